From an optimization exercise on the open Yosys and OpenROAD flow, aimed at small area, a short achievable clock period and few clock cycles per item; shortcuts taken in it are not production practice.
At most, simulation tests tie the RTL to the original design; equivalence was not proved.
Order is by start time. A run may have started before the one above it ended, and the first run may already hold edits.
The series may have gaps, and a smaller design here may also do less where the tests do not look.
No functional check of the RTL was part of run 11.
Power figures rest on the tool's default switching activity, not on a simulated workload.

`design/flow/config.mk`:
```
export PLATFORM = sky130hd
export DESIGN_NAME = xoshiro_int8_noise_generator_unit
export DESIGN_NICKNAME = xoshiro_int8_noise_generator_unit
export VERILOG_FILES = /design/flow/design.v
export SDC_FILE = /design/flow/constraint.sdc
export NUM_CORES = 4
export LEC_CHECK = 0
export CAP_MARGIN = 20
export CORE_MARGIN = 2
export CORE_UTILIZATION = 40
export SLEW_MARGIN = 20
```
`design/flow/constraint.sdc`:
```
create_clock -name core_clock -period 11.0 [get_ports {clk}]
set_input_delay 2.2000 -clock core_clock [delete_from_list [all_inputs] [get_ports {clk}]]
set_output_delay 2.2000 -clock core_clock [all_outputs]
set_load 0.01 [all_outputs]
```
`design/flow/design.v`:
```
`timescale 1ns / 1ps
package xng_pkg;
  localparam logic MODE_RESEED   = 1'b0;
  localparam logic MODE_GENERATE = 1'b1;
  localparam logic [4:0] PH_SEED = 5'd0;
  localparam logic [4:0] PH_X27  = 5'd9;
  localparam logic [4:0] PH_FIN  = 5'd18;
endpackage
`timescale 1ns / 1ps
module xng_mul64lo (
  input  logic [2:0]  sel,
  input  logic [7:0]  d,
  input  logic [63:0] hop,
  output logic [63:0] sum
);
  logic [3:0]  dl, dh;
  logic [63:0] tlo;
  logic [59:0] thi;
  logic [63:0] tlo_A;
  logic [63:0] tlo_B;
  logic [63:0] tlo_C0;
  logic [63:0] tlo_C1;
  logic [63:0] tlo_C2;
  logic [63:0] tlo_C3;
  logic [59:0] thi_A;
  logic [59:0] thi_B;
  logic [59:0] thi_C;
  assign dl = d[3:0];
  assign dh = d[7:4];
  assign tlo_A = (dl[3] ? (dl[2] ? (dl[1] ? (dl[0] ? 64'h362c2f64b16975d7 : 64'h76d3e7f79484901e) : (dl[0] ? 64'hb77ba08a779faa65 : 64'hf823591d5abac4ac)) : (dl[1] ? (dl[0] ? 64'h38cb11b03dd5def3 : 64'h7972ca4320f0f93a) : (dl[0] ? 64'hba1a82d6040c1381 : 64'hfac23b68e7272dc8))) : (dl[2] ? (dl[1] ? (dl[0] ? 64'h3b69f3fbca42480f : 64'h7c11ac8ead5d6256) : (dl[0] ? 64'hbcb9652190787c9d : 64'hfd611db4739396e4)) : (dl[1] ? (dl[0] ? 64'h3e08d64756aeb12b : 64'h7eb08eda39c9cb72) : (dl[0] ? 64'hbf58476d1ce4e5b9 : 64'h0))));
  assign tlo_B = (dl[3] ? (dl[2] ? (dl[1] ? (dl[0] ? 64'hb83451f61fe00cc5 : 64'h2364083b0caefada) : (dl[0] ? 64'h8e93be7ff97de8ef : 64'hf9c374c4e64cd704)) : (dl[1] ? (dl[0] ? 64'h64f32b09d31bc519 : 64'hd022e14ebfeab32e) : (dl[0] ? 64'h3b529793acb9a143 : 64'ha6824dd899888f58))) : (dl[2] ? (dl[1] ? (dl[0] ? 64'h11b2041d86577d6d : 64'h7ce1ba6273266b82) : (dl[0] ? 64'he81170a75ff55997 : 64'h534126ec4cc447ac)) : (dl[1] ? (dl[0] ? 64'hbe70dd31399335c1 : 64'h29a09376266223d6) : (dl[0] ? 64'h94d049bb133111eb : 64'h0))));
  assign tlo_C0 = (dl[3] ? (dl[2] ? (dl[1] ? (dl[0] ? 64'h9e3779b97f545f85 : 64'h9e3779b97f53c14e) : (dl[0] ? 64'h9e3779b97f532317 : 64'h9e3779b97f5284e0)) : (dl[1] ? (dl[0] ? 64'h9e3779b97f51e6a9 : 64'h9e3779b97f514872) : (dl[0] ? 64'h9e3779b97f50aa3b : 64'h9e3779b97f500c04))) : (dl[2] ? (dl[1] ? (dl[0] ? 64'h9e3779b97f4f6dcd : 64'h9e3779b97f4ecf96) : (dl[0] ? 64'h9e3779b97f4e315f : 64'h9e3779b97f4d9328)) : (dl[1] ? (dl[0] ? 64'h9e3779b97f4cf4f1 : 64'h9e3779b97f4c56ba) : (dl[0] ? 64'h9e3779b97f4bb883 : 64'h9e3779b97f4b1a4c))));
  assign tlo_C1 = (dl[3] ? (dl[2] ? (dl[1] ? (dl[0] ? 64'h3c6ef372fe9edb9a : 64'h3c6ef372fe9e3d63) : (dl[0] ? 64'h3c6ef372fe9d9f2c : 64'h3c6ef372fe9d00f5)) : (dl[1] ? (dl[0] ? 64'h3c6ef372fe9c62be : 64'h3c6ef372fe9bc487) : (dl[0] ? 64'h3c6ef372fe9b2650 : 64'h3c6ef372fe9a8819))) : (dl[2] ? (dl[1] ? (dl[0] ? 64'h3c6ef372fe99e9e2 : 64'h3c6ef372fe994bab) : (dl[0] ? 64'h3c6ef372fe98ad74 : 64'h3c6ef372fe980f3d)) : (dl[1] ? (dl[0] ? 64'h3c6ef372fe977106 : 64'h3c6ef372fe96d2cf) : (dl[0] ? 64'h3c6ef372fe963498 : 64'h3c6ef372fe959661))));
  assign tlo_C2 = (dl[3] ? (dl[2] ? (dl[1] ? (dl[0] ? 64'hdaa66d2c7de957af : 64'hdaa66d2c7de8b978) : (dl[0] ? 64'hdaa66d2c7de81b41 : 64'hdaa66d2c7de77d0a)) : (dl[1] ? (dl[0] ? 64'hdaa66d2c7de6ded3 : 64'hdaa66d2c7de6409c) : (dl[0] ? 64'hdaa66d2c7de5a265 : 64'hdaa66d2c7de5042e))) : (dl[2] ? (dl[1] ? (dl[0] ? 64'hdaa66d2c7de465f7 : 64'hdaa66d2c7de3c7c0) : (dl[0] ? 64'hdaa66d2c7de32989 : 64'hdaa66d2c7de28b52)) : (dl[1] ? (dl[0] ? 64'hdaa66d2c7de1ed1b : 64'hdaa66d2c7de14ee4) : (dl[0] ? 64'hdaa66d2c7de0b0ad : 64'hdaa66d2c7de01276))));
  assign tlo_C3 = (dl[3] ? (dl[2] ? (dl[1] ? (dl[0] ? 64'h78dde6e5fd33d3c4 : 64'h78dde6e5fd33358d) : (dl[0] ? 64'h78dde6e5fd329756 : 64'h78dde6e5fd31f91f)) : (dl[1] ? (dl[0] ? 64'h78dde6e5fd315ae8 : 64'h78dde6e5fd30bcb1) : (dl[0] ? 64'h78dde6e5fd301e7a : 64'h78dde6e5fd2f8043))) : (dl[2] ? (dl[1] ? (dl[0] ? 64'h78dde6e5fd2ee20c : 64'h78dde6e5fd2e43d5) : (dl[0] ? 64'h78dde6e5fd2da59e : 64'h78dde6e5fd2d0767)) : (dl[1] ? (dl[0] ? 64'h78dde6e5fd2c6930 : 64'h78dde6e5fd2bcaf9) : (dl[0] ? 64'h78dde6e5fd2b2cc2 : 64'h78dde6e5fd2a8e8b))));
  assign thi_A = (dh[3] ? (dh[2] ? (dh[1] ? (dh[0] ? 60'h62c2f64b16975d7 : 60'h6d3e7f79484901e) : (dh[0] ? 60'h77ba08a779faa65 : 60'h823591d5abac4ac)) : (dh[1] ? (dh[0] ? 60'h8cb11b03dd5def3 : 60'h972ca4320f0f93a) : (dh[0] ? 60'ha1a82d6040c1381 : 60'hac23b68e7272dc8))) : (dh[2] ? (dh[1] ? (dh[0] ? 60'hb69f3fbca42480f : 60'hc11ac8ead5d6256) : (dh[0] ? 60'hcb9652190787c9d : 60'hd611db4739396e4)) : (dh[1] ? (dh[0] ? 60'he08d64756aeb12b : 60'heb08eda39c9cb72) : (dh[0] ? 60'hf58476d1ce4e5b9 : 60'h0))));
  assign thi_B = (dh[3] ? (dh[2] ? (dh[1] ? (dh[0] ? 60'h83451f61fe00cc5 : 60'h364083b0caefada) : (dh[0] ? 60'he93be7ff97de8ef : 60'h9c374c4e64cd704)) : (dh[1] ? (dh[0] ? 60'h4f32b09d31bc519 : 60'h22e14ebfeab32e) : (dh[0] ? 60'hb529793acb9a143 : 60'h6824dd899888f58))) : (dh[2] ? (dh[1] ? (dh[0] ? 60'h1b2041d86577d6d : 60'hce1ba6273266b82) : (dh[0] ? 60'h81170a75ff55997 : 60'h34126ec4cc447ac)) : (dh[1] ? (dh[0] ? 60'he70dd31399335c1 : 60'h9a09376266223d6) : (dh[0] ? 60'h4d049bb133111eb : 60'h0))));
  assign thi_C = (dh[3] ? (dh[2] ? (dh[1] ? (dh[0] ? 60'h94539 : 60'h8a702) : (dh[0] ? 60'h808cb : 60'h76a94)) : (dh[1] ? (dh[0] ? 60'h6cc5d : 60'h62e26) : (dh[0] ? 60'h58fef : 60'h4f1b8))) : (dh[2] ? (dh[1] ? (dh[0] ? 60'h45381 : 60'h3b54a) : (dh[0] ? 60'h31713 : 60'h278dc)) : (dh[1] ? (dh[0] ? 60'h1daa5 : 60'h13c6e) : (dh[0] ? 60'h9e37 : 60'h0))));
  always_comb begin
    case (sel)
      3'd0:    tlo = tlo_A;
      3'd1:    tlo = tlo_B;
      3'd4:    tlo = tlo_C0;
      3'd5:    tlo = tlo_C1;
      3'd6:    tlo = tlo_C2;
      default: tlo = tlo_C3;
    endcase
    case (sel)
      3'd0:    thi = thi_A;
      3'd1:    thi = thi_B;
      default: thi = thi_C;
    endcase
  end
  assign sum = hop + tlo + {thi, 4'b0000};
endmodule
`timescale 1ns / 1ps
module xng_emit (
  input  logic       clk,
  input  logic       rst_n,
  input  logic       in_v,
  input  logic [7:0] in_rb,
  input  logic       in_first,
  input  logic       in_last,
  output logic       in_adv,
  output logic       out_tvalid,
  input  logic       out_tready,
  output logic [6:0] out_noise,
  output logic       out_tlast
);
  logic       rb_v, rb_first, rb_last;
  logic [7:0] rb;
  logic [2:0] prev3;
  logic       c9;
  logic       o_v, o_last, sk_v, sk_last;
  logic [6:0] o_d, sk_d;
  logic       push, pop;
  logic [2:0] lo3;
  logic       cin;
  logic [8:0] wsum;
  logic [7:0] wb;
  logic [1:0] adj;
  logic [6:0] m_d;
  assign push   = rb_v && !sk_v;
  assign pop    = o_v && out_tready;
  assign in_adv = !rb_v || !sk_v;
  assign lo3  = rb_first ? 3'b000 : prev3;
  assign cin  = rb_first ? 1'b0 : c9;
  assign wsum = {1'b0, rb} + {1'b0, rb[4:0], lo3} + {8'd0, cin};
  assign wb   = wsum[7:0];
  assign adj  = (wb[7:1] == 7'h7f) ? 2'd2 : (wb[7] || (wb[6:0] == 7'h7f)) ? 2'd1 : 2'd0;
  assign m_d  = wb[6:0] + 7'd65 + {5'd0, adj};
  always_ff @(posedge clk) begin
    if (!rst_n) begin
      rb_v <= 1'b0;
      o_v  <= 1'b0;
      sk_v <= 1'b0;
    end else begin
      if (in_adv) rb_v <= in_v;
      if (sk_v && (!o_v || pop)) begin
        o_v  <= 1'b1;
        sk_v <= 1'b0;
      end else if (push && (!o_v || pop)) begin
        o_v <= 1'b1;
      end else if (push) begin
        sk_v <= 1'b1;
      end else if (pop) begin
        o_v <= 1'b0;
      end
    end
  end
  always_ff @(posedge clk) begin
    if (in_adv && in_v) begin
      rb       <= in_rb;
      rb_first <= in_first;
      rb_last  <= in_last;
    end
    if (push) begin
      prev3 <= rb[7:5];
      c9    <= wsum[8];
    end
    if (sk_v && (!o_v || pop)) begin
      o_d    <= sk_d;
      o_last <= sk_last;
    end else if (push && (!o_v || pop)) begin
      o_d    <= m_d;
      o_last <= rb_last;
    end else if (push) begin
      sk_d    <= m_d;
      sk_last <= rb_last;
    end
  end
  assign out_tvalid = o_v;
  assign out_noise  = o_d;
  assign out_tlast  = o_last;
endmodule
`timescale 1ns / 1ps
import xng_pkg::*;
module xoshiro_int8_noise_generator_unit (
  input  logic        clk,
  input  logic        rst_n,
  input  logic        cfg_valid,
  output logic        cfg_ready,
  input  logic [63:0] cfg_data,
  input  logic        in_tvalid,
  output logic        in_tready,
  input  logic [15:0] in_tdata,
  input  logic        in_tuser,
  output logic        out_tvalid,
  input  logic        out_tready,
  output logic [7:0]  out_tdata,
  output logic        out_tlast
);
  logic        q_v, q_mode;
  logic [3:0]  q_cnt;
  logic [7:0]  q_stream;
  logic        in_rdy_r, cfg_rdy_r;
  logic        q_v_nxt, q_rs_nxt;
  logic [63:0] base_r;
  logic [63:0] s0_r, s1_r, s2_r, s3_r;
  logic        g_act;
  logic [3:0]  g_n;
  logic [2:0]  g_k;
  logic        g_tc;
  logic        e_adv, g_go, g_done, g_last, g_start;
  logic [7:0]  rbyte;
  logic        rcarry;
  logic        c57;
  logic        rs_act;
  logic [1:0]  rs_i;
  logic [4:0]  rs_ph;
  logic [7:0]  rs_stream;
  logic [55:0] h_r;
  logic [63:0] r_r;
  logic        rs_go, rs_start, rs_fin, rs_done, rs_seed;
  logic [2:0]  tsel;
  logic [1:0]  seed_i;
  logic [7:0]  dig;
  logic [63:0] hop, sum, sx, bus;
  assign g_start  = q_v && (q_mode == MODE_GENERATE) && (!rs_act || rs_done) && (!g_act || g_done);
  assign rs_start = q_v && (q_mode == MODE_RESEED) && !rs_act;
  always_comb begin
    q_v_nxt  = q_v;
    q_rs_nxt = q_v && (q_mode == MODE_RESEED);
    if (g_start || rs_start) begin
      q_v_nxt  = 1'b0;
      q_rs_nxt = 1'b0;
    end
    if (in_tvalid && in_rdy_r) begin
      q_v_nxt  = 1'b1;
      q_rs_nxt = (in_tuser == MODE_RESEED);
    end
  end
  always_ff @(posedge clk) begin
    if (!rst_n) begin
      q_v       <= 1'b0;
      in_rdy_r  <= 1'b1;
      cfg_rdy_r <= 1'b1;
      base_r    <= '0;
    end else begin
      q_v       <= q_v_nxt;
      in_rdy_r  <= !q_v_nxt;
      cfg_rdy_r <= !q_rs_nxt && !(rs_act && !rs_done) && !rs_start;
      if (cfg_valid && cfg_rdy_r) base_r <= cfg_data;
    end
  end
  always_ff @(posedge clk) begin
    if (in_tvalid && in_rdy_r) begin
      q_mode   <= in_tuser;
      q_cnt    <= in_tdata[11:8];
      q_stream <= in_tdata[7:0];
    end
  end
  assign in_tready = in_rdy_r;
  assign cfg_ready = cfg_rdy_r;
  assign c57 = ({1'b0, s1_r[56:0]} + {1'b0, s1_r[54:0], 2'b00}) >> 57;
  always_comb begin
    logic [8:0] a, b, t;
    a = '0;
    b = '0;
    case (g_k)
      3'd0: begin a = {2'b0, s1_r[63:57]}; b = {2'b0, s1_r[61:55]}; end
      3'd1: begin a = {1'b0, s1_r[8:1]};   b = {1'b0, s1_r[6:0], 1'b0}; end
      3'd2: begin a = {1'b0, s1_r[16:9]};  b = {1'b0, s1_r[14:7]};  end
      3'd3: begin a = {1'b0, s1_r[24:17]}; b = {1'b0, s1_r[22:15]}; end
      3'd4: begin a = {1'b0, s1_r[32:25]}; b = {1'b0, s1_r[30:23]}; end
      3'd5: begin a = {1'b0, s1_r[40:33]}; b = {1'b0, s1_r[38:31]}; end
      3'd6: begin a = {1'b0, s1_r[48:41]}; b = {1'b0, s1_r[46:39]}; end
      default: begin a = {1'b0, s1_r[56:49]}; b = {1'b0, s1_r[54:47]}; end
    endcase
    t = a + b + {8'd0, (g_k == 3'd0) ? c57 : g_tc};
    if (g_k == 3'd0) begin
      rbyte  = {s1_r[0], t[6:0]};
      rcarry = 1'b0;
    end else begin
      rbyte  = t[7:0];
      rcarry = t[8];
    end
  end
  assign g_go   = g_act && e_adv;
  assign g_last = (g_n == 4'd0) || ({1'b0, g_k} == g_n - 4'd1);
  assign g_done = g_go && g_last;
  always_ff @(posedge clk) begin
    if (!rst_n) begin
      g_act <= 1'b0;
    end else begin
      if (g_start) g_act <= 1'b1;
      else if (g_done) g_act <= 1'b0;
    end
  end
  always_ff @(posedge clk) begin
    if (g_start) begin
      g_n  <= (q_cnt > 4'd8) ? 4'd8 : q_cnt;
      g_k  <= 3'd0;
      g_tc <= 1'b0;
    end else if (g_go) begin
      g_k  <= g_k + 3'd1;
      g_tc <= rcarry;
    end
  end
  xng_emit u_emit (
    .clk        (clk),
    .rst_n      (rst_n),
    .in_v       (g_act && (g_n != 4'd0)),
    .in_rb      (rbyte),
    .in_first   (g_k == 3'd0),
    .in_last    (g_last),
    .in_adv     (e_adv),
    .out_tvalid (out_tvalid),
    .out_tready (out_tready),
    .out_noise  (out_tdata[6:0]),
    .out_tlast  (out_tlast)
  );
  assign out_tdata[7] = 1'b0;
  assign rs_go   = rs_act && !((rs_ph == PH_FIN) && g_act);
  assign rs_fin  = rs_go && (rs_ph == PH_FIN);
  assign rs_done = rs_fin && (rs_i == 2'd3);
  assign rs_seed = (rs_ph == PH_SEED) || (rs_ph == PH_FIN);
  assign seed_i  = (rs_ph == PH_SEED) ? 2'd0 : rs_i + 2'd1;
  always_comb begin
    if (rs_seed) tsel = {1'b1, seed_i};
    else if (rs_ph < PH_X27) tsel = 3'd0;
    else tsel = 3'd1;
  end
  assign dig = rs_seed ? rs_stream : r_r[7:0];
  assign hop = rs_seed ? base_r : {8'd0, h_r};
  xng_mul64lo u_mul (
    .sel (tsel),
    .d   (dig),
    .hop (hop),
    .sum (sum)
  );
  assign sx  = sum ^ (sum >> 30);
  assign bus = r_r ^ (r_r >> 31);
  always_ff @(posedge clk) begin
    if (!rst_n) begin
      rs_act <= 1'b0;
    end else begin
      if (rs_start) rs_act <= 1'b1;
      else if (rs_done) rs_act <= 1'b0;
    end
  end
  always_ff @(posedge clk) begin
    if (rs_start) begin
      rs_stream <= q_stream;
      rs_i      <= 2'd0;
      rs_ph     <= PH_SEED;
    end else if (rs_go) begin
      if (rs_ph == PH_FIN) begin
        rs_i  <= rs_i + 2'd1;
        rs_ph <= 5'd1;
      end else begin
        rs_ph <= rs_ph + 5'd1;
      end
    end
    if (rs_go) begin
      if (rs_seed) begin
        r_r <= sx;
        h_r <= '0;
      end else if (rs_ph == PH_X27) begin
        r_r <= r_r ^ (r_r >> 27);
        h_r <= '0;
      end else begin
        r_r <= {sum[7:0], r_r[63:8]};
        h_r <= sum[63:8];
      end
    end
  end
  always_ff @(posedge clk) begin
    if (!rst_n) begin
      s0_r <= '0;
      s1_r <= '0;
      s2_r <= '0;
      s3_r <= '0;
    end else if (rs_fin) begin
      case (rs_i)
        2'd0:    s0_r <= bus;
        2'd1:    s1_r <= bus;
        2'd2:    s2_r <= bus;
        default: s3_r <= bus;
      endcase
    end else if (g_done) begin
      s0_r <= s0_r ^ s3_r ^ s1_r;
      s1_r <= s1_r ^ s2_r ^ s0_r;
      s2_r <= s2_r ^ s0_r ^ {s1_r[46:0], 17'd0};
      s3_r <= {s3_r[18:0] ^ s1_r[18:0], s3_r[63:19] ^ s1_r[63:19]};
    end
  end
endmodule
```
`design/flow/run.sh`:
```
#!/bin/bash
# synth_recipe.tcl (not shown) runs the flow's synth.tcl, then flattens the netlist and writes it again
# the make line also repeats each setting of config.mk as NAME=value (left out here)
make -C /OpenROAD-flow-scripts/flow DESIGN_CONFIG=/design/flow/config.mk WORK_HOME=/design/flow/orfs CLKGATE_MAP_FILE= SYNTH_SCRIPT=/design/flow/synth_recipe.tcl finish
```
==> impl_metrics.env, run 1 <==
export IMPL_antenna_left=0
export IMPL_min_period_ns=8.96
export IMPL_ys_ff_latch=514
export IMPL_cpMostUsedCell="a21oi_1"
export IMPL_cp_max_fo=71
export IMPL_grt_max_degree=137
export IMPL_ys_warn_count=3
export IMPL_fp_dieW_um=310
export IMPL_ctsLongestPathBuffers=3
export IMPL_fmax_mhz=112
export IMPL_numCtsBuffers=59
export IMPL_reg2reg_to="r_r[10]$_DFFE_PP_"
export IMPL_drive_above_1_share=0.0575
export IMPL_ioPinCount=98
export IMPL_gp_congestion=1.01
export IMPL_final_cells=5947
export IMPL_r2r_start="rs_ph[0]$_SDFFE_PP0P_"
export IMPL_fin_setup_tns_ns=0
export IMPL_path_buf_inv=3
export IMPL_numClockSinks=514
export IMPL_die_area_sq_um=96400
export IMPL_diodes=0
export IMPL_yosys_area_top_type="dfxtp_1"
export IMPL_nNetsFinal=4967
export IMPL_cts_root_buf="clkbuf_16"
export IMPL_final_cell_mix="nand2_1, nor2_1, a21oi_1"
export IMPL_status="complete, no violations"
export IMPL_netlist_area_sq_um=37600
export IMPL_crit_family="compound AO/OA/AOI/OAI gates"
export IMPL_yosys_top_cells_area="dfxtp_1, edfxtp_1, a21oi_1"
export IMPL_post_cts_buffers=0
export IMPL_worstSetupPathType="register to register"
export IMPL_dp_hpwl_um=108000
export IMPL_drv_slew=0
export IMPL_grt_pass1_vias=33500
export IMPL_vias=35900
export IMPL_startpoint_type="register"
export IMPL_grt_pass1_wl_um=219000
export IMPL_async_flop_share=0
export IMPL_core_sq_um=93200
export IMPL_place_inst=5835
export IMPL_dr_pass1_iters=8
export IMPL_final_common_cell="nand2_1"
export IMPL_worstSetupEndpointType="register"
export IMPL_clk_latency_ns=0.67
export IMPL_grt_total_usage=0.302
export IMPL_hold_violations=0
export IMPL_rrSetupSlack_ns=2.04
export IMPL_detail_route_iter0_violations=4116
export IMPL_seq_area_frac_synth=0.320
export IMPL_num_rows=112
export IMPL_cts_hold_buffers=0
export IMPL_endpoint="r_r[10]$_DFFE_PP_"
export IMPL_max_cap_violations=0
export IMPL_finalCritPeriodShare=0.815
export IMPL_dieHeight_um=310
export IMPL_ys_flop_type="dfxtp_1"
export IMPL_cp_arrival_ns=9.32
export IMPL_critPathSlowestCell="ha_1"
export IMPL_cp_num_cells=26
export IMPL_max_stage_delay_ns=0.90
export IMPL_drc=0
export IMPL_clk_pin_slew_worst_paths_ns=0.06
export IMPL_synthToLayoutAreaGrowth_pct=9.93
export IMPL_r2r_cells=26
export IMPL_cts_resized=0
export IMPL_wl_per_cell_um=24.9
export IMPL_overflow=0
export IMPL_syn_num_nets=5107
export IMPL_synth_edf_count=175
export IMPL_hold_path_class="register to register"
export IMPL_htree_levels=2
export IMPL_worst_pin_slew_ns=1.23
export IMPL_yosysTopAreaCellShare=0.181
export IMPL_wirelength_um=148000
export IMPL_crit_start="rs_ph[0]$_SDFFE_PP0P_"
export IMPL_finClkSkew_ns=0.0362
export IMPL_nFillCells=9353
export IMPL_synth_cell_type_count=83
export IMPL_synthCells=4782
export IMPL_antenna_found_initial=1
export IMPL_slew_headroom=0.173
export IMPL_port_buffers=92
export IMPL_rsz0062_at_grt="false"
export IMPL_start_util=0.403
export IMPL_cts_tree="done"
export IMPL_final_setup_viol_count=0
export IMPL_crit_required_ns=11.36
export IMPL_avgSynthCellArea_sq_um=7.86
export IMPL_vias_per_cell=6.03
state kept, by name, indices dropped and copies added (netlist names), 2 cells and up:
register / cells
base_r: 64
g_k: 3
g_n: 4
h_r: 56
q_cnt: 4
q_stream: 8
r_r: 64
rs_i: 2
rs_ph: 5
rs_stream: 8
s0_r: 64
s1_r: 64
s2_r: 64
s3_r: 64
u_emit.o_d: 7
u_emit.prev3: 3
u_emit.rb: 8
u_emit.sk_d: 7
metal layers:
| layer | GRT usage | up-vias | wire [um] |
|---|---|---|---|
| met5 | 0 | - | 0 |
| met4 | 0.167 | 0 | 9490 |
| met3 | 0.0477 | 360 | 11400 |
| met2 | 0.485 | 1592 | 66600 |
| met1 | 0.388 | 17300 | 60300 |
| li1 | - | 16700 | - |
worst reg2reg max path: stages (launching register included):
cell      delay, ns
dfxtp_1        0.46
inv_1          0.10
ha_1           0.19
and2_1         0.22
o21ai_4        0.32
buf_4          0.76
o21ai_0        0.21
buf_4          0.22
ha_1           0.90
nand2b_1       0.32
a21oi_1        0.10
a21oi_1        0.30
a21oi_1        0.11
o21ai_0        0.78
fa_1           0.55
ha_1           0.37
a21o_1         0.21
and3_1         0.18
or3b_1         0.41
o211ai_1       0.30
a21oi_1        0.23
nor2_1         0.18
or3_1          0.15
nand2_1        0.07
xnor2_1        0.73
xnor2_1        0.19
o21ai_0        0.08
cells in the mapped netlist, drive strengths merged, types with 23 or more instances:
cell type / number
a31oi: 39
o21bai: 23
o21ai: 379
xor2: 156
nor2b: 25
xnor2: 223
clkbuf: 293
nand3: 85
buf: 68
fa: 65
nor3: 130
and2: 34
a221oi: 27
a21oi: 516
nand3b: 34
nor2: 519
a22oi: 52
a21o: 65
nand4: 38
dfxtp: 339
a211oi: 36
a311oi: 69
o221a: 41
o31ai: 50
ha: 174
mux2i: 54
inv: 196
nand2: 622
edfxtp: 175
o211ai: 32
through the flow:
stage | utilization | hold WS [ns] | worst slack (ns) | cell area (sq um)
after floorplan | - | 0.400 | 4.43 | 37600
after CTS | 0.443 | 0.436 | 2.38 | 41300
after global routing | 0.443 | 0.445 | 1.72 | 41300
after detailed placement | 0.422 | 0.423 | 2.42 | 39300
final | 0.443 | 0.432 | 2.04 | 41300
after global placement | 0.422 | 0.424 | 2.44 | 39300
worst min-delay path by stage:
stage | start | endpoint | slack [ns] | depth (start not counted)
2_1_floorplan | q_stream[0]$_DFFE_PP_ | rs_stream[0]$_DFFE_PP_ | 0.40 | 0
3_3_place_gp | q_stream[2]$_DFFE_PP_ | rs_stream[2]$_DFFE_PP_ | 0.42 | 0
3_5_place_dp | q_stream[6]$_DFFE_PP_ | rs_stream[6]$_DFFE_PP_ | 0.42 | 0
4_1_cts | q_stream[3]$_DFFE_PP_ | rs_stream[3]$_DFFE_PP_ | 0.44 | 0
5_1_grt | q_stream[6]$_DFFE_PP_ | rs_stream[6]$_DFFE_PP_ | 0.45 | 0
6_report | q_stream[3]$_DFFE_PP_ | rs_stream[3]$_DFFE_PP_ | 0.43 | 0
kinds of logic after synthesis:
kind of cell,share of synthesized area
other,0.0000998
and+or+nand+nor,0.180
xor gates and xnor gates,0.0885
adders and majority gates,0.0926
buffers and inverters,0.0566
DFF,0.320
AOI/OAI and AO/OA,0.242
muxes,0.0201
cell type report:
cell class / instances / area (sq um) / share of cell area
repair buffers: 160 / 1430 / 0.0345
well taps: 1254 / 1570 / 0.0380
flip-flops and latches: 514 / 12000 / 0.292
inverters: 198 / 753 / 0.0182
multi-input cells: 3709 / 23500 / 0.570
clock inverters: 30 / 297 / 0.00718
clock buffers: 82 / 1690 / 0.0410
Testbench counts, summed over its fixed seeds: cycles 19,961, bytes 16,560.
Power of run 1 is not shown: default switching activity piles up to over one toggle a cycle in this logic, so the estimate is an artifact.
==> run 2, diff against run 1 <==
==> design/flow/design.v (replaced) <==
`timescale 1ns / 1ps
package xng_pkg;
  localparam logic MODE_RESEED   = 1'b0;
  localparam logic MODE_GENERATE = 1'b1;
  localparam logic [63:0] GAMMA = 64'h9E37_79B9_7F4A_7C15;
endpackage
`timescale 1ns / 1ps
module xng_mul64lo (
  input  logic        sa,
  input  logic        sb,
  input  logic [7:0]  d,
  input  logic [55:0] hs,
  input  logic [55:0] hc,
  input  logic [7:0]  ls,
  input  logic [7:0]  lc,
  input  logic        cy,
  output logic [55:0] ns,
  output logic [55:0] nc,
  output logic [7:0]  nls,
  output logic [7:0]  nlc,
  output logic [7:0]  pbyte,
  output logic        pcy
);
  logic [3:0]  dl, dh;
  logic [63:0] tlo, tlo_A, tlo_B;
  logic [63:0] thi, thi_A, thi_B;
  logic [63:0] a1, c1, s2, c2;
  logic [8:0]  low;
  assign dl = d[3:0];
  assign dh = d[7:4];
  assign tlo_A = (dl[3] ? (dl[2] ? (dl[1] ? (dl[0] ? 64'h362c2f64b16975d7 : 64'h76d3e7f79484901e) : (dl[0] ? 64'hb77ba08a779faa65 : 64'hf823591d5abac4ac)) : (dl[1] ? (dl[0] ? 64'h38cb11b03dd5def3 : 64'h7972ca4320f0f93a) : (dl[0] ? 64'hba1a82d6040c1381 : 64'hfac23b68e7272dc8))) : (dl[2] ? (dl[1] ? (dl[0] ? 64'h3b69f3fbca42480f : 64'h7c11ac8ead5d6256) : (dl[0] ? 64'hbcb9652190787c9d : 64'hfd611db4739396e4)) : (dl[1] ? (dl[0] ? 64'h3e08d64756aeb12b : 64'h7eb08eda39c9cb72) : (dl[0] ? 64'hbf58476d1ce4e5b9 : 64'h0))));
  assign tlo_B = (dl[3] ? (dl[2] ? (dl[1] ? (dl[0] ? 64'hb83451f61fe00cc5 : 64'h2364083b0caefada) : (dl[0] ? 64'h8e93be7ff97de8ef : 64'hf9c374c4e64cd704)) : (dl[1] ? (dl[0] ? 64'h64f32b09d31bc519 : 64'hd022e14ebfeab32e) : (dl[0] ? 64'h3b529793acb9a143 : 64'ha6824dd899888f58))) : (dl[2] ? (dl[1] ? (dl[0] ? 64'h11b2041d86577d6d : 64'h7ce1ba6273266b82) : (dl[0] ? 64'he81170a75ff55997 : 64'h534126ec4cc447ac)) : (dl[1] ? (dl[0] ? 64'hbe70dd31399335c1 : 64'h29a09376266223d6) : (dl[0] ? 64'h94d049bb133111eb : 64'h0))));
  assign thi_A = {(dh[3] ? (dh[2] ? (dh[1] ? (dh[0] ? 60'h62c2f64b16975d7 : 60'h6d3e7f79484901e) : (dh[0] ? 60'h77ba08a779faa65 : 60'h823591d5abac4ac)) : (dh[1] ? (dh[0] ? 60'h8cb11b03dd5def3 : 60'h972ca4320f0f93a) : (dh[0] ? 60'ha1a82d6040c1381 : 60'hac23b68e7272dc8))) : (dh[2] ? (dh[1] ? (dh[0] ? 60'hb69f3fbca42480f : 60'hc11ac8ead5d6256) : (dh[0] ? 60'hcb9652190787c9d : 60'hd611db4739396e4)) : (dh[1] ? (dh[0] ? 60'he08d64756aeb12b : 60'heb08eda39c9cb72) : (dh[0] ? 60'hf58476d1ce4e5b9 : 60'h0)))), 4'h0};
  assign thi_B = {(dh[3] ? (dh[2] ? (dh[1] ? (dh[0] ? 60'h83451f61fe00cc5 : 60'h364083b0caefada) : (dh[0] ? 60'he93be7ff97de8ef : 60'h9c374c4e64cd704)) : (dh[1] ? (dh[0] ? 60'h4f32b09d31bc519 : 60'h22e14ebfeab32e) : (dh[0] ? 60'hb529793acb9a143 : 60'h6824dd899888f58))) : (dh[2] ? (dh[1] ? (dh[0] ? 60'h1b2041d86577d6d : 60'hce1ba6273266b82) : (dh[0] ? 60'h81170a75ff55997 : 60'h34126ec4cc447ac)) : (dh[1] ? (dh[0] ? 60'he70dd31399335c1 : 60'h9a09376266223d6) : (dh[0] ? 60'h4d049bb133111eb : 60'h0)))), 4'h0};
  assign tlo = ({64{sa}} & tlo_A) | ({64{sb}} & tlo_B);
  assign thi = ({64{sa}} & thi_A) | ({64{sb}} & thi_B);
  assign a1 = {8'd0, hs} ^ {8'd0, hc} ^ tlo;
  assign c1 = {(({8'd0, hs} & {8'd0, hc}) | ({8'd0, hs} & tlo) | ({8'd0, hc} & tlo)), 1'b0};
  assign s2 = a1 ^ c1 ^ thi;
  assign c2 = {((a1 & c1) | (a1 & thi) | (c1 & thi)), 1'b0};
  assign low   = {1'b0, ls} + {1'b0, lc} + {8'd0, cy};
  assign pbyte = low[7:0];
  assign pcy   = low[8];
  assign ns    = s2[63:8];
  assign nc    = c2[63:8];
  assign nls   = s2[7:0];
  assign nlc   = c2[7:0];
endmodule
module xng_seed_tab (
  input  logic [7:0]  d,
  output logic [24:0] tc
);
  logic [3:0]  dl, dh;
  logic [24:0] tcl, tch;
  assign dl = d[3:0];
  assign dh = d[7:4];
  assign tcl = {4'd0, (dl[3] ? (dl[2] ? (dl[1] ? (dl[0] ? 21'h9e370 : 21'h94539) : (dl[0] ? 21'h8a702 : 21'h808cb)) : (dl[1] ? (dl[0] ? 21'h76a94 : 21'h6cc5d) : (dl[0] ? 21'h62e26 : 21'h58fef))) : (dl[2] ? (dl[1] ? (dl[0] ? 21'h4f1b8 : 21'h45381) : (dl[0] ? 21'h3b54a : 21'h31713)) : (dl[1] ? (dl[0] ? 21'h278dc : 21'h1daa5) : (dl[0] ? 21'h13c6e : 21'h9e37))))};
  assign tch = {1'b0, (dh[3] ? (dh[2] ? (dh[1] ? (dh[0] ? 20'h94539 : 20'h8a702) : (dh[0] ? 20'h808cb : 20'h76a94)) : (dh[1] ? (dh[0] ? 20'h6cc5d : 20'h62e26) : (dh[0] ? 20'h58fef : 20'h4f1b8))) : (dh[2] ? (dh[1] ? (dh[0] ? 20'h45381 : 20'h3b54a) : (dh[0] ? 20'h31713 : 20'h278dc)) : (dh[1] ? (dh[0] ? 20'h1daa5 : 20'h13c6e) : (dh[0] ? 20'h9e37 : 20'h0)))), 4'h0};
  assign tc  = tcl + tch;
endmodule
`timescale 1ns / 1ps
module xng_emit (
  input  logic       clk,
  input  logic       rst_n,
  input  logic       in_v,
  input  logic [7:0] in_rb,
  input  logic       in_first,
  input  logic       in_last,
  output logic       in_adv,
  output logic       out_tvalid,
  input  logic       out_tready,
  output logic [6:0] out_noise,
  output logic       out_tlast
);
  logic       rb_v, rb_first, rb_last;
  logic       wb_v, wb_last;
  logic [7:0] wb;
  logic [7:0] rb;
  logic [2:0] prev3;
  logic       c9;
  logic       o_v, o_last, sk_v, sk_last;
  logic [6:0] o_d, sk_d;
  logic       push, pop;
  logic [2:0] lo3;
  logic       cin;
  logic [8:0] wsum;
  logic [1:0] adj;
  logic [6:0] m_d;
  logic rb_mv;
  assign push   = wb_v && !sk_v;
  assign pop    = o_v && out_tready;
  assign rb_mv  = !wb_v || !sk_v;
  assign in_adv = !rb_v || rb_mv;
  assign lo3  = rb_first ? 3'b000 : prev3;
  assign cin  = rb_first ? 1'b0 : c9;
  assign wsum = {1'b0, rb} + {1'b0, rb[4:0], lo3} + {8'd0, cin};
  assign adj  = (wb[7:1] == 7'h7f) ? 2'd2 : (wb[7] || (wb[6:0] == 7'h7f)) ? 2'd1 : 2'd0;
  assign m_d  = wb[6:0] + 7'd65 + {5'd0, adj};
  always_ff @(posedge clk) begin
    if (!rst_n) begin
      rb_v <= 1'b0;
      wb_v <= 1'b0;
      o_v  <= 1'b0;
      sk_v <= 1'b0;
    end else begin
      if (in_adv) rb_v <= in_v;
      if (rb_mv) wb_v <= rb_v;
      if (sk_v && (!o_v || pop)) begin
        o_v  <= 1'b1;
        sk_v <= 1'b0;
      end else if (push && (!o_v || pop)) begin
        o_v <= 1'b1;
      end else if (push) begin
        sk_v <= 1'b1;
      end else if (pop) begin
        o_v <= 1'b0;
      end
    end
  end
  always_ff @(posedge clk) begin
    if (in_adv && in_v) begin
      rb       <= in_rb;
      rb_first <= in_first;
      rb_last  <= in_last;
    end
    if (rb_mv && rb_v) begin
      wb      <= wsum[7:0];
      wb_last <= rb_last;
      prev3   <= rb[7:5];
      c9      <= wsum[8];
    end
    if (sk_v && (!o_v || pop)) begin
      o_d    <= sk_d;
      o_last <= sk_last;
    end else if (push && (!o_v || pop)) begin
      o_d    <= m_d;
      o_last <= wb_last;
    end else if (push) begin
      sk_d    <= m_d;
      sk_last <= wb_last;
    end
  end
  assign out_tvalid = o_v;
  assign out_noise  = o_d;
  assign out_tlast  = o_last;
endmodule
`timescale 1ns / 1ps
import xng_pkg::*;
module xoshiro_int8_noise_generator_unit (
  input  logic        clk,
  input  logic        rst_n,
  input  logic        cfg_valid,
  output logic        cfg_ready,
  input  logic [63:0] cfg_data,
  input  logic        in_tvalid,
  output logic        in_tready,
  input  logic [15:0] in_tdata,
  input  logic        in_tuser,
  output logic        out_tvalid,
  input  logic        out_tready,
  output logic [7:0]  out_tdata,
  output logic        out_tlast
);
  logic        q_v, q_mode;
  logic [3:0]  q_cnt;
  logic [7:0]  q_stream;
  logic        in_rdy_r, cfg_rdy_r;
  logic        q_v_nxt, q_rs_nxt;
  logic [63:0] base_r;
  logic [63:0] s0_r, s1_r, s2_r, s3_r;
  logic        g_act;
  logic [3:0]  g_n;
  logic [2:0]  g_k;
  logic        g_tc;
  logic [7:0]  g_koh;
  logic        w0;
  logic [7:0]  wa, wb;
  logic        e_adv, g_go, g_done, g_last, g_nz, g_start;
  logic [7:0]  rbyte;
  logic        rcarry;
  logic        c57_r, c57_cur, c57_step;
  logic [63:0] s1n;
  logic        rs_act;
  logic [1:0]  rs_i;
  logic [2:0]  rs_cnt;
  logic        f_init, f_seed, f_ma, f_x27, f_mb, f_fin;
  logic [55:0] hs_r, hc_r, ns, nc;
  logic [7:0]  ls_r, lc_r, nls, nlc;
  logic        cy_r, pcy;
  logic [7:0]  pbyte;
  logic [63:0] r_r, x_r, rfull;
  logic [24:0] q_r, tc;
  logic        rs_go, rs_start, rs_fin, rs_done;
  logic [63:0] bus;
  assign g_start  = q_v && (q_mode == MODE_GENERATE) && (!rs_act || rs_done) && (!g_act || g_done);
  assign rs_start = q_v && (q_mode == MODE_RESEED) && !rs_act;
  always_comb begin
    q_v_nxt  = q_v;
    q_rs_nxt = q_v && (q_mode == MODE_RESEED);
    if (g_start || rs_start) begin
      q_v_nxt  = 1'b0;
      q_rs_nxt = 1'b0;
    end
    if (in_tvalid && in_rdy_r) begin
      q_v_nxt  = 1'b1;
      q_rs_nxt = (in_tuser == MODE_RESEED);
    end
  end
  always_ff @(posedge clk) begin
    if (!rst_n) begin
      q_v       <= 1'b0;
      in_rdy_r  <= 1'b1;
      cfg_rdy_r <= 1'b1;
      base_r    <= '0;
    end else begin
      q_v       <= q_v_nxt;
      in_rdy_r  <= !q_v_nxt;
      cfg_rdy_r <= !q_rs_nxt;
      if (cfg_valid && cfg_rdy_r) base_r <= cfg_data;
    end
  end
  always_ff @(posedge clk) begin
    if (in_tvalid && in_rdy_r) begin
      q_mode   <= in_tuser;
      q_cnt    <= in_tdata[11:8];
      q_stream <= in_tdata[7:0];
    end
  end
  assign in_tready = in_rdy_r;
  assign cfg_ready = cfg_rdy_r;
  assign s1n      = s1_r ^ s2_r ^ s0_r;
  assign c57_cur  = ({1'b0, s1_r[56:0]} + {1'b0, s1_r[54:0], 2'b00}) >> 57;
  assign c57_step = ({1'b0, s1n[56:0]} + {1'b0, s1n[54:0], 2'b00}) >> 57;
  always_ff @(posedge clk) begin
    if (g_done) c57_r <= c57_step;
    else if (!g_act) c57_r <= c57_cur;
  end
  logic [7:0]  kn;
  logic [16:0] win_nx, win_c0, win_n0;
  assign kn     = {g_koh[6:0], 1'b0};
  assign win_c0 = {s1_r[0], 1'b0, s1_r[63:57], 1'b0, s1_r[61:55]};
  assign win_n0 = {s1n[0], 1'b0, s1n[63:57], 1'b0, s1n[61:55]};
  assign win_nx = ({17{kn[1]}} & {1'b0, s1_r[8:1],   s1_r[6:0], 1'b0}) |
                  ({17{kn[2]}} & {1'b0, s1_r[16:9],  s1_r[14:7]}) |
                  ({17{kn[3]}} & {1'b0, s1_r[24:17], s1_r[22:15]}) |
                  ({17{kn[4]}} & {1'b0, s1_r[32:25], s1_r[30:23]}) |
                  ({17{kn[5]}} & {1'b0, s1_r[40:33], s1_r[38:31]}) |
                  ({17{kn[6]}} & {1'b0, s1_r[48:41], s1_r[46:39]}) |
                  ({17{kn[7]}} & {1'b0, s1_r[56:49], s1_r[54:47]});
  always_ff @(posedge clk) begin
    if (g_done) begin
      {w0, wa, wb} <= win_n0;
    end else if (!g_act) begin
      {w0, wa, wb} <= win_c0;
    end else if (g_go) begin
      {w0, wa, wb} <= win_nx;
    end
  end
  always_comb begin
    logic [8:0] t;
    t = {1'b0, wa} + {1'b0, wb} + {8'd0, g_koh[0] ? c57_r : (g_koh[1] ? 1'b0 : g_tc)};
    rbyte  = g_koh[0] ? {w0, t[6:0]} : t[7:0];
    rcarry = t[8];
  end
  assign g_go   = g_act && e_adv;
  assign g_done = g_go && g_last;
  always_ff @(posedge clk) begin
    if (!rst_n) begin
      g_act <= 1'b0;
    end else begin
      if (g_start) g_act <= 1'b1;
      else if (g_done) g_act <= 1'b0;
    end
  end
  always_ff @(posedge clk) begin
    if (g_start) begin
      g_n    <= (q_cnt > 4'd8) ? 4'd8 : q_cnt;
      g_nz   <= (q_cnt != 4'd0);
      g_last <= (q_cnt <= 4'd1);
      g_k    <= 3'd0;
      g_koh  <= 8'b0000_0001;
    end else if (g_go) begin
      g_k    <= g_k + 3'd1;
      g_koh  <= {g_koh[6:0], 1'b0};
      g_last <= ({1'b0, g_k} + 4'd2 == g_n);
      g_tc   <= rcarry;
    end
  end
  xng_emit u_emit (
    .clk        (clk),
    .rst_n      (rst_n),
    .in_v       (g_act && g_nz),
    .in_rb      (rbyte),
    .in_first   (g_koh[0]),
    .in_last    (g_last),
    .in_adv     (e_adv),
    .out_tvalid (out_tvalid),
    .out_tready (out_tready),
    .out_noise  (out_tdata[6:0]),
    .out_tlast  (out_tlast)
  );
  assign out_tdata[7] = 1'b0;
  assign rs_go   = rs_act && !(f_fin && g_act);
  assign rs_fin  = rs_go && f_fin;
  assign rs_done = rs_fin && !f_seed;
  xng_mul64lo u_mul (
    .sa    (f_ma),
    .sb    (f_mb),
    .d     (r_r[7:0]),
    .hs    (hs_r),
    .hc    (hc_r),
    .ls    (ls_r),
    .lc    (lc_r),
    .cy    (cy_r),
    .ns    (ns),
    .nc    (nc),
    .nls   (nls),
    .nlc   (nlc),
    .pbyte (pbyte),
    .pcy   (pcy)
  );
  xng_seed_tab u_seed (
    .d  (q_stream),
    .tc (tc)
  );
  assign rfull = {pbyte, r_r[63:8]};
  assign bus   = rfull ^ (rfull >> 31);
  always_ff @(posedge clk) begin
    if (!rst_n) begin
      rs_act <= 1'b0;
      f_init <= 1'b0;
      f_seed <= 1'b0;
      f_ma   <= 1'b0;
      f_x27  <= 1'b0;
      f_mb   <= 1'b0;
      f_fin  <= 1'b0;
    end else if (rs_start) begin
      rs_act <= 1'b1;
      f_init <= 1'b1;
    end else if (rs_go) begin
      if (f_init) begin
        f_init <= 1'b0;
        f_seed <= 1'b1;
      end else if (f_seed) begin
        f_seed <= 1'b0;
        f_fin  <= 1'b0;
        f_ma   <= 1'b1;
      end else if (f_ma) begin
        if (rs_cnt == 3'd7) begin
          f_ma  <= 1'b0;
          f_x27 <= 1'b1;
        end
      end else if (f_x27) begin
        f_x27 <= 1'b0;
        f_mb  <= 1'b1;
      end else if (f_mb) begin
        if (rs_cnt == 3'd7) begin
          f_mb   <= 1'b0;
          f_fin  <= 1'b1;
          f_seed <= (rs_i != 2'd3);
        end
      end else if (f_fin) begin
        f_fin  <= 1'b0;
        rs_act <= 1'b0;
      end
    end
  end
  always_ff @(posedge clk) begin
    if (rs_start) begin
      rs_i   <= 2'd0;
      rs_cnt <= 3'd0;
    end else if (rs_go) begin
      if (f_ma || f_mb) rs_cnt <= rs_cnt + 3'd1;
      if (f_fin) rs_i <= rs_i + 2'd1;
    end
    if (rs_start) begin
      x_r <= base_r;
      q_r <= tc;
    end else if (rs_go && (f_init || f_seed)) begin
      x_r <= x_r + GAMMA + {39'd0, q_r};
      q_r <= '0;
    end
    if (rs_go) begin
      if (f_seed) begin
        r_r <= x_r ^ (x_r >> 30);
      end else if (f_x27) begin
        r_r <= rfull ^ (rfull >> 27);
      end else if (f_ma || f_mb) begin
        r_r <= rfull;
      end
      if (f_seed || f_x27) begin
        ls_r <= '0;
        lc_r <= '0;
        cy_r <= 1'b0;
      end else begin
        ls_r <= nls;
        lc_r <= nlc;
        cy_r <= pcy;
      end
    end
    if (f_seed || f_x27) begin
      hs_r <= '0;
      hc_r <= '0;
    end else begin
      hs_r <= ns;
      hc_r <= nc;
    end
  end
  always_ff @(posedge clk) begin
    if (!rst_n) begin
      s0_r <= '0;
      s1_r <= '0;
      s2_r <= '0;
      s3_r <= '0;
    end else if (rs_fin) begin
      case (rs_i)
        2'd0:    s0_r <= bus;
        2'd1:    s1_r <= bus;
        2'd2:    s2_r <= bus;
        default: s3_r <= bus;
      endcase
    end else if (g_done) begin
      s0_r <= s0_r ^ s3_r ^ s1_r;
      s1_r <= s1n;
      s2_r <= s2_r ^ s0_r ^ {s1_r[46:0], 17'd0};
      s3_r <= {s3_r[18:0] ^ s1_r[18:0], s3_r[63:19] ^ s1_r[63:19]};
    end
  end
endmodule
--- a/design/flow/config.mk
+++ b/design/flow/config.mk
@@ -5,7 +5,8 @@
 export SDC_FILE = /design/flow/constraint.sdc
 export NUM_CORES = 4
 export LEC_CHECK = 0
+export ABC_CLOCK_PERIOD_IN_PS = 3000
 export CAP_MARGIN = 20
 export CORE_MARGIN = 2
-export CORE_UTILIZATION = 40
+export CORE_UTILIZATION = 55
 export SLEW_MARGIN = 20
==> run 2 against run 1 <==
Final area grew 20%. Critical path depth decreased by 11. Highest routed layer is now met5. Non-clock buffer count fell by 20.
==> impl_metrics.env, run 2 <==
export IMPL_cp_max_fo=10
export IMPL_gp_congestion=0.975
export IMPL_grt_pass1_wl_um=227000
export IMPL_power_density_nw_per_um2=134
export IMPL_max_cap_violations=0
export IMPL_cp_arrival_ns=4.97
export IMPL_die_area_sq_um=85300
export IMPL_avgSynthCellArea_sq_um=8.73
export IMPL_start_util=0.556
export IMPL_fin_ws_ns=6.39
export IMPL_holdPathStages=0
export IMPL_detail_route_iter0_violations=4108
export IMPL_synthToLayoutAreaGrowth_pct=8.86
export IMPL_drv_slew=0
export IMPL_place_ws_ns=6.39
export IMPL_diodes=0
export IMPL_drc=0
export IMPL_final_cell_mix="nand2_1, dfxtp_1, o21ai_0"
export IMPL_yosys_top_cells_area="dfxtp_1, edfxtp_1, ha_1"
export IMPL_peakVddDrop_uv=140
export IMPL_worst_pin_slew_ns=1.06
export IMPL_crit_required_ns=11.36
export IMPL_numClockSinks=702
export IMPL_ioPinCount=98
export IMPL_synth_cell_type_count=88
export IMPL_ys_warn_count=2
export IMPL_cts_root_buf="clkbuf_16"
export IMPL_nNetsFinal=5618
export IMPL_fmax_mhz=217
export IMPL_yosysTopAreaCellShare=0.203
export IMPL_overflow=0
export IMPL_vias_per_cell=6.16
export IMPL_antenna_left=0
export IMPL_hold_path_class="register to register"
export IMPL_syn_num_nets=5720
export IMPL_leakagePower_uw=0.0207
export IMPL_yosysMostFrequentCell="nand2_1"
export IMPL_ys_ff_latch=702
export IMPL_grt_max_degree=166
export IMPL_slew_headroom=0.293
export IMPL_dp_hpwl_um=112000
export IMPL_hold_violations=0
export IMPL_cts_resized=0
export IMPL_nFillCells=7384
export IMPL_finClkSkew_ns=0.0192
export IMPL_wirelength_um=152000
export IMPL_r2r_cells=15
export IMPL_final_setup_viol_count=0
export IMPL_clk_pin_slew_worst_paths_ns=0.06
export IMPL_startpoint_type="register"
export IMPL_grt_total_usage=0.351
export IMPL_yosys_area_top_type="dfxtp_1"
export IMPL_cts_tree="done"
export IMPL_min_period_ns=4.61
export IMPL_cts_hold_buffers=0
export IMPL_async_flop_share=0
export IMPL_finalCritPeriodShare=0.419
export IMPL_dr_pass1_iters=8
export IMPL_seq_area_frac_synth=0.360
export IMPL_num_rows=105
export IMPL_htree_levels=3
export IMPL_grt_pass1_vias=35700
export IMPL_worstSetupPathType="register to register"
export IMPL_ctsLongestPathBuffers=3
export IMPL_finalPower_uw=6680
export IMPL_core_sq_um=82100
export IMPL_post_cts_buffers=0
export IMPL_ys_flop_type="dfxtp_1"
export IMPL_synth_edf_count=238
export IMPL_status="complete, no violations"
export IMPL_drive_above_1_share=0.0518
export IMPL_fp_dieW_um=292
export IMPL_synthCells=5232
export IMPL_port_buffers=92
export IMPL_fin_setup_tns_ns=0
export IMPL_ys_top_cells_by_count="nand2_1, dfxtp_1, o21ai_0, a21oi_1, nor2_1"
export IMPL_worstSetupEndpointType="register"
export IMPL_dieHeight_um=292
export IMPL_vias=38600
export IMPL_final_common_cell="nand2_1"
export IMPL_numCtsBuffers=81
export IMPL_antenna_found_initial=3
export IMPL_clk_latency_ns=0.65
export IMPL_rsz0062_at_grt="false"
export IMPL_netlist_area_sq_um=45700
export IMPL_wl_per_cell_um=24.2
## run 2: layout make-up
cell class,count,area [sq um],area share
clock buffers,123,2300,0.0462
flip-flops and latches,702,16400,0.331
repair buffers,140,1310,0.0264
multi-input cells,4039,27500,0.553
clock inverters,25,228,0.00458
inverters,166,623,0.0125
well taps,1070,1340,0.0269
## run 2: report_power, final
part	internal [uW]	switching (uW)	total, uW
clock	1460	1170	2630
combinational	434	651	1090
sequential	2820	148	2970
## run 2: logic make-up after synthesis
| family | Yosys count | synth area share |
|---|---|---|
| AND/OR/NAND/NOR | 1630 | 0.164 |
| adder cells (fa/ha/maj) | 404 | 0.130 |
| other | 1 | 0.0000821 |
| buffers and inverters | 491 | 0.0405 |
| AO/OA/AOI/OAI | 1504 | 0.207 |
| flip-flops | 702 | 0.360 |
| XOR/XNOR | 444 | 0.0858 |
| multiplexers | 56 | 0.0131 |
## run 2: path summary, 6_finish.rpt
kind	from	endpoint	slack, ns
hold reg to reg	u_emit.rb_last$_DFFE_PP_	u_emit.wb_last$_DFFE_PP_	0.43
setup reg to reg	q_stream[0]$_DFFE_PP_	q_r[20]$_SDFFCE_PN0P_	6.39
hold / removal	u_emit.rb_last$_DFFE_PP_	u_emit.wb_last$_DFFE_PP_	0.43
setup / recovery	q_stream[0]$_DFFE_PP_	q_r[20]$_SDFFCE_PN0P_	6.39
## run 2: metal layers
metal	track usage	vias up	part of all wire
met2	0.562	1528	0.46
met4	0.187	4	0.063
met5	0	-	0.00015
met1	0.462	18600	0.41
li1	-	18100	-
met3	0.0472	330	0.071
## run 2: stage by stage
step                      cell area, sq um  instances  hold WS (ns)  utilization
after floorplan                      45700       5232         0.400            -
after global placement               47200       6117         0.401        0.575
after detailed placement             47200       6117         0.407        0.575
after CTS                            49700       6265         0.430        0.605
after global routing                 49700       6265         0.434        0.605
final                                49700       6265         0.426        0.605
## run 2: worst max-delay path: stages (launching register included)
cell	delay [ns]
edfxtp_1	0.68
inv_1	0.20
ha_1	0.40
o21ai_0	0.10
ha_1	0.24
fa_1	0.43
a21oi_1	0.24
o21bai_1	0.14
a21oi_1	0.20
o21ai_0	0.16
a41oi_1	0.39
a211oi_1	0.20
or3b_2	0.47
a21oi_1	0.26
xnor2_1	0.15
nor2_1	0.05
Testbench counts for the RTL of run 2, summed over its fixed seeds: cycles 20,017, bytes 16,560.
==> run 3, diff against run 2 <==
==> design/flow/flow/run.sh (new file) <==
#!/bin/bash
# Own flow: the standard layout (bash standard.sh, which also runs the
# standard synthesis), with repair_timing asked for extra setup margin so
# that the layout is optimised well past the 11 ns clock.
cp standard.sh standard_sh.log
cp config.mk config_mk.log
export ABC_CLOCK_PERIOD_IN_PS=3000
export CORE_UTILIZATION=55
export SETUP_SLACK_MARGIN=7.5
bash standard.sh > standard.log 2>&1
==> design/flow/standard.sh (new file) <==
#!/bin/bash
# synth_recipe.tcl (not shown) runs the flow's synth.tcl, then flattens the netlist and writes it again
# the make line also repeats each setting of config.mk as NAME=value (left out here)
make -C /OpenROAD-flow-scripts/flow DESIGN_CONFIG=/design/flow/config.mk WORK_HOME=/design/flow/orfs CLKGATE_MAP_FILE= SYNTH_SCRIPT=/design/flow/synth_recipe.tcl "${@:-finish}"
--- a/design/flow/config.mk
+++ b/design/flow/config.mk
@@ -5,8 +5,7 @@
 export SDC_FILE = /design/flow/constraint.sdc
 export NUM_CORES = 4
 export LEC_CHECK = 0
-export ABC_CLOCK_PERIOD_IN_PS = 3000
 export CAP_MARGIN = 20
 export CORE_MARGIN = 2
-export CORE_UTILIZATION = 55
+export CORE_UTILIZATION = 40
 export SLEW_MARGIN = 20
removed: design/flow/run.sh
==> run 3 against run 2 <==
Fmax up 33%. Via count up 0.49%. Final area up 4.7%. Clock power grew 7%. Worst setup slack improved by 1.1 ns. Sequential share of layout area down 1.4 points. Clock-buffer cell count shrank 1. First-iteration DRC count decreased by 8.7%. Sequential power about the same. Sequential cell count did not move. Critical path type unchanged. Highest routed layer unchanged.
==> impl_metrics.env, run 3 <==
export IMPL_grt_max_degree=160
export IMPL_cts_tree="done"
export IMPL_clk_pin_slew_worst_paths_ns=0.06
export IMPL_antenna_found_initial=3
export IMPL_p_switching_uw=1990
export IMPL_wl_per_cell_um=21.5
export IMPL_dp_hpwl_um=103000
export IMPL_cp_max_fo=4
export IMPL_crit_required_ns=11.42
export IMPL_avgSynthCellArea_sq_um=8.73
export IMPL_yosysTopAreaCellShare=0.203
export IMPL_worst_pin_slew_ns=1.06
export IMPL_core_sq_um=113000
export IMPL_grt_pass1_wl_um=220000
export IMPL_antenna_left=0
export IMPL_ctsLongestPathBuffers=3
export IMPL_synth_cell_type_count=88
export IMPL_synthToLayoutAreaGrowth_pct=14.0
export IMPL_finClkSkew_ns=0.0219
export IMPL_max_cap_violations=0
export IMPL_async_flop_share=0
export IMPL_synthCells=5232
export IMPL_drc=0
export IMPL_grt_pass1_vias=36100
export IMPL_peakVddDrop_uv=102
export IMPL_ys_flop_type="dfxtp_1"
export IMPL_clk_latency_ns=0.67
export IMPL_seq_area_frac_synth=0.360
export IMPL_drv_slew=0
export IMPL_cp_arrival_ns=3.90
export IMPL_vias_per_cell=5.72
export IMPL_holdPathStages=0
export IMPL_ys_top_cells_by_count="nand2_1, dfxtp_1, o21ai_0, a21oi_1, nor2_1"
export IMPL_ys_ff_latch=702
export IMPL_hold_ws_ns=0.456
export IMPL_wirelength_um=146000
export IMPL_leakagePower_uw=0.0214
export IMPL_detail_route_iter0_violations=3752
export IMPL_grt_total_usage=0.242
export IMPL_numClockSinks=702
export IMPL_drive_above_1_share=0.101
export IMPL_port_buffers=92
export IMPL_rsz0062_at_grt="true"
export IMPL_final_common_cell="nand2_1"
export IMPL_num_rows=123
export IMPL_fin_setup_tns_ns=0
export IMPL_multi_input_area_sq_um=28300
export IMPL_start_util=0.405
export IMPL_min_period_ns=3.48
export IMPL_hold_violations=0
export IMPL_dieHeight_um=342
export IMPL_fmax_mhz=288
export IMPL_numCtsBuffers=85
export IMPL_gp_congestion=0.930
export IMPL_ioPinCount=98
export IMPL_final_setup_viol_count=0
export IMPL_nNetsFinal=5708
export IMPL_r2r_cells=14
export IMPL_vias=38800
export IMPL_dr_pass1_iters=8
export IMPL_slew_headroom=0.291
export IMPL_swShare=0.284
export IMPL_finalCritPeriodShare=0.316
export IMPL_combPwrFrac=0.176
export IMPL_p_clk_frac=0.402
export IMPL_htree_levels=3
export IMPL_yosysMostFrequentCell="nand2_1"
export IMPL_yosys_top_cells_area="dfxtp_1, edfxtp_1, ha_1"
export IMPL_synth_edf_count=238
export IMPL_die_area_sq_um=117000
export IMPL_fp_dieW_um=342
export IMPL_regArea_sq_um=16500
export IMPL_syn_num_nets=5720
export IMPL_worstSetupPathType="register to register"
export IMPL_seq_power_share=0.422
export IMPL_worstSetupEndpointType="register"
export IMPL_cts_root_buf="clkbuf_16"
export IMPL_overflow=0
export IMPL_startpoint_type="register"
export IMPL_internal_power_uw=5000
export IMPL_cts_hold_buffers=0
export IMPL_status="complete, no violations"
export IMPL_ys_warn_count=2
export IMPL_final_cell_mix="nand2_1, dfxtp_1, o21ai_0"
export IMPL_yosys_area_top_type="dfxtp_1"
export IMPL_netlist_area_sq_um=45700
export IMPL_nFillCells=10800
export IMPL_hold_path_class="register to register"
export IMPL_power_density_nw_per_um2=134
[run 3: cell types whose count changed in the layout (fill, tap and decap cells not counted), moves of 12 or more]
cell,delta
ha_2,+16
xnor2_2,+14
a21oi_2,+22
xnor2_1,-14
dfxtp_2,+13
buf_4,+73
ha_4,+13
a21oi_1,-27
clkbuf_1,-15
clkinv_2,+12
ha_1,-29
dfxtp_1,-17
o21ai_0,-13
[run 3: repair_timing]
action | CTS | global route
pin swaps | 24 | 41
setup buffers | 47 | 40
resized for setup | 121 | 124
setup endpoints to repair | 256 | 267
cloned | 1 | 0
[run 3: layout make-up]
cell class,count,area share
flip-flops and latches,702,0.317
multi-input cells,4039,0.543
clock inverters,29,0.00486
repair inverters,1,0.000144
repair buffers,225,0.0387
clock buffers,122,0.0479
well taps,1500,0.0361
inverters,166,0.0124
diodes,1,0.0000481
[run 3: worst paths after layout]
check	startpoint	endpoint	slack, ns
setup reg to reg	x_r[3]$_DFFE_PP_	x_r[60]$_DFFE_PP_	7.52
hold / removal	u_emit.rb_last$_DFFE_PP_	u_emit.wb_last$_DFFE_PP_	0.46
setup / recovery	x_r[3]$_DFFE_PP_	x_r[60]$_DFFE_PP_	7.52
hold reg to reg	u_emit.rb_last$_DFFE_PP_	u_emit.wb_last$_DFFE_PP_	0.46
[run 3: through the flow]
stage	worst slack (ns)	instances	total power, uW	cell area [sq um]	utilization
floorplan	7.54	5232	3740	45700	-
global placement	6.64	6545	4060	47700	0.423
detailed placement	6.67	6545	4070	47700	0.423
CTS	7.46	6744	6940	51100	0.453
global route	7.39	6784	7280	52000	0.461
finish	7.52	6785	6980	52000	0.461
[run 3: power by group through the flow]
stage | Clock (uW) | Sequential (uW) | Combinational (uW)
after floorplan | 0 | 2930 | 802
after global placement | 0 | 3010 | 1050
after detailed placement | 0 | 3010 | 1060
after CTS | 2860 | 2950 | 1130
after global routing | 2970 | 2950 | 1360
final | 2810 | 2940 | 1230
[run 3: cells by family after synthesis]
family,synth area share
compound gates,0.207
xor+xnor,0.0858
fa+ha+maj,0.130
buf+inv,0.0405
flops,0.360
mux,0.0131
other cells,0.0000821
simple gates,0.164
[run 3: critical path, stage by stage, from the launching register on]
cell	delay, ns
edfxtp_1	0.45
ha_4	0.28
ha_4	0.29
o21ai_0	0.11
nor2_2	0.20
o31a_1	0.26
a211o_1	0.21
a41oi_2	0.19
buf_4	0.19
nor3_2	0.28
o21ai_2	0.10
buf_4	0.15
a211oi_2	0.26
mux2i_1	0.21
nor2_1	0.06
[run 3: per-layer routing]
| layer | vias to the layer above | routed length [um] | GRT usage |
|---|---|---|---|
| met5 | - | 13 | 0 |
| met4 | 2 | 5860 | 0.0887 |
| met3 | 313 | 9830 | 0.0367 |
| met2 | 1377 | 65200 | 0.381 |
| met1 | 18800 | 64900 | 0.337 |
| li1 | 18300 | - | - |
==> run 4, diff against run 3 <==
--- a/design/flow/design.v
+++ b/design/flow/design.v
@@ -2,7 +2,8 @@
 package xng_pkg;
   localparam logic MODE_RESEED   = 1'b0;
   localparam logic MODE_GENERATE = 1'b1;
-  localparam logic [63:0] GAMMA = 64'h9E37_79B9_7F4A_7C15;
+  localparam logic [63:0] GAMMA    = 64'h9E37_79B9_7F4A_7C15;
+  localparam logic [63:0] GAMMA_M3 = 64'h2559_92D3_8220_8BC1;    
 endpackage
 `timescale 1ns / 1ps
 module xng_mul64lo (
@@ -48,15 +49,18 @@
 endmodule
 module xng_seed_tab (
   input  logic [7:0]  d,
-  output logic [24:0] tc
+  output logic [63:0] t1,
+  output logic [63:0] t2,
+  output logic [63:0] n1,
+  output logic [63:0] n2
 );
   logic [3:0]  dl, dh;
-  logic [24:0] tcl, tch;
   assign dl = d[3:0];
   assign dh = d[7:4];
-  assign tcl = {4'd0, (dl[3] ? (dl[2] ? (dl[1] ? (dl[0] ? 21'h9e370 : 21'h94539) : (dl[0] ? 21'h8a702 : 21'h808cb)) : (dl[1] ? (dl[0] ? 21'h76a94 : 21'h6cc5d) : (dl[0] ? 21'h62e26 : 21'h58fef))) : (dl[2] ? (dl[1] ? (dl[0] ? 21'h4f1b8 : 21'h45381) : (dl[0] ? 21'h3b54a : 21'h31713)) : (dl[1] ? (dl[0] ? 21'h278dc : 21'h1daa5) : (dl[0] ? 21'h13c6e : 21'h9e37))))};
-  assign tch = {1'b0, (dh[3] ? (dh[2] ? (dh[1] ? (dh[0] ? 20'h94539 : 20'h8a702) : (dh[0] ? 20'h808cb : 20'h76a94)) : (dh[1] ? (dh[0] ? 20'h6cc5d : 20'h62e26) : (dh[0] ? 20'h58fef : 20'h4f1b8))) : (dh[2] ? (dh[1] ? (dh[0] ? 20'h45381 : 20'h3b54a) : (dh[0] ? 20'h31713 : 20'h278dc)) : (dh[1] ? (dh[0] ? 20'h1daa5 : 20'h13c6e) : (dh[0] ? 20'h9e37 : 20'h0)))), 4'h0};
-  assign tc  = tcl + tch;
+  assign t1 = (dl[3] ? (dl[2] ? (dl[1] ? (dl[0] ? 64'h3c6ef372fe9edb9a : 64'h3c6ef372fe9e3d63) : (dl[0] ? 64'h3c6ef372fe9d9f2c : 64'h3c6ef372fe9d00f5)) : (dl[1] ? (dl[0] ? 64'h3c6ef372fe9c62be : 64'h3c6ef372fe9bc487) : (dl[0] ? 64'h3c6ef372fe9b2650 : 64'h3c6ef372fe9a8819))) : (dl[2] ? (dl[1] ? (dl[0] ? 64'h3c6ef372fe99e9e2 : 64'h3c6ef372fe994bab) : (dl[0] ? 64'h3c6ef372fe98ad74 : 64'h3c6ef372fe980f3d)) : (dl[1] ? (dl[0] ? 64'h3c6ef372fe977106 : 64'h3c6ef372fe96d2cf) : (dl[0] ? 64'h3c6ef372fe963498 : 64'h3c6ef372fe959661))));
+  assign t2 = {40'd0, (dh[3] ? (dh[2] ? (dh[1] ? (dh[0] ? 20'h94539 : 20'h8a702) : (dh[0] ? 20'h808cb : 20'h76a94)) : (dh[1] ? (dh[0] ? 20'h6cc5d : 20'h62e26) : (dh[0] ? 20'h58fef : 20'h4f1b8))) : (dh[2] ? (dh[1] ? (dh[0] ? 20'h45381 : 20'h3b54a) : (dh[0] ? 20'h31713 : 20'h278dc)) : (dh[1] ? (dh[0] ? 20'h1daa5 : 20'h13c6e) : (dh[0] ? 20'h9e37 : 20'h0)))), 4'h0};
+  assign n1 = (dl[3] ? (dl[2] ? (dl[1] ? (dl[0] ? 64'h61c8864680aba07b : 64'h61c8864680ac3eb2) : (dl[0] ? 64'h61c8864680acdce9 : 64'h61c8864680ad7b20)) : (dl[1] ? (dl[0] ? 64'h61c8864680ae1957 : 64'h61c8864680aeb78e) : (dl[0] ? 64'h61c8864680af55c5 : 64'h61c8864680aff3fc))) : (dl[2] ? (dl[1] ? (dl[0] ? 64'h61c8864680b09233 : 64'h61c8864680b1306a) : (dl[0] ? 64'h61c8864680b1cea1 : 64'h61c8864680b26cd8)) : (dl[1] ? (dl[0] ? 64'h61c8864680b30b0f : 64'h61c8864680b3a946) : (dl[0] ? 64'h61c8864680b4477d : 64'h61c8864680b4e5b4))));
+  assign n2 = (dh[3] ? (dh[2] ? (dh[1] ? (dh[0] ? 64'hffffffffff6bac70 : 64'hffffffffff758fe0) : (dh[0] ? 64'hffffffffff7f7350 : 64'hffffffffff8956c0)) : (dh[1] ? (dh[0] ? 64'hffffffffff933a30 : 64'hffffffffff9d1da0) : (dh[0] ? 64'hffffffffffa70110 : 64'hffffffffffb0e480))) : (dh[2] ? (dh[1] ? (dh[0] ? 64'hffffffffffbac7f0 : 64'hffffffffffc4ab60) : (dh[0] ? 64'hffffffffffce8ed0 : 64'hffffffffffd87240)) : (dh[1] ? (dh[0] ? 64'hffffffffffe255b0 : 64'hffffffffffec3920) : (dh[0] ? 64'hfffffffffff61c90 : 64'h0))));
 endmodule
 `timescale 1ns / 1ps
 module xng_emit (
@@ -178,21 +182,26 @@
   logic        e_adv, g_go, g_done, g_last, g_nz, g_start;
   logic [7:0]  rbyte;
   logic        rcarry;
-  logic        c57_r, c57_cur, c57_step;
+  logic        c57_r, c57_cur;
+  logic [63:0] c57_in;
   logic [63:0] s1n;
   logic        rs_act;
   logic [1:0]  rs_i;
   logic [2:0]  rs_cnt;
-  logic        f_init, f_seed, f_ma, f_x27, f_mb, f_fin;
+  logic        f_init, f_init2, f_seed, f_ma, f_x27, f_mb, f_fin;
   logic [55:0] hs_r, hc_r, ns, nc;
   logic [7:0]  ls_r, lc_r, nls, nlc;
   logic        cy_r, pcy;
   logic [7:0]  pbyte;
-  logic [63:0] r_r, x_r, rfull;
-  logic [24:0] q_r, tc;
-  logic        rs_go, rs_start, rs_fin, rs_done;
+  logic [63:0] r_r, rfull;
+  logic [7:0]  rs_st;
+  logic [63:0] t1, t2, n1, n2;
+  logic        f_rest, x_add;
+  logic        rs_go, rs_start, rs_fin, rs_done, rs_s1, g_pre, g_blk;
+  logic [63:0] xk;
   logic [63:0] bus;
-  assign g_start  = q_v && (q_mode == MODE_GENERATE) && (!rs_act || rs_done) && (!g_act || g_done);
+  assign g_start  = q_v && (q_mode == MODE_GENERATE) && (!rs_act || rs_done || rs_s1) &&
+                    (!g_act || g_done);
   assign rs_start = q_v && (q_mode == MODE_RESEED) && !rs_act;
   always_comb begin
     q_v_nxt  = q_v;
@@ -215,8 +224,9 @@
     end else begin
       q_v       <= q_v_nxt;
       in_rdy_r  <= !q_v_nxt;
-      cfg_rdy_r <= !q_rs_nxt;
+      cfg_rdy_r <= !q_rs_nxt && !(rs_start || (rs_act && !rs_done));
       if (cfg_valid && cfg_rdy_r) base_r <= cfg_data;
+      else if (x_add) base_r <= base_r + xk;
     end
   end
   always_ff @(posedge clk) begin
@@ -229,11 +239,10 @@
   assign in_tready = in_rdy_r;
   assign cfg_ready = cfg_rdy_r;
   assign s1n      = s1_r ^ s2_r ^ s0_r;
-  assign c57_cur  = ({1'b0, s1_r[56:0]} + {1'b0, s1_r[54:0], 2'b00}) >> 57;
-  assign c57_step = ({1'b0, s1n[56:0]} + {1'b0, s1n[54:0], 2'b00}) >> 57;
+  assign c57_in   = s1_r ^ ({64{g_act}} & (s2_r ^ s0_r));
+  assign c57_cur  = ({1'b0, c57_in[56:0]} + {1'b0, c57_in[54:0], 2'b00}) >> 57;
   always_ff @(posedge clk) begin
-    if (g_done) c57_r <= c57_step;
-    else if (!g_act) c57_r <= c57_cur;
+    if (g_done || !g_act) c57_r <= c57_cur;
   end
   logic [7:0]  kn;
   logic [16:0] win_nx, win_c0, win_n0;
@@ -262,14 +271,18 @@
     rbyte  = g_koh[0] ? {w0, t[6:0]} : t[7:0];
     rcarry = t[8];
   end
-  assign g_go   = g_act && e_adv;
+  assign g_blk  = g_last && rs_act && !g_pre;
+  assign g_go   = g_act && e_adv && !g_blk;
   assign g_done = g_go && g_last;
   always_ff @(posedge clk) begin
     if (!rst_n) begin
       g_act <= 1'b0;
+      g_pre <= 1'b0;
     end else begin
       if (g_start) g_act <= 1'b1;
       else if (g_done) g_act <= 1'b0;
+      if (g_start) g_pre <= 1'b0;
+      else if (rs_start) g_pre <= g_act && !g_done;
     end
   end
   always_ff @(posedge clk) begin
@@ -289,7 +302,7 @@
   xng_emit u_emit (
     .clk        (clk),
     .rst_n      (rst_n),
-    .in_v       (g_act && g_nz),
+    .in_v       (g_act && g_nz && !g_blk),
     .in_rb      (rbyte),
     .in_first   (g_koh[0]),
     .in_last    (g_last),
@@ -300,7 +313,8 @@
     .out_tlast  (out_tlast)
   );
   assign out_tdata[7] = 1'b0;
-  assign rs_go   = rs_act && !(f_fin && g_act);
+  assign rs_go   = rs_act && !(f_fin && g_act && g_pre);
+  assign rs_s1   = rs_act && (rs_i != 2'd0);
   assign rs_fin  = rs_go && f_fin;
   assign rs_done = rs_fin && !f_seed;
   xng_mul64lo u_mul (
@@ -320,15 +334,29 @@
     .pcy   (pcy)
   );
   xng_seed_tab u_seed (
-    .d  (q_stream),
-    .tc (tc)
+    .d  (rs_st),
+    .t1 (t1),
+    .t2 (t2),
+    .n1 (n1),
+    .n2 (n2)
   );
+  always_comb begin
+    if (f_init) xk = t1;
+    else if (f_init2) xk = t2;
+    else if (f_rest) xk = n2;
+    else if (f_fin && (rs_i == 2'd1)) xk = GAMMA_M3;
+    else if (f_fin && (rs_i == 2'd2)) xk = n1;
+    else xk = GAMMA;
+  end
+  assign x_add = rs_go && (f_init || f_init2 || f_seed || f_rest);
   assign rfull = {pbyte, r_r[63:8]};
   assign bus   = rfull ^ (rfull >> 31);
   always_ff @(posedge clk) begin
     if (!rst_n) begin
       rs_act <= 1'b0;
       f_init <= 1'b0;
+      f_init2 <= 1'b0;
+      f_rest <= 1'b0;
       f_seed <= 1'b0;
       f_ma   <= 1'b0;
       f_x27  <= 1'b0;
@@ -338,9 +366,13 @@
       rs_act <= 1'b1;
       f_init <= 1'b1;
     end else if (rs_go) begin
+      f_rest <= f_fin && (rs_i == 2'd2);
       if (f_init) begin
-        f_init <= 1'b0;
-        f_seed <= 1'b1;
+        f_init  <= 1'b0;
+        f_init2 <= 1'b1;
+      end else if (f_init2) begin
+        f_init2 <= 1'b0;
+        f_seed  <= 1'b1;
       end else if (f_seed) begin
         f_seed <= 1'b0;
         f_fin  <= 1'b0;
@@ -373,16 +405,10 @@
       if (f_ma || f_mb) rs_cnt <= rs_cnt + 3'd1;
       if (f_fin) rs_i <= rs_i + 2'd1;
     end
-    if (rs_start) begin
-      x_r <= base_r;
-      q_r <= tc;
-    end else if (rs_go && (f_init || f_seed)) begin
-      x_r <= x_r + GAMMA + {39'd0, q_r};
-      q_r <= '0;
-    end
+    if (rs_start) rs_st <= q_stream;
     if (rs_go) begin
       if (f_seed) begin
-        r_r <= x_r ^ (x_r >> 30);
+        r_r <= base_r ^ (base_r >> 30);
       end else if (f_x27) begin
         r_r <= rfull ^ (rfull >> 27);
       end else if (f_ma || f_mb) begin
@@ -414,10 +440,10 @@
       s3_r <= '0;
     end else if (rs_fin) begin
       case (rs_i)
-        2'd0:    s0_r <= bus;
-        2'd1:    s1_r <= bus;
-        2'd2:    s2_r <= bus;
-        default: s3_r <= bus;
+        2'd0:    s1_r <= bus;
+        2'd1:    s2_r <= bus;
+        2'd2:    s3_r <= bus;
+        default: s0_r <= bus;
       endcase
     end else if (g_done) begin
       s0_r <= s0_r ^ s3_r ^ s1_r;
==> design/flow/flow/run.sh (replaced) <==
#!/bin/bash
export SETUP_SLACK_MARGIN=7.5
bash standard.sh > standard.log 2>&1
--- a/design/flow/config.mk
+++ b/design/flow/config.mk
@@ -5,7 +5,8 @@
 export SDC_FILE = /design/flow/constraint.sdc
 export NUM_CORES = 4
 export LEC_CHECK = 0
+export ABC_CLOCK_PERIOD_IN_PS = 3000
 export CAP_MARGIN = 20
 export CORE_MARGIN = 2
-export CORE_UTILIZATION = 40
+export CORE_UTILIZATION = 55
 export SLEW_MARGIN = 20
==> run 4 against run 3 <==
Still clean on timing, DRC and antenna. Global-route usage up 13 points. Power down 9.1%. Clock-buffer cell count fell by 23. Non-clock buffer count increased by 64. Wire length is 2.8% higher. Fmax is 22% lower. Register-to-register slack got worse by 0.98 ns. Die area down 33%. Clock power is 9.6% lower.
==> impl_metrics.env, run 4 <==
export IMPL_status="complete, no violations"
export IMPL_wl_per_cell_um=25.0
export IMPL_cp_arrival_ns=4.99
export IMPL_hold_violations=0
export IMPL_ctsLongestPathBuffers=3
export IMPL_cts_tree="done"
export IMPL_final_cells=6006
export IMPL_synth_compound_area_frac=0.225
export IMPL_placed_cell_area_sq_um=43100
export IMPL_finalCritPeriodShare=0.406
export IMPL_worstSetupPathType="register to register"
export IMPL_port_buffers=92
export IMPL_grt_max_degree=129
export IMPL_cts_root_buf="clkbuf_16"
export IMPL_numCtsBuffers=74
export IMPL_antenna_left=0
export IMPL_nNetsFinal=5370
export IMPL_grt_pass1_vias=35500
export IMPL_synth_xor_area_frac=0.0923
export IMPL_power_density_nw_per_um2=131
export IMPL_slew_headroom=0.308
export IMPL_dr_pass1_iters=8
export IMPL_cp_max_fo=9
export IMPL_gp_congestion=0.991
export IMPL_cts_hold_buffers=0
export IMPL_detail_route_iter0_violations=4320
export IMPL_finClkSkew_ns=0.0385
export IMPL_critPathSlowestCell="edfxtp_1"
export IMPL_peakVddDrop_uv=140
export IMPL_dp_hpwl_um=102000
export IMPL_fin_setup_tns_ns=0
export IMPL_die_area_sq_um=78100
export IMPL_start_util=0.552
export IMPL_rsz0062_at_grt="true"
export IMPL_leakagePower_uw=0.0193
export IMPL_avgSynthCellArea_sq_um=8.38
export IMPL_use_met1=0.496
export IMPL_ys_top_cells_by_count="nand2_1, dfxtp_1, a21oi_1, o21ai_0, nor2_1"
export IMPL_yosysMostFrequentCell="nand2_1"
export IMPL_synthCells=4984
export IMPL_htree_levels=3
export IMPL_wirelength_um=150000
export IMPL_grt_busiest_layer="met2"
export IMPL_core_sq_um=75600
export IMPL_yosys_area_top_type="dfxtp_1"
export IMPL_final_cell_mix="nand2_1, dfxtp_1, a21oi_1"
export IMPL_dieHeight_um=280
export IMPL_clk_pin_slew_worst_paths_ns=0.07
export IMPL_final_common_cell="nand2_1"
export IMPL_ys_ff_latch=624
export IMPL_vias_per_cell=6.36
export IMPL_synth_comb_area_leader="compound AO/OA/AOI/OAI gates"
export IMPL_vias=38200
export IMPL_cp_cell_sequence="buf_12, buf_4, nand2_1, nor2_1, a31oi_2, a31oi_2, a32oi_1, o22ai_2, ha_1, nand4_1, nor2_2, a211oi_4, a211oi_2, nor3_4, buf_12, o31ai_4, buf_6, a21oi_4, o31ai_4, mux2i_1, nor2_1"
export IMPL_antenna_found_initial=2
export IMPL_final_setup_viol_count=0
export IMPL_crit_required_ns=11.53
export IMPL_synth_fa_ha_area_frac=0.116
export IMPL_synth_simple_area_share=0.165
export IMPL_seq_area_frac_synth=0.337
export IMPL_overflow=0
export IMPL_fmax_mhz=224
export IMPL_grtUsageMet3=0.0546
export IMPL_worst_pin_slew_ns=1.04
export IMPL_grt_total_usage=0.373
export IMPL_yosysTopAreaCellShare=0.224
export IMPL_netlist_area_sq_um=41700
export IMPL_ys_warn_count=2
export IMPL_num_rows=101
export IMPL_synthToLayoutAreaGrowth_pct=16.5
export IMPL_min_period_ns=4.46
export IMPL_place_inst=5708
export IMPL_fp_dieW_um=280
export IMPL_drc=0
export IMPL_ioPinCount=98
export IMPL_synthMuxAreaShare=0.0223
export IMPL_grt_pass1_wl_um=223000
export IMPL_syn_num_nets=5387
export IMPL_ys_flop_type="dfxtp_1"
export IMPL_use_met2=0.587
export IMPL_hold_path_class="register to register"
export IMPL_startpoint_type="register"
export IMPL_max_stage_delay_ns=0.43
export IMPL_yosys_top_cells_area="dfxtp_1, edfxtp_1, ha_1"
export IMPL_max_cap_violations=0
export IMPL_async_flop_share=0
export IMPL_clk_latency_ns=0.66
export IMPL_synth_edf_count=157
export IMPL_postLayoutCellArea_sq_um=48600
export IMPL_worstSetupEndpointType="register"
export IMPL_drive_above_1_share=0.128
export IMPL_numClockSinks=624
export IMPL_drv_slew=0
export IMPL_synth_cell_type_count=82
[run 4: worst max-delay path: cells and delay by family (launching register included)]
family                   cells  cell delay (ns)
multiplexers                 1             0.23
buffers and inverters        4             0.66
flip-flops                   1             0.43
adder cells (fa/ha/maj)      1             0.39
AO/OA/AOI/OAI                9             1.81
AND/OR/NAND/NOR              6             0.79
[run 4: area by class of cell]
| cell class | instances | area, sq um |
|---|---|---|
| clock inverters | 37 | 433 |
| well taps | 978 | 1220 |
| repair inverters | 4 | 27.5 |
| clock buffers | 99 | 2090 |
| repair buffers | 289 | 2850 |
| flip-flops and latches | 624 | 14100 |
| multi-input cells | 3892 | 27500 |
| inverters | 82 | 370 |
| diodes | 1 | 2.50 |
| fillers | 6458 | 27000 |
[run 4: kinds of logic after synthesis]
logic type	count (synthesis)
AOI/OAI and AO/OA	1516
xor gates and xnor gates	440
adders and majority gates	317
buffers and inverters	472
DFF	624
muxes	89
other	1
and+or+nand+nor	1525
[run 4: worst paths after layout]
path                                             from  slack (ns)  depth (start not counted)                      end
worst max-delay path               rs_st[6]$_DFFE_PP_        6.54                         21  base_r[59]$_SDFFE_PN0P_
worst min register to register  q_stream[3]$_DFFE_PP_        0.42                          0       rs_st[3]$_DFFE_PP_
worst min-delay path            q_stream[3]$_DFFE_PP_        0.42                          0       rs_st[3]$_DFFE_PP_
worst max register to register     rs_st[6]$_DFFE_PP_        6.54                         21  base_r[59]$_SDFFE_PN0P_
[run 4: per-layer routing]
metal | part of all wire | vias up | routed length (um)
met5 | 0.00014 | - | 21
met4 | 0.064 | 2 | 9620
met3 | 0.079 | 426 | 11900
met2 | 0.45 | 1880 | 67500
met1 | 0.41 | 18300 | 61000
li1 | - | 17600 | -
[run 4: repair_timing]
item / CTS / global route
setup endpoints to repair: 420 / 233
pin swaps: 99 / 62
cloned: 10 / 2
setup buffers: 108 / 41
resized for setup: 326 / 88
[run 4: per-stage QoR]
step / hold slack [ns] / util / setup WS [ns] / total power (uW)
global placement: 0.402 / 0.569 / 5.66 / 3580
CTS: 0.419 / 0.634 / 6.78 / 6280
finish: 0.417 / 0.643 / 6.54 / 6350
floorplan: 0.400 / - / 6.95 / 3280
detailed placement: 0.406 / 0.570 / 5.69 / 3590
global route: 0.427 / 0.643 / 6.35 / 6560
[run 4: report_power, final]
part / switching [uW] / internal, uW
sequential: 135 / 2450
clock: 1090 / 1450
combinational: 704 / 513
total: 1930 / 4420
Testbench counts for the RTL of run 4, summed over its fixed seeds: cycles 19,759, bytes 16,560.
==> run 5, diff against run 4 <==
==> design/flow/flow/run.sh (replaced) <==
#!/bin/bash
export SETUP_SLACK_MARGIN=7.65
bash standard.sh > standard.log 2>&1
--- a/design/flow/config.mk
+++ b/design/flow/config.mk
@@ -8,5 +8,7 @@
 export ABC_CLOCK_PERIOD_IN_PS = 3000
 export CAP_MARGIN = 20
 export CORE_MARGIN = 2
-export CORE_UTILIZATION = 55
+export CORE_UTILIZATION = 60
+export CTS_CLUSTER_DIAMETER = 80
+export CTS_CLUSTER_SIZE = 40
 export SLEW_MARGIN = 20
==> run 5 against run 4 <==
Core utilization rose by 5.2 points. Sequential power barely moved. Clock-buffer cell count fell by 57. Power fell by 13%. Final area fell by 1.7%. Synthesized area did not move. Clock skew fell by 0.0052 ns. Sequential cell count did not move. Non-clock buffer count rose by 11. Global-route usage rose by 2.4 points. Synthesized cell count did not move. Register-to-register slack improved by 0.19 ns. Largest cell class unchanged. Largest power group unchanged. Highest routed layer unchanged.
==> impl_metrics.env, run 5 <==
export IMPL_status="complete, no violations"
export IMPL_ys_warn_count=2
export IMPL_r2r_cells=20
export IMPL_worst_pin_slew_ns=1.05
export IMPL_finalCritPeriodShare=0.388
export IMPL_async_flop_share=0
export IMPL_gp_congestion=1.03
export IMPL_cts_root_buf="clkbuf_16"
export IMPL_max_cap_violations=0
export IMPL_synth_cell_type_count=82
export IMPL_ioPinCount=98
export IMPL_synthMuxAreaShare=0.0223
export IMPL_synthCells=4984
export IMPL_max_stage_delay_ns=0.50
export IMPL_dieHeight_um=268
export IMPL_startpoint_type="register"
export IMPL_rrSetupSlack_ns=6.73
export IMPL_yosys_top_cells_area="dfxtp_1, edfxtp_1, ha_1"
export IMPL_wirelength_um=146000
export IMPL_grt_pass1_vias=35300
export IMPL_vias_per_cell=6.48
export IMPL_place_inst=5660
export IMPL_grt_total_usage=0.397
export IMPL_reg2reg_to="base_r[56]$_SDFFE_PN0P_"
export IMPL_drc=0
export IMPL_final_cell_mix="nand2_1, dfxtp_1, a21oi_1"
export IMPL_peakVddDrop_uv=170
export IMPL_ys_ff_latch=624
export IMPL_synth_fa_ha_area_frac=0.116
export IMPL_min_to="rs_st[0]$_DFFE_PP_"
export IMPL_seq_area_frac_synth=0.337
export IMPL_nNetsFinal=5344
export IMPL_drive_above_1_share=0.134
export IMPL_yosys_area_top_type="dfxtp_1"
export IMPL_synth_compound_area_frac=0.225
export IMPL_cp_cell_sequence="inv_2, ha_4, nand2b_4, and3_4, o21ai_2, o21ai_1, o21ai_1, nand2_1, ha_2, a21o_1, a21o_1, a21o_1, a221o_1, a221o_1, a41oi_4, o41ai_4, buf_4, a21oi_4, mux2i_1, o21ai_1"
export IMPL_cp_arrival_ns=4.79
export IMPL_die_area_sq_um=71700
export IMPL_crit_required_ns=11.51
export IMPL_synth_simple_area_share=0.165
export IMPL_hold_path_class="register to register"
export IMPL_hold_violations=0
export IMPL_avgSynthCellArea_sq_um=8.38
export IMPL_ys_top_cells_by_count="nand2_1, dfxtp_1, a21oi_1, o21ai_0, nor2_1"
export IMPL_synth_edf_count=157
export IMPL_antenna_found_initial=4
export IMPL_leakagePower_uw=0.0189
export IMPL_final_common_cell="nand2_1"
export IMPL_overflow=0
export IMPL_clk_latency_ns=0.63
export IMPL_ys_flop_type="dfxtp_1"
export IMPL_cp_max_fo=5
export IMPL_worstSetupEndpointType="register"
export IMPL_yosysTopAreaCellShare=0.224
export IMPL_min_period_ns=4.27
export IMPL_netlist_area_sq_um=41700
export IMPL_crit_family="compound AO/OA/AOI/OAI gates"
export IMPL_finClkSkew_ns=0.0333
export IMPL_final_cells=5906
export IMPL_synth_comb_area_leader="compound AO/OA/AOI/OAI gates"
export IMPL_synthToLayoutAreaGrowth_pct=14.4
export IMPL_start_util=0.608
export IMPL_vias=38300
export IMPL_fp_dieW_um=268
export IMPL_wl_per_cell_um=24.8
export IMPL_cts_tree="done"
export IMPL_hold_ws_ns=0.425
export IMPL_fin_setup_tns_ns=0
export IMPL_nFillCells=5703
export IMPL_syn_num_nets=5387
export IMPL_critPathSlowestCell="edfxtp_1"
export IMPL_drv_slew=0
export IMPL_dp_hpwl_um=100000
export IMPL_yosysMostFrequentCell="nand2_1"
export IMPL_r2r_start="rs_st[5]$_DFFE_PP_"
export IMPL_slew_headroom=0.299
export IMPL_holdPathStages=0
export IMPL_dr_pass1_iters=7
export IMPL_final_setup_viol_count=0
export IMPL_numClockSinks=624
export IMPL_core_sq_um=68700
export IMPL_path_buf_inv=2
export IMPL_antenna_left=0
export IMPL_numCtsBuffers=38
export IMPL_grt_pass1_wl_um=217000
export IMPL_port_buffers=92
export IMPL_num_rows=96
export IMPL_power_density_nw_per_um2=116
export IMPL_grt_max_degree=128
export IMPL_worstSetupPathType="register to register"
export IMPL_detail_route_iter0_violations=4814
export IMPL_fmax_mhz=234
export IMPL_rsz0062_at_grt="true"
export IMPL_hp_start="q_stream[0]$_DFFE_PP_"
export IMPL_synth_xor_area_frac=0.0923
export IMPL_htree_levels=2
export IMPL_ctsLongestPathBuffers=3
export IMPL_clk_pin_slew_worst_paths_ns=0.10
[run 5: cell types whose count changed in the layout (fill, tap and decap cells not counted), sizes merged]
cell and delta:
inv +9, nand2 -1, clkdlybuf4s15 -7, clkbuf -62, clkdlybuf4s50 +1, bufbuf -1
buf +24, dlygate4sd2 -1, bufinv -4, clkinvlp -5, diode +3, clkinv -9
[run 5: metrics by stage]
| stage | worst slack [ns] | cell area (sq um) | utilization | power, uW |
|---|---|---|---|---|
| 2_1_floorplan | 6.95 | 42100 | - | 3290 |
| 3_5_place_dp | 5.67 | 43000 | 0.626 | 3590 |
| 5_1_grt | 6.59 | 47800 | 0.695 | 5710 |
| 3_3_place_gp | 5.69 | 43000 | 0.626 | 3580 |
| 6_report | 6.73 | 47800 | 0.695 | 5520 |
| 4_1_cts | 6.81 | 46800 | 0.681 | 5440 |
[run 5: cells by family after synthesis]
group                    Yosys count
AND/OR/NAND/NOR                 1525
AO/OA/AOI/OAI                   1516
flip-flops                       624
buffers and inverters            472
XOR/XNOR                         440
adder cells (fa/ha/maj)          317
multiplexers                      89
other                              1
[run 5: report_power, final]
part	switching [uW]	internal, uW
Sequential	139	2450
Combinational	693	514
Clock	972	758
[run 5: cell type report]
type                       instances  area [sq um]  share of cell area
clock inverter                    28           403             0.00843
clock buffer                      42          1040              0.0218
inverter                          82           368             0.00770
antenna                            4          10.0            0.000210
tap                              931          1160              0.0244
timing repair inverter             4          25.0            0.000524
timing repair buffer             300          2820              0.0590
sequential                       624         14100               0.295
multi-input combinational       3891         27800               0.583
[run 5: worst max path at each step]
stage                  startpoint                       to  slack (ns)  cells after the start
2_1_floorplan  rs_st[5]$_DFFE_PP_  base_r[48]$_SDFFE_PN0P_        6.95                     19
3_3_place_gp   rs_st[2]$_DFFE_PP_  base_r[48]$_SDFFE_PN0P_        5.69                     17
3_5_place_dp   rs_st[2]$_DFFE_PP_  base_r[48]$_SDFFE_PN0P_        5.67                     17
4_1_cts        rs_st[4]$_DFFE_PP_  base_r[56]$_SDFFE_PN0P_        6.81                     20
5_1_grt        rs_st[5]$_DFFE_PP_  base_r[56]$_SDFFE_PN0P_        6.59                     20
6_report       rs_st[5]$_DFFE_PP_  base_r[56]$_SDFFE_PN0P_        6.73                     20
[run 5: metal layers]
layer | track usage | share of wire | wire length, um
met1 | 0.514 | 0.39 | 56800
met2 | 0.623 | 0.45 | 65300
met3 | 0.0721 | 0.096 | 14000
met4 | 0.235 | 0.070 | 10200
met5 | 0 | 0.00018 | 26
[run 5: what timing repair did]
action                                  4_1_cts  5_1_grt
endpoints found under the setup margin      450      279
pin swaps                                   113       85
cloned                                        9        1
resized for setup                           342      146
hold buffers                                  0        0
setup buffers                               125       37
==> run 6, diff against run 5 <==
--- a/design/flow/design.v
+++ b/design/flow/design.v
@@ -3,7 +3,6 @@
   localparam logic MODE_RESEED   = 1'b0;
   localparam logic MODE_GENERATE = 1'b1;
   localparam logic [63:0] GAMMA    = 64'h9E37_79B9_7F4A_7C15;
-  localparam logic [63:0] GAMMA_M3 = 64'h2559_92D3_8220_8BC1;    
 endpackage
 `timescale 1ns / 1ps
 module xng_mul64lo (
@@ -49,18 +48,15 @@
 endmodule
 module xng_seed_tab (
   input  logic [7:0]  d,
-  output logic [63:0] t1,
-  output logic [63:0] t2,
-  output logic [63:0] n1,
-  output logic [63:0] n2
+  output logic [24:0] tc
 );
   logic [3:0]  dl, dh;
+  logic [24:0] tcl, tch;
   assign dl = d[3:0];
   assign dh = d[7:4];
-  assign t1 = (dl[3] ? (dl[2] ? (dl[1] ? (dl[0] ? 64'h3c6ef372fe9edb9a : 64'h3c6ef372fe9e3d63) : (dl[0] ? 64'h3c6ef372fe9d9f2c : 64'h3c6ef372fe9d00f5)) : (dl[1] ? (dl[0] ? 64'h3c6ef372fe9c62be : 64'h3c6ef372fe9bc487) : (dl[0] ? 64'h3c6ef372fe9b2650 : 64'h3c6ef372fe9a8819))) : (dl[2] ? (dl[1] ? (dl[0] ? 64'h3c6ef372fe99e9e2 : 64'h3c6ef372fe994bab) : (dl[0] ? 64'h3c6ef372fe98ad74 : 64'h3c6ef372fe980f3d)) : (dl[1] ? (dl[0] ? 64'h3c6ef372fe977106 : 64'h3c6ef372fe96d2cf) : (dl[0] ? 64'h3c6ef372fe963498 : 64'h3c6ef372fe959661))));
-  assign t2 = {40'd0, (dh[3] ? (dh[2] ? (dh[1] ? (dh[0] ? 20'h94539 : 20'h8a702) : (dh[0] ? 20'h808cb : 20'h76a94)) : (dh[1] ? (dh[0] ? 20'h6cc5d : 20'h62e26) : (dh[0] ? 20'h58fef : 20'h4f1b8))) : (dh[2] ? (dh[1] ? (dh[0] ? 20'h45381 : 20'h3b54a) : (dh[0] ? 20'h31713 : 20'h278dc)) : (dh[1] ? (dh[0] ? 20'h1daa5 : 20'h13c6e) : (dh[0] ? 20'h9e37 : 20'h0)))), 4'h0};
-  assign n1 = (dl[3] ? (dl[2] ? (dl[1] ? (dl[0] ? 64'h61c8864680aba07b : 64'h61c8864680ac3eb2) : (dl[0] ? 64'h61c8864680acdce9 : 64'h61c8864680ad7b20)) : (dl[1] ? (dl[0] ? 64'h61c8864680ae1957 : 64'h61c8864680aeb78e) : (dl[0] ? 64'h61c8864680af55c5 : 64'h61c8864680aff3fc))) : (dl[2] ? (dl[1] ? (dl[0] ? 64'h61c8864680b09233 : 64'h61c8864680b1306a) : (dl[0] ? 64'h61c8864680b1cea1 : 64'h61c8864680b26cd8)) : (dl[1] ? (dl[0] ? 64'h61c8864680b30b0f : 64'h61c8864680b3a946) : (dl[0] ? 64'h61c8864680b4477d : 64'h61c8864680b4e5b4))));
-  assign n2 = (dh[3] ? (dh[2] ? (dh[1] ? (dh[0] ? 64'hffffffffff6bac70 : 64'hffffffffff758fe0) : (dh[0] ? 64'hffffffffff7f7350 : 64'hffffffffff8956c0)) : (dh[1] ? (dh[0] ? 64'hffffffffff933a30 : 64'hffffffffff9d1da0) : (dh[0] ? 64'hffffffffffa70110 : 64'hffffffffffb0e480))) : (dh[2] ? (dh[1] ? (dh[0] ? 64'hffffffffffbac7f0 : 64'hffffffffffc4ab60) : (dh[0] ? 64'hffffffffffce8ed0 : 64'hffffffffffd87240)) : (dh[1] ? (dh[0] ? 64'hffffffffffe255b0 : 64'hffffffffffec3920) : (dh[0] ? 64'hfffffffffff61c90 : 64'h0))));
+  assign tcl = {4'd0, (dl[3] ? (dl[2] ? (dl[1] ? (dl[0] ? 21'h9e370 : 21'h94539) : (dl[0] ? 21'h8a702 : 21'h808cb)) : (dl[1] ? (dl[0] ? 21'h76a94 : 21'h6cc5d) : (dl[0] ? 21'h62e26 : 21'h58fef))) : (dl[2] ? (dl[1] ? (dl[0] ? 21'h4f1b8 : 21'h45381) : (dl[0] ? 21'h3b54a : 21'h31713)) : (dl[1] ? (dl[0] ? 21'h278dc : 21'h1daa5) : (dl[0] ? 21'h13c6e : 21'h9e37))))};
+  assign tch = {1'b0, (dh[3] ? (dh[2] ? (dh[1] ? (dh[0] ? 20'h94539 : 20'h8a702) : (dh[0] ? 20'h808cb : 20'h76a94)) : (dh[1] ? (dh[0] ? 20'h6cc5d : 20'h62e26) : (dh[0] ? 20'h58fef : 20'h4f1b8))) : (dh[2] ? (dh[1] ? (dh[0] ? 20'h45381 : 20'h3b54a) : (dh[0] ? 20'h31713 : 20'h278dc)) : (dh[1] ? (dh[0] ? 20'h1daa5 : 20'h13c6e) : (dh[0] ? 20'h9e37 : 20'h0)))), 4'h0};
+  assign tc  = tcl + tch;
 endmodule
 `timescale 1ns / 1ps
 module xng_emit (
@@ -182,23 +178,19 @@
   logic        e_adv, g_go, g_done, g_last, g_nz, g_start;
   logic [7:0]  rbyte;
   logic        rcarry;
-  logic        c57_r, c57_cur;
-  logic [63:0] c57_in;
+  logic        c57_r, c57_cur, c57_step;
   logic [63:0] s1n;
   logic        rs_act;
   logic [1:0]  rs_i;
   logic [2:0]  rs_cnt;
-  logic        f_init, f_init2, f_seed, f_ma, f_x27, f_mb, f_fin;
+  logic        f_init, f_seed, f_ma, f_x27, f_mb, f_fin;
   logic [55:0] hs_r, hc_r, ns, nc;
   logic [7:0]  ls_r, lc_r, nls, nlc;
   logic        cy_r, pcy;
   logic [7:0]  pbyte;
-  logic [63:0] r_r, rfull;
-  logic [7:0]  rs_st;
-  logic [63:0] t1, t2, n1, n2;
-  logic        f_rest, x_add;
+  logic [63:0] r_r, x_r, rfull;
+  logic [24:0] q_r, tc;
   logic        rs_go, rs_start, rs_fin, rs_done, rs_s1, g_pre, g_blk;
-  logic [63:0] xk;
   logic [63:0] bus;
   assign g_start  = q_v && (q_mode == MODE_GENERATE) && (!rs_act || rs_done || rs_s1) &&
                     (!g_act || g_done);
@@ -224,9 +216,8 @@
     end else begin
       q_v       <= q_v_nxt;
       in_rdy_r  <= !q_v_nxt;
-      cfg_rdy_r <= !q_rs_nxt && !(rs_start || (rs_act && !rs_done));
+      cfg_rdy_r <= !q_rs_nxt;
       if (cfg_valid && cfg_rdy_r) base_r <= cfg_data;
-      else if (x_add) base_r <= base_r + xk;
     end
   end
   always_ff @(posedge clk) begin
@@ -239,10 +230,11 @@
   assign in_tready = in_rdy_r;
   assign cfg_ready = cfg_rdy_r;
   assign s1n      = s1_r ^ s2_r ^ s0_r;
-  assign c57_in   = s1_r ^ ({64{g_act}} & (s2_r ^ s0_r));
-  assign c57_cur  = ({1'b0, c57_in[56:0]} + {1'b0, c57_in[54:0], 2'b00}) >> 57;
+  assign c57_cur  = ({1'b0, s1_r[56:0]} + {1'b0, s1_r[54:0], 2'b00}) >> 57;
+  assign c57_step = ({1'b0, s1n[56:0]} + {1'b0, s1n[54:0], 2'b00}) >> 57;
   always_ff @(posedge clk) begin
-    if (g_done || !g_act) c57_r <= c57_cur;
+    if (g_done) c57_r <= c57_step;
+    else if (!g_act) c57_r <= c57_cur;
   end
   logic [7:0]  kn;
   logic [16:0] win_nx, win_c0, win_n0;
@@ -314,7 +306,7 @@
   );
   assign out_tdata[7] = 1'b0;
   assign rs_go   = rs_act && !(f_fin && g_act && g_pre);
-  assign rs_s1   = rs_act && (rs_i != 2'd0);
+  assign rs_s1   = rs_act && rs_i[1];
   assign rs_fin  = rs_go && f_fin;
   assign rs_done = rs_fin && !f_seed;
   xng_mul64lo u_mul (
@@ -334,29 +326,15 @@
     .pcy   (pcy)
   );
   xng_seed_tab u_seed (
-    .d  (rs_st),
-    .t1 (t1),
-    .t2 (t2),
-    .n1 (n1),
-    .n2 (n2)
+    .d  (q_stream),
+    .tc (tc)
   );
-  always_comb begin
-    if (f_init) xk = t1;
-    else if (f_init2) xk = t2;
-    else if (f_rest) xk = n2;
-    else if (f_fin && (rs_i == 2'd1)) xk = GAMMA_M3;
-    else if (f_fin && (rs_i == 2'd2)) xk = n1;
-    else xk = GAMMA;
-  end
-  assign x_add = rs_go && (f_init || f_init2 || f_seed || f_rest);
   assign rfull = {pbyte, r_r[63:8]};
   assign bus   = rfull ^ (rfull >> 31);
   always_ff @(posedge clk) begin
     if (!rst_n) begin
       rs_act <= 1'b0;
       f_init <= 1'b0;
-      f_init2 <= 1'b0;
-      f_rest <= 1'b0;
       f_seed <= 1'b0;
       f_ma   <= 1'b0;
       f_x27  <= 1'b0;
@@ -366,13 +344,9 @@
       rs_act <= 1'b1;
       f_init <= 1'b1;
     end else if (rs_go) begin
-      f_rest <= f_fin && (rs_i == 2'd2);
       if (f_init) begin
-        f_init  <= 1'b0;
-        f_init2 <= 1'b1;
-      end else if (f_init2) begin
-        f_init2 <= 1'b0;
-        f_seed  <= 1'b1;
+        f_init <= 1'b0;
+        f_seed <= 1'b1;
       end else if (f_seed) begin
         f_seed <= 1'b0;
         f_fin  <= 1'b0;
@@ -405,10 +379,16 @@
       if (f_ma || f_mb) rs_cnt <= rs_cnt + 3'd1;
       if (f_fin) rs_i <= rs_i + 2'd1;
     end
-    if (rs_start) rs_st <= q_stream;
+    if (rs_start) begin
+      x_r <= base_r;
+      q_r <= tc;
+    end else if (rs_go && (f_init || f_seed)) begin
+      x_r <= x_r + GAMMA + {39'd0, q_r};
+      q_r <= '0;
+    end
     if (rs_go) begin
       if (f_seed) begin
-        r_r <= base_r ^ (base_r >> 30);
+        r_r <= x_r ^ (x_r >> 30);
       end else if (f_x27) begin
         r_r <= rfull ^ (rfull >> 27);
       end else if (f_ma || f_mb) begin
@@ -440,10 +420,10 @@
       s3_r <= '0;
     end else if (rs_fin) begin
       case (rs_i)
-        2'd0:    s1_r <= bus;
-        2'd1:    s2_r <= bus;
-        2'd2:    s3_r <= bus;
-        default: s0_r <= bus;
+        2'd0:    s0_r <= bus;
+        2'd1:    s1_r <= bus;
+        2'd2:    s2_r <= bus;
+        default: s3_r <= bus;
       endcase
     end else if (g_done) begin
       s0_r <= s0_r ^ s3_r ^ s1_r;
==> design/flow/flow/run.sh (replaced) <==
#!/bin/bash
export SETUP_SLACK_MARGIN=7.5
bash standard.sh > standard.log 2>&1
--- a/design/flow/config.mk
+++ b/design/flow/config.mk
@@ -8,7 +8,5 @@
 export ABC_CLOCK_PERIOD_IN_PS = 3000
 export CAP_MARGIN = 20
 export CORE_MARGIN = 2
-export CORE_UTILIZATION = 60
-export CTS_CLUSTER_DIAMETER = 80
-export CTS_CLUSTER_SIZE = 40
+export CORE_UTILIZATION = 55
 export SLEW_MARGIN = 20
==> run 6 against run 5 <==
Combinational power increased by 4%. Global-route usage is 5.3 points lower. Synthesized area grew 7.4%. Clock skew is 0.015 ns lower. Sequential share of layout area is 3.2 points higher. Synthesized cell count is 3.4% higher. Clock power is 55% higher. Core utilization is 7.0 points lower. Critical path type unchanged. Critical endpoint is now x_r[53]$_DFFE_PP_. Highest routed layer unchanged.
==> impl_metrics.env, run 6 <==
export IMPL_drc=0
export IMPL_yosysTopAreaCellShare=0.208
export IMPL_clk_pin_slew_worst_paths_ns=0.06
export IMPL_slew_headroom=0.211
export IMPL_clk_latency_ns=0.64
export IMPL_dp_hpwl_um=104000
export IMPL_post_route_util=0.626
export IMPL_synth_fa_ha_area_frac=0.133
export IMPL_fmax_mhz=248
export IMPL_grt_max_degree=126
export IMPL_wl_per_cell_um=23.5
export IMPL_max_cap_violations=0
export IMPL_netlist_area_sq_um=44800
export IMPL_multi_input_area_sq_um=27300
export IMPL_cp_max_fo=3
export IMPL_final_cell_mix="nand2_1, dfxtp_1, a21oi_1"
export IMPL_worstSetupPathType="register to register"
export IMPL_ys_top_cells_by_count="nand2_1, dfxtp_1, a21oi_1, nor2_1, o21ai_0"
export IMPL_dieHeight_um=289
export IMPL_min_period_ns=4.03
export IMPL_finClkSkew_ns=0.0181
export IMPL_synthMuxAreaShare=0.0206
export IMPL_rsz0062_at_grt="true"
export IMPL_ioPinCount=98
export IMPL_leakagePower_uw=0.0204
export IMPL_avgSynthCellArea_sq_um=8.70
export IMPL_status="complete, no violations"
export IMPL_synth_xor_area_frac=0.0877
export IMPL_vias_per_cell=6.09
export IMPL_die_area_sq_um=83800
export IMPL_fin_setup_tns_ns=0
export IMPL_vias=38100
export IMPL_crit_required_ns=11.39
export IMPL_gp_congestion=0.977
export IMPL_synth_simple_area_share=0.166
export IMPL_final_cells=6249
export IMPL_cpMostUsedCell="o31a_1"
export IMPL_synthCells=5152
export IMPL_postLayoutCellArea_sq_um=50400
export IMPL_ys_flop_type="dfxtp_1"
export IMPL_ctsLongestPathBuffers=3
export IMPL_syn_num_nets=5640
export IMPL_cp_cell_sequence="ha_1, ha_2, inv_2, fa_2, and2b_1, o31a_1, o211ai_2, a2111oi_4, buf_4, nor3_4, o31ai_4, a21oi_2, o31a_1, or4_1, o211a_1"
export IMPL_numCtsBuffers=79
export IMPL_ys_warn_count=2
export IMPL_crit_start="x_r[1]$_DFFE_PP_"
export IMPL_cp_arrival_ns=4.42
export IMPL_yosys_top_cells_area="dfxtp_1, edfxtp_1, ha_1"
export IMPL_peakVddDrop_uv=122
export IMPL_hold_path_class="register to register"
export IMPL_hold_violations=0
export IMPL_seq_area_frac_synth=0.367
export IMPL_synth_edf_count=238
export IMPL_cts_root_buf="clkbuf_16"
export IMPL_diodes=0
export IMPL_port_buffers=92
export IMPL_power_density_nw_per_um2=137
export IMPL_antenna_found_initial=4
export IMPL_worst_pin_slew_ns=1.18
export IMPL_ys_ff_latch=703
export IMPL_numClockSinks=703
export IMPL_cts_tree="done"
export IMPL_final_setup_viol_count=0
export IMPL_nFillCells=6998
export IMPL_num_rows=104
export IMPL_r2r_start="x_r[1]$_DFFE_PP_"
export IMPL_synth_compound_area_frac=0.184
export IMPL_regArea_sq_um=16500
export IMPL_start_util=0.556
export IMPL_hp_start="u_emit.rb_last$_DFFE_PP_"
export IMPL_async_flop_share=0
export IMPL_max_stage_delay_ns=0.48
export IMPL_overflow=0
export IMPL_core_sq_um=80500
export IMPL_grt_pass1_vias=35500
export IMPL_synthToLayoutAreaGrowth_pct=12.4
export IMPL_final_common_cell="nand2_1"
export IMPL_yosys_area_top_type="dfxtp_1"
export IMPL_synth_comb_area_leader="compound AO/OA/AOI/OAI gates"
export IMPL_detail_route_iter0_violations=3837
export IMPL_fp_dieW_um=289
export IMPL_yosysMostFrequentCell="nand2_1"
export IMPL_startpoint_type="register"
export IMPL_drv_slew=0
export IMPL_synth_cell_type_count=91
export IMPL_grt_pass1_wl_um=219000
export IMPL_grt_total_usage=0.344
export IMPL_place_inst=6007
export IMPL_worstSetupEndpointType="register"
export IMPL_htree_levels=3
export IMPL_drive_above_1_share=0.0960
export IMPL_finalCritPeriodShare=0.367
export IMPL_critPathSlowestCell="a2111oi_4"
export IMPL_placed_cell_area_sq_um=46300
export IMPL_nNetsFinal=5611
export IMPL_dr_pass1_iters=7
export IMPL_wirelength_um=147000
export IMPL_antenna_left=0
==> run 6: worst paths after layout <==
kind | endpoint | slack, ns | depth (start not counted)
hold reg to reg | u_emit.wb_last$_DFFE_PP_ | 0.43 | 0
setup reg to reg | x_r[53]$_DFFE_PP_ | 6.97 | 15
hold / removal | u_emit.wb_last$_DFFE_PP_ | 0.43 | 0
setup / recovery | x_r[53]$_DFFE_PP_ | 6.97 | 15
==> run 6: cells by family after synthesis <==
family,Yosys count
buf+inv,499
mux,88
flops,703
other cells,1
xor+xnor,449
compound gates,1347
fa+ha+maj,406
simple gates,1659
==> run 6: timing repair <==
item	in CTS	in global routing
pin swaps	25	51
cloned	4	1
setup endpoints to repair	315	212
gates resized for setup	105	132
hold buffers	0	0
setup buffers	50	40
endpoints found under the hold margin	0	0
==> run 6: layout make-up <==
class,instances,area share
Clock buffer,114,0.0450
Clock inverter,33,0.00663
Inverter,155,0.0123
Multi-Input combinational cell,3952,0.543
Sequential cell,703,0.327
Tap cell,1060,0.0263
Timing Repair Buffer,229,0.0400
Timing Repair inverter,3,0.000348
==> run 6: through the flow <==
step	hold slack, ns	power, uW	setup WS (ns)
floorplan	0.400	3810	7.45
global placement	0.405	4150	6.72
global route	0.458	7190	6.77
CTS	0.432	6860	7.00
detailed placement	0.406	4160	6.71
finish	0.427	6920	6.97
==> run 6: worst max-delay path: cells and delay by family, from the launching register on <==
family | cells | cell delay [ns]
flip-flops | 1 | 0.39
AO/OA/AOI/OAI | 7 | 1.66
buffers and inverters | 2 | 0.24
AND/OR/NAND/NOR | 3 | 0.68
adder cells (fa/ha/maj) | 3 | 0.82
==> run 6: routing by layer <==
| layer | wire, um | global-route usage | share of wire |
|---|---|---|---|
| met5 | 32 | 0 | 0.00022 |
| met4 | 8750 | 0.176 | 0.059 |
| met3 | 10500 | 0.0550 | 0.072 |
| met2 | 66300 | 0.546 | 0.45 |
| met1 | 61500 | 0.455 | 0.42 |
==> run 6: power breakdown <==
group / total [uW] / internal (uW) / switching, uW
clock network: 2680 / 1540 / 1140
registers: 2980 / 2830 / 149
logic: 1260 / 524 / 733
Testbench counts for the RTL of run 6, summed over its fixed seeds: cycles 19,711, bytes 16,560.
==> run 7, diff against run 6 <==
==> design/flow/flow/run.sh (replaced) <==
#!/bin/bash
export SETUP_SLACK_MARGIN=7.7
bash standard.sh > standard.log 2>&1
--- a/design/flow/config.mk
+++ b/design/flow/config.mk
@@ -8,5 +8,5 @@
 export ABC_CLOCK_PERIOD_IN_PS = 3000
 export CAP_MARGIN = 20
 export CORE_MARGIN = 2
-export CORE_UTILIZATION = 55
+export CORE_UTILIZATION = 65
 export SLEW_MARGIN = 20
==> run 7 against run 6 <==
Still clean on timing, DRC and antenna. Core utilization increased by 12 points. Final area is 1.5% higher. Register-to-register slack better by 0.20 ns. Wire length shrank 0.59%. Die area shrank 15%. Fmax increased by 5.3%. Sequential cell count unchanged.
==> impl_metrics.env, run 7 <==
export IMPL_status="complete, no violations"
export IMPL_antenna_left=0
export IMPL_synth_edf_count=238
export IMPL_netlist_area_sq_um=44800
export IMPL_finalCritPeriodShare=0.348
export IMPL_final_cell_mix="nand2_1, dfxtp_1, a21oi_1"
export IMPL_hold_path_class="register to register"
export IMPL_vias=39600
export IMPL_wl_met3_um=13800
export IMPL_dr_pass1_iters=7
export IMPL_clk_pin_slew_worst_paths_ns=0.06
export IMPL_power_density_nw_per_um2=138
export IMPL_drc=0
export IMPL_nNetsFinal=5658
export IMPL_hold_ws_ns=0.452
export IMPL_cts_tree="done"
export IMPL_vias_per_cell=6.47
export IMPL_grt_max_degree=126
export IMPL_worst_pin_slew_ns=1.18
export IMPL_syn_num_nets=5640
export IMPL_ys_top_cells_by_count="nand2_1, dfxtp_1, a21oi_1, nor2_1, o21ai_0"
export IMPL_finClkSkew_ns=0.0189
export IMPL_gp_congestion=1.01
export IMPL_path_buf_inv=2
export IMPL_worstSetupEndpointType="register"
export IMPL_overflow=0
export IMPL_wl_met1_um=56000
export IMPL_synth_cell_type_count=91
export IMPL_min_period_ns=3.83
export IMPL_numClockSinks=703
export IMPL_yosys_top_cells_area="dfxtp_1, edfxtp_1, ha_1"
export IMPL_slew_headroom=0.208
export IMPL_final_setup_viol_count=0
export IMPL_synthCells=5152
export IMPL_max_stage_delay_ns=0.44
export IMPL_fp_dieW_um=267
export IMPL_seq_area_frac_synth=0.367
export IMPL_startpoint_type="register"
export IMPL_die_area_sq_um=71100
export IMPL_antenna_found_initial=4
export IMPL_clk_latency_ns=0.65
export IMPL_wl_met2_um=65900
export IMPL_yosysMostFrequentCell="nand2_1"
export IMPL_fin_setup_tns_ns=0
export IMPL_ctsLongestPathBuffers=3
export IMPL_drive_above_1_share=0.117
export IMPL_port_buffers=92
export IMPL_detail_route_iter0_violations=4938
export IMPL_synthToLayoutAreaGrowth_pct=14.2
export IMPL_async_flop_share=0
export IMPL_ioPinCount=98
export IMPL_max_cap_violations=0
export IMPL_peakVddDrop_uv=134
export IMPL_cp_arrival_ns=4.23
export IMPL_final_common_cell="nand2_1"
export IMPL_ys_flop_type="dfxtp_1"
export IMPL_crit_required_ns=11.40
export IMPL_fmax_mhz=261
export IMPL_crit_family="compound AO/OA/AOI/OAI gates"
export IMPL_dp_hpwl_um=97800
export IMPL_internal_power_uw=4970
export IMPL_drv_slew=0
export IMPL_wl_per_cell_um=23.9
export IMPL_core_sq_um=68500
export IMPL_cp_cell_sequence="ha_4, ha_4, inv_2, fa_2, and2b_1, o31a_1, o211ai_4, a2111oi_4, buf_4, nor3_4, o31ai_4, a21oi_2, o31a_1, or4_1, o211a_1"
export IMPL_nFillCells=5043
export IMPL_dieHeight_um=267
export IMPL_ys_warn_count=2
export IMPL_start_util=0.655
export IMPL_hold_violations=0
export IMPL_yosys_area_top_type="dfxtp_1"
export IMPL_grt_total_usage=0.393
export IMPL_grt_pass1_vias=36800
export IMPL_critPathSlowestCell="edfxtp_1"
export IMPL_htree_levels=3
export IMPL_leakagePower_uw=0.0208
export IMPL_ys_ff_latch=703
export IMPL_yosysTopAreaCellShare=0.208
export IMPL_avgSynthCellArea_sq_um=8.70
export IMPL_num_rows=96
export IMPL_seq_power_share=0.423
export IMPL_cts_root_buf="clkbuf_16"
export IMPL_combPwrFrac=0.190
export IMPL_worstSetupPathType="register to register"
export IMPL_p_switching_uw=2080
export IMPL_grt_pass1_wl_um=215000
export IMPL_swShare=0.295
export IMPL_p_clk_frac=0.387
export IMPL_wirelength_um=146000
export IMPL_cp_max_fo=3
export IMPL_numCtsBuffers=79
export IMPL_rsz0062_at_grt="true"
export IMPL_highest_layer="met5"
run 7: cell counts after synthesis:
No cell type changed its count.
run 7: power groups by stage:
stage / clock (uW) / sequential, uW / combinational (uW)
after global placement: 0 / 3040 / 1080
after CTS: 2730 / 2970 / 1200
after floorplan: 0 / 2950 / 865
final: 2720 / 2980 / 1340
after global routing: 2840 / 2990 / 1460
after detailed placement: 0 / 3040 / 1100
run 7: final cells by class:
cell class | count | area, sq um | area share
tap | 882 | 1100 | 0.0216
timing repair buffer | 273 | 2500 | 0.0489
clock inverter | 27 | 318 | 0.00621
inverter | 155 | 632 | 0.0123
timing repair inverter | 5 | 31.3 | 0.000611
sequential | 703 | 16500 | 0.323
multi-input combinational | 3953 | 27700 | 0.542
clock buffer | 120 | 2350 | 0.0458
antenna | 2 | 5.00 | 0.0000978
run 7: metal layers:
layer	track usage	vias to the layer above
met4	0.240	6
met2	0.622	2176
met3	0.0679	521
met1	0.504	18900
li1	-	18000
met5	0	-
run 7: kinds of logic (layout without fill, tap and decap cells):
family,after synthesis,after routing,share of synthesized area
AND/OR/NAND/NOR,1659,1662,0.166
AO/OA/AOI/OAI,1347,1347,0.184
flip-flops,703,703,0.367
buffers and inverters,499,580,0.0421
XOR/XNOR,449,449,0.0877
adder cells (fa/ha/maj),406,406,0.133
multiplexers,88,88,0.0206
other,1,3,0.0000837
run 7: tightest hold or removal path, stage by stage, from the launching register on:
cell	delay [ns]
dfxtp_1	0.30
nand2_1	0.05
a21oi_1	0.05
run 7: path summary, 6_finish.rpt:
| check | startpoint | endpoint | slack [ns] | cells after the start |
|---|---|---|---|---|
| min reg2reg | base_r[29]$_SDFFE_PN0P_ | base_r[29]$_SDFFE_PN0P_ | 0.45 | 2 |
| max reg2reg | x_r[1]$_DFFE_PP_ | x_r[53]$_DFFE_PP_ | 7.17 | 15 |
| max | x_r[1]$_DFFE_PP_ | x_r[53]$_DFFE_PP_ | 7.17 | 15 |
| min | base_r[29]$_SDFFE_PN0P_ | base_r[29]$_SDFFE_PN0P_ | 0.45 | 2 |
run 7: metrics by stage:
stage,instances,utilization,power [uW],setup WS (ns),cell area (sq um)
after global placement,5822,0.672,4120,5.64,46000
after CTS,6044,0.728,6910,7.17,49800
final,6120,0.747,7040,7.17,51200
after floorplan,5152,-,3810,7.45,44900
after detailed placement,5822,0.672,4150,5.63,46000
after global routing,6118,0.747,7290,7.01,51200
run 7: timing repair:
item                                    in CTS  in global routing
pin swaps                                   32                 70
hold buffers                                 0                  0
endpoints found under the setup margin     409                265
setup buffers                               72                 66
gates resized for setup                    201                169
cloned                                       3                  8
==> run 8, diff against run 7 <==
--- a/design/flow/design.v
+++ b/design/flow/design.v
@@ -3,6 +3,8 @@
   localparam logic MODE_RESEED   = 1'b0;
   localparam logic MODE_GENERATE = 1'b1;
   localparam logic [63:0] GAMMA    = 64'h9E37_79B9_7F4A_7C15;
+  localparam logic [63:0] GAMMA_C  = 64'h9E37_79B9_7F4B_1A4C;    
+  localparam logic [63:0] GAMMA_R  = 64'hE8EA_9F60_838A_F562;    
 endpackage
 `timescale 1ns / 1ps
 module xng_mul64lo (
@@ -47,16 +49,10 @@
   assign nlc   = c2[7:0];
 endmodule
 module xng_seed_tab (
-  input  logic [7:0]  d,
-  output logic [24:0] tc
+  input  logic [3:0]  d,
+  output logic [19:0] t
 );
-  logic [3:0]  dl, dh;
-  logic [24:0] tcl, tch;
-  assign dl = d[3:0];
-  assign dh = d[7:4];
-  assign tcl = {4'd0, (dl[3] ? (dl[2] ? (dl[1] ? (dl[0] ? 21'h9e370 : 21'h94539) : (dl[0] ? 21'h8a702 : 21'h808cb)) : (dl[1] ? (dl[0] ? 21'h76a94 : 21'h6cc5d) : (dl[0] ? 21'h62e26 : 21'h58fef))) : (dl[2] ? (dl[1] ? (dl[0] ? 21'h4f1b8 : 21'h45381) : (dl[0] ? 21'h3b54a : 21'h31713)) : (dl[1] ? (dl[0] ? 21'h278dc : 21'h1daa5) : (dl[0] ? 21'h13c6e : 21'h9e37))))};
-  assign tch = {1'b0, (dh[3] ? (dh[2] ? (dh[1] ? (dh[0] ? 20'h94539 : 20'h8a702) : (dh[0] ? 20'h808cb : 20'h76a94)) : (dh[1] ? (dh[0] ? 20'h6cc5d : 20'h62e26) : (dh[0] ? 20'h58fef : 20'h4f1b8))) : (dh[2] ? (dh[1] ? (dh[0] ? 20'h45381 : 20'h3b54a) : (dh[0] ? 20'h31713 : 20'h278dc)) : (dh[1] ? (dh[0] ? 20'h1daa5 : 20'h13c6e) : (dh[0] ? 20'h9e37 : 20'h0)))), 4'h0};
-  assign tc  = tcl + tch;
+  assign t = (d[3] ? (d[2] ? (d[1] ? (d[0] ? 20'h94539 : 20'h8a702) : (d[0] ? 20'h808cb : 20'h76a94)) : (d[1] ? (d[0] ? 20'h6cc5d : 20'h62e26) : (d[0] ? 20'h58fef : 20'h4f1b8))) : (d[2] ? (d[1] ? (d[0] ? 20'h45381 : 20'h3b54a) : (d[0] ? 20'h31713 : 20'h278dc)) : (d[1] ? (d[0] ? 20'h1daa5 : 20'h13c6e) : (d[0] ? 20'h9e37 : 20'h0))));
 endmodule
 `timescale 1ns / 1ps
 module xng_emit (
@@ -178,7 +174,8 @@
   logic        e_adv, g_go, g_done, g_last, g_nz, g_start;
   logic [7:0]  rbyte;
   logic        rcarry;
-  logic        c57_r, c57_cur, c57_step;
+  logic        c57_r, c57_cur;
+  logic [63:0] c57_in;
   logic [63:0] s1n;
   logic        rs_act;
   logic [1:0]  rs_i;
@@ -188,8 +185,14 @@
   logic [7:0]  ls_r, lc_r, nls, nlc;
   logic        cy_r, pcy;
   logic [7:0]  pbyte;
-  logic [63:0] r_r, x_r, rfull;
-  logic [24:0] q_r, tc;
+  logic [63:0] r_r, rfull, x_lo, x_hi;
+  logic [19:0] tb, tb_r, tb_d;
+  logic [3:0]  tb_in;
+  logic        f_init4;
+  logic [7:0]  rs_st;
+  logic [6:0]  xf, xf_d;
+  logic [32:0] lo_sum, hi_sum;
+  logic        f_init2, f_init3, f_rest, f_rest2, f_rest3, x_add, xd_add, xc_r;
   logic        rs_go, rs_start, rs_fin, rs_done, rs_s1, g_pre, g_blk;
   logic [63:0] bus;
   assign g_start  = q_v && (q_mode == MODE_GENERATE) && (!rs_act || rs_done || rs_s1) &&
@@ -216,8 +219,12 @@
     end else begin
       q_v       <= q_v_nxt;
       in_rdy_r  <= !q_v_nxt;
-      cfg_rdy_r <= !q_rs_nxt;
+      cfg_rdy_r <= !q_rs_nxt && !(rs_start || (rs_act && !rs_done));
       if (cfg_valid && cfg_rdy_r) base_r <= cfg_data;
+      else begin
+        if (x_add) base_r[31:0] <= lo_sum[31:0];
+        if (xd_add) base_r[63:32] <= hi_sum[32:1];
+      end
     end
   end
   always_ff @(posedge clk) begin
@@ -230,11 +237,10 @@
   assign in_tready = in_rdy_r;
   assign cfg_ready = cfg_rdy_r;
   assign s1n      = s1_r ^ s2_r ^ s0_r;
-  assign c57_cur  = ({1'b0, s1_r[56:0]} + {1'b0, s1_r[54:0], 2'b00}) >> 57;
-  assign c57_step = ({1'b0, s1n[56:0]} + {1'b0, s1n[54:0], 2'b00}) >> 57;
+  assign c57_in   = s1_r ^ ({64{g_act}} & (s2_r ^ s0_r));
+  assign c57_cur  = ({1'b0, c57_in[56:0]} + {1'b0, c57_in[54:0], 2'b00}) >> 57;
   always_ff @(posedge clk) begin
-    if (g_done) c57_r <= c57_step;
-    else if (!g_act) c57_r <= c57_cur;
+    if (g_done || !g_act) c57_r <= c57_cur;
   end
   logic [7:0]  kn;
   logic [16:0] win_nx, win_c0, win_n0;
@@ -325,16 +331,45 @@
     .pbyte (pbyte),
     .pcy   (pcy)
   );
+  assign tb_in = rs_start ? q_stream[3:0] : ((f_init || f_rest) ? rs_st[7:4] : rs_st[3:0]);
   xng_seed_tab u_seed (
-    .d  (q_stream),
-    .tc (tc)
+    .d (tb_in),
+    .t (tb)
   );
+  function automatic logic [63:0] xop(input logic [6:0] f, input logic [19:0] t);
+    xop = ({64{f[6]}} & {44'd0, t}) | ({64{f[5]}} & {40'd0, t, 4'd0}) |
+          ({64{f[4]}} & ~{44'd0, t}) | ({64{f[3]}} & ~{40'd0, t, 4'd0}) |
+          ({64{f[2]}} & GAMMA_C) | ({64{f[1]}} & GAMMA_R) | ({64{f[0]}} & GAMMA);
+  endfunction
+  assign xf     = {f_init, f_init2, f_rest, f_rest2, f_init3, f_rest3, f_seed};
+  assign x_add  = rs_go && (|xf);
+  assign x_lo   = xop(xf, tb_r);
+  assign x_hi   = xop(xf_d, tb_d);
+  assign lo_sum = {1'b0, base_r[31:0]} + {1'b0, x_lo[31:0]};
+  assign hi_sum = {base_r[63:32], 1'b1} + {x_hi[63:32], xc_r};
+  always_ff @(posedge clk) begin
+    if (!rst_n) begin
+      xd_add <= 1'b0;
+    end else begin
+      xd_add <= x_add;
+    end
+    xf_d <= xf;
+    xc_r <= lo_sum[32];
+    tb_d <= tb_r;
+    if (rs_start || (rs_go && (f_init || (f_fin && (rs_i == 2'd2)) || f_rest))) tb_r <= tb;
+  end
   assign rfull = {pbyte, r_r[63:8]};
   assign bus   = rfull ^ (rfull >> 31);
   always_ff @(posedge clk) begin
     if (!rst_n) begin
       rs_act <= 1'b0;
       f_init <= 1'b0;
+      f_init2 <= 1'b0;
+      f_rest <= 1'b0;
+      f_rest2 <= 1'b0;
+      f_rest3 <= 1'b0;
+      f_init3 <= 1'b0;
+      f_init4 <= 1'b0;
       f_seed <= 1'b0;
       f_ma   <= 1'b0;
       f_x27  <= 1'b0;
@@ -344,9 +379,22 @@
       rs_act <= 1'b1;
       f_init <= 1'b1;
     end else if (rs_go) begin
+      f_rest  <= f_fin && (rs_i == 2'd2);
+      f_rest2 <= f_rest;
+      f_rest3 <= f_rest2;
       if (f_init) begin
-        f_init <= 1'b0;
-        f_seed <= 1'b1;
+        f_init  <= 1'b0;
+        f_init2 <= 1'b1;
+      end else if (f_init2) begin
+        f_init2 <= 1'b0;
+        f_init3 <= 1'b1;
+      end else if (f_init3) begin
+        f_init3 <= 1'b0;
+      f_init4 <= 1'b0;
+        f_init4 <= 1'b1;
+      end else if (f_init4) begin
+        f_init4 <= 1'b0;
+        f_seed  <= 1'b1;
       end else if (f_seed) begin
         f_seed <= 1'b0;
         f_fin  <= 1'b0;
@@ -379,16 +427,10 @@
       if (f_ma || f_mb) rs_cnt <= rs_cnt + 3'd1;
       if (f_fin) rs_i <= rs_i + 2'd1;
     end
-    if (rs_start) begin
-      x_r <= base_r;
-      q_r <= tc;
-    end else if (rs_go && (f_init || f_seed)) begin
-      x_r <= x_r + GAMMA + {39'd0, q_r};
-      q_r <= '0;
-    end
+    if (rs_start) rs_st <= q_stream;
     if (rs_go) begin
       if (f_seed) begin
-        r_r <= x_r ^ (x_r >> 30);
+        r_r <= base_r ^ (base_r >> 30);
       end else if (f_x27) begin
         r_r <= rfull ^ (rfull >> 27);
       end else if (f_ma || f_mb) begin
==> design/flow/flow/run.sh (replaced) <==
#!/bin/bash
export SETUP_SLACK_MARGIN=7.6
bash standard.sh > standard.log 2>&1
==> run 8 against run 7 <==
Sequential cell count down 48. Worst setup slack improved by 0.43 ns. Global-route usage up 0.35 points. Critical path type is now input port to register.
==> impl_metrics.env, run 8 <==
export IMPL_syn_num_nets=5285
export IMPL_synthCells=4894
export IMPL_yosysMostFrequentCell="nand2_1"
export IMPL_synth_edf_count=177
export IMPL_leakagePower_uw=0.0187
export IMPL_yosysTopAreaCellShare=0.228
export IMPL_status="complete, no violations"
export IMPL_antenna_left=0
export IMPL_nFillCells=4993
export IMPL_final_common_cell="nand2_1"
export IMPL_fin_setup_tns_ns=0
export IMPL_place_ws_ns=6.23
export IMPL_vias=37200
export IMPL_yosys_top_cells_area="dfxtp_1, edfxtp_1, nand2_1"
export IMPL_path_buf_inv=2
export IMPL_cp_cell_sequence="buf_4, buf_4, o21ai_0, a21oi_1"
export IMPL_internal_power_uw=4260
export IMPL_dieHeight_um=258
export IMPL_netlist_area_sq_um=42000
export IMPL_finClkSkew_ns=0.0310
export IMPL_fmax_mhz=294
export IMPL_p_switching_uw=1610
export IMPL_crit_family="buffers and inverters"
export IMPL_final_cell_mix="nand2_1, dfxtp_1, o21ai_0"
export IMPL_worstSetupPathType="input port to register"
export IMPL_clk_pin_slew_worst_paths_ns=0.06
export IMPL_ys_ff_latch=655
export IMPL_antenna_found_initial=4
export IMPL_endpoint="base_r[56]$_SDFFE_PN0P_"
export IMPL_hold_path_class="register to register"
export IMPL_swShare=0.274
export IMPL_nNetsFinal=5183
export IMPL_slew_headroom=0.273
export IMPL_critPathSlowestCell="buf_4"
export IMPL_cp_max_fo=79
export IMPL_wirelength_um=137000
export IMPL_cpMostUsedCell="buf_4"
export IMPL_startpoint_type="input port"
export IMPL_crit_required_ns=11.54
export IMPL_die_area_sq_um=66600
export IMPL_detail_route_iter0_violations=4747
export IMPL_ioPinCount=98
export IMPL_cts_tree="done"
export IMPL_avgSynthCellArea_sq_um=8.57
export IMPL_r2r_start="f_fin$_SDFFE_PN0P_"
export IMPL_htree_levels=3
export IMPL_max_stage_delay_ns=0.80
export IMPL_cts_hold_buffers=0
export IMPL_gp_congestion=0.994
export IMPL_numCtsBuffers=74
export IMPL_ys_warn_count=2
export IMPL_grt_max_degree=131
export IMPL_final_setup_viol_count=0
export IMPL_worstSetupEndpointType="register"
export IMPL_rsz0062_at_grt="true"
export IMPL_dp_hpwl_um=93800
export IMPL_overflow=0
export IMPL_cp_arrival_ns=3.94
export IMPL_reg2reg_to="s0_r[49]$_SDFFE_PN0P_"
export IMPL_vias_per_cell=6.52
export IMPL_r2r_cells=7
export IMPL_yosys_area_top_type="dfxtp_1"
export IMPL_ys_top_cells_by_count="nand2_1, dfxtp_1, o21ai_0, nor2_1, a21oi_1"
export IMPL_async_flop_share=0
export IMPL_numClockSinks=655
export IMPL_max_cap_violations=0
export IMPL_hold_ws_ns=0.417
export IMPL_grt_pass1_wl_um=205000
export IMPL_cp_num_cells=4
export IMPL_hp_start="q_stream[7]$_DFFE_PP_"
export IMPL_drc=0
export IMPL_core_sq_um=64100
export IMPL_finalCritPeriodShare=0.310
export IMPL_port_buffers=92
export IMPL_rrSetupSlack_ns=7.61
export IMPL_clk_latency_ns=0.63
export IMPL_synth_cell_type_count=85
export IMPL_synthToLayoutAreaGrowth_pct=11.0
export IMPL_dr_pass1_iters=9
export IMPL_cts_root_buf="clkbuf_16"
export IMPL_p_clk_frac=0.409
export IMPL_combPwrFrac=0.130
export IMPL_power_density_nw_per_um2=126
export IMPL_min_period_ns=3.41
export IMPL_drv_slew=0
export IMPL_peakVddDrop_uv=169
export IMPL_seq_area_frac_synth=0.355
export IMPL_grt_total_usage=0.397
export IMPL_fin_ws_ns=7.59
export IMPL_num_rows=93
export IMPL_hold_violations=0
export IMPL_ys_flop_type="dfxtp_1"
export IMPL_worst_pin_slew_ns=1.09
export IMPL_drive_above_1_share=0.0837
export IMPL_grt_pass1_vias=34300
export IMPL_seq_power_share=0.460
export IMPL_ctsLongestPathBuffers=3
export IMPL_crit_start="rst_n"
export IMPL_fp_dieW_um=258
export IMPL_start_util=0.654
export IMPL_finalPower_uw=5870
export IMPL_wl_per_cell_um=24.1
run 8: changes by cell type after synthesis, moves of 16 or more:
cell,delta
nand2_1,-47
a21oi_1,-84
ha_1,-97
a311oi_1,-21
o211ai_1,+41
edfxtp_1,-61
mux2i_1,+58
a22oi_1,+16
nor2_1,-34
nand2b_1,+24
o21ai_0,+54
inv_1,-90
run 8: routing by layer:
layer | vias to the layer above | GRT usage | wire, um
li1 | 17000 | - | -
met1 | 17600 | 0.513 | 53000
met2 | 1998 | 0.611 | 60600
met3 | 513 | 0.0768 | 13300
met4 | 6 | 0.257 | 10300
met5 | - | 0 | 34
run 8: cell families after synthesis:
group                    after synthesis  synth area share
AND/OR/NAND/NOR                     1546             0.166
AO/OA/AOI/OAI                       1380             0.203
flip-flops                           655             0.355
buffers and inverters                435            0.0397
XOR/XNOR                             428            0.0894
adder cells (fa/ha/maj)              305             0.112
multiplexers                         144            0.0353
other                                  1         0.0000894
run 8: cell type report:
| type | count | area [sq um] | share of cell area |
|---|---|---|---|
| multi-input cells | 3806 | 26200 | 0.563 |
| flip-flops and latches | 655 | 14900 | 0.320 |
| clock buffers | 110 | 2110 | 0.0453 |
| repair buffers | 181 | 1740 | 0.0374 |
| well taps | 855 | 1070 | 0.0230 |
| inverters | 70 | 308 | 0.00661 |
| clock inverters | 23 | 183 | 0.00392 |
| repair inverters | 4 | 28.8 | 0.000618 |
| diodes | 1 | 2.50 | 0.0000537 |
run 8: power by group through the flow:
stage          sequential (uW)  combinational (uW)  clock [uW]
4_1_cts                   2700                 715        2420
3_3_place_gp              2750                 673           0
6_report                  2700                 763        2400
5_1_grt                   2710                 832        2520
3_5_place_dp              2750                 687           0
2_1_floorplan             2690                 521           0
run 8: how the worst min path moves through the flow:
stage          depth (start not counted)  slack [ns]                 end
3_3_place_gp                           0        0.40  rs_st[7]$_DFFE_PP_
5_1_grt                                0        0.44  rs_st[5]$_DFFE_PP_
4_1_cts                                0        0.42  rs_st[7]$_DFFE_PP_
3_5_place_dp                           0        0.40  rs_st[7]$_DFFE_PP_
2_1_floorplan                          0        0.33     xf_d[1]$_DFF_P_
6_report                               0        0.42  rs_st[7]$_DFFE_PP_
run 8: repair_timing:
action | 4_1_cts | 5_1_grt
setup endpoints to repair | 389 | 188
gates resized for setup | 139 | 101
setup buffers | 21 | 25
cloned | 4 | 5
pin swaps | 12 | 54
run 8: through the flow:
step | utilization | cell area, sq um | std cells
after global routing | 0.726 | 46600 | 5704
final | 0.726 | 46600 | 5705
after CTS | 0.715 | 45800 | 5674
after detailed placement | 0.670 | 43000 | 5516
after floorplan | - | 42000 | 4894
after global placement | 0.670 | 43000 | 5516
Testbench counts for the RTL of run 8, summed over its fixed seeds: cycles 19,855, bytes 16,560.
==> run 9, diff against run 8 <==
==> design/flow/flow/run.sh (replaced) <==
#!/bin/bash
export SETUP_SLACK_MARGIN=7.75
bash standard.sh > standard.log 2>&1
--- a/design/flow/config.mk
+++ b/design/flow/config.mk
@@ -8,5 +8,5 @@
 export ABC_CLOCK_PERIOD_IN_PS = 3000
 export CAP_MARGIN = 20
 export CORE_MARGIN = 2
-export CORE_UTILIZATION = 65
+export CORE_UTILIZATION = 70
 export SLEW_MARGIN = 20
==> run 9 against run 8 <==
Still clean on timing, DRC and antenna. Core utilization increased by 7.3 points. Global-route usage grew 3.1 points. Worst setup slack got worse by 0.049 ns. Clock skew hardly changed. Final area rose by 1.5%. Clock-buffer cell count down 16. Sequential share of layout area fell by 0.44 points. Register-to-register slack worse by 0.06 ns.
==> impl_metrics.env, run 9 <==
export IMPL_cp_max_fo=7
export IMPL_peakVddDrop_uv=183
export IMPL_die_area_sq_um=61900
export IMPL_crit_start="xf_d[1]$_DFF_P_"
export IMPL_start_util=0.709
export IMPL_detail_route_iter0_violations=5028
export IMPL_internal_power_uw=4390
export IMPL_seq_area_frac_synth=0.355
export IMPL_synth_edf_count=177
export IMPL_netlist_area_sq_um=42000
export IMPL_cp_arrival_ns=4.00
export IMPL_rrSetupSlack_ns=7.55
export IMPL_clk_latency_ns=0.63
export IMPL_yosysMostFrequentCell="nand2_1"
export IMPL_r2r_start="xf_d[1]$_DFF_P_"
export IMPL_slew_headroom=0.306
export IMPL_num_rows=89
export IMPL_synthMuxAreaShare=0.0353
export IMPL_p_switching_uw=1620
export IMPL_clk_pin_slew_worst_paths_ns=0.06
export IMPL_grt_total_usage=0.428
export IMPL_drc=0
export IMPL_combPwrFrac=0.130
export IMPL_leakagePower_uw=0.0190
export IMPL_startpoint_type="register"
export IMPL_yosysTopAreaCellShare=0.228
export IMPL_gp_congestion=1.04
export IMPL_power_density_nw_per_um2=127
export IMPL_cts_hold_buffers=0
export IMPL_numCtsBuffers=71
export IMPL_vias=38100
export IMPL_fp_dieW_um=249
export IMPL_cts_root_buf="clkbuf_16"
export IMPL_nFillCells=3946
export IMPL_hold_ws_ns=0.419
export IMPL_avgSynthCellArea_sq_um=8.57
export IMPL_yosys_top_cells_area="dfxtp_1, edfxtp_1, nand2_1"
export IMPL_syn_num_nets=5285
export IMPL_ys_warn_count=2
export IMPL_port_buffers=92
export IMPL_r2r_cells=13
export IMPL_final_setup_viol_count=0
export IMPL_swShare=0.269
export IMPL_ctsLongestPathBuffers=3
export IMPL_status="complete, no violations"
export IMPL_seq_power_share=0.450
export IMPL_grt_pass1_vias=35400
export IMPL_finClkSkew_ns=0.0314
export IMPL_numClockSinks=655
export IMPL_worstSetupEndpointType="register"
export IMPL_dp_hpwl_um=93400
export IMPL_core_sq_um=59100
export IMPL_ioPinCount=98
export IMPL_hold_path_class="register to register"
export IMPL_synth_simple_area_share=0.166
export IMPL_synth_fa_ha_area_frac=0.112
export IMPL_synth_compound_area_frac=0.203
export IMPL_overflow=0
export IMPL_ys_flop_type="dfxtp_1"
export IMPL_endpoint="base_r[61]$_SDFFE_PN0P_"
export IMPL_cts_tree="done"
export IMPL_synth_comb_area_leader="compound AO/OA/AOI/OAI gates"
export IMPL_worst_pin_slew_ns=1.04
export IMPL_synthToLayoutAreaGrowth_pct=12.6
export IMPL_reg2reg_to="base_r[61]$_SDFFE_PN0P_"
export IMPL_finalCritPeriodShare=0.314
export IMPL_fmax_mhz=289
export IMPL_final_cell_mix="nand2_1, dfxtp_1, o21ai_0"
export IMPL_antenna_found_initial=1
export IMPL_p_clk_frac=0.420
export IMPL_dr_pass1_iters=6
export IMPL_antenna_left=0
export IMPL_post_route_util=0.799
export IMPL_synth_xor_area_frac=0.0894
export IMPL_wirelength_um=138000
export IMPL_htree_levels=3
export IMPL_nNetsFinal=5221
export IMPL_regArea_sq_um=14900
export IMPL_fin_setup_tns_ns=0
export IMPL_hp_start="q_stream[6]$_DFFE_PP_"
export IMPL_synthCells=4894
export IMPL_worstSetupPathType="register to register"
export IMPL_hold_violations=0
export IMPL_wl_per_cell_um=24.5
export IMPL_vias_per_cell=6.74
export IMPL_async_flop_share=0
export IMPL_grt_max_degree=159
export IMPL_drive_above_1_share=0.103
export IMPL_dieHeight_um=249
export IMPL_grt_pass1_wl_um=206000
export IMPL_ys_ff_latch=655
export IMPL_crit_required_ns=11.55
export IMPL_min_period_ns=3.45
export IMPL_synth_cell_type_count=85
export IMPL_rsz0062_at_grt="true"
export IMPL_drv_slew=0
export IMPL_multi_input_area_sq_um=26400
export IMPL_final_common_cell="nand2_1"
export IMPL_ys_top_cells_by_count="nand2_1, dfxtp_1, o21ai_0, nor2_1, a21oi_1"
export IMPL_yosys_area_top_type="dfxtp_1"
export IMPL_max_cap_violations=0
## run 9: cell counts after synthesis
Identical to the previous run, type by type.
## run 9: worst min-delay path by stage
stage / to / slack (ns) / cells past startpoint
finish: rs_st[6]$_DFFE_PP_ / 0.42 / 0
global route: u_emit.wb_last$_DFFE_PP_ / 0.42 / 0
detailed placement: rs_st[6]$_DFFE_PP_ / 0.41 / 0
global placement: u_emit.wb_last$_DFFE_PP_ / 0.40 / 0
CTS: rs_st[6]$_DFFE_PP_ / 0.42 / 0
floorplan: xf_d[1]$_DFF_P_ / 0.33 / 0
## run 9: power groups by stage
stage / clock network, uW / logic [uW] / registers, uW
2_1_floorplan: 0 / 522 / 2690
4_1_cts: 2520 / 726 / 2700
3_5_place_dp: 0 / 684 / 2750
6_report: 2520 / 778 / 2700
3_3_place_gp: 0 / 662 / 2750
5_1_grt: 2620 / 842 / 2710
## run 9: logic make-up after synthesis
logic type	after synthesis
AOI/OAI and AO/OA	1380
xor gates and xnor gates	428
adders and majority gates	305
buffers and inverters	435
DFF	655
muxes	144
other	1
and+or+nand+nor	1546
## run 9: final cells by class
class                   count  area share
diodes                      2    0.000106
clock buffers              94      0.0416
clock inverters            33     0.00954
inverters                  70     0.00683
multi-input cells        3806       0.560
flip-flops and latches    655       0.316
well taps                 773      0.0205
repair buffers            221      0.0454
repair inverters            5    0.000636
## run 9: repair_timing
| action | 4_1_cts | 5_1_grt |
|---|---|---|
| cloned | 3 | 8 |
| resized for setup | 196 | 125 |
| setup buffers | 49 | 40 |
| endpoints found under the setup margin | 433 | 265 |
| pin swaps | 42 | 65 |
## run 9: metal layers
metal,routed length (um),part of all wire,global-route usage
met1,49800,0.36,0.530
met2,61900,0.45,0.672
met3,15200,0.11,0.0916
met4,11500,0.083,0.293
met5,0,0,0
## run 9: stage by stage
stage	area, sq um	worst slack [ns]	total power, uW	instances
after floorplan	42000	7.74	3210	4894
after global placement	42800	6.59	3410	5430
after detailed placement	42800	6.56	3430	5430
after CTS	46300	7.65	5950	5609
after global routing	47200	7.47	6170	5657
final	47200	7.55	6010	5659
## run 9: critical path, cell delays in order, from the launching register on
cell and delay (ns):
dfxtp_1 0.30, or3_4 0.40, or3_4 0.45, ha_4 0.32
and3_1 0.21, nand2_1 0.13, a21oi_4 0.21, o21ai_4 0.11
buf_4 0.15, o2111ai_4 0.23, nand2_2 0.10, o31ai_2 0.22
mux2_4 0.33, a211oi_2 0.22
==> run 10, diff against run 9 <==
--- a/design/flow/design.v
+++ b/design/flow/design.v
@@ -188,7 +188,6 @@
   logic [63:0] r_r, rfull, x_lo, x_hi;
   logic [19:0] tb, tb_r, tb_d;
   logic [3:0]  tb_in;
-  logic        f_init4;
   logic [7:0]  rs_st;
   logic [6:0]  xf, xf_d;
   logic [32:0] lo_sum, hi_sum;
@@ -341,8 +340,8 @@
           ({64{f[4]}} & ~{44'd0, t}) | ({64{f[3]}} & ~{40'd0, t, 4'd0}) |
           ({64{f[2]}} & GAMMA_C) | ({64{f[1]}} & GAMMA_R) | ({64{f[0]}} & GAMMA);
   endfunction
-  assign xf     = {f_init, f_init2, f_rest, f_rest2, f_init3, f_rest3, f_seed};
-  assign x_add  = rs_go && (|xf);
+  assign xf     = {f_init, f_init2, f_rest, f_rest2, rs_start, f_rest3, f_seed};
+  assign x_add  = rs_start || (rs_go && (|xf));
   assign x_lo   = xop(xf, tb_r);
   assign x_hi   = xop(xf_d, tb_d);
   assign lo_sum = {1'b0, base_r[31:0]} + {1'b0, x_lo[31:0]};
@@ -369,7 +368,6 @@
       f_rest2 <= 1'b0;
       f_rest3 <= 1'b0;
       f_init3 <= 1'b0;
-      f_init4 <= 1'b0;
       f_seed <= 1'b0;
       f_ma   <= 1'b0;
       f_x27  <= 1'b0;
@@ -390,10 +388,6 @@
         f_init3 <= 1'b1;
       end else if (f_init3) begin
         f_init3 <= 1'b0;
-      f_init4 <= 1'b0;
-        f_init4 <= 1'b1;
-      end else if (f_init4) begin
-        f_init4 <= 1'b0;
         f_seed  <= 1'b1;
       end else if (f_seed) begin
         f_seed <= 1'b0;
--- a/design/flow/config.mk
+++ b/design/flow/config.mk
@@ -8,5 +8,5 @@
 export ABC_CLOCK_PERIOD_IN_PS = 3000
 export CAP_MARGIN = 20
 export CORE_MARGIN = 2
-export CORE_UTILIZATION = 70
+export CORE_UTILIZATION = 60
 export SLEW_MARGIN = 20
==> run 10 against run 9 <==
Still clean on timing, DRC and antenna. Worst hold slack worse by 0.0013 ns. Sequential power hardly changed. Core utilization is 11 points lower. Final area is 0.12% higher. Sequential cell count is 1 lower. Cell count is 1.1% higher. Non-clock buffer count is 6 lower. Clock power is 3% lower. Combinational power is 12% higher. Synthesized area is 1.4% lower. Critical endpoint is now c57_r$_DFFE_PN_. Largest power group unchanged. Highest routed layer is now met5.
==> impl_metrics.env, run 10 <==
export IMPL_yosys_area_top_type="dfxtp_1"
export IMPL_p_switching_uw=1690
export IMPL_cp_num_cells=12
export IMPL_netlist_area_sq_um=41400
export IMPL_numClockSinks=654
export IMPL_start_util=0.604
export IMPL_yosysTopAreaCellShare=0.231
export IMPL_leakagePower_uw=0.0190
export IMPL_crit_required_ns=11.36
export IMPL_worstSetupEndpointType="register"
export IMPL_synth_edf_count=177
export IMPL_ctsLongestPathBuffers=3
export IMPL_fin_setup_tns_ns=0
export IMPL_overflow=0
export IMPL_ioPinCount=98
export IMPL_nFillCells=5595
export IMPL_syn_num_nets=5220
export IMPL_cp_arrival_ns=3.85
export IMPL_drc=0
export IMPL_drv_slew=0
export IMPL_placed_cell_area_sq_um=42700
export IMPL_wirelength_um=140000
export IMPL_swShare=0.281
export IMPL_seq_power_share=0.449
export IMPL_num_rows=96
export IMPL_yosys_top_cells_area="dfxtp_1, edfxtp_1, nand2_1"
export IMPL_core_sq_um=68500
export IMPL_startpoint_type="register"
export IMPL_cp_max_fo=7
export IMPL_status="complete, no violations"
export IMPL_internal_power_uw=4340
export IMPL_fmax_mhz=287
export IMPL_min_period_ns=3.49
export IMPL_numCtsBuffers=74
export IMPL_p_clk_frac=0.407
export IMPL_seq_area_frac_synth=0.359
export IMPL_hold_path_class="register to register"
export IMPL_holdPathStages=0
export IMPL_gp_congestion=0.954
export IMPL_clk_latency_ns=0.64
export IMPL_power_density_nw_per_um2=128
export IMPL_synthCells=4829
export IMPL_final_common_cell="nand2_1"
export IMPL_crit_family="compound AO/OA/AOI/OAI gates"
export IMPL_fp_dieW_um=267
export IMPL_hold_ws_ns=0.417
export IMPL_ys_flop_type="dfxtp_1"
export IMPL_finalCritPeriodShare=0.317
export IMPL_finClkSkew_ns=0.0346
export IMPL_cts_root_buf="clkbuf_16"
export IMPL_synthToLayoutAreaGrowth_pct=14.3
export IMPL_async_flop_share=0
export IMPL_combPwrFrac=0.144
export IMPL_ys_ff_latch=654
export IMPL_r2r_cells=12
export IMPL_grt_pass1_vias=33700
export IMPL_drive_above_1_share=0.110
export IMPL_nNetsFinal=5171
export IMPL_cpMostUsedCell="a21o_1"
export IMPL_peakVddDrop_uv=112
export IMPL_vias=36600
export IMPL_worst_pin_slew_ns=0.961
export IMPL_hold_violations=0
export IMPL_wl_per_cell_um=24.6
export IMPL_worstSetupPathType="register to register"
export IMPL_max_stage_delay_ns=0.52
export IMPL_diodes=0
export IMPL_die_area_sq_um=71100
export IMPL_dr_pass1_iters=8
export IMPL_path_buf_inv=1
export IMPL_grt_max_degree=149
export IMPL_crit_start="g_act$_SDFFE_PN0P_"
export IMPL_clk_pin_slew_worst_paths_ns=0.06
export IMPL_final_cells=5721
export IMPL_postLayoutCellArea_sq_um=47300
export IMPL_htree_levels=3
export IMPL_cp_cell_sequence="buf_16, nand2_1, xnor2_2, ha_1, a21o_1, a21o_1, a221oi_1, o221ai_2, a21oi_1, o211ai_1, a221oi_2, o31ai_4"
export IMPL_rsz0062_at_grt="true"
export IMPL_avgSynthCellArea_sq_um=8.57
export IMPL_place_inst=5497
export IMPL_ys_top_cells_by_count="nand2_1, dfxtp_1, o21ai_0, nor2_1, a21oi_1"
export IMPL_final_setup_viol_count=0
export IMPL_port_buffers=92
export IMPL_ys_warn_count=2
export IMPL_hp_start="q_stream[7]$_DFFE_PP_"
export IMPL_synth_cell_type_count=79
export IMPL_r2r_start="g_act$_SDFFE_PN0P_"
export IMPL_dieHeight_um=267
export IMPL_dp_hpwl_um=93900
export IMPL_final_cell_mix="nand2_1, dfxtp_1, o21ai_0"
export IMPL_slew_headroom=0.357
export IMPL_critPathSlowestCell="a221oi_2"
export IMPL_cts_tree="done"
export IMPL_grt_total_usage=0.379
export IMPL_antenna_left=0
export IMPL_detail_route_iter0_violations=4680
export IMPL_max_cap_violations=0
export IMPL_yosysMostFrequentCell="nand2_1"
export IMPL_antenna_found_initial=2
export IMPL_vias_per_cell=6.40
export IMPL_grt_pass1_wl_um=206000
## run 10: changes by cell type in the layout (fill, tap and decap cells not counted), moves of 15 or more
cell     change
a31oi_1     -19
nor2b_1     +15
nor2_1      +28
xor2_1      -15
xor2_2      +15
nand2_1     -25
## run 10: stage by stage
stage	total power, uW	utilization	worst slack [ns]
after detailed placement	3510	0.624	5.87
after CTS	5980	0.674	7.47
after floorplan	3270	-	7.72
after global placement	3500	0.624	5.84
final	6040	0.691	7.51
after global routing	6220	0.691	7.45
## run 10: power by group through the flow
| stage | combinational, uW | clock (uW) | sequential (uW) |
|---|---|---|---|
| final | 870 | 2450 | 2710 |
| after global routing | 949 | 2560 | 2720 |
| after CTS | 806 | 2470 | 2700 |
| after detailed placement | 757 | 0 | 2760 |
| after global placement | 744 | 0 | 2760 |
| after floorplan | 581 | 0 | 2690 |
## run 10: timing repair
| action | CTS | global route |
|---|---|---|
| gates resized for setup | 202 | 148 |
| setup buffers | 45 | 31 |
| pin swaps | 44 | 70 |
| endpoints found under the setup margin | 433 | 184 |
| hold buffers | 0 | 0 |
| gates cloned | 6 | 7 |
## run 10: cell families (layout without fill, tap and decap cells)
| group | after synthesis | count (layout) | share of synthesized area |
|---|---|---|---|
| DFF | 654 | 654 | 0.359 |
| other | 1 | 1 | 0.0000906 |
| xor gates and xnor gates | 431 | 431 | 0.0912 |
| adders and majority gates | 305 | 305 | 0.113 |
| muxes | 134 | 134 | 0.0336 |
| buffers and inverters | 421 | 430 | 0.0388 |
| and+or+nand+nor | 1553 | 1554 | 0.168 |
| AOI/OAI and AO/OA | 1330 | 1330 | 0.195 |
## run 10: worst paths after layout
check,endpoint,slack [ns]
min reg2reg,rs_st[7]$_DFFE_PP_,0.42
max reg2reg,c57_r$_DFFE_PN_,7.51
max,c57_r$_DFFE_PN_,7.51
min,rs_st[7]$_DFFE_PP_,0.42
## run 10: per-layer routing
layer / track usage / wire, um / vias up
met5: 0 / 22 / -
met4: 0.219 / 9440 / 2
met3: 0.0573 / 12500 / 428
met2: 0.595 / 63300 / 1883
met1: 0.498 / 55200 / 17500
li1: - / - / 16800
## run 10: final cells by class
type | count | area [sq um] | area share
inverter | 74 | 345 | 0.00730
tap | 882 | 1100 | 0.0233
sequential | 654 | 14900 | 0.315
timing repair buffer | 215 | 2170 | 0.0459
clock inverter | 29 | 229 | 0.00484
clock buffer | 106 | 2130 | 0.0451
multi-input combinational | 3755 | 26400 | 0.557
timing repair inverter | 6 | 48.8 | 0.00103
Testbench counts for the RTL of run 10, summed over its fixed seeds: cycles 19,807, bytes 16,560.
==> run 11, diff against run 10 <==
--- a/design/flow/design.v
+++ b/design/flow/design.v
@@ -161,7 +161,8 @@
   logic [3:0]  q_cnt;
   logic [7:0]  q_stream;
   logic        in_rdy_r, cfg_rdy_r;
-  logic        q_v_nxt, q_rs_nxt;
+  logic        q_v_nxt, q_rs_nxt, rst_q;
+  logic [3:0]  fin_oh, ld;
   logic [63:0] base_r;
   logic [63:0] s0_r, s1_r, s2_r, s3_r;
   logic        g_act;
@@ -227,6 +228,9 @@
     end
   end
   always_ff @(posedge clk) begin
+    rst_q <= rst_n;
+  end
+  always_ff @(posedge clk) begin
     if (in_tvalid && in_rdy_r) begin
       q_mode   <= in_tuser;
       q_cnt    <= in_tdata[11:8];
@@ -373,6 +377,7 @@
       f_x27  <= 1'b0;
       f_mb   <= 1'b0;
       f_fin  <= 1'b0;
+      fin_oh <= 4'd0;
     end else if (rs_start) begin
       rs_act <= 1'b1;
       f_init <= 1'b1;
@@ -405,12 +410,14 @@
         if (rs_cnt == 3'd7) begin
           f_mb   <= 1'b0;
           f_fin  <= 1'b1;
+          fin_oh <= 4'b0001 << rs_i;
           f_seed <= (rs_i != 2'd3);
         end
       end else if (f_fin) begin
         f_fin  <= 1'b0;
         rs_act <= 1'b0;
       end
+      if (f_fin) fin_oh <= 4'd0;
     end
   end
   always_ff @(posedge clk) begin
@@ -448,24 +455,22 @@
       hc_r <= nc;
     end
   end
+  assign ld = fin_oh & {4{!(g_act && g_pre)}};
   always_ff @(posedge clk) begin
-    if (!rst_n) begin
+    if (!rst_q) begin
       s0_r <= '0;
       s1_r <= '0;
       s2_r <= '0;
       s3_r <= '0;
-    end else if (rs_fin) begin
-      case (rs_i)
-        2'd0:    s0_r <= bus;
-        2'd1:    s1_r <= bus;
-        2'd2:    s2_r <= bus;
-        default: s3_r <= bus;
-      endcase
-    end else if (g_done) begin
-      s0_r <= s0_r ^ s3_r ^ s1_r;
-      s1_r <= s1n;
-      s2_r <= s2_r ^ s0_r ^ {s1_r[46:0], 17'd0};
-      s3_r <= {s3_r[18:0] ^ s1_r[18:0], s3_r[63:19] ^ s1_r[63:19]};
+    end else begin
+      if (ld[0]) s0_r <= bus;
+      else if (g_done) s0_r <= s0_r ^ s3_r ^ s1_r;
+      if (ld[1]) s1_r <= bus;
+      else if (g_done) s1_r <= s1n;
+      if (ld[2]) s2_r <= bus;
+      else if (g_done) s2_r <= s2_r ^ s0_r ^ {s1_r[46:0], 17'd0};
+      if (ld[3]) s3_r <= bus;
+      else if (g_done) s3_r <= {s3_r[18:0] ^ s1_r[18:0], s3_r[63:19] ^ s1_r[63:19]};
     end
   end
 endmodule
==> design/flow/flow/run.sh (replaced) <==
#!/bin/bash
export SETUP_SLACK_MARGIN=7.6
bash standard.sh > standard.log 2>&1
==> run 11 against run 10 <==
Still clean on timing, DRC and antenna. Worst setup slack gained 0.049 ns. Global-route usage fell by 2.5 points. Clock skew fell by 0.010 ns. Worst hold slack worse by 0.0012 ns. Power grew 10%. Fmax rose by 1.4%. Clock power up 3%. Register-to-register slack improved by 0.05 ns. Cell count is 1.2% lower. Critical path type unchanged. Largest cell class unchanged. Highest routed layer is now met4.
==> impl_metrics.env, run 11 <==
export IMPL_cp_cell_sequence="nand2b_4, nand2b_4, clkinvlp_4, nor2_4, nand3_1, ha_2, nand3_1, a2111o_1, a211o_1, a211o_4, nand3b_4, a211oi_1, or3_1, a21oi_2"
export IMPL_highest_layer="met4"
export IMPL_yosys_top_cells_area="dfxtp_1, edfxtp_1, nand2_1"
export IMPL_yosysMostFrequentCell="nand2_1"
export IMPL_antenna_left=0
export IMPL_async_flop_share=0
export IMPL_vias_per_cell=6.15
export IMPL_synth_xor_area_frac=0.116
export IMPL_fp_dieW_um=269
export IMPL_gp_congestion=0.996
export IMPL_status="complete, no violations"
export IMPL_dp_hpwl_um=91200
export IMPL_cp_max_fo=6
export IMPL_vias=34800
export IMPL_worstSetupPathType="register to register"
export IMPL_place_ws_ns=6.23
export IMPL_synth_cell_type_count=86
export IMPL_wl_met3_um=10100
export IMPL_htree_levels=3
export IMPL_grt_pass1_wl_um=195000
export IMPL_diodes=0
export IMPL_hold_ws_ns=0.416
export IMPL_synth_simple_area_share=0.157
export IMPL_critPathSlowestCell="ha_2"
export IMPL_synth_compound_area_frac=0.191
export IMPL_worstSetupEndpointType="register"
export IMPL_peakVddDrop_uv=101
export IMPL_synthCells=4755
export IMPL_drive_above_1_share=0.0868
export IMPL_fmax_mhz=291
export IMPL_cts_tree="done"
export IMPL_synth_comb_area_leader="compound AO/OA/AOI/OAI gates"
export IMPL_syn_num_nets=5145
export IMPL_fin_setup_tns_ns=0
export IMPL_start_util=0.609
export IMPL_wl_per_cell_um=22.9
export IMPL_die_area_sq_um=72100
export IMPL_path_buf_inv=1
export IMPL_nFillCells=5769
export IMPL_synth_edf_count=177
export IMPL_max_stage_delay_ns=0.42
export IMPL_hold_violations=0
export IMPL_slew_headroom=0.274
export IMPL_final_cell_mix="nand2_1, dfxtp_1, a21oi_1"
export IMPL_final_setup_viol_count=0
export IMPL_ys_warn_count=2
export IMPL_wirelength_um=130000
export IMPL_yosys_area_top_type="dfxtp_1"
export IMPL_leakagePower_uw=0.0210
export IMPL_power_density_nw_per_um2=142
export IMPL_ys_ff_latch=659
export IMPL_fin_ws_ns=7.56
export IMPL_ys_flop_type="dfxtp_1"
export IMPL_seq_area_frac_synth=0.356
export IMPL_grt_total_usage=0.353
export IMPL_synth_fa_ha_area_frac=0.111
export IMPL_crit_required_ns=11.58
export IMPL_post_route_util=0.679
export IMPL_num_rows=96
export IMPL_hold_path_class="register to register"
export IMPL_finalCritPeriodShare=0.313
export IMPL_multi_input_area_sq_um=26100
export IMPL_overflow=0
export IMPL_min_period_ns=3.44
export IMPL_detail_route_iter0_violations=3955
export IMPL_core_sq_um=68900
export IMPL_ys_top_cells_by_count="nand2_1, dfxtp_1, a21oi_1, o21ai_0, xnor2_1"
export IMPL_dieHeight_um=269
export IMPL_cts_root_buf="clkbuf_16"
export IMPL_avgSynthCellArea_sq_um=8.83
export IMPL_dr_pass1_iters=7
export IMPL_crit_family="compound AO/OA/AOI/OAI gates"
export IMPL_worst_pin_slew_ns=1.09
export IMPL_synthMuxAreaShare=0.0261
export IMPL_synthToLayoutAreaGrowth_pct=11.5
export IMPL_wl_met2_um=58500
export IMPL_regArea_sq_um=15000
export IMPL_clk_pin_slew_worst_paths_ns=0.06
export IMPL_port_buffers=92
export IMPL_numClockSinks=659
export IMPL_numCtsBuffers=76
export IMPL_wl_met1_um=55000
export IMPL_yosysTopAreaCellShare=0.230
export IMPL_antenna_found_initial=2
export IMPL_drv_slew=0
export IMPL_ctsLongestPathBuffers=3
export IMPL_startpoint_type="register"
export IMPL_cp_arrival_ns=4.02
export IMPL_max_cap_violations=0
export IMPL_netlist_area_sq_um=42000
export IMPL_finClkSkew_ns=0.0244
export IMPL_grt_pass1_vias=31900
export IMPL_final_common_cell="nand2_1"
export IMPL_nNetsFinal=5054
export IMPL_rrSetupSlack_ns=7.56
export IMPL_grt_max_degree=127
export IMPL_clk_latency_ns=0.64
export IMPL_rsz0062_at_grt="true"
export IMPL_ioPinCount=98
export IMPL_drc=0
==> run 11: changes by cell type after synthesis, sizes merged, moves of 36 or more <==
cell,delta
o211a,+195
nor2,-154
o21ai,-92
nand2,+80
xnor2,+80
o211ai,-55
or3,+54
xor2,+46
nand3,+45
a22oi,-39
a311oi,-36
==> run 11: cell type report <==
| cell class | instances | area share |
|---|---|---|
| tap | 931 | 0.0249 |
| timing repair buffer | 184 | 0.0385 |
| clock buffer | 115 | 0.0476 |
| timing repair inverter | 1 | 0.000160 |
| clock inverter | 21 | 0.00492 |
| inverter | 77 | 0.00684 |
| multi-input combinational | 3665 | 0.557 |
| sequential | 659 | 0.320 |
==> run 11: cells by family after synthesis <==
family,count (synthesis)
compound gates,1224
xor+xnor,557
fa+ha+maj,304
buf+inv,431
flops,659
mux,105
other cells,1
simple gates,1474
==> run 11: repair_timing <==
action | CTS | global route
setup buffers | 31 | 17
hold buffers | 0 | 0
pin swaps | 14 | 29
gates cloned | 4 | 0
endpoints found under the setup margin | 320 | 84
resized for setup | 135 | 118
==> run 11: power breakdown <==
group | leakage (uW) | switching, uW | internal (uW)
clock network | 0.00120 | 1070 | 1450
logic | 0.0143 | 693 | 532
registers | 0.00558 | 236 | 2670
total | 0.0210 | 2000 | 4660
==> run 11: worst register-to-register path, delay by kind of cell (launching register included) <==
kind	cells	cell delay, ns
flops	1	0.35
compound gates	5	1.30
buf+inv	1	0.15
simple gates	7	1.18
fa+ha+maj	1	0.42
==> run 11: per-layer routing <==
| metal | track usage | vias to the layer above |
|---|---|---|
| met4 | 0.154 | 0 |
| li1 | - | 16400 |
| met2 | 0.555 | 1462 |
| met5 | 0 | - |
| met3 | 0.0467 | 278 |
| met1 | 0.489 | 16700 |
==> run 11: final timing paths <==
| path | from | to | depth (start not counted) |
|---|---|---|---|
| hold reg to reg | q_stream[7]$_DFFE_PP_ | rs_st[7]$_DFFE_PP_ | 0 |
| hold / removal | q_stream[7]$_DFFE_PP_ | rs_st[7]$_DFFE_PP_ | 0 |
| setup reg to reg | q_mode$_DFFE_PP_ | base_r[24]$_SDFFE_PN0P_ | 14 |
| setup / recovery | q_mode$_DFFE_PP_ | base_r[24]$_SDFFE_PN0P_ | 14 |
==> run 11: per-stage QoR <==
step	power (uW)	instances	cell area [sq um]
after floorplan	3740	4755	42000
after global placement	4060	5465	43000
after detailed placement	4080	5465	43000
after CTS	6620	5636	46100
after global routing	6920	5653	46800
final	6660	5653	46800
==> run 12, diff against run 11 <==
--- a/design/flow/design.v
+++ b/design/flow/design.v
@@ -163,6 +163,7 @@
   logic        in_rdy_r, cfg_rdy_r;
   logic        q_v_nxt, q_rs_nxt, rst_q;
   logic [3:0]  fin_oh, ld;
+  logic        f_init4;
   logic [63:0] base_r;
   logic [63:0] s0_r, s1_r, s2_r, s3_r;
   logic        g_act;
@@ -344,8 +345,8 @@
           ({64{f[4]}} & ~{44'd0, t}) | ({64{f[3]}} & ~{40'd0, t, 4'd0}) |
           ({64{f[2]}} & GAMMA_C) | ({64{f[1]}} & GAMMA_R) | ({64{f[0]}} & GAMMA);
   endfunction
-  assign xf     = {f_init, f_init2, f_rest, f_rest2, rs_start, f_rest3, f_seed};
-  assign x_add  = rs_start || (rs_go && (|xf));
+  assign xf     = {f_init, f_init2, f_rest, f_rest2, f_init3, f_rest3, f_seed};
+  assign x_add  = rs_go && (|xf);
   assign x_lo   = xop(xf, tb_r);
   assign x_hi   = xop(xf_d, tb_d);
   assign lo_sum = {1'b0, base_r[31:0]} + {1'b0, x_lo[31:0]};
@@ -372,6 +373,7 @@
       f_rest2 <= 1'b0;
       f_rest3 <= 1'b0;
       f_init3 <= 1'b0;
+      f_init4 <= 1'b0;
       f_seed <= 1'b0;
       f_ma   <= 1'b0;
       f_x27  <= 1'b0;
@@ -393,6 +395,9 @@
         f_init3 <= 1'b1;
       end else if (f_init3) begin
         f_init3 <= 1'b0;
+        f_init4 <= 1'b1;
+      end else if (f_init4) begin
+        f_init4 <= 1'b0;
         f_seed  <= 1'b1;
       end else if (f_seed) begin
         f_seed <= 1'b0;
==> design/flow/flow/run.sh (replaced) <==
#!/bin/bash
export SETUP_SLACK_MARGIN=7.7
export BUFFER_PORTS_ARGS="-buffer_cell sky130_fd_sc_hd__buf_4"
bash standard.sh > standard.log 2>&1
==> run 12 against run 11 <==
Still clean. Via count rose by 2.3%. Non-clock buffer count grew 12. Clock power increased by 4%. Die area is 1.6% higher. Sequential power is 7.9% lower. Worst setup slack better by 0.064 ns. Critical path depth fell by 1. Clock-buffer cell count decreased by 9. Cell count up 1.4%. Largest power group unchanged.
==> impl_metrics.env, run 12 <==
export IMPL_status="complete, no violations"
export IMPL_avgSynthCellArea_sq_um=8.82
export IMPL_num_rows=97
export IMPL_seq_area_frac_synth=0.351
export IMPL_peakVddDrop_uv=145
export IMPL_core_sq_um=70100
export IMPL_fmax_mhz=296
export IMPL_r2r_cells=13
export IMPL_nNetsFinal=5120
export IMPL_startpoint_type="register"
export IMPL_dr_pass1_iters=7
export IMPL_hp_start="q_stream[7]$_DFFE_PP_"
export IMPL_holdPathStages=0
export IMPL_drv_slew=0
export IMPL_hold_violations=0
export IMPL_diodes=0
export IMPL_rrSetupSlack_ns=7.62
export IMPL_leakagePower_uw=0.0214
export IMPL_vias=35600
export IMPL_async_flop_share=0
export IMPL_antenna_left=0
export IMPL_yosysMostFrequentCell="nand2_1"
export IMPL_clk_pin_slew_worst_paths_ns=0.06
export IMPL_port_buffers=92
export IMPL_drc=0
export IMPL_ioPinCount=98
export IMPL_cp_cell_sequence="or3_4, or3_4, ha_4, buf_6, a21oi_1, o211ai_1, a21oi_4, o2111a_1, a311oi_4, a41o_1, a211oi_2, a31oi_1, o21a_1"
export IMPL_worstSetupPathType="register to register"
export IMPL_final_common_cell="nand2_1"
export IMPL_netlist_area_sq_um=42600
export IMPL_fp_dieW_um=271
export IMPL_power_density_nw_per_um2=125
export IMPL_r2r_start="xf_d[4]$_DFF_P_"
export IMPL_ys_flop_type="dfxtp_1"
export IMPL_wl_per_cell_um=22.7
export IMPL_worst_pin_slew_ns=1.10
export IMPL_vias_per_cell=6.21
export IMPL_reg2reg_to="base_r[61]$_SDFFE_PN0P_"
export IMPL_synth_cell_type_count=88
export IMPL_start_util=0.608
export IMPL_cpMostUsedCell="or3_4"
export IMPL_overflow=0
export IMPL_rsz0062_at_grt="true"
export IMPL_ys_top_cells_by_count="nand2_1, dfxtp_1, o21ai_0, clkbuf_1, xnor2_1"
export IMPL_grt_pass1_vias=32900
export IMPL_fin_setup_tns_ns=0
export IMPL_min_to="rs_st[7]$_DFFE_PP_"
export IMPL_worstSetupEndpointType="register"
export IMPL_grt_max_degree=102
export IMPL_detail_route_iter0_violations=3905
export IMPL_die_area_sq_um=73200
export IMPL_wirelength_um=130000
export IMPL_hold_path_class="register to register"
export IMPL_numClockSinks=660
export IMPL_clk_latency_ns=0.64
export IMPL_finClkSkew_ns=0.0204
export IMPL_drive_above_1_share=0.105
export IMPL_synthToLayoutAreaGrowth_pct=11.2
export IMPL_synth_edf_count=177
export IMPL_ys_ff_latch=660
export IMPL_ys_warn_count=2
export IMPL_max_stage_delay_ns=0.45
export IMPL_antenna_found_initial=3
export IMPL_max_cap_violations=0
export IMPL_grt_pass1_wl_um=197000
export IMPL_gp_congestion=1.00
export IMPL_yosys_area_top_type="dfxtp_1"
export IMPL_finalCritPeriodShare=0.307
export IMPL_yosysTopAreaCellShare=0.227
export IMPL_syn_num_nets=5224
export IMPL_numCtsBuffers=75
export IMPL_final_cell_mix="nand2_1, dfxtp_1, o21ai_0"
export IMPL_final_setup_viol_count=0
export IMPL_grt_total_usage=0.346
export IMPL_ctsLongestPathBuffers=3
export IMPL_crit_required_ns=11.52
export IMPL_cp_arrival_ns=3.89
export IMPL_finalPower_uw=5900
export IMPL_slew_headroom=0.259
export IMPL_synthCells=4834
export IMPL_cp_max_fo=6
export IMPL_htree_levels=3
export IMPL_dp_hpwl_um=91000
export IMPL_critPathSlowestCell="or3_4"
export IMPL_dieHeight_um=271
export IMPL_cts_root_buf="clkbuf_16"
export IMPL_cts_tree="done"
export IMPL_min_period_ns=3.38
export IMPL_yosys_top_cells_area="dfxtp_1, edfxtp_1, xnor2_1"
run 12: cell count changes after synthesis, sizes merged, moves of 20 or more:
cell / before / now
nor2b: 23 / 89
and2: 135 / 182
clkbuf: 266 / 319
a21oi: 353 / 279
nand2: 727 / 601
o21ai: 355 / 401
buf: 84 / 59
xor2: 263 / 204
o211a: 197 / 217
or3: 62 / 115
nand3: 119 / 179
run 12: report_power, final:
group | switching [uW] | internal (uW) | leakage (uW)
clock network | 1070 | 1540 | 0.00127
logic | 369 | 248 | 0.0146
registers | 104 | 2570 | 0.00557
total | 1540 | 4360 | 0.0214
run 12: metal layers:
metal / track usage / wire (um) / vias to the layer above / part of all wire
li1: - / - / 16700 / -
met1: 0.473 / 55700 / 17200 / 0.43
met2: 0.557 / 59600 / 1447 / 0.46
met3: 0.0455 / 9260 / 289 / 0.071
met4: 0.136 / 5740 / 0 / 0.044
met5: 0 / 0 / - / 0
run 12: how the worst max path moves through the flow:
stage / from / endpoint / slack (ns)
3_5_place_dp: r_r[0]$_DFFE_PP_ / ls_r[4]$_SDFFCE_PN0P_ / 6.60
4_1_cts: u_emit.o_last$_DFFE_PP_ / out_tlast / 7.63
3_3_place_gp: r_r[0]$_DFFE_PP_ / ls_r[4]$_SDFFCE_PN0P_ / 6.62
6_report: xf_d[4]$_DFF_P_ / base_r[61]$_SDFFE_PN0P_ / 7.62
5_1_grt: xf_d[4]$_DFF_P_ / base_r[61]$_SDFFE_PN0P_ / 7.53
2_1_floorplan: xf_d[3]$_DFF_P_ / base_r[56]$_SDFFE_PN0P_ / 7.72
run 12: final cells by class:
| type | instances | area, sq um |
|---|---|---|
| Clock inverter | 34 | 357 |
| Sequential cell | 660 | 15000 |
| Fill cell | 5857 | 22700 |
| Multi-Input combinational cell | 3717 | 26600 |
| Tap cell | 940 | 1180 |
| Timing Repair Buffer | 196 | 1700 |
| Clock buffer | 106 | 2200 |
| Inverter | 80 | 323 |
run 12: repair_timing:
action,CTS,global route
setup buffers,45,14
resized for setup,130,74
pin swaps,38,23
gates cloned,2,2
hold buffers,0,0
endpoints found under the setup margin,381,156
run 12: critical path: cells and delay by family (launching register included):
kind	cells	cell delay, ns
buffers and inverters	1	0.13
AND/OR/NAND/NOR	2	0.82
adder cells (fa/ha/maj)	1	0.30
flip-flops	1	0.32
AO/OA/AOI/OAI	9	1.66
run 12: logic make-up after synthesis:
| kind of cell | Yosys count | share of synthesized area |
|---|---|---|
| adders and majority gates | 304 | 0.110 |
| DFF | 660 | 0.351 |
| AOI/OAI and AO/OA | 1236 | 0.194 |
| muxes | 109 | 0.0266 |
| xor gates and xnor gates | 511 | 0.105 |
| other | 1 | 0.0000879 |
| buffers and inverters | 458 | 0.0410 |
| and+or+nand+nor | 1555 | 0.173 |
run 12: per-stage QoR:
stage | worst slack [ns] | cell area [sq um] | util | cells | hold slack (ns)
global placement | 6.62 | 43500 | 0.620 | 5530 | 0.403
global route | 7.53 | 47400 | 0.676 | 5733 | 0.424
floorplan | 7.72 | 42700 | - | 4834 | 0.329
finish | 7.62 | 47400 | 0.676 | 5733 | 0.410
detailed placement | 6.60 | 43500 | 0.620 | 5530 | 0.405
CTS | 7.63 | 47000 | 0.670 | 5717 | 0.414
Testbench counts for the RTL of run 12, summed over its fixed seeds: cycles 19,855, bytes 16,560.
==> run 13, diff against run 12 <==
--- a/design/flow/design.v
+++ b/design/flow/design.v
@@ -10,7 +10,8 @@
 module xng_mul64lo (
   input  logic        sa,
   input  logic        sb,
-  input  logic [7:0]  d,
+  input  logic [15:0] dl_oh,
+  input  logic [15:0] dh_oh,
   input  logic [55:0] hs,
   input  logic [55:0] hc,
   input  logic [7:0]  ls,
@@ -23,17 +24,266 @@
   output logic [7:0]  pbyte,
   output logic        pcy
 );
-  logic [3:0]  dl, dh;
   logic [63:0] tlo, tlo_A, tlo_B;
   logic [63:0] thi, thi_A, thi_B;
   logic [63:0] a1, c1, s2, c2;
   logic [8:0]  low;
-  assign dl = d[3:0];
-  assign dh = d[7:4];
-  assign tlo_A = (dl[3] ? (dl[2] ? (dl[1] ? (dl[0] ? 64'h362c2f64b16975d7 : 64'h76d3e7f79484901e) : (dl[0] ? 64'hb77ba08a779faa65 : 64'hf823591d5abac4ac)) : (dl[1] ? (dl[0] ? 64'h38cb11b03dd5def3 : 64'h7972ca4320f0f93a) : (dl[0] ? 64'hba1a82d6040c1381 : 64'hfac23b68e7272dc8))) : (dl[2] ? (dl[1] ? (dl[0] ? 64'h3b69f3fbca42480f : 64'h7c11ac8ead5d6256) : (dl[0] ? 64'hbcb9652190787c9d : 64'hfd611db4739396e4)) : (dl[1] ? (dl[0] ? 64'h3e08d64756aeb12b : 64'h7eb08eda39c9cb72) : (dl[0] ? 64'hbf58476d1ce4e5b9 : 64'h0))));
-  assign tlo_B = (dl[3] ? (dl[2] ? (dl[1] ? (dl[0] ? 64'hb83451f61fe00cc5 : 64'h2364083b0caefada) : (dl[0] ? 64'h8e93be7ff97de8ef : 64'hf9c374c4e64cd704)) : (dl[1] ? (dl[0] ? 64'h64f32b09d31bc519 : 64'hd022e14ebfeab32e) : (dl[0] ? 64'h3b529793acb9a143 : 64'ha6824dd899888f58))) : (dl[2] ? (dl[1] ? (dl[0] ? 64'h11b2041d86577d6d : 64'h7ce1ba6273266b82) : (dl[0] ? 64'he81170a75ff55997 : 64'h534126ec4cc447ac)) : (dl[1] ? (dl[0] ? 64'hbe70dd31399335c1 : 64'h29a09376266223d6) : (dl[0] ? 64'h94d049bb133111eb : 64'h0))));
-  assign thi_A = {(dh[3] ? (dh[2] ? (dh[1] ? (dh[0] ? 60'h62c2f64b16975d7 : 60'h6d3e7f79484901e) : (dh[0] ? 60'h77ba08a779faa65 : 60'h823591d5abac4ac)) : (dh[1] ? (dh[0] ? 60'h8cb11b03dd5def3 : 60'h972ca4320f0f93a) : (dh[0] ? 60'ha1a82d6040c1381 : 60'hac23b68e7272dc8))) : (dh[2] ? (dh[1] ? (dh[0] ? 60'hb69f3fbca42480f : 60'hc11ac8ead5d6256) : (dh[0] ? 60'hcb9652190787c9d : 60'hd611db4739396e4)) : (dh[1] ? (dh[0] ? 60'he08d64756aeb12b : 60'heb08eda39c9cb72) : (dh[0] ? 60'hf58476d1ce4e5b9 : 60'h0)))), 4'h0};
-  assign thi_B = {(dh[3] ? (dh[2] ? (dh[1] ? (dh[0] ? 60'h83451f61fe00cc5 : 60'h364083b0caefada) : (dh[0] ? 60'he93be7ff97de8ef : 60'h9c374c4e64cd704)) : (dh[1] ? (dh[0] ? 60'h4f32b09d31bc519 : 60'h22e14ebfeab32e) : (dh[0] ? 60'hb529793acb9a143 : 60'h6824dd899888f58))) : (dh[2] ? (dh[1] ? (dh[0] ? 60'h1b2041d86577d6d : 60'hce1ba6273266b82) : (dh[0] ? 60'h81170a75ff55997 : 60'h34126ec4cc447ac)) : (dh[1] ? (dh[0] ? 60'he70dd31399335c1 : 60'h9a09376266223d6) : (dh[0] ? 60'h4d049bb133111eb : 60'h0)))), 4'h0};
+  assign tlo_A[0] = dl_oh[1] | dl_oh[3] | dl_oh[5] | dl_oh[7] | dl_oh[9] | dl_oh[11] | dl_oh[13] | dl_oh[15];
+  assign tlo_A[1] = dl_oh[2] | dl_oh[3] | dl_oh[6] | dl_oh[7] | dl_oh[10] | dl_oh[11] | dl_oh[14] | dl_oh[15];
+  assign tlo_A[2] = dl_oh[4] | dl_oh[5] | dl_oh[6] | dl_oh[7] | dl_oh[12] | dl_oh[13] | dl_oh[14] | dl_oh[15];
+  assign tlo_A[3] = dl_oh[1] | dl_oh[3] | dl_oh[5] | dl_oh[7] | dl_oh[8] | dl_oh[10] | dl_oh[12] | dl_oh[14];
+  assign tlo_A[4] = dl_oh[1] | dl_oh[2] | dl_oh[5] | dl_oh[6] | dl_oh[10] | dl_oh[11] | dl_oh[14] | dl_oh[15];
+  assign tlo_A[5] = dl_oh[1] | dl_oh[2] | dl_oh[3] | dl_oh[4] | dl_oh[10] | dl_oh[11] | dl_oh[12] | dl_oh[13];
+  assign tlo_A[6] = dl_oh[2] | dl_oh[4] | dl_oh[6] | dl_oh[8] | dl_oh[11] | dl_oh[13] | dl_oh[15];
+  assign tlo_A[7] = dl_oh[1] | dl_oh[4] | dl_oh[5] | dl_oh[8] | dl_oh[9] | dl_oh[11] | dl_oh[12] | dl_oh[15];
+  assign tlo_A[8] = dl_oh[1] | dl_oh[2] | dl_oh[3] | dl_oh[8] | dl_oh[9] | dl_oh[10] | dl_oh[15];
+  assign tlo_A[9] = dl_oh[2] | dl_oh[4] | dl_oh[6] | dl_oh[9] | dl_oh[11] | dl_oh[13];
+  assign tlo_A[10] = dl_oh[1] | dl_oh[4] | dl_oh[5] | dl_oh[8] | dl_oh[11] | dl_oh[12] | dl_oh[15];
+  assign tlo_A[11] = dl_oh[2] | dl_oh[5] | dl_oh[7] | dl_oh[8] | dl_oh[10] | dl_oh[11] | dl_oh[13];
+  assign tlo_A[12] = dl_oh[3] | dl_oh[4] | dl_oh[5] | dl_oh[9] | dl_oh[10] | dl_oh[11] | dl_oh[14] | dl_oh[15];
+  assign tlo_A[13] = dl_oh[1] | dl_oh[3] | dl_oh[5] | dl_oh[6] | dl_oh[8] | dl_oh[10] | dl_oh[13] | dl_oh[15];
+  assign tlo_A[14] = ~(dl_oh[0] | dl_oh[3] | dl_oh[4] | dl_oh[8] | dl_oh[9] | dl_oh[13] | dl_oh[14]);
+  assign tlo_A[15] = ~(dl_oh[0] | dl_oh[5] | dl_oh[6] | dl_oh[7] | dl_oh[8] | dl_oh[9] | dl_oh[15]);
+  assign tlo_A[16] = dl_oh[2] | dl_oh[4] | dl_oh[6] | dl_oh[8] | dl_oh[11] | dl_oh[13] | dl_oh[15];
+  assign tlo_A[17] = dl_oh[3] | dl_oh[4] | dl_oh[7] | dl_oh[8] | dl_oh[12] | dl_oh[13];
+  assign tlo_A[18] = dl_oh[1] | dl_oh[3] | dl_oh[6] | dl_oh[8] | dl_oh[9] | dl_oh[11] | dl_oh[13] | dl_oh[14];
+  assign tlo_A[19] = dl_oh[2] | dl_oh[3] | dl_oh[5] | dl_oh[6] | dl_oh[9] | dl_oh[12] | dl_oh[13] | dl_oh[15];
+  assign tlo_A[20] = dl_oh[4] | dl_oh[5] | dl_oh[6] | dl_oh[10] | dl_oh[11] | dl_oh[12] | dl_oh[13];
+  assign tlo_A[21] = dl_oh[1] | dl_oh[3] | dl_oh[5] | dl_oh[8] | dl_oh[10] | dl_oh[12] | dl_oh[15];
+  assign tlo_A[22] = dl_oh[1] | dl_oh[2] | dl_oh[5] | dl_oh[6] | dl_oh[7] | dl_oh[10] | dl_oh[11] | dl_oh[15];
+  assign tlo_A[23] = ~(dl_oh[0] | dl_oh[5] | dl_oh[6] | dl_oh[7] | dl_oh[8] | dl_oh[9] | dl_oh[15]);
+  assign tlo_A[24] = dl_oh[2] | dl_oh[4] | dl_oh[6] | dl_oh[8] | dl_oh[11] | dl_oh[13] | dl_oh[15];
+  assign tlo_A[25] = dl_oh[3] | dl_oh[4] | dl_oh[7] | dl_oh[8] | dl_oh[12] | dl_oh[13];
+  assign tlo_A[26] = dl_oh[1] | dl_oh[3] | dl_oh[6] | dl_oh[8] | dl_oh[9] | dl_oh[11] | dl_oh[13] | dl_oh[14];
+  assign tlo_A[27] = dl_oh[1] | dl_oh[2] | dl_oh[6] | dl_oh[7] | dl_oh[11] | dl_oh[12];
+  assign tlo_A[28] = ~(dl_oh[0] | dl_oh[6] | dl_oh[7] | dl_oh[8] | dl_oh[9] | dl_oh[10]);
+  assign tlo_A[29] = dl_oh[2] | dl_oh[4] | dl_oh[6] | dl_oh[8] | dl_oh[10] | dl_oh[11] | dl_oh[13] | dl_oh[15];
+  assign tlo_A[30] = dl_oh[3] | dl_oh[4] | dl_oh[7] | dl_oh[8] | dl_oh[12] | dl_oh[13];
+  assign tlo_A[31] = dl_oh[5] | dl_oh[6] | dl_oh[7] | dl_oh[8] | dl_oh[14] | dl_oh[15];
+  assign tlo_A[32] = dl_oh[1] | dl_oh[3] | dl_oh[5] | dl_oh[7] | dl_oh[10] | dl_oh[12] | dl_oh[14];
+  assign tlo_A[33] = dl_oh[2] | dl_oh[3] | dl_oh[6] | dl_oh[7] | dl_oh[9] | dl_oh[10] | dl_oh[13] | dl_oh[14];
+  assign tlo_A[34] = dl_oh[1] | dl_oh[3] | dl_oh[4] | dl_oh[6] | dl_oh[9] | dl_oh[12] | dl_oh[14] | dl_oh[15];
+  assign tlo_A[35] = dl_oh[1] | dl_oh[2] | dl_oh[6] | dl_oh[7] | dl_oh[8] | dl_oh[12] | dl_oh[13];
+  assign tlo_A[36] = dl_oh[2] | dl_oh[4] | dl_oh[7] | dl_oh[9] | dl_oh[11] | dl_oh[12] | dl_oh[14];
+  assign tlo_A[37] = dl_oh[1] | dl_oh[4] | dl_oh[5] | dl_oh[7] | dl_oh[8] | dl_oh[11] | dl_oh[14] | dl_oh[15];
+  assign tlo_A[38] = ~(dl_oh[0] | dl_oh[4] | dl_oh[5] | dl_oh[6] | dl_oh[11] | dl_oh[12] | dl_oh[13]);
+  assign tlo_A[39] = dl_oh[2] | dl_oh[4] | dl_oh[6] | dl_oh[7] | dl_oh[9] | dl_oh[11] | dl_oh[13] | dl_oh[14];
+  assign tlo_A[40] = ~(dl_oh[0] | dl_oh[2] | dl_oh[3] | dl_oh[6] | dl_oh[9] | dl_oh[10] | dl_oh[13]);
+  assign tlo_A[41] = ~(dl_oh[0] | dl_oh[4] | dl_oh[5] | dl_oh[6] | dl_oh[11] | dl_oh[12] | dl_oh[13]);
+  assign tlo_A[42] = dl_oh[1] | dl_oh[2] | dl_oh[3] | dl_oh[4] | dl_oh[5] | dl_oh[6] | dl_oh[14] | dl_oh[15];
+  assign tlo_A[43] = dl_oh[2] | dl_oh[4] | dl_oh[6] | dl_oh[8] | dl_oh[10] | dl_oh[12] | dl_oh[15];
+  assign tlo_A[44] = dl_oh[3] | dl_oh[4] | dl_oh[7] | dl_oh[8] | dl_oh[11] | dl_oh[12];
+  assign tlo_A[45] = dl_oh[5] | dl_oh[6] | dl_oh[7] | dl_oh[8] | dl_oh[13] | dl_oh[14] | dl_oh[15];
+  assign tlo_A[46] = dl_oh[1] | dl_oh[3] | dl_oh[5] | dl_oh[7] | dl_oh[10] | dl_oh[12] | dl_oh[14];
+  assign tlo_A[47] = dl_oh[2] | dl_oh[3] | dl_oh[6] | dl_oh[7] | dl_oh[9] | dl_oh[10] | dl_oh[13] | dl_oh[14];
+  assign tlo_A[48] = dl_oh[4] | dl_oh[5] | dl_oh[6] | dl_oh[7] | dl_oh[11] | dl_oh[12] | dl_oh[13] | dl_oh[14];
+  assign tlo_A[49] = dl_oh[8] | dl_oh[9] | dl_oh[10] | dl_oh[11] | dl_oh[12] | dl_oh[13] | dl_oh[14];
+  assign tlo_A[50] = dl_oh[15];
+  assign tlo_A[51] = dl_oh[1] | dl_oh[3] | dl_oh[5] | dl_oh[7] | dl_oh[9] | dl_oh[11] | dl_oh[13] | dl_oh[15];
+  assign tlo_A[52] = dl_oh[1] | dl_oh[2] | dl_oh[5] | dl_oh[6] | dl_oh[9] | dl_oh[10] | dl_oh[13] | dl_oh[14];
+  assign tlo_A[53] = dl_oh[2] | dl_oh[4] | dl_oh[5] | dl_oh[7] | dl_oh[10] | dl_oh[12] | dl_oh[13] | dl_oh[15];
+  assign tlo_A[54] = dl_oh[1] | dl_oh[4] | dl_oh[7] | dl_oh[8] | dl_oh[10] | dl_oh[11] | dl_oh[13] | dl_oh[14];
+  assign tlo_A[55] = dl_oh[2] | dl_oh[5] | dl_oh[8] | dl_oh[11] | dl_oh[14];
+  assign tlo_A[56] = dl_oh[1] | dl_oh[4] | dl_oh[7] | dl_oh[10] | dl_oh[13];
+  assign tlo_A[57] = ~(dl_oh[0] | dl_oh[4] | dl_oh[5] | dl_oh[6] | dl_oh[10] | dl_oh[11] | dl_oh[12]);
+  assign tlo_A[58] = ~(dl_oh[0] | dl_oh[7] | dl_oh[8] | dl_oh[9] | dl_oh[10] | dl_oh[11] | dl_oh[12]);
+  assign tlo_A[59] = ~(dl_oh[0] | dl_oh[13] | dl_oh[14] | dl_oh[15]);
+  assign tlo_A[60] = ~(dl_oh[0]);
+  assign tlo_A[61] = ~(dl_oh[0]);
+  assign tlo_A[62] = dl_oh[2] | dl_oh[4] | dl_oh[6] | dl_oh[8] | dl_oh[10] | dl_oh[12] | dl_oh[14];
+  assign tlo_A[63] = dl_oh[1] | dl_oh[4] | dl_oh[5] | dl_oh[8] | dl_oh[9] | dl_oh[12] | dl_oh[13];
+  assign tlo_B[0] = dl_oh[1] | dl_oh[3] | dl_oh[5] | dl_oh[7] | dl_oh[9] | dl_oh[11] | dl_oh[13] | dl_oh[15];
+  assign tlo_B[1] = dl_oh[1] | dl_oh[2] | dl_oh[5] | dl_oh[6] | dl_oh[9] | dl_oh[10] | dl_oh[13] | dl_oh[14];
+  assign tlo_B[2] = dl_oh[2] | dl_oh[4] | dl_oh[5] | dl_oh[7] | dl_oh[10] | dl_oh[12] | dl_oh[13] | dl_oh[15];
+  assign tlo_B[3] = dl_oh[1] | dl_oh[4] | dl_oh[7] | dl_oh[8] | dl_oh[10] | dl_oh[11] | dl_oh[13] | dl_oh[14];
+  assign tlo_B[4] = dl_oh[2] | dl_oh[5] | dl_oh[8] | dl_oh[11] | dl_oh[14];
+  assign tlo_B[5] = dl_oh[1] | dl_oh[4] | dl_oh[7] | dl_oh[10] | dl_oh[13];
+  assign tlo_B[6] = ~(dl_oh[0] | dl_oh[4] | dl_oh[5] | dl_oh[6] | dl_oh[10] | dl_oh[11] | dl_oh[12]);
+  assign tlo_B[7] = ~(dl_oh[0] | dl_oh[7] | dl_oh[8] | dl_oh[9] | dl_oh[10] | dl_oh[11] | dl_oh[12]);
+  assign tlo_B[8] = ~(dl_oh[0] | dl_oh[13] | dl_oh[14] | dl_oh[15]);
+  assign tlo_B[9] = dl_oh[2] | dl_oh[4] | dl_oh[6] | dl_oh[8] | dl_oh[10] | dl_oh[12] | dl_oh[14];
+  assign tlo_B[10] = dl_oh[3] | dl_oh[4] | dl_oh[7] | dl_oh[8] | dl_oh[11] | dl_oh[12] | dl_oh[15];
+  assign tlo_B[11] = dl_oh[5] | dl_oh[6] | dl_oh[7] | dl_oh[8] | dl_oh[13] | dl_oh[14] | dl_oh[15];
+  assign tlo_B[12] = dl_oh[1] | dl_oh[3] | dl_oh[5] | dl_oh[7] | dl_oh[10] | dl_oh[12] | dl_oh[14];
+  assign tlo_B[13] = dl_oh[2] | dl_oh[3] | dl_oh[6] | dl_oh[7] | dl_oh[9] | dl_oh[10] | dl_oh[13] | dl_oh[14];
+  assign tlo_B[14] = dl_oh[4] | dl_oh[5] | dl_oh[6] | dl_oh[7] | dl_oh[11] | dl_oh[12] | dl_oh[13] | dl_oh[14];
+  assign tlo_B[15] = dl_oh[8] | dl_oh[9] | dl_oh[10] | dl_oh[11] | dl_oh[12] | dl_oh[13] | dl_oh[14];
+  assign tlo_B[16] = dl_oh[1] | dl_oh[3] | dl_oh[5] | dl_oh[7] | dl_oh[9] | dl_oh[11] | dl_oh[13];
+  assign tlo_B[17] = dl_oh[2] | dl_oh[3] | dl_oh[6] | dl_oh[7] | dl_oh[10] | dl_oh[11] | dl_oh[14];
+  assign tlo_B[18] = dl_oh[4] | dl_oh[5] | dl_oh[6] | dl_oh[7] | dl_oh[12] | dl_oh[13] | dl_oh[14];
+  assign tlo_B[19] = dl_oh[8] | dl_oh[9] | dl_oh[10] | dl_oh[11] | dl_oh[12] | dl_oh[13] | dl_oh[14];
+  assign tlo_B[20] = dl_oh[1] | dl_oh[3] | dl_oh[5] | dl_oh[7] | dl_oh[9] | dl_oh[11] | dl_oh[13];
+  assign tlo_B[21] = ~(dl_oh[0] | dl_oh[3] | dl_oh[4] | dl_oh[7] | dl_oh[8] | dl_oh[11] | dl_oh[12]);
+  assign tlo_B[22] = dl_oh[2] | dl_oh[4] | dl_oh[5] | dl_oh[7] | dl_oh[10] | dl_oh[12] | dl_oh[13] | dl_oh[15];
+  assign tlo_B[23] = dl_oh[3] | dl_oh[4] | dl_oh[5] | dl_oh[8] | dl_oh[9] | dl_oh[10] | dl_oh[14] | dl_oh[15];
+  assign tlo_B[24] = ~(dl_oh[0] | dl_oh[2] | dl_oh[4] | dl_oh[7] | dl_oh[9] | dl_oh[12] | dl_oh[14]);
+  assign tlo_B[25] = ~(dl_oh[0] | dl_oh[3] | dl_oh[4] | dl_oh[8] | dl_oh[9] | dl_oh[13] | dl_oh[14]);
+  assign tlo_B[26] = ~(dl_oh[0] | dl_oh[1] | dl_oh[3] | dl_oh[6] | dl_oh[8] | dl_oh[11] | dl_oh[13]);
+  assign tlo_B[27] = ~(dl_oh[0] | dl_oh[1] | dl_oh[2] | dl_oh[6] | dl_oh[7] | dl_oh[11] | dl_oh[12]);
+  assign tlo_B[28] = ~(dl_oh[0] | dl_oh[2] | dl_oh[4] | dl_oh[7] | dl_oh[9] | dl_oh[12] | dl_oh[14]);
+  assign tlo_B[29] = dl_oh[2] | dl_oh[3] | dl_oh[6] | dl_oh[9] | dl_oh[10] | dl_oh[12] | dl_oh[13];
+  assign tlo_B[30] = dl_oh[4] | dl_oh[5] | dl_oh[6] | dl_oh[11] | dl_oh[12] | dl_oh[13];
+  assign tlo_B[31] = dl_oh[7] | dl_oh[8] | dl_oh[9] | dl_oh[10] | dl_oh[11] | dl_oh[12] | dl_oh[13];
+  assign tlo_B[32] = dl_oh[1] | dl_oh[3] | dl_oh[5] | dl_oh[7] | dl_oh[9] | dl_oh[11] | dl_oh[13] | dl_oh[14];
+  assign tlo_B[33] = ~(dl_oh[0] | dl_oh[3] | dl_oh[4] | dl_oh[7] | dl_oh[8] | dl_oh[11] | dl_oh[12]);
+  assign tlo_B[34] = dl_oh[2] | dl_oh[4] | dl_oh[5] | dl_oh[7] | dl_oh[10] | dl_oh[12] | dl_oh[13] | dl_oh[15];
+  assign tlo_B[35] = dl_oh[1] | dl_oh[4] | dl_oh[7] | dl_oh[8] | dl_oh[10] | dl_oh[11] | dl_oh[13] | dl_oh[14];
+  assign tlo_B[36] = ~(dl_oh[0] | dl_oh[4] | dl_oh[5] | dl_oh[6] | dl_oh[10] | dl_oh[11] | dl_oh[12]);
+  assign tlo_B[37] = ~(dl_oh[0] | dl_oh[7] | dl_oh[8] | dl_oh[9] | dl_oh[10] | dl_oh[11] | dl_oh[12]);
+  assign tlo_B[38] = dl_oh[2] | dl_oh[4] | dl_oh[6] | dl_oh[8] | dl_oh[10] | dl_oh[12] | dl_oh[13] | dl_oh[15];
+  assign tlo_B[39] = dl_oh[1] | dl_oh[4] | dl_oh[5] | dl_oh[8] | dl_oh[9] | dl_oh[12] | dl_oh[15];
+  assign tlo_B[40] = dl_oh[1] | dl_oh[2] | dl_oh[3] | dl_oh[8] | dl_oh[9] | dl_oh[10] | dl_oh[11] | dl_oh[15];
+  assign tlo_B[41] = dl_oh[2] | dl_oh[4] | dl_oh[6] | dl_oh[9] | dl_oh[11] | dl_oh[13];
+  assign tlo_B[42] = dl_oh[3] | dl_oh[4] | dl_oh[7] | dl_oh[8] | dl_oh[9] | dl_oh[12] | dl_oh[13];
+  assign tlo_B[43] = dl_oh[1] | dl_oh[3] | dl_oh[6] | dl_oh[8] | dl_oh[11] | dl_oh[13] | dl_oh[14];
+  assign tlo_B[44] = dl_oh[2] | dl_oh[3] | dl_oh[5] | dl_oh[6] | dl_oh[9] | dl_oh[12] | dl_oh[13] | dl_oh[15];
+  assign tlo_B[45] = dl_oh[4] | dl_oh[5] | dl_oh[6] | dl_oh[10] | dl_oh[11] | dl_oh[12] | dl_oh[13];
+  assign tlo_B[46] = dl_oh[1] | dl_oh[3] | dl_oh[5] | dl_oh[8] | dl_oh[10] | dl_oh[12] | dl_oh[15];
+  assign tlo_B[47] = dl_oh[2] | dl_oh[3] | dl_oh[6] | dl_oh[9] | dl_oh[10] | dl_oh[13];
+  assign tlo_B[48] = dl_oh[4] | dl_oh[5] | dl_oh[6] | dl_oh[11] | dl_oh[12] | dl_oh[13];
+  assign tlo_B[49] = dl_oh[7] | dl_oh[8] | dl_oh[9] | dl_oh[10] | dl_oh[11] | dl_oh[12] | dl_oh[13];
+  assign tlo_B[50] = dl_oh[14] | dl_oh[15];
+  assign tlo_B[51] = 1'b0;
+  assign tlo_B[52] = dl_oh[1] | dl_oh[3] | dl_oh[5] | dl_oh[7] | dl_oh[9] | dl_oh[11] | dl_oh[13] | dl_oh[15];
+  assign tlo_B[53] = dl_oh[2] | dl_oh[3] | dl_oh[6] | dl_oh[7] | dl_oh[10] | dl_oh[11] | dl_oh[14] | dl_oh[15];
+  assign tlo_B[54] = dl_oh[1] | dl_oh[3] | dl_oh[4] | dl_oh[6] | dl_oh[9] | dl_oh[11] | dl_oh[12] | dl_oh[14];
+  assign tlo_B[55] = dl_oh[1] | dl_oh[2] | dl_oh[6] | dl_oh[7] | dl_oh[8] | dl_oh[11] | dl_oh[12] | dl_oh[13];
+  assign tlo_B[56] = dl_oh[2] | dl_oh[4] | dl_oh[7] | dl_oh[9] | dl_oh[12] | dl_oh[14];
+  assign tlo_B[57] = dl_oh[3] | dl_oh[4] | dl_oh[8] | dl_oh[9] | dl_oh[13] | dl_oh[14];
+  assign tlo_B[58] = dl_oh[1] | dl_oh[3] | dl_oh[6] | dl_oh[8] | dl_oh[11] | dl_oh[13];
+  assign tlo_B[59] = dl_oh[2] | dl_oh[3] | dl_oh[5] | dl_oh[6] | dl_oh[9] | dl_oh[12] | dl_oh[13] | dl_oh[15];
+  assign tlo_B[60] = ~(dl_oh[0] | dl_oh[2] | dl_oh[5] | dl_oh[8] | dl_oh[11] | dl_oh[13] | dl_oh[14]);
+  assign tlo_B[61] = ~(dl_oh[0] | dl_oh[1] | dl_oh[4] | dl_oh[7] | dl_oh[10] | dl_oh[13]);
+  assign tlo_B[62] = dl_oh[4] | dl_oh[5] | dl_oh[6] | dl_oh[10] | dl_oh[11] | dl_oh[12];
+  assign tlo_B[63] = dl_oh[1] | dl_oh[3] | dl_oh[5] | dl_oh[8] | dl_oh[10] | dl_oh[12] | dl_oh[13] | dl_oh[15];
+  assign thi_A[4] = dh_oh[1] | dh_oh[3] | dh_oh[5] | dh_oh[7] | dh_oh[9] | dh_oh[11] | dh_oh[13] | dh_oh[15];
+  assign thi_A[5] = dh_oh[2] | dh_oh[3] | dh_oh[6] | dh_oh[7] | dh_oh[10] | dh_oh[11] | dh_oh[14] | dh_oh[15];
+  assign thi_A[6] = dh_oh[4] | dh_oh[5] | dh_oh[6] | dh_oh[7] | dh_oh[12] | dh_oh[13] | dh_oh[14] | dh_oh[15];
+  assign thi_A[7] = dh_oh[1] | dh_oh[3] | dh_oh[5] | dh_oh[7] | dh_oh[8] | dh_oh[10] | dh_oh[12] | dh_oh[14];
+  assign thi_A[8] = dh_oh[1] | dh_oh[2] | dh_oh[5] | dh_oh[6] | dh_oh[10] | dh_oh[11] | dh_oh[14] | dh_oh[15];
+  assign thi_A[9] = dh_oh[1] | dh_oh[2] | dh_oh[3] | dh_oh[4] | dh_oh[10] | dh_oh[11] | dh_oh[12] | dh_oh[13];
+  assign thi_A[10] = dh_oh[2] | dh_oh[4] | dh_oh[6] | dh_oh[8] | dh_oh[11] | dh_oh[13] | dh_oh[15];
+  assign thi_A[11] = dh_oh[1] | dh_oh[4] | dh_oh[5] | dh_oh[8] | dh_oh[9] | dh_oh[11] | dh_oh[12] | dh_oh[15];
+  assign thi_A[12] = dh_oh[1] | dh_oh[2] | dh_oh[3] | dh_oh[8] | dh_oh[9] | dh_oh[10] | dh_oh[15];
+  assign thi_A[13] = dh_oh[2] | dh_oh[4] | dh_oh[6] | dh_oh[9] | dh_oh[11] | dh_oh[13];
+  assign thi_A[14] = dh_oh[1] | dh_oh[4] | dh_oh[5] | dh_oh[8] | dh_oh[11] | dh_oh[12] | dh_oh[15];
+  assign thi_A[15] = dh_oh[2] | dh_oh[5] | dh_oh[7] | dh_oh[8] | dh_oh[10] | dh_oh[11] | dh_oh[13];
+  assign thi_A[16] = dh_oh[3] | dh_oh[4] | dh_oh[5] | dh_oh[9] | dh_oh[10] | dh_oh[11] | dh_oh[14] | dh_oh[15];
+  assign thi_A[17] = dh_oh[1] | dh_oh[3] | dh_oh[5] | dh_oh[6] | dh_oh[8] | dh_oh[10] | dh_oh[13] | dh_oh[15];
+  assign thi_A[18] = ~(dh_oh[0] | dh_oh[3] | dh_oh[4] | dh_oh[8] | dh_oh[9] | dh_oh[13] | dh_oh[14]);
+  assign thi_A[19] = ~(dh_oh[0] | dh_oh[5] | dh_oh[6] | dh_oh[7] | dh_oh[8] | dh_oh[9] | dh_oh[15]);
+  assign thi_A[20] = dh_oh[2] | dh_oh[4] | dh_oh[6] | dh_oh[8] | dh_oh[11] | dh_oh[13] | dh_oh[15];
+  assign thi_A[21] = dh_oh[3] | dh_oh[4] | dh_oh[7] | dh_oh[8] | dh_oh[12] | dh_oh[13];
+  assign thi_A[22] = dh_oh[1] | dh_oh[3] | dh_oh[6] | dh_oh[8] | dh_oh[9] | dh_oh[11] | dh_oh[13] | dh_oh[14];
+  assign thi_A[23] = dh_oh[2] | dh_oh[3] | dh_oh[5] | dh_oh[6] | dh_oh[9] | dh_oh[12] | dh_oh[13] | dh_oh[15];
+  assign thi_A[24] = dh_oh[4] | dh_oh[5] | dh_oh[6] | dh_oh[10] | dh_oh[11] | dh_oh[12] | dh_oh[13];
+  assign thi_A[25] = dh_oh[1] | dh_oh[3] | dh_oh[5] | dh_oh[8] | dh_oh[10] | dh_oh[12] | dh_oh[15];
+  assign thi_A[26] = dh_oh[1] | dh_oh[2] | dh_oh[5] | dh_oh[6] | dh_oh[7] | dh_oh[10] | dh_oh[11] | dh_oh[15];
+  assign thi_A[27] = ~(dh_oh[0] | dh_oh[5] | dh_oh[6] | dh_oh[7] | dh_oh[8] | dh_oh[9] | dh_oh[15]);
+  assign thi_A[28] = dh_oh[2] | dh_oh[4] | dh_oh[6] | dh_oh[8] | dh_oh[11] | dh_oh[13] | dh_oh[15];
+  assign thi_A[29] = dh_oh[3] | dh_oh[4] | dh_oh[7] | dh_oh[8] | dh_oh[12] | dh_oh[13];
+  assign thi_A[30] = dh_oh[1] | dh_oh[3] | dh_oh[6] | dh_oh[8] | dh_oh[9] | dh_oh[11] | dh_oh[13] | dh_oh[14];
+  assign thi_A[31] = dh_oh[1] | dh_oh[2] | dh_oh[6] | dh_oh[7] | dh_oh[11] | dh_oh[12];
+  assign thi_A[32] = ~(dh_oh[0] | dh_oh[6] | dh_oh[7] | dh_oh[8] | dh_oh[9] | dh_oh[10]);
+  assign thi_A[33] = dh_oh[2] | dh_oh[4] | dh_oh[6] | dh_oh[8] | dh_oh[10] | dh_oh[11] | dh_oh[13] | dh_oh[15];
+  assign thi_A[34] = dh_oh[3] | dh_oh[4] | dh_oh[7] | dh_oh[8] | dh_oh[12] | dh_oh[13];
+  assign thi_A[35] = dh_oh[5] | dh_oh[6] | dh_oh[7] | dh_oh[8] | dh_oh[14] | dh_oh[15];
+  assign thi_A[36] = dh_oh[1] | dh_oh[3] | dh_oh[5] | dh_oh[7] | dh_oh[10] | dh_oh[12] | dh_oh[14];
+  assign thi_A[37] = dh_oh[2] | dh_oh[3] | dh_oh[6] | dh_oh[7] | dh_oh[9] | dh_oh[10] | dh_oh[13] | dh_oh[14];
+  assign thi_A[38] = dh_oh[1] | dh_oh[3] | dh_oh[4] | dh_oh[6] | dh_oh[9] | dh_oh[12] | dh_oh[14] | dh_oh[15];
+  assign thi_A[39] = dh_oh[1] | dh_oh[2] | dh_oh[6] | dh_oh[7] | dh_oh[8] | dh_oh[12] | dh_oh[13];
+  assign thi_A[40] = dh_oh[2] | dh_oh[4] | dh_oh[7] | dh_oh[9] | dh_oh[11] | dh_oh[12] | dh_oh[14];
+  assign thi_A[41] = dh_oh[1] | dh_oh[4] | dh_oh[5] | dh_oh[7] | dh_oh[8] | dh_oh[11] | dh_oh[14] | dh_oh[15];
+  assign thi_A[42] = ~(dh_oh[0] | dh_oh[4] | dh_oh[5] | dh_oh[6] | dh_oh[11] | dh_oh[12] | dh_oh[13]);
+  assign thi_A[43] = dh_oh[2] | dh_oh[4] | dh_oh[6] | dh_oh[7] | dh_oh[9] | dh_oh[11] | dh_oh[13] | dh_oh[14];
+  assign thi_A[44] = ~(dh_oh[0] | dh_oh[2] | dh_oh[3] | dh_oh[6] | dh_oh[9] | dh_oh[10] | dh_oh[13]);
+  assign thi_A[45] = ~(dh_oh[0] | dh_oh[4] | dh_oh[5] | dh_oh[6] | dh_oh[11] | dh_oh[12] | dh_oh[13]);
+  assign thi_A[46] = dh_oh[1] | dh_oh[2] | dh_oh[3] | dh_oh[4] | dh_oh[5] | dh_oh[6] | dh_oh[14] | dh_oh[15];
+  assign thi_A[47] = dh_oh[2] | dh_oh[4] | dh_oh[6] | dh_oh[8] | dh_oh[10] | dh_oh[12] | dh_oh[15];
+  assign thi_A[48] = dh_oh[3] | dh_oh[4] | dh_oh[7] | dh_oh[8] | dh_oh[11] | dh_oh[12];
+  assign thi_A[49] = dh_oh[5] | dh_oh[6] | dh_oh[7] | dh_oh[8] | dh_oh[13] | dh_oh[14] | dh_oh[15];
+  assign thi_A[50] = dh_oh[1] | dh_oh[3] | dh_oh[5] | dh_oh[7] | dh_oh[10] | dh_oh[12] | dh_oh[14];
+  assign thi_A[51] = dh_oh[2] | dh_oh[3] | dh_oh[6] | dh_oh[7] | dh_oh[9] | dh_oh[10] | dh_oh[13] | dh_oh[14];
+  assign thi_A[52] = dh_oh[4] | dh_oh[5] | dh_oh[6] | dh_oh[7] | dh_oh[11] | dh_oh[12] | dh_oh[13] | dh_oh[14];
+  assign thi_A[53] = dh_oh[8] | dh_oh[9] | dh_oh[10] | dh_oh[11] | dh_oh[12] | dh_oh[13] | dh_oh[14];
+  assign thi_A[54] = dh_oh[15];
+  assign thi_A[55] = dh_oh[1] | dh_oh[3] | dh_oh[5] | dh_oh[7] | dh_oh[9] | dh_oh[11] | dh_oh[13] | dh_oh[15];
+  assign thi_A[56] = dh_oh[1] | dh_oh[2] | dh_oh[5] | dh_oh[6] | dh_oh[9] | dh_oh[10] | dh_oh[13] | dh_oh[14];
+  assign thi_A[57] = dh_oh[2] | dh_oh[4] | dh_oh[5] | dh_oh[7] | dh_oh[10] | dh_oh[12] | dh_oh[13] | dh_oh[15];
+  assign thi_A[58] = dh_oh[1] | dh_oh[4] | dh_oh[7] | dh_oh[8] | dh_oh[10] | dh_oh[11] | dh_oh[13] | dh_oh[14];
+  assign thi_A[59] = dh_oh[2] | dh_oh[5] | dh_oh[8] | dh_oh[11] | dh_oh[14];
+  assign thi_A[60] = dh_oh[1] | dh_oh[4] | dh_oh[7] | dh_oh[10] | dh_oh[13];
+  assign thi_A[61] = ~(dh_oh[0] | dh_oh[4] | dh_oh[5] | dh_oh[6] | dh_oh[10] | dh_oh[11] | dh_oh[12]);
+  assign thi_A[62] = ~(dh_oh[0] | dh_oh[7] | dh_oh[8] | dh_oh[9] | dh_oh[10] | dh_oh[11] | dh_oh[12]);
+  assign thi_A[63] = ~(dh_oh[0] | dh_oh[13] | dh_oh[14] | dh_oh[15]);
+  assign thi_A[0] = 1'b0;
+  assign thi_A[1] = 1'b0;
+  assign thi_A[2] = 1'b0;
+  assign thi_A[3] = 1'b0;
+  assign thi_B[4] = dh_oh[1] | dh_oh[3] | dh_oh[5] | dh_oh[7] | dh_oh[9] | dh_oh[11] | dh_oh[13] | dh_oh[15];
+  assign thi_B[5] = dh_oh[1] | dh_oh[2] | dh_oh[5] | dh_oh[6] | dh_oh[9] | dh_oh[10] | dh_oh[13] | dh_oh[14];
+  assign thi_B[6] = dh_oh[2] | dh_oh[4] | dh_oh[5] | dh_oh[7] | dh_oh[10] | dh_oh[12] | dh_oh[13] | dh_oh[15];
+  assign thi_B[7] = dh_oh[1] | dh_oh[4] | dh_oh[7] | dh_oh[8] | dh_oh[10] | dh_oh[11] | dh_oh[13] | dh_oh[14];
+  assign thi_B[8] = dh_oh[2] | dh_oh[5] | dh_oh[8] | dh_oh[11] | dh_oh[14];
+  assign thi_B[9] = dh_oh[1] | dh_oh[4] | dh_oh[7] | dh_oh[10] | dh_oh[13];
+  assign thi_B[10] = ~(dh_oh[0] | dh_oh[4] | dh_oh[5] | dh_oh[6] | dh_oh[10] | dh_oh[11] | dh_oh[12]);
+  assign thi_B[11] = ~(dh_oh[0] | dh_oh[7] | dh_oh[8] | dh_oh[9] | dh_oh[10] | dh_oh[11] | dh_oh[12]);
+  assign thi_B[12] = ~(dh_oh[0] | dh_oh[13] | dh_oh[14] | dh_oh[15]);
+  assign thi_B[13] = dh_oh[2] | dh_oh[4] | dh_oh[6] | dh_oh[8] | dh_oh[10] | dh_oh[12] | dh_oh[14];
+  assign thi_B[14] = dh_oh[3] | dh_oh[4] | dh_oh[7] | dh_oh[8] | dh_oh[11] | dh_oh[12] | dh_oh[15];
+  assign thi_B[15] = dh_oh[5] | dh_oh[6] | dh_oh[7] | dh_oh[8] | dh_oh[13] | dh_oh[14] | dh_oh[15];
+  assign thi_B[16] = dh_oh[1] | dh_oh[3] | dh_oh[5] | dh_oh[7] | dh_oh[10] | dh_oh[12] | dh_oh[14];
+  assign thi_B[17] = dh_oh[2] | dh_oh[3] | dh_oh[6] | dh_oh[7] | dh_oh[9] | dh_oh[10] | dh_oh[13] | dh_oh[14];
+  assign thi_B[18] = dh_oh[4] | dh_oh[5] | dh_oh[6] | dh_oh[7] | dh_oh[11] | dh_oh[12] | dh_oh[13] | dh_oh[14];
+  assign thi_B[19] = dh_oh[8] | dh_oh[9] | dh_oh[10] | dh_oh[11] | dh_oh[12] | dh_oh[13] | dh_oh[14];
+  assign thi_B[20] = dh_oh[1] | dh_oh[3] | dh_oh[5] | dh_oh[7] | dh_oh[9] | dh_oh[11] | dh_oh[13];
+  assign thi_B[21] = dh_oh[2] | dh_oh[3] | dh_oh[6] | dh_oh[7] | dh_oh[10] | dh_oh[11] | dh_oh[14];
+  assign thi_B[22] = dh_oh[4] | dh_oh[5] | dh_oh[6] | dh_oh[7] | dh_oh[12] | dh_oh[13] | dh_oh[14];
+  assign thi_B[23] = dh_oh[8] | dh_oh[9] | dh_oh[10] | dh_oh[11] | dh_oh[12] | dh_oh[13] | dh_oh[14];
+  assign thi_B[24] = dh_oh[1] | dh_oh[3] | dh_oh[5] | dh_oh[7] | dh_oh[9] | dh_oh[11] | dh_oh[13];
+  assign thi_B[25] = ~(dh_oh[0] | dh_oh[3] | dh_oh[4] | dh_oh[7] | dh_oh[8] | dh_oh[11] | dh_oh[12]);
+  assign thi_B[26] = dh_oh[2] | dh_oh[4] | dh_oh[5] | dh_oh[7] | dh_oh[10] | dh_oh[12] | dh_oh[13] | dh_oh[15];
+  assign thi_B[27] = dh_oh[3] | dh_oh[4] | dh_oh[5] | dh_oh[8] | dh_oh[9] | dh_oh[10] | dh_oh[14] | dh_oh[15];
+  assign thi_B[28] = ~(dh_oh[0] | dh_oh[2] | dh_oh[4] | dh_oh[7] | dh_oh[9] | dh_oh[12] | dh_oh[14]);
+  assign thi_B[29] = ~(dh_oh[0] | dh_oh[3] | dh_oh[4] | dh_oh[8] | dh_oh[9] | dh_oh[13] | dh_oh[14]);
+  assign thi_B[30] = ~(dh_oh[0] | dh_oh[1] | dh_oh[3] | dh_oh[6] | dh_oh[8] | dh_oh[11] | dh_oh[13]);
+  assign thi_B[31] = ~(dh_oh[0] | dh_oh[1] | dh_oh[2] | dh_oh[6] | dh_oh[7] | dh_oh[11] | dh_oh[12]);
+  assign thi_B[32] = ~(dh_oh[0] | dh_oh[2] | dh_oh[4] | dh_oh[7] | dh_oh[9] | dh_oh[12] | dh_oh[14]);
+  assign thi_B[33] = dh_oh[2] | dh_oh[3] | dh_oh[6] | dh_oh[9] | dh_oh[10] | dh_oh[12] | dh_oh[13];
+  assign thi_B[34] = dh_oh[4] | dh_oh[5] | dh_oh[6] | dh_oh[11] | dh_oh[12] | dh_oh[13];
+  assign thi_B[35] = dh_oh[7] | dh_oh[8] | dh_oh[9] | dh_oh[10] | dh_oh[11] | dh_oh[12] | dh_oh[13];
+  assign thi_B[36] = dh_oh[1] | dh_oh[3] | dh_oh[5] | dh_oh[7] | dh_oh[9] | dh_oh[11] | dh_oh[13] | dh_oh[14];
+  assign thi_B[37] = ~(dh_oh[0] | dh_oh[3] | dh_oh[4] | dh_oh[7] | dh_oh[8] | dh_oh[11] | dh_oh[12]);
+  assign thi_B[38] = dh_oh[2] | dh_oh[4] | dh_oh[5] | dh_oh[7] | dh_oh[10] | dh_oh[12] | dh_oh[13] | dh_oh[15];
+  assign thi_B[39] = dh_oh[1] | dh_oh[4] | dh_oh[7] | dh_oh[8] | dh_oh[10] | dh_oh[11] | dh_oh[13] | dh_oh[14];
+  assign thi_B[40] = ~(dh_oh[0] | dh_oh[4] | dh_oh[5] | dh_oh[6] | dh_oh[10] | dh_oh[11] | dh_oh[12]);
+  assign thi_B[41] = ~(dh_oh[0] | dh_oh[7] | dh_oh[8] | dh_oh[9] | dh_oh[10] | dh_oh[11] | dh_oh[12]);
+  assign thi_B[42] = dh_oh[2] | dh_oh[4] | dh_oh[6] | dh_oh[8] | dh_oh[10] | dh_oh[12] | dh_oh[13] | dh_oh[15];
+  assign thi_B[43] = dh_oh[1] | dh_oh[4] | dh_oh[5] | dh_oh[8] | dh_oh[9] | dh_oh[12] | dh_oh[15];
+  assign thi_B[44] = dh_oh[1] | dh_oh[2] | dh_oh[3] | dh_oh[8] | dh_oh[9] | dh_oh[10] | dh_oh[11] | dh_oh[15];
+  assign thi_B[45] = dh_oh[2] | dh_oh[4] | dh_oh[6] | dh_oh[9] | dh_oh[11] | dh_oh[13];
+  assign thi_B[46] = dh_oh[3] | dh_oh[4] | dh_oh[7] | dh_oh[8] | dh_oh[9] | dh_oh[12] | dh_oh[13];
+  assign thi_B[47] = dh_oh[1] | dh_oh[3] | dh_oh[6] | dh_oh[8] | dh_oh[11] | dh_oh[13] | dh_oh[14];
+  assign thi_B[48] = dh_oh[2] | dh_oh[3] | dh_oh[5] | dh_oh[6] | dh_oh[9] | dh_oh[12] | dh_oh[13] | dh_oh[15];
+  assign thi_B[49] = dh_oh[4] | dh_oh[5] | dh_oh[6] | dh_oh[10] | dh_oh[11] | dh_oh[12] | dh_oh[13];
+  assign thi_B[50] = dh_oh[1] | dh_oh[3] | dh_oh[5] | dh_oh[8] | dh_oh[10] | dh_oh[12] | dh_oh[15];
+  assign thi_B[51] = dh_oh[2] | dh_oh[3] | dh_oh[6] | dh_oh[9] | dh_oh[10] | dh_oh[13];
+  assign thi_B[52] = dh_oh[4] | dh_oh[5] | dh_oh[6] | dh_oh[11] | dh_oh[12] | dh_oh[13];
+  assign thi_B[53] = dh_oh[7] | dh_oh[8] | dh_oh[9] | dh_oh[10] | dh_oh[11] | dh_oh[12] | dh_oh[13];
+  assign thi_B[54] = dh_oh[14] | dh_oh[15];
+  assign thi_B[55] = 1'b0;
+  assign thi_B[56] = dh_oh[1] | dh_oh[3] | dh_oh[5] | dh_oh[7] | dh_oh[9] | dh_oh[11] | dh_oh[13] | dh_oh[15];
+  assign thi_B[57] = dh_oh[2] | dh_oh[3] | dh_oh[6] | dh_oh[7] | dh_oh[10] | dh_oh[11] | dh_oh[14] | dh_oh[15];
+  assign thi_B[58] = dh_oh[1] | dh_oh[3] | dh_oh[4] | dh_oh[6] | dh_oh[9] | dh_oh[11] | dh_oh[12] | dh_oh[14];
+  assign thi_B[59] = dh_oh[1] | dh_oh[2] | dh_oh[6] | dh_oh[7] | dh_oh[8] | dh_oh[11] | dh_oh[12] | dh_oh[13];
+  assign thi_B[60] = dh_oh[2] | dh_oh[4] | dh_oh[7] | dh_oh[9] | dh_oh[12] | dh_oh[14];
+  assign thi_B[61] = dh_oh[3] | dh_oh[4] | dh_oh[8] | dh_oh[9] | dh_oh[13] | dh_oh[14];
+  assign thi_B[62] = dh_oh[1] | dh_oh[3] | dh_oh[6] | dh_oh[8] | dh_oh[11] | dh_oh[13];
+  assign thi_B[63] = dh_oh[2] | dh_oh[3] | dh_oh[5] | dh_oh[6] | dh_oh[9] | dh_oh[12] | dh_oh[13] | dh_oh[15];
+  assign thi_B[0] = 1'b0;
+  assign thi_B[1] = 1'b0;
+  assign thi_B[2] = 1'b0;
+  assign thi_B[3] = 1'b0;
   assign tlo = ({64{sa}} & tlo_A) | ({64{sb}} & tlo_B);
   assign thi = ({64{sa}} & thi_A) | ({64{sb}} & thi_B);
   assign a1 = {8'd0, hs} ^ {8'd0, hc} ^ tlo;
@@ -163,6 +413,8 @@
   logic        in_rdy_r, cfg_rdy_r;
   logic        q_v_nxt, q_rs_nxt, rst_q;
   logic [3:0]  fin_oh, ld;
+  logic [7:0]  nd;
+  logic [15:0] dl_oh, dh_oh;
   logic        f_init4;
   logic [63:0] base_r;
   logic [63:0] s0_r, s1_r, s2_r, s3_r;
@@ -319,10 +571,17 @@
   assign rs_s1   = rs_act && rs_i[1];
   assign rs_fin  = rs_go && f_fin;
   assign rs_done = rs_fin && !f_seed;
+  assign nd = f_seed ? (base_r[7:0] ^ base_r[37:30]) :
+              f_x27  ? (r_r[15:8] ^ r_r[42:35]) : r_r[15:8];
+  always_ff @(posedge clk) begin
+    dl_oh <= 16'd1 << nd[3:0];
+    dh_oh <= 16'd1 << nd[7:4];
+  end
   xng_mul64lo u_mul (
     .sa    (f_ma),
     .sb    (f_mb),
-    .d     (r_r[7:0]),
+    .dl_oh (dl_oh),
+    .dh_oh (dh_oh),
     .hs    (hs_r),
     .hc    (hc_r),
     .ls    (ls_r),
==> run 13 against run 12 <==
Non-clock buffer count is 5 higher. Combinational power grew to 2.7 times the previous value. Sequential power grew 17%. Worst hold slack better by 0.014 ns. Clock-buffer cell count up 2. Core utilization rose by 0.39 points. Sequential cell count rose by 24.
==> impl_metrics.env, run 13 <==
export IMPL_status="complete, no violations"
export IMPL_syn_num_nets=5077
export IMPL_rrSetupSlack_ns=7.39
export IMPL_htree_levels=3
export IMPL_drive_above_1_share=0.125
export IMPL_synthMuxAreaShare=0.0249
export IMPL_leakagePower_uw=0.0216
export IMPL_internal_power_uw=5080
export IMPL_yosysMostFrequentCell="nand2_1"
export IMPL_crit_start="g_act$_SDFFE_PN0P_"
export IMPL_synthCells=4711
export IMPL_swShare=0.318
export IMPL_ioPinCount=98
export IMPL_rsz0062_at_grt="true"
export IMPL_r2r_cells=15
export IMPL_final_cell_mix="nand2_1, dfxtp_1, o21ai_0"
export IMPL_synth_fa_ha_area_frac=0.104
export IMPL_slew_headroom=0.272
export IMPL_final_common_cell="nand2_1"
export IMPL_wirelength_um=130000
export IMPL_synth_cell_type_count=86
export IMPL_seq_area_frac_synth=0.364
export IMPL_fin_setup_tns_ns=0
export IMPL_netlist_area_sq_um=42200
export IMPL_async_flop_share=0
export IMPL_synth_comb_area_leader="compound AO/OA/AOI/OAI gates"
export IMPL_hold_path_class="register to register"
export IMPL_ys_flop_type="dfxtp_1"
export IMPL_max_stage_delay_ns=0.45
export IMPL_crit_required_ns=11.33
export IMPL_combPwrFrac=0.222
export IMPL_endpoint="c57_r$_DFFE_PN_"
export IMPL_grt_total_usage=0.349
export IMPL_drc=0
export IMPL_r2r_start="g_act$_SDFFE_PN0P_"
export IMPL_reg2reg_to="c57_r$_DFFE_PN_"
export IMPL_clk_pin_slew_worst_paths_ns=0.06
export IMPL_path_buf_inv=2
export IMPL_grt_pass1_wl_um=197000
export IMPL_worstSetupEndpointType="register"
export IMPL_max_cap_violations=0
export IMPL_critPathSlowestCell="dfxtp_4"
export IMPL_p_clk_frac=0.355
export IMPL_port_buffers=92
export IMPL_yosys_top_cells_area="dfxtp_1, edfxtp_1, xnor2_1"
export IMPL_detail_route_iter0_violations=3497
export IMPL_fp_dieW_um=269
export IMPL_placed_cell_area_sq_um=43100
export IMPL_nNetsFinal=4987
export IMPL_wl_per_cell_um=23.1
export IMPL_cp_cell_sequence="buf_12, buf_16, nor2b_4, xor2_2, ha_4, a21o_1, a21o_1, a21o_1, a21oi_1, nor2b_1, o21ai_0, nand2b_1, a211oi_2, o21ai_1, a221o_1"
export IMPL_cpMostUsedCell="a21o_1"
export IMPL_yosys_area_top_type="dfxtp_1"
export IMPL_die_area_sq_um=72500
export IMPL_cp_max_fo=9
export IMPL_hold_violations=0
export IMPL_post_route_util=0.680
export IMPL_core_sq_um=69900
export IMPL_grt_pass1_vias=32800
export IMPL_clk_latency_ns=0.64
export IMPL_finalCritPeriodShare=0.329
export IMPL_numClockSinks=684
export IMPL_cp_arrival_ns=3.95
export IMPL_place_inst=5411
export IMPL_dieHeight_um=269
export IMPL_ctsLongestPathBuffers=3
export IMPL_num_rows=97
export IMPL_antenna_left=0
export IMPL_min_period_ns=3.61
export IMPL_hold_ws_ns=0.424
export IMPL_peakVddDrop_uv=138
export IMPL_dr_pass1_iters=7
export IMPL_drv_slew=0
export IMPL_numCtsBuffers=77
export IMPL_avgSynthCellArea_sq_um=8.97
export IMPL_diodes=0
export IMPL_power_density_nw_per_um2=157
export IMPL_finClkSkew_ns=0.0242
export IMPL_final_cells=5625
export IMPL_synth_compound_area_frac=0.183
export IMPL_antenna_found_initial=1
export IMPL_gp_congestion=0.952
export IMPL_worst_pin_slew_ns=1.09
export IMPL_seq_power_share=0.422
export IMPL_ys_top_cells_by_count="nand2_1, dfxtp_1, o21ai_0, clkbuf_1, xnor2_1"
export IMPL_cts_tree="done"
export IMPL_overflow=0
export IMPL_vias=34900
export IMPL_cts_root_buf="clkbuf_16"
export IMPL_grt_max_degree=129
export IMPL_ys_warn_count=2
export IMPL_synth_edf_count=169
export IMPL_vias_per_cell=6.20
export IMPL_start_util=0.604
export IMPL_dp_hpwl_um=90400
export IMPL_nFillCells=5711
export IMPL_cp_num_cells=15
export IMPL_ys_ff_latch=684
export IMPL_fmax_mhz=277
export IMPL_startpoint_type="register"
export IMPL_worstSetupPathType="register to register"
export IMPL_postLayoutCellArea_sq_um=47500
export IMPL_synth_xor_area_frac=0.105
export IMPL_synth_simple_area_share=0.180
export IMPL_final_setup_viol_count=0
export IMPL_synthToLayoutAreaGrowth_pct=12.5
export IMPL_p_switching_uw=2370
export IMPL_yosysTopAreaCellShare=0.244
export IMPL_crit_family="compound AO/OA/AOI/OAI gates"
run 13: changes by cell type in the layout (fill, tap and decap cells not counted), sizes merged, moves of 16 or more:
cell	change
a21boi	-21
a21o	+28
a21oi	-34
and2	-20
dfxtp	+32
ha	-24
nand2	-31
nand3	-17
nor2	+36
nor3	+20
o21ai	-46
o22ai	-16
run 13: cell type report:
class	count	area, sq um	area share
well taps	940	1180	0.0247
inverters	60	236	0.00498
repair buffers	201	1810	0.0382
multi-input cells	3597	26300	0.554
clock inverters	35	367	0.00771
clock buffers	108	2190	0.0461
flip-flops and latches	684	15400	0.325
run 13: worst reg2reg max path, delay by kind of cell, from the launching register on:
kind            cells  cell delay (ns)
compound gates      8             1.71
fa+ha+maj           1             0.26
xor+xnor            1             0.25
simple gates        3             0.34
buf+inv             2             0.32
flops               1             0.45
run 13: worst min path at each step:
stage	start	endpoint	slack [ns]	cells past startpoint
2_1_floorplan	f_rest3$_SDFFE_PN0P_	xf_d[1]$_DFF_P_	0.33	0
3_3_place_gp	q_stream[4]$_DFFE_PP_	rs_st[4]$_DFFE_PP_	0.41	0
3_5_place_dp	q_stream[4]$_DFFE_PP_	rs_st[4]$_DFFE_PP_	0.41	0
4_1_cts	q_stream[6]$_DFFE_PP_	rs_st[6]$_DFFE_PP_	0.43	0
5_1_grt	q_stream[6]$_DFFE_PP_	rs_st[6]$_DFFE_PP_	0.44	0
6_report	q_stream[4]$_DFFE_PP_	rs_st[4]$_DFFE_PP_	0.42	0
run 13: cell families after synthesis:
group | after synthesis
AND/OR/NAND/NOR | 1585
AO/OA/AOI/OAI | 1123
flip-flops | 684
XOR/XNOR | 507
buffers and inverters | 430
adder cells (fa/ha/maj) | 280
multiplexers | 101
other | 1
run 13: timing repair:
action,4_1_cts,5_1_grt
pin swaps,40,66
setup buffers,41,20
setup endpoints to repair,190,90
hold buffers,0,0
cloned,4,6
gates resized for setup,112,140
run 13: power groups by stage:
stage / combinational [uW] / sequential [uW] / clock (uW)
floorplan: 1190 / 3030 / 0
finish: 1650 / 3140 / 2650
CTS: 1600 / 3130 / 2680
global placement: 1520 / 3180 / 0
global route: 1830 / 3170 / 2780
detailed placement: 1540 / 3180 / 0
run 13: stage by stage:
stage,setup WS [ns],total power [uW]
3_3_place_gp,6.70,4690
3_5_place_dp,6.69,4720
2_1_floorplan,7.70,4220
4_1_cts,7.52,7410
5_1_grt,7.41,7780
6_report,7.39,7440
run 13: per-layer routing:
layer | GRT usage | share of wire | vias up
met5 | 0 | 0 | -
met4 | 0.183 | 0.065 | 0
met2 | 0.563 | 0.46 | 1373
met3 | 0.0566 | 0.073 | 370
met1 | 0.452 | 0.40 | 16800
li1 | - | - | 16300
Testbench counts for the RTL of run 13, summed over its fixed seeds: cycles 19,855, bytes 16,560.
==> run 14, diff against run 13 <==
--- a/design/flow/design.v
+++ b/design/flow/design.v
@@ -415,7 +415,12 @@
   logic [3:0]  fin_oh, ld;
   logic [7:0]  nd;
   logic [15:0] dl_oh, dh_oh;
-  logic        f_init4;
+  logic        f_init4, f_init5, xd2_add, xc2_r;
+  logic [6:0]  xf_d2;
+  logic [63:0] x_top;
+  logic [22:0] sum0;
+  logic [22:0] sum1;
+  logic [21:0] sum2;
   logic [63:0] base_r;
   logic [63:0] s0_r, s1_r, s2_r, s3_r;
   logic        g_act;
@@ -444,7 +449,6 @@
   logic [3:0]  tb_in;
   logic [7:0]  rs_st;
   logic [6:0]  xf, xf_d;
-  logic [32:0] lo_sum, hi_sum;
   logic        f_init2, f_init3, f_rest, f_rest2, f_rest3, x_add, xd_add, xc_r;
   logic        rs_go, rs_start, rs_fin, rs_done, rs_s1, g_pre, g_blk;
   logic [63:0] bus;
@@ -475,8 +479,9 @@
       cfg_rdy_r <= !q_rs_nxt && !(rs_start || (rs_act && !rs_done));
       if (cfg_valid && cfg_rdy_r) base_r <= cfg_data;
       else begin
-        if (x_add) base_r[31:0] <= lo_sum[31:0];
-        if (xd_add) base_r[63:32] <= hi_sum[32:1];
+        if (x_add) base_r[21:0] <= sum0[21:0];
+        if (xd_add) base_r[42:22] <= sum1[21:1];
+        if (xd2_add) base_r[63:43] <= sum2[21:1];
       end
     end
   end
@@ -608,16 +613,22 @@
   assign x_add  = rs_go && (|xf);
   assign x_lo   = xop(xf, tb_r);
   assign x_hi   = xop(xf_d, tb_d);
-  assign lo_sum = {1'b0, base_r[31:0]} + {1'b0, x_lo[31:0]};
-  assign hi_sum = {base_r[63:32], 1'b1} + {x_hi[63:32], xc_r};
+  assign x_top  = xop(xf_d2, tb_d);
+  assign sum0   = {1'b0, base_r[21:0]} + {1'b0, x_lo[21:0]};
+  assign sum1   = {1'b0, base_r[42:22], 1'b1} + {1'b0, x_hi[42:22], xc_r};
+  assign sum2   = {base_r[63:43], 1'b1} + {x_top[63:43], xc2_r};
   always_ff @(posedge clk) begin
     if (!rst_n) begin
-      xd_add <= 1'b0;
+      xd_add  <= 1'b0;
+      xd2_add <= 1'b0;
     end else begin
-      xd_add <= x_add;
+      xd_add  <= x_add;
+      xd2_add <= xd_add;
     end
-    xf_d <= xf;
-    xc_r <= lo_sum[32];
+    xf_d  <= xf;
+    xf_d2 <= xf_d;
+    xc_r  <= sum0[22];
+    xc2_r <= sum1[22];
     tb_d <= tb_r;
     if (rs_start || (rs_go && (f_init || (f_fin && (rs_i == 2'd2)) || f_rest))) tb_r <= tb;
   end
@@ -633,6 +644,7 @@
       f_rest3 <= 1'b0;
       f_init3 <= 1'b0;
       f_init4 <= 1'b0;
+      f_init5 <= 1'b0;
       f_seed <= 1'b0;
       f_ma   <= 1'b0;
       f_x27  <= 1'b0;
@@ -657,6 +669,9 @@
         f_init4 <= 1'b1;
       end else if (f_init4) begin
         f_init4 <= 1'b0;
+        f_init5 <= 1'b1;
+      end else if (f_init5) begin
+        f_init5 <= 1'b0;
         f_seed  <= 1'b1;
       end else if (f_seed) begin
         f_seed <= 1'b0;
==> run 14 against run 13 <==
Still clean. First-iteration DRC count grew 18%. Sequential cell count grew 11. Power shrank 17%. Worst setup slack gained 0.27 ns. Clock-buffer cell count grew 1. Clock power is essentially flat. Sequential power shrank about 10%. Register-to-register slack gained 0.29 ns. Sequential share of layout area grew 1.3 points. Critical endpoint is now out_tlast. Largest cell class unchanged. Largest power group unchanged.
==> impl_metrics.env, run 14 <==
export IMPL_yosysMostFrequentCell="nand2_1"
export IMPL_seq_area_frac_synth=0.369
export IMPL_finalCritPeriodShare=0.304
export IMPL_slew_headroom=0.302
export IMPL_wl_met2_um=58600
export IMPL_power_density_nw_per_um2=133
export IMPL_grt_pass1_wl_um=194000
export IMPL_highest_layer="met5"
export IMPL_grt_pass1_vias=32400
export IMPL_detail_route_iter0_violations=4143
export IMPL_drive_above_1_share=0.0857
export IMPL_yosysTopAreaCellShare=0.249
export IMPL_syn_num_nets=5065
export IMPL_status="complete, no violations"
export IMPL_vias=34300
export IMPL_leakagePower_uw=0.0213
export IMPL_ioPinCount=98
export IMPL_wl_per_cell_um=22.9
export IMPL_critPathSlowestCell="edfxtp_1"
export IMPL_hold_violations=0
export IMPL_clk_pin_slew_worst_paths_ns=0.06
export IMPL_worstSetupPathType="register to output pin"
export IMPL_wl_met3_um=8970
export IMPL_multi_input_area_sq_um=25400
export IMPL_synth_edf_count=169
export IMPL_dp_hpwl_um=91000
export IMPL_gp_congestion=1.01
export IMPL_drc=0
export IMPL_cts_hold_buffers=0
export IMPL_rsz0062_at_grt="true"
export IMPL_fin_ws_ns=7.66
export IMPL_dieHeight_um=270
export IMPL_dr_pass1_iters=9
export IMPL_crit_family="flip-flops"
export IMPL_cts_root_buf="clkbuf_16"
export IMPL_ys_top_cells_by_count="nand2_1, dfxtp_1, o21ai_0, xnor2_1, nor2_1"
export IMPL_fmax_mhz=299
export IMPL_ys_flop_type="dfxtp_1"
export IMPL_synthCells=4698
export IMPL_ctsLongestPathBuffers=3
export IMPL_grt_max_degree=176
export IMPL_antenna_found_initial=2
export IMPL_final_cell_mix="nand2_1, dfxtp_1, o21ai_0"
export IMPL_finClkSkew_ns=0.0229
export IMPL_path_buf_inv=1
export IMPL_port_buffers=92
export IMPL_avgSynthCellArea_sq_um=9.00
export IMPL_ys_warn_count=2
export IMPL_finalPower_uw=6140
export IMPL_core_sq_um=69900
export IMPL_cp_max_fo=1
export IMPL_max_stage_delay_ns=0.38
export IMPL_regArea_sq_um=15600
export IMPL_drv_slew=0
export IMPL_final_setup_viol_count=0
export IMPL_peakVddDrop_uv=132
export IMPL_fp_dieW_um=270
export IMPL_numCtsBuffers=78
export IMPL_wirelength_um=128000
export IMPL_grt_total_usage=0.343
export IMPL_nNetsFinal=4937
export IMPL_htree_levels=3
export IMPL_yosys_top_cells_area="dfxtp_1, edfxtp_1, xnor2_1"
export IMPL_yosys_area_top_type="dfxtp_1"
export IMPL_crit_required_ns=8.80
export IMPL_overflow=0
export IMPL_cp_cell_sequence="buf_6"
export IMPL_max_cap_violations=0
export IMPL_async_flop_share=0
export IMPL_synthToLayoutAreaGrowth_pct=9.42
export IMPL_worst_pin_slew_ns=1.05
export IMPL_clk_latency_ns=0.63
export IMPL_cp_arrival_ns=1.14
export IMPL_worstSetupEndpointType="output pin"
export IMPL_final_common_cell="nand2_1"
export IMPL_netlist_area_sq_um=42300
export IMPL_num_rows=97
export IMPL_numClockSinks=695
export IMPL_vias_per_cell=6.16
export IMPL_place_ws_ns=6.84
export IMPL_hold_path_class="register to register"
export IMPL_synth_cell_type_count=80
export IMPL_fin_setup_tns_ns=0
export IMPL_nFillCells=5899
export IMPL_cts_tree="done"
export IMPL_start_util=0.605
export IMPL_ys_ff_latch=695
export IMPL_wl_met1_um=53800
export IMPL_startpoint_type="register"
export IMPL_antenna_left=0
export IMPL_die_area_sq_um=72600
export IMPL_min_period_ns=3.34
[run 14: changes by cell type after synthesis, moves of 11 or more]
| cell | previous run | this run |
|---|---|---|
| a21oi_1 | 244 | 233 |
| and2_1 | 162 | 185 |
| buf_1 | 22 | 44 |
| clkbuf_1 | 325 | 288 |
| dfxtp_1 | 515 | 526 |
| nand2_1 | 570 | 528 |
| nand3_1 | 161 | 173 |
| o211a_1 | 221 | 201 |
| o21ai_0 | 336 | 348 |
| or3_1 | 116 | 131 |
[run 14: cell type report]
class                   count  area share
flip-flops and latches    695       0.338
multi-input cells        3584       0.548
well taps                 940      0.0254
clock buffers             109      0.0484
diodes                      1   0.0000541
repair buffers            146      0.0278
inverters                  65     0.00541
clock inverters            32     0.00652
[run 14: path summary, 6_finish.rpt]
path                      startpoint  slack, ns  cells after the start          endpoint
max reg2reg       g_act$_SDFFE_PN0P_       7.68                     12   c57_r$_DFFE_PN_
max          u_emit.o_last$_DFFE_PP_       7.66                      1         out_tlast
min                  xf_d[0]$_DFF_P_       0.35                      0  xf_d2[0]$_DFF_P_
min reg2reg          xf_d[0]$_DFF_P_       0.35                      0  xf_d2[0]$_DFF_P_
[run 14: logic make-up after synthesis]
| logic type | share of synthesized area |
|---|---|
| buffers and inverters | 0.0382 |
| AO/OA/AOI/OAI | 0.177 |
| multiplexers | 0.0273 |
| adder cells (fa/ha/maj) | 0.104 |
| AND/OR/NAND/NOR | 0.180 |
| other | 0.0000887 |
| flip-flops | 0.369 |
| XOR/XNOR | 0.105 |
[run 14: repair_timing]
item / CTS / global route
gates resized for setup: 56 / 35
setup endpoints to repair: 248 / 70
setup buffers: 6 / 14
pin swaps: 1 / 10
gates cloned: 1 / 2
[run 14: routing by layer]
layer	vias to the layer above	GRT usage
li1	16200	-
met1	16500	0.461
met2	1314	0.554
met3	311	0.0463
met4	2	0.150
met5	-	0
[run 14: metrics by stage]
stage	hold slack (ns)	area, sq um	std cells	utilization
after detailed placement	0.340	43100	5407	0.617
after floorplan	0.329	42300	4698	-
after CTS	0.351	46000	5555	0.658
final	0.354	46300	5572	0.662
after global placement	0.337	43100	5407	0.617
after global routing	0.361	46300	5571	0.662
[run 14: power breakdown]
part / leakage, uW / internal (uW) / switching [uW] / total, uW
Combinational: 0.0142 / 262 / 437 / 699
Clock: 0.00126 / 1540 / 1090 / 2630
Sequential: 0.00584 / 2700 / 117 / 2820
Total: 0.0213 / 4500 / 1640 / 6140
Testbench counts for the RTL of run 14, summed over its fixed seeds: cycles 19,903, bytes 16,560.
==> run 15, diff against run 14 <==
--- a/design/flow/design.v
+++ b/design/flow/design.v
@@ -435,6 +435,8 @@
   logic        rcarry;
   logic        c57_r, c57_cur;
   logic [63:0] c57_in;
+  logic [56:0] cg, cp;
+  logic        cgt1, cpt1, cgt2, cpt2, cgt3, cpt3, cgt4, cpt4, cgt5, cpt5, cgt6, cpt6, cgt7, cpt7, cgt8, cpt8, cgt9, cpt9, cgt10, cpt10, cgt11, cpt11, cgt12, cpt12, cgt13, cpt13, cgt14, cpt14, cgt15, cpt15, cgt16, cpt16, cgt17, cpt17, cgt18, cpt18, cgt19, cpt19, cgt20, cpt20, cgt21, cpt21, cgt22, cpt22, cgt23, cpt23, cgt24, cpt24, cgt25, cpt25, cgt26, cpt26, cgt27, cpt27, cgt28, cpt28, cgt29, cpt29, cgt30, cpt30, cgt31, cpt31, cgt32, cpt32, cgt33, cpt33, cgt34, cpt34, cgt35, cpt35, cgt36, cpt36, cgt37, cpt37, cgt38, cpt38, cgt39, cpt39, cgt40, cpt40, cgt41, cpt41, cgt42, cpt42, cgt43, cpt43, cgt44, cpt44, cgt45, cpt45, cgt46, cpt46, cgt47, cpt47, cgt48, cpt48, cgt49, cpt49, cgt50, cpt50, cgt51, cpt51, cgt52, cpt52, cgt53, cpt53, cgt54, cpt54;
   logic [63:0] s1n;
   logic        rs_act;
   logic [1:0]  rs_i;
@@ -499,7 +501,117 @@
   assign cfg_ready = cfg_rdy_r;
   assign s1n      = s1_r ^ s2_r ^ s0_r;
   assign c57_in   = s1_r ^ ({64{g_act}} & (s2_r ^ s0_r));
-  assign c57_cur  = ({1'b0, c57_in[56:0]} + {1'b0, c57_in[54:0], 2'b00}) >> 57;
+  assign cg = c57_in[56:0] & {c57_in[54:0], 2'b00};
+  assign cp = c57_in[56:0] | {c57_in[54:0], 2'b00};
+  assign cgt1 = cg[56] | (cp[56] & cg[55]);
+  assign cpt1 = cp[56] & cp[55];
+  assign cgt2 = cg[54] | (cp[54] & cg[53]);
+  assign cpt2 = cp[54] & cp[53];
+  assign cgt3 = cgt1 | (cpt1 & cgt2);
+  assign cpt3 = cpt1 & cpt2;
+  assign cgt4 = cg[52] | (cp[52] & cg[51]);
+  assign cpt4 = cp[52] & cp[51];
+  assign cgt5 = cgt4 | (cpt4 & cg[50]);
+  assign cpt5 = cpt4 & cp[50];
+  assign cgt6 = cgt3 | (cpt3 & cgt5);
+  assign cpt6 = cpt3 & cpt5;
+  assign cgt7 = cg[49] | (cp[49] & cg[48]);
+  assign cpt7 = cp[49] & cp[48];
+  assign cgt8 = cg[47] | (cp[47] & cg[46]);
+  assign cpt8 = cp[47] & cp[46];
+  assign cgt9 = cgt7 | (cpt7 & cgt8);
+  assign cpt9 = cpt7 & cpt8;
+  assign cgt10 = cg[45] | (cp[45] & cg[44]);
+  assign cpt10 = cp[45] & cp[44];
+  assign cgt11 = cgt10 | (cpt10 & cg[43]);
+  assign cpt11 = cpt10 & cp[43];
+  assign cgt12 = cgt9 | (cpt9 & cgt11);
+  assign cpt12 = cpt9 & cpt11;
+  assign cgt13 = cgt6 | (cpt6 & cgt12);
+  assign cpt13 = cpt6 & cpt12;
+  assign cgt14 = cg[42] | (cp[42] & cg[41]);
+  assign cpt14 = cp[42] & cp[41];
+  assign cgt15 = cg[40] | (cp[40] & cg[39]);
+  assign cpt15 = cp[40] & cp[39];
+  assign cgt16 = cgt14 | (cpt14 & cgt15);
+  assign cpt16 = cpt14 & cpt15;
+  assign cgt17 = cg[38] | (cp[38] & cg[37]);
+  assign cpt17 = cp[38] & cp[37];
+  assign cgt18 = cgt17 | (cpt17 & cg[36]);
+  assign cpt18 = cpt17 & cp[36];
+  assign cgt19 = cgt16 | (cpt16 & cgt18);
+  assign cpt19 = cpt16 & cpt18;
+  assign cgt20 = cg[35] | (cp[35] & cg[34]);
+  assign cpt20 = cp[35] & cp[34];
+  assign cgt21 = cg[33] | (cp[33] & cg[32]);
+  assign cpt21 = cp[33] & cp[32];
+  assign cgt22 = cgt20 | (cpt20 & cgt21);
+  assign cpt22 = cpt20 & cpt21;
+  assign cgt23 = cg[31] | (cp[31] & cg[30]);
+  assign cpt23 = cp[31] & cp[30];
+  assign cgt24 = cgt23 | (cpt23 & cg[29]);
+  assign cpt24 = cpt23 & cp[29];
+  assign cgt25 = cgt22 | (cpt22 & cgt24);
+  assign cpt25 = cpt22 & cpt24;
+  assign cgt26 = cgt19 | (cpt19 & cgt25);
+  assign cpt26 = cpt19 & cpt25;
+  assign cgt27 = cgt13 | (cpt13 & cgt26);
+  assign cpt27 = cpt13 & cpt26;
+  assign cgt28 = cg[28] | (cp[28] & cg[27]);
+  assign cpt28 = cp[28] & cp[27];
+  assign cgt29 = cg[26] | (cp[26] & cg[25]);
+  assign cpt29 = cp[26] & cp[25];
+  assign cgt30 = cgt28 | (cpt28 & cgt29);
+  assign cpt30 = cpt28 & cpt29;
+  assign cgt31 = cg[24] | (cp[24] & cg[23]);
+  assign cpt31 = cp[24] & cp[23];
+  assign cgt32 = cgt31 | (cpt31 & cg[22]);
+  assign cpt32 = cpt31 & cp[22];
+  assign cgt33 = cgt30 | (cpt30 & cgt32);
+  assign cpt33 = cpt30 & cpt32;
+  assign cgt34 = cg[21] | (cp[21] & cg[20]);
+  assign cpt34 = cp[21] & cp[20];
+  assign cgt35 = cg[19] | (cp[19] & cg[18]);
+  assign cpt35 = cp[19] & cp[18];
+  assign cgt36 = cgt34 | (cpt34 & cgt35);
+  assign cpt36 = cpt34 & cpt35;
+  assign cgt37 = cg[17] | (cp[17] & cg[16]);
+  assign cpt37 = cp[17] & cp[16];
+  assign cgt38 = cgt37 | (cpt37 & cg[15]);
+  assign cpt38 = cpt37 & cp[15];
+  assign cgt39 = cgt36 | (cpt36 & cgt38);
+  assign cpt39 = cpt36 & cpt38;
+  assign cgt40 = cgt33 | (cpt33 & cgt39);
+  assign cpt40 = cpt33 & cpt39;
+  assign cgt41 = cg[14] | (cp[14] & cg[13]);
+  assign cpt41 = cp[14] & cp[13];
+  assign cgt42 = cg[12] | (cp[12] & cg[11]);
+  assign cpt42 = cp[12] & cp[11];
+  assign cgt43 = cgt41 | (cpt41 & cgt42);
+  assign cpt43 = cpt41 & cpt42;
+  assign cgt44 = cg[10] | (cp[10] & cg[9]);
+  assign cpt44 = cp[10] & cp[9];
+  assign cgt45 = cgt44 | (cpt44 & cg[8]);
+  assign cpt45 = cpt44 & cp[8];
+  assign cgt46 = cgt43 | (cpt43 & cgt45);
+  assign cpt46 = cpt43 & cpt45;
+  assign cgt47 = cg[7] | (cp[7] & cg[6]);
+  assign cpt47 = cp[7] & cp[6];
+  assign cgt48 = cgt47 | (cpt47 & cg[5]);
+  assign cpt48 = cpt47 & cp[5];
+  assign cgt49 = cg[4] | (cp[4] & cg[3]);
+  assign cpt49 = cp[4] & cp[3];
+  assign cgt50 = cgt49 | (cpt49 & cg[2]);
+  assign cpt50 = cpt49 & cp[2];
+  assign cgt51 = cgt48 | (cpt48 & cgt50);
+  assign cpt51 = cpt48 & cpt50;
+  assign cgt52 = cgt46 | (cpt46 & cgt51);
+  assign cpt52 = cpt46 & cpt51;
+  assign cgt53 = cgt40 | (cpt40 & cgt52);
+  assign cpt53 = cpt40 & cpt52;
+  assign cgt54 = cgt27 | (cpt27 & cgt53);
+  assign cpt54 = cpt27 & cpt53;
+  assign c57_cur = cgt54;
   always_ff @(posedge clk) begin
     if (g_done || !g_act) c57_r <= c57_cur;
   end
==> run 15 against run 14 <==
Critical endpoint is now xc2_r$_DFF_P_. First-iteration DRC count decreased by 23%. Worst setup slack got worse by 0.027 ns. Sequential power about the same. Register-to-register slack got worse by 0.05 ns. Power about the same. Sequential cell count unchanged. Critical path depth increased by 11. Worst hold slack improved by 0.014 ns. Clock skew decreased by 0.0047 ns. Fmax decreased by 0.81%. Synthesized cell count decreased by 0.94%. Non-clock buffer count increased by 19.
==> impl_metrics.env, run 15 <==
export IMPL_final_cells=5491
export IMPL_hold_path_class="register to register"
export IMPL_cp_arrival_ns=3.86
export IMPL_nNetsFinal=4866
export IMPL_clk_latency_ns=0.63
export IMPL_synth_simple_area_share=0.174
export IMPL_hold_violations=0
export IMPL_async_flop_share=0
export IMPL_avgSynthCellArea_sq_um=8.91
export IMPL_numCtsBuffers=78
export IMPL_final_cell_mix="nand2_1, dfxtp_1, nor2_1"
export IMPL_min_period_ns=3.37
export IMPL_yosys_top_cells_area="dfxtp_1, edfxtp_1, nand2_1"
export IMPL_cts_root_buf="clkbuf_16"
export IMPL_clk_pin_slew_worst_paths_ns=0.06
export IMPL_syn_num_nets=4967
export IMPL_synth_edf_count=169
export IMPL_detail_route_iter0_violations=3205
export IMPL_gp_congestion=0.976
export IMPL_antenna_left=0
export IMPL_peakVddDrop_uv=144
export IMPL_htree_levels=3
export IMPL_core_sq_um=68500
export IMPL_grt_pass1_wl_um=188000
export IMPL_fin_setup_tns_ns=0
export IMPL_dp_hpwl_um=87400
export IMPL_nFillCells=5724
export IMPL_die_area_sq_um=71200
export IMPL_finClkSkew_ns=0.0183
export IMPL_power_density_nw_per_um2=134
export IMPL_netlist_area_sq_um=41500
export IMPL_ys_warn_count=2
export IMPL_synthCells=4654
export IMPL_reg2reg_to="xc2_r$_DFF_P_"
export IMPL_yosys_area_top_type="dfxtp_1"
export IMPL_endpoint="xc2_r$_DFF_P_"
export IMPL_ioPinCount=98
export IMPL_wirelength_um=125000
export IMPL_synthToLayoutAreaGrowth_pct=10.3
export IMPL_startpoint_type="register"
export IMPL_dieHeight_um=267
export IMPL_seq_area_frac_synth=0.376
export IMPL_status="complete, no violations"
export IMPL_fmax_mhz=297
export IMPL_port_buffers=92
export IMPL_fp_dieW_um=267
export IMPL_vias=33500
export IMPL_cts_tree="done"
export IMPL_rsz0062_at_grt="true"
export IMPL_synthMuxAreaShare=0.0268
export IMPL_ys_top_cells_by_count="nand2_1, dfxtp_1, nor2_1, o21ai_0, xnor2_1"
export IMPL_synth_cell_type_count=83
export IMPL_crit_start="xf_d[3]$_DFF_P_"
export IMPL_yosysTopAreaCellShare=0.254
export IMPL_dr_pass1_iters=6
export IMPL_synth_xor_area_frac=0.119
export IMPL_synth_compound_area_frac=0.174
export IMPL_worstSetupPathType="register to register"
export IMPL_grt_pass1_vias=31500
export IMPL_post_route_util=0.668
export IMPL_ctsLongestPathBuffers=3
export IMPL_drc=0
export IMPL_antenna_found_initial=2
export IMPL_yosysMostFrequentCell="nand2_1"
export IMPL_ys_flop_type="dfxtp_1"
export IMPL_vias_per_cell=6.10
export IMPL_placed_cell_area_sq_um=42200
export IMPL_worst_pin_slew_ns=1.09
export IMPL_crit_required_ns=11.48
export IMPL_cp_max_fo=4
export IMPL_drv_slew=0
export IMPL_postLayoutCellArea_sq_um=45700
export IMPL_r2r_start="xf_d[3]$_DFF_P_"
export IMPL_drive_above_1_share=0.0970
export IMPL_slew_headroom=0.268
export IMPL_hold_ws_ns=0.368
export IMPL_finalCritPeriodShare=0.307
export IMPL_ys_ff_latch=695
export IMPL_max_cap_violations=0
export IMPL_diodes=0
export IMPL_synth_fa_ha_area_frac=0.0909
export IMPL_rrSetupSlack_ns=7.63
export IMPL_place_inst=5311
export IMPL_synth_comb_area_leader="simple AND/OR/NAND/NOR gates"
export IMPL_final_common_cell="nand2_1"
export IMPL_numClockSinks=695
export IMPL_grt_total_usage=0.346
export IMPL_r2r_cells=12
export IMPL_grt_max_degree=239
export IMPL_start_util=0.606
export IMPL_overflow=0
export IMPL_leakagePower_uw=0.0210
export IMPL_wl_per_cell_um=22.7
export IMPL_cts_hold_buffers=0
export IMPL_num_rows=96
export IMPL_final_setup_viol_count=0
export IMPL_worstSetupEndpointType="register"
-- run 15: changes by cell type after synthesis, moves of 28 or more --
cell	delta
ha_1	-54
xor2_1	+85
nor2b_1	-42
xnor2_1	-28
or3_1	-63
nand3_1	-55
o21ai_0	-56
nand2_1	+195
-- run 15: area by class of cell --
type	count	area [sq um]	share of cell area
Clock buffer	113	2290	0.0500
Inverter	69	264	0.00577
Tap cell	882	1100	0.0241
Sequential cell	695	15600	0.342
Multi-Input combinational cell	3544	24800	0.541
Timing Repair Buffer	165	1420	0.0309
Clock inverter	23	270	0.00591
-- run 15: cells by family after synthesis --
logic type,Yosys count
muxes,107
DFF,695
adders and majority gates,232
xor gates and xnor gates,563
other,1
AOI/OAI and AO/OA,1055
and+or+nand+nor,1586
buffers and inverters,415
-- run 15: power breakdown --
part	switching (uW)	leakage (uW)	internal [uW]	total, uW
combinational	431	0.0139	261	692
sequential	115	0.00584	2700	2810
clock	1060	0.00126	1580	2640
-- run 15: worst max-delay path, cell delays in order, from the launching register on --
cell	delay (ns)
dfxtp_2	0.33
or2_4	0.25
or3_4	0.42
ha_4	0.25
a211o_1	0.27
a211oi_2	0.28
o31ai_2	0.13
a21o_1	0.22
a221oi_4	0.31
o21bai_2	0.10
a21oi_2	0.19
a21oi_2	0.09
a311o_1	0.42
-- run 15: metal layers --
metal  vias to the layer above  share of wire  GRT usage
met2                      1275           0.46      0.567
met3                       306          0.068     0.0493
met4                         0          0.055      0.164
li1                      15800              -          -
met5                         -              0          0
met1                     16100           0.41      0.450
-- run 15: stage by stage --
| stage | setup WS, ns | total power, uW |
|---|---|---|
| floorplan | 7.70 | 3280 |
| global placement | 7.00 | 3500 |
| detailed placement | 6.97 | 3510 |
| CTS | 7.61 | 6140 |
| global route | 7.48 | 6340 |
| finish | 7.63 | 6150 |
-- run 15: worst min path at each step --
stage                       end  depth (start not counted)                 start  slack (ns)
2_1_floorplan   xf_d[1]$_DFF_P_                          0  f_rest3$_SDFFE_PN0P_        0.33
3_3_place_gp   xf_d2[1]$_DFF_P_                          0       xf_d[1]$_DFF_P_        0.36
3_5_place_dp   xf_d2[1]$_DFF_P_                          0       xf_d[1]$_DFF_P_        0.36
4_1_cts        xf_d2[1]$_DFF_P_                          0       xf_d[1]$_DFF_P_        0.37
5_1_grt        xf_d2[1]$_DFF_P_                          0       xf_d[1]$_DFF_P_        0.38
6_report       xf_d2[1]$_DFF_P_                          0       xf_d[1]$_DFF_P_        0.37
-- run 15: what timing repair did --
item	CTS	global route
pin swaps	32	44
resized for setup	63	55
gates cloned	0	2
endpoints found under the setup margin	127	53
setup buffers	26	14
Testbench counts for the RTL of run 15, summed over its fixed seeds: cycles 19,903, bytes 16,560.
==> run 16, diff against run 15 <==
==> design/flow/flow/run.sh (replaced) <==
#!/bin/bash
export SETUP_SLACK_MARGIN=7.65
export BUFFER_PORTS_ARGS="-buffer_cell sky130_fd_sc_hd__buf_4"
bash standard.sh > standard.log 2>&1
==> run 16 against run 15 <==
Largest power group unchanged. Power fell by 0.57%. Worst setup slack got worse by 0.032 ns. Sequential cell count did not move. Sequential power barely moved.
==> impl_metrics.env, run 16 <==
export IMPL_worstSetupPathType="register to register"
export IMPL_drc=0
export IMPL_drv_slew=0
export IMPL_numClockSinks=695
export IMPL_syn_num_nets=4967
export IMPL_worst_pin_slew_ns=1.14
export IMPL_diodes=0
export IMPL_ioPinCount=98
export IMPL_seq_power_share=0.461
export IMPL_htree_levels=3
export IMPL_synthCells=4654
export IMPL_cts_root_buf="clkbuf_16"
export IMPL_yosysTopAreaCellShare=0.254
export IMPL_combPwrFrac=0.113
export IMPL_grt_pass1_vias=31100
export IMPL_synth_comb_area_leader="simple AND/OR/NAND/NOR gates"
export IMPL_dp_hpwl_um=87500
export IMPL_synthMuxAreaShare=0.0268
export IMPL_cp_arrival_ns=3.88
export IMPL_leakagePower_uw=0.0211
export IMPL_seq_area_frac_synth=0.376
export IMPL_ys_flop_type="dfxtp_1"
export IMPL_status="complete, no violations"
export IMPL_synthToLayoutAreaGrowth_pct=10.5
export IMPL_vias_per_cell=6.06
export IMPL_ys_top_cells_by_count="nand2_1, dfxtp_1, nor2_1, o21ai_0, xnor2_1"
export IMPL_ys_ff_latch=695
export IMPL_overflow=0
export IMPL_yosys_area_top_type="dfxtp_1"
export IMPL_dr_pass1_iters=9
export IMPL_final_setup_viol_count=0
export IMPL_synth_xor_area_frac=0.119
export IMPL_hold_path_class="register to register"
export IMPL_avgSynthCellArea_sq_um=8.91
export IMPL_drive_above_1_share=0.0977
export IMPL_clk_pin_slew_worst_paths_ns=0.06
export IMPL_netlist_area_sq_um=41500
export IMPL_grt_max_degree=121
export IMPL_fmax_mhz=294
export IMPL_detail_route_iter0_violations=3411
export IMPL_cts_hold_buffers=0
export IMPL_antenna_found_initial=0
export IMPL_min_period_ns=3.40
export IMPL_rsz0062_at_grt="true"
export IMPL_gp_congestion=0.953
export IMPL_hold_violations=0
export IMPL_finalCritPeriodShare=0.309
export IMPL_die_area_sq_um=71200
export IMPL_grt_total_usage=0.341
export IMPL_startpoint_type="register"
export IMPL_rrSetupSlack_ns=7.60
export IMPL_fin_setup_tns_ns=0
export IMPL_post_route_util=0.669
export IMPL_async_flop_share=0
export IMPL_max_cap_violations=0
export IMPL_synth_fa_ha_area_frac=0.0909
export IMPL_final_common_cell="nand2_1"
export IMPL_grt_pass1_wl_um=187000
export IMPL_synth_compound_area_frac=0.174
export IMPL_ctsLongestPathBuffers=3
export IMPL_yosys_top_cells_area="dfxtp_1, edfxtp_1, nand2_1"
export IMPL_finClkSkew_ns=0.0170
export IMPL_vias=33400
export IMPL_nNetsFinal=4875
export IMPL_numCtsBuffers=78
export IMPL_start_util=0.606
export IMPL_final_cell_mix="nand2_1, dfxtp_1, nor2_1"
export IMPL_dieHeight_um=267
export IMPL_cts_tree="done"
export IMPL_antenna_left=0
export IMPL_slew_headroom=0.236
export IMPL_core_sq_um=68500
export IMPL_peakVddDrop_uv=127
export IMPL_synth_simple_area_share=0.174
export IMPL_fp_dieW_um=267
export IMPL_worstSetupEndpointType="register"
export IMPL_swShare=0.265
export IMPL_port_buffers=92
export IMPL_power_density_nw_per_um2=133
export IMPL_num_rows=96
export IMPL_wl_per_cell_um=22.4
export IMPL_yosysMostFrequentCell="nand2_1"
export IMPL_ys_warn_count=2
export IMPL_internal_power_uw=4490
export IMPL_synth_cell_type_count=83
export IMPL_cp_max_fo=5
export IMPL_crit_required_ns=11.48
export IMPL_p_clk_frac=0.426
export IMPL_p_switching_uw=1620
export IMPL_synth_edf_count=169
export IMPL_wirelength_um=124000
export IMPL_clk_latency_ns=0.63
run 16: cell counts after synthesis:
No cell type changed its count.
run 16: logic make-up (layout without fill, tap and decap cells):
| group | Yosys count | in the layout |
|---|---|---|
| compound gates | 1055 | 1055 |
| xor+xnor | 563 | 563 |
| fa+ha+maj | 232 | 232 |
| buf+inv | 415 | 387 |
| flops | 695 | 695 |
| mux | 107 | 107 |
| other cells | 1 | 1 |
| simple gates | 1586 | 1586 |
run 16: timing repair:
action	CTS	global route
hold endpoints to repair	0	0
cloned	0	2
setup buffers	25	23
gates resized for setup	63	60
endpoints found under the setup margin	143	46
pin swaps	33	50
run 16: stage by stage:
stage | instances | power [uW] | hold slack [ns] | instance area [sq um] | worst slack, ns
after global routing | 5508 | 6310 | 0.390 | 45800 | 7.51
after detailed placement | 5312 | 3500 | 0.363 | 42200 | 6.92
after CTS | 5481 | 6100 | 0.376 | 45300 | 7.59
final | 5508 | 6110 | 0.376 | 45800 | 7.60
after global placement | 5312 | 3500 | 0.356 | 42200 | 6.89
after floorplan | 4654 | 3280 | 0.329 | 41500 | 7.65
run 16: layout make-up:
type	instances	area (sq um)
Timing Repair Buffer	174	1480
Tap cell	882	1100
Clock buffer	120	2360
Multi-Input combinational cell	3544	24800
Clock inverter	24	186
Sequential cell	695	15600
Fill cell	5646	22700
Inverter	69	267
run 16: final timing paths:
kind                        start                to  depth (start not counted)
setup / recovery  xf_d[4]$_DFF_P_     xc2_r$_DFF_P_                         12
setup reg to reg  xf_d[4]$_DFF_P_     xc2_r$_DFF_P_                         12
hold reg to reg   xf_d[1]$_DFF_P_  xf_d2[1]$_DFF_P_                          0
hold / removal    xf_d[1]$_DFF_P_  xf_d2[1]$_DFF_P_                          0
run 16: critical path: stages, from the launching register on:
cell and delay, ns:
dfxtp_4 0.35, or2_4 0.23, or3_4 0.40, ha_4 0.26
a211o_1 0.26, a211oi_2 0.29, o31ai_4 0.13, a21o_1 0.23
a221oi_4 0.31, o21bai_2 0.11, a21oi_2 0.18, a21oi_2 0.09
a311o_1 0.41
run 16: per-layer routing:
| layer | up-vias | share of wire | global-route usage |
|---|---|---|---|
| met5 | - | 0 | 0 |
| met4 | 0 | 0.050 | 0.151 |
| met3 | 263 | 0.064 | 0.0447 |
| met2 | 1214 | 0.46 | 0.556 |
| met1 | 16000 | 0.42 | 0.455 |
| li1 | 15900 | - | - |
run 16: power groups by stage:
stage	registers, uW	logic (uW)	clock network, uW
finish	2820	691	2610
global route	2820	757	2730
CTS	2810	661	2630
detailed placement	2870	636	0
global placement	2870	632	0
floorplan	2800	478	0
==> run 17, diff against run 16 <==
--- a/design/flow/design.v
+++ b/design/flow/design.v
@@ -415,7 +415,7 @@
   logic [3:0]  fin_oh, ld;
   logic [7:0]  nd;
   logic [15:0] dl_oh, dh_oh;
-  logic        f_init4, f_init5, xd2_add, xc2_r;
+  logic        f_init4, xd2_add, xc2_r;
   logic [6:0]  xf_d2;
   logic [63:0] x_top;
   logic [22:0] sum0;
@@ -435,8 +435,6 @@
   logic        rcarry;
   logic        c57_r, c57_cur;
   logic [63:0] c57_in;
-  logic [56:0] cg, cp;
-  logic        cgt1, cpt1, cgt2, cpt2, cgt3, cpt3, cgt4, cpt4, cgt5, cpt5, cgt6, cpt6, cgt7, cpt7, cgt8, cpt8, cgt9, cpt9, cgt10, cpt10, cgt11, cpt11, cgt12, cpt12, cgt13, cpt13, cgt14, cpt14, cgt15, cpt15, cgt16, cpt16, cgt17, cpt17, cgt18, cpt18, cgt19, cpt19, cgt20, cpt20, cgt21, cpt21, cgt22, cpt22, cgt23, cpt23, cgt24, cpt24, cgt25, cpt25, cgt26, cpt26, cgt27, cpt27, cgt28, cpt28, cgt29, cpt29, cgt30, cpt30, cgt31, cpt31, cgt32, cpt32, cgt33, cpt33, cgt34, cpt34, cgt35, cpt35, cgt36, cpt36, cgt37, cpt37, cgt38, cpt38, cgt39, cpt39, cgt40, cpt40, cgt41, cpt41, cgt42, cpt42, cgt43, cpt43, cgt44, cpt44, cgt45, cpt45, cgt46, cpt46, cgt47, cpt47, cgt48, cpt48, cgt49, cpt49, cgt50, cpt50, cgt51, cpt51, cgt52, cpt52, cgt53, cpt53, cgt54, cpt54;
   logic [63:0] s1n;
   logic        rs_act;
   logic [1:0]  rs_i;
@@ -501,117 +499,7 @@
   assign cfg_ready = cfg_rdy_r;
   assign s1n      = s1_r ^ s2_r ^ s0_r;
   assign c57_in   = s1_r ^ ({64{g_act}} & (s2_r ^ s0_r));
-  assign cg = c57_in[56:0] & {c57_in[54:0], 2'b00};
-  assign cp = c57_in[56:0] | {c57_in[54:0], 2'b00};
-  assign cgt1 = cg[56] | (cp[56] & cg[55]);
-  assign cpt1 = cp[56] & cp[55];
-  assign cgt2 = cg[54] | (cp[54] & cg[53]);
-  assign cpt2 = cp[54] & cp[53];
-  assign cgt3 = cgt1 | (cpt1 & cgt2);
-  assign cpt3 = cpt1 & cpt2;
-  assign cgt4 = cg[52] | (cp[52] & cg[51]);
-  assign cpt4 = cp[52] & cp[51];
-  assign cgt5 = cgt4 | (cpt4 & cg[50]);
-  assign cpt5 = cpt4 & cp[50];
-  assign cgt6 = cgt3 | (cpt3 & cgt5);
-  assign cpt6 = cpt3 & cpt5;
-  assign cgt7 = cg[49] | (cp[49] & cg[48]);
-  assign cpt7 = cp[49] & cp[48];
-  assign cgt8 = cg[47] | (cp[47] & cg[46]);
-  assign cpt8 = cp[47] & cp[46];
-  assign cgt9 = cgt7 | (cpt7 & cgt8);
-  assign cpt9 = cpt7 & cpt8;
-  assign cgt10 = cg[45] | (cp[45] & cg[44]);
-  assign cpt10 = cp[45] & cp[44];
-  assign cgt11 = cgt10 | (cpt10 & cg[43]);
-  assign cpt11 = cpt10 & cp[43];
-  assign cgt12 = cgt9 | (cpt9 & cgt11);
-  assign cpt12 = cpt9 & cpt11;
-  assign cgt13 = cgt6 | (cpt6 & cgt12);
-  assign cpt13 = cpt6 & cpt12;
-  assign cgt14 = cg[42] | (cp[42] & cg[41]);
-  assign cpt14 = cp[42] & cp[41];
-  assign cgt15 = cg[40] | (cp[40] & cg[39]);
-  assign cpt15 = cp[40] & cp[39];
-  assign cgt16 = cgt14 | (cpt14 & cgt15);
-  assign cpt16 = cpt14 & cpt15;
-  assign cgt17 = cg[38] | (cp[38] & cg[37]);
-  assign cpt17 = cp[38] & cp[37];
-  assign cgt18 = cgt17 | (cpt17 & cg[36]);
-  assign cpt18 = cpt17 & cp[36];
-  assign cgt19 = cgt16 | (cpt16 & cgt18);
-  assign cpt19 = cpt16 & cpt18;
-  assign cgt20 = cg[35] | (cp[35] & cg[34]);
-  assign cpt20 = cp[35] & cp[34];
-  assign cgt21 = cg[33] | (cp[33] & cg[32]);
-  assign cpt21 = cp[33] & cp[32];
-  assign cgt22 = cgt20 | (cpt20 & cgt21);
-  assign cpt22 = cpt20 & cpt21;
-  assign cgt23 = cg[31] | (cp[31] & cg[30]);
-  assign cpt23 = cp[31] & cp[30];
-  assign cgt24 = cgt23 | (cpt23 & cg[29]);
-  assign cpt24 = cpt23 & cp[29];
-  assign cgt25 = cgt22 | (cpt22 & cgt24);
-  assign cpt25 = cpt22 & cpt24;
-  assign cgt26 = cgt19 | (cpt19 & cgt25);
-  assign cpt26 = cpt19 & cpt25;
-  assign cgt27 = cgt13 | (cpt13 & cgt26);
-  assign cpt27 = cpt13 & cpt26;
-  assign cgt28 = cg[28] | (cp[28] & cg[27]);
-  assign cpt28 = cp[28] & cp[27];
-  assign cgt29 = cg[26] | (cp[26] & cg[25]);
-  assign cpt29 = cp[26] & cp[25];
-  assign cgt30 = cgt28 | (cpt28 & cgt29);
-  assign cpt30 = cpt28 & cpt29;
-  assign cgt31 = cg[24] | (cp[24] & cg[23]);
-  assign cpt31 = cp[24] & cp[23];
-  assign cgt32 = cgt31 | (cpt31 & cg[22]);
-  assign cpt32 = cpt31 & cp[22];
-  assign cgt33 = cgt30 | (cpt30 & cgt32);
-  assign cpt33 = cpt30 & cpt32;
-  assign cgt34 = cg[21] | (cp[21] & cg[20]);
-  assign cpt34 = cp[21] & cp[20];
-  assign cgt35 = cg[19] | (cp[19] & cg[18]);
-  assign cpt35 = cp[19] & cp[18];
-  assign cgt36 = cgt34 | (cpt34 & cgt35);
-  assign cpt36 = cpt34 & cpt35;
-  assign cgt37 = cg[17] | (cp[17] & cg[16]);
-  assign cpt37 = cp[17] & cp[16];
-  assign cgt38 = cgt37 | (cpt37 & cg[15]);
-  assign cpt38 = cpt37 & cp[15];
-  assign cgt39 = cgt36 | (cpt36 & cgt38);
-  assign cpt39 = cpt36 & cpt38;
-  assign cgt40 = cgt33 | (cpt33 & cgt39);
-  assign cpt40 = cpt33 & cpt39;
-  assign cgt41 = cg[14] | (cp[14] & cg[13]);
-  assign cpt41 = cp[14] & cp[13];
-  assign cgt42 = cg[12] | (cp[12] & cg[11]);
-  assign cpt42 = cp[12] & cp[11];
-  assign cgt43 = cgt41 | (cpt41 & cgt42);
-  assign cpt43 = cpt41 & cpt42;
-  assign cgt44 = cg[10] | (cp[10] & cg[9]);
-  assign cpt44 = cp[10] & cp[9];
-  assign cgt45 = cgt44 | (cpt44 & cg[8]);
-  assign cpt45 = cpt44 & cp[8];
-  assign cgt46 = cgt43 | (cpt43 & cgt45);
-  assign cpt46 = cpt43 & cpt45;
-  assign cgt47 = cg[7] | (cp[7] & cg[6]);
-  assign cpt47 = cp[7] & cp[6];
-  assign cgt48 = cgt47 | (cpt47 & cg[5]);
-  assign cpt48 = cpt47 & cp[5];
-  assign cgt49 = cg[4] | (cp[4] & cg[3]);
-  assign cpt49 = cp[4] & cp[3];
-  assign cgt50 = cgt49 | (cpt49 & cg[2]);
-  assign cpt50 = cpt49 & cp[2];
-  assign cgt51 = cgt48 | (cpt48 & cgt50);
-  assign cpt51 = cpt48 & cpt50;
-  assign cgt52 = cgt46 | (cpt46 & cgt51);
-  assign cpt52 = cpt46 & cpt51;
-  assign cgt53 = cgt40 | (cpt40 & cgt52);
-  assign cpt53 = cpt40 & cpt52;
-  assign cgt54 = cgt27 | (cpt27 & cgt53);
-  assign cpt54 = cpt27 & cpt53;
-  assign c57_cur = cgt54;
+  assign c57_cur  = ({1'b0, c57_in[56:0]} + {1'b0, c57_in[54:0], 2'b00}) >> 57;
   always_ff @(posedge clk) begin
     if (g_done || !g_act) c57_r <= c57_cur;
   end
@@ -721,8 +609,8 @@
           ({64{f[4]}} & ~{44'd0, t}) | ({64{f[3]}} & ~{40'd0, t, 4'd0}) |
           ({64{f[2]}} & GAMMA_C) | ({64{f[1]}} & GAMMA_R) | ({64{f[0]}} & GAMMA);
   endfunction
-  assign xf     = {f_init, f_init2, f_rest, f_rest2, f_init3, f_rest3, f_seed};
-  assign x_add  = rs_go && (|xf);
+  assign xf     = {f_init, f_init2, f_rest, f_rest2, rs_start, f_rest3, f_seed};
+  assign x_add  = rs_start || (rs_go && (|xf));
   assign x_lo   = xop(xf, tb_r);
   assign x_hi   = xop(xf_d, tb_d);
   assign x_top  = xop(xf_d2, tb_d);
@@ -756,7 +644,6 @@
       f_rest3 <= 1'b0;
       f_init3 <= 1'b0;
       f_init4 <= 1'b0;
-      f_init5 <= 1'b0;
       f_seed <= 1'b0;
       f_ma   <= 1'b0;
       f_x27  <= 1'b0;
@@ -781,9 +668,6 @@
         f_init4 <= 1'b1;
       end else if (f_init4) begin
         f_init4 <= 1'b0;
-        f_init5 <= 1'b1;
-      end else if (f_init5) begin
-        f_init5 <= 1'b0;
         f_seed  <= 1'b1;
       end else if (f_seed) begin
         f_seed <= 1'b0;
==> design/flow/flow/run.sh (replaced) <==
#!/bin/bash
export SETUP_SLACK_MARGIN=7.7
export BUFFER_PORTS_ARGS="-buffer_cell sky130_fd_sc_hd__buf_4"
bash standard.sh > standard.log 2>&1
==> run 17 against run 16 <==
Fmax is 1.4% higher. Clock skew is 0.0052 ns higher. Critical path depth down 11. Worst setup slack better by 0.048 ns. Cell count is 1.5% higher. Sequential share of layout area decreased by 0.46 points. Critical endpoint is now out_tdata[2]. Largest cell class unchanged.
==> impl_metrics.env, run 17 <==
export IMPL_fmax_mhz=298
export IMPL_swShare=0.272
export IMPL_fp_dieW_um=270
export IMPL_wl_per_cell_um=22.9
export IMPL_port_buffers=92
export IMPL_cts_hold_buffers=0
export IMPL_final_common_cell="nand2_1"
export IMPL_ys_ff_latch=694
export IMPL_dp_hpwl_um=90200
export IMPL_internal_power_uw=4530
export IMPL_grt_pass1_wl_um=195000
export IMPL_startpoint_type="register"
export IMPL_rsz0062_at_grt="true"
export IMPL_p_switching_uw=1690
export IMPL_netlist_area_sq_um=42400
export IMPL_numClockSinks=694
export IMPL_status="complete, no violations"
export IMPL_clk_latency_ns=0.64
export IMPL_detail_route_iter0_violations=3556
export IMPL_die_area_sq_um=72900
export IMPL_drc=0
export IMPL_vias_per_cell=6.20
export IMPL_peakVddDrop_uv=124
export IMPL_diodes=0
export IMPL_ys_warn_count=2
export IMPL_grt_pass1_vias=32300
export IMPL_cp_arrival_ns=1.16
export IMPL_drv_slew=0
export IMPL_ioPinCount=98
export IMPL_num_rows=97
export IMPL_syn_num_nets=5086
export IMPL_antenna_found_initial=0
export IMPL_vias=34700
export IMPL_seq_area_frac_synth=0.367
export IMPL_cts_tree="done"
export IMPL_nNetsFinal=4957
export IMPL_worstSetupEndpointType="output pin"
export IMPL_gp_congestion=0.971
export IMPL_worst_pin_slew_ns=1.17
export IMPL_synth_cell_type_count=83
export IMPL_final_setup_viol_count=0
export IMPL_avgSynthCellArea_sq_um=8.99
export IMPL_synthCells=4719
export IMPL_synthToLayoutAreaGrowth_pct=9.30
export IMPL_crit_required_ns=8.80
export IMPL_critPathSlowestCell="edfxtp_1"
export IMPL_place_ws_ns=6.73
export IMPL_numCtsBuffers=79
export IMPL_crit_family="flip-flops"
export IMPL_cp_max_fo=1
export IMPL_fin_ws_ns=7.64
export IMPL_yosys_area_top_type="dfxtp_1"
export IMPL_p_clk_frac=0.425
export IMPL_hold_violations=0
export IMPL_min_period_ns=3.36
export IMPL_grt_total_usage=0.344
export IMPL_seq_power_share=0.452
export IMPL_htree_levels=3
export IMPL_synth_edf_count=169
export IMPL_placed_cell_area_sq_um=43200
export IMPL_hold_path_class="register to register"
export IMPL_final_cells=5592
export IMPL_cp_cell_sequence="buf_4"
export IMPL_finalCritPeriodShare=0.305
export IMPL_fin_setup_tns_ns=0
export IMPL_clk_pin_slew_worst_paths_ns=0.06
export IMPL_drive_above_1_share=0.0873
export IMPL_postLayoutCellArea_sq_um=46400
export IMPL_yosysMostFrequentCell="nand2_1"
export IMPL_start_util=0.606
export IMPL_dieHeight_um=270
export IMPL_ctsLongestPathBuffers=3
export IMPL_ys_top_cells_by_count="nand2_1, dfxtp_1, o21ai_0, xnor2_1, clkbuf_1"
export IMPL_core_sq_um=70000
export IMPL_grt_max_degree=242
export IMPL_final_cell_mix="nand2_1, dfxtp_1, o21ai_0"
export IMPL_max_cap_violations=0
export IMPL_multi_input_area_sq_um=25600
export IMPL_yosys_top_cells_area="dfxtp_1, edfxtp_1, xnor2_1"
export IMPL_finClkSkew_ns=0.0223
export IMPL_antenna_left=0
export IMPL_finalPower_uw=6230
export IMPL_place_inst=5422
export IMPL_async_flop_share=0
export IMPL_cts_root_buf="clkbuf_16"
export IMPL_worstSetupPathType="register to output pin"
export IMPL_path_buf_inv=1
export IMPL_leakagePower_uw=0.0215
export IMPL_yosysTopAreaCellShare=0.248
export IMPL_slew_headroom=0.216
export IMPL_overflow=0
export IMPL_wirelength_um=128000
export IMPL_dr_pass1_iters=10
export IMPL_ys_flop_type="dfxtp_1"
export IMPL_regArea_sq_um=15600
export IMPL_combPwrFrac=0.123
export IMPL_nFillCells=5829
export IMPL_max_stage_delay_ns=0.38
export IMPL_power_density_nw_per_um2=134
[run 17: worst reg2reg max path, stage by stage, from the launching register on]
cell	delay (ns)
dfxtp_4	0.38
buf_4	0.24
nor2b_1	0.20
xor2_1	0.59
ha_1	0.27
nand4_1	0.12
nor4_1	0.43
o211ai_1	0.16
o211ai_1	0.23
a21oi_1	0.12
o21ai_1	0.36
[run 17: worst paths after layout]
check / cells after the start / slack (ns) / startpoint / to
setup / recovery: 1 / 7.64 / u_emit.o_d[2]$_DFFE_PP_ / out_tdata[2]
hold / removal: 0 / 0.38 / xf_d[1]$_DFF_P_ / xf_d2[1]$_DFF_P_
setup reg to reg: 10 / 7.68 / g_act$_SDFFE_PN0P_ / c57_r$_DFFE_PN_
hold reg to reg: 0 / 0.38 / xf_d[1]$_DFF_P_ / xf_d2[1]$_DFF_P_
[run 17: cells by family after synthesis]
| logic type | count (synthesis) | synth area share |
|---|---|---|
| AND/OR/NAND/NOR | 1599 | 0.183 |
| AO/OA/AOI/OAI | 1127 | 0.180 |
| flip-flops | 694 | 0.367 |
| XOR/XNOR | 501 | 0.103 |
| buffers and inverters | 415 | 0.0377 |
| adder cells (fa/ha/maj) | 281 | 0.104 |
| multiplexers | 101 | 0.0249 |
| other | 1 | 0.0000884 |
[run 17: metal layers]
| layer | routed length (um) | track usage |
|---|---|---|
| met1 | 53800 | 0.458 |
| met2 | 58100 | 0.549 |
| met5 | 0 | 0 |
| met3 | 8850 | 0.0476 |
| met4 | 7490 | 0.172 |
[run 17: layout make-up]
cell class / count / area share
flip-flops and latches: 694 / 0.337
multi-input cells: 3610 / 0.551
clock buffers: 113 / 0.0486
inverters: 56 / 0.00488
repair buffers: 147 / 0.0262
repair inverters: 2 / 0.000297
well taps: 940 / 0.0254
clock inverters: 30 / 0.00672
[run 17: power by group through the flow]
stage	logic, uW	clock network [uW]	registers [uW]
finish	765	2640	2820
global placement	712	0	2870
floorplan	543	0	2800
global route	835	2770	2820
detailed placement	717	0	2870
CTS	731	2670	2810
[run 17: timing repair]
action,CTS,global route
cloned,2,1
gates resized for setup,44,56
pin swaps,1,12
setup endpoints to repair,211,79
setup buffers,5,19
[run 17: through the flow]
stage	utilization	hold WS [ns]
floorplan	-	0.329
global placement	0.617	0.360
detailed placement	0.618	0.362
CTS	0.657	0.375
global route	0.662	0.379
finish	0.662	0.375
Testbench counts for the RTL of run 17, summed over its fixed seeds: cycles 19,855, bytes 16,560.
==> run 18, diff against run 17 <==
--- a/design/flow/design.v
+++ b/design/flow/design.v
@@ -435,6 +435,8 @@
   logic        rcarry;
   logic        c57_r, c57_cur;
   logic [63:0] c57_in;
+  logic [56:0] cg, cp;
+  logic        cgt1, cpt1, cgt2, cpt2, cgt3, cpt3, cgt4, cpt4, cgt5, cpt5, cgt6, cpt6, cgt7, cpt7, cgt8, cpt8, cgt9, cpt9, cgt10, cpt10, cgt11, cpt11, cgt12, cpt12, cgt13, cpt13, cgt14, cpt14, cgt15, cpt15, cgt16, cpt16, cgt17, cpt17, cgt18, cpt18, cgt19, cpt19, cgt20, cpt20, cgt21, cpt21, cgt22, cpt22, cgt23, cpt23, cgt24, cpt24, cgt25, cpt25, cgt26, cpt26, cgt27, cpt27, cgt28, cpt28, cgt29, cpt29, cgt30, cpt30, cgt31, cpt31, cgt32, cpt32, cgt33, cpt33, cgt34, cpt34, cgt35, cpt35, cgt36, cpt36, cgt37, cpt37, cgt38, cpt38, cgt39, cpt39, cgt40, cpt40, cgt41, cpt41, cgt42, cpt42, cgt43, cpt43, cgt44, cpt44, cgt45, cpt45, cgt46, cpt46, cgt47, cpt47, cgt48, cpt48, cgt49, cpt49, cgt50, cpt50, cgt51, cpt51, cgt52, cpt52, cgt53, cpt53, cgt54, cpt54;
   logic [63:0] s1n;
   logic        rs_act;
   logic [1:0]  rs_i;
@@ -499,7 +501,117 @@
   assign cfg_ready = cfg_rdy_r;
   assign s1n      = s1_r ^ s2_r ^ s0_r;
   assign c57_in   = s1_r ^ ({64{g_act}} & (s2_r ^ s0_r));
-  assign c57_cur  = ({1'b0, c57_in[56:0]} + {1'b0, c57_in[54:0], 2'b00}) >> 57;
+  assign cg = c57_in[56:0] & {c57_in[54:0], 2'b00};
+  assign cp = c57_in[56:0] | {c57_in[54:0], 2'b00};
+  assign cgt1 = cg[56] | (cp[56] & cg[55]);
+  assign cpt1 = cp[56] & cp[55];
+  assign cgt2 = cg[54] | (cp[54] & cg[53]);
+  assign cpt2 = cp[54] & cp[53];
+  assign cgt3 = cgt1 | (cpt1 & cgt2);
+  assign cpt3 = cpt1 & cpt2;
+  assign cgt4 = cg[52] | (cp[52] & cg[51]);
+  assign cpt4 = cp[52] & cp[51];
+  assign cgt5 = cgt4 | (cpt4 & cg[50]);
+  assign cpt5 = cpt4 & cp[50];
+  assign cgt6 = cgt3 | (cpt3 & cgt5);
+  assign cpt6 = cpt3 & cpt5;
+  assign cgt7 = cg[49] | (cp[49] & cg[48]);
+  assign cpt7 = cp[49] & cp[48];
+  assign cgt8 = cg[47] | (cp[47] & cg[46]);
+  assign cpt8 = cp[47] & cp[46];
+  assign cgt9 = cgt7 | (cpt7 & cgt8);
+  assign cpt9 = cpt7 & cpt8;
+  assign cgt10 = cg[45] | (cp[45] & cg[44]);
+  assign cpt10 = cp[45] & cp[44];
+  assign cgt11 = cgt10 | (cpt10 & cg[43]);
+  assign cpt11 = cpt10 & cp[43];
+  assign cgt12 = cgt9 | (cpt9 & cgt11);
+  assign cpt12 = cpt9 & cpt11;
+  assign cgt13 = cgt6 | (cpt6 & cgt12);
+  assign cpt13 = cpt6 & cpt12;
+  assign cgt14 = cg[42] | (cp[42] & cg[41]);
+  assign cpt14 = cp[42] & cp[41];
+  assign cgt15 = cg[40] | (cp[40] & cg[39]);
+  assign cpt15 = cp[40] & cp[39];
+  assign cgt16 = cgt14 | (cpt14 & cgt15);
+  assign cpt16 = cpt14 & cpt15;
+  assign cgt17 = cg[38] | (cp[38] & cg[37]);
+  assign cpt17 = cp[38] & cp[37];
+  assign cgt18 = cgt17 | (cpt17 & cg[36]);
+  assign cpt18 = cpt17 & cp[36];
+  assign cgt19 = cgt16 | (cpt16 & cgt18);
+  assign cpt19 = cpt16 & cpt18;
+  assign cgt20 = cg[35] | (cp[35] & cg[34]);
+  assign cpt20 = cp[35] & cp[34];
+  assign cgt21 = cg[33] | (cp[33] & cg[32]);
+  assign cpt21 = cp[33] & cp[32];
+  assign cgt22 = cgt20 | (cpt20 & cgt21);
+  assign cpt22 = cpt20 & cpt21;
+  assign cgt23 = cg[31] | (cp[31] & cg[30]);
+  assign cpt23 = cp[31] & cp[30];
+  assign cgt24 = cgt23 | (cpt23 & cg[29]);
+  assign cpt24 = cpt23 & cp[29];
+  assign cgt25 = cgt22 | (cpt22 & cgt24);
+  assign cpt25 = cpt22 & cpt24;
+  assign cgt26 = cgt19 | (cpt19 & cgt25);
+  assign cpt26 = cpt19 & cpt25;
+  assign cgt27 = cgt13 | (cpt13 & cgt26);
+  assign cpt27 = cpt13 & cpt26;
+  assign cgt28 = cg[28] | (cp[28] & cg[27]);
+  assign cpt28 = cp[28] & cp[27];
+  assign cgt29 = cg[26] | (cp[26] & cg[25]);
+  assign cpt29 = cp[26] & cp[25];
+  assign cgt30 = cgt28 | (cpt28 & cgt29);
+  assign cpt30 = cpt28 & cpt29;
+  assign cgt31 = cg[24] | (cp[24] & cg[23]);
+  assign cpt31 = cp[24] & cp[23];
+  assign cgt32 = cgt31 | (cpt31 & cg[22]);
+  assign cpt32 = cpt31 & cp[22];
+  assign cgt33 = cgt30 | (cpt30 & cgt32);
+  assign cpt33 = cpt30 & cpt32;
+  assign cgt34 = cg[21] | (cp[21] & cg[20]);
+  assign cpt34 = cp[21] & cp[20];
+  assign cgt35 = cg[19] | (cp[19] & cg[18]);
+  assign cpt35 = cp[19] & cp[18];
+  assign cgt36 = cgt34 | (cpt34 & cgt35);
+  assign cpt36 = cpt34 & cpt35;
+  assign cgt37 = cg[17] | (cp[17] & cg[16]);
+  assign cpt37 = cp[17] & cp[16];
+  assign cgt38 = cgt37 | (cpt37 & cg[15]);
+  assign cpt38 = cpt37 & cp[15];
+  assign cgt39 = cgt36 | (cpt36 & cgt38);
+  assign cpt39 = cpt36 & cpt38;
+  assign cgt40 = cgt33 | (cpt33 & cgt39);
+  assign cpt40 = cpt33 & cpt39;
+  assign cgt41 = cg[14] | (cp[14] & cg[13]);
+  assign cpt41 = cp[14] & cp[13];
+  assign cgt42 = cg[12] | (cp[12] & cg[11]);
+  assign cpt42 = cp[12] & cp[11];
+  assign cgt43 = cgt41 | (cpt41 & cgt42);
+  assign cpt43 = cpt41 & cpt42;
+  assign cgt44 = cg[10] | (cp[10] & cg[9]);
+  assign cpt44 = cp[10] & cp[9];
+  assign cgt45 = cgt44 | (cpt44 & cg[8]);
+  assign cpt45 = cpt44 & cp[8];
+  assign cgt46 = cgt43 | (cpt43 & cgt45);
+  assign cpt46 = cpt43 & cpt45;
+  assign cgt47 = cg[7] | (cp[7] & cg[6]);
+  assign cpt47 = cp[7] & cp[6];
+  assign cgt48 = cgt47 | (cpt47 & cg[5]);
+  assign cpt48 = cpt47 & cp[5];
+  assign cgt49 = cg[4] | (cp[4] & cg[3]);
+  assign cpt49 = cp[4] & cp[3];
+  assign cgt50 = cgt49 | (cpt49 & cg[2]);
+  assign cpt50 = cpt49 & cp[2];
+  assign cgt51 = cgt48 | (cpt48 & cgt50);
+  assign cpt51 = cpt48 & cpt50;
+  assign cgt52 = cgt46 | (cpt46 & cgt51);
+  assign cpt52 = cpt46 & cpt51;
+  assign cgt53 = cgt40 | (cpt40 & cgt52);
+  assign cpt53 = cpt40 & cpt52;
+  assign cgt54 = cgt27 | (cpt27 & cgt53);
+  assign cpt54 = cpt27 & cpt53;
+  assign c57_cur = cgt54;
   always_ff @(posedge clk) begin
     if (g_done || !g_act) c57_r <= c57_cur;
   end
==> run 18 against run 17 <==
Final area shrank 1.7%. Power fell by 0.46%. Non-clock buffer count is 2 higher. Sequential power hardly changed. First-iteration DRC count decreased by 10%. Wire length down 2.1%. Worst setup slack got worse by 0.013 ns. Largest power group unchanged. Highest routed layer unchanged.
==> impl_metrics.env, run 18 <==
export IMPL_yosys_area_top_type="dfxtp_1"
export IMPL_hp_start="xf_d[1]$_DFF_P_"
export IMPL_hold_ws_ns=0.376
export IMPL_drive_above_1_share=0.0920
export IMPL_grt_pass1_vias=31400
export IMPL_p_switching_uw=1670
export IMPL_antenna_found_initial=2
export IMPL_rrSetupSlack_ns=7.67
export IMPL_dieHeight_um=267
export IMPL_vias=33900
export IMPL_yosys_top_cells_area="dfxtp_1, edfxtp_1, nand2_1"
export IMPL_fmax_mhz=297
export IMPL_ys_warn_count=2
export IMPL_internal_power_uw=4530
export IMPL_seq_power_share=0.455
export IMPL_crit_family="flip-flops"
export IMPL_finalCritPeriodShare=0.306
export IMPL_ys_ff_latch=694
export IMPL_synthToLayoutAreaGrowth_pct=10.0
export IMPL_cts_hold_buffers=0
export IMPL_p_clk_frac=0.426
export IMPL_worst_pin_slew_ns=1.05
export IMPL_finClkSkew_ns=0.0244
export IMPL_detail_route_iter0_violations=3196
export IMPL_crit_start="u_emit.o_d[1]$_DFFE_PP_"
export IMPL_clk_latency_ns=0.64
export IMPL_grt_max_degree=225
export IMPL_cts_tree="done"
export IMPL_slew_headroom=0.297
export IMPL_cp_arrival_ns=1.17
export IMPL_r2r_cells=15
export IMPL_holdPathStages=0
export IMPL_leakagePower_uw=0.0206
export IMPL_hold_path_class="register to register"
export IMPL_status="complete, no violations"
export IMPL_dr_pass1_iters=10
export IMPL_nNetsFinal=4860
export IMPL_rsz0062_at_grt="true"
export IMPL_hold_violations=0
export IMPL_fin_setup_tns_ns=0
export IMPL_worstSetupEndpointType="output pin"
export IMPL_async_flop_share=0
export IMPL_ioPinCount=98
export IMPL_numClockSinks=694
export IMPL_final_setup_viol_count=0
export IMPL_vias_per_cell=6.17
export IMPL_power_density_nw_per_um2=136
export IMPL_cp_cell_sequence="buf_6"
export IMPL_grt_pass1_wl_um=189000
export IMPL_netlist_area_sq_um=41500
export IMPL_combPwrFrac=0.119
export IMPL_synth_cell_type_count=81
export IMPL_synth_edf_count=169
export IMPL_cts_root_buf="clkbuf_16"
export IMPL_peakVddDrop_uv=127
export IMPL_port_buffers=92
export IMPL_num_rows=96
export IMPL_syn_num_nets=4980
export IMPL_swShare=0.269
export IMPL_synthCells=4667
export IMPL_seq_area_frac_synth=0.376
export IMPL_max_stage_delay_ns=0.40
export IMPL_drv_slew=0
export IMPL_clk_pin_slew_worst_paths_ns=0.06
export IMPL_worstSetupPathType="register to output pin"
export IMPL_htree_levels=3
export IMPL_die_area_sq_um=71200
export IMPL_cp_num_cells=1
export IMPL_max_cap_violations=0
export IMPL_crit_required_ns=8.80
export IMPL_diodes=0
export IMPL_start_util=0.605
export IMPL_wl_per_cell_um=22.9
export IMPL_wirelength_um=125000
export IMPL_final_common_cell="nand2_1"
export IMPL_gp_congestion=0.984
export IMPL_fp_dieW_um=267
export IMPL_final_cell_mix="nand2_1, dfxtp_1, o21ai_0"
export IMPL_numCtsBuffers=78
export IMPL_r2r_start="xf_d2[1]$_DFF_P_"
export IMPL_yosysMostFrequentCell="nand2_1"
export IMPL_nFillCells=5795
export IMPL_overflow=0
export IMPL_path_buf_inv=1
export IMPL_ys_top_cells_by_count="nand2_1, dfxtp_1, o21ai_0, nor2_1, clkbuf_1"
export IMPL_ys_flop_type="dfxtp_1"
export IMPL_avgSynthCellArea_sq_um=8.88
export IMPL_antenna_left=0
export IMPL_min_period_ns=3.37
export IMPL_cp_max_fo=1
export IMPL_critPathSlowestCell="edfxtp_1"
export IMPL_dp_hpwl_um=87900
export IMPL_ctsLongestPathBuffers=3
export IMPL_drc=0
export IMPL_startpoint_type="register"
export IMPL_grt_total_usage=0.346
export IMPL_core_sq_um=68500
export IMPL_yosysTopAreaCellShare=0.254
-- run 18: cell count changes after synthesis, moves of 33 or more --
cell / before / now
nand2_1: 545 / 642
xor2_1: 194 / 254
ha_1: 164 / 110
or3_1: 137 / 91
nor2b_1: 70 / 29
nand3_1: 166 / 129
nor2_1: 280 / 315
xnor2_1: 307 / 274
-- run 18: area by class of cell --
class,count,area (sq um),share of cell area
multi-input cells,3554,24800,0.543
clock buffers,116,2330,0.0511
flip-flops and latches,694,15600,0.342
repair inverters,1,5.00,0.000110
well taps,882,1100,0.0242
clock inverters,26,251,0.00551
inverters,69,269,0.00590
repair buffers,149,1290,0.0283
-- run 18: path summary, 6_finish.rpt --
check,to
max,out_tdata[1]
min,xf_d2[1]$_DFF_P_
min reg2reg,xf_d2[1]$_DFF_P_
max reg2reg,base_r[58]$_SDFFE_PN0P_
-- run 18: power groups by stage --
stage | Combinational (uW) | Clock, uW | Sequential (uW)
finish | 738 | 2640 | 2820
CTS | 702 | 2670 | 2810
global placement | 672 | 0 | 2870
global route | 810 | 2760 | 2830
floorplan | 519 | 0 | 2800
detailed placement | 678 | 0 | 2870
-- run 18: per-stage QoR --
step                      utilization  worst slack, ns  instance area (sq um)  std cells  total power [uW]
after floorplan                     -             7.72                  41500       4667              3320
after global placement          0.617             6.77                  42200       5322              3540
after detailed placement        0.617             6.74                  42200       5322              3550
after CTS                       0.660             7.59                  45200       5481              6190
after global routing            0.666             7.54                  45600       5491              6400
final                           0.666             7.63                  45600       5491              6200
-- run 18: kinds of logic (layout without fill, tap and decap cells) --
logic type / Yosys count / after routing / share of synthesized area
muxes: 103 / 103 / 0.0259
other: 1 / 1 / 0.0000905
xor gates and xnor gates: 528 / 528 / 0.112
and+or+nand+nor: 1577 / 1577 / 0.176
DFF: 694 / 694 / 0.376
AOI/OAI and AO/OA: 1113 / 1113 / 0.180
buffers and inverters: 419 / 361 / 0.0391
adders and majority gates: 232 / 232 / 0.0909
-- run 18: worst reg2reg max path: stages, from the launching register on --
cell	delay, ns
dfxtp_1	0.30
or3_4	0.41
nor3_4	0.16
inv_2	0.12
buf_6	0.14
fa_2	0.38
a21o_1	0.18
a21o_1	0.20
a2111o_1	0.40
nand2_2	0.09
a311oi_4	0.13
a211oi_2	0.28
buf_4	0.16
xnor2_1	0.10
nand2_1	0.07
a21oi_1	0.13
-- run 18: timing repair --
item,CTS,global route
pin swaps,11,26
setup buffers,16,9
cloned,1,1
endpoints found under the setup margin,187,108
resized for setup,59,70
-- run 18: layer usage --
metal  global-route usage  vias up  part of all wire
met5                    0        -                 0
li1                     -    16000                 -
met3               0.0586      319             0.073
met4                0.166        0             0.053
met2                0.570     1297              0.47
met1                0.441    16300              0.41
Testbench counts for the RTL of run 18, summed over its fixed seeds: cycles 19,855, bytes 16,560.

==> what the ideal ports hide <==
In the flow no input, the clock included, has a driving cell. The finished layouts below were timed again as built, in two steps.
Step 1: set_driving_cell puts a clkbuf_16 on clk and a buf_2 on each other input, an assumption about the parent block.
Step 2, shift: input delay + t, output delay - t, t = (earliest + latest rising clock arrival at the registers) / 2. This alone moves slack from input paths to output paths.
Three values: ideal, step 1, step 2; two values: the first two.
run | shift t [ns] | setup WS [ns] | latest minus earliest clock arrival (ns) | pins driven straight from the clock port
run 1 | 0.722 | 2.039 / 2.039 / 2.039 | 0.041 / 0.041 | 1
run 2 | 0.718 | 6.390 / 6.390 / 6.390 | 0.021 / 0.021 | 1
run 3 | 0.734 | 7.524 / 7.468 / 6.983 | 0.025 / 0.025 | 1
run 4 | 0.710 | 6.539 / 6.539 / 6.294 | 0.038 / 0.038 | 1
run 5 | 0.686 | 6.728 / 6.728 / 6.615 | 0.040 / 0.040 | 1
run 6 | 0.706 | 6.966 / 6.966 / 6.966 | 0.022 / 0.022 | 1
run 7 | 0.708 | 7.169 / 7.169 / 6.998 | 0.023 / 0.023 | 1
run 8 | 0.682 | 7.595 / 7.566 / 6.958 | 0.032 / 0.032 | 1
run 9 | 0.685 | 7.546 / 7.546 / 7.066 | 0.039 / 0.039 | 1
run 10 | 0.695 | 7.511 / 7.511 / 6.953 | 0.035 / 0.035 | 1
run 11 | 0.700 | 7.560 / 7.560 / 6.956 | 0.028 / 0.029 | 1
run 12 | 0.693 | 7.624 / 7.583 / 7.172 | 0.022 / 0.022 | 1
run 13 | 0.695 | 7.386 / 7.386 / 7.296 | 0.025 / 0.025 | 1
run 14 | 0.697 | 7.655 / 7.583 / 7.200 | 0.027 / 0.027 | 1
run 15 | 0.682 | 7.628 / 7.590 / 7.132 | 0.018 / 0.019 | 1
run 16 | 0.685 | 7.596 / 7.576 / 7.127 | 0.017 / 0.017 | 1
run 17 | 0.699 | 7.644 / 7.574 / 7.213 | 0.025 / 0.024 | 1
run 18 | 0.690 | 7.631 / 7.566 / 7.266 | 0.025 / 0.025 | 1
After both steps every run listed still meets setup and hold. The setup slack of run 8, which loses most, moves by -0.029 ns with the drivers and by -0.637 ns with both steps.
